What follows belongs to an exercise in optimizing a design on an open flow for small area, a short achievable clock period and few clock cycles per item; a production flow would make more cautious choices.
Where RTL was checked, it was by simulation tests only, not by an equivalence proof against the original.
The runs stand in the order in which they began. Some may have run side by side, so a run need not build on the results above it, and the first need not be the original design.
Not every run is shown, and edits may drop behaviour that the tests do not exercise.
No functional check of the RTL was part of run 14.

==> design/flow/design.v <==
module muldiv_unit #(
    parameter int MUL_CYCLES = 5,
    parameter int DIV_CYCLES = 10
) (
    input  logic        clk,
    input  logic        rst,
    input  logic        start,
    input  logic [2:0]  op,
    input  logic [31:0] a,
    input  logic [31:0] b,
    output logic        busy,
    output logic [31:0] hi,
    output logic [31:0] lo
);
    localparam logic [2:0] OP_MULT  = 3'd0;
    localparam logic [2:0] OP_MULTU = 3'd1;
    localparam logic [2:0] OP_DIV   = 3'd2;
    localparam logic [2:0] OP_DIVU  = 3'd3;
    localparam logic [2:0] OP_MTHI  = 3'd4;
    localparam logic [2:0] OP_MTLO  = 3'd5;
    typedef enum logic {IDLE, RUN} state_t;
    state_t      state, state_nx;
    logic [4:0]  cnt, cnt_nx;
    logic [2:0]  op_r;
    logic [31:0] a_r, b_r;
    logic        is_mul, is_div, is_mac, launch, commit;
    logic        div_r, mul_sgn, a_neg, b_neg;
    logic [31:0] mag_a, mag_b, q_u, r_u, quo, rem;
    logic [63:0] prod, res;
    assign is_mul = (op == OP_MULT) || (op == OP_MULTU);
    assign is_div = (op == OP_DIV) || (op == OP_DIVU);
    assign is_mac = 1'b0;
    assign launch = (state == IDLE) && start && (is_mul || is_div || is_mac);
    assign commit = (state == RUN) && (cnt == 5'd1);
    assign busy   = (state == RUN);
    always_comb begin
        state_nx = state;
        cnt_nx   = cnt;
        if (launch) begin
            state_nx = RUN;
            cnt_nx   = is_div ? DIV_CYCLES[4:0] : MUL_CYCLES[4:0];
        end else if (state == RUN) begin
            state_nx = commit ? IDLE : RUN;
            cnt_nx   = commit ? 5'd0 : cnt - 5'd1;
        end
    end
    assign mul_sgn = ~op_r[0];
    assign prod    = {{32{mul_sgn & a_r[31]}}, a_r} * {{32{mul_sgn & b_r[31]}}, b_r};
    assign div_r = (op_r == OP_DIV) || (op_r == OP_DIVU);
    assign a_neg = (op_r == OP_DIV) & a_r[31];
    assign b_neg = (op_r == OP_DIV) & b_r[31];
    assign mag_a = a_neg ? -a_r : a_r;
    assign mag_b = b_neg ? -b_r : b_r;
    assign q_u   = (mag_b == 32'd0) ? 32'd0 : mag_a / mag_b;
    assign r_u   = (mag_b == 32'd0) ? 32'd0 : mag_a % mag_b;
    assign quo   = (a_neg ^ b_neg) ? -q_u : q_u;
    assign rem   = a_neg ? -r_u : r_u;
    always_comb begin
        res = div_r ? ((b_r == 32'd0) ? {hi, lo} : {rem, quo}) : prod;
    end
    always_ff @(posedge clk or negedge rst) begin
        if (!rst) begin
            state <= IDLE;
            cnt   <= 5'd0;
            op_r  <= 3'd0;
            a_r   <= 32'd0;
            b_r   <= 32'd0;
            hi    <= 32'd0;
            lo    <= 32'd0;
        end else begin
            state <= state_nx;
            cnt   <= cnt_nx;
            if (launch) begin
                op_r <= op;
                a_r  <= a;
                b_r  <= b;
            end
            if (commit) begin
                {hi, lo} <= res;
            end else if ((state == IDLE) && start) begin
                if (op == OP_MTHI) hi <= a;
                if (op == OP_MTLO) lo <= a;
            end
        end
    end
endmodule
==> design/flow/run.sh <==
#!/bin/bash
# synth_recipe.tcl (not shown) runs the flow's synth.tcl, then flattens the netlist and writes it again
# the make line also repeats each setting of config.mk as NAME=value (left out here)
make -C /OpenROAD-flow-scripts/flow DESIGN_CONFIG=/design/flow/config.mk WORK_HOME=/design/flow/orfs CLKGATE_MAP_FILE= SYNTH_SCRIPT=/design/flow/synth_recipe.tcl finish
==> design/flow/config.mk <==
export PLATFORM = sky130hd
export DESIGN_NAME = muldiv_unit
export DESIGN_NICKNAME = muldiv_unit
export VERILOG_FILES = /design/flow/design.v
export SDC_FILE = /design/flow/constraint.sdc
export NUM_CORES = 4
export LEC_CHECK = 0
export CAP_MARGIN = 20
export CORE_MARGIN = 2
export CORE_UTILIZATION = 40
export SLEW_MARGIN = 20
==> design/flow/constraint.sdc <==
create_clock -name core_clock -period 150.0 [get_ports {clk}]
set_input_delay 30.0000 -clock core_clock [delete_from_list [all_inputs] [get_ports {clk}]]
set_output_delay 30.0000 -clock core_clock [all_outputs]
set_load 0.01 [all_outputs]
==> impl_metrics.yaml, run 1 <==
die:
  die_area_mm2: 0.200
  die_w_um: 448
  rows: 162
  initial_utilization_pct: 40.3
  io_pins: 135
  core_area_mm2: 0.195
  die_h_um: 448
grt:
  grt_antenna_before_repair: 36
  track_usage_pct: 36.9
  grt_pass1_vias: 78439
  grt_max_degree: 76
  overflow: 0
  grt_first_pass_wirelength_um: 542000
routing:
  initialDrtViolationCount: 8089
  drt-total-wl_um: 370000
  routedWlPerCell_um: 29.0
  drt.antenna.violating_nets: 0
  first_pass_iters: 19
  vias: 78214
  drc: 0
  vias_per_cell: 6.13
placed_design:
  dp_cells: 12703
  gp_congestion: 1.07
  portBuffers: 134
  place_ws_ns: 52.41
  dp_hpwl_um: 295000
worst_setup_path:
  cp.arrival_ns: 102.13
  required_ns: 150.35
  slowest_delay_ns: 1.09
  cp-end-kind: "flop"
  crit_path_max_fanout: 39
  slowest_stage: "o31ai_1"
  worst_path_most_repeated_cell: "ha_1"
  path_class: "reg -> reg"
  start_kind: "flop"
logic_synthesis:
  yosysTopAreaCell: "fa_1"
  netlist_instances: 10227
  ys_async_sr_fraction_pct: 100
  ys_ff_latch: 137
  synth_edf_count: 0
  synthDistinctLibCells: 109
  synthFlopType: "dfrtp_1"
  yosys-top-cells-area: "fa_1 (29%), ha_1 (12%), nand2_1 (7.9%)"
  ys_top_cells_by_count: "nand2_1 (1658), inv_1 (1290), fa_1 (1126)"
  yosysWarningCount: 1
  syn_area_mm2: 0.0788
  netlist.area_leader.share_pct: 28.6
  ys_seq_area_share_pct: 4.35
  yosysMostFrequentCell: "nand2_1"
  avgSynthCellArea_um2: 7.70
clock_network:
  clkSlewWorstSetupHoldPaths_ns: 0.07
  cts.repair.resized: 0
  htreeDepth: 4
  cts_sinks: 137
  ctsHoldBuffers: 0
  cts_buffer_depth: 2
  cts_buffers: 17
  clock_latency_ns: 0.52
  cts_setup_buffers: 0
  cts_tree: "built"
  cts.root.buffer_cell: "clkbuf_16"
finish:
  nNetsFinal: 12044
  synthToLayoutAreaGrowth_pct: 6.91
  instances_no_fill: 12755
  drive_gt1_share_pct: 5.09
min_path:
  hp-class: "reg -> reg"
sta:
  setup_tns_ns: 0
  hold_viol: 0
  rsz0062_at_grt: "no"
  fin_crit_sh_pct: 67.9
  worstMarginPinSlew_ns: 1.37
  timing.final.crit_period_ns: 101.78
  slew_violations: 0
  hold_ws_ns: 0.475
  relSlewSlack_pct: 7.64
  max_freq_mhz: 9.83
  fin_ws_ns: 48.23
  worst_clock_skew_ns: 0.0241
  setup_viol: 0
run_status:
  status: "no timing/DRC/antenna violations"
run:
  cap_violations: 0
[cells by family (layout without fill, tap and decap cells)]
kind of cell	after synthesis	after routing	share of synthesized area, %
simple gates	3639	3639	21.3
compound gates	2168	2168	18.2
fa+ha+maj	1874	1874	40.5
buf+inv	1790	1676	8.62
xor+xnor	544	544	6.05
flops	137	137	4.35
mux	75	75	1.03
other cells	0	18	0
[metrics by stage]
stage               cell area (µm²)  util, %
floorplan                     78800        -
global placement              83500     42.7
detailed placement            83500     42.8
CTS                           84100     43.1
global route                  84200     43.1
finish                        84200     43.1
[metal layers]
| layer | part of all wire (%) | global-route usage, % | vias to the layer above |
|---|---|---|---|
| li1 | - | - | 33883 |
| met1 | 40 | 47.0 | 39111 |
| met2 | 43 | 56.7 | 4139 |
| met3 | 8.7 | 7.17 | 1063 |
| met4 | 8.2 | 24.9 | 18 |
| met5 | 0.035 | 0 | - |
[critical path, delay by kind of cell, from the launching register on]
kind,cells,cell delay (ns)
multiplexers,4,1.27
AO/OA/AOI/OAI,160,49.73
buffers and inverters,21,6.18
adder cells (fa/ha/maj),32,11.54
flip-flops,1,0.36
XOR/XNOR,2,0.39
AND/OR/NAND/NOR,99,31.78
[worst paths after layout]
path                            startpoint  endpoint  slack (ns)  cells past startpoint
worst max-delay path                b_r[0]    hi[18]       48.23                    318
min in group asynchronous              rst   b_r[24]       29.43                      1
worst max register to register      b_r[0]    hi[18]       48.23                    318
worst min register to register      a_r[8]    a_r[8]        0.47                      2
max in group asynchronous              rst    a_r[0]      118.65                      3
worst min-delay path                a_r[8]    a_r[8]        0.47                      2
[state kept, by name (all words and copies together), names as in the netlist]
name	cells
a_r	32
b_r	32
hi	32
lo	32
cnt	5
op_r	3
state	1
[layout by cell type, fill, tap and decap left out, types with 218 or more instances in the layout]
cell / instances
o21ai_0: 406
inv_1: 1288
nand2_1: 1657
and2_1: 321
a21oi_1: 565
xnor2_1: 324
ha_1: 748
fa_1: 1126
buf_4: 218
nor2_1: 698
[cell type report]
| class | instances | area (µm²) |
|---|---|---|
| diodes | 18 | 45.0 |
| clock inverters | 12 | 143 |
| flip-flops and latches | 137 | 3450 |
| multi-input cells | 8300 | 69000 |
| fillers | 19996 | 111000 |
| well taps | 2624 | 3280 |
| clock buffers | 20 | 457 |
| repair buffers | 353 | 3000 |
| inverters | 1291 | 4850 |
Testbench counts, summed over its fixed seeds: cycles 87,203, ops 12,000.
Power of run 1 is left out: the tool's default activity adds up to more than one toggle a clock period on the data nets, which glitch-free logic cannot reach.
==> inputs of run 2 (changes only) <==
==> design/flow/design.v (replaced) <==
module muldiv_unit (
    input  logic        clk,
    input  logic        rst,
    input  logic        start,
    input  logic [2:0]  op,
    input  logic [31:0] a,
    input  logic [31:0] b,
    output logic        busy,
    output logic [31:0] hi,
    output logic [31:0] lo
);
    function automatic logic [5:0] clz32(input logic [31:0] v);
        clz32 = 6'd32;
        for (int i = 0; i < 32; i++)
            if (v[i]) clz32 = 6'(31 - i);
    endfunction
    function automatic logic [31:0] cneg(input logic [31:0] x, input logic s);
        logic o;
        o = 1'b0;
        for (int i = 0; i < 32; i++) begin
            cneg[i] = x[i] ^ (s & o);
            o = o | x[i];
        end
    endfunction
    logic        busy_r, first;
    logic [3:0]  cnt;
    logic [1:0]  opr;
    logic        qneg_r;
    logic [31:0] X;
    logic [34:0] M;
    assign busy = busy_r;
    logic is_mul, sgn_mul, sgn_div, sgn;
    assign is_mul  = ~opr[1];
    assign sgn_mul = (opr == 2'd0);
    assign sgn_div = (opr == 2'd2);
    assign sgn     = sgn_mul | sgn_div;
    logic xneg, mneg;
    assign xneg = sgn_div & X[31];
    assign mneg = sgn_div & M[31];
    logic [5:0] cx, cm;
    assign cx = clz32(X ^ {32{sgn & X[31]}});
    assign cm = clz32(M[31:0] ^ {32{sgn & M[31]}});
    logic       swap;
    logic [5:0] cmax, nbits;
    logic [2:0] nd;
    assign swap  = cm > cx;
    assign cmax  = swap ? cm : cx;
    assign nbits = 6'd32 + {5'd0, sgn_mul} - cmax;
    always_comb begin
        nd = 3'((nbits + 6'd7) >> 3);
        if (nd == 3'd0) nd = 3'd1;
    end
    logic [5:0] lza;
    logic signed [6:0] dd;
    logic [4:0] nq;
    assign lza = xneg ? (cx - 6'd1) : cx;
    assign dd  = 7'({1'b0, cm}) - 7'({1'b0, lza});
    always_comb begin
        if (dd[6]) nq = 5'd1;
        else if (dd > 7'sd30) nq = 5'd16;
        else nq = 5'((dd + 7'sd2) >> 1);
    end
    logic bzero;
    assign bzero = (M[31:0] == 32'd0);
    logic [4:0] ntot;
    always_comb begin
        if (is_mul) ntot = {2'd0, nd};
        else if (bzero) ntot = 5'd1;
        else ntot = nq;
    end
    logic [31:0] Xa, Ma;
    assign Xa = cneg(X, xneg);
    assign Ma = cneg(M[31:0], mneg);
    logic [31:0] mplr0;
    logic [32:0] shin;
    logic [3:0]  shj;
    logic [34:0] shout;
    assign mplr0 = swap ? M[31:0] : X;
    assign shin  = is_mul ? {1'b0, mplr0} : {Ma, 1'b0};
    assign shj   = is_mul ? {nd[1:0] == 2'd0 ? 2'd0 : ~nd[1:0] + 2'd1, 2'b00} : 4'(nq - 5'd1);
    assign shout = {2'b00, shin} << {shj, 1'b0};
    logic [32:0] mcand;
    logic [31:0] mplr;
    logic [7:0]  dig;
    logic        corr;
    logic [63:0] pin, psh, pnew;
    logic [42:0] ws;
    assign mcand = first ? {sgn_mul & (swap ? X[31] : M[31]), (swap ? X : M[31:0])} : M[32:0];
    assign mplr  = first ? shout[31:0] : X;
    assign dig   = mplr[31:24];
    assign corr  = first & sgn_mul & mplr[31];
    assign pin   = first ? (corr ? {{31{~mcand[32]}}, ~mcand} : 64'd0) : {hi, lo};
    assign psh   = {pin[55:0], {8{corr}}};
    mdu_csa u_csa (.wp(psh[40:0]), .mc(mcand), .d(dig), .cin(corr), .s(ws));
    logic [22:0] up, upi, upd, unew;
    assign up = psh[63:41];
    always_comb begin
        logic ai, ad;
        ai = 1'b1;
        ad = 1'b1;
        for (int i = 0; i < 23; i++) begin
            upi[i] = up[i] ^ ai;
            upd[i] = up[i] ^ ad;
            ai = ai & up[i];
            ad = ad & ~up[i];
        end
    end
    always_comb begin
        case (ws[42:41])
            2'b01:   unew = upi;
            2'b11:   unew = upd;
            default: unew = up;
        endcase
    end
    assign pnew = {unew, ws[40:0]};
    logic [31:0] rin, qin, r1, r2, qout;
    logic [34:0] dn;
    logic        q0, q1;
    assign rin = first ? Xa : hi;
    assign dn  = first ? ~shout : M;
    assign qin = first ? 32'd0 : lo;
    logic [32:0] c0;
    logic [31:0] s0;
    assign c0[0] = 1'b1;
    for (genvar k = 0; k < 32; k++) begin : g_r0
        mdu_fa u_fa (.a(rin[k]), .b(dn[k]), .c(c0[k]), .s(s0[k]), .co(c0[k+1]));
    end
    logic ge0;
    mdu_cmp u_cmp (.r(rin), .dn(dn[31:0]), .ge(ge0));
    assign q0 = ge0 & (&dn[34:32]);
    assign r1 = q0 ? s0 : rin;
    logic [32:0] c1;
    logic [31:0] s1;
    assign c1[0] = 1'b1;
    for (genvar k = 0; k < 32; k++) begin : g_r1
        mdu_fa u_fa (.a(r1[k]), .b(dn[k+1]), .c(c1[k]), .s(s1[k]), .co(c1[k+1]));
    end
    assign q1 = c1[32] & (&dn[34:33]);
    assign r2 = q1 ? s1 : r1;
    assign qout = {qin[29:0], q0, q1};
    logic qneg, aneg;
    assign qneg = first ? (xneg ^ mneg) : qneg_r;
    assign aneg = xneg;
    logic last;
    assign last = first ? (ntot == 5'd1) : (cnt == 4'd1);
    always_ff @(posedge clk or negedge rst) begin
        if (!rst) begin
            first  <= 1'b0;
            busy_r <= 1'b0;
            hi     <= 32'd0;
            lo     <= 32'd0;
        end else begin
            if (!busy_r) begin
                first  <= start & ~op[2];
                busy_r <= start & ~op[2];
                if (start && op == 3'd4) hi <= a;
                if (start && op == 3'd5) lo <= a;
            end else begin
                first  <= 1'b0;
                busy_r <= ~last;
                if (is_mul) begin
                    {hi, lo} <= pnew;
                end else if (!(first && bzero)) begin
                    hi <= cneg(r2, last & aneg);
                    lo <= cneg(qout, last & qneg);
                end
            end
        end
    end
    always_ff @(posedge clk) begin
        if (!busy_r) begin
            opr <= op[1:0];
            X   <= a;
            M   <= {3'b000, b};
            cnt <= 4'd0;
        end else begin
            cnt <= first ? 4'(ntot - 5'd1) : cnt - 4'd1;
            if (first) qneg_r <= xneg ^ mneg;
            if (is_mul) begin
                X <= mplr << 8;
                M <= {2'b00, mcand};
            end else begin
                M <= {2'b11, dn[34:2]};
            end
        end
    end
endmodule
module mdu_cmp (
    input  logic [31:0] r,
    input  logic [31:0] dn,
    output logic        ge
);
    logic [31:0] g0, e0;
    assign g0 = r & dn;         
    assign e0 = r ^ dn;         
    logic [15:0] g1, e1;
    logic [7:0]  g2, e2;
    logic [3:0]  g3, e3;
    logic [1:0]  g4, e4;
    for (genvar k = 0; k < 16; k++) begin : g_l1
        assign g1[k] = g0[2*k+1] | (e0[2*k+1] & g0[2*k]);
        assign e1[k] = e0[2*k+1] & e0[2*k];
    end
    for (genvar k = 0; k < 8; k++) begin : g_l2
        assign g2[k] = g1[2*k+1] | (e1[2*k+1] & g1[2*k]);
        assign e2[k] = e1[2*k+1] & e1[2*k];
    end
    for (genvar k = 0; k < 4; k++) begin : g_l3
        assign g3[k] = g2[2*k+1] | (e2[2*k+1] & g2[2*k]);
        assign e3[k] = e2[2*k+1] & e2[2*k];
    end
    for (genvar k = 0; k < 2; k++) begin : g_l4
        assign g4[k] = g3[2*k+1] | (e3[2*k+1] & g3[2*k]);
        assign e4[k] = e3[2*k+1] & e3[2*k];
    end
    assign ge = g4[1] | (e4[1] & g4[0]) | (e4[1] & e4[0]);
endmodule
module mdu_fa (
    input  logic a,
    input  logic b,
    input  logic c,
    output logic s,
    output logic co
);
    assign s  = a ^ b ^ c;
    assign co = (a & b) | (a & c) | (b & c);
endmodule
module mdu_ha (
    input  logic a,
    input  logic b,
    output logic s,
    output logic co
);
    assign s  = a ^ b;
    assign co = a & b;
endmodule
module mdu_csa (
    input  logic [40:0] wp,
    input  logic [32:0] mc,
    input  logic [7:0] d,
    input  logic cin,
    output logic [42:0] s
);
    wire n1 = mc[0] & d[0];
    wire n2 = mc[1] & d[0];
    wire n3 = mc[2] & d[0];
    wire n4 = mc[3] & d[0];
    wire n5 = mc[4] & d[0];
    wire n6 = mc[5] & d[0];
    wire n7 = mc[6] & d[0];
    wire n8 = mc[7] & d[0];
    wire n9 = mc[8] & d[0];
    wire n10 = mc[9] & d[0];
    wire n11 = mc[10] & d[0];
    wire n12 = mc[11] & d[0];
    wire n13 = mc[12] & d[0];
    wire n14 = mc[13] & d[0];
    wire n15 = mc[14] & d[0];
    wire n16 = mc[15] & d[0];
    wire n17 = mc[16] & d[0];
    wire n18 = mc[17] & d[0];
    wire n19 = mc[18] & d[0];
    wire n20 = mc[19] & d[0];
    wire n21 = mc[20] & d[0];
    wire n22 = mc[21] & d[0];
    wire n23 = mc[22] & d[0];
    wire n24 = mc[23] & d[0];
    wire n25 = mc[24] & d[0];
    wire n26 = mc[25] & d[0];
    wire n27 = mc[26] & d[0];
    wire n28 = mc[27] & d[0];
    wire n29 = mc[28] & d[0];
    wire n30 = mc[29] & d[0];
    wire n31 = mc[30] & d[0];
    wire n32 = mc[31] & d[0];
    wire n33 = ~(mc[32] & d[0]);
    wire n34 = mc[0] & d[1];
    wire n35 = mc[1] & d[1];
    wire n36 = mc[2] & d[1];
    wire n37 = mc[3] & d[1];
    wire n38 = mc[4] & d[1];
    wire n39 = mc[5] & d[1];
    wire n40 = mc[6] & d[1];
    wire n41 = mc[7] & d[1];
    wire n42 = mc[8] & d[1];
    wire n43 = mc[9] & d[1];
    wire n44 = mc[10] & d[1];
    wire n45 = mc[11] & d[1];
    wire n46 = mc[12] & d[1];
    wire n47 = mc[13] & d[1];
    wire n48 = mc[14] & d[1];
    wire n49 = mc[15] & d[1];
    wire n50 = mc[16] & d[1];
    wire n51 = mc[17] & d[1];
    wire n52 = mc[18] & d[1];
    wire n53 = mc[19] & d[1];
    wire n54 = mc[20] & d[1];
    wire n55 = mc[21] & d[1];
    wire n56 = mc[22] & d[1];
    wire n57 = mc[23] & d[1];
    wire n58 = mc[24] & d[1];
    wire n59 = mc[25] & d[1];
    wire n60 = mc[26] & d[1];
    wire n61 = mc[27] & d[1];
    wire n62 = mc[28] & d[1];
    wire n63 = mc[29] & d[1];
    wire n64 = mc[30] & d[1];
    wire n65 = mc[31] & d[1];
    wire n66 = ~(mc[32] & d[1]);
    wire n67 = mc[0] & d[2];
    wire n68 = mc[1] & d[2];
    wire n69 = mc[2] & d[2];
    wire n70 = mc[3] & d[2];
    wire n71 = mc[4] & d[2];
    wire n72 = mc[5] & d[2];
    wire n73 = mc[6] & d[2];
    wire n74 = mc[7] & d[2];
    wire n75 = mc[8] & d[2];
    wire n76 = mc[9] & d[2];
    wire n77 = mc[10] & d[2];
    wire n78 = mc[11] & d[2];
    wire n79 = mc[12] & d[2];
    wire n80 = mc[13] & d[2];
    wire n81 = mc[14] & d[2];
    wire n82 = mc[15] & d[2];
    wire n83 = mc[16] & d[2];
    wire n84 = mc[17] & d[2];
    wire n85 = mc[18] & d[2];
    wire n86 = mc[19] & d[2];
    wire n87 = mc[20] & d[2];
    wire n88 = mc[21] & d[2];
    wire n89 = mc[22] & d[2];
    wire n90 = mc[23] & d[2];
    wire n91 = mc[24] & d[2];
    wire n92 = mc[25] & d[2];
    wire n93 = mc[26] & d[2];
    wire n94 = mc[27] & d[2];
    wire n95 = mc[28] & d[2];
    wire n96 = mc[29] & d[2];
    wire n97 = mc[30] & d[2];
    wire n98 = mc[31] & d[2];
    wire n99 = ~(mc[32] & d[2]);
    wire n100 = mc[0] & d[3];
    wire n101 = mc[1] & d[3];
    wire n102 = mc[2] & d[3];
    wire n103 = mc[3] & d[3];
    wire n104 = mc[4] & d[3];
    wire n105 = mc[5] & d[3];
    wire n106 = mc[6] & d[3];
    wire n107 = mc[7] & d[3];
    wire n108 = mc[8] & d[3];
    wire n109 = mc[9] & d[3];
    wire n110 = mc[10] & d[3];
    wire n111 = mc[11] & d[3];
    wire n112 = mc[12] & d[3];
    wire n113 = mc[13] & d[3];
    wire n114 = mc[14] & d[3];
    wire n115 = mc[15] & d[3];
    wire n116 = mc[16] & d[3];
    wire n117 = mc[17] & d[3];
    wire n118 = mc[18] & d[3];
    wire n119 = mc[19] & d[3];
    wire n120 = mc[20] & d[3];
    wire n121 = mc[21] & d[3];
    wire n122 = mc[22] & d[3];
    wire n123 = mc[23] & d[3];
    wire n124 = mc[24] & d[3];
    wire n125 = mc[25] & d[3];
    wire n126 = mc[26] & d[3];
    wire n127 = mc[27] & d[3];
    wire n128 = mc[28] & d[3];
    wire n129 = mc[29] & d[3];
    wire n130 = mc[30] & d[3];
    wire n131 = mc[31] & d[3];
    wire n132 = ~(mc[32] & d[3]);
    wire n133 = mc[0] & d[4];
    wire n134 = mc[1] & d[4];
    wire n135 = mc[2] & d[4];
    wire n136 = mc[3] & d[4];
    wire n137 = mc[4] & d[4];
    wire n138 = mc[5] & d[4];
    wire n139 = mc[6] & d[4];
    wire n140 = mc[7] & d[4];
    wire n141 = mc[8] & d[4];
    wire n142 = mc[9] & d[4];
    wire n143 = mc[10] & d[4];
    wire n144 = mc[11] & d[4];
    wire n145 = mc[12] & d[4];
    wire n146 = mc[13] & d[4];
    wire n147 = mc[14] & d[4];
    wire n148 = mc[15] & d[4];
    wire n149 = mc[16] & d[4];
    wire n150 = mc[17] & d[4];
    wire n151 = mc[18] & d[4];
    wire n152 = mc[19] & d[4];
    wire n153 = mc[20] & d[4];
    wire n154 = mc[21] & d[4];
    wire n155 = mc[22] & d[4];
    wire n156 = mc[23] & d[4];
    wire n157 = mc[24] & d[4];
    wire n158 = mc[25] & d[4];
    wire n159 = mc[26] & d[4];
    wire n160 = mc[27] & d[4];
    wire n161 = mc[28] & d[4];
    wire n162 = mc[29] & d[4];
    wire n163 = mc[30] & d[4];
    wire n164 = mc[31] & d[4];
    wire n165 = ~(mc[32] & d[4]);
    wire n166 = mc[0] & d[5];
    wire n167 = mc[1] & d[5];
    wire n168 = mc[2] & d[5];
    wire n169 = mc[3] & d[5];
    wire n170 = mc[4] & d[5];
    wire n171 = mc[5] & d[5];
    wire n172 = mc[6] & d[5];
    wire n173 = mc[7] & d[5];
    wire n174 = mc[8] & d[5];
    wire n175 = mc[9] & d[5];
    wire n176 = mc[10] & d[5];
    wire n177 = mc[11] & d[5];
    wire n178 = mc[12] & d[5];
    wire n179 = mc[13] & d[5];
    wire n180 = mc[14] & d[5];
    wire n181 = mc[15] & d[5];
    wire n182 = mc[16] & d[5];
    wire n183 = mc[17] & d[5];
    wire n184 = mc[18] & d[5];
    wire n185 = mc[19] & d[5];
    wire n186 = mc[20] & d[5];
    wire n187 = mc[21] & d[5];
    wire n188 = mc[22] & d[5];
    wire n189 = mc[23] & d[5];
    wire n190 = mc[24] & d[5];
    wire n191 = mc[25] & d[5];
    wire n192 = mc[26] & d[5];
    wire n193 = mc[27] & d[5];
    wire n194 = mc[28] & d[5];
    wire n195 = mc[29] & d[5];
    wire n196 = mc[30] & d[5];
    wire n197 = mc[31] & d[5];
    wire n198 = ~(mc[32] & d[5]);
    wire n199 = mc[0] & d[6];
    wire n200 = mc[1] & d[6];
    wire n201 = mc[2] & d[6];
    wire n202 = mc[3] & d[6];
    wire n203 = mc[4] & d[6];
    wire n204 = mc[5] & d[6];
    wire n205 = mc[6] & d[6];
    wire n206 = mc[7] & d[6];
    wire n207 = mc[8] & d[6];
    wire n208 = mc[9] & d[6];
    wire n209 = mc[10] & d[6];
    wire n210 = mc[11] & d[6];
    wire n211 = mc[12] & d[6];
    wire n212 = mc[13] & d[6];
    wire n213 = mc[14] & d[6];
    wire n214 = mc[15] & d[6];
    wire n215 = mc[16] & d[6];
    wire n216 = mc[17] & d[6];
    wire n217 = mc[18] & d[6];
    wire n218 = mc[19] & d[6];
    wire n219 = mc[20] & d[6];
    wire n220 = mc[21] & d[6];
    wire n221 = mc[22] & d[6];
    wire n222 = mc[23] & d[6];
    wire n223 = mc[24] & d[6];
    wire n224 = mc[25] & d[6];
    wire n225 = mc[26] & d[6];
    wire n226 = mc[27] & d[6];
    wire n227 = mc[28] & d[6];
    wire n228 = mc[29] & d[6];
    wire n229 = mc[30] & d[6];
    wire n230 = mc[31] & d[6];
    wire n231 = ~(mc[32] & d[6]);
    wire n232 = mc[0] & d[7];
    wire n233 = mc[1] & d[7];
    wire n234 = mc[2] & d[7];
    wire n235 = mc[3] & d[7];
    wire n236 = mc[4] & d[7];
    wire n237 = mc[5] & d[7];
    wire n238 = mc[6] & d[7];
    wire n239 = mc[7] & d[7];
    wire n240 = mc[8] & d[7];
    wire n241 = mc[9] & d[7];
    wire n242 = mc[10] & d[7];
    wire n243 = mc[11] & d[7];
    wire n244 = mc[12] & d[7];
    wire n245 = mc[13] & d[7];
    wire n246 = mc[14] & d[7];
    wire n247 = mc[15] & d[7];
    wire n248 = mc[16] & d[7];
    wire n249 = mc[17] & d[7];
    wire n250 = mc[18] & d[7];
    wire n251 = mc[19] & d[7];
    wire n252 = mc[20] & d[7];
    wire n253 = mc[21] & d[7];
    wire n254 = mc[22] & d[7];
    wire n255 = mc[23] & d[7];
    wire n256 = mc[24] & d[7];
    wire n257 = mc[25] & d[7];
    wire n258 = mc[26] & d[7];
    wire n259 = mc[27] & d[7];
    wire n260 = mc[28] & d[7];
    wire n261 = mc[29] & d[7];
    wire n262 = mc[30] & d[7];
    wire n263 = mc[31] & d[7];
    wire n264 = ~(mc[32] & d[7]);
    wire n265 = ~wp[32];
    wire n266, n267;
    mdu_ha un266 (.a(wp[5]), .b(n6), .s(n266), .co(n267));
    wire n268, n269;
    mdu_fa un268 (.a(wp[6]), .b(n7), .c(n39), .s(n268), .co(n269));
    wire n270, n271;
    mdu_ha un270 (.a(n71), .b(n103), .s(n270), .co(n271));
    wire n272, n273;
    mdu_fa un272 (.a(wp[7]), .b(n8), .c(n40), .s(n272), .co(n273));
    wire n274, n275;
    mdu_fa un274 (.a(n72), .b(n104), .c(n136), .s(n274), .co(n275));
    wire n276, n277;
    mdu_ha un276 (.a(n168), .b(n200), .s(n276), .co(n277));
    wire n278, n279;
    mdu_fa un278 (.a(wp[8]), .b(n9), .c(n41), .s(n278), .co(n279));
    wire n280, n281;
    mdu_fa un280 (.a(n73), .b(n105), .c(n137), .s(n280), .co(n281));
    wire n282, n283;
    mdu_fa un282 (.a(n169), .b(n201), .c(n233), .s(n282), .co(n283));
    wire n284, n285;
    mdu_fa un284 (.a(wp[9]), .b(n10), .c(n42), .s(n284), .co(n285));
    wire n286, n287;
    mdu_fa un286 (.a(n74), .b(n106), .c(n138), .s(n286), .co(n287));
    wire n288, n289;
    mdu_fa un288 (.a(n170), .b(n202), .c(n234), .s(n288), .co(n289));
    wire n290, n291;
    mdu_fa un290 (.a(wp[10]), .b(n11), .c(n43), .s(n290), .co(n291));
    wire n292, n293;
    mdu_fa un292 (.a(n75), .b(n107), .c(n139), .s(n292), .co(n293));
    wire n294, n295;
    mdu_fa un294 (.a(n171), .b(n203), .c(n235), .s(n294), .co(n295));
    wire n296, n297;
    mdu_fa un296 (.a(wp[11]), .b(n12), .c(n44), .s(n296), .co(n297));
    wire n298, n299;
    mdu_fa un298 (.a(n76), .b(n108), .c(n140), .s(n298), .co(n299));
    wire n300, n301;
    mdu_fa un300 (.a(n172), .b(n204), .c(n236), .s(n300), .co(n301));
    wire n302, n303;
    mdu_fa un302 (.a(wp[12]), .b(n13), .c(n45), .s(n302), .co(n303));
    wire n304, n305;
    mdu_fa un304 (.a(n77), .b(n109), .c(n141), .s(n304), .co(n305));
    wire n306, n307;
    mdu_fa un306 (.a(n173), .b(n205), .c(n237), .s(n306), .co(n307));
    wire n308, n309;
    mdu_fa un308 (.a(wp[13]), .b(n14), .c(n46), .s(n308), .co(n309));
    wire n310, n311;
    mdu_fa un310 (.a(n78), .b(n110), .c(n142), .s(n310), .co(n311));
    wire n312, n313;
    mdu_fa un312 (.a(n174), .b(n206), .c(n238), .s(n312), .co(n313));
    wire n314, n315;
    mdu_fa un314 (.a(wp[14]), .b(n15), .c(n47), .s(n314), .co(n315));
    wire n316, n317;
    mdu_fa un316 (.a(n79), .b(n111), .c(n143), .s(n316), .co(n317));
    wire n318, n319;
    mdu_fa un318 (.a(n175), .b(n207), .c(n239), .s(n318), .co(n319));
    wire n320, n321;
    mdu_fa un320 (.a(wp[15]), .b(n16), .c(n48), .s(n320), .co(n321));
    wire n322, n323;
    mdu_fa un322 (.a(n80), .b(n112), .c(n144), .s(n322), .co(n323));
    wire n324, n325;
    mdu_fa un324 (.a(n176), .b(n208), .c(n240), .s(n324), .co(n325));
    wire n326, n327;
    mdu_fa un326 (.a(wp[16]), .b(n17), .c(n49), .s(n326), .co(n327));
    wire n328, n329;
    mdu_fa un328 (.a(n81), .b(n113), .c(n145), .s(n328), .co(n329));
    wire n330, n331;
    mdu_fa un330 (.a(n177), .b(n209), .c(n241), .s(n330), .co(n331));
    wire n332, n333;
    mdu_fa un332 (.a(wp[17]), .b(n18), .c(n50), .s(n332), .co(n333));
    wire n334, n335;
    mdu_fa un334 (.a(n82), .b(n114), .c(n146), .s(n334), .co(n335));
    wire n336, n337;
    mdu_fa un336 (.a(n178), .b(n210), .c(n242), .s(n336), .co(n337));
    wire n338, n339;
    mdu_fa un338 (.a(wp[18]), .b(n19), .c(n51), .s(n338), .co(n339));
    wire n340, n341;
    mdu_fa un340 (.a(n83), .b(n115), .c(n147), .s(n340), .co(n341));
    wire n342, n343;
    mdu_fa un342 (.a(n179), .b(n211), .c(n243), .s(n342), .co(n343));
    wire n344, n345;
    mdu_fa un344 (.a(wp[19]), .b(n20), .c(n52), .s(n344), .co(n345));
    wire n346, n347;
    mdu_fa un346 (.a(n84), .b(n116), .c(n148), .s(n346), .co(n347));
    wire n348, n349;
    mdu_fa un348 (.a(n180), .b(n212), .c(n244), .s(n348), .co(n349));
    wire n350, n351;
    mdu_fa un350 (.a(wp[20]), .b(n21), .c(n53), .s(n350), .co(n351));
    wire n352, n353;
    mdu_fa un352 (.a(n85), .b(n117), .c(n149), .s(n352), .co(n353));
    wire n354, n355;
    mdu_fa un354 (.a(n181), .b(n213), .c(n245), .s(n354), .co(n355));
    wire n356, n357;
    mdu_fa un356 (.a(wp[21]), .b(n22), .c(n54), .s(n356), .co(n357));
    wire n358, n359;
    mdu_fa un358 (.a(n86), .b(n118), .c(n150), .s(n358), .co(n359));
    wire n360, n361;
    mdu_fa un360 (.a(n182), .b(n214), .c(n246), .s(n360), .co(n361));
    wire n362, n363;
    mdu_fa un362 (.a(wp[22]), .b(n23), .c(n55), .s(n362), .co(n363));
    wire n364, n365;
    mdu_fa un364 (.a(n87), .b(n119), .c(n151), .s(n364), .co(n365));
    wire n366, n367;
    mdu_fa un366 (.a(n183), .b(n215), .c(n247), .s(n366), .co(n367));
    wire n368, n369;
    mdu_fa un368 (.a(wp[23]), .b(n24), .c(n56), .s(n368), .co(n369));
    wire n370, n371;
    mdu_fa un370 (.a(n88), .b(n120), .c(n152), .s(n370), .co(n371));
    wire n372, n373;
    mdu_fa un372 (.a(n184), .b(n216), .c(n248), .s(n372), .co(n373));
    wire n374, n375;
    mdu_fa un374 (.a(wp[24]), .b(n25), .c(n57), .s(n374), .co(n375));
    wire n376, n377;
    mdu_fa un376 (.a(n89), .b(n121), .c(n153), .s(n376), .co(n377));
    wire n378, n379;
    mdu_fa un378 (.a(n185), .b(n217), .c(n249), .s(n378), .co(n379));
    wire n380, n381;
    mdu_fa un380 (.a(wp[25]), .b(n26), .c(n58), .s(n380), .co(n381));
    wire n382, n383;
    mdu_fa un382 (.a(n90), .b(n122), .c(n154), .s(n382), .co(n383));
    wire n384, n385;
    mdu_fa un384 (.a(n186), .b(n218), .c(n250), .s(n384), .co(n385));
    wire n386, n387;
    mdu_fa un386 (.a(wp[26]), .b(n27), .c(n59), .s(n386), .co(n387));
    wire n388, n389;
    mdu_fa un388 (.a(n91), .b(n123), .c(n155), .s(n388), .co(n389));
    wire n390, n391;
    mdu_fa un390 (.a(n187), .b(n219), .c(n251), .s(n390), .co(n391));
    wire n392, n393;
    mdu_fa un392 (.a(wp[27]), .b(n28), .c(n60), .s(n392), .co(n393));
    wire n394, n395;
    mdu_fa un394 (.a(n92), .b(n124), .c(n156), .s(n394), .co(n395));
    wire n396, n397;
    mdu_fa un396 (.a(n188), .b(n220), .c(n252), .s(n396), .co(n397));
    wire n398, n399;
    mdu_fa un398 (.a(wp[28]), .b(n29), .c(n61), .s(n398), .co(n399));
    wire n400, n401;
    mdu_fa un400 (.a(n93), .b(n125), .c(n157), .s(n400), .co(n401));
    wire n402, n403;
    mdu_fa un402 (.a(n189), .b(n221), .c(n253), .s(n402), .co(n403));
    wire n404, n405;
    mdu_fa un404 (.a(wp[29]), .b(n30), .c(n62), .s(n404), .co(n405));
    wire n406, n407;
    mdu_fa un406 (.a(n94), .b(n126), .c(n158), .s(n406), .co(n407));
    wire n408, n409;
    mdu_fa un408 (.a(n190), .b(n222), .c(n254), .s(n408), .co(n409));
    wire n410, n411;
    mdu_fa un410 (.a(wp[30]), .b(n31), .c(n63), .s(n410), .co(n411));
    wire n412, n413;
    mdu_fa un412 (.a(n95), .b(n127), .c(n159), .s(n412), .co(n413));
    wire n414, n415;
    mdu_fa un414 (.a(n191), .b(n223), .c(n255), .s(n414), .co(n415));
    wire n416, n417;
    mdu_fa un416 (.a(wp[31]), .b(n32), .c(n64), .s(n416), .co(n417));
    wire n418, n419;
    mdu_fa un418 (.a(n96), .b(n128), .c(n160), .s(n418), .co(n419));
    wire n420, n421;
    mdu_fa un420 (.a(n192), .b(n224), .c(n256), .s(n420), .co(n421));
    wire n422, n423;
    mdu_fa un422 (.a(n265), .b(n33), .c(n65), .s(n422), .co(n423));
    wire n424, n425;
    mdu_fa un424 (.a(n97), .b(n129), .c(n161), .s(n424), .co(n425));
    wire n426, n427;
    mdu_fa un426 (.a(n193), .b(n225), .c(n257), .s(n426), .co(n427));
    wire n428, n429;
    mdu_fa un428 (.a(wp[32]), .b(wp[33]), .c(n66), .s(n428), .co(n429));
    wire n430, n431;
    mdu_fa un430 (.a(n98), .b(n130), .c(n162), .s(n430), .co(n431));
    wire n432, n433;
    mdu_fa un432 (.a(n194), .b(n226), .c(n258), .s(n432), .co(n433));
    wire n434, n435;
    mdu_fa un434 (.a(wp[34]), .b(n99), .c(n131), .s(n434), .co(n435));
    wire n436, n437;
    mdu_fa un436 (.a(n163), .b(n195), .c(n227), .s(n436), .co(n437));
    wire n438, n439;
    mdu_fa un438 (.a(wp[35]), .b(n132), .c(n164), .s(n438), .co(n439));
    wire n440, n441;
    mdu_ha un440 (.a(wp[3]), .b(n4), .s(n440), .co(n441));
    wire n442, n443;
    mdu_fa un442 (.a(wp[4]), .b(n5), .c(n37), .s(n442), .co(n443));
    wire n444, n445;
    mdu_ha un444 (.a(n69), .b(n101), .s(n444), .co(n445));
    wire n446, n447;
    mdu_fa un446 (.a(n266), .b(n38), .c(n70), .s(n446), .co(n447));
    wire n448, n449;
    mdu_fa un448 (.a(n102), .b(n134), .c(n166), .s(n448), .co(n449));
    wire n450, n451;
    mdu_fa un450 (.a(n267), .b(n268), .c(n270), .s(n450), .co(n451));
    wire n452, n453;
    mdu_fa un452 (.a(n135), .b(n167), .c(n199), .s(n452), .co(n453));
    wire n454, n455;
    mdu_fa un454 (.a(n269), .b(n271), .c(n272), .s(n454), .co(n455));
    wire n456, n457;
    mdu_fa un456 (.a(n274), .b(n276), .c(n232), .s(n456), .co(n457));
    wire n458, n459;
    mdu_fa un458 (.a(n273), .b(n275), .c(n277), .s(n458), .co(n459));
    wire n460, n461;
    mdu_fa un460 (.a(n278), .b(n280), .c(n282), .s(n460), .co(n461));
    wire n462, n463;
    mdu_fa un462 (.a(n279), .b(n281), .c(n283), .s(n462), .co(n463));
    wire n464, n465;
    mdu_fa un464 (.a(n284), .b(n286), .c(n288), .s(n464), .co(n465));
    wire n466, n467;
    mdu_fa un466 (.a(n285), .b(n287), .c(n289), .s(n466), .co(n467));
    wire n468, n469;
    mdu_fa un468 (.a(n290), .b(n292), .c(n294), .s(n468), .co(n469));
    wire n470, n471;
    mdu_fa un470 (.a(n291), .b(n293), .c(n295), .s(n470), .co(n471));
    wire n472, n473;
    mdu_fa un472 (.a(n296), .b(n298), .c(n300), .s(n472), .co(n473));
    wire n474, n475;
    mdu_fa un474 (.a(n297), .b(n299), .c(n301), .s(n474), .co(n475));
    wire n476, n477;
    mdu_fa un476 (.a(n302), .b(n304), .c(n306), .s(n476), .co(n477));
    wire n478, n479;
    mdu_fa un478 (.a(n303), .b(n305), .c(n307), .s(n478), .co(n479));
    wire n480, n481;
    mdu_fa un480 (.a(n308), .b(n310), .c(n312), .s(n480), .co(n481));
    wire n482, n483;
    mdu_fa un482 (.a(n309), .b(n311), .c(n313), .s(n482), .co(n483));
    wire n484, n485;
    mdu_fa un484 (.a(n314), .b(n316), .c(n318), .s(n484), .co(n485));
    wire n486, n487;
    mdu_fa un486 (.a(n315), .b(n317), .c(n319), .s(n486), .co(n487));
    wire n488, n489;
    mdu_fa un488 (.a(n320), .b(n322), .c(n324), .s(n488), .co(n489));
    wire n490, n491;
    mdu_fa un490 (.a(n321), .b(n323), .c(n325), .s(n490), .co(n491));
    wire n492, n493;
    mdu_fa un492 (.a(n326), .b(n328), .c(n330), .s(n492), .co(n493));
    wire n494, n495;
    mdu_fa un494 (.a(n327), .b(n329), .c(n331), .s(n494), .co(n495));
    wire n496, n497;
    mdu_fa un496 (.a(n332), .b(n334), .c(n336), .s(n496), .co(n497));
    wire n498, n499;
    mdu_fa un498 (.a(n333), .b(n335), .c(n337), .s(n498), .co(n499));
    wire n500, n501;
    mdu_fa un500 (.a(n338), .b(n340), .c(n342), .s(n500), .co(n501));
    wire n502, n503;
    mdu_fa un502 (.a(n339), .b(n341), .c(n343), .s(n502), .co(n503));
    wire n504, n505;
    mdu_fa un504 (.a(n344), .b(n346), .c(n348), .s(n504), .co(n505));
    wire n506, n507;
    mdu_fa un506 (.a(n345), .b(n347), .c(n349), .s(n506), .co(n507));
    wire n508, n509;
    mdu_fa un508 (.a(n350), .b(n352), .c(n354), .s(n508), .co(n509));
    wire n510, n511;
    mdu_fa un510 (.a(n351), .b(n353), .c(n355), .s(n510), .co(n511));
    wire n512, n513;
    mdu_fa un512 (.a(n356), .b(n358), .c(n360), .s(n512), .co(n513));
    wire n514, n515;
    mdu_fa un514 (.a(n357), .b(n359), .c(n361), .s(n514), .co(n515));
    wire n516, n517;
    mdu_fa un516 (.a(n362), .b(n364), .c(n366), .s(n516), .co(n517));
    wire n518, n519;
    mdu_fa un518 (.a(n363), .b(n365), .c(n367), .s(n518), .co(n519));
    wire n520, n521;
    mdu_fa un520 (.a(n368), .b(n370), .c(n372), .s(n520), .co(n521));
    wire n522, n523;
    mdu_fa un522 (.a(n369), .b(n371), .c(n373), .s(n522), .co(n523));
    wire n524, n525;
    mdu_fa un524 (.a(n374), .b(n376), .c(n378), .s(n524), .co(n525));
    wire n526, n527;
    mdu_fa un526 (.a(n375), .b(n377), .c(n379), .s(n526), .co(n527));
    wire n528, n529;
    mdu_fa un528 (.a(n380), .b(n382), .c(n384), .s(n528), .co(n529));
    wire n530, n531;
    mdu_fa un530 (.a(n381), .b(n383), .c(n385), .s(n530), .co(n531));
    wire n532, n533;
    mdu_fa un532 (.a(n386), .b(n388), .c(n390), .s(n532), .co(n533));
    wire n534, n535;
    mdu_fa un534 (.a(n387), .b(n389), .c(n391), .s(n534), .co(n535));
    wire n536, n537;
    mdu_fa un536 (.a(n392), .b(n394), .c(n396), .s(n536), .co(n537));
    wire n538, n539;
    mdu_fa un538 (.a(n393), .b(n395), .c(n397), .s(n538), .co(n539));
    wire n540, n541;
    mdu_fa un540 (.a(n398), .b(n400), .c(n402), .s(n540), .co(n541));
    wire n542, n543;
    mdu_fa un542 (.a(n399), .b(n401), .c(n403), .s(n542), .co(n543));
    wire n544, n545;
    mdu_fa un544 (.a(n404), .b(n406), .c(n408), .s(n544), .co(n545));
    wire n546, n547;
    mdu_fa un546 (.a(n405), .b(n407), .c(n409), .s(n546), .co(n547));
    wire n548, n549;
    mdu_fa un548 (.a(n410), .b(n412), .c(n414), .s(n548), .co(n549));
    wire n550, n551;
    mdu_fa un550 (.a(n411), .b(n413), .c(n415), .s(n550), .co(n551));
    wire n552, n553;
    mdu_fa un552 (.a(n416), .b(n418), .c(n420), .s(n552), .co(n553));
    wire n554, n555;
    mdu_fa un554 (.a(n417), .b(n419), .c(n421), .s(n554), .co(n555));
    wire n556, n557;
    mdu_fa un556 (.a(n422), .b(n424), .c(n426), .s(n556), .co(n557));
    wire n558, n559;
    mdu_fa un558 (.a(n423), .b(n425), .c(n427), .s(n558), .co(n559));
    wire n560, n561;
    mdu_fa un560 (.a(n428), .b(n430), .c(n432), .s(n560), .co(n561));
    wire n562, n563;
    mdu_fa un562 (.a(n429), .b(n431), .c(n433), .s(n562), .co(n563));
    wire n564, n565;
    mdu_fa un564 (.a(n434), .b(n436), .c(n259), .s(n564), .co(n565));
    wire n566, n567;
    mdu_fa un566 (.a(n435), .b(n437), .c(n438), .s(n566), .co(n567));
    wire n568, n569;
    mdu_fa un568 (.a(n196), .b(n228), .c(n260), .s(n568), .co(n569));
    wire n570, n571;
    mdu_fa un570 (.a(n439), .b(wp[36]), .c(n165), .s(n570), .co(n571));
    wire n572, n573;
    mdu_fa un572 (.a(n197), .b(n229), .c(n261), .s(n572), .co(n573));
    wire n574, n575;
    mdu_fa un574 (.a(wp[37]), .b(n198), .c(n230), .s(n574), .co(n575));
    wire n576, n577;
    mdu_ha un576 (.a(wp[2]), .b(n3), .s(n576), .co(n577));
    wire n578, n579;
    mdu_fa un578 (.a(n440), .b(n36), .c(n68), .s(n578), .co(n579));
    wire n580, n581;
    mdu_fa un580 (.a(n441), .b(n442), .c(n444), .s(n580), .co(n581));
    wire n582, n583;
    mdu_fa un582 (.a(n443), .b(n445), .c(n446), .s(n582), .co(n583));
    wire n584, n585;
    mdu_fa un584 (.a(n447), .b(n449), .c(n450), .s(n584), .co(n585));
    wire n586, n587;
    mdu_fa un586 (.a(n451), .b(n453), .c(n454), .s(n586), .co(n587));
    wire n588, n589;
    mdu_fa un588 (.a(n455), .b(n457), .c(n458), .s(n588), .co(n589));
    wire n590, n591;
    mdu_fa un590 (.a(n459), .b(n461), .c(n462), .s(n590), .co(n591));
    wire n592, n593;
    mdu_fa un592 (.a(n463), .b(n465), .c(n466), .s(n592), .co(n593));
    wire n594, n595;
    mdu_fa un594 (.a(n467), .b(n469), .c(n470), .s(n594), .co(n595));
    wire n596, n597;
    mdu_fa un596 (.a(n471), .b(n473), .c(n474), .s(n596), .co(n597));
    wire n598, n599;
    mdu_fa un598 (.a(n475), .b(n477), .c(n478), .s(n598), .co(n599));
    wire n600, n601;
    mdu_fa un600 (.a(n479), .b(n481), .c(n482), .s(n600), .co(n601));
    wire n602, n603;
    mdu_fa un602 (.a(n483), .b(n485), .c(n486), .s(n602), .co(n603));
    wire n604, n605;
    mdu_fa un604 (.a(n487), .b(n489), .c(n490), .s(n604), .co(n605));
    wire n606, n607;
    mdu_fa un606 (.a(n491), .b(n493), .c(n494), .s(n606), .co(n607));
    wire n608, n609;
    mdu_fa un608 (.a(n495), .b(n497), .c(n498), .s(n608), .co(n609));
    wire n610, n611;
    mdu_fa un610 (.a(n499), .b(n501), .c(n502), .s(n610), .co(n611));
    wire n612, n613;
    mdu_fa un612 (.a(n503), .b(n505), .c(n506), .s(n612), .co(n613));
    wire n614, n615;
    mdu_fa un614 (.a(n507), .b(n509), .c(n510), .s(n614), .co(n615));
    wire n616, n617;
    mdu_fa un616 (.a(n511), .b(n513), .c(n514), .s(n616), .co(n617));
    wire n618, n619;
    mdu_fa un618 (.a(n515), .b(n517), .c(n518), .s(n618), .co(n619));
    wire n620, n621;
    mdu_fa un620 (.a(n519), .b(n521), .c(n522), .s(n620), .co(n621));
    wire n622, n623;
    mdu_fa un622 (.a(n523), .b(n525), .c(n526), .s(n622), .co(n623));
    wire n624, n625;
    mdu_fa un624 (.a(n527), .b(n529), .c(n530), .s(n624), .co(n625));
    wire n626, n627;
    mdu_fa un626 (.a(n531), .b(n533), .c(n534), .s(n626), .co(n627));
    wire n628, n629;
    mdu_fa un628 (.a(n535), .b(n537), .c(n538), .s(n628), .co(n629));
    wire n630, n631;
    mdu_fa un630 (.a(n539), .b(n541), .c(n542), .s(n630), .co(n631));
    wire n632, n633;
    mdu_fa un632 (.a(n543), .b(n545), .c(n546), .s(n632), .co(n633));
    wire n634, n635;
    mdu_fa un634 (.a(n547), .b(n549), .c(n550), .s(n634), .co(n635));
    wire n636, n637;
    mdu_fa un636 (.a(n551), .b(n553), .c(n554), .s(n636), .co(n637));
    wire n638, n639;
    mdu_fa un638 (.a(n555), .b(n557), .c(n558), .s(n638), .co(n639));
    wire n640, n641;
    mdu_fa un640 (.a(n559), .b(n561), .c(n562), .s(n640), .co(n641));
    wire n642, n643;
    mdu_fa un642 (.a(n563), .b(n565), .c(n566), .s(n642), .co(n643));
    wire n644, n645;
    mdu_fa un644 (.a(n567), .b(n569), .c(n570), .s(n644), .co(n645));
    wire n646, n647;
    mdu_fa un646 (.a(n571), .b(n573), .c(n574), .s(n646), .co(n647));
    wire n648, n649;
    mdu_fa un648 (.a(n575), .b(wp[38]), .c(n231), .s(n648), .co(n649));
    wire n650, n651;
    mdu_ha un650 (.a(cin), .b(wp[0]), .s(n650), .co(n651));
    wire n652, n653;
    mdu_fa un652 (.a(wp[1]), .b(n2), .c(n34), .s(n652), .co(n653));
    wire n654, n655;
    mdu_fa un654 (.a(n576), .b(n35), .c(n67), .s(n654), .co(n655));
    wire n656, n657;
    mdu_fa un656 (.a(n577), .b(n578), .c(n100), .s(n656), .co(n657));
    wire n658, n659;
    mdu_fa un658 (.a(n579), .b(n580), .c(n133), .s(n658), .co(n659));
    wire n660, n661;
    mdu_fa un660 (.a(n581), .b(n582), .c(n448), .s(n660), .co(n661));
    wire n662, n663;
    mdu_fa un662 (.a(n583), .b(n584), .c(n452), .s(n662), .co(n663));
    wire n664, n665;
    mdu_fa un664 (.a(n585), .b(n586), .c(n456), .s(n664), .co(n665));
    wire n666, n667;
    mdu_fa un666 (.a(n587), .b(n588), .c(n460), .s(n666), .co(n667));
    wire n668, n669;
    mdu_fa un668 (.a(n589), .b(n590), .c(n464), .s(n668), .co(n669));
    wire n670, n671;
    mdu_fa un670 (.a(n591), .b(n592), .c(n468), .s(n670), .co(n671));
    wire n672, n673;
    mdu_fa un672 (.a(n593), .b(n594), .c(n472), .s(n672), .co(n673));
    wire n674, n675;
    mdu_fa un674 (.a(n595), .b(n596), .c(n476), .s(n674), .co(n675));
    wire n676, n677;
    mdu_fa un676 (.a(n597), .b(n598), .c(n480), .s(n676), .co(n677));
    wire n678, n679;
    mdu_fa un678 (.a(n599), .b(n600), .c(n484), .s(n678), .co(n679));
    wire n680, n681;
    mdu_fa un680 (.a(n601), .b(n602), .c(n488), .s(n680), .co(n681));
    wire n682, n683;
    mdu_fa un682 (.a(n603), .b(n604), .c(n492), .s(n682), .co(n683));
    wire n684, n685;
    mdu_fa un684 (.a(n605), .b(n606), .c(n496), .s(n684), .co(n685));
    wire n686, n687;
    mdu_fa un686 (.a(n607), .b(n608), .c(n500), .s(n686), .co(n687));
    wire n688, n689;
    mdu_fa un688 (.a(n609), .b(n610), .c(n504), .s(n688), .co(n689));
    wire n690, n691;
    mdu_fa un690 (.a(n611), .b(n612), .c(n508), .s(n690), .co(n691));
    wire n692, n693;
    mdu_fa un692 (.a(n613), .b(n614), .c(n512), .s(n692), .co(n693));
    wire n694, n695;
    mdu_fa un694 (.a(n615), .b(n616), .c(n516), .s(n694), .co(n695));
    wire n696, n697;
    mdu_fa un696 (.a(n617), .b(n618), .c(n520), .s(n696), .co(n697));
    wire n698, n699;
    mdu_fa un698 (.a(n619), .b(n620), .c(n524), .s(n698), .co(n699));
    wire n700, n701;
    mdu_fa un700 (.a(n621), .b(n622), .c(n528), .s(n700), .co(n701));
    wire n702, n703;
    mdu_fa un702 (.a(n623), .b(n624), .c(n532), .s(n702), .co(n703));
    wire n704, n705;
    mdu_fa un704 (.a(n625), .b(n626), .c(n536), .s(n704), .co(n705));
    wire n706, n707;
    mdu_fa un706 (.a(n627), .b(n628), .c(n540), .s(n706), .co(n707));
    wire n708, n709;
    mdu_fa un708 (.a(n629), .b(n630), .c(n544), .s(n708), .co(n709));
    wire n710, n711;
    mdu_fa un710 (.a(n631), .b(n632), .c(n548), .s(n710), .co(n711));
    wire n712, n713;
    mdu_fa un712 (.a(n633), .b(n634), .c(n552), .s(n712), .co(n713));
    wire n714, n715;
    mdu_fa un714 (.a(n635), .b(n636), .c(n556), .s(n714), .co(n715));
    wire n716, n717;
    mdu_fa un716 (.a(n637), .b(n638), .c(n560), .s(n716), .co(n717));
    wire n718, n719;
    mdu_fa un718 (.a(n639), .b(n640), .c(n564), .s(n718), .co(n719));
    wire n720, n721;
    mdu_fa un720 (.a(n641), .b(n642), .c(n568), .s(n720), .co(n721));
    wire n722, n723;
    mdu_fa un722 (.a(n643), .b(n644), .c(n572), .s(n722), .co(n723));
    wire n724, n725;
    mdu_fa un724 (.a(n645), .b(n646), .c(n262), .s(n724), .co(n725));
    wire n726, n727;
    mdu_fa un726 (.a(n647), .b(n648), .c(n263), .s(n726), .co(n727));
    wire n728, n729;
    mdu_fa un728 (.a(n649), .b(wp[39]), .c(n264), .s(n728), .co(n729));
    wire n730 = ~wp[40];
    wire n731, n732;
    mdu_ha un731 (.a(n650), .b(n1), .s(n731), .co(n732));
    wire n733, n734;
    mdu_fa un733 (.a(n651), .b(n652), .c(n732), .s(n733), .co(n734));
    wire n735, n736;
    mdu_fa un735 (.a(n653), .b(n654), .c(n734), .s(n735), .co(n736));
    wire n737, n738;
    mdu_fa un737 (.a(n655), .b(n656), .c(n736), .s(n737), .co(n738));
    wire n739, n740;
    mdu_fa un739 (.a(n657), .b(n658), .c(n738), .s(n739), .co(n740));
    wire n741, n742;
    mdu_fa un741 (.a(n659), .b(n660), .c(n740), .s(n741), .co(n742));
    wire n743, n744;
    mdu_fa un743 (.a(n661), .b(n662), .c(n742), .s(n743), .co(n744));
    wire n745, n746;
    mdu_fa un745 (.a(n663), .b(n664), .c(n744), .s(n745), .co(n746));
    wire n747, n748;
    mdu_fa un747 (.a(n665), .b(n666), .c(n746), .s(n747), .co(n748));
    wire n749, n750;
    mdu_fa un749 (.a(n667), .b(n668), .c(n748), .s(n749), .co(n750));
    wire n751, n752;
    mdu_fa un751 (.a(n669), .b(n670), .c(n750), .s(n751), .co(n752));
    wire n753, n754;
    mdu_fa un753 (.a(n671), .b(n672), .c(n752), .s(n753), .co(n754));
    wire n755, n756;
    mdu_fa un755 (.a(n673), .b(n674), .c(n754), .s(n755), .co(n756));
    wire n757, n758;
    mdu_fa un757 (.a(n675), .b(n676), .c(n756), .s(n757), .co(n758));
    wire n759, n760;
    mdu_fa un759 (.a(n677), .b(n678), .c(n758), .s(n759), .co(n760));
    wire n761, n762;
    mdu_fa un761 (.a(n679), .b(n680), .c(n760), .s(n761), .co(n762));
    wire n763, n764;
    mdu_fa un763 (.a(n681), .b(n682), .c(n762), .s(n763), .co(n764));
    wire n765, n766;
    mdu_fa un765 (.a(n683), .b(n684), .c(n764), .s(n765), .co(n766));
    wire n767, n768;
    mdu_fa un767 (.a(n685), .b(n686), .c(n766), .s(n767), .co(n768));
    wire n769, n770;
    mdu_fa un769 (.a(n687), .b(n688), .c(n768), .s(n769), .co(n770));
    wire n771, n772;
    mdu_fa un771 (.a(n689), .b(n690), .c(n770), .s(n771), .co(n772));
    wire n773, n774;
    mdu_fa un773 (.a(n691), .b(n692), .c(n772), .s(n773), .co(n774));
    wire n775, n776;
    mdu_fa un775 (.a(n693), .b(n694), .c(n774), .s(n775), .co(n776));
    wire n777, n778;
    mdu_fa un777 (.a(n695), .b(n696), .c(n776), .s(n777), .co(n778));
    wire n779, n780;
    mdu_fa un779 (.a(n697), .b(n698), .c(n778), .s(n779), .co(n780));
    wire n781, n782;
    mdu_fa un781 (.a(n699), .b(n700), .c(n780), .s(n781), .co(n782));
    wire n783, n784;
    mdu_fa un783 (.a(n701), .b(n702), .c(n782), .s(n783), .co(n784));
    wire n785, n786;
    mdu_fa un785 (.a(n703), .b(n704), .c(n784), .s(n785), .co(n786));
    wire n787, n788;
    mdu_fa un787 (.a(n705), .b(n706), .c(n786), .s(n787), .co(n788));
    wire n789, n790;
    mdu_fa un789 (.a(n707), .b(n708), .c(n788), .s(n789), .co(n790));
    wire n791, n792;
    mdu_fa un791 (.a(n709), .b(n710), .c(n790), .s(n791), .co(n792));
    wire n793, n794;
    mdu_fa un793 (.a(n711), .b(n712), .c(n792), .s(n793), .co(n794));
    wire n795, n796;
    mdu_fa un795 (.a(n713), .b(n714), .c(n794), .s(n795), .co(n796));
    wire n797, n798;
    mdu_fa un797 (.a(n715), .b(n716), .c(n796), .s(n797), .co(n798));
    wire n799, n800;
    mdu_fa un799 (.a(n717), .b(n718), .c(n798), .s(n799), .co(n800));
    wire n801, n802;
    mdu_fa un801 (.a(n719), .b(n720), .c(n800), .s(n801), .co(n802));
    wire n803, n804;
    mdu_fa un803 (.a(n721), .b(n722), .c(n802), .s(n803), .co(n804));
    wire n805, n806;
    mdu_fa un805 (.a(n723), .b(n724), .c(n804), .s(n805), .co(n806));
    wire n807, n808;
    mdu_fa un807 (.a(n725), .b(n726), .c(n806), .s(n807), .co(n808));
    wire n809, n810;
    mdu_fa un809 (.a(n727), .b(n728), .c(n808), .s(n809), .co(n810));
    wire n811, n812;
    mdu_fa un811 (.a(n729), .b(n730), .c(n810), .s(n811), .co(n812));
    wire n813 = ~(wp[40] ^ n812);
    wire n814 = wp[40] | n812;
    wire n815 = ~n814;
    assign s[0] = n731;
    assign s[1] = n733;
    assign s[2] = n735;
    assign s[3] = n737;
    assign s[4] = n739;
    assign s[5] = n741;
    assign s[6] = n743;
    assign s[7] = n745;
    assign s[8] = n747;
    assign s[9] = n749;
    assign s[10] = n751;
    assign s[11] = n753;
    assign s[12] = n755;
    assign s[13] = n757;
    assign s[14] = n759;
    assign s[15] = n761;
    assign s[16] = n763;
    assign s[17] = n765;
    assign s[18] = n767;
    assign s[19] = n769;
    assign s[20] = n771;
    assign s[21] = n773;
    assign s[22] = n775;
    assign s[23] = n777;
    assign s[24] = n779;
    assign s[25] = n781;
    assign s[26] = n783;
    assign s[27] = n785;
    assign s[28] = n787;
    assign s[29] = n789;
    assign s[30] = n791;
    assign s[31] = n793;
    assign s[32] = n795;
    assign s[33] = n797;
    assign s[34] = n799;
    assign s[35] = n801;
    assign s[36] = n803;
    assign s[37] = n805;
    assign s[38] = n807;
    assign s[39] = n809;
    assign s[40] = n811;
    assign s[41] = n813;
    assign s[42] = n815;
endmodule
--- a/design/flow/config.mk
+++ b/design/flow/config.mk
@@ -7,2 +7,3 @@
 export LEC_CHECK = 0
+export ABC_AREA = 1
 export CAP_MARGIN = 20
@@ -11 +12,2 @@
 export SLEW_MARGIN = 20
+export SYNTH_HIERARCHICAL = 1
==> impl_metrics.yaml, run 2 <==
logic_synthesis:
  syn_area_mm2: 0.0272
  synthFlopType: "dfrtp_1"
  ys_async_sr_fraction_pct: 47.5
  yosysTopAreaCell: "fa_1"
  avgSynthCellArea_um2: 7.03
  synthDistinctLibCells: 69
  synth_edf_count: 35
  yosys-top-cells-area: "fa_1 (24%), nand2_1 (15%), o21ai_0 (7.2%)"
  yosysWarningCount: 7
  ys_seq_area_share_pct: 12.7
  ys_ff_latch: 139
  netlist.area_leader.share_pct: 24.3
  netlist_instances: 3864
  ys_top_cells_by_count: "nand2_1 (1098), inv_1 (493), o21ai_0 (393)"
  yosysMostFrequentCell: "nand2_1"
clock_network:
  cts.root.buffer_cell: "clkbuf_16"
  clkSlewWorstSetupHoldPaths_ns: 0.07
  cts_sinks: 139
  cts_buffers: 17
  cts_setup_buffers: 0
  cts_buffer_depth: 2
  htreeDepth: 4
  ctsHoldBuffers: 0
  clock_latency_ns: 0.51
  cts_tree: "built"
  cts.repair.resized: 0
finish:
  drive_gt1_share_pct: 6.89
  finish.utilization_pct: 43.0
  largest-register: "M"
  nNetsFinal: 4278
  synthToLayoutAreaGrowth_pct: 6.21
  final_common_cell: "nand2_1"
  final_cell_mix: "nand2_1 (1095), inv_1 (492), o21ai_0 (385)"
  largest_register_ffs: 34
  final_cell_area_mm2: 0.0289
  nFillCells: 7052
routing:
  first_pass_iters: 8
  vias: 25927
  drt-total-wl_um: 102000
  drc: 0
  initialDrtViolationCount: 2653
  drt.antenna.violating_nets: 0
  vias_per_cell: 5.51
  routedWlPerCell_um: 21.6
worst_setup_path:
  cp-end-kind: "flop"
  critPathLaunch: "op[2]"
  crit_path_max_fanout: 60
  path_class: "in -> reg"
  cp_cell_sequence: "clkdlybuf4s50_1 > inv_1 > o41ai_1 > nand2_1 > clkinv_1 > buf_4 > o211ai_1 > o21a_1"
  cp.arrival_ns: 32.92
  slowest_delay_ns: 0.95
  regToRegStartpoint: "X[31]"
  cpLargestDelayFamily: "compound AO/OA/AOI/OAI gates"
  required_ns: 150.40
  slowest_stage: "o41ai_1"
  start_kind: "input port"
  path_buf_inv: 4
run:
  cap_violations: 0
grt:
  grt_max_degree: 139
  grt_pass1_vias: 25429
  overflow: 0
  grt_first_pass_wirelength_um: 155000
  track_usage_pct: 29.3
  grt_antenna_before_repair: 5
sta:
  fin_crit_sh_pct: 21.7
  hold_viol: 0
  setup_tns_ns: 0
  hold_ws_ns: 0.535
  rsz0062_at_grt: "no"
  max_freq_mhz: 30.7
  worst_clock_skew_ns: 0.0182
  timing.final.crit_period_ns: 32.53
  relSlewSlack_pct: 23.6
  setup_viol: 0
  worstMarginPinSlew_ns: 1.14
  slew_violations: 0
min_path:
  hp-start: "hi[21]"
  hp-class: "reg -> reg"
die:
  die_w_um: 265
  die_area_mm2: 0.0700
  core_area_mm2: 0.0672
  initial_utilization_pct: 40.4
  io_pins: 135
  rows: 95
  die_h_um: 265
placed_design:
  dp_hpwl_um: 79200
  gp_congestion: 1.00
  place_area_mm2: 0.0282
  portBuffers: 134
run_status:
  status: "no timing/DRC/antenna violations"
## run 2: cell types whose count changed in the layout (fill, tap and decap cells not counted), sizes merged, moves of 109 or more
cell    before   now
o21a       136    10
a211oi     120     1
and2       322     2
fa        1126   330
xor2       207    98
xnor2      337    12
nor2       708   298
buf        220    76
a21oi      567   144
nand2     1658  1136
inv       1292   526
ha         748    59
nor3       187    26
a21o       173     0
## run 2: logic make-up after synthesis
| kind of cell | share of synthesized area, % |
|---|---|
| XOR/XNOR | 3.57 |
| flip-flops | 12.7 |
| other | 0.0138 |
| multiplexers | 0.295 |
| AO/OA/AOI/OAI | 16.3 |
| AND/OR/NAND/NOR | 25.5 |
| adder cells (fa/ha/maj) | 27.0 |
| buffers and inverters | 14.6 |
## run 2: path summary, 6_finish.rpt
check                              end  slack, ns  cells past startpoint
worst min register to register  hi[21]       0.53                      1
min in group asynchronous       lo[21]      29.39                      1
worst min-delay path            hi[21]       0.53                      1
max in group asynchronous       busy_r     119.98                      2
worst max register to register  hi[11]     122.19                    112
worst max-delay path            hi[21]     117.48                      8
## run 2: through the flow
stage,instances,setup WS [ns]
floorplan,3865,118.58
global placement,4671,117.12
detailed placement,4671,117.09
CTS,4703,117.62
global route,4705,117.47
finish,4706,117.48
## run 2: cell type report
type	instances	area (µm²)	share of cell area, %
inverter	524	1970	6.83
timing repair buffer	209	1950	6.75
antenna	1	2.50	0.00867
clock inverter	15	154	0.533
sequential	139	3470	12.0
clock buffer	17	425	1.47
multi-input combinational	2928	19800	68.6
tap	873	1090	3.79
## run 2: Yosys stat by module, one instance, submodules excluded
module       cells inside  area (µm²)
mdu_ha                  1        12.5
mdu_csa               633        3020
mdu_cmp               113         761
muldiv_unit          2781       16700
mdu_fa                  1        20.0
## run 2: routing by layer
metal	wire length, µm	vias up	GRT usage [%]
met5	0	-	0
met4	4880	0	13.3
met3	8680	176	5.01
met2	45900	1119	46.4
met1	42200	12543	39.2
li1	-	12089	-
## run 2: worst register-to-register path: cells and delay by family, from the launching register on
kind / cells / cell delay (ns)
adder cells (fa/ha/maj): 43 / 17.19
AND/OR/NAND/NOR: 41 / 3.79
AO/OA/AOI/OAI: 14 / 2.93
buffers and inverters: 12 / 2.67
flip-flops: 1 / 0.63
XOR/XNOR: 2 / 0.52
Testbench counts for the RTL of run 2, summed over its fixed seeds: cycles 40,931, ops 12,000.
Power of run 2 is left out for the same reason.
==> inputs of run 3 (changes only) <==
--- a/design/flow/config.mk
+++ b/design/flow/config.mk
@@ -12,2 +12 @@
 export SLEW_MARGIN = 20
-export SYNTH_HIERARCHICAL = 1
==> impl_metrics.yaml, run 3 <==
grt:
  grt_antenna_before_repair: 1
  grt_pass1_vias: 24928
  grt_max_degree: 74
  track_usage_pct: 31.4
  grt_first_pass_wirelength_um: 156000
  overflow: 0
finish:
  seq_area_mm2: 0.00347
  drive_gt1_share_pct: 5.75
  final_cell_mix: "nand2_1 (791), inv_1 (588), nor2_1 (467)"
  nFillCells: 6602
  largest_register_ffs: 34
  largest-register: "M"
  multi_input_area_mm2: 0.0192
  instances_no_fill: 4618
  nNetsFinal: 4216
  final_common_cell: "nand2_1"
  synthToLayoutAreaGrowth_pct: 11.4
  antenna-diode-count: 0
worst_setup_path:
  path_class: "in -> reg"
  start_kind: "input port"
  crit_path_max_fanout: 42
  required_ns: 150.40
  cp.arrival_ns: 32.47
  cp-end-kind: "flop"
routing:
  drt-total-wl_um: 103000
  drt.antenna.violating_nets: 0
  initialDrtViolationCount: 2916
  vias_per_cell: 5.62
  vias: 25966
  drc: 0
  routedWlPerCell_um: 22.3
  first_pass_iters: 6
logic_synthesis:
  yosysWarningCount: 1
  yosysMostFrequentCell: "nand2_1"
  ys_ff_latch: 139
  yosys-top-cells-area: "fa_1 (25%), nand2_1 (12%), inv_1 (8.6%)"
  netlist.area_leader.share_pct: 25.4
  netlist_instances: 3704
  syn_area_mm2: 0.0256
  yosysTopAreaCell: "fa_1"
  synth_edf_count: 35
  synthDistinctLibCells: 66
  ys_seq_area_share_pct: 13.5
  avgSynthCellArea_um2: 6.91
  ys_top_cells_by_count: "nand2_1 (793), inv_1 (590), nor2_1 (470)"
  ys_async_sr_fraction_pct: 47.5
  synthFlopType: "dfrtp_1"
placed_design:
  portBuffers: 134
  gp_congestion: 0.971
  place_ws_ns: 117.40
  dp_hpwl_um: 81200
  dp_cells: 4586
die:
  rows: 92
  die_w_um: 257
  die_h_um: 257
  io_pins: 135
  die_area_mm2: 0.0661
  initial_utilization_pct: 40.5
  core_area_mm2: 0.0632
clock_network:
  cts_buffers: 17
  cts_buffer_depth: 2
  cts.repair.resized: 0
  cts.root.buffer_cell: "clkbuf_16"
  htreeDepth: 4
  ctsHoldBuffers: 0
  clock_latency_ns: 0.51
  cts_tree: "built"
  cts_setup_buffers: 0
  cts_sinks: 139
  clkSlewWorstSetupHoldPaths_ns: 0.08
sta:
  fin_crit_sh_pct: 21.4
  setup_tns_ns: 0
  worstMarginPinSlew_ns: 1.17
  fin_ws_ns: 117.94
  worst_clock_skew_ns: 0.0144
  rsz0062_at_grt: "no"
  relSlewSlack_pct: 21.5
  max_freq_mhz: 31.2
  slew_violations: 0
  setup_viol: 0
  timing.final.crit_period_ns: 32.07
  hold_viol: 0
run_status:
  status: "no timing/DRC/antenna violations"
min_path:
  hp-class: "reg -> reg"
run:
  cap_violations: 0
-- run 3: cell type report --
class	count	share of cell area [%]
clock buffers	21	1.61
clock inverters	11	0.584
inverters	605	7.97
multi-input cells	2787	67.3
flip-flops and latches	139	12.2
well taps	846	3.71
repair buffers	209	6.67
-- run 3: kinds of logic (layout without fill, tap and decap cells) --
logic type	after synthesis	after routing	share of synthesized area (%)
AND/OR/NAND/NOR	1495	1495	24.5
AO/OA/AOI/OAI	782	782	17.5
flip-flops	139	139	13.5
multiplexers	24	24	0.938
adder cells (fa/ha/maj)	387	387	28.4
XOR/XNOR	99	99	3.45
buffers and inverters	778	846	11.7
-- run 3: critical path, cell delays in order --
cell and delay (ns):
clkdlybuf4s50_1 0.48, inv_1 0.06, o41ai_1 0.34, nand2_1 0.44, inv_2 0.32, buf_4 0.43
o211ai_1 0.15, o22a_1 0.20
-- run 3: worst paths after layout --
| path | startpoint | end | slack, ns | depth (start not counted) |
|---|---|---|---|---|
| max reg2reg | opr[0] | hi[26] | 120.68 | 125 |
| min in group asynchronous | rst | lo[28] | 29.63 | 1 |
| min | lo[16] | lo[16] | 0.55 | 1 |
| max | op[2] | hi[8] | 117.94 | 8 |
| min reg2reg | lo[16] | lo[16] | 0.55 | 1 |
| max in group asynchronous | rst | first | 119.63 | 1 |
-- run 3: metrics by stage --
stage	hold slack [ns]	area [µm²]	utilization [%]
floorplan	0.528	25600	-
global placement	0.538	27900	44.1
detailed placement	0.548	27900	44.1
CTS	0.565	28500	45.1
global route	0.593	28500	45.1
finish	0.553	28500	45.1
-- run 3: routing by layer --
layer	GRT usage, %	wire, µm	part of all wire (%)
met5	0	13	0.013
met1	42.4	42200	41
met4	14.7	5390	5.2
met3	5.79	9790	9.5
met2	48.6	45800	44
Power of run 3 is left out for the same reason.
==> inputs of run 4 (changes only) <==
==> design/flow/design.v (replaced) <==
module muldiv_unit (
    input  logic        clk,
    input  logic        rst,
    input  logic        start,
    input  logic [2:0]  op,
    input  logic [31:0] a,
    input  logic [31:0] b,
    output logic        busy,
    output logic [31:0] hi,
    output logic [31:0] lo
);
    function automatic logic [5:0] clz32(input logic [31:0] v);
        clz32 = 6'd32;
        for (int i = 0; i < 32; i++)
            if (v[i]) clz32 = 6'(31 - i);
    endfunction
    function automatic logic [31:0] cneg(input logic [31:0] x, input logic s);
        logic o;
        o = 1'b0;
        for (int i = 0; i < 32; i++) begin
            cneg[i] = x[i] ^ (s & o);
            o = o | x[i];
        end
    endfunction
    logic        busy_r, first;
    logic [3:0]  cnt;
    logic [1:0]  opr;
    logic        qneg_r, aneg_r, bneg_r;
    logic [31:0] X;
    logic [34:0] M;
    assign busy = busy_r;
    logic is_mul, sgn_mul, sgn_div, sgn;
    assign is_mul  = ~opr[1];
    assign sgn_mul = (opr == 2'd0);
    assign sgn_div = (opr == 2'd2);
    assign sgn     = sgn_mul | sgn_div;
    logic xneg, mneg;
    assign xneg = sgn_div & X[31];
    assign mneg = sgn_div & M[31];
    logic [5:0] cx, cm;
    assign cx = clz32(X ^ {32{sgn & X[31]}});
    assign cm = clz32(M[31:0] ^ {32{sgn & M[31]}});
    logic       swap;
    logic [5:0] cmax, nbits;
    logic [2:0] nd;
    assign swap  = cm > cx;
    assign cmax  = swap ? cm : cx;
    assign nbits = 6'd33 - cmax;
    always_comb begin
        nd = 3'((nbits + 6'd7) >> 3);
        if (nd > 3'd4) nd = 3'd4;
    end
    logic [5:0] lza;
    logic signed [6:0] dd;
    logic [4:0] nq;
    assign lza = xneg ? (cx - 6'd1) : cx;
    assign dd  = 7'({1'b0, cm}) - 7'({1'b0, lza});
    always_comb begin
        if (dd[6]) nq = 5'd1;
        else if (dd > 7'sd30) nq = 5'd16;
        else nq = 5'((dd + 7'sd2) >> 1);
    end
    logic bzero;
    assign bzero = (M[31:0] == 32'd0);
    logic [4:0] ntot;
    always_comb begin
        if (is_mul) ntot = {2'd0, nd};
        else if (bzero) ntot = 5'd1;
        else ntot = nq;
    end
    logic [31:0] Xa;
    assign Xa = cneg(X, xneg);
    logic [31:0] mplr0;
    logic [32:0] shin;
    logic [3:0]  shj;
    logic [34:0] shout;
    assign mplr0 = swap ? M[31:0] : X;
    assign shin  = is_mul ? {1'b0, mplr0} : {M[31:0], 1'b0};
    assign shj   = is_mul ? {nd[1:0] == 2'd0 ? 2'd0 : ~nd[1:0] + 2'd1, 2'b00} : 4'(nq - 5'd1);
    assign shout = {{2{mneg}}, shin} << {shj, 1'b0};
    logic [32:0] mcand;
    logic [31:0] mplr;
    logic [8:0]  dig;
    logic        corr;
    logic [63:0] pin, psh, pnew;
    logic [42:0] ws;
    assign mcand = first ? {sgn_mul & (swap ? X[31] : M[31]), (swap ? X : M[31:0])} : M[32:0];
    assign mplr  = first ? shout[31:0] : X;
    assign dig   = mplr[31:23];
    assign corr  = first & (cmax == 6'd0);
    assign pin   = first ? (corr ? {31'd0, mcand} : 64'd0) : {hi, lo};
    assign psh   = {pin[55:0], 8'd0};
    mdu_csa u_csa (.wp(psh[40:0]), .mc(mcand), .x(dig), .cin(1'b0), .s(ws));
    logic [22:0] up, upi, upd, unew;
    assign up = psh[63:41];
    always_comb begin
        logic ai, ad;
        ai = 1'b1;
        ad = 1'b1;
        for (int i = 0; i < 23; i++) begin
            upi[i] = up[i] ^ ai;
            upd[i] = up[i] ^ ad;
            ai = ai & up[i];
            ad = ad & ~up[i];
        end
    end
    always_comb begin
        case (ws[42:41])
            2'b01:   unew = upi;
            2'b11:   unew = upd;
            default: unew = up;
        endcase
    end
    assign pnew = {unew, ws[40:0]};
    logic [31:0] rin, qin, r1, r2, qout;
    logic [34:0] dn;
    logic        q0, q1;
    assign rin = first ? Xa : hi;
    assign dn  = first ? (shout ^ {35{~mneg}}) : M;
    assign qin = first ? 32'd0 : lo;
    logic [32:0] c0;
    logic [31:0] s0;
    logic bneg;
    assign bneg = first ? mneg : bneg_r;
    assign c0[0] = ~bneg;
    for (genvar k = 0; k < 32; k++) begin : g_r0
        mdu_fa u_fa (.a(rin[k]), .b(dn[k]), .c(c0[k]), .s(s0[k]), .co(c0[k+1]));
    end
    logic ge0;
    mdu_cmp u_cmp (.r(rin), .dn(dn[31:0]), .strict(bneg), .ge(ge0));
    assign q0 = ge0 & (&dn[34:32]);
    assign r1 = q0 ? s0 : rin;
    logic [32:0] c1;
    logic [31:0] s1;
    assign c1[0] = ~bneg;
    for (genvar k = 0; k < 32; k++) begin : g_r1
        mdu_fa u_fa (.a(r1[k]), .b(dn[k+1]), .c(c1[k]), .s(s1[k]), .co(c1[k+1]));
    end
    assign q1 = c1[32] & (&dn[34:33]);
    assign r2 = q1 ? s1 : r1;
    assign qout = {qin[29:0], q0, q1};
    logic qneg, aneg;
    assign qneg = first ? (xneg ^ mneg) : qneg_r;
    assign aneg = first ? xneg : aneg_r;
    logic last;
    assign last = first ? (ntot == 5'd1) : (cnt == 4'd1);
    always_ff @(posedge clk or negedge rst) begin
        if (!rst) begin
            first  <= 1'b0;
            busy_r <= 1'b0;
            hi     <= 32'd0;
            lo     <= 32'd0;
        end else begin
            if (!busy_r) begin
                first  <= start & ~op[2];
                busy_r <= start & ~op[2];
                if (start && op == 3'd4) hi <= a;
                if (start && op == 3'd5) lo <= a;
            end else begin
                first  <= 1'b0;
                busy_r <= ~last;
                if (is_mul) begin
                    {hi, lo} <= pnew;
                end else if (!(first && bzero)) begin
                    hi <= cneg(r2, last & aneg);
                    lo <= cneg(qout, last & qneg);
                end
            end
        end
    end
    always_ff @(posedge clk) begin
        if (!busy_r) begin
            opr <= op[1:0];
            X   <= a;
            M   <= {3'b000, b};
            cnt <= 4'd0;
        end else begin
            cnt <= first ? 4'(ntot - 5'd1) : cnt - 4'd1;
            if (first) begin
                qneg_r <= xneg ^ mneg;
                aneg_r <= xneg;
                bneg_r <= mneg;
            end
            X <= mplr << 8;
            if (is_mul) begin
                M <= {2'b00, mcand};
            end else begin
                M <= {2'b11, dn[34:2]};
            end
        end
    end
endmodule
module mdu_cmp (
    input  logic [31:0] r,
    input  logic [31:0] dn,
    input  logic        strict,
    output logic        ge
);
    logic [31:0] g0, e0;
    assign g0 = r & dn;         
    assign e0 = r ^ dn;         
    logic [15:0] g1, e1;
    logic [7:0]  g2, e2;
    logic [3:0]  g3, e3;
    logic [1:0]  g4, e4;
    for (genvar k = 0; k < 16; k++) begin : g_l1
        assign g1[k] = g0[2*k+1] | (e0[2*k+1] & g0[2*k]);
        assign e1[k] = e0[2*k+1] & e0[2*k];
    end
    for (genvar k = 0; k < 8; k++) begin : g_l2
        assign g2[k] = g1[2*k+1] | (e1[2*k+1] & g1[2*k]);
        assign e2[k] = e1[2*k+1] & e1[2*k];
    end
    for (genvar k = 0; k < 4; k++) begin : g_l3
        assign g3[k] = g2[2*k+1] | (e2[2*k+1] & g2[2*k]);
        assign e3[k] = e2[2*k+1] & e2[2*k];
    end
    for (genvar k = 0; k < 2; k++) begin : g_l4
        assign g4[k] = g3[2*k+1] | (e3[2*k+1] & g3[2*k]);
        assign e4[k] = e3[2*k+1] & e3[2*k];
    end
    assign ge = g4[1] | (e4[1] & g4[0]) | (e4[1] & e4[0] & ~strict);
endmodule
module mdu_fa (
    input  logic a,
    input  logic b,
    input  logic c,
    output logic s,
    output logic co
);
    assign s  = a ^ b ^ c;
    assign co = (a & b) | (a & c) | (b & c);
endmodule
module mdu_ha (
    input  logic a,
    input  logic b,
    output logic s,
    output logic co
);
    assign s  = a ^ b;
    assign co = a & b;
endmodule
module mdu_csa (
    input  logic [40:0] wp,
    input  logic [32:0] mc,
    input  logic [8:0] x,
    input  logic cin,
    output logic [42:0] s
);
    wire one0 = x[1] ^ x[0];
    wire two0 = (x[2] & ~x[1] & ~x[0]) | (~x[2] & x[1] & x[0]);
    wire neg0 = x[2];
    wire n1 = (one0 & mc[0]) ^ neg0;
    wire n2 = ((one0 & mc[1]) | (two0 & mc[0])) ^ neg0;
    wire n3 = ((one0 & mc[2]) | (two0 & mc[1])) ^ neg0;
    wire n4 = ((one0 & mc[3]) | (two0 & mc[2])) ^ neg0;
    wire n5 = ((one0 & mc[4]) | (two0 & mc[3])) ^ neg0;
    wire n6 = ((one0 & mc[5]) | (two0 & mc[4])) ^ neg0;
    wire n7 = ((one0 & mc[6]) | (two0 & mc[5])) ^ neg0;
    wire n8 = ((one0 & mc[7]) | (two0 & mc[6])) ^ neg0;
    wire n9 = ((one0 & mc[8]) | (two0 & mc[7])) ^ neg0;
    wire n10 = ((one0 & mc[9]) | (two0 & mc[8])) ^ neg0;
    wire n11 = ((one0 & mc[10]) | (two0 & mc[9])) ^ neg0;
    wire n12 = ((one0 & mc[11]) | (two0 & mc[10])) ^ neg0;
    wire n13 = ((one0 & mc[12]) | (two0 & mc[11])) ^ neg0;
    wire n14 = ((one0 & mc[13]) | (two0 & mc[12])) ^ neg0;
    wire n15 = ((one0 & mc[14]) | (two0 & mc[13])) ^ neg0;
    wire n16 = ((one0 & mc[15]) | (two0 & mc[14])) ^ neg0;
    wire n17 = ((one0 & mc[16]) | (two0 & mc[15])) ^ neg0;
    wire n18 = ((one0 & mc[17]) | (two0 & mc[16])) ^ neg0;
    wire n19 = ((one0 & mc[18]) | (two0 & mc[17])) ^ neg0;
    wire n20 = ((one0 & mc[19]) | (two0 & mc[18])) ^ neg0;
    wire n21 = ((one0 & mc[20]) | (two0 & mc[19])) ^ neg0;
    wire n22 = ((one0 & mc[21]) | (two0 & mc[20])) ^ neg0;
    wire n23 = ((one0 & mc[22]) | (two0 & mc[21])) ^ neg0;
    wire n24 = ((one0 & mc[23]) | (two0 & mc[22])) ^ neg0;
    wire n25 = ((one0 & mc[24]) | (two0 & mc[23])) ^ neg0;
    wire n26 = ((one0 & mc[25]) | (two0 & mc[24])) ^ neg0;
    wire n27 = ((one0 & mc[26]) | (two0 & mc[25])) ^ neg0;
    wire n28 = ((one0 & mc[27]) | (two0 & mc[26])) ^ neg0;
    wire n29 = ((one0 & mc[28]) | (two0 & mc[27])) ^ neg0;
    wire n30 = ((one0 & mc[29]) | (two0 & mc[28])) ^ neg0;
    wire n31 = ((one0 & mc[30]) | (two0 & mc[29])) ^ neg0;
    wire n32 = ((one0 & mc[31]) | (two0 & mc[30])) ^ neg0;
    wire n33 = ((one0 & mc[32]) | (two0 & mc[31])) ^ neg0;
    wire n34 = ~(((one0 & mc[32]) | (two0 & mc[32])) ^ neg0);
    wire one1 = x[3] ^ x[2];
    wire two1 = (x[4] & ~x[3] & ~x[2]) | (~x[4] & x[3] & x[2]);
    wire neg1 = x[4];
    wire n35 = (one1 & mc[0]) ^ neg1;
    wire n36 = ((one1 & mc[1]) | (two1 & mc[0])) ^ neg1;
    wire n37 = ((one1 & mc[2]) | (two1 & mc[1])) ^ neg1;
    wire n38 = ((one1 & mc[3]) | (two1 & mc[2])) ^ neg1;
    wire n39 = ((one1 & mc[4]) | (two1 & mc[3])) ^ neg1;
    wire n40 = ((one1 & mc[5]) | (two1 & mc[4])) ^ neg1;
    wire n41 = ((one1 & mc[6]) | (two1 & mc[5])) ^ neg1;
    wire n42 = ((one1 & mc[7]) | (two1 & mc[6])) ^ neg1;
    wire n43 = ((one1 & mc[8]) | (two1 & mc[7])) ^ neg1;
    wire n44 = ((one1 & mc[9]) | (two1 & mc[8])) ^ neg1;
    wire n45 = ((one1 & mc[10]) | (two1 & mc[9])) ^ neg1;
    wire n46 = ((one1 & mc[11]) | (two1 & mc[10])) ^ neg1;
    wire n47 = ((one1 & mc[12]) | (two1 & mc[11])) ^ neg1;
    wire n48 = ((one1 & mc[13]) | (two1 & mc[12])) ^ neg1;
    wire n49 = ((one1 & mc[14]) | (two1 & mc[13])) ^ neg1;
    wire n50 = ((one1 & mc[15]) | (two1 & mc[14])) ^ neg1;
    wire n51 = ((one1 & mc[16]) | (two1 & mc[15])) ^ neg1;
    wire n52 = ((one1 & mc[17]) | (two1 & mc[16])) ^ neg1;
    wire n53 = ((one1 & mc[18]) | (two1 & mc[17])) ^ neg1;
    wire n54 = ((one1 & mc[19]) | (two1 & mc[18])) ^ neg1;
    wire n55 = ((one1 & mc[20]) | (two1 & mc[19])) ^ neg1;
    wire n56 = ((one1 & mc[21]) | (two1 & mc[20])) ^ neg1;
    wire n57 = ((one1 & mc[22]) | (two1 & mc[21])) ^ neg1;
    wire n58 = ((one1 & mc[23]) | (two1 & mc[22])) ^ neg1;
    wire n59 = ((one1 & mc[24]) | (two1 & mc[23])) ^ neg1;
    wire n60 = ((one1 & mc[25]) | (two1 & mc[24])) ^ neg1;
    wire n61 = ((one1 & mc[26]) | (two1 & mc[25])) ^ neg1;
    wire n62 = ((one1 & mc[27]) | (two1 & mc[26])) ^ neg1;
    wire n63 = ((one1 & mc[28]) | (two1 & mc[27])) ^ neg1;
    wire n64 = ((one1 & mc[29]) | (two1 & mc[28])) ^ neg1;
    wire n65 = ((one1 & mc[30]) | (two1 & mc[29])) ^ neg1;
    wire n66 = ((one1 & mc[31]) | (two1 & mc[30])) ^ neg1;
    wire n67 = ((one1 & mc[32]) | (two1 & mc[31])) ^ neg1;
    wire n68 = ~(((one1 & mc[32]) | (two1 & mc[32])) ^ neg1);
    wire one2 = x[5] ^ x[4];
    wire two2 = (x[6] & ~x[5] & ~x[4]) | (~x[6] & x[5] & x[4]);
    wire neg2 = x[6];
    wire n69 = (one2 & mc[0]) ^ neg2;
    wire n70 = ((one2 & mc[1]) | (two2 & mc[0])) ^ neg2;
    wire n71 = ((one2 & mc[2]) | (two2 & mc[1])) ^ neg2;
    wire n72 = ((one2 & mc[3]) | (two2 & mc[2])) ^ neg2;
    wire n73 = ((one2 & mc[4]) | (two2 & mc[3])) ^ neg2;
    wire n74 = ((one2 & mc[5]) | (two2 & mc[4])) ^ neg2;
    wire n75 = ((one2 & mc[6]) | (two2 & mc[5])) ^ neg2;
    wire n76 = ((one2 & mc[7]) | (two2 & mc[6])) ^ neg2;
    wire n77 = ((one2 & mc[8]) | (two2 & mc[7])) ^ neg2;
    wire n78 = ((one2 & mc[9]) | (two2 & mc[8])) ^ neg2;
    wire n79 = ((one2 & mc[10]) | (two2 & mc[9])) ^ neg2;
    wire n80 = ((one2 & mc[11]) | (two2 & mc[10])) ^ neg2;
    wire n81 = ((one2 & mc[12]) | (two2 & mc[11])) ^ neg2;
    wire n82 = ((one2 & mc[13]) | (two2 & mc[12])) ^ neg2;
    wire n83 = ((one2 & mc[14]) | (two2 & mc[13])) ^ neg2;
    wire n84 = ((one2 & mc[15]) | (two2 & mc[14])) ^ neg2;
    wire n85 = ((one2 & mc[16]) | (two2 & mc[15])) ^ neg2;
    wire n86 = ((one2 & mc[17]) | (two2 & mc[16])) ^ neg2;
    wire n87 = ((one2 & mc[18]) | (two2 & mc[17])) ^ neg2;
    wire n88 = ((one2 & mc[19]) | (two2 & mc[18])) ^ neg2;
    wire n89 = ((one2 & mc[20]) | (two2 & mc[19])) ^ neg2;
    wire n90 = ((one2 & mc[21]) | (two2 & mc[20])) ^ neg2;
    wire n91 = ((one2 & mc[22]) | (two2 & mc[21])) ^ neg2;
    wire n92 = ((one2 & mc[23]) | (two2 & mc[22])) ^ neg2;
    wire n93 = ((one2 & mc[24]) | (two2 & mc[23])) ^ neg2;
    wire n94 = ((one2 & mc[25]) | (two2 & mc[24])) ^ neg2;
    wire n95 = ((one2 & mc[26]) | (two2 & mc[25])) ^ neg2;
    wire n96 = ((one2 & mc[27]) | (two2 & mc[26])) ^ neg2;
    wire n97 = ((one2 & mc[28]) | (two2 & mc[27])) ^ neg2;
    wire n98 = ((one2 & mc[29]) | (two2 & mc[28])) ^ neg2;
    wire n99 = ((one2 & mc[30]) | (two2 & mc[29])) ^ neg2;
    wire n100 = ((one2 & mc[31]) | (two2 & mc[30])) ^ neg2;
    wire n101 = ((one2 & mc[32]) | (two2 & mc[31])) ^ neg2;
    wire n102 = ~(((one2 & mc[32]) | (two2 & mc[32])) ^ neg2);
    wire one3 = x[7] ^ x[6];
    wire two3 = (x[8] & ~x[7] & ~x[6]) | (~x[8] & x[7] & x[6]);
    wire neg3 = x[8];
    wire n103 = (one3 & mc[0]) ^ neg3;
    wire n104 = ((one3 & mc[1]) | (two3 & mc[0])) ^ neg3;
    wire n105 = ((one3 & mc[2]) | (two3 & mc[1])) ^ neg3;
    wire n106 = ((one3 & mc[3]) | (two3 & mc[2])) ^ neg3;
    wire n107 = ((one3 & mc[4]) | (two3 & mc[3])) ^ neg3;
    wire n108 = ((one3 & mc[5]) | (two3 & mc[4])) ^ neg3;
    wire n109 = ((one3 & mc[6]) | (two3 & mc[5])) ^ neg3;
    wire n110 = ((one3 & mc[7]) | (two3 & mc[6])) ^ neg3;
    wire n111 = ((one3 & mc[8]) | (two3 & mc[7])) ^ neg3;
    wire n112 = ((one3 & mc[9]) | (two3 & mc[8])) ^ neg3;
    wire n113 = ((one3 & mc[10]) | (two3 & mc[9])) ^ neg3;
    wire n114 = ((one3 & mc[11]) | (two3 & mc[10])) ^ neg3;
    wire n115 = ((one3 & mc[12]) | (two3 & mc[11])) ^ neg3;
    wire n116 = ((one3 & mc[13]) | (two3 & mc[12])) ^ neg3;
    wire n117 = ((one3 & mc[14]) | (two3 & mc[13])) ^ neg3;
    wire n118 = ((one3 & mc[15]) | (two3 & mc[14])) ^ neg3;
    wire n119 = ((one3 & mc[16]) | (two3 & mc[15])) ^ neg3;
    wire n120 = ((one3 & mc[17]) | (two3 & mc[16])) ^ neg3;
    wire n121 = ((one3 & mc[18]) | (two3 & mc[17])) ^ neg3;
    wire n122 = ((one3 & mc[19]) | (two3 & mc[18])) ^ neg3;
    wire n123 = ((one3 & mc[20]) | (two3 & mc[19])) ^ neg3;
    wire n124 = ((one3 & mc[21]) | (two3 & mc[20])) ^ neg3;
    wire n125 = ((one3 & mc[22]) | (two3 & mc[21])) ^ neg3;
    wire n126 = ((one3 & mc[23]) | (two3 & mc[22])) ^ neg3;
    wire n127 = ((one3 & mc[24]) | (two3 & mc[23])) ^ neg3;
    wire n128 = ((one3 & mc[25]) | (two3 & mc[24])) ^ neg3;
    wire n129 = ((one3 & mc[26]) | (two3 & mc[25])) ^ neg3;
    wire n130 = ((one3 & mc[27]) | (two3 & mc[26])) ^ neg3;
    wire n131 = ((one3 & mc[28]) | (two3 & mc[27])) ^ neg3;
    wire n132 = ((one3 & mc[29]) | (two3 & mc[28])) ^ neg3;
    wire n133 = ((one3 & mc[30]) | (two3 & mc[29])) ^ neg3;
    wire n134 = ((one3 & mc[31]) | (two3 & mc[30])) ^ neg3;
    wire n135 = ((one3 & mc[32]) | (two3 & mc[31])) ^ neg3;
    wire n136 = ~(((one3 & mc[32]) | (two3 & mc[32])) ^ neg3);
    wire n137, n138;
    mdu_ha un137 (.a(wp[4]), .b(n5), .s(n137), .co(n138));
    wire n139, n140;
    mdu_ha un139 (.a(wp[5]), .b(n6), .s(n139), .co(n140));
    wire n141, n142;
    mdu_fa un141 (.a(wp[6]), .b(n7), .c(n39), .s(n141), .co(n142));
    wire n143, n144;
    mdu_ha un143 (.a(n71), .b(neg3), .s(n143), .co(n144));
    wire n145, n146;
    mdu_fa un145 (.a(wp[7]), .b(n8), .c(n40), .s(n145), .co(n146));
    wire n147, n148;
    mdu_ha un147 (.a(n72), .b(n104), .s(n147), .co(n148));
    wire n149, n150;
    mdu_fa un149 (.a(wp[8]), .b(n9), .c(n41), .s(n149), .co(n150));
    wire n151, n152;
    mdu_ha un151 (.a(n73), .b(n105), .s(n151), .co(n152));
    wire n153, n154;
    mdu_fa un153 (.a(wp[9]), .b(n10), .c(n42), .s(n153), .co(n154));
    wire n155, n156;
    mdu_ha un155 (.a(n74), .b(n106), .s(n155), .co(n156));
    wire n157, n158;
    mdu_fa un157 (.a(wp[10]), .b(n11), .c(n43), .s(n157), .co(n158));
    wire n159, n160;
    mdu_ha un159 (.a(n75), .b(n107), .s(n159), .co(n160));
    wire n161, n162;
    mdu_fa un161 (.a(wp[11]), .b(n12), .c(n44), .s(n161), .co(n162));
    wire n163, n164;
    mdu_ha un163 (.a(n76), .b(n108), .s(n163), .co(n164));
    wire n165, n166;
    mdu_fa un165 (.a(wp[12]), .b(n13), .c(n45), .s(n165), .co(n166));
    wire n167, n168;
    mdu_ha un167 (.a(n77), .b(n109), .s(n167), .co(n168));
    wire n169, n170;
    mdu_fa un169 (.a(wp[13]), .b(n14), .c(n46), .s(n169), .co(n170));
    wire n171, n172;
    mdu_ha un171 (.a(n78), .b(n110), .s(n171), .co(n172));
    wire n173, n174;
    mdu_fa un173 (.a(wp[14]), .b(n15), .c(n47), .s(n173), .co(n174));
    wire n175, n176;
    mdu_ha un175 (.a(n79), .b(n111), .s(n175), .co(n176));
    wire n177, n178;
    mdu_fa un177 (.a(wp[15]), .b(n16), .c(n48), .s(n177), .co(n178));
    wire n179, n180;
    mdu_ha un179 (.a(n80), .b(n112), .s(n179), .co(n180));
    wire n181, n182;
    mdu_fa un181 (.a(wp[16]), .b(n17), .c(n49), .s(n181), .co(n182));
    wire n183, n184;
    mdu_ha un183 (.a(n81), .b(n113), .s(n183), .co(n184));
    wire n185, n186;
    mdu_fa un185 (.a(wp[17]), .b(n18), .c(n50), .s(n185), .co(n186));
    wire n187, n188;
    mdu_ha un187 (.a(n82), .b(n114), .s(n187), .co(n188));
    wire n189, n190;
    mdu_fa un189 (.a(wp[18]), .b(n19), .c(n51), .s(n189), .co(n190));
    wire n191, n192;
    mdu_ha un191 (.a(n83), .b(n115), .s(n191), .co(n192));
    wire n193, n194;
    mdu_fa un193 (.a(wp[19]), .b(n20), .c(n52), .s(n193), .co(n194));
    wire n195, n196;
    mdu_ha un195 (.a(n84), .b(n116), .s(n195), .co(n196));
    wire n197, n198;
    mdu_fa un197 (.a(wp[20]), .b(n21), .c(n53), .s(n197), .co(n198));
    wire n199, n200;
    mdu_ha un199 (.a(n85), .b(n117), .s(n199), .co(n200));
    wire n201, n202;
    mdu_fa un201 (.a(wp[21]), .b(n22), .c(n54), .s(n201), .co(n202));
    wire n203, n204;
    mdu_ha un203 (.a(n86), .b(n118), .s(n203), .co(n204));
    wire n205, n206;
    mdu_fa un205 (.a(wp[22]), .b(n23), .c(n55), .s(n205), .co(n206));
    wire n207, n208;
    mdu_ha un207 (.a(n87), .b(n119), .s(n207), .co(n208));
    wire n209, n210;
    mdu_fa un209 (.a(wp[23]), .b(n24), .c(n56), .s(n209), .co(n210));
    wire n211, n212;
    mdu_ha un211 (.a(n88), .b(n120), .s(n211), .co(n212));
    wire n213, n214;
    mdu_fa un213 (.a(wp[24]), .b(n25), .c(n57), .s(n213), .co(n214));
    wire n215, n216;
    mdu_ha un215 (.a(n89), .b(n121), .s(n215), .co(n216));
    wire n217, n218;
    mdu_fa un217 (.a(wp[25]), .b(n26), .c(n58), .s(n217), .co(n218));
    wire n219, n220;
    mdu_ha un219 (.a(n90), .b(n122), .s(n219), .co(n220));
    wire n221, n222;
    mdu_fa un221 (.a(wp[26]), .b(n27), .c(n59), .s(n221), .co(n222));
    wire n223, n224;
    mdu_ha un223 (.a(n91), .b(n123), .s(n223), .co(n224));
    wire n225, n226;
    mdu_fa un225 (.a(wp[27]), .b(n28), .c(n60), .s(n225), .co(n226));
    wire n227, n228;
    mdu_ha un227 (.a(n92), .b(n124), .s(n227), .co(n228));
    wire n229, n230;
    mdu_fa un229 (.a(wp[28]), .b(n29), .c(n61), .s(n229), .co(n230));
    wire n231, n232;
    mdu_ha un231 (.a(n93), .b(n125), .s(n231), .co(n232));
    wire n233, n234;
    mdu_fa un233 (.a(wp[29]), .b(n30), .c(n62), .s(n233), .co(n234));
    wire n235, n236;
    mdu_ha un235 (.a(n94), .b(n126), .s(n235), .co(n236));
    wire n237, n238;
    mdu_fa un237 (.a(wp[30]), .b(n31), .c(n63), .s(n237), .co(n238));
    wire n239, n240;
    mdu_ha un239 (.a(n95), .b(n127), .s(n239), .co(n240));
    wire n241, n242;
    mdu_fa un241 (.a(wp[31]), .b(n32), .c(n64), .s(n241), .co(n242));
    wire n243, n244;
    mdu_ha un243 (.a(n96), .b(n128), .s(n243), .co(n244));
    wire n245, n246;
    mdu_fa un245 (.a(wp[32]), .b(n33), .c(n65), .s(n245), .co(n246));
    wire n247, n248;
    mdu_ha un247 (.a(n97), .b(n129), .s(n247), .co(n248));
    wire n249 = ~(wp[33] ^ n34);
    wire n250 = wp[33] | n34;
    wire n251, n252;
    mdu_fa un251 (.a(n66), .b(n98), .c(n130), .s(n251), .co(n252));
    wire n253 = ~(wp[34] ^ n67);
    wire n254 = wp[34] | n67;
    wire n255, n256;
    mdu_ha un255 (.a(n99), .b(n131), .s(n255), .co(n256));
    wire n257, n258;
    mdu_fa un257 (.a(wp[35]), .b(n68), .c(n100), .s(n257), .co(n258));
    wire n259 = ~wp[36];
    wire n260, n261;
    mdu_ha un260 (.a(cin), .b(wp[0]), .s(n260), .co(n261));
    wire n262, n263;
    mdu_ha un262 (.a(wp[2]), .b(n3), .s(n262), .co(n263));
    wire n264, n265;
    mdu_ha un264 (.a(wp[3]), .b(n4), .s(n264), .co(n265));
    wire n266, n267;
    mdu_fa un266 (.a(n137), .b(n37), .c(neg2), .s(n266), .co(n267));
    wire n268, n269;
    mdu_fa un268 (.a(n138), .b(n139), .c(n38), .s(n268), .co(n269));
    wire n270, n271;
    mdu_fa un270 (.a(n140), .b(n141), .c(n143), .s(n270), .co(n271));
    wire n272, n273;
    mdu_fa un272 (.a(n142), .b(n144), .c(n145), .s(n272), .co(n273));
    wire n274, n275;
    mdu_fa un274 (.a(n146), .b(n148), .c(n149), .s(n274), .co(n275));
    wire n276, n277;
    mdu_fa un276 (.a(n150), .b(n152), .c(n153), .s(n276), .co(n277));
    wire n278, n279;
    mdu_fa un278 (.a(n154), .b(n156), .c(n157), .s(n278), .co(n279));
    wire n280, n281;
    mdu_fa un280 (.a(n158), .b(n160), .c(n161), .s(n280), .co(n281));
    wire n282, n283;
    mdu_fa un282 (.a(n162), .b(n164), .c(n165), .s(n282), .co(n283));
    wire n284, n285;
    mdu_fa un284 (.a(n166), .b(n168), .c(n169), .s(n284), .co(n285));
    wire n286, n287;
    mdu_fa un286 (.a(n170), .b(n172), .c(n173), .s(n286), .co(n287));
    wire n288, n289;
    mdu_fa un288 (.a(n174), .b(n176), .c(n177), .s(n288), .co(n289));
    wire n290, n291;
    mdu_fa un290 (.a(n178), .b(n180), .c(n181), .s(n290), .co(n291));
    wire n292, n293;
    mdu_fa un292 (.a(n182), .b(n184), .c(n185), .s(n292), .co(n293));
    wire n294, n295;
    mdu_fa un294 (.a(n186), .b(n188), .c(n189), .s(n294), .co(n295));
    wire n296, n297;
    mdu_fa un296 (.a(n190), .b(n192), .c(n193), .s(n296), .co(n297));
    wire n298, n299;
    mdu_fa un298 (.a(n194), .b(n196), .c(n197), .s(n298), .co(n299));
    wire n300, n301;
    mdu_fa un300 (.a(n198), .b(n200), .c(n201), .s(n300), .co(n301));
    wire n302, n303;
    mdu_fa un302 (.a(n202), .b(n204), .c(n205), .s(n302), .co(n303));
    wire n304, n305;
    mdu_fa un304 (.a(n206), .b(n208), .c(n209), .s(n304), .co(n305));
    wire n306, n307;
    mdu_fa un306 (.a(n210), .b(n212), .c(n213), .s(n306), .co(n307));
    wire n308, n309;
    mdu_fa un308 (.a(n214), .b(n216), .c(n217), .s(n308), .co(n309));
    wire n310, n311;
    mdu_fa un310 (.a(n218), .b(n220), .c(n221), .s(n310), .co(n311));
    wire n312, n313;
    mdu_fa un312 (.a(n222), .b(n224), .c(n225), .s(n312), .co(n313));
    wire n314, n315;
    mdu_fa un314 (.a(n226), .b(n228), .c(n229), .s(n314), .co(n315));
    wire n316, n317;
    mdu_fa un316 (.a(n230), .b(n232), .c(n233), .s(n316), .co(n317));
    wire n318, n319;
    mdu_fa un318 (.a(n234), .b(n236), .c(n237), .s(n318), .co(n319));
    wire n320, n321;
    mdu_fa un320 (.a(n238), .b(n240), .c(n241), .s(n320), .co(n321));
    wire n322, n323;
    mdu_fa un322 (.a(n242), .b(n244), .c(n245), .s(n322), .co(n323));
    wire n324, n325;
    mdu_fa un324 (.a(n246), .b(n248), .c(n249), .s(n324), .co(n325));
    wire n326, n327;
    mdu_fa un326 (.a(n250), .b(n252), .c(n253), .s(n326), .co(n327));
    wire n328, n329;
    mdu_fa un328 (.a(n254), .b(n256), .c(n257), .s(n328), .co(n329));
    wire n330, n331;
    mdu_fa un330 (.a(n258), .b(n259), .c(n101), .s(n330), .co(n331));
    wire n332, n333;
    mdu_fa un332 (.a(wp[36]), .b(wp[37]), .c(n102), .s(n332), .co(n333));
    wire n334 = ~wp[38];
    wire n335, n336;
    mdu_ha un335 (.a(n260), .b(neg0), .s(n335), .co(n336));
    wire n337, n338;
    mdu_fa un337 (.a(n261), .b(wp[1]), .c(n2), .s(n337), .co(n338));
    wire n339, n340;
    mdu_fa un339 (.a(n262), .b(neg1), .c(n35), .s(n339), .co(n340));
    wire n341, n342;
    mdu_fa un341 (.a(n263), .b(n264), .c(n36), .s(n341), .co(n342));
    wire n343, n344;
    mdu_fa un343 (.a(n265), .b(n266), .c(n69), .s(n343), .co(n344));
    wire n345, n346;
    mdu_fa un345 (.a(n267), .b(n268), .c(n70), .s(n345), .co(n346));
    wire n347, n348;
    mdu_fa un347 (.a(n269), .b(n270), .c(n103), .s(n347), .co(n348));
    wire n349, n350;
    mdu_fa un349 (.a(n271), .b(n272), .c(n147), .s(n349), .co(n350));
    wire n351, n352;
    mdu_fa un351 (.a(n273), .b(n274), .c(n151), .s(n351), .co(n352));
    wire n353, n354;
    mdu_fa un353 (.a(n275), .b(n276), .c(n155), .s(n353), .co(n354));
    wire n355, n356;
    mdu_fa un355 (.a(n277), .b(n278), .c(n159), .s(n355), .co(n356));
    wire n357, n358;
    mdu_fa un357 (.a(n279), .b(n280), .c(n163), .s(n357), .co(n358));
    wire n359, n360;
    mdu_fa un359 (.a(n281), .b(n282), .c(n167), .s(n359), .co(n360));
    wire n361, n362;
    mdu_fa un361 (.a(n283), .b(n284), .c(n171), .s(n361), .co(n362));
    wire n363, n364;
    mdu_fa un363 (.a(n285), .b(n286), .c(n175), .s(n363), .co(n364));
    wire n365, n366;
    mdu_fa un365 (.a(n287), .b(n288), .c(n179), .s(n365), .co(n366));
    wire n367, n368;
    mdu_fa un367 (.a(n289), .b(n290), .c(n183), .s(n367), .co(n368));
    wire n369, n370;
    mdu_fa un369 (.a(n291), .b(n292), .c(n187), .s(n369), .co(n370));
    wire n371, n372;
    mdu_fa un371 (.a(n293), .b(n294), .c(n191), .s(n371), .co(n372));
    wire n373, n374;
    mdu_fa un373 (.a(n295), .b(n296), .c(n195), .s(n373), .co(n374));
    wire n375, n376;
    mdu_fa un375 (.a(n297), .b(n298), .c(n199), .s(n375), .co(n376));
    wire n377, n378;
    mdu_fa un377 (.a(n299), .b(n300), .c(n203), .s(n377), .co(n378));
    wire n379, n380;
    mdu_fa un379 (.a(n301), .b(n302), .c(n207), .s(n379), .co(n380));
    wire n381, n382;
    mdu_fa un381 (.a(n303), .b(n304), .c(n211), .s(n381), .co(n382));
    wire n383, n384;
    mdu_fa un383 (.a(n305), .b(n306), .c(n215), .s(n383), .co(n384));
    wire n385, n386;
    mdu_fa un385 (.a(n307), .b(n308), .c(n219), .s(n385), .co(n386));
    wire n387, n388;
    mdu_fa un387 (.a(n309), .b(n310), .c(n223), .s(n387), .co(n388));
    wire n389, n390;
    mdu_fa un389 (.a(n311), .b(n312), .c(n227), .s(n389), .co(n390));
    wire n391, n392;
    mdu_fa un391 (.a(n313), .b(n314), .c(n231), .s(n391), .co(n392));
    wire n393, n394;
    mdu_fa un393 (.a(n315), .b(n316), .c(n235), .s(n393), .co(n394));
    wire n395, n396;
    mdu_fa un395 (.a(n317), .b(n318), .c(n239), .s(n395), .co(n396));
    wire n397, n398;
    mdu_fa un397 (.a(n319), .b(n320), .c(n243), .s(n397), .co(n398));
    wire n399, n400;
    mdu_fa un399 (.a(n321), .b(n322), .c(n247), .s(n399), .co(n400));
    wire n401, n402;
    mdu_fa un401 (.a(n323), .b(n324), .c(n251), .s(n401), .co(n402));
    wire n403, n404;
    mdu_fa un403 (.a(n325), .b(n326), .c(n255), .s(n403), .co(n404));
    wire n405, n406;
    mdu_fa un405 (.a(n327), .b(n328), .c(n132), .s(n405), .co(n406));
    wire n407, n408;
    mdu_fa un407 (.a(n329), .b(n330), .c(n133), .s(n407), .co(n408));
    wire n409, n410;
    mdu_fa un409 (.a(n331), .b(n332), .c(n134), .s(n409), .co(n410));
    wire n411, n412;
    mdu_fa un411 (.a(n333), .b(n334), .c(n135), .s(n411), .co(n412));
    wire n413, n414;
    mdu_fa un413 (.a(wp[38]), .b(wp[39]), .c(n136), .s(n413), .co(n414));
    wire n415 = ~wp[40];
    wire n416, n417;
    mdu_ha un416 (.a(n335), .b(n1), .s(n416), .co(n417));
    wire n418, n419;
    mdu_fa un418 (.a(n336), .b(n337), .c(n417), .s(n418), .co(n419));
    wire n420, n421;
    mdu_fa un420 (.a(n338), .b(n339), .c(n419), .s(n420), .co(n421));
    wire n422, n423;
    mdu_fa un422 (.a(n340), .b(n341), .c(n421), .s(n422), .co(n423));
    wire n424, n425;
    mdu_fa un424 (.a(n342), .b(n343), .c(n423), .s(n424), .co(n425));
    wire n426, n427;
    mdu_fa un426 (.a(n344), .b(n345), .c(n425), .s(n426), .co(n427));
    wire n428, n429;
    mdu_fa un428 (.a(n346), .b(n347), .c(n427), .s(n428), .co(n429));
    wire n430, n431;
    mdu_fa un430 (.a(n348), .b(n349), .c(n429), .s(n430), .co(n431));
    wire n432, n433;
    mdu_fa un432 (.a(n350), .b(n351), .c(n431), .s(n432), .co(n433));
    wire n434, n435;
    mdu_fa un434 (.a(n352), .b(n353), .c(n433), .s(n434), .co(n435));
    wire n436, n437;
    mdu_fa un436 (.a(n354), .b(n355), .c(n435), .s(n436), .co(n437));
    wire n438, n439;
    mdu_fa un438 (.a(n356), .b(n357), .c(n437), .s(n438), .co(n439));
    wire n440, n441;
    mdu_fa un440 (.a(n358), .b(n359), .c(n439), .s(n440), .co(n441));
    wire n442, n443;
    mdu_fa un442 (.a(n360), .b(n361), .c(n441), .s(n442), .co(n443));
    wire n444, n445;
    mdu_fa un444 (.a(n362), .b(n363), .c(n443), .s(n444), .co(n445));
    wire n446, n447;
    mdu_fa un446 (.a(n364), .b(n365), .c(n445), .s(n446), .co(n447));
    wire n448, n449;
    mdu_fa un448 (.a(n366), .b(n367), .c(n447), .s(n448), .co(n449));
    wire n450, n451;
    mdu_fa un450 (.a(n368), .b(n369), .c(n449), .s(n450), .co(n451));
    wire n452, n453;
    mdu_fa un452 (.a(n370), .b(n371), .c(n451), .s(n452), .co(n453));
    wire n454, n455;
    mdu_fa un454 (.a(n372), .b(n373), .c(n453), .s(n454), .co(n455));
    wire n456, n457;
    mdu_fa un456 (.a(n374), .b(n375), .c(n455), .s(n456), .co(n457));
    wire n458, n459;
    mdu_fa un458 (.a(n376), .b(n377), .c(n457), .s(n458), .co(n459));
    wire n460, n461;
    mdu_fa un460 (.a(n378), .b(n379), .c(n459), .s(n460), .co(n461));
    wire n462, n463;
    mdu_fa un462 (.a(n380), .b(n381), .c(n461), .s(n462), .co(n463));
    wire n464, n465;
    mdu_fa un464 (.a(n382), .b(n383), .c(n463), .s(n464), .co(n465));
    wire n466, n467;
    mdu_fa un466 (.a(n384), .b(n385), .c(n465), .s(n466), .co(n467));
    wire n468, n469;
    mdu_fa un468 (.a(n386), .b(n387), .c(n467), .s(n468), .co(n469));
    wire n470, n471;
    mdu_fa un470 (.a(n388), .b(n389), .c(n469), .s(n470), .co(n471));
    wire n472, n473;
    mdu_fa un472 (.a(n390), .b(n391), .c(n471), .s(n472), .co(n473));
    wire n474, n475;
    mdu_fa un474 (.a(n392), .b(n393), .c(n473), .s(n474), .co(n475));
    wire n476, n477;
    mdu_fa un476 (.a(n394), .b(n395), .c(n475), .s(n476), .co(n477));
    wire n478, n479;
    mdu_fa un478 (.a(n396), .b(n397), .c(n477), .s(n478), .co(n479));
    wire n480, n481;
    mdu_fa un480 (.a(n398), .b(n399), .c(n479), .s(n480), .co(n481));
    wire n482, n483;
    mdu_fa un482 (.a(n400), .b(n401), .c(n481), .s(n482), .co(n483));
    wire n484, n485;
    mdu_fa un484 (.a(n402), .b(n403), .c(n483), .s(n484), .co(n485));
    wire n486, n487;
    mdu_fa un486 (.a(n404), .b(n405), .c(n485), .s(n486), .co(n487));
    wire n488, n489;
    mdu_fa un488 (.a(n406), .b(n407), .c(n487), .s(n488), .co(n489));
    wire n490, n491;
    mdu_fa un490 (.a(n408), .b(n409), .c(n489), .s(n490), .co(n491));
    wire n492, n493;
    mdu_fa un492 (.a(n410), .b(n411), .c(n491), .s(n492), .co(n493));
    wire n494, n495;
    mdu_fa un494 (.a(n412), .b(n413), .c(n493), .s(n494), .co(n495));
    wire n496, n497;
    mdu_fa un496 (.a(n414), .b(n415), .c(n495), .s(n496), .co(n497));
    wire n498 = ~(wp[40] ^ n497);
    wire n499 = wp[40] | n497;
    wire n500 = ~n499;
    assign s[0] = n416;
    assign s[1] = n418;
    assign s[2] = n420;
    assign s[3] = n422;
    assign s[4] = n424;
    assign s[5] = n426;
    assign s[6] = n428;
    assign s[7] = n430;
    assign s[8] = n432;
    assign s[9] = n434;
    assign s[10] = n436;
    assign s[11] = n438;
    assign s[12] = n440;
    assign s[13] = n442;
    assign s[14] = n444;
    assign s[15] = n446;
    assign s[16] = n448;
    assign s[17] = n450;
    assign s[18] = n452;
    assign s[19] = n454;
    assign s[20] = n456;
    assign s[21] = n458;
    assign s[22] = n460;
    assign s[23] = n462;
    assign s[24] = n464;
    assign s[25] = n466;
    assign s[26] = n468;
    assign s[27] = n470;
    assign s[28] = n472;
    assign s[29] = n474;
    assign s[30] = n476;
    assign s[31] = n478;
    assign s[32] = n480;
    assign s[33] = n482;
    assign s[34] = n484;
    assign s[35] = n486;
    assign s[36] = n488;
    assign s[37] = n490;
    assign s[38] = n492;
    assign s[39] = n494;
    assign s[40] = n496;
    assign s[41] = n498;
    assign s[42] = n500;
endmodule
==> impl_metrics.yaml, run 4 <==
sta:
  timing.final.crit_period_ns: 32.61
  hold_viol: 0
  worst_clock_skew_ns: 0.0103
  rsz0062_at_grt: "no"
  max_freq_mhz: 30.7
  relSlewSlack_pct: 22.6
  worstMarginPinSlew_ns: 1.15
  setup_tns_ns: 0
  setup_viol: 0
  slew_violations: 0
  fin_crit_sh_pct: 21.7
die:
  die_w_um: 248
  die_h_um: 248
  io_pins: 135
  die_area_mm2: 0.0617
  rows: 89
  core_area_mm2: 0.0590
  initial_utilization_pct: 40.5
logic_synthesis:
  yosysTopAreaCell: "fa_1"
  netlist_instances: 3514
  ys_seq_area_share_pct: 13.4
  avgSynthCellArea_um2: 6.80
  ys_top_cells_by_count: "nand2_1 (777), inv_1 (465), o21ai_0 (286)"
  netlist.area_leader.share_pct: 16.4
  syn_area_mm2: 0.0239
  ys_ff_latch: 141
  yosysMostFrequentCell: "nand2_1"
  synthDistinctLibCells: 68
  synth_edf_count: 5
  synthFlopType: "dfxtp_1"
  ys_async_sr_fraction_pct: 46.8
  yosysWarningCount: 1
  yosys-top-cells-area: "fa_1 (16%), nand2_1 (12%), xor2_1 (8.7%)"
worst_setup_path:
  slowest_delay_ns: 0.83
  start_kind: "input port"
  crit_path_max_fanout: 28
  slowest_stage: "clkinv_1"
  critPathLaunch: "op[1]"
  cp_cell_sequence: "clkdlybuf4s50_1 > nand3b_1 > o21ai_0 > nand2_1 > clkinv_1 > buf_4 > o22a_1"
  cpLargestDelayFamily: "buffers and inverters"
  regToRegStartpoint: "X[31]"
  cp.arrival_ns: 33.00
  required_ns: 150.40
  path_class: "in -> reg"
  cp-end-kind: "flop"
  path_buf_inv: 3
clock_network:
  cts_setup_buffers: 0
  cts_buffer_depth: 2
  htreeDepth: 4
  cts.root.buffer_cell: "clkbuf_16"
  cts_sinks: 141
  clock_latency_ns: 0.51
  cts_buffers: 17
  clkSlewWorstSetupHoldPaths_ns: 0.07
  cts_tree: "built"
  cts.repair.resized: 0
  ctsHoldBuffers: 0
min_path:
  hp-start: "lo[16]"
  hp-class: "reg -> reg"
grt:
  grt_pass1_vias: 24011
  grt_antenna_before_repair: 1
  overflow: 0
  grt_first_pass_wirelength_um: 151000
  track_usage_pct: 33.2
  grt_max_degree: 123
placed_design:
  dp_hpwl_um: 78400
  portBuffers: 134
  gp_congestion: 1.02
run:
  cap_violations: 0
routing:
  vias_per_cell: 5.83
  vias: 25234
  routedWlPerCell_um: 23.6
  drt-total-wl_um: 102000
  drt.antenna.violating_nets: 0
  initialDrtViolationCount: 2508
  drc: 0
  first_pass_iters: 6
finish:
  largest-register: "M"
  seq_area_mm2: 0.00320
  drive_gt1_share_pct: 6.18
  nNetsFinal: 3901
  final_cell_mix: "nand2_1 (776), inv_1 (461), o21ai_0 (284)"
  nFillCells: 6282
  synthToLayoutAreaGrowth_pct: 11.1
  final_common_cell: "nand2_1"
  multi_input_area_mm2: 0.0180
  largest_register_ffs: 34
run_status:
  status: "no timing/DRC/antenna violations"
==> run 4: worst paths after layout <==
check / cells after the start / end / slack (ns)
worst max-delay path: 7 / lo[8] / 117.40
worst max register to register: 135 / lo[31] / 121.04
worst min-delay path: 1 / lo[16] / 0.57
max in group asynchronous: 2 / lo[31] / 119.56
min in group asynchronous: 1 / hi[13] / 29.38
worst min register to register: 1 / lo[16] / 0.57
==> run 4: worst reg2reg max path, delay by kind of cell (launching register included) <==
| family | cells | cell delay [ns] |
|---|---|---|
| buffers and inverters | 15 | 2.55 |
| AND/OR/NAND/NOR | 67 | 8.33 |
| AO/OA/AOI/OAI | 15 | 3.27 |
| adder cells (fa/ha/maj) | 35 | 13.48 |
| XOR/XNOR | 3 | 0.52 |
| flip-flops | 1 | 0.69 |
==> run 4: metal layers <==
layer	share of wire [%]	vias up	track usage, %
met5	0	-	0
met4	4.3	0	14.4
met3	11	215	8.49
met2	45	1325	51.9
met1	40	12104	43.4
li1	-	11590	-
==> run 4: stage by stage <==
stage	hold WS (ns)	utilization (%)	setup slack [ns]	std cells	cell area, µm²
final	0.570	45.0	117.40	4332	26500
after global routing	0.590	45.0	117.19	4331	26500
after CTS	0.567	45.0	117.44	4331	26500
after detailed placement	0.551	44.0	116.93	4299	25900
after global placement	0.537	44.0	117.00	4299	25900
after floorplan	0.528	-	118.67	3514	23900
==> run 4: kinds of logic (layout without fill, tap and decap cells) <==
group / after synthesis / after routing / share of synthesized area (%)
and+or+nand+nor: 1307 / 1307 / 23.9
muxes: 14 / 14 / 0.587
adders and majority gates: 286 / 286 / 21.1
buffers and inverters: 684 / 728 / 11.3
other: 0 / 1 / 0
xor gates and xnor gates: 253 / 253 / 9.34
AOI/OAI and AO/OA: 829 / 829 / 20.3
DFF: 141 / 141 / 13.4
==> run 4: area by class of cell <==
cell class | instances | share of cell area [%]
diodes | 1 | 0.00943
clock buffers | 20 | 1.80
clock inverters | 12 | 0.406
inverters | 482 | 6.83
multi-input cells | 2689 | 67.9
flip-flops and latches | 141 | 12.1
well taps | 773 | 3.64
repair buffers | 214 | 7.36
Testbench counts for the RTL of run 4, summed over its fixed seeds: cycles 41,128, ops 12,000.
Power of run 4 is left out for the same reason.
==> inputs of run 5 (changes only) <==
--- a/design/flow/config.mk
+++ b/design/flow/config.mk
@@ -8,5 +8,5 @@
 export ABC_AREA = 1
-export CAP_MARGIN = 20
+export CAP_MARGIN = 60
 export CORE_MARGIN = 2
 export CORE_UTILIZATION = 40
-export SLEW_MARGIN = 20
+export SLEW_MARGIN = 60
==> impl_metrics.yaml, run 5 <==
sta:
  hold_ws_ns: 0.563
  setup_tns_ns: 0
  setup_viol: 0
  rsz0062_at_grt: "no"
  fin_crit_sh_pct: 21.5
  slew_violations: 0
  worst_clock_skew_ns: 0.0213
  relSlewSlack_pct: 57.0
  hold_viol: 0
  timing.final.crit_period_ns: 32.25
  worstMarginPinSlew_ns: 0.640
  max_freq_mhz: 31.0
die:
  die_w_um: 248
  initial_utilization_pct: 40.5
  io_pins: 135
  die_h_um: 248
  core_area_mm2: 0.0590
  die_area_mm2: 0.0617
  rows: 89
min_path:
  hp-class: "reg -> reg"
clock_network:
  clock_latency_ns: 0.52
  cts.repair.resized: 0
  htreeDepth: 4
  cts_buffers: 17
  clkSlewWorstSetupHoldPaths_ns: 0.07
  cts_buffer_depth: 2
  ctsHoldBuffers: 0
  cts_setup_buffers: 0
  cts_sinks: 141
  cts_tree: "built"
  cts.root.buffer_cell: "clkbuf_16"
grt:
  grt_antenna_before_repair: 0
  overflow: 0
  grt_max_degree: 123
  grt_first_pass_wirelength_um: 151000
  grt_pass1_vias: 23817
  track_usage_pct: 33.1
placed_design:
  portBuffers: 134
  gp_congestion: 1.02
  dp_cells: 4303
  dp_hpwl_um: 78900
worst_setup_path:
  required_ns: 150.40
  start_kind: "input port"
  path_class: "in -> reg"
  cp.arrival_ns: 32.64
  crit_path_max_fanout: 28
  cp-end-kind: "flop"
  ff2ff_setup_slack_ns: 121.90
finish:
  largest_register_ffs: 34
  final_common_cell: "nand2_1"
  instances_no_fill: 4338
  final_cell_mix: "nand2_1 (775), inv_1 (457), o21ai_0 (273)"
  finish.utilization_pct: 45.5
  antenna-diode-count: 0
  nNetsFinal: 3908
  largest-register: "M"
  synthToLayoutAreaGrowth_pct: 12.3
  drive_gt1_share_pct: 7.01
  nFillCells: 6262
routing:
  routedWlPerCell_um: 23.6
  vias: 25216
  drt.antenna.violating_nets: 0
  initialDrtViolationCount: 2588
  drt-total-wl_um: 102000
  vias_per_cell: 5.81
  drc: 0
  first_pass_iters: 6
logic_synthesis:
  synthFlopType: "dfxtp_1"
  synth_edf_count: 5
  netlist_instances: 3514
  synth_simple_gate_area_share_pct: 23.9
  yosysTopAreaCell: "fa_1"
  synthDistinctLibCells: 68
  synth_comb_area_leader: "simple AND/OR/NAND/NOR gates"
  netlist.area_leader.share_pct: 16.4
  synth_compound_area_share_pct: 20.3
  yosysWarningCount: 1
  ys_ff_latch: 141
  ys_seq_area_share_pct: 13.4
  synthXorXnorAreaFrac_pct: 9.34
  syn_area_mm2: 0.0239
  avgSynthCellArea_um2: 6.80
  ys_top_cells_by_count: "nand2_1 (777), inv_1 (465), o21ai_0 (286)"
  ys_async_sr_fraction_pct: 46.8
  synth_fa_ha_area_share_pct: 21.1
  yosysMostFrequentCell: "nand2_1"
  yosys-top-cells-area: "fa_1 (16%), nand2_1 (12%), xor2_1 (8.7%)"
  muxShareOfSynthArea_pct: 0.587
run:
  cap_violations: 0
run_status:
  status: "no timing/DRC/antenna violations"
-- run 5: metal layers --
layer,vias to the layer above,part of all wire (%),global-route usage (%)
met2,1249,44,51.6
met4,0,4.9,15.8
li1,11633,-,-
met3,222,9.7,6.00
met1,12112,41,44.3
met5,-,0,0
-- run 5: stage by stage --
| step | area (µm²) | setup WS [ns] |
|---|---|---|
| 2_1_floorplan | 23900 | 118.67 |
| 3_3_place_gp | 25900 | 117.00 |
| 3_5_place_dp | 26100 | 117.31 |
| 4_1_cts | 26700 | 117.84 |
| 5_1_grt | 26800 | 117.70 |
| 6_report | 26800 | 117.75 |
-- run 5: kinds of logic (layout without fill, tap and decap cells) --
kind of cell	Yosys count	count (layout)
XOR/XNOR	253	253
adder cells (fa/ha/maj)	286	286
flip-flops	141	141
AND/OR/NAND/NOR	1307	1307
buffers and inverters	684	735
multiplexers	14	14
AO/OA/AOI/OAI	829	829
-- run 5: area by class of cell --
type | instances | area, µm² | share of cell area [%]
clock buffers | 20 | 447 | 1.67
well taps | 773 | 967 | 3.61
inverters | 482 | 1820 | 6.79
multi-input cells | 2689 | 18200 | 67.7
flip-flops and latches | 141 | 3210 | 12.0
repair buffers | 221 | 2080 | 7.74
clock inverters | 12 | 144 | 0.536
-- run 5: final timing paths --
kind                       cells after the start   start     end
setup / recovery                               8   op[1]   lo[6]
hold / removal                                 3  cnt[0]  cnt[0]
setup reg to reg                             139  opr[0]  lo[31]
hold reg to reg                                3  cnt[0]  cnt[0]
max in group asynchronous                      3     rst   lo[0]
min in group asynchronous                      1     rst  hi[13]
-- run 5: critical path: stages --
cell	delay, ns
clkdlybuf4s50_1	0.45
nand3b_1	0.40
o21ai_0	0.26
nand2_1	0.35
clkinv_2	0.45
buf_4	0.39
nand3_1	0.13
o22a_1	0.20
Power of run 5 is left out for the same reason.
==> inputs of run 6 (changes only) <==
==> design/flow/flow/run.sh (new file) <==
#!/bin/bash
# Layout flow: the standard ORFS flow (standard.sh) with two changes.
#  1. Synthesis maps the logic with flow/abc_area.script, an area-oriented
#     ABC script (map -a, then buffering and sizing). Registers are mapped
#     before ABC runs, so they are exactly the standard synthesis's.
#  2. Ports are buffered with sky130_fd_sc_hd__buf_2 cells.
# Each tool's log is under orfs/logs/; make's own output is in flow_make.log.
set -euo pipefail
W=$(pwd)
rm -rf "$W/scripts_mod"
cp -r "$FLOW_HOME/scripts" "$W/scripts_mod"
cp "$W/flow/abc_area.script" "$W/scripts_mod/abc_area.script"
export SCRIPTS_DIR="$W/scripts_mod"
export BUFFER_PORTS_ARGS="-buffer_cell sky130_fd_sc_hd__buf_2"
bash "$W/standard.sh" > "$W/flow_make.log" 2>&1
==> design/flow/flow/abc_area.script (new file) <==
strash
dch
map -a
topo
stime -c
buffer -c
upsize -c
dnsize -c
==> design/flow/standard.sh (new file) <==
#!/bin/bash
# synth_recipe.tcl (not shown) runs the flow's synth.tcl, then flattens the netlist and writes it again
# the make line also repeats each setting of config.mk as NAME=value (left out here)
make -C /OpenROAD-flow-scripts/flow DESIGN_CONFIG=/design/flow/config.mk WORK_HOME=/design/flow/orfs CLKGATE_MAP_FILE= SYNTH_SCRIPT=/design/flow/synth_recipe.tcl "${@:-finish}"
--- a/design/flow/config.mk
+++ b/design/flow/config.mk
@@ -8,5 +8,5 @@
 export ABC_AREA = 1
-export CAP_MARGIN = 60
+export CAP_MARGIN = 20
 export CORE_MARGIN = 2
 export CORE_UTILIZATION = 40
-export SLEW_MARGIN = 60
+export SLEW_MARGIN = 20
removed: design/flow/run.sh
==> impl_metrics.yaml, run 6 <==
worst_setup_path:
  path_buf_inv: 2
  slowest_stage: "buf_4"
  path_class: "in -> reg"
  crit_path_max_fanout: 64
  required_ns: 150.38
  regToRegStartpoint: "opr[0]"
  slowest_delay_ns: 0.59
  start_kind: "input port"
  critPathLaunch: "op[1]"
  cp-end-kind: "flop"
  cpLargestDelayFamily: "buffers and inverters"
  cp_cell_sequence: "buf_2 > nor3b_1 > a21oi_1 > a21oi_4 > buf_4 > nand3_1 > o22a_1"
  cp.arrival_ns: 31.75
logic_synthesis:
  yosysWarningCount: 1
  synth_comb_area_leader: "compound AO/OA/AOI/OAI gates"
  synthDistinctLibCells: 73
  synth_simple_gate_area_share_pct: 17.1
  yosysMostFrequentCell: "nand2_1"
  synthFlopType: "dfxtp_1"
  ys_top_cells_by_count: "nand2_1 (478), inv_1 (434), nor2_1 (368)"
  netlist.area_leader.share_pct: 16.8
  muxShareOfSynthArea_pct: 1.25
  synth_fa_ha_area_share_pct: 21.6
  ys_seq_area_share_pct: 13.7
  synthXorXnorAreaFrac_pct: 10.3
  avgSynthCellArea_um2: 7.06
  ys_async_sr_fraction_pct: 46.8
  yosysTopAreaCell: "fa_1"
  syn_area_mm2: 0.0233
  yosys-top-cells-area: "fa_1 (17%), xor2_1 (8.6%), nand2_1 (7.7%)"
  netlist_instances: 3307
  synth_edf_count: 5
  ys_ff_latch: 141
  synth_compound_area_share_pct: 24.7
finish:
  drive_gt1_share_pct: 10.5
  final_cell_mix: "nand2_1 (477), inv_1 (431), nor2_1 (363)"
  largest-register: "M"
  nFillCells: 6163
  synthToLayoutAreaGrowth_pct: 8.63
  largest_register_ffs: 34
  antenna-diode-count: 0
  final_common_cell: "nand2_1"
  nNetsFinal: 3704
die:
  die_w_um: 246
  die_area_mm2: 0.0603
  die_h_um: 246
  io_pins: 135
  initial_utilization_pct: 40.4
  core_area_mm2: 0.0577
  rows: 88
grt:
  grtUsageMet1_pct: 44.0
  grt_max_degree: 76
  busiest_layer: "met2"
  grt_first_pass_wirelength_um: 145000
  overflow: 0
  track_usage_pct: 32.2
  met3_usage_pct: 6.86
  use_met2_pct: 47.5
  grt_antenna_before_repair: 3
  grt_pass1_vias: 22892
sta:
  hold_viol: 0
  setup_viol: 0
  slew_violations: 0
  hold_ws_ns: 0.555
  fin_crit_sh_pct: 20.9
  relSlewSlack_pct: 29.0
  rsz0062_at_grt: "no"
  max_freq_mhz: 31.9
  worst_clock_skew_ns: 0.0149
  worstMarginPinSlew_ns: 1.07
  timing.final.crit_period_ns: 31.36
  setup_tns_ns: 0
clock_network:
  cts_tree: "built"
  cts_buffers: 17
  clkSlewWorstSetupHoldPaths_ns: 0.08
  htreeDepth: 4
  cts_buffer_depth: 2
  ctsHoldBuffers: 0
  clock_latency_ns: 0.50
  cts_setup_buffers: 0
  cts_sinks: 141
  cts.repair.resized: 0
  cts.root.buffer_cell: "clkbuf_16"
routing:
  drc: 0
  routedWlPerCell_um: 23.6
  drt.antenna.violating_nets: 0
  vias_per_cell: 5.92
  initialDrtViolationCount: 2858
  drt-total-wl_um: 97300
  first_pass_iters: 8
  vias: 24442
placed_design:
  portBuffers: 134
  gp_congestion: 0.988
  dp_hpwl_um: 75100
run_status:
  status: "no timing/DRC/antenna violations"
min_path:
  hp-start: "lo[30]"
  hp-class: "reg -> reg"
run:
  cap_violations: 0
## run 6: changes by cell type in the layout (fill, tap and decap cells not counted), sizes merged, moves of 32 or more
| cell | change |
|---|---|
| nor2 | +106 |
| buf | +130 |
| clkdlybuf4s50 | -133 |
| nand3 | -81 |
| o21ai | +32 |
| nand2 | -310 |
| a21oi | +62 |
## run 6: logic make-up (layout without fill, tap and decap cells)
family / after synthesis / in the layout
AND/OR/NAND/NOR: 979 / 979
AO/OA/AOI/OAI: 956 / 956
buffers and inverters: 652 / 706
adder cells (fa/ha/maj): 286 / 286
XOR/XNOR: 265 / 265
flip-flops: 141 / 141
multiplexers: 28 / 28
## run 6: area by class of cell
| cell class | instances | area (µm²) | share of cell area (%) |
|---|---|---|---|
| Clock buffer | 19 | 433 | 1.71 |
| Sequential cell | 141 | 3210 | 12.7 |
| Tap cell | 765 | 957 | 3.78 |
| Inverter | 456 | 1720 | 6.77 |
| Clock inverter | 13 | 151 | 0.597 |
| Multi-Input combinational cell | 2514 | 17600 | 69.3 |
| Timing Repair Buffer | 218 | 1300 | 5.14 |
## run 6: path summary, 6_finish.rpt
kind / endpoint / slack (ns) / cells after the start
max reg2reg: hi[30] / 119.27 / 139
max: lo[9] / 118.64 / 7
min: lo[30] / 0.56 / 1
min in group asynchronous: hi[11] / 29.66 / 1
min reg2reg: lo[30] / 0.56 / 1
max in group asynchronous: first / 119.48 / 1
## run 6: layer usage
metal	share of wire, %	wire (µm)
met1	41	39900
met2	42	41100
met3	11	10700
met4	5.7	5560
met5	0.013	13
## run 6: metrics by stage
step	util, %	cell area (µm²)	worst slack [ns]	cells
4_1_cts	43.9	25300	118.72	4126
3_3_place_gp	42.9	24800	118.25	4094
2_1_floorplan	-	23300	118.57	3307
3_5_place_dp	42.9	24800	118.21	4094
6_report	43.9	25300	118.64	4126
5_1_grt	43.9	25300	117.69	4126
Power of run 6 is left out for the same reason.
==> inputs of run 7 (changes only) <==
--- a/design/flow/config.mk
+++ b/design/flow/config.mk
@@ -10,3 +10,3 @@
 export CORE_MARGIN = 2
-export CORE_UTILIZATION = 40
+export CORE_UTILIZATION = 65
 export SLEW_MARGIN = 20
==> impl_metrics.yaml, run 7 <==
logic_synthesis:
  ys_seq_area_share_pct: 13.7
  synthFlopType: "dfxtp_1"
  netlist.area_leader.share_pct: 16.8
  yosysWarningCount: 1
  yosysMostFrequentCell: "nand2_1"
  yosys-top-cells-area: "fa_1 (17%), xor2_1 (8.6%), nand2_1 (7.7%)"
  yosysTopAreaCell: "fa_1"
  ys_async_sr_fraction_pct: 46.8
  avgSynthCellArea_um2: 7.06
  syn_area_mm2: 0.0233
  synthDistinctLibCells: 73
  synth_edf_count: 5
  netlist_instances: 3307
  ys_ff_latch: 141
  ys_top_cells_by_count: "nand2_1 (478), inv_1 (434), nor2_1 (368)"
worst_setup_path:
  start_kind: "input port"
  crit_path_max_fanout: 60
  regToRegStartpoint: "opr[0]"
  cp-end-kind: "flop"
  cp.arrival_ns: 31.87
  critPathLaunch: "op[1]"
  required_ns: 150.35
  path_class: "in -> reg"
finish:
  nFillCells: 2988
  final_cell_mix: "nand2_1 (477), inv_1 (431), nor2_1 (363)"
  nNetsFinal: 3702
  drive_gt1_share_pct: 10.5
  largest-register: "M"
  final_common_cell: "nand2_1"
  largest_register_ffs: 34
  synthToLayoutAreaGrowth_pct: 6.91
  finish.utilization_pct: 70.3
die:
  io_pins: 135
  die_area_mm2: 0.0374
  die_h_um: 193
  core_area_mm2: 0.0355
  die_w_um: 193
  rows: 69
  initial_utilization_pct: 65.8
routing:
  drc: 0
  first_pass_iters: 9
  initialDrtViolationCount: 4055
  routedWlPerCell_um: 25.3
  vias: 25552
  drt-total-wl_um: 96900
  drt.antenna.violating_nets: 0
  vias_per_cell: 6.68
run_status:
  status: "no timing/DRC/antenna violations"
sta:
  timing.final.crit_period_ns: 31.52
  worst_clock_skew_ns: 0.0155
  relSlewSlack_pct: 29.4
  setup_tns_ns: 0
  fin_crit_sh_pct: 21.0
  max_freq_mhz: 31.7
  slew_violations: 0
  worstMarginPinSlew_ns: 1.06
  hold_viol: 0
  setup_viol: 0
  rsz0062_at_grt: "no"
  fin_ws_ns: 118.48
run:
  cap_violations: 0
grt:
  grt_pass1_vias: 24822
  grt_max_degree: 69
  grt_first_pass_wirelength_um: 146000
  track_usage_pct: 51.1
  grt_antenna_before_repair: 4
  overflow: 0
clock_network:
  cts_sinks: 141
  clock_latency_ns: 0.46
  cts.root.buffer_cell: "clkbuf_16"
  cts_buffer_depth: 2
  cts_setup_buffers: 0
  ctsHoldBuffers: 0
  cts_buffers: 17
  cts.repair.resized: 0
  clkSlewWorstSetupHoldPaths_ns: 0.07
  htreeDepth: 4
  cts_tree: "built"
placed_design:
  gp_congestion: 1.07
  dp_hpwl_um: 72300
  place_ws_ns: 118.11
  portBuffers: 134
min_path:
  hp-start: "lo[2]"
  hp-class: "reg -> reg"
run 7: cell counts after synthesis:
No cell type changed its count.
run 7: layer usage:
layer  wire [µm]  track usage [%]  up-vias
met2       39900             74.7     2183
met1       33400             63.2    11776
met3       15000             17.5      543
li1            -                -    11042
met5          73                0        -
met4        8520             36.1        8
run 7: metrics by stage:
stage                     cells  hold slack (ns)  area [µm²]
after floorplan            3307            0.522       23300
after global placement     3788            0.519       24400
after detailed placement   3788            0.533       24400
after CTS                  3820            0.550       24900
after global routing       3820            0.584       24900
final                      3823            0.552       24900
run 7: logic make-up (layout without fill, tap and decap cells):
| group | Yosys count | count (layout) | share of synthesized area, % |
|---|---|---|---|
| other cells | 0 | 3 | 0 |
| buf+inv | 652 | 704 | 11.3 |
| flops | 141 | 141 | 13.7 |
| compound gates | 956 | 956 | 24.7 |
| xor+xnor | 265 | 265 | 10.3 |
| mux | 28 | 28 | 1.25 |
| simple gates | 979 | 979 | 17.1 |
| fa+ha+maj | 286 | 286 | 21.6 |
run 7: cell type report:
| type | instances | area (µm²) | share of cell area [%] |
|---|---|---|---|
| antenna | 3 | 7.51 | 0.0301 |
| tap | 461 | 577 | 2.31 |
| multi-input combinational | 2514 | 17600 | 70.4 |
| clock inverter | 13 | 124 | 0.497 |
| inverter | 456 | 1720 | 6.88 |
| timing repair buffer | 216 | 1290 | 5.16 |
| sequential | 141 | 3210 | 12.9 |
| clock buffer | 19 | 454 | 1.82 |
run 7: worst paths after layout:
kind,cells past startpoint,slack (ns),end
worst min-delay path,1,0.55,lo[2]
worst min register to register,1,0.55,lo[2]
worst max register to register,135,118.99,hi[31]
min in group asynchronous,2,29.79,hi[12]
worst max-delay path,7,118.48,lo[21]
max in group asynchronous,2,119.47,first
run 7: critical path: stages:
cell	delay, ns
buf_2	0.11
nor3b_1	0.41
a21oi_1	0.19
a21oi_4	0.21
buf_4	0.53
nand3_1	0.16
o22a_1	0.21
Power of run 7 is left out for the same reason.
==> inputs of run 8 (changes only) <==
==> design/flow/design.v (replaced) <==
module muldiv_unit (
    input  logic        clk,
    input  logic        rst,
    input  logic        start,
    input  logic [2:0]  op,
    input  logic [31:0] a,
    input  logic [31:0] b,
    output logic        busy,
    output logic [31:0] hi,
    output logic [31:0] lo
);
    function automatic logic [5:0] clz32(input logic [31:0] v);
        clz32 = 6'd32;
        for (int i = 0; i < 32; i++)
            if (v[i]) clz32 = 6'(31 - i);
    endfunction
    function automatic logic [31:0] cneg(input logic [31:0] x, input logic s);
        logic o;
        o = 1'b0;
        for (int i = 0; i < 32; i++) begin
            cneg[i] = x[i] ^ (s & o);
            o = o | x[i];
        end
    endfunction
    logic        busy_r, first;
    logic [3:0]  cnt;
    logic [1:0]  opr;
    logic        qneg_r, aneg_r, bneg_r;
    logic [31:0] X;
    logic [34:0] M;
    assign busy = busy_r;
    logic is_mul, sgn_mul, sgn_div, sgn;
    assign is_mul  = ~opr[1];
    assign sgn_mul = (opr == 2'd0);
    assign sgn_div = (opr == 2'd2);
    assign sgn     = sgn_mul | sgn_div;
    logic xneg, mneg;
    assign xneg = sgn_div & X[31];
    assign mneg = sgn_div & M[31];
    logic [5:0] cx, cm;
    assign cx = clz32(X ^ {32{sgn & X[31]}});
    assign cm = clz32(M[31:0] ^ {32{sgn & M[31]}});
    logic       swap;
    logic [5:0] cmax, nbits;
    logic [2:0] nd;
    assign swap  = cm > cx;
    assign cmax  = swap ? cm : cx;
    assign nbits = 6'd33 - cmax;
    always_comb begin
        nd = 3'((nbits + 6'd7) >> 3);
        if (nd > 3'd4) nd = 3'd4;
    end
    logic [5:0] lza;
    logic signed [6:0] dd;
    logic [4:0] nq;
    assign lza = xneg ? (cx - 6'd1) : cx;
    assign dd  = 7'({1'b0, cm}) - 7'({1'b0, lza});
    always_comb begin
        if (dd[6]) nq = 5'd1;
        else if (dd > 7'sd30) nq = 5'd16;
        else nq = 5'((dd + 7'sd2) >> 1);
    end
    logic bzero;
    assign bzero = (M[31:0] == 32'd0);
    logic [4:0] ntot;
    always_comb begin
        if (is_mul) ntot = {2'd0, nd};
        else if (bzero) ntot = 5'd1;
        else ntot = nq;
    end
    logic [31:0] Xa;
    assign Xa = cneg(X, xneg);
    logic [31:0] mplr0;
    logic [32:0] shin;
    logic [3:0]  shj;
    logic [34:0] shout;
    assign mplr0 = swap ? M[31:0] : X;
    assign shin  = is_mul ? {1'b0, mplr0} : {M[31:0], 1'b0};
    assign shj   = is_mul ? {nd[1:0] == 2'd0 ? 2'd0 : ~nd[1:0] + 2'd1, 2'b00} : 4'(nq - 5'd1);
    assign shout = {{2{mneg}}, shin} << {shj, 1'b0};
    logic [32:0] mcand;
    logic [31:0] mplr;
    logic [8:0]  dig;
    logic        corr;
    logic [63:0] pin, psh, pnew;
    logic [42:0] ws;
    assign mcand = first ? {sgn_mul & (swap ? X[31] : M[31]), (swap ? X : M[31:0])} : M[32:0];
    assign mplr  = first ? shout[31:0] : X;
    assign dig   = mplr[31:23];
    assign corr  = first & (cmax == 6'd0);
    assign pin   = first ? (corr ? {31'd0, mcand} : 64'd0) : {hi, lo};
    assign psh   = {pin[55:0], 8'd0};
    mdu_csa u_csa (.wp(psh[40:0]), .mc(mcand), .x(dig), .s(ws));
    logic [22:0] up, upi, upd, unew;
    assign up = psh[63:41];
    always_comb begin
        logic ai, ad;
        ai = 1'b1;
        ad = 1'b1;
        for (int i = 0; i < 23; i++) begin
            upi[i] = up[i] ^ ai;
            upd[i] = up[i] ^ ad;
            ai = ai & up[i];
            ad = ad & ~up[i];
        end
    end
    always_comb begin
        case (ws[42:41])
            2'b01:   unew = upi;
            2'b11:   unew = upd;
            default: unew = up;
        endcase
    end
    assign pnew = {unew, ws[40:0]};
    logic [31:0] rin, qin, r1, r2, qout;
    logic [34:0] dn;
    logic        q0, q1;
    assign rin = first ? Xa : hi;
    assign dn  = first ? (shout ^ {35{~mneg}}) : M;
    assign qin = first ? 32'd0 : lo;
    logic [32:0] c0;
    logic [31:0] s0;
    logic bneg;
    assign bneg = first ? mneg : bneg_r;
    assign c0[0] = ~bneg;
    for (genvar k = 0; k < 32; k++) begin : g_r0
        mdu_fa u_fa (.a(rin[k]), .b(dn[k]), .c(c0[k]), .s(s0[k]), .co(c0[k+1]));
    end
    logic ge0;
    mdu_cmp u_cmp (.r(rin), .dn(dn[31:0]), .strict(bneg), .ge(ge0));
    assign q0 = ge0 & (&dn[34:32]);
    assign r1 = q0 ? s0 : rin;
    logic [32:0] c1;
    logic [31:0] s1;
    assign c1[0] = ~bneg;
    for (genvar k = 0; k < 32; k++) begin : g_r1
        mdu_fa u_fa (.a(r1[k]), .b(dn[k+1]), .c(c1[k]), .s(s1[k]), .co(c1[k+1]));
    end
    assign q1 = c1[32] & (&dn[34:33]);
    assign r2 = q1 ? s1 : r1;
    assign qout = {qin[29:0], q0, q1};
    logic qneg, aneg;
    assign qneg = first ? (xneg ^ mneg) : qneg_r;
    assign aneg = first ? xneg : aneg_r;
    logic last;
    assign last = first ? (ntot == 5'd1) : (cnt == 4'd1);
    always_ff @(posedge clk or negedge rst) begin
        if (!rst) begin
            first  <= 1'b0;
            busy_r <= 1'b0;
            hi     <= 32'd0;
            lo     <= 32'd0;
        end else begin
            if (!busy_r) begin
                first  <= start & ~op[2];
                busy_r <= start & ~op[2];
                if (start && op == 3'd4) hi <= a;
                if (start && op == 3'd5) lo <= a;
            end else begin
                first  <= 1'b0;
                busy_r <= ~last;
                if (is_mul) begin
                    {hi, lo} <= pnew;
                end else if (!(first && bzero)) begin
                    hi <= cneg(r2, last & aneg);
                    lo <= cneg(qout, last & qneg);
                end
            end
        end
    end
    always_ff @(posedge clk) begin
        if (!busy_r) begin
            opr <= op[1:0];
            X   <= a;
            M   <= {3'b000, b};
            cnt <= 4'd0;
        end else begin
            cnt <= first ? 4'(ntot - 5'd1) : cnt - 4'd1;
            if (first) begin
                qneg_r <= xneg ^ mneg;
                aneg_r <= xneg;
                bneg_r <= mneg;
            end
            X <= mplr << 8;
            if (is_mul) begin
                M <= {2'b00, mcand};
            end else begin
                M <= {2'b11, dn[34:2]};
            end
        end
    end
endmodule
module mdu_cmp (
    input  logic [31:0] r,
    input  logic [31:0] dn,
    input  logic        strict,
    output logic        ge
);
    logic [31:0] g0, e0;
    assign g0 = r & dn;         
    assign e0 = r ^ dn;         
    logic [15:0] g1, e1;
    logic [7:0]  g2, e2;
    logic [3:0]  g3, e3;
    logic [1:0]  g4, e4;
    for (genvar k = 0; k < 16; k++) begin : g_l1
        assign g1[k] = g0[2*k+1] | (e0[2*k+1] & g0[2*k]);
        assign e1[k] = e0[2*k+1] & e0[2*k];
    end
    for (genvar k = 0; k < 8; k++) begin : g_l2
        assign g2[k] = g1[2*k+1] | (e1[2*k+1] & g1[2*k]);
        assign e2[k] = e1[2*k+1] & e1[2*k];
    end
    for (genvar k = 0; k < 4; k++) begin : g_l3
        assign g3[k] = g2[2*k+1] | (e2[2*k+1] & g2[2*k]);
        assign e3[k] = e2[2*k+1] & e2[2*k];
    end
    for (genvar k = 0; k < 2; k++) begin : g_l4
        assign g4[k] = g3[2*k+1] | (e3[2*k+1] & g3[2*k]);
        assign e4[k] = e3[2*k+1] & e3[2*k];
    end
    assign ge = g4[1] | (e4[1] & g4[0]) | (e4[1] & e4[0] & ~strict);
endmodule
module mdu_fa (
    input  logic a,
    input  logic b,
    input  logic c,
    output logic s,
    output logic co
);
    assign s  = a ^ b ^ c;
    assign co = (a & b) | (a & c) | (b & c);
endmodule
module mdu_ha (
    input  logic a,
    input  logic b,
    output logic s,
    output logic co
);
    assign s  = a ^ b;
    assign co = a & b;
endmodule
module mdu_csa (
    input  logic [40:0] wp,
    input  logic [32:0] mc,
    input  logic [8:0] x,
    output logic [42:0] s
);
    wire one0 = x[1] ^ x[0];
    wire two0 = (x[2] & ~x[1] & ~x[0]) | (~x[2] & x[1] & x[0]);
    wire neg0 = x[2];
    wire n1 = (one0 & mc[0]) ^ neg0;
    wire n2 = ((one0 & mc[1]) | (two0 & mc[0])) ^ neg0;
    wire n3 = ((one0 & mc[2]) | (two0 & mc[1])) ^ neg0;
    wire n4 = ((one0 & mc[3]) | (two0 & mc[2])) ^ neg0;
    wire n5 = ((one0 & mc[4]) | (two0 & mc[3])) ^ neg0;
    wire n6 = ((one0 & mc[5]) | (two0 & mc[4])) ^ neg0;
    wire n7 = ((one0 & mc[6]) | (two0 & mc[5])) ^ neg0;
    wire n8 = ((one0 & mc[7]) | (two0 & mc[6])) ^ neg0;
    wire n9 = ((one0 & mc[8]) | (two0 & mc[7])) ^ neg0;
    wire n10 = ((one0 & mc[9]) | (two0 & mc[8])) ^ neg0;
    wire n11 = ((one0 & mc[10]) | (two0 & mc[9])) ^ neg0;
    wire n12 = ((one0 & mc[11]) | (two0 & mc[10])) ^ neg0;
    wire n13 = ((one0 & mc[12]) | (two0 & mc[11])) ^ neg0;
    wire n14 = ((one0 & mc[13]) | (two0 & mc[12])) ^ neg0;
    wire n15 = ((one0 & mc[14]) | (two0 & mc[13])) ^ neg0;
    wire n16 = ((one0 & mc[15]) | (two0 & mc[14])) ^ neg0;
    wire n17 = ((one0 & mc[16]) | (two0 & mc[15])) ^ neg0;
    wire n18 = ((one0 & mc[17]) | (two0 & mc[16])) ^ neg0;
    wire n19 = ((one0 & mc[18]) | (two0 & mc[17])) ^ neg0;
    wire n20 = ((one0 & mc[19]) | (two0 & mc[18])) ^ neg0;
    wire n21 = ((one0 & mc[20]) | (two0 & mc[19])) ^ neg0;
    wire n22 = ((one0 & mc[21]) | (two0 & mc[20])) ^ neg0;
    wire n23 = ((one0 & mc[22]) | (two0 & mc[21])) ^ neg0;
    wire n24 = ((one0 & mc[23]) | (two0 & mc[22])) ^ neg0;
    wire n25 = ((one0 & mc[24]) | (two0 & mc[23])) ^ neg0;
    wire n26 = ((one0 & mc[25]) | (two0 & mc[24])) ^ neg0;
    wire n27 = ((one0 & mc[26]) | (two0 & mc[25])) ^ neg0;
    wire n28 = ((one0 & mc[27]) | (two0 & mc[26])) ^ neg0;
    wire n29 = ((one0 & mc[28]) | (two0 & mc[27])) ^ neg0;
    wire n30 = ((one0 & mc[29]) | (two0 & mc[28])) ^ neg0;
    wire n31 = ((one0 & mc[30]) | (two0 & mc[29])) ^ neg0;
    wire n32 = ((one0 & mc[31]) | (two0 & mc[30])) ^ neg0;
    wire n33 = ((one0 & mc[32]) | (two0 & mc[31])) ^ neg0;
    wire n34 = ~(((one0 & mc[32]) | (two0 & mc[32])) ^ neg0);
    wire one1 = x[3] ^ x[2];
    wire two1 = (x[4] & ~x[3] & ~x[2]) | (~x[4] & x[3] & x[2]);
    wire neg1 = x[4];
    wire n35 = (one1 & mc[0]) ^ neg1;
    wire n36 = ((one1 & mc[1]) | (two1 & mc[0])) ^ neg1;
    wire n37 = ((one1 & mc[2]) | (two1 & mc[1])) ^ neg1;
    wire n38 = ((one1 & mc[3]) | (two1 & mc[2])) ^ neg1;
    wire n39 = ((one1 & mc[4]) | (two1 & mc[3])) ^ neg1;
    wire n40 = ((one1 & mc[5]) | (two1 & mc[4])) ^ neg1;
    wire n41 = ((one1 & mc[6]) | (two1 & mc[5])) ^ neg1;
    wire n42 = ((one1 & mc[7]) | (two1 & mc[6])) ^ neg1;
    wire n43 = ((one1 & mc[8]) | (two1 & mc[7])) ^ neg1;
    wire n44 = ((one1 & mc[9]) | (two1 & mc[8])) ^ neg1;
    wire n45 = ((one1 & mc[10]) | (two1 & mc[9])) ^ neg1;
    wire n46 = ((one1 & mc[11]) | (two1 & mc[10])) ^ neg1;
    wire n47 = ((one1 & mc[12]) | (two1 & mc[11])) ^ neg1;
    wire n48 = ((one1 & mc[13]) | (two1 & mc[12])) ^ neg1;
    wire n49 = ((one1 & mc[14]) | (two1 & mc[13])) ^ neg1;
    wire n50 = ((one1 & mc[15]) | (two1 & mc[14])) ^ neg1;
    wire n51 = ((one1 & mc[16]) | (two1 & mc[15])) ^ neg1;
    wire n52 = ((one1 & mc[17]) | (two1 & mc[16])) ^ neg1;
    wire n53 = ((one1 & mc[18]) | (two1 & mc[17])) ^ neg1;
    wire n54 = ((one1 & mc[19]) | (two1 & mc[18])) ^ neg1;
    wire n55 = ((one1 & mc[20]) | (two1 & mc[19])) ^ neg1;
    wire n56 = ((one1 & mc[21]) | (two1 & mc[20])) ^ neg1;
    wire n57 = ((one1 & mc[22]) | (two1 & mc[21])) ^ neg1;
    wire n58 = ((one1 & mc[23]) | (two1 & mc[22])) ^ neg1;
    wire n59 = ((one1 & mc[24]) | (two1 & mc[23])) ^ neg1;
    wire n60 = ((one1 & mc[25]) | (two1 & mc[24])) ^ neg1;
    wire n61 = ((one1 & mc[26]) | (two1 & mc[25])) ^ neg1;
    wire n62 = ((one1 & mc[27]) | (two1 & mc[26])) ^ neg1;
    wire n63 = ((one1 & mc[28]) | (two1 & mc[27])) ^ neg1;
    wire n64 = ((one1 & mc[29]) | (two1 & mc[28])) ^ neg1;
    wire n65 = ((one1 & mc[30]) | (two1 & mc[29])) ^ neg1;
    wire n66 = ((one1 & mc[31]) | (two1 & mc[30])) ^ neg1;
    wire n67 = ((one1 & mc[32]) | (two1 & mc[31])) ^ neg1;
    wire n68 = ~(((one1 & mc[32]) | (two1 & mc[32])) ^ neg1);
    wire one2 = x[5] ^ x[4];
    wire two2 = (x[6] & ~x[5] & ~x[4]) | (~x[6] & x[5] & x[4]);
    wire neg2 = x[6];
    wire n69 = (one2 & mc[0]) ^ neg2;
    wire n70 = ((one2 & mc[1]) | (two2 & mc[0])) ^ neg2;
    wire n71 = ((one2 & mc[2]) | (two2 & mc[1])) ^ neg2;
    wire n72 = ((one2 & mc[3]) | (two2 & mc[2])) ^ neg2;
    wire n73 = ((one2 & mc[4]) | (two2 & mc[3])) ^ neg2;
    wire n74 = ((one2 & mc[5]) | (two2 & mc[4])) ^ neg2;
    wire n75 = ((one2 & mc[6]) | (two2 & mc[5])) ^ neg2;
    wire n76 = ((one2 & mc[7]) | (two2 & mc[6])) ^ neg2;
    wire n77 = ((one2 & mc[8]) | (two2 & mc[7])) ^ neg2;
    wire n78 = ((one2 & mc[9]) | (two2 & mc[8])) ^ neg2;
    wire n79 = ((one2 & mc[10]) | (two2 & mc[9])) ^ neg2;
    wire n80 = ((one2 & mc[11]) | (two2 & mc[10])) ^ neg2;
    wire n81 = ((one2 & mc[12]) | (two2 & mc[11])) ^ neg2;
    wire n82 = ((one2 & mc[13]) | (two2 & mc[12])) ^ neg2;
    wire n83 = ((one2 & mc[14]) | (two2 & mc[13])) ^ neg2;
    wire n84 = ((one2 & mc[15]) | (two2 & mc[14])) ^ neg2;
    wire n85 = ((one2 & mc[16]) | (two2 & mc[15])) ^ neg2;
    wire n86 = ((one2 & mc[17]) | (two2 & mc[16])) ^ neg2;
    wire n87 = ((one2 & mc[18]) | (two2 & mc[17])) ^ neg2;
    wire n88 = ((one2 & mc[19]) | (two2 & mc[18])) ^ neg2;
    wire n89 = ((one2 & mc[20]) | (two2 & mc[19])) ^ neg2;
    wire n90 = ((one2 & mc[21]) | (two2 & mc[20])) ^ neg2;
    wire n91 = ((one2 & mc[22]) | (two2 & mc[21])) ^ neg2;
    wire n92 = ((one2 & mc[23]) | (two2 & mc[22])) ^ neg2;
    wire n93 = ((one2 & mc[24]) | (two2 & mc[23])) ^ neg2;
    wire n94 = ((one2 & mc[25]) | (two2 & mc[24])) ^ neg2;
    wire n95 = ((one2 & mc[26]) | (two2 & mc[25])) ^ neg2;
    wire n96 = ((one2 & mc[27]) | (two2 & mc[26])) ^ neg2;
    wire n97 = ((one2 & mc[28]) | (two2 & mc[27])) ^ neg2;
    wire n98 = ((one2 & mc[29]) | (two2 & mc[28])) ^ neg2;
    wire n99 = ((one2 & mc[30]) | (two2 & mc[29])) ^ neg2;
    wire n100 = ((one2 & mc[31]) | (two2 & mc[30])) ^ neg2;
    wire n101 = ((one2 & mc[32]) | (two2 & mc[31])) ^ neg2;
    wire n102 = ~(((one2 & mc[32]) | (two2 & mc[32])) ^ neg2);
    wire one3 = x[7] ^ x[6];
    wire two3 = (x[8] & ~x[7] & ~x[6]) | (~x[8] & x[7] & x[6]);
    wire neg3 = x[8];
    wire n103 = (one3 & mc[0]) ^ neg3;
    wire n104 = ((one3 & mc[1]) | (two3 & mc[0])) ^ neg3;
    wire n105 = ((one3 & mc[2]) | (two3 & mc[1])) ^ neg3;
    wire n106 = ((one3 & mc[3]) | (two3 & mc[2])) ^ neg3;
    wire n107 = ((one3 & mc[4]) | (two3 & mc[3])) ^ neg3;
    wire n108 = ((one3 & mc[5]) | (two3 & mc[4])) ^ neg3;
    wire n109 = ((one3 & mc[6]) | (two3 & mc[5])) ^ neg3;
    wire n110 = ((one3 & mc[7]) | (two3 & mc[6])) ^ neg3;
    wire n111 = ((one3 & mc[8]) | (two3 & mc[7])) ^ neg3;
    wire n112 = ((one3 & mc[9]) | (two3 & mc[8])) ^ neg3;
    wire n113 = ((one3 & mc[10]) | (two3 & mc[9])) ^ neg3;
    wire n114 = ((one3 & mc[11]) | (two3 & mc[10])) ^ neg3;
    wire n115 = ((one3 & mc[12]) | (two3 & mc[11])) ^ neg3;
    wire n116 = ((one3 & mc[13]) | (two3 & mc[12])) ^ neg3;
    wire n117 = ((one3 & mc[14]) | (two3 & mc[13])) ^ neg3;
    wire n118 = ((one3 & mc[15]) | (two3 & mc[14])) ^ neg3;
    wire n119 = ((one3 & mc[16]) | (two3 & mc[15])) ^ neg3;
    wire n120 = ((one3 & mc[17]) | (two3 & mc[16])) ^ neg3;
    wire n121 = ((one3 & mc[18]) | (two3 & mc[17])) ^ neg3;
    wire n122 = ((one3 & mc[19]) | (two3 & mc[18])) ^ neg3;
    wire n123 = ((one3 & mc[20]) | (two3 & mc[19])) ^ neg3;
    wire n124 = ((one3 & mc[21]) | (two3 & mc[20])) ^ neg3;
    wire n125 = ((one3 & mc[22]) | (two3 & mc[21])) ^ neg3;
    wire n126 = ((one3 & mc[23]) | (two3 & mc[22])) ^ neg3;
    wire n127 = ((one3 & mc[24]) | (two3 & mc[23])) ^ neg3;
    wire n128 = ((one3 & mc[25]) | (two3 & mc[24])) ^ neg3;
    wire n129 = ((one3 & mc[26]) | (two3 & mc[25])) ^ neg3;
    wire n130 = ((one3 & mc[27]) | (two3 & mc[26])) ^ neg3;
    wire n131 = ((one3 & mc[28]) | (two3 & mc[27])) ^ neg3;
    wire n132 = ((one3 & mc[29]) | (two3 & mc[28])) ^ neg3;
    wire n133 = ((one3 & mc[30]) | (two3 & mc[29])) ^ neg3;
    wire n134 = ((one3 & mc[31]) | (two3 & mc[30])) ^ neg3;
    wire n135 = ((one3 & mc[32]) | (two3 & mc[31])) ^ neg3;
    wire n136 = ~(((one3 & mc[32]) | (two3 & mc[32])) ^ neg3);
    wire n137, n138;
    mdu_ha un137 (.a(n7), .b(n39), .s(n137), .co(n138));
    wire n139, n140;
    mdu_ha un139 (.a(n8), .b(n40), .s(n139), .co(n140));
    wire n141, n142;
    mdu_fa un141 (.a(wp[8]), .b(n9), .c(n41), .s(n141), .co(n142));
    wire n143, n144;
    mdu_fa un143 (.a(wp[9]), .b(n10), .c(n42), .s(n143), .co(n144));
    wire n145, n146;
    mdu_fa un145 (.a(wp[10]), .b(n11), .c(n43), .s(n145), .co(n146));
    wire n147, n148;
    mdu_fa un147 (.a(wp[11]), .b(n12), .c(n44), .s(n147), .co(n148));
    wire n149, n150;
    mdu_fa un149 (.a(wp[12]), .b(n13), .c(n45), .s(n149), .co(n150));
    wire n151, n152;
    mdu_fa un151 (.a(wp[13]), .b(n14), .c(n46), .s(n151), .co(n152));
    wire n153, n154;
    mdu_fa un153 (.a(wp[14]), .b(n15), .c(n47), .s(n153), .co(n154));
    wire n155, n156;
    mdu_fa un155 (.a(wp[15]), .b(n16), .c(n48), .s(n155), .co(n156));
    wire n157, n158;
    mdu_fa un157 (.a(wp[16]), .b(n17), .c(n49), .s(n157), .co(n158));
    wire n159, n160;
    mdu_fa un159 (.a(wp[17]), .b(n18), .c(n50), .s(n159), .co(n160));
    wire n161, n162;
    mdu_fa un161 (.a(wp[18]), .b(n19), .c(n51), .s(n161), .co(n162));
    wire n163, n164;
    mdu_fa un163 (.a(wp[19]), .b(n20), .c(n52), .s(n163), .co(n164));
    wire n165, n166;
    mdu_fa un165 (.a(wp[20]), .b(n21), .c(n53), .s(n165), .co(n166));
    wire n167, n168;
    mdu_fa un167 (.a(wp[21]), .b(n22), .c(n54), .s(n167), .co(n168));
    wire n169, n170;
    mdu_fa un169 (.a(wp[22]), .b(n23), .c(n55), .s(n169), .co(n170));
    wire n171, n172;
    mdu_fa un171 (.a(wp[23]), .b(n24), .c(n56), .s(n171), .co(n172));
    wire n173, n174;
    mdu_fa un173 (.a(wp[24]), .b(n25), .c(n57), .s(n173), .co(n174));
    wire n175, n176;
    mdu_fa un175 (.a(wp[25]), .b(n26), .c(n58), .s(n175), .co(n176));
    wire n177, n178;
    mdu_fa un177 (.a(wp[26]), .b(n27), .c(n59), .s(n177), .co(n178));
    wire n179, n180;
    mdu_fa un179 (.a(wp[27]), .b(n28), .c(n60), .s(n179), .co(n180));
    wire n181, n182;
    mdu_fa un181 (.a(wp[28]), .b(n29), .c(n61), .s(n181), .co(n182));
    wire n183, n184;
    mdu_fa un183 (.a(wp[29]), .b(n30), .c(n62), .s(n183), .co(n184));
    wire n185, n186;
    mdu_fa un185 (.a(wp[30]), .b(n31), .c(n63), .s(n185), .co(n186));
    wire n187, n188;
    mdu_fa un187 (.a(wp[31]), .b(n32), .c(n64), .s(n187), .co(n188));
    wire n189, n190;
    mdu_fa un189 (.a(wp[32]), .b(n33), .c(n65), .s(n189), .co(n190));
    wire n191 = ~(wp[33] ^ n34);
    wire n192 = wp[33] | n34;
    wire n193, n194;
    mdu_ha un193 (.a(n66), .b(n98), .s(n193), .co(n194));
    wire n195 = ~(wp[34] ^ n67);
    wire n196 = wp[34] | n67;
    wire n197, n198;
    mdu_ha un197 (.a(n99), .b(n131), .s(n197), .co(n198));
    wire n199, n200;
    mdu_fa un199 (.a(wp[35]), .b(n68), .c(n100), .s(n199), .co(n200));
    wire n201 = ~wp[36];
    wire n202, n203;
    mdu_ha un202 (.a(n5), .b(n37), .s(n202), .co(n203));
    wire n204, n205;
    mdu_ha un204 (.a(n6), .b(n38), .s(n204), .co(n205));
    wire n206, n207;
    mdu_fa un206 (.a(n137), .b(n71), .c(neg3), .s(n206), .co(n207));
    wire n208, n209;
    mdu_fa un208 (.a(n138), .b(n139), .c(n72), .s(n208), .co(n209));
    wire n210, n211;
    mdu_fa un210 (.a(n140), .b(n141), .c(n73), .s(n210), .co(n211));
    wire n212, n213;
    mdu_fa un212 (.a(n142), .b(n143), .c(n74), .s(n212), .co(n213));
    wire n214, n215;
    mdu_fa un214 (.a(n144), .b(n145), .c(n75), .s(n214), .co(n215));
    wire n216, n217;
    mdu_fa un216 (.a(n146), .b(n147), .c(n76), .s(n216), .co(n217));
    wire n218, n219;
    mdu_fa un218 (.a(n148), .b(n149), .c(n77), .s(n218), .co(n219));
    wire n220, n221;
    mdu_fa un220 (.a(n150), .b(n151), .c(n78), .s(n220), .co(n221));
    wire n222, n223;
    mdu_fa un222 (.a(n152), .b(n153), .c(n79), .s(n222), .co(n223));
    wire n224, n225;
    mdu_fa un224 (.a(n154), .b(n155), .c(n80), .s(n224), .co(n225));
    wire n226, n227;
    mdu_fa un226 (.a(n156), .b(n157), .c(n81), .s(n226), .co(n227));
    wire n228, n229;
    mdu_fa un228 (.a(n158), .b(n159), .c(n82), .s(n228), .co(n229));
    wire n230, n231;
    mdu_fa un230 (.a(n160), .b(n161), .c(n83), .s(n230), .co(n231));
    wire n232, n233;
    mdu_fa un232 (.a(n162), .b(n163), .c(n84), .s(n232), .co(n233));
    wire n234, n235;
    mdu_fa un234 (.a(n164), .b(n165), .c(n85), .s(n234), .co(n235));
    wire n236, n237;
    mdu_fa un236 (.a(n166), .b(n167), .c(n86), .s(n236), .co(n237));
    wire n238, n239;
    mdu_fa un238 (.a(n168), .b(n169), .c(n87), .s(n238), .co(n239));
    wire n240, n241;
    mdu_fa un240 (.a(n170), .b(n171), .c(n88), .s(n240), .co(n241));
    wire n242, n243;
    mdu_fa un242 (.a(n172), .b(n173), .c(n89), .s(n242), .co(n243));
    wire n244, n245;
    mdu_fa un244 (.a(n174), .b(n175), .c(n90), .s(n244), .co(n245));
    wire n246, n247;
    mdu_fa un246 (.a(n176), .b(n177), .c(n91), .s(n246), .co(n247));
    wire n248, n249;
    mdu_fa un248 (.a(n178), .b(n179), .c(n92), .s(n248), .co(n249));
    wire n250, n251;
    mdu_fa un250 (.a(n180), .b(n181), .c(n93), .s(n250), .co(n251));
    wire n252, n253;
    mdu_fa un252 (.a(n182), .b(n183), .c(n94), .s(n252), .co(n253));
    wire n254, n255;
    mdu_fa un254 (.a(n184), .b(n185), .c(n95), .s(n254), .co(n255));
    wire n256, n257;
    mdu_fa un256 (.a(n186), .b(n187), .c(n96), .s(n256), .co(n257));
    wire n258, n259;
    mdu_fa un258 (.a(n188), .b(n189), .c(n97), .s(n258), .co(n259));
    wire n260, n261;
    mdu_fa un260 (.a(n190), .b(n191), .c(n193), .s(n260), .co(n261));
    wire n262, n263;
    mdu_fa un262 (.a(n192), .b(n194), .c(n195), .s(n262), .co(n263));
    wire n264, n265;
    mdu_fa un264 (.a(n196), .b(n198), .c(n199), .s(n264), .co(n265));
    wire n266, n267;
    mdu_fa un266 (.a(n200), .b(n201), .c(n101), .s(n266), .co(n267));
    wire n268, n269;
    mdu_fa un268 (.a(wp[36]), .b(wp[37]), .c(n102), .s(n268), .co(n269));
    wire n270 = ~wp[38];
    wire n271, n272;
    mdu_ha un271 (.a(n3), .b(neg1), .s(n271), .co(n272));
    wire n273, n274;
    mdu_ha un273 (.a(n4), .b(n36), .s(n273), .co(n274));
    wire n275, n276;
    mdu_fa un275 (.a(n202), .b(neg2), .c(n69), .s(n275), .co(n276));
    wire n277, n278;
    mdu_fa un277 (.a(n203), .b(n204), .c(n70), .s(n277), .co(n278));
    wire n279, n280;
    mdu_fa un279 (.a(n205), .b(n206), .c(n103), .s(n279), .co(n280));
    wire n281, n282;
    mdu_fa un281 (.a(n207), .b(n208), .c(n104), .s(n281), .co(n282));
    wire n283, n284;
    mdu_fa un283 (.a(n209), .b(n210), .c(n105), .s(n283), .co(n284));
    wire n285, n286;
    mdu_fa un285 (.a(n211), .b(n212), .c(n106), .s(n285), .co(n286));
    wire n287, n288;
    mdu_fa un287 (.a(n213), .b(n214), .c(n107), .s(n287), .co(n288));
    wire n289, n290;
    mdu_fa un289 (.a(n215), .b(n216), .c(n108), .s(n289), .co(n290));
    wire n291, n292;
    mdu_fa un291 (.a(n217), .b(n218), .c(n109), .s(n291), .co(n292));
    wire n293, n294;
    mdu_fa un293 (.a(n219), .b(n220), .c(n110), .s(n293), .co(n294));
    wire n295, n296;
    mdu_fa un295 (.a(n221), .b(n222), .c(n111), .s(n295), .co(n296));
    wire n297, n298;
    mdu_fa un297 (.a(n223), .b(n224), .c(n112), .s(n297), .co(n298));
    wire n299, n300;
    mdu_fa un299 (.a(n225), .b(n226), .c(n113), .s(n299), .co(n300));
    wire n301, n302;
    mdu_fa un301 (.a(n227), .b(n228), .c(n114), .s(n301), .co(n302));
    wire n303, n304;
    mdu_fa un303 (.a(n229), .b(n230), .c(n115), .s(n303), .co(n304));
    wire n305, n306;
    mdu_fa un305 (.a(n231), .b(n232), .c(n116), .s(n305), .co(n306));
    wire n307, n308;
    mdu_fa un307 (.a(n233), .b(n234), .c(n117), .s(n307), .co(n308));
    wire n309, n310;
    mdu_fa un309 (.a(n235), .b(n236), .c(n118), .s(n309), .co(n310));
    wire n311, n312;
    mdu_fa un311 (.a(n237), .b(n238), .c(n119), .s(n311), .co(n312));
    wire n313, n314;
    mdu_fa un313 (.a(n239), .b(n240), .c(n120), .s(n313), .co(n314));
    wire n315, n316;
    mdu_fa un315 (.a(n241), .b(n242), .c(n121), .s(n315), .co(n316));
    wire n317, n318;
    mdu_fa un317 (.a(n243), .b(n244), .c(n122), .s(n317), .co(n318));
    wire n319, n320;
    mdu_fa un319 (.a(n245), .b(n246), .c(n123), .s(n319), .co(n320));
    wire n321, n322;
    mdu_fa un321 (.a(n247), .b(n248), .c(n124), .s(n321), .co(n322));
    wire n323, n324;
    mdu_fa un323 (.a(n249), .b(n250), .c(n125), .s(n323), .co(n324));
    wire n325, n326;
    mdu_fa un325 (.a(n251), .b(n252), .c(n126), .s(n325), .co(n326));
    wire n327, n328;
    mdu_fa un327 (.a(n253), .b(n254), .c(n127), .s(n327), .co(n328));
    wire n329, n330;
    mdu_fa un329 (.a(n255), .b(n256), .c(n128), .s(n329), .co(n330));
    wire n331, n332;
    mdu_fa un331 (.a(n257), .b(n258), .c(n129), .s(n331), .co(n332));
    wire n333, n334;
    mdu_fa un333 (.a(n259), .b(n260), .c(n130), .s(n333), .co(n334));
    wire n335, n336;
    mdu_fa un335 (.a(n261), .b(n262), .c(n197), .s(n335), .co(n336));
    wire n337, n338;
    mdu_fa un337 (.a(n263), .b(n264), .c(n132), .s(n337), .co(n338));
    wire n339, n340;
    mdu_fa un339 (.a(n265), .b(n266), .c(n133), .s(n339), .co(n340));
    wire n341, n342;
    mdu_fa un341 (.a(n267), .b(n268), .c(n134), .s(n341), .co(n342));
    wire n343, n344;
    mdu_fa un343 (.a(n269), .b(n270), .c(n135), .s(n343), .co(n344));
    wire n345, n346;
    mdu_fa un345 (.a(wp[38]), .b(wp[39]), .c(n136), .s(n345), .co(n346));
    wire n347 = ~wp[40];
    wire n348, n349;
    mdu_ha un348 (.a(neg0), .b(n1), .s(n348), .co(n349));
    wire n350, n351;
    mdu_ha un350 (.a(n2), .b(n349), .s(n350), .co(n351));
    wire n352, n353;
    mdu_fa un352 (.a(n271), .b(n35), .c(n351), .s(n352), .co(n353));
    wire n354, n355;
    mdu_fa un354 (.a(n272), .b(n273), .c(n353), .s(n354), .co(n355));
    wire n356, n357;
    mdu_fa un356 (.a(n274), .b(n275), .c(n355), .s(n356), .co(n357));
    wire n358, n359;
    mdu_fa un358 (.a(n276), .b(n277), .c(n357), .s(n358), .co(n359));
    wire n360, n361;
    mdu_fa un360 (.a(n278), .b(n279), .c(n359), .s(n360), .co(n361));
    wire n362, n363;
    mdu_fa un362 (.a(n280), .b(n281), .c(n361), .s(n362), .co(n363));
    wire n364, n365;
    mdu_fa un364 (.a(n282), .b(n283), .c(n363), .s(n364), .co(n365));
    wire n366, n367;
    mdu_fa un366 (.a(n284), .b(n285), .c(n365), .s(n366), .co(n367));
    wire n368, n369;
    mdu_fa un368 (.a(n286), .b(n287), .c(n367), .s(n368), .co(n369));
    wire n370, n371;
    mdu_fa un370 (.a(n288), .b(n289), .c(n369), .s(n370), .co(n371));
    wire n372, n373;
    mdu_fa un372 (.a(n290), .b(n291), .c(n371), .s(n372), .co(n373));
    wire n374, n375;
    mdu_fa un374 (.a(n292), .b(n293), .c(n373), .s(n374), .co(n375));
    wire n376, n377;
    mdu_fa un376 (.a(n294), .b(n295), .c(n375), .s(n376), .co(n377));
    wire n378, n379;
    mdu_fa un378 (.a(n296), .b(n297), .c(n377), .s(n378), .co(n379));
    wire n380, n381;
    mdu_fa un380 (.a(n298), .b(n299), .c(n379), .s(n380), .co(n381));
    wire n382, n383;
    mdu_fa un382 (.a(n300), .b(n301), .c(n381), .s(n382), .co(n383));
    wire n384, n385;
    mdu_fa un384 (.a(n302), .b(n303), .c(n383), .s(n384), .co(n385));
    wire n386, n387;
    mdu_fa un386 (.a(n304), .b(n305), .c(n385), .s(n386), .co(n387));
    wire n388, n389;
    mdu_fa un388 (.a(n306), .b(n307), .c(n387), .s(n388), .co(n389));
    wire n390, n391;
    mdu_fa un390 (.a(n308), .b(n309), .c(n389), .s(n390), .co(n391));
    wire n392, n393;
    mdu_fa un392 (.a(n310), .b(n311), .c(n391), .s(n392), .co(n393));
    wire n394, n395;
    mdu_fa un394 (.a(n312), .b(n313), .c(n393), .s(n394), .co(n395));
    wire n396, n397;
    mdu_fa un396 (.a(n314), .b(n315), .c(n395), .s(n396), .co(n397));
    wire n398, n399;
    mdu_fa un398 (.a(n316), .b(n317), .c(n397), .s(n398), .co(n399));
    wire n400, n401;
    mdu_fa un400 (.a(n318), .b(n319), .c(n399), .s(n400), .co(n401));
    wire n402, n403;
    mdu_fa un402 (.a(n320), .b(n321), .c(n401), .s(n402), .co(n403));
    wire n404, n405;
    mdu_fa un404 (.a(n322), .b(n323), .c(n403), .s(n404), .co(n405));
    wire n406, n407;
    mdu_fa un406 (.a(n324), .b(n325), .c(n405), .s(n406), .co(n407));
    wire n408, n409;
    mdu_fa un408 (.a(n326), .b(n327), .c(n407), .s(n408), .co(n409));
    wire n410, n411;
    mdu_fa un410 (.a(n328), .b(n329), .c(n409), .s(n410), .co(n411));
    wire n412, n413;
    mdu_fa un412 (.a(n330), .b(n331), .c(n411), .s(n412), .co(n413));
    wire n414, n415;
    mdu_fa un414 (.a(n332), .b(n333), .c(n413), .s(n414), .co(n415));
    wire n416, n417;
    mdu_fa un416 (.a(n334), .b(n335), .c(n415), .s(n416), .co(n417));
    wire n418, n419;
    mdu_fa un418 (.a(n336), .b(n337), .c(n417), .s(n418), .co(n419));
    wire n420, n421;
    mdu_fa un420 (.a(n338), .b(n339), .c(n419), .s(n420), .co(n421));
    wire n422, n423;
    mdu_fa un422 (.a(n340), .b(n341), .c(n421), .s(n422), .co(n423));
    wire n424, n425;
    mdu_fa un424 (.a(n342), .b(n343), .c(n423), .s(n424), .co(n425));
    wire n426, n427;
    mdu_fa un426 (.a(n344), .b(n345), .c(n425), .s(n426), .co(n427));
    wire n428, n429;
    mdu_fa un428 (.a(n346), .b(n347), .c(n427), .s(n428), .co(n429));
    wire n430 = ~(wp[40] ^ n429);
    wire n431 = wp[40] | n429;
    wire n432 = ~n431;
    assign s[0] = n348;
    assign s[1] = n350;
    assign s[2] = n352;
    assign s[3] = n354;
    assign s[4] = n356;
    assign s[5] = n358;
    assign s[6] = n360;
    assign s[7] = n362;
    assign s[8] = n364;
    assign s[9] = n366;
    assign s[10] = n368;
    assign s[11] = n370;
    assign s[12] = n372;
    assign s[13] = n374;
    assign s[14] = n376;
    assign s[15] = n378;
    assign s[16] = n380;
    assign s[17] = n382;
    assign s[18] = n384;
    assign s[19] = n386;
    assign s[20] = n388;
    assign s[21] = n390;
    assign s[22] = n392;
    assign s[23] = n394;
    assign s[24] = n396;
    assign s[25] = n398;
    assign s[26] = n400;
    assign s[27] = n402;
    assign s[28] = n404;
    assign s[29] = n406;
    assign s[30] = n408;
    assign s[31] = n410;
    assign s[32] = n412;
    assign s[33] = n414;
    assign s[34] = n416;
    assign s[35] = n418;
    assign s[36] = n420;
    assign s[37] = n422;
    assign s[38] = n424;
    assign s[39] = n426;
    assign s[40] = n428;
    assign s[41] = n430;
    assign s[42] = n432;
endmodule
--- a/design/flow/config.mk
+++ b/design/flow/config.mk
@@ -10,3 +10,3 @@
 export CORE_MARGIN = 2
-export CORE_UTILIZATION = 65
+export CORE_UTILIZATION = 40
 export SLEW_MARGIN = 20
==> impl_metrics.yaml, run 8 <==
grt:
  grt_antenna_before_repair: 3
  grt_max_degree: 65
  grt_pass1_vias: 22513
  track_usage_pct: 33.5
  grt_first_pass_wirelength_um: 147000
  overflow: 0
sta:
  relSlewSlack_pct: 33.4
  fin_crit_sh_pct: 20.9
  worstMarginPinSlew_ns: 0.995
  rsz0062_at_grt: "no"
  worst_clock_skew_ns: 0.0108
  max_freq_mhz: 32.0
  setup_tns_ns: 0
  timing.final.crit_period_ns: 31.29
  hold_viol: 0
  setup_viol: 0
  slew_violations: 0
finish:
  largest_register_ffs: 34
  nNetsFinal: 3648
  instances_no_fill: 4089
  nFillCells: 6038
  final_cell_area_mm2: 0.0250
  finish.utilization_pct: 44.2
  drive_gt1_share_pct: 10.9
  final_common_cell: "nand2_1"
  synthToLayoutAreaGrowth_pct: 8.96
  largest-register: "M"
  final_cell_mix: "nand2_1 (463), nor2_1 (458), inv_1 (392)"
clock_network:
  cts.root.buffer_cell: "clkbuf_16"
  cts_buffer_depth: 2
  htreeDepth: 4
  clock_latency_ns: 0.51
  cts.repair.resized: 0
  cts_sinks: 141
  cts_setup_buffers: 0
  cts_tree: "built"
  clkSlewWorstSetupHoldPaths_ns: 0.07
  cts_buffers: 17
  ctsHoldBuffers: 0
logic_synthesis:
  avgSynthCellArea_um2: 7.03
  ys_ff_latch: 141
  syn_area_mm2: 0.0230
  ys_async_sr_fraction_pct: 46.8
  yosysMostFrequentCell: "nand2_1"
  synthDistinctLibCells: 76
  yosysWarningCount: 1
  ys_seq_area_share_pct: 14.0
  netlist_instances: 3264
  synthFlopType: "dfxtp_1"
  synth_edf_count: 5
  ys_top_cells_by_count: "nand2_1 (464), nor2_1 (463), inv_1 (394)"
  yosys-top-cells-area: "fa_1 (17%), xor2_1 (11%), nand2_1 (7.6%)"
  netlist.area_leader.share_pct: 17.1
  yosysTopAreaCell: "fa_1"
die:
  die_area_mm2: 0.0593
  die_w_um: 244
  rows: 87
  initial_utilization_pct: 40.5
  core_area_mm2: 0.0566
  die_h_um: 244
  io_pins: 135
worst_setup_path:
  start_kind: "input port"
  slowest_stage: "buf_4"
  reg2reg_to: "hi[30]"
  regToRegStartpoint: "opr[0]"
  path_buf_inv: 2
  cp_cell_sequence: "buf_2 > nor3b_1 > a21oi_1 > a21oi_4 > buf_4 > nand2_1 > o22a_1"
  crit_path_max_fanout: 64
  cp-end-kind: "flop"
  path_class: "in -> reg"
  required_ns: 150.40
  ff2ff_setup_slack_ns: 119.22
  cp.arrival_ns: 31.69
  slowest_delay_ns: 0.58
  cpLargestDelayFamily: "buffers and inverters"
  rr_worst_depth: 124
routing:
  initialDrtViolationCount: 3147
  vias_per_cell: 5.92
  routedWlPerCell_um: 24.4
  vias: 24220
  drc: 0
  drt.antenna.violating_nets: 0
  first_pass_iters: 7
  drt-total-wl_um: 99700
placed_design:
  dp_cells: 4055
  dp_hpwl_um: 76100
  portBuffers: 134
  place_area_mm2: 0.0244
  gp_congestion: 1.02
run_status:
  status: "no timing/DRC/antenna violations"
min_path:
  holdPathEnd: "hi[10]"
  hp-class: "reg -> reg"
  whs_path_depth: 2
  hp-start: "hi[10]"
run:
  cap_violations: 0
[run 8: kinds of logic after synthesis]
group	synth area share, %
adder cells (fa/ha/maj)	20.5
buffers and inverters	11.1
AO/OA/AOI/OAI	22.7
AND/OR/NAND/NOR	19.5
multiplexers	1.24
flip-flops	14.0
XOR/XNOR	11.0
[run 8: routing by layer]
metal	share of wire [%]	GRT usage, %	vias up
met5	0.025	0	-
li1	-	-	10937
met3	12	9.24	287
met2	43	49.7	1403
met4	5.5	16.7	4
met1	40	44.5	11589
[run 8: layout make-up]
cell class / instances / area, µm² / area share [%]
Multi-Input combinational cell: 2516 / 17300 / 69.1
Antenna cell: 1 / 2.50 / 0.0100
Inverter: 416 / 1570 / 6.27
Clock buffer: 17 / 425 / 1.70
Timing Repair Buffer: 227 / 1390 / 5.56
Sequential cell: 141 / 3210 / 12.8
Clock inverter: 15 / 198 / 0.790
Tap cell: 756 / 946 / 3.78
[run 8: worst max path at each step]
stage	startpoint	endpoint	slack, ns	depth (start not counted)
finish	op[1]	lo[2]	118.71	7
global route	X[31]	hi[31]	117.86	125
detailed placement	op[1]	lo[2]	118.24	7
CTS	hi[5]	hi[5]	118.77	1
global placement	op[1]	lo[2]	118.30	7
floorplan	start	lo[31]	118.22	7
[run 8: metrics by stage]
| step | worst slack, ns | hold slack, ns |
|---|---|---|
| after floorplan | 118.22 | 0.523 |
| after global placement | 118.30 | 0.549 |
| after detailed placement | 118.24 | 0.565 |
| final | 118.71 | 0.579 |
| after CTS | 118.77 | 0.576 |
| after global routing | 117.86 | 0.610 |
[run 8: worst min-delay path, delay by kind of cell, from the launching register on]
kind / cells / cell delay, ns
AND/OR/NAND/NOR: 1 / 0.10
AO/OA/AOI/OAI: 1 / 0.04
flip-flops: 1 / 0.40
Testbench counts for the RTL of run 8, summed over its fixed seeds: cycles 41,128, ops 12,000.
Power of run 8 is left out for the same reason.
==> inputs of run 9 (changes only) <==
--- a/design/flow/config.mk
+++ b/design/flow/config.mk
@@ -8,5 +8,7 @@
 export ABC_AREA = 1
-export CAP_MARGIN = 20
+export CAP_MARGIN = 0
 export CORE_MARGIN = 2
 export CORE_UTILIZATION = 40
-export SLEW_MARGIN = 20
+export CTS_BUF_LIST = sky130_fd_sc_hd__clkbuf_8
+export CTS_CLUSTER_SIZE = 20
+export SLEW_MARGIN = 0
==> impl_metrics.yaml, run 9 <==
routing:
  vias_per_cell: 5.92
  first_pass_iters: 8
  drt.antenna.violating_nets: 0
  vias: 24203
  drt-total-wl_um: 99600
  initialDrtViolationCount: 3288
  drc: 0
  routedWlPerCell_um: 24.4
grt:
  grt_first_pass_wirelength_um: 147000
  grt_pass1_vias: 22448
  overflow: 0
  grt_antenna_before_repair: 4
  grt_max_degree: 65
  track_usage_pct: 33.4
placed_design:
  portBuffers: 134
  gp_congestion: 1.02
  dp_hpwl_um: 76100
worst_setup_path:
  cp-end-kind: "output port"
  rr_worst_depth: 124
  reg2reg_to: "hi[30]"
  ff2ff_setup_slack_ns: 118.95
  crit_path_max_fanout: 3
  cp.arrival_ns: 1.33
  cpLargestDelayFamily: "flip-flops"
  required_ns: 120.00
  regToRegStartpoint: "opr[0]"
  start_kind: "flop"
  cp_cell_sequence: "buf_2"
  slowest_delay_ns: 0.54
  path_buf_inv: 1
  slowest_stage: "dfrtp_1"
  path_class: "reg -> out"
min_path:
  whs_path_depth: 3
  hp-class: "reg -> reg"
  hp-start: "cnt[3]"
  holdPathEnd: "cnt[3]"
clock_network:
  ctsHoldBuffers: 0
  cts_tree: "built"
  clock_latency_ns: 0.60
  clkSlewWorstSetupHoldPaths_ns: 0.10
  htreeDepth: 4
  cts_buffers: 17
  cts_setup_buffers: 0
  cts.repair.resized: 0
  cts_buffer_depth: 2
  cts_sinks: 141
  cts.root.buffer_cell: "clkbuf_8"
logic_synthesis:
  yosysMostFrequentCell: "nand2_1"
  yosys-top-cells-area: "fa_1 (17%), xor2_1 (11%), nand2_1 (7.6%)"
  ys_ff_latch: 141
  ys_async_sr_fraction_pct: 46.8
  yosysWarningCount: 1
  ys_seq_area_share_pct: 14.0
  netlist_instances: 3264
  synthDistinctLibCells: 76
  ys_top_cells_by_count: "nand2_1 (464), nor2_1 (463), inv_1 (394)"
  yosysTopAreaCell: "fa_1"
  synthFlopType: "dfxtp_1"
  avgSynthCellArea_um2: 7.03
  syn_area_mm2: 0.0230
  synth_edf_count: 5
  netlist.area_leader.share_pct: 17.1
run:
  cap_violations: 0
sta:
  max_freq_mhz: 31.9
  worstMarginPinSlew_ns: 1.17
  hold_viol: 0
  slew_violations: 0
  worst_clock_skew_ns: 0.0194
  setup_viol: 0
  relSlewSlack_pct: 21.7
  fin_crit_sh_pct: 20.9
  rsz0062_at_grt: "no"
  setup_tns_ns: 0
  timing.final.crit_period_ns: 31.33
finish:
  final_cell_mix: "nand2_1 (463), nor2_1 (458), inv_1 (392)"
  synthToLayoutAreaGrowth_pct: 8.00
  nNetsFinal: 3647
  final_common_cell: "nand2_1"
  antenna-diode-count: 0
  largest-register: "M"
  nFillCells: 6053
  largest_register_ffs: 34
  finish.utilization_pct: 43.8
  drive_gt1_share_pct: 10.9
die:
  die_h_um: 244
  initial_utilization_pct: 40.5
  die_area_mm2: 0.0593
  die_w_um: 244
  rows: 87
  io_pins: 135
  core_area_mm2: 0.0566
run_status:
  status: "no timing/DRC/antenna violations"
run 9: cells by family after synthesis:
family	count (synthesis)	synth area share (%)
muxes	28	1.24
AOI/OAI and AO/OA	856	22.7
DFF	141	14.0
and+or+nand+nor	1084	19.5
adders and majority gates	259	20.5
buffers and inverters	607	11.1
xor gates and xnor gates	289	11.0
run 9: metrics by stage:
| stage | worst slack (ns) | std cells | hold slack [ns] | area [µm²] |
|---|---|---|---|---|
| 2_1_floorplan | 118.22 | 3264 | 0.523 | 23000 |
| 3_3_place_gp | 118.30 | 4055 | 0.549 | 24400 |
| 3_5_place_dp | 118.24 | 4055 | 0.565 | 24400 |
| 4_1_cts | 118.67 | 4087 | 0.581 | 24800 |
| 5_1_grt | 117.55 | 4087 | 0.616 | 24800 |
| 6_report | 118.67 | 4087 | 0.579 | 24800 |
run 9: worst max-delay path by stage:
| stage | startpoint | endpoint | slack [ns] | cells past startpoint |
|---|---|---|---|---|
| final | hi[30] | hi[30] | 118.67 | 1 |
| after global routing | X[31] | hi[31] | 117.55 | 125 |
| after CTS | hi[5] | hi[5] | 118.67 | 1 |
| after detailed placement | op[1] | lo[2] | 118.24 | 7 |
| after global placement | op[1] | lo[2] | 118.30 | 7 |
| after floorplan | start | lo[31] | 118.22 | 7 |
run 9: metal layers:
metal | global-route usage, % | routed length [µm]
met3 | 9.14 | 12200
met5 | 0 | 27
met4 | 16.5 | 5610
met1 | 44.5 | 39500
met2 | 49.6 | 42200
run 9: area by class of cell:
class                   instances  area, µm²  area share [%]
clock inverters                15        198           0.798
repair buffers                226       1360            5.50
inverters                     416       1570            6.32
clock buffers                  17        234           0.944
flip-flops and latches        141       3210            12.9
multi-input cells            2516      17300            69.7
well taps                     756        946            3.82
Power of run 9 is left out for the same reason.
==> inputs of run 10 (changes only) <==
--- a/design/flow/config.mk
+++ b/design/flow/config.mk
@@ -11,4 +11,2 @@
 export CORE_UTILIZATION = 40
-export CTS_BUF_LIST = sky130_fd_sc_hd__clkbuf_8
-export CTS_CLUSTER_SIZE = 20
 export SLEW_MARGIN = 0
==> impl_metrics.yaml, run 10 <==
run_status:
  status: "no timing/DRC/antenna violations"
min_path:
  hp-class: "reg -> reg"
  hp-start: "hi[10]"
  whs_path_depth: 2
  holdPathEnd: "hi[10]"
logic_synthesis:
  syn_area_mm2: 0.0230
  netlist_instances: 3264
  ys_seq_area_share_pct: 14.0
  yosysTopAreaCell: "fa_1"
  ys_async_sr_fraction_pct: 46.8
  synth_simple_gate_area_share_pct: 19.5
  yosys-top-cells-area: "fa_1 (17%), xor2_1 (11%), nand2_1 (7.6%)"
  avgSynthCellArea_um2: 7.03
  muxShareOfSynthArea_pct: 1.24
  synthXorXnorAreaFrac_pct: 11.0
  synthFlopType: "dfxtp_1"
  yosysWarningCount: 1
  synth_edf_count: 5
  yosysMostFrequentCell: "nand2_1"
  netlist.area_leader.share_pct: 17.1
  synth_compound_area_share_pct: 22.7
  synthDistinctLibCells: 76
  ys_ff_latch: 141
  synth_comb_area_leader: "compound AO/OA/AOI/OAI gates"
  ys_top_cells_by_count: "nand2_1 (464), nor2_1 (463), inv_1 (394)"
  synth_fa_ha_area_share_pct: 20.5
die:
  rows: 87
  die_area_mm2: 0.0593
  core_area_mm2: 0.0566
  die_w_um: 244
  io_pins: 135
  initial_utilization_pct: 40.5
  die_h_um: 244
placed_design:
  dp_hpwl_um: 76100
  place_area_mm2: 0.0244
  portBuffers: 134
  gp_congestion: 1.02
finish:
  final_common_cell: "nand2_1"
  largest_register_ffs: 34
  drive_gt1_share_pct: 10.9
  seq_area_mm2: 0.00321
  final_cell_mix: "nand2_1 (463), nor2_1 (458), inv_1 (392)"
  largest-register: "M"
  antenna-diode-count: 0
  multi_input_area_mm2: 0.0173
  final_cell_area_mm2: 0.0250
  synthToLayoutAreaGrowth_pct: 8.83
  nFillCells: 6043
  nNetsFinal: 3647
routing:
  drt.antenna.violating_nets: 0
  initialDrtViolationCount: 3214
  routedWlPerCell_um: 24.4
  first_pass_iters: 7
  drc: 0
  drt-total-wl_um: 99700
  vias_per_cell: 5.91
  vias: 24174
worst_setup_path:
  cp-end-kind: "flop"
  reg2reg_to: "hi[30]"
  required_ns: 150.40
  ff2ff_setup_slack_ns: 118.95
  cp.arrival_ns: 31.73
  crit_path_max_fanout: 64
  regToRegStartpoint: "opr[0]"
  rr_worst_depth: 124
  path_class: "in -> reg"
  start_kind: "input port"
grt:
  grt_max_degree: 65
  track_usage_pct: 33.5
  grt_antenna_before_repair: 3
  grt_pass1_vias: 22513
  grt_first_pass_wirelength_um: 147000
  overflow: 0
clock_network:
  cts_sinks: 141
  clkSlewWorstSetupHoldPaths_ns: 0.07
  ctsHoldBuffers: 0
  cts_buffer_depth: 2
  cts_setup_buffers: 0
  htreeDepth: 4
  cts.root.buffer_cell: "clkbuf_16"
  clock_latency_ns: 0.51
  cts_buffers: 17
  cts.repair.resized: 0
  cts_tree: "built"
sta:
  rsz0062_at_grt: "no"
  setup_viol: 0
  hold_viol: 0
  worstMarginPinSlew_ns: 1.19
  slew_violations: 0
  max_freq_mhz: 31.9
  timing.final.crit_period_ns: 31.33
  worst_clock_skew_ns: 0.0115
  fin_crit_sh_pct: 20.9
  setup_tns_ns: 0
  relSlewSlack_pct: 20.6
run:
  cap_violations: 0
==> run 10: cell count changes in the layout (fill, tap and decap cells not counted) <==
cell,change
clkbuf_16,+17
clkbuf_8,-17
==> run 10: routing by layer <==
layer  track usage, %  vias up  routed length, µm
met1             44.5    11624              39700
met4             16.7        4               5440
met2             49.7     1366              42700
met3             9.24      263              11900
met5                0        -                 21
li1                 -    10917                  -
==> run 10: kinds of logic (layout without fill, tap and decap cells) <==
logic type      count (synthesis)  after routing
compound gates                856            856
xor+xnor                      289            289
fa+ha+maj                     259            259
buf+inv                       607            674
flops                         141            141
mux                            28             28
simple gates                 1084           1084
==> run 10: final cells by class <==
cell class              instances  share of cell area (%)
clock buffers                  17                    1.70
clock inverters                15                   0.791
inverters                     416                    6.28
multi-input cells            2516                    69.1
flip-flops and latches        141                    12.8
well taps                     756                    3.79
repair buffers                226                    5.46
==> run 10: critical path, stage by stage <==
cell	delay, ns
buf_2	0.12
nor3b_1	0.27
a21oi_1	0.15
a21oi_4	0.15
buf_4	0.59
nand2_1	0.13
o22a_1	0.21
==> run 10: stage by stage <==
step | cells | utilization, % | hold slack (ns) | worst slack, ns
3_3_place_gp | 4055 | 43.0 | 0.549 | 118.30
3_5_place_dp | 4055 | 43.0 | 0.565 | 118.24
6_report | 4087 | 44.1 | 0.577 | 118.67
4_1_cts | 4087 | 44.1 | 0.576 | 118.77
2_1_floorplan | 3264 | - | 0.523 | 118.22
5_1_grt | 4087 | 44.1 | 0.610 | 117.59
==> run 10: how the worst max path moves through the flow <==
stage / start / end / slack, ns
floorplan: start / lo[31] / 118.22
detailed placement: op[1] / lo[2] / 118.24
global placement: op[1] / lo[2] / 118.30
global route: X[31] / hi[31] / 117.59
finish: op[1] / lo[2] / 118.67
CTS: hi[5] / hi[5] / 118.77
Power of run 10 is left out for the same reason.
==> inputs of run 11 (changes only) <==
==> design/flow/flow/abc_area.script (replaced) <==
strash
dc2
dch
map -a
topo
stime -c
buffer -c
upsize -c
dnsize -c
--- a/design/flow/config.mk
+++ b/design/flow/config.mk
@@ -8,5 +8,5 @@
 export ABC_AREA = 1
-export CAP_MARGIN = 0
+export CAP_MARGIN = 20
 export CORE_MARGIN = 2
 export CORE_UTILIZATION = 40
-export SLEW_MARGIN = 0
+export SLEW_MARGIN = 20
==> impl_metrics.yaml, run 11 <==
worst_setup_path:
  start_kind: "input port"
  path_buf_inv: 2
  crit_path_max_fanout: 53
  rr_worst_depth: 141
  required_ns: 150.32
  path_class: "in -> reg"
  regToRegStartpoint: "opr[0]"
  cpLargestDelayFamily: "buffers and inverters"
  cp-end-kind: "flop"
  cp_cell_sequence: "buf_2 > nand3b_1 > o21ai_0 > nand2_1 > inv_2 > a41oi_1"
  slowest_delay_ns: 0.88
  reg2reg_to: "hi[31]"
  cp.arrival_ns: 32.23
  slowest_stage: "inv_2"
  ff2ff_setup_slack_ns: 119.90
routing:
  vias: 24077
  initialDrtViolationCount: 2792
  routedWlPerCell_um: 24.3
  highest_layer: "met5"
  first_pass_iters: 7
  drc: 0
  drt.antenna.violating_nets: 0
  wl_met3_um: 10400
  wl_met2_um: 43500
  vias_per_cell: 5.88
  drt-total-wl_um: 99400
  wl_met1_um: 39800
sta:
  slew_violations: 0
  timing.final.crit_period_ns: 31.91
  worst_clock_skew_ns: 0.0290
  rsz0062_at_grt: "no"
  setup_viol: 0
  relSlewSlack_pct: 32.0
  fin_crit_sh_pct: 21.3
  hold_viol: 0
  worstMarginPinSlew_ns: 1.01
  setup_tns_ns: 0
  max_freq_mhz: 31.3
  fin_ws_ns: 118.10
logic_synthesis:
  ys_top_cells_by_count: "nand2_1 (444), inv_1 (440), nor2_1 (391)"
  muxShareOfSynthArea_pct: 0.919
  synthDistinctLibCells: 82
  netlist.area_leader.share_pct: 16.9
  yosysTopAreaCell: "fa_1"
  synth_fa_ha_area_share_pct: 20.4
  synth_compound_area_share_pct: 24.8
  yosys-top-cells-area: "fa_1 (17%), xor2_1 (8.5%), nand2_1 (7.2%)"
  yosysMostFrequentCell: "nand2_1"
  yosysWarningCount: 1
  synthXorXnorAreaFrac_pct: 9.76
  avgSynthCellArea_um2: 7.03
  ys_async_sr_fraction_pct: 46.8
  synth_comb_area_leader: "compound AO/OA/AOI/OAI gates"
  ys_seq_area_share_pct: 13.8
  synth_edf_count: 5
  synthFlopType: "dfxtp_1"
  synth_simple_gate_area_share_pct: 18.0
  ys_ff_latch: 141
  netlist_instances: 3294
  syn_area_mm2: 0.0231
finish:
  largest-register: "M"
  nFillCells: 6125
  final_common_cell: "nand2_1"
  final_cell_mix: "nand2_1 (443), inv_1 (437), nor2_1 (384)"
  drive_gt1_share_pct: 10.9
  synthToLayoutAreaGrowth_pct: 7.59
  largest_register_ffs: 34
  nNetsFinal: 3648
  antenna-diode-count: 0
grt:
  grt_first_pass_wirelength_um: 148000
  grt_max_degree: 63
  overflow: 0
  track_usage_pct: 33.1
  grt_pass1_vias: 22783
  grt_antenna_before_repair: 5
die:
  rows: 88
  die_area_mm2: 0.0598
  io_pins: 135
  die_w_um: 245
  core_area_mm2: 0.0575
  initial_utilization_pct: 40.3
  die_h_um: 245
placed_design:
  place_ws_ns: 117.65
  dp_hpwl_um: 78000
  gp_congestion: 0.986
  portBuffers: 134
min_path:
  hp-class: "reg -> reg"
  whs_path_depth: 3
  holdPathEnd: "cnt[3]"
  hp-start: "cnt[1]"
clock_network:
  cts_tree: "built"
  ctsHoldBuffers: 0
  cts_buffer_depth: 2
  clock_latency_ns: 0.49
  clkSlewWorstSetupHoldPaths_ns: 0.08
  cts.repair.resized: 0
  cts_buffers: 17
  cts_sinks: 141
  cts.root.buffer_cell: "clkbuf_16"
  htreeDepth: 4
  cts_setup_buffers: 0
run:
  cap_violations: 0
run_status:
  status: "no timing/DRC/antenna violations"
run 11: cell types whose count changed in the layout (fill, tap and decap cells not counted), sizes merged, moves of 22 or more:
cell / delta
buf: -31
a21oi: +39
a22oi: +23
nor2: -72
o221ai: -22
inv: +53
nand2: -24
xor2: -45
o21ai: +39
run 11: area by class of cell:
cell class / count / area [µm²] / share of cell area [%]
clock buffer: 17 / 425 / 1.71
clock inverter: 15 / 184 / 0.738
inverter: 480 / 1830 / 7.34
multi-input combinational: 2484 / 17200 / 68.9
sequential: 141 / 3210 / 12.9
tap: 765 / 957 / 3.84
timing repair buffer: 195 / 1140 / 4.57
run 11: how the worst max path moves through the flow:
stage / endpoint / slack, ns / depth (start not counted) / start
after detailed placement: lo[29] / 117.65 / 6 / op[1]
after floorplan: hi[12] / 118.52 / 7 / op[1]
after global routing: lo[16] / 117.89 / 7 / op[1]
after global placement: lo[10] / 117.73 / 6 / op[1]
after CTS: lo[29] / 118.14 / 6 / op[1]
final: lo[14] / 118.10 / 6 / op[1]
run 11: layer usage:
layer  vias up  track usage [%]
met5         -                0
met4         6             15.8
li1      10947                -
met3       253             7.50
met2      1344             50.9
met1     11527             43.9
run 11: metrics by stage:
| stage | cell area (µm²) | util (%) | hold WS, ns | instances |
|---|---|---|---|---|
| finish | 24900 | 43.3 | 0.568 | 4097 |
| global route | 24900 | 43.3 | 0.599 | 4097 |
| CTS | 24900 | 43.3 | 0.571 | 4096 |
| detailed placement | 24300 | 42.3 | 0.560 | 4064 |
| global placement | 24300 | 42.3 | 0.540 | 4064 |
| floorplan | 23100 | - | 0.519 | 3294 |
run 11: worst min-delay path, delay by kind of cell (launching register included):
kind | cells | cell delay (ns)
flip-flops | 1 | 0.33
AO/OA/AOI/OAI | 2 | 0.12
AND/OR/NAND/NOR | 1 | 0.07
run 11: cells by family (layout without fill, tap and decap cells):
logic type / after synthesis / count (layout)
simple gates: 999 / 999
compound gates: 960 / 960
fa+ha+maj: 259 / 259
xor+xnor: 246 / 246
buf+inv: 669 / 707
flops: 141 / 141
mux: 20 / 20
Power of run 11 is left out for the same reason.
==> inputs of run 12 (changes only) <==
--- a/design/flow/design.v
+++ b/design/flow/design.v
@@ -47,6 +47,6 @@
     assign cmax  = swap ? cm : cx;
-    assign nbits = 6'd33 - cmax;
+    assign nbits = 6'd32 + {5'd0, sgn_mul} - cmax;
     always_comb begin
         nd = 3'((nbits + 6'd7) >> 3);
-        if (nd > 3'd4) nd = 3'd4;
+        if (nd == 3'd0) nd = 3'd1;
     end
@@ -89,3 +89,3 @@
     assign dig   = mplr[31:23];
-    assign corr  = first & (cmax == 6'd0);
+    assign corr  = first & ~sgn_mul & mplr[31];
     assign pin   = first ? (corr ? {31'd0, mcand} : 64'd0) : {hi, lo};
==> design/flow/flow/abc_area.script (replaced) <==
strash
dch
map -a
topo
stime -c
buffer -c
upsize -c
dnsize -c
==> impl_metrics.yaml, run 12 <==
logic_synthesis:
  netlist.area_leader.share_pct: 17.2
  ys_seq_area_share_pct: 14.1
  synth_edf_count: 5
  netlist_instances: 3299
  yosysTopAreaCell: "fa_1"
  yosys-top-cells-area: "fa_1 (17%), xor2_1 (9.7%), nand2_1 (8.4%)"
  synthFlopType: "dfxtp_1"
  syn_area_mm2: 0.0228
  yosysMostFrequentCell: "nand2_1"
  yosysWarningCount: 1
  ys_top_cells_by_count: "nand2_1 (511), inv_1 (418), nor2_1 (379)"
  synthDistinctLibCells: 66
  avgSynthCellArea_um2: 6.91
  ys_ff_latch: 141
  ys_async_sr_fraction_pct: 46.8
routing:
  vias_per_cell: 5.84
  drt-total-wl_um: 101000
  drt.antenna.violating_nets: 0
  initialDrtViolationCount: 2851
  routedWlPerCell_um: 24.6
  first_pass_iters: 7
  vias: 24040
  drc: 0
min_path:
  whs_path_depth: 1
  holdPathEnd: "first"
  hp-class: "reg -> reg"
  hp-start: "busy_r"
worst_setup_path:
  regToRegStartpoint: "opr[0]"
  cp-end-kind: "flop"
  cp.arrival_ns: 31.70
  slowest_stage: "buf_4"
  rr_worst_depth: 146
  ff2ff_setup_slack_ns: 119.00
  slowest_delay_ns: 0.54
  cp_cell_sequence: "buf_2 > nor3b_1 > a21oi_1 > a21oi_4 > buf_4 > inv_1 > a31oi_1 > a22oi_1"
  cp.depth: 8
  cpLargestDelayFamily: "buffers and inverters"
  required_ns: 150.39
  reg2reg_to: "hi[31]"
  path_class: "in -> reg"
  crit_path_max_fanout: 61
  start_kind: "input port"
  path_buf_inv: 3
die:
  core_area_mm2: 0.0564
  initial_utilization_pct: 40.4
  rows: 87
  die_area_mm2: 0.0589
  die_h_um: 243
  io_pins: 135
  die_w_um: 243
finish:
  drive_gt1_share_pct: 10.6
  largest_register_ffs: 34
  nNetsFinal: 3675
  final_common_cell: "nand2_1"
  largest-register: "M"
  final_cell_area_mm2: 0.0249
  final_cell_mix: "nand2_1 (510), inv_1 (415), nor2_1 (374)"
  synthToLayoutAreaGrowth_pct: 9.45
  nFillCells: 6032
sta:
  worstMarginPinSlew_ns: 1.04
  max_freq_mhz: 31.9
  setup_tns_ns: 0
  worst_clock_skew_ns: 0.0125
  timing.final.crit_period_ns: 31.31
  fin_crit_sh_pct: 20.9
  hold_viol: 0
  fin_ws_ns: 118.69
  relSlewSlack_pct: 30.7
  slew_violations: 0
  rsz0062_at_grt: "no"
  setup_viol: 0
placed_design:
  place_ws_ns: 118.19
  place_area_mm2: 0.0243
  portBuffers: 134
  gp_congestion: 1.02
  dp_hpwl_um: 78300
grt:
  grt_pass1_vias: 22926
  grt_antenna_before_repair: 4
  grt_first_pass_wirelength_um: 150000
  track_usage_pct: 34.3
  grt_max_degree: 67
  overflow: 0
clock_network:
  cts_tree: "built"
  cts.root.buffer_cell: "clkbuf_16"
  cts_sinks: 141
  cts_buffer_depth: 2
  ctsHoldBuffers: 0
  clock_latency_ns: 0.51
  cts.repair.resized: 0
  clkSlewWorstSetupHoldPaths_ns: 0.07
  cts_setup_buffers: 0
  cts_buffers: 17
  htreeDepth: 4
run_status:
  status: "no timing/DRC/antenna violations"
run:
  cap_violations: 0
==> run 12: cell count changes after synthesis, sizes merged, moves of 19 or more <==
cell	delta
nor2	-28
nand2	+58
a22oi	-30
o21ai	+52
o21a	-19
xor2	+23
clkbuf	+27
a21oi	-45
==> run 12: how the worst max path moves through the flow <==
stage / endpoint / start / slack (ns)
6_report: lo[0] / op[1] / 118.69
5_1_grt: hi[31] / opr[0] / 117.29
4_1_cts: hi[8] / op[1] / 118.74
3_5_place_dp: hi[8] / op[1] / 118.19
3_3_place_gp: hi[8] / op[1] / 118.22
2_1_floorplan: hi[6] / start / 118.59
==> run 12: cell type report <==
cell class,count,area [µm²],share of cell area [%]
Clock buffer,18,439,1.76
Sequential cell,141,3210,12.9
Timing Repair Buffer,220,1320,5.29
Clock inverter,14,160,0.642
Multi-Input combinational cell,2513,17200,68.8
Tap cell,756,946,3.79
Antenna cell,1,2.50,0.0100
Inverter,452,1710,6.87
==> run 12: logic make-up after synthesis <==
group,synth area share (%)
AOI/OAI and AO/OA,24.8
muxes,1.07
and+or+nand+nor,18.1
DFF,14.1
xor gates and xnor gates,10.3
buffers and inverters,11.0
adders and majority gates,20.7
==> run 12: routing by layer <==
layer	up-vias	wire length, µm	GRT usage [%]
li1	11029	-	-
met1	11346	40000	44.5
met2	1354	43000	51.0
met3	305	11300	9.44
met4	6	6790	20.4
met5	-	44	0
==> run 12: stage by stage <==
step	hold WS (ns)	instances	utilization, %
2_1_floorplan	0.530	3299	-
3_3_place_gp	0.537	4082	43.2
3_5_place_dp	0.525	4082	43.2
4_1_cts	0.534	4114	44.2
5_1_grt	0.567	4114	44.2
6_report	0.531	4115	44.2
Testbench counts for the RTL of run 12, summed over its fixed seeds: cycles 40,931, ops 12,000.
Power of run 12 is left out for the same reason.
==> inputs of run 13 (changes only) <==
--- a/design/flow/flow/run.sh
+++ b/design/flow/flow/run.sh
@@ -5,3 +5,3 @@
 #     before ABC runs, so they are exactly the standard synthesis's.
-#  2. Ports are buffered with sky130_fd_sc_hd__buf_2 cells.
+#  2. Ports are buffered with sky130_fd_sc_hd__buf_1 cells.
 # Each tool's log is under orfs/logs/; make's own output is in flow_make.log.
@@ -13,3 +13,3 @@
 export SCRIPTS_DIR="$W/scripts_mod"
-export BUFFER_PORTS_ARGS="-buffer_cell sky130_fd_sc_hd__buf_2"
+export BUFFER_PORTS_ARGS="-buffer_cell sky130_fd_sc_hd__buf_1"
 bash "$W/standard.sh" > "$W/flow_make.log" 2>&1
--- a/design/flow/config.mk
+++ b/design/flow/config.mk
@@ -11,2 +11,3 @@
 export CORE_UTILIZATION = 40
+export CTS_CLUSTER_SIZE = 40
 export SLEW_MARGIN = 20
==> impl_metrics.yaml, run 13 <==
run_status:
  status: "no timing/DRC/antenna violations"
worst_setup_path:
  cp.arrival_ns: 32.03
  slowest_stage: "clkinv_1"
  cp-end-kind: "flop"
  start_kind: "flop"
  crit_path_max_fanout: 64
  path_buf_inv: 29
  required_ns: 150.35
  critPathLaunch: "opr[0]"
  path_class: "reg -> reg"
  slowest_delay_ns: 0.79
  cpLargestDelayFamily: "adder cells"
  regToRegStartpoint: "opr[0]"
  worst_path_most_repeated_cell: "fa_1"
clock_network:
  cts_buffer_depth: 2
  cts_buffers: 17
  clock_latency_ns: 0.51
  cts.root.buffer_cell: "clkbuf_16"
  cts_tree: "built"
  ctsHoldBuffers: 0
  cts_sinks: 141
  cts.repair.resized: 0
  cts_setup_buffers: 0
  clkSlewWorstSetupHoldPaths_ns: 0.07
  htreeDepth: 4
grt:
  grt_pass1_vias: 23483
  overflow: 0
  grt_antenna_before_repair: 4
  grt_first_pass_wirelength_um: 150000
  grt_max_degree: 68
  track_usage_pct: 34.0
min_path:
  hp-class: "reg -> reg"
  hp-start: "lo[0]"
die:
  initial_utilization_pct: 40.4
  die_area_mm2: 0.0589
  rows: 87
  io_pins: 135
  core_area_mm2: 0.0564
  die_h_um: 243
  die_w_um: 243
logic_synthesis:
  synth_edf_count: 5
  netlist_instances: 3299
  ys_async_sr_fraction_pct: 46.8
  ys_seq_area_share_pct: 14.1
  synthFlopType: "dfxtp_1"
  yosysWarningCount: 1
  avgSynthCellArea_um2: 6.91
  yosys-top-cells-area: "fa_1 (17%), xor2_1 (9.7%), nand2_1 (8.4%)"
  netlist.area_leader.share_pct: 17.2
  ys_top_cells_by_count: "nand2_1 (511), inv_1 (418), nor2_1 (379)"
  syn_area_mm2: 0.0228
  yosysTopAreaCell: "fa_1"
  synthDistinctLibCells: 66
  yosysMostFrequentCell: "nand2_1"
  ys_ff_latch: 141
finish:
  final_common_cell: "nand2_1"
  largest_register_ffs: 34
  nNetsFinal: 3672
  final_cell_mix: "nand2_1 (510), inv_1 (415), nor2_1 (374)"
  largest-register: "M"
  synthToLayoutAreaGrowth_pct: 8.33
  drive_gt1_share_pct: 6.47
routing:
  vias: 24090
  initialDrtViolationCount: 2601
  vias_per_cell: 5.86
  first_pass_iters: 6
  routedWlPerCell_um: 24.4
  drt-total-wl_um: 100000
  drt.antenna.violating_nets: 0
  drc: 0
sta:
  hold_ws_ns: 0.572
  relSlewSlack_pct: 19.9
  max_freq_mhz: 31.6
  setup_viol: 0
  worstMarginPinSlew_ns: 1.20
  setup_tns_ns: 0
  hold_viol: 0
  fin_crit_sh_pct: 21.1
  rsz0062_at_grt: "no"
  timing.final.crit_period_ns: 31.68
  slew_violations: 0
  worst_clock_skew_ns: 0.0174
placed_design:
  dp_hpwl_um: 76800
  gp_congestion: 1.02
  portBuffers: 134
run:
  cap_violations: 0
## run 13: cell count changes in the layout (fill, tap and decap cells not counted), sizes merged
cell / before / now
inv: 448 / 445
clkinv: 12 / 15
bufinv: 3 / 1
clkbuf: 18 / 22
diode: 1 / 3
clkinvlp: 3 / 2
buf: 220 / 216
## run 13: logic make-up (layout without fill, tap and decap cells)
family / count (synthesis) / in the layout / share of synthesized area (%)
AND/OR/NAND/NOR: 1022 / 1022 / 18.1
multiplexers: 24 / 24 / 1.07
other: 0 / 3 / 0
XOR/XNOR: 267 / 267 / 10.3
AO/OA/AOI/OAI: 940 / 940 / 24.8
adder cells (fa/ha/maj): 260 / 260 / 20.7
flip-flops: 141 / 141 / 14.1
buffers and inverters: 645 / 701 / 11.0
## run 13: layer usage
metal  share of wire (%)  global-route usage (%)  vias up
met1                  39                    43.4    11440
li1                    -                       -    11021
met3                  11                    8.95      306
met2                  43                    52.0     1319
met5               0.026                       0        -
met4                 6.4                    19.4        4
## run 13: worst paths after layout
kind	end	slack (ns)	depth (start not counted)
max	hi[31]	118.32	148
min	lo[0]	0.57	2
max reg2reg	hi[31]	118.32	148
min reg2reg	lo[0]	0.57	2
max in group asynchronous	first	119.50	2
min in group asynchronous	lo[18]	29.77	2
## run 13: layout make-up
class	instances	area [µm²]
Fill cell	6108	31700
Multi-Input combinational cell	2513	17200
Sequential cell	141	3210
Inverter	452	1710
Timing Repair Buffer	217	1130
Tap cell	756	946
Clock buffer	21	450
Clock inverter	11	72.6
Antenna cell	3	7.51
## run 13: through the flow
step           std cells  setup WS [ns]  util (%)  area, µm²
3_3_place_gp        4079         117.88      42.8      24100
2_1_floorplan       3299         118.59         -      22800
3_5_place_dp        4079         117.84      42.8      24200
6_report            4114         118.32      43.8      24700
5_1_grt             4111         116.48      43.8      24700
4_1_cts             4111         118.33      43.8      24700
## run 13: worst register-to-register path: cells and delay by family (launching register included)
family	cells	cell delay, ns
adders and majority gates	36	13.98
xor gates and xnor gates	1	0.20
muxes	1	0.27
AOI/OAI and AO/OA	60	9.09
and+or+nand+nor	21	2.87
DFF	1	0.57
buffers and inverters	29	4.54
Power of run 13 is left out for the same reason.
==> inputs of run 14 (changes only) <==
==> design/flow/design.v (replaced) <==
module muldiv_unit (
    input  logic        clk,
    input  logic        rst,
    input  logic        start,
    input  logic [2:0]  op,
    input  logic [31:0] a,
    input  logic [31:0] b,
    output logic        busy,
    output logic [31:0] hi,
    output logic [31:0] lo
);
    function automatic logic [5:0] clz32(input logic [31:0] v);
        clz32 = 6'd32;
        for (int i = 0; i < 32; i++)
            if (v[i]) clz32 = 6'(31 - i);
    endfunction
    function automatic logic [31:0] cneg(input logic [31:0] x, input logic s);
        logic o;
        o = 1'b0;
        for (int i = 0; i < 32; i++) begin
            cneg[i] = x[i] ^ (s & o);
            o = o | x[i];
        end
    endfunction
    logic        busy_r, first;
    logic [3:0]  cnt;
    logic [1:0]  opr;
    logic        qneg_r, aneg_r, bneg_r;
    logic [31:0] X;
    logic [34:0] M;
    assign busy = busy_r;
    logic is_mul, sgn_mul, sgn_div, sgn;
    assign is_mul  = ~opr[1];
    assign sgn_mul = (opr == 2'd0);
    assign sgn_div = (opr == 2'd2);
    assign sgn     = sgn_mul | sgn_div;
    logic xneg, mneg;
    assign xneg = sgn_div & X[31];
    assign mneg = sgn_div & M[31];
    logic [5:0] cx, cm;
    assign cx = clz32(X ^ {32{sgn & X[31]}});
    assign cm = clz32(M[31:0] ^ {32{sgn & M[31]}});
    logic       swap;
    logic [5:0] cmax, nbits;
    logic [2:0] nd;
    assign swap  = cm > cx;
    assign cmax  = swap ? cm : cx;
    assign nbits = 6'd32 + {5'd0, sgn_mul} - cmax;
    always_comb begin
        nd = 3'((nbits + 6'd7) >> 3);
        if (nd == 3'd0) nd = 3'd1;
    end
    logic [5:0] lza;
    logic signed [6:0] dd;
    logic [4:0] nq;
    assign lza = xneg ? (cx - 6'd1) : cx;
    assign dd  = 7'({1'b0, cm}) - 7'({1'b0, lza});
    always_comb begin
        if (dd[6]) nq = 5'd1;
        else if (dd > 7'sd30) nq = 5'd16;
        else nq = 5'((dd + 7'sd2) >> 1);
    end
    logic bzero;
    assign bzero = (M[31:0] == 32'd0);
    logic [4:0] ntot;
    always_comb begin
        if (is_mul) ntot = {2'd0, nd};
        else if (bzero) ntot = 5'd1;
        else ntot = nq;
    end
    logic [31:0] Xa;
    assign Xa = cneg(X, xneg);
    logic [31:0] mplr0;
    logic [32:0] shin;
    logic [3:0]  shj;
    logic [34:0] shout;
    assign mplr0 = swap ? M[31:0] : X;
    assign shin  = is_mul ? {1'b0, mplr0} : {M[31:0], 1'b0};
    assign shj   = is_mul ? {nd[1:0] == 2'd0 ? 2'd0 : ~nd[1:0] + 2'd1, 2'b00} : 4'(nq - 5'd1);
    assign shout = {{2{mneg}}, shin} << {shj, 1'b0};
    logic [32:0] mcand;
    logic [31:0] mplr;
    logic [8:0]  dig;
    logic        corr;
    logic [63:0] pin, psh, pnew;
    logic [42:0] ws;
    assign mcand = first ? {sgn_mul & (swap ? X[31] : M[31]), (swap ? X : M[31:0])} : M[32:0];
    assign mplr  = first ? shout[31:0] : X;
    assign dig   = mplr[31:23];
    assign corr  = first & ~sgn_mul & mplr[31];
    assign pin   = first ? (corr ? {31'd0, mcand} : 64'd0) : {hi, lo};
    assign psh   = {pin[55:0], 8'd0};
    logic [40:0] csa_wp;
    logic [32:0] csa_mc;
    logic [8:0]  csa_x;
    logic [42:0] csa_s;
    assign csa_wp = psh[40:0];
    assign csa_mc = mcand;
    assign csa_x  = dig;
    assign ws     = csa_s;
    wire csa_one0 = csa_x[1] ^ csa_x[0];
    wire csa_two0 = (csa_x[2] & ~csa_x[1] & ~csa_x[0]) | (~csa_x[2] & csa_x[1] & csa_x[0]);
    wire csa_neg0 = csa_x[2];
    wire csa_n1 = (csa_one0 & csa_mc[0]) ^ csa_neg0;
    wire csa_n2 = ((csa_one0 & csa_mc[1]) | (csa_two0 & csa_mc[0])) ^ csa_neg0;
    wire csa_n3 = ((csa_one0 & csa_mc[2]) | (csa_two0 & csa_mc[1])) ^ csa_neg0;
    wire csa_n4 = ((csa_one0 & csa_mc[3]) | (csa_two0 & csa_mc[2])) ^ csa_neg0;
    wire csa_n5 = ((csa_one0 & csa_mc[4]) | (csa_two0 & csa_mc[3])) ^ csa_neg0;
    wire csa_n6 = ((csa_one0 & csa_mc[5]) | (csa_two0 & csa_mc[4])) ^ csa_neg0;
    wire csa_n7 = ((csa_one0 & csa_mc[6]) | (csa_two0 & csa_mc[5])) ^ csa_neg0;
    wire csa_n8 = ((csa_one0 & csa_mc[7]) | (csa_two0 & csa_mc[6])) ^ csa_neg0;
    wire csa_n9 = ((csa_one0 & csa_mc[8]) | (csa_two0 & csa_mc[7])) ^ csa_neg0;
    wire csa_n10 = ((csa_one0 & csa_mc[9]) | (csa_two0 & csa_mc[8])) ^ csa_neg0;
    wire csa_n11 = ((csa_one0 & csa_mc[10]) | (csa_two0 & csa_mc[9])) ^ csa_neg0;
    wire csa_n12 = ((csa_one0 & csa_mc[11]) | (csa_two0 & csa_mc[10])) ^ csa_neg0;
    wire csa_n13 = ((csa_one0 & csa_mc[12]) | (csa_two0 & csa_mc[11])) ^ csa_neg0;
    wire csa_n14 = ((csa_one0 & csa_mc[13]) | (csa_two0 & csa_mc[12])) ^ csa_neg0;
    wire csa_n15 = ((csa_one0 & csa_mc[14]) | (csa_two0 & csa_mc[13])) ^ csa_neg0;
    wire csa_n16 = ((csa_one0 & csa_mc[15]) | (csa_two0 & csa_mc[14])) ^ csa_neg0;
    wire csa_n17 = ((csa_one0 & csa_mc[16]) | (csa_two0 & csa_mc[15])) ^ csa_neg0;
    wire csa_n18 = ((csa_one0 & csa_mc[17]) | (csa_two0 & csa_mc[16])) ^ csa_neg0;
    wire csa_n19 = ((csa_one0 & csa_mc[18]) | (csa_two0 & csa_mc[17])) ^ csa_neg0;
    wire csa_n20 = ((csa_one0 & csa_mc[19]) | (csa_two0 & csa_mc[18])) ^ csa_neg0;
    wire csa_n21 = ((csa_one0 & csa_mc[20]) | (csa_two0 & csa_mc[19])) ^ csa_neg0;
    wire csa_n22 = ((csa_one0 & csa_mc[21]) | (csa_two0 & csa_mc[20])) ^ csa_neg0;
    wire csa_n23 = ((csa_one0 & csa_mc[22]) | (csa_two0 & csa_mc[21])) ^ csa_neg0;
    wire csa_n24 = ((csa_one0 & csa_mc[23]) | (csa_two0 & csa_mc[22])) ^ csa_neg0;
    wire csa_n25 = ((csa_one0 & csa_mc[24]) | (csa_two0 & csa_mc[23])) ^ csa_neg0;
    wire csa_n26 = ((csa_one0 & csa_mc[25]) | (csa_two0 & csa_mc[24])) ^ csa_neg0;
    wire csa_n27 = ((csa_one0 & csa_mc[26]) | (csa_two0 & csa_mc[25])) ^ csa_neg0;
    wire csa_n28 = ((csa_one0 & csa_mc[27]) | (csa_two0 & csa_mc[26])) ^ csa_neg0;
    wire csa_n29 = ((csa_one0 & csa_mc[28]) | (csa_two0 & csa_mc[27])) ^ csa_neg0;
    wire csa_n30 = ((csa_one0 & csa_mc[29]) | (csa_two0 & csa_mc[28])) ^ csa_neg0;
    wire csa_n31 = ((csa_one0 & csa_mc[30]) | (csa_two0 & csa_mc[29])) ^ csa_neg0;
    wire csa_n32 = ((csa_one0 & csa_mc[31]) | (csa_two0 & csa_mc[30])) ^ csa_neg0;
    wire csa_n33 = ((csa_one0 & csa_mc[32]) | (csa_two0 & csa_mc[31])) ^ csa_neg0;
    wire csa_n34 = ~(((csa_one0 & csa_mc[32]) | (csa_two0 & csa_mc[32])) ^ csa_neg0);
    wire csa_one1 = csa_x[3] ^ csa_x[2];
    wire csa_two1 = (csa_x[4] & ~csa_x[3] & ~csa_x[2]) | (~csa_x[4] & csa_x[3] & csa_x[2]);
    wire csa_neg1 = csa_x[4];
    wire csa_n35 = (csa_one1 & csa_mc[0]) ^ csa_neg1;
    wire csa_n36 = ((csa_one1 & csa_mc[1]) | (csa_two1 & csa_mc[0])) ^ csa_neg1;
    wire csa_n37 = ((csa_one1 & csa_mc[2]) | (csa_two1 & csa_mc[1])) ^ csa_neg1;
    wire csa_n38 = ((csa_one1 & csa_mc[3]) | (csa_two1 & csa_mc[2])) ^ csa_neg1;
    wire csa_n39 = ((csa_one1 & csa_mc[4]) | (csa_two1 & csa_mc[3])) ^ csa_neg1;
    wire csa_n40 = ((csa_one1 & csa_mc[5]) | (csa_two1 & csa_mc[4])) ^ csa_neg1;
    wire csa_n41 = ((csa_one1 & csa_mc[6]) | (csa_two1 & csa_mc[5])) ^ csa_neg1;
    wire csa_n42 = ((csa_one1 & csa_mc[7]) | (csa_two1 & csa_mc[6])) ^ csa_neg1;
    wire csa_n43 = ((csa_one1 & csa_mc[8]) | (csa_two1 & csa_mc[7])) ^ csa_neg1;
    wire csa_n44 = ((csa_one1 & csa_mc[9]) | (csa_two1 & csa_mc[8])) ^ csa_neg1;
    wire csa_n45 = ((csa_one1 & csa_mc[10]) | (csa_two1 & csa_mc[9])) ^ csa_neg1;
    wire csa_n46 = ((csa_one1 & csa_mc[11]) | (csa_two1 & csa_mc[10])) ^ csa_neg1;
    wire csa_n47 = ((csa_one1 & csa_mc[12]) | (csa_two1 & csa_mc[11])) ^ csa_neg1;
    wire csa_n48 = ((csa_one1 & csa_mc[13]) | (csa_two1 & csa_mc[12])) ^ csa_neg1;
    wire csa_n49 = ((csa_one1 & csa_mc[14]) | (csa_two1 & csa_mc[13])) ^ csa_neg1;
    wire csa_n50 = ((csa_one1 & csa_mc[15]) | (csa_two1 & csa_mc[14])) ^ csa_neg1;
    wire csa_n51 = ((csa_one1 & csa_mc[16]) | (csa_two1 & csa_mc[15])) ^ csa_neg1;
    wire csa_n52 = ((csa_one1 & csa_mc[17]) | (csa_two1 & csa_mc[16])) ^ csa_neg1;
    wire csa_n53 = ((csa_one1 & csa_mc[18]) | (csa_two1 & csa_mc[17])) ^ csa_neg1;
    wire csa_n54 = ((csa_one1 & csa_mc[19]) | (csa_two1 & csa_mc[18])) ^ csa_neg1;
    wire csa_n55 = ((csa_one1 & csa_mc[20]) | (csa_two1 & csa_mc[19])) ^ csa_neg1;
    wire csa_n56 = ((csa_one1 & csa_mc[21]) | (csa_two1 & csa_mc[20])) ^ csa_neg1;
    wire csa_n57 = ((csa_one1 & csa_mc[22]) | (csa_two1 & csa_mc[21])) ^ csa_neg1;
    wire csa_n58 = ((csa_one1 & csa_mc[23]) | (csa_two1 & csa_mc[22])) ^ csa_neg1;
    wire csa_n59 = ((csa_one1 & csa_mc[24]) | (csa_two1 & csa_mc[23])) ^ csa_neg1;
    wire csa_n60 = ((csa_one1 & csa_mc[25]) | (csa_two1 & csa_mc[24])) ^ csa_neg1;
    wire csa_n61 = ((csa_one1 & csa_mc[26]) | (csa_two1 & csa_mc[25])) ^ csa_neg1;
    wire csa_n62 = ((csa_one1 & csa_mc[27]) | (csa_two1 & csa_mc[26])) ^ csa_neg1;
    wire csa_n63 = ((csa_one1 & csa_mc[28]) | (csa_two1 & csa_mc[27])) ^ csa_neg1;
    wire csa_n64 = ((csa_one1 & csa_mc[29]) | (csa_two1 & csa_mc[28])) ^ csa_neg1;
    wire csa_n65 = ((csa_one1 & csa_mc[30]) | (csa_two1 & csa_mc[29])) ^ csa_neg1;
    wire csa_n66 = ((csa_one1 & csa_mc[31]) | (csa_two1 & csa_mc[30])) ^ csa_neg1;
    wire csa_n67 = ((csa_one1 & csa_mc[32]) | (csa_two1 & csa_mc[31])) ^ csa_neg1;
    wire csa_n68 = ~(((csa_one1 & csa_mc[32]) | (csa_two1 & csa_mc[32])) ^ csa_neg1);
    wire csa_one2 = csa_x[5] ^ csa_x[4];
    wire csa_two2 = (csa_x[6] & ~csa_x[5] & ~csa_x[4]) | (~csa_x[6] & csa_x[5] & csa_x[4]);
    wire csa_neg2 = csa_x[6];
    wire csa_n69 = (csa_one2 & csa_mc[0]) ^ csa_neg2;
    wire csa_n70 = ((csa_one2 & csa_mc[1]) | (csa_two2 & csa_mc[0])) ^ csa_neg2;
    wire csa_n71 = ((csa_one2 & csa_mc[2]) | (csa_two2 & csa_mc[1])) ^ csa_neg2;
    wire csa_n72 = ((csa_one2 & csa_mc[3]) | (csa_two2 & csa_mc[2])) ^ csa_neg2;
    wire csa_n73 = ((csa_one2 & csa_mc[4]) | (csa_two2 & csa_mc[3])) ^ csa_neg2;
    wire csa_n74 = ((csa_one2 & csa_mc[5]) | (csa_two2 & csa_mc[4])) ^ csa_neg2;
    wire csa_n75 = ((csa_one2 & csa_mc[6]) | (csa_two2 & csa_mc[5])) ^ csa_neg2;
    wire csa_n76 = ((csa_one2 & csa_mc[7]) | (csa_two2 & csa_mc[6])) ^ csa_neg2;
    wire csa_n77 = ((csa_one2 & csa_mc[8]) | (csa_two2 & csa_mc[7])) ^ csa_neg2;
    wire csa_n78 = ((csa_one2 & csa_mc[9]) | (csa_two2 & csa_mc[8])) ^ csa_neg2;
    wire csa_n79 = ((csa_one2 & csa_mc[10]) | (csa_two2 & csa_mc[9])) ^ csa_neg2;
    wire csa_n80 = ((csa_one2 & csa_mc[11]) | (csa_two2 & csa_mc[10])) ^ csa_neg2;
    wire csa_n81 = ((csa_one2 & csa_mc[12]) | (csa_two2 & csa_mc[11])) ^ csa_neg2;
    wire csa_n82 = ((csa_one2 & csa_mc[13]) | (csa_two2 & csa_mc[12])) ^ csa_neg2;
    wire csa_n83 = ((csa_one2 & csa_mc[14]) | (csa_two2 & csa_mc[13])) ^ csa_neg2;
    wire csa_n84 = ((csa_one2 & csa_mc[15]) | (csa_two2 & csa_mc[14])) ^ csa_neg2;
    wire csa_n85 = ((csa_one2 & csa_mc[16]) | (csa_two2 & csa_mc[15])) ^ csa_neg2;
    wire csa_n86 = ((csa_one2 & csa_mc[17]) | (csa_two2 & csa_mc[16])) ^ csa_neg2;
    wire csa_n87 = ((csa_one2 & csa_mc[18]) | (csa_two2 & csa_mc[17])) ^ csa_neg2;
    wire csa_n88 = ((csa_one2 & csa_mc[19]) | (csa_two2 & csa_mc[18])) ^ csa_neg2;
    wire csa_n89 = ((csa_one2 & csa_mc[20]) | (csa_two2 & csa_mc[19])) ^ csa_neg2;
    wire csa_n90 = ((csa_one2 & csa_mc[21]) | (csa_two2 & csa_mc[20])) ^ csa_neg2;
    wire csa_n91 = ((csa_one2 & csa_mc[22]) | (csa_two2 & csa_mc[21])) ^ csa_neg2;
    wire csa_n92 = ((csa_one2 & csa_mc[23]) | (csa_two2 & csa_mc[22])) ^ csa_neg2;
    wire csa_n93 = ((csa_one2 & csa_mc[24]) | (csa_two2 & csa_mc[23])) ^ csa_neg2;
    wire csa_n94 = ((csa_one2 & csa_mc[25]) | (csa_two2 & csa_mc[24])) ^ csa_neg2;
    wire csa_n95 = ((csa_one2 & csa_mc[26]) | (csa_two2 & csa_mc[25])) ^ csa_neg2;
    wire csa_n96 = ((csa_one2 & csa_mc[27]) | (csa_two2 & csa_mc[26])) ^ csa_neg2;
    wire csa_n97 = ((csa_one2 & csa_mc[28]) | (csa_two2 & csa_mc[27])) ^ csa_neg2;
    wire csa_n98 = ((csa_one2 & csa_mc[29]) | (csa_two2 & csa_mc[28])) ^ csa_neg2;
    wire csa_n99 = ((csa_one2 & csa_mc[30]) | (csa_two2 & csa_mc[29])) ^ csa_neg2;
    wire csa_n100 = ((csa_one2 & csa_mc[31]) | (csa_two2 & csa_mc[30])) ^ csa_neg2;
    wire csa_n101 = ((csa_one2 & csa_mc[32]) | (csa_two2 & csa_mc[31])) ^ csa_neg2;
    wire csa_n102 = ~(((csa_one2 & csa_mc[32]) | (csa_two2 & csa_mc[32])) ^ csa_neg2);
    wire csa_one3 = csa_x[7] ^ csa_x[6];
    wire csa_two3 = (csa_x[8] & ~csa_x[7] & ~csa_x[6]) | (~csa_x[8] & csa_x[7] & csa_x[6]);
    wire csa_neg3 = csa_x[8];
    wire csa_n103 = (csa_one3 & csa_mc[0]) ^ csa_neg3;
    wire csa_n104 = ((csa_one3 & csa_mc[1]) | (csa_two3 & csa_mc[0])) ^ csa_neg3;
    wire csa_n105 = ((csa_one3 & csa_mc[2]) | (csa_two3 & csa_mc[1])) ^ csa_neg3;
    wire csa_n106 = ((csa_one3 & csa_mc[3]) | (csa_two3 & csa_mc[2])) ^ csa_neg3;
    wire csa_n107 = ((csa_one3 & csa_mc[4]) | (csa_two3 & csa_mc[3])) ^ csa_neg3;
    wire csa_n108 = ((csa_one3 & csa_mc[5]) | (csa_two3 & csa_mc[4])) ^ csa_neg3;
    wire csa_n109 = ((csa_one3 & csa_mc[6]) | (csa_two3 & csa_mc[5])) ^ csa_neg3;
    wire csa_n110 = ((csa_one3 & csa_mc[7]) | (csa_two3 & csa_mc[6])) ^ csa_neg3;
    wire csa_n111 = ((csa_one3 & csa_mc[8]) | (csa_two3 & csa_mc[7])) ^ csa_neg3;
    wire csa_n112 = ((csa_one3 & csa_mc[9]) | (csa_two3 & csa_mc[8])) ^ csa_neg3;
    wire csa_n113 = ((csa_one3 & csa_mc[10]) | (csa_two3 & csa_mc[9])) ^ csa_neg3;
    wire csa_n114 = ((csa_one3 & csa_mc[11]) | (csa_two3 & csa_mc[10])) ^ csa_neg3;
    wire csa_n115 = ((csa_one3 & csa_mc[12]) | (csa_two3 & csa_mc[11])) ^ csa_neg3;
    wire csa_n116 = ((csa_one3 & csa_mc[13]) | (csa_two3 & csa_mc[12])) ^ csa_neg3;
    wire csa_n117 = ((csa_one3 & csa_mc[14]) | (csa_two3 & csa_mc[13])) ^ csa_neg3;
    wire csa_n118 = ((csa_one3 & csa_mc[15]) | (csa_two3 & csa_mc[14])) ^ csa_neg3;
    wire csa_n119 = ((csa_one3 & csa_mc[16]) | (csa_two3 & csa_mc[15])) ^ csa_neg3;
    wire csa_n120 = ((csa_one3 & csa_mc[17]) | (csa_two3 & csa_mc[16])) ^ csa_neg3;
    wire csa_n121 = ((csa_one3 & csa_mc[18]) | (csa_two3 & csa_mc[17])) ^ csa_neg3;
    wire csa_n122 = ((csa_one3 & csa_mc[19]) | (csa_two3 & csa_mc[18])) ^ csa_neg3;
    wire csa_n123 = ((csa_one3 & csa_mc[20]) | (csa_two3 & csa_mc[19])) ^ csa_neg3;
    wire csa_n124 = ((csa_one3 & csa_mc[21]) | (csa_two3 & csa_mc[20])) ^ csa_neg3;
    wire csa_n125 = ((csa_one3 & csa_mc[22]) | (csa_two3 & csa_mc[21])) ^ csa_neg3;
    wire csa_n126 = ((csa_one3 & csa_mc[23]) | (csa_two3 & csa_mc[22])) ^ csa_neg3;
    wire csa_n127 = ((csa_one3 & csa_mc[24]) | (csa_two3 & csa_mc[23])) ^ csa_neg3;
    wire csa_n128 = ((csa_one3 & csa_mc[25]) | (csa_two3 & csa_mc[24])) ^ csa_neg3;
    wire csa_n129 = ((csa_one3 & csa_mc[26]) | (csa_two3 & csa_mc[25])) ^ csa_neg3;
    wire csa_n130 = ((csa_one3 & csa_mc[27]) | (csa_two3 & csa_mc[26])) ^ csa_neg3;
    wire csa_n131 = ((csa_one3 & csa_mc[28]) | (csa_two3 & csa_mc[27])) ^ csa_neg3;
    wire csa_n132 = ((csa_one3 & csa_mc[29]) | (csa_two3 & csa_mc[28])) ^ csa_neg3;
    wire csa_n133 = ((csa_one3 & csa_mc[30]) | (csa_two3 & csa_mc[29])) ^ csa_neg3;
    wire csa_n134 = ((csa_one3 & csa_mc[31]) | (csa_two3 & csa_mc[30])) ^ csa_neg3;
    wire csa_n135 = ((csa_one3 & csa_mc[32]) | (csa_two3 & csa_mc[31])) ^ csa_neg3;
    wire csa_n136 = ~(((csa_one3 & csa_mc[32]) | (csa_two3 & csa_mc[32])) ^ csa_neg3);
    wire csa_n137, csa_n138;
    mdu_ha un137 (.a(csa_n7), .b(csa_n39), .s(csa_n137), .co(csa_n138));
    wire csa_n139, csa_n140;
    mdu_ha un139 (.a(csa_n8), .b(csa_n40), .s(csa_n139), .co(csa_n140));
    wire csa_n141, csa_n142;
    mdu_fa un141 (.a(csa_wp[8]), .b(csa_n9), .c(csa_n41), .s(csa_n141), .co(csa_n142));
    wire csa_n143, csa_n144;
    mdu_fa un143 (.a(csa_wp[9]), .b(csa_n10), .c(csa_n42), .s(csa_n143), .co(csa_n144));
    wire csa_n145, csa_n146;
    mdu_fa un145 (.a(csa_wp[10]), .b(csa_n11), .c(csa_n43), .s(csa_n145), .co(csa_n146));
    wire csa_n147, csa_n148;
    mdu_fa un147 (.a(csa_wp[11]), .b(csa_n12), .c(csa_n44), .s(csa_n147), .co(csa_n148));
    wire csa_n149, csa_n150;
    mdu_fa un149 (.a(csa_wp[12]), .b(csa_n13), .c(csa_n45), .s(csa_n149), .co(csa_n150));
    wire csa_n151, csa_n152;
    mdu_fa un151 (.a(csa_wp[13]), .b(csa_n14), .c(csa_n46), .s(csa_n151), .co(csa_n152));
    wire csa_n153, csa_n154;
    mdu_fa un153 (.a(csa_wp[14]), .b(csa_n15), .c(csa_n47), .s(csa_n153), .co(csa_n154));
    wire csa_n155, csa_n156;
    mdu_fa un155 (.a(csa_wp[15]), .b(csa_n16), .c(csa_n48), .s(csa_n155), .co(csa_n156));
    wire csa_n157, csa_n158;
    mdu_fa un157 (.a(csa_wp[16]), .b(csa_n17), .c(csa_n49), .s(csa_n157), .co(csa_n158));
    wire csa_n159, csa_n160;
    mdu_fa un159 (.a(csa_wp[17]), .b(csa_n18), .c(csa_n50), .s(csa_n159), .co(csa_n160));
    wire csa_n161, csa_n162;
    mdu_fa un161 (.a(csa_wp[18]), .b(csa_n19), .c(csa_n51), .s(csa_n161), .co(csa_n162));
    wire csa_n163, csa_n164;
    mdu_fa un163 (.a(csa_wp[19]), .b(csa_n20), .c(csa_n52), .s(csa_n163), .co(csa_n164));
    wire csa_n165, csa_n166;
    mdu_fa un165 (.a(csa_wp[20]), .b(csa_n21), .c(csa_n53), .s(csa_n165), .co(csa_n166));
    wire csa_n167, csa_n168;
    mdu_fa un167 (.a(csa_wp[21]), .b(csa_n22), .c(csa_n54), .s(csa_n167), .co(csa_n168));
    wire csa_n169, csa_n170;
    mdu_fa un169 (.a(csa_wp[22]), .b(csa_n23), .c(csa_n55), .s(csa_n169), .co(csa_n170));
    wire csa_n171, csa_n172;
    mdu_fa un171 (.a(csa_wp[23]), .b(csa_n24), .c(csa_n56), .s(csa_n171), .co(csa_n172));
    wire csa_n173, csa_n174;
    mdu_fa un173 (.a(csa_wp[24]), .b(csa_n25), .c(csa_n57), .s(csa_n173), .co(csa_n174));
    wire csa_n175, csa_n176;
    mdu_fa un175 (.a(csa_wp[25]), .b(csa_n26), .c(csa_n58), .s(csa_n175), .co(csa_n176));
    wire csa_n177, csa_n178;
    mdu_fa un177 (.a(csa_wp[26]), .b(csa_n27), .c(csa_n59), .s(csa_n177), .co(csa_n178));
    wire csa_n179, csa_n180;
    mdu_fa un179 (.a(csa_wp[27]), .b(csa_n28), .c(csa_n60), .s(csa_n179), .co(csa_n180));
    wire csa_n181, csa_n182;
    mdu_fa un181 (.a(csa_wp[28]), .b(csa_n29), .c(csa_n61), .s(csa_n181), .co(csa_n182));
    wire csa_n183, csa_n184;
    mdu_fa un183 (.a(csa_wp[29]), .b(csa_n30), .c(csa_n62), .s(csa_n183), .co(csa_n184));
    wire csa_n185, csa_n186;
    mdu_fa un185 (.a(csa_wp[30]), .b(csa_n31), .c(csa_n63), .s(csa_n185), .co(csa_n186));
    wire csa_n187, csa_n188;
    mdu_fa un187 (.a(csa_wp[31]), .b(csa_n32), .c(csa_n64), .s(csa_n187), .co(csa_n188));
    wire csa_n189, csa_n190;
    mdu_fa un189 (.a(csa_wp[32]), .b(csa_n33), .c(csa_n65), .s(csa_n189), .co(csa_n190));
    wire csa_n191 = ~(csa_wp[33] ^ csa_n34);
    wire csa_n192 = csa_wp[33] | csa_n34;
    wire csa_n193, csa_n194;
    mdu_ha un193 (.a(csa_n66), .b(csa_n98), .s(csa_n193), .co(csa_n194));
    wire csa_n195 = ~(csa_wp[34] ^ csa_n67);
    wire csa_n196 = csa_wp[34] | csa_n67;
    wire csa_n197, csa_n198;
    mdu_ha un197 (.a(csa_n99), .b(csa_n131), .s(csa_n197), .co(csa_n198));
    wire csa_n199, csa_n200;
    mdu_fa un199 (.a(csa_wp[35]), .b(csa_n68), .c(csa_n100), .s(csa_n199), .co(csa_n200));
    wire csa_n201 = ~csa_wp[36];
    wire csa_n202, csa_n203;
    mdu_ha un202 (.a(csa_n5), .b(csa_n37), .s(csa_n202), .co(csa_n203));
    wire csa_n204, csa_n205;
    mdu_ha un204 (.a(csa_n6), .b(csa_n38), .s(csa_n204), .co(csa_n205));
    wire csa_n206, csa_n207;
    mdu_fa un206 (.a(csa_n137), .b(csa_n71), .c(csa_neg3), .s(csa_n206), .co(csa_n207));
    wire csa_n208, csa_n209;
    mdu_fa un208 (.a(csa_n138), .b(csa_n139), .c(csa_n72), .s(csa_n208), .co(csa_n209));
    wire csa_n210, csa_n211;
    mdu_fa un210 (.a(csa_n140), .b(csa_n141), .c(csa_n73), .s(csa_n210), .co(csa_n211));
    wire csa_n212, csa_n213;
    mdu_fa un212 (.a(csa_n142), .b(csa_n143), .c(csa_n74), .s(csa_n212), .co(csa_n213));
    wire csa_n214, csa_n215;
    mdu_fa un214 (.a(csa_n144), .b(csa_n145), .c(csa_n75), .s(csa_n214), .co(csa_n215));
    wire csa_n216, csa_n217;
    mdu_fa un216 (.a(csa_n146), .b(csa_n147), .c(csa_n76), .s(csa_n216), .co(csa_n217));
    wire csa_n218, csa_n219;
    mdu_fa un218 (.a(csa_n148), .b(csa_n149), .c(csa_n77), .s(csa_n218), .co(csa_n219));
    wire csa_n220, csa_n221;
    mdu_fa un220 (.a(csa_n150), .b(csa_n151), .c(csa_n78), .s(csa_n220), .co(csa_n221));
    wire csa_n222, csa_n223;
    mdu_fa un222 (.a(csa_n152), .b(csa_n153), .c(csa_n79), .s(csa_n222), .co(csa_n223));
    wire csa_n224, csa_n225;
    mdu_fa un224 (.a(csa_n154), .b(csa_n155), .c(csa_n80), .s(csa_n224), .co(csa_n225));
    wire csa_n226, csa_n227;
    mdu_fa un226 (.a(csa_n156), .b(csa_n157), .c(csa_n81), .s(csa_n226), .co(csa_n227));
    wire csa_n228, csa_n229;
    mdu_fa un228 (.a(csa_n158), .b(csa_n159), .c(csa_n82), .s(csa_n228), .co(csa_n229));
    wire csa_n230, csa_n231;
    mdu_fa un230 (.a(csa_n160), .b(csa_n161), .c(csa_n83), .s(csa_n230), .co(csa_n231));
    wire csa_n232, csa_n233;
    mdu_fa un232 (.a(csa_n162), .b(csa_n163), .c(csa_n84), .s(csa_n232), .co(csa_n233));
    wire csa_n234, csa_n235;
    mdu_fa un234 (.a(csa_n164), .b(csa_n165), .c(csa_n85), .s(csa_n234), .co(csa_n235));
    wire csa_n236, csa_n237;
    mdu_fa un236 (.a(csa_n166), .b(csa_n167), .c(csa_n86), .s(csa_n236), .co(csa_n237));
    wire csa_n238, csa_n239;
    mdu_fa un238 (.a(csa_n168), .b(csa_n169), .c(csa_n87), .s(csa_n238), .co(csa_n239));
    wire csa_n240, csa_n241;
    mdu_fa un240 (.a(csa_n170), .b(csa_n171), .c(csa_n88), .s(csa_n240), .co(csa_n241));
    wire csa_n242, csa_n243;
    mdu_fa un242 (.a(csa_n172), .b(csa_n173), .c(csa_n89), .s(csa_n242), .co(csa_n243));
    wire csa_n244, csa_n245;
    mdu_fa un244 (.a(csa_n174), .b(csa_n175), .c(csa_n90), .s(csa_n244), .co(csa_n245));
    wire csa_n246, csa_n247;
    mdu_fa un246 (.a(csa_n176), .b(csa_n177), .c(csa_n91), .s(csa_n246), .co(csa_n247));
    wire csa_n248, csa_n249;
    mdu_fa un248 (.a(csa_n178), .b(csa_n179), .c(csa_n92), .s(csa_n248), .co(csa_n249));
    wire csa_n250, csa_n251;
    mdu_fa un250 (.a(csa_n180), .b(csa_n181), .c(csa_n93), .s(csa_n250), .co(csa_n251));
    wire csa_n252, csa_n253;
    mdu_fa un252 (.a(csa_n182), .b(csa_n183), .c(csa_n94), .s(csa_n252), .co(csa_n253));
    wire csa_n254, csa_n255;
    mdu_fa un254 (.a(csa_n184), .b(csa_n185), .c(csa_n95), .s(csa_n254), .co(csa_n255));
    wire csa_n256, csa_n257;
    mdu_fa un256 (.a(csa_n186), .b(csa_n187), .c(csa_n96), .s(csa_n256), .co(csa_n257));
    wire csa_n258, csa_n259;
    mdu_fa un258 (.a(csa_n188), .b(csa_n189), .c(csa_n97), .s(csa_n258), .co(csa_n259));
    wire csa_n260, csa_n261;
    mdu_fa un260 (.a(csa_n190), .b(csa_n191), .c(csa_n193), .s(csa_n260), .co(csa_n261));
    wire csa_n262, csa_n263;
    mdu_fa un262 (.a(csa_n192), .b(csa_n194), .c(csa_n195), .s(csa_n262), .co(csa_n263));
    wire csa_n264, csa_n265;
    mdu_fa un264 (.a(csa_n196), .b(csa_n198), .c(csa_n199), .s(csa_n264), .co(csa_n265));
    wire csa_n266, csa_n267;
    mdu_fa un266 (.a(csa_n200), .b(csa_n201), .c(csa_n101), .s(csa_n266), .co(csa_n267));
    wire csa_n268, csa_n269;
    mdu_fa un268 (.a(csa_wp[36]), .b(csa_wp[37]), .c(csa_n102), .s(csa_n268), .co(csa_n269));
    wire csa_n270 = ~csa_wp[38];
    wire csa_n271, csa_n272;
    mdu_ha un271 (.a(csa_n3), .b(csa_neg1), .s(csa_n271), .co(csa_n272));
    wire csa_n273, csa_n274;
    mdu_ha un273 (.a(csa_n4), .b(csa_n36), .s(csa_n273), .co(csa_n274));
    wire csa_n275, csa_n276;
    mdu_fa un275 (.a(csa_n202), .b(csa_neg2), .c(csa_n69), .s(csa_n275), .co(csa_n276));
    wire csa_n277, csa_n278;
    mdu_fa un277 (.a(csa_n203), .b(csa_n204), .c(csa_n70), .s(csa_n277), .co(csa_n278));
    wire csa_n279, csa_n280;
    mdu_fa un279 (.a(csa_n205), .b(csa_n206), .c(csa_n103), .s(csa_n279), .co(csa_n280));
    wire csa_n281, csa_n282;
    mdu_fa un281 (.a(csa_n207), .b(csa_n208), .c(csa_n104), .s(csa_n281), .co(csa_n282));
    wire csa_n283, csa_n284;
    mdu_fa un283 (.a(csa_n209), .b(csa_n210), .c(csa_n105), .s(csa_n283), .co(csa_n284));
    wire csa_n285, csa_n286;
    mdu_fa un285 (.a(csa_n211), .b(csa_n212), .c(csa_n106), .s(csa_n285), .co(csa_n286));
    wire csa_n287, csa_n288;
    mdu_fa un287 (.a(csa_n213), .b(csa_n214), .c(csa_n107), .s(csa_n287), .co(csa_n288));
    wire csa_n289, csa_n290;
    mdu_fa un289 (.a(csa_n215), .b(csa_n216), .c(csa_n108), .s(csa_n289), .co(csa_n290));
    wire csa_n291, csa_n292;
    mdu_fa un291 (.a(csa_n217), .b(csa_n218), .c(csa_n109), .s(csa_n291), .co(csa_n292));
    wire csa_n293, csa_n294;
    mdu_fa un293 (.a(csa_n219), .b(csa_n220), .c(csa_n110), .s(csa_n293), .co(csa_n294));
    wire csa_n295, csa_n296;
    mdu_fa un295 (.a(csa_n221), .b(csa_n222), .c(csa_n111), .s(csa_n295), .co(csa_n296));
    wire csa_n297, csa_n298;
    mdu_fa un297 (.a(csa_n223), .b(csa_n224), .c(csa_n112), .s(csa_n297), .co(csa_n298));
    wire csa_n299, csa_n300;
    mdu_fa un299 (.a(csa_n225), .b(csa_n226), .c(csa_n113), .s(csa_n299), .co(csa_n300));
    wire csa_n301, csa_n302;
    mdu_fa un301 (.a(csa_n227), .b(csa_n228), .c(csa_n114), .s(csa_n301), .co(csa_n302));
    wire csa_n303, csa_n304;
    mdu_fa un303 (.a(csa_n229), .b(csa_n230), .c(csa_n115), .s(csa_n303), .co(csa_n304));
    wire csa_n305, csa_n306;
    mdu_fa un305 (.a(csa_n231), .b(csa_n232), .c(csa_n116), .s(csa_n305), .co(csa_n306));
    wire csa_n307, csa_n308;
    mdu_fa un307 (.a(csa_n233), .b(csa_n234), .c(csa_n117), .s(csa_n307), .co(csa_n308));
    wire csa_n309, csa_n310;
    mdu_fa un309 (.a(csa_n235), .b(csa_n236), .c(csa_n118), .s(csa_n309), .co(csa_n310));
    wire csa_n311, csa_n312;
    mdu_fa un311 (.a(csa_n237), .b(csa_n238), .c(csa_n119), .s(csa_n311), .co(csa_n312));
    wire csa_n313, csa_n314;
    mdu_fa un313 (.a(csa_n239), .b(csa_n240), .c(csa_n120), .s(csa_n313), .co(csa_n314));
    wire csa_n315, csa_n316;
    mdu_fa un315 (.a(csa_n241), .b(csa_n242), .c(csa_n121), .s(csa_n315), .co(csa_n316));
    wire csa_n317, csa_n318;
    mdu_fa un317 (.a(csa_n243), .b(csa_n244), .c(csa_n122), .s(csa_n317), .co(csa_n318));
    wire csa_n319, csa_n320;
    mdu_fa un319 (.a(csa_n245), .b(csa_n246), .c(csa_n123), .s(csa_n319), .co(csa_n320));
    wire csa_n321, csa_n322;
    mdu_fa un321 (.a(csa_n247), .b(csa_n248), .c(csa_n124), .s(csa_n321), .co(csa_n322));
    wire csa_n323, csa_n324;
    mdu_fa un323 (.a(csa_n249), .b(csa_n250), .c(csa_n125), .s(csa_n323), .co(csa_n324));
    wire csa_n325, csa_n326;
    mdu_fa un325 (.a(csa_n251), .b(csa_n252), .c(csa_n126), .s(csa_n325), .co(csa_n326));
    wire csa_n327, csa_n328;
    mdu_fa un327 (.a(csa_n253), .b(csa_n254), .c(csa_n127), .s(csa_n327), .co(csa_n328));
    wire csa_n329, csa_n330;
    mdu_fa un329 (.a(csa_n255), .b(csa_n256), .c(csa_n128), .s(csa_n329), .co(csa_n330));
    wire csa_n331, csa_n332;
    mdu_fa un331 (.a(csa_n257), .b(csa_n258), .c(csa_n129), .s(csa_n331), .co(csa_n332));
    wire csa_n333, csa_n334;
    mdu_fa un333 (.a(csa_n259), .b(csa_n260), .c(csa_n130), .s(csa_n333), .co(csa_n334));
    wire csa_n335, csa_n336;
    mdu_fa un335 (.a(csa_n261), .b(csa_n262), .c(csa_n197), .s(csa_n335), .co(csa_n336));
    wire csa_n337, csa_n338;
    mdu_fa un337 (.a(csa_n263), .b(csa_n264), .c(csa_n132), .s(csa_n337), .co(csa_n338));
    wire csa_n339, csa_n340;
    mdu_fa un339 (.a(csa_n265), .b(csa_n266), .c(csa_n133), .s(csa_n339), .co(csa_n340));
    wire csa_n341, csa_n342;
    mdu_fa un341 (.a(csa_n267), .b(csa_n268), .c(csa_n134), .s(csa_n341), .co(csa_n342));
    wire csa_n343, csa_n344;
    mdu_fa un343 (.a(csa_n269), .b(csa_n270), .c(csa_n135), .s(csa_n343), .co(csa_n344));
    wire csa_n345, csa_n346;
    mdu_fa un345 (.a(csa_wp[38]), .b(csa_wp[39]), .c(csa_n136), .s(csa_n345), .co(csa_n346));
    wire csa_n347 = ~csa_wp[40];
    wire csa_n348, csa_n349;
    mdu_ha un348 (.a(csa_neg0), .b(csa_n1), .s(csa_n348), .co(csa_n349));
    wire csa_n350, csa_n351;
    mdu_ha un350 (.a(csa_n2), .b(csa_n349), .s(csa_n350), .co(csa_n351));
    wire csa_n352, csa_n353;
    mdu_fa un352 (.a(csa_n271), .b(csa_n35), .c(csa_n351), .s(csa_n352), .co(csa_n353));
    wire csa_n354, csa_n355;
    mdu_fa un354 (.a(csa_n272), .b(csa_n273), .c(csa_n353), .s(csa_n354), .co(csa_n355));
    wire csa_n356, csa_n357;
    mdu_fa un356 (.a(csa_n274), .b(csa_n275), .c(csa_n355), .s(csa_n356), .co(csa_n357));
    wire csa_n358, csa_n359;
    mdu_fa un358 (.a(csa_n276), .b(csa_n277), .c(csa_n357), .s(csa_n358), .co(csa_n359));
    wire csa_n360, csa_n361;
    mdu_fa un360 (.a(csa_n278), .b(csa_n279), .c(csa_n359), .s(csa_n360), .co(csa_n361));
    wire csa_n362, csa_n363;
    mdu_fa un362 (.a(csa_n280), .b(csa_n281), .c(csa_n361), .s(csa_n362), .co(csa_n363));
    wire csa_n364, csa_n365;
    mdu_fa un364 (.a(csa_n282), .b(csa_n283), .c(csa_n363), .s(csa_n364), .co(csa_n365));
    wire csa_n366, csa_n367;
    mdu_fa un366 (.a(csa_n284), .b(csa_n285), .c(csa_n365), .s(csa_n366), .co(csa_n367));
    wire csa_n368, csa_n369;
    mdu_fa un368 (.a(csa_n286), .b(csa_n287), .c(csa_n367), .s(csa_n368), .co(csa_n369));
    wire csa_n370, csa_n371;
    mdu_fa un370 (.a(csa_n288), .b(csa_n289), .c(csa_n369), .s(csa_n370), .co(csa_n371));
    wire csa_n372, csa_n373;
    mdu_fa un372 (.a(csa_n290), .b(csa_n291), .c(csa_n371), .s(csa_n372), .co(csa_n373));
    wire csa_n374, csa_n375;
    mdu_fa un374 (.a(csa_n292), .b(csa_n293), .c(csa_n373), .s(csa_n374), .co(csa_n375));
    wire csa_n376, csa_n377;
    mdu_fa un376 (.a(csa_n294), .b(csa_n295), .c(csa_n375), .s(csa_n376), .co(csa_n377));
    wire csa_n378, csa_n379;
    mdu_fa un378 (.a(csa_n296), .b(csa_n297), .c(csa_n377), .s(csa_n378), .co(csa_n379));
    wire csa_n380, csa_n381;
    mdu_fa un380 (.a(csa_n298), .b(csa_n299), .c(csa_n379), .s(csa_n380), .co(csa_n381));
    wire csa_n382, csa_n383;
    mdu_fa un382 (.a(csa_n300), .b(csa_n301), .c(csa_n381), .s(csa_n382), .co(csa_n383));
    wire csa_n384, csa_n385;
    mdu_fa un384 (.a(csa_n302), .b(csa_n303), .c(csa_n383), .s(csa_n384), .co(csa_n385));
    wire csa_n386, csa_n387;
    mdu_fa un386 (.a(csa_n304), .b(csa_n305), .c(csa_n385), .s(csa_n386), .co(csa_n387));
    wire csa_n388, csa_n389;
    mdu_fa un388 (.a(csa_n306), .b(csa_n307), .c(csa_n387), .s(csa_n388), .co(csa_n389));
    wire csa_n390, csa_n391;
    mdu_fa un390 (.a(csa_n308), .b(csa_n309), .c(csa_n389), .s(csa_n390), .co(csa_n391));
    wire csa_n392, csa_n393;
    mdu_fa un392 (.a(csa_n310), .b(csa_n311), .c(csa_n391), .s(csa_n392), .co(csa_n393));
    wire csa_n394, csa_n395;
    mdu_fa un394 (.a(csa_n312), .b(csa_n313), .c(csa_n393), .s(csa_n394), .co(csa_n395));
    wire csa_n396, csa_n397;
    mdu_fa un396 (.a(csa_n314), .b(csa_n315), .c(csa_n395), .s(csa_n396), .co(csa_n397));
    wire csa_n398, csa_n399;
    mdu_fa un398 (.a(csa_n316), .b(csa_n317), .c(csa_n397), .s(csa_n398), .co(csa_n399));
    wire csa_n400, csa_n401;
    mdu_fa un400 (.a(csa_n318), .b(csa_n319), .c(csa_n399), .s(csa_n400), .co(csa_n401));
    wire csa_n402, csa_n403;
    mdu_fa un402 (.a(csa_n320), .b(csa_n321), .c(csa_n401), .s(csa_n402), .co(csa_n403));
    wire csa_n404, csa_n405;
    mdu_fa un404 (.a(csa_n322), .b(csa_n323), .c(csa_n403), .s(csa_n404), .co(csa_n405));
    wire csa_n406, csa_n407;
    mdu_fa un406 (.a(csa_n324), .b(csa_n325), .c(csa_n405), .s(csa_n406), .co(csa_n407));
    wire csa_n408, csa_n409;
    mdu_fa un408 (.a(csa_n326), .b(csa_n327), .c(csa_n407), .s(csa_n408), .co(csa_n409));
    wire csa_n410, csa_n411;
    mdu_fa un410 (.a(csa_n328), .b(csa_n329), .c(csa_n409), .s(csa_n410), .co(csa_n411));
    wire csa_n412, csa_n413;
    mdu_fa un412 (.a(csa_n330), .b(csa_n331), .c(csa_n411), .s(csa_n412), .co(csa_n413));
    wire csa_n414, csa_n415;
    mdu_fa un414 (.a(csa_n332), .b(csa_n333), .c(csa_n413), .s(csa_n414), .co(csa_n415));
    wire csa_n416, csa_n417;
    mdu_fa un416 (.a(csa_n334), .b(csa_n335), .c(csa_n415), .s(csa_n416), .co(csa_n417));
    wire csa_n418, csa_n419;
    mdu_fa un418 (.a(csa_n336), .b(csa_n337), .c(csa_n417), .s(csa_n418), .co(csa_n419));
    wire csa_n420, csa_n421;
    mdu_fa un420 (.a(csa_n338), .b(csa_n339), .c(csa_n419), .s(csa_n420), .co(csa_n421));
    wire csa_n422, csa_n423;
    mdu_fa un422 (.a(csa_n340), .b(csa_n341), .c(csa_n421), .s(csa_n422), .co(csa_n423));
    wire csa_n424, csa_n425;
    mdu_fa un424 (.a(csa_n342), .b(csa_n343), .c(csa_n423), .s(csa_n424), .co(csa_n425));
    wire csa_n426, csa_n427;
    mdu_fa un426 (.a(csa_n344), .b(csa_n345), .c(csa_n425), .s(csa_n426), .co(csa_n427));
    wire csa_n428, csa_n429;
    mdu_fa un428 (.a(csa_n346), .b(csa_n347), .c(csa_n427), .s(csa_n428), .co(csa_n429));
    wire csa_n430 = ~(csa_wp[40] ^ csa_n429);
    wire csa_n431 = csa_wp[40] | csa_n429;
    wire csa_n432 = ~csa_n431;
    assign csa_s[0] = csa_n348;
    assign csa_s[1] = csa_n350;
    assign csa_s[2] = csa_n352;
    assign csa_s[3] = csa_n354;
    assign csa_s[4] = csa_n356;
    assign csa_s[5] = csa_n358;
    assign csa_s[6] = csa_n360;
    assign csa_s[7] = csa_n362;
    assign csa_s[8] = csa_n364;
    assign csa_s[9] = csa_n366;
    assign csa_s[10] = csa_n368;
    assign csa_s[11] = csa_n370;
    assign csa_s[12] = csa_n372;
    assign csa_s[13] = csa_n374;
    assign csa_s[14] = csa_n376;
    assign csa_s[15] = csa_n378;
    assign csa_s[16] = csa_n380;
    assign csa_s[17] = csa_n382;
    assign csa_s[18] = csa_n384;
    assign csa_s[19] = csa_n386;
    assign csa_s[20] = csa_n388;
    assign csa_s[21] = csa_n390;
    assign csa_s[22] = csa_n392;
    assign csa_s[23] = csa_n394;
    assign csa_s[24] = csa_n396;
    assign csa_s[25] = csa_n398;
    assign csa_s[26] = csa_n400;
    assign csa_s[27] = csa_n402;
    assign csa_s[28] = csa_n404;
    assign csa_s[29] = csa_n406;
    assign csa_s[30] = csa_n408;
    assign csa_s[31] = csa_n410;
    assign csa_s[32] = csa_n412;
    assign csa_s[33] = csa_n414;
    assign csa_s[34] = csa_n416;
    assign csa_s[35] = csa_n418;
    assign csa_s[36] = csa_n420;
    assign csa_s[37] = csa_n422;
    assign csa_s[38] = csa_n424;
    assign csa_s[39] = csa_n426;
    assign csa_s[40] = csa_n428;
    assign csa_s[41] = csa_n430;
    assign csa_s[42] = csa_n432;
    logic [22:0] up, upi, upd, unew;
    assign up = psh[63:41];
    always_comb begin
        logic ai, ad;
        ai = 1'b1;
        ad = 1'b1;
        for (int i = 0; i < 23; i++) begin
            upi[i] = up[i] ^ ai;
            upd[i] = up[i] ^ ad;
            ai = ai & up[i];
            ad = ad & ~up[i];
        end
    end
    for (genvar i = 0; i < 23; i++) begin : g_usel
        mdu_sel3 u_sel (.s(ws[42:41]), .a(up[i]), .i(upi[i]), .d(upd[i]), .y(unew[i]));
    end
    assign pnew = {unew, ws[40:0]};
    logic [31:0] rin, qin, r1, r2, qout;
    logic [34:0] dn;
    logic        q0, q1;
    assign rin = first ? Xa : hi;
    assign dn  = first ? (shout ^ {35{~mneg}}) : M;
    assign qin = first ? 32'd0 : lo;
    logic [32:0] c0;
    logic [31:0] s0;
    logic bneg;
    assign bneg = first ? mneg : bneg_r;
    assign c0[0] = ~bneg;
    for (genvar k = 0; k < 32; k++) begin : g_r0
        mdu_fa u_fa (.a(rin[k]), .b(dn[k]), .c(c0[k]), .s(s0[k]), .co(c0[k+1]));
    end
    logic ge0;
    logic [31:0] g0, e0;
    logic [15:0] g1, e1;
    logic [7:0]  g2, e2;
    logic [3:0]  g3, e3;
    logic [1:0]  g4, e4;
    assign g0 = rin & dn[31:0];
    assign e0 = rin ^ dn[31:0];
    for (genvar k = 0; k < 16; k++) begin : g_l1
        assign g1[k] = g0[2*k+1] | (e0[2*k+1] & g0[2*k]);
        assign e1[k] = e0[2*k+1] & e0[2*k];
    end
    for (genvar k = 0; k < 8; k++) begin : g_l2
        assign g2[k] = g1[2*k+1] | (e1[2*k+1] & g1[2*k]);
        assign e2[k] = e1[2*k+1] & e1[2*k];
    end
    for (genvar k = 0; k < 4; k++) begin : g_l3
        assign g3[k] = g2[2*k+1] | (e2[2*k+1] & g2[2*k]);
        assign e3[k] = e2[2*k+1] & e2[2*k];
    end
    for (genvar k = 0; k < 2; k++) begin : g_l4
        assign g4[k] = g3[2*k+1] | (e3[2*k+1] & g3[2*k]);
        assign e4[k] = e3[2*k+1] & e3[2*k];
    end
    assign ge0 = g4[1] | (e4[1] & g4[0]) | (e4[1] & e4[0] & ~bneg);
    assign q0 = ge0 & (&dn[34:32]);
    assign r1 = q0 ? s0 : rin;
    logic [32:0] c1;
    logic [31:0] s1;
    assign c1[0] = ~bneg;
    for (genvar k = 0; k < 32; k++) begin : g_r1
        mdu_fa u_fa (.a(r1[k]), .b(dn[k+1]), .c(c1[k]), .s(s1[k]), .co(c1[k+1]));
    end
    assign q1 = c1[32] & (&dn[34:33]);
    assign r2 = q1 ? s1 : r1;
    assign qout = {qin[29:0], q0, q1};
    logic qneg, aneg;
    assign qneg = first ? (xneg ^ mneg) : qneg_r;
    assign aneg = first ? xneg : aneg_r;
    logic last;
    assign last = first ? (ntot == 5'd1) : (cnt == 4'd1);
    always_ff @(posedge clk or negedge rst) begin
        if (!rst) begin
            first  <= 1'b0;
            busy_r <= 1'b0;
            hi     <= 32'd0;
            lo     <= 32'd0;
        end else begin
            if (!busy_r) begin
                first  <= start & ~op[2];
                busy_r <= start & ~op[2];
                if (start && op == 3'd4) hi <= a;
                if (start && op == 3'd5) lo <= a;
            end else begin
                first  <= 1'b0;
                busy_r <= ~last;
                if (is_mul) begin
                    {hi, lo} <= pnew;
                end else if (!(first && bzero)) begin
                    hi <= cneg(r2, last & aneg);
                    lo <= cneg(qout, last & qneg);
                end
            end
        end
    end
    always_ff @(posedge clk) begin
        if (!busy_r) begin
            opr <= op[1:0];
            X   <= a;
            M   <= {3'b000, b};
            cnt <= 4'd0;
        end else begin
            cnt <= first ? 4'(ntot - 5'd1) : cnt - 4'd1;
            if (first) begin
                qneg_r <= xneg ^ mneg;
                aneg_r <= xneg;
                bneg_r <= mneg;
            end
            X <= mplr << 8;
            if (is_mul) begin
                M <= {2'b00, mcand};
            end else begin
                M <= {2'b11, dn[34:2]};
            end
        end
    end
endmodule
module mdu_sel3 (
    input  logic [1:0] s,
    input  logic       a,
    input  logic       i,
    input  logic       d,
    output logic       y
);
    assign y = s[0] ? (s[1] ? d : i) : a;
endmodule
module mdu_fa (
    input  logic a,
    input  logic b,
    input  logic c,
    output logic s,
    output logic co
);
    assign s  = a ^ b ^ c;
    assign co = (a & b) | (a & c) | (b & c);
endmodule
module mdu_ha (
    input  logic a,
    input  logic b,
    output logic s,
    output logic co
);
    assign s  = a ^ b;
    assign co = a & b;
endmodule
--- a/design/flow/flow/run.sh
+++ b/design/flow/flow/run.sh
@@ -5,3 +5,3 @@
 #     before ABC runs, so they are exactly the standard synthesis's.
-#  2. Ports are buffered with sky130_fd_sc_hd__buf_1 cells.
+#  2. Ports are buffered with sky130_fd_sc_hd__buf_2 cells.
 # Each tool's log is under orfs/logs/; make's own output is in flow_make.log.
@@ -13,3 +13,3 @@
 export SCRIPTS_DIR="$W/scripts_mod"
-export BUFFER_PORTS_ARGS="-buffer_cell sky130_fd_sc_hd__buf_1"
+export BUFFER_PORTS_ARGS="-buffer_cell sky130_fd_sc_hd__buf_2"
 bash "$W/standard.sh" > "$W/flow_make.log" 2>&1
--- a/design/flow/config.mk
+++ b/design/flow/config.mk
@@ -11,3 +11,3 @@
 export CORE_UTILIZATION = 40
-export CTS_CLUSTER_SIZE = 40
 export SLEW_MARGIN = 20
+export SYNTH_HIERARCHICAL = 1
==> impl_metrics.yaml, run 14 <==
clock_network:
  clkSlewWorstSetupHoldPaths_ns: 0.07
  ctsHoldBuffers: 0
  cts_buffer_depth: 2
  cts_setup_buffers: 0
  cts_tree: "built"
  cts_buffers: 17
  clock_latency_ns: 0.51
  htreeDepth: 4
  cts.root.buffer_cell: "clkbuf_16"
  cts.repair.resized: 0
  cts_sinks: 141
finish:
  finish.utilization_pct: 44.4
  final_common_cell: "nand2_1"
  multi_input_area_mm2: 0.0177
  largest-register: "M"
  drive_gt1_share_pct: 10.1
  nNetsFinal: 3743
  synthToLayoutAreaGrowth_pct: 9.43
  nFillCells: 5935
  seq_area_mm2: 0.00321
  largest_register_ffs: 34
  final_cell_mix: "nand2_1 (552), nor2_1 (438), o21ai_0 (315)"
logic_synthesis:
  yosysTopAreaCell: "fa_1"
  avgSynthCellArea_um2: 6.89
  synthDistinctLibCells: 61
  yosys-top-cells-area: "fa_1 (17%), nand2_1 (9.1%), xor2_1 (8.2%)"
  ys_seq_area_share_pct: 14.0
  yosysMostFrequentCell: "nand2_1"
  syn_area_mm2: 0.0229
  synth_edf_count: 5
  ys_async_sr_fraction_pct: 46.8
  netlist_instances: 3327
  synthFlopType: "dfxtp_1"
  netlist.area_leader.share_pct: 17.3
  ys_top_cells_by_count: "nand2_1 (553), nor2_1 (442), o21ai_0 (315)"
  yosysWarningCount: 7
  ys_ff_latch: 141
routing:
  routedWlPerCell_um: 23.5
  vias: 24123
  drt.antenna.violating_nets: 0
  first_pass_iters: 8
  drc: 0
  drt-total-wl_um: 97500
  vias_per_cell: 5.83
  initialDrtViolationCount: 3020
sta:
  relSlewSlack_pct: 25.0
  rsz0062_at_grt: "no"
  worstMarginPinSlew_ns: 1.11
  setup_viol: 0
  fin_crit_sh_pct: 20.8
  hold_viol: 0
  fin_ws_ns: 118.76
  slew_violations: 0
  setup_tns_ns: 0
  max_freq_mhz: 32.0
  worst_clock_skew_ns: 0.0132
  timing.final.crit_period_ns: 31.25
worst_setup_path:
  critPathLaunch: "lo[8]"
  crit_path_max_fanout: 6
  regToRegStartpoint: "opr[0]"
  cpLargestDelayFamily: "flip-flops"
  rr_worst_depth: 134
  path_class: "reg -> out"
  reg2reg_to: "lo[31]"
  ff2ff_setup_slack_ns: 119.93
  slowest_delay_ns: 0.54
  cp.arrival_ns: 1.25
  cp_cell_sequence: "buf_2"
  path_buf_inv: 1
  start_kind: "flop"
  required_ns: 120.00
  slowest_stage: "dfrtp_1"
  cp-end-kind: "output port"
min_path:
  hp-class: "reg -> reg"
  hp-start: "aneg_r"
  holdPathEnd: "aneg_r"
  whs_path_depth: 1
grt:
  track_usage_pct: 32.9
  overflow: 0
  grt_first_pass_wirelength_um: 146000
  grt_antenna_before_repair: 3
  grt_max_degree: 175
  grt_pass1_vias: 22910
placed_design:
  portBuffers: 134
  gp_congestion: 1.02
  place_ws_ns: 118.34
  dp_hpwl_um: 74400
run_status:
  status: "no timing/DRC/antenna violations"
die:
  core_area_mm2: 0.0565
  die_h_um: 243
  die_w_um: 243
  rows: 87
  initial_utilization_pct: 40.5
  die_area_mm2: 0.0592
  io_pins: 135
run:
  cap_violations: 0
## run 14: per-stage QoR
step,hold slack (ns),std cells,area [µm²]
after global routing,0.588,4139,25100
after global placement,0.544,4107,24500
after CTS,0.562,4139,25100
after floorplan,0.506,3327,22900
final,0.564,4140,25100
after detailed placement,0.546,4107,24500
## run 14: logic make-up (layout without fill, tap and decap cells)
logic type	Yosys count	in the layout	synth area share, %
flops	141	141	14.0
xor+xnor	263	263	10.2
fa+ha+maj	303	303	23.0
buf+inv	528	584	8.85
mux	7	7	0.306
other cells	0	1	0
compound gates	934	934	23.3
simple gates	1151	1151	20.3
## run 14: worst max path at each step
stage,endpoint,depth (start not counted)
after floorplan,hi[10],7
after global placement,hi[13],7
after detailed placement,hi[13],7
after CTS,lo[8],1
after global routing,lo[31],137
final,lo[8],1
## run 14: cell type report
type                            count  share of cell area, %
Timing Repair Buffer              224                   5.43
Sequential cell                   141                   12.8
Clock buffer                       18                   1.75
Antenna cell                        1                0.00998
Clock inverter                     14                  0.504
Multi-Input combinational cell   2658                   70.8
Tap cell                          756                   3.77
Inverter                          328                   4.95
## run 14: per-module statistics from Yosys, one instance, submodules excluded
module       times used  cells inside
mdu_fa              197             1
muldiv_unit           1          3005
mdu_ha               10             1
mdu_sel3             23             5
## run 14: per-layer routing
layer,vias up,global-route usage (%),part of all wire (%)
li1,11210,-,-
met4,4,17.2,6.0
met2,1262,49.2,43
met5,-,0,0.029
met3,259,8.02,10
met1,11388,44.0,41
Power of run 14 is left out for the same reason.
==> inputs of run 15 (changes only) <==
--- a/design/flow/design.v
+++ b/design/flow/design.v
@@ -600,5 +600,3 @@
     end
-    for (genvar i = 0; i < 23; i++) begin : g_usel
-        mdu_sel3 u_sel (.s(ws[42:41]), .a(up[i]), .i(upi[i]), .d(upd[i]), .y(unew[i]));
-    end
+    mdu_sel3 u_sel (.s(ws[42:41]), .a(up), .i(upi), .d(upd), .y(unew));
     assign pnew = {unew, ws[40:0]};
@@ -706,9 +704,15 @@
 module mdu_sel3 (
-    input  logic [1:0] s,
-    input  logic       a,
-    input  logic       i,
-    input  logic       d,
-    output logic       y
+    input  logic [1:0]  s,
+    input  logic [22:0] a,
+    input  logic [22:0] i,
+    input  logic [22:0] d,
+    output logic [22:0] y
 );
-    assign y = s[0] ? (s[1] ? d : i) : a;
+    always_comb begin
+        case (s)
+            2'b01:   y = i;
+            2'b11:   y = d;
+            default: y = a;
+        endcase
+    end
 endmodule
==> impl_metrics.yaml, run 15 <==
clock_network:
  cts.root.buffer_cell: "clkbuf_16"
  cts.repair.resized: 0
  cts_buffers: 17
  clock_latency_ns: 0.51
  cts_sinks: 141
  ctsHoldBuffers: 0
  cts_buffer_depth: 2
  clkSlewWorstSetupHoldPaths_ns: 0.07
  cts_tree: "built"
  cts_setup_buffers: 0
  htreeDepth: 4
sta:
  worst_clock_skew_ns: 0.0211
  fin_ws_ns: 118.70
  relSlewSlack_pct: 30.7
  max_freq_mhz: 32.0
  rsz0062_at_grt: "no"
  timing.final.crit_period_ns: 31.30
  setup_viol: 0
  worstMarginPinSlew_ns: 1.03
  hold_viol: 0
  fin_crit_sh_pct: 20.9
  setup_tns_ns: 0
  slew_violations: 0
logic_synthesis:
  netlist_instances: 3303
  avgSynthCellArea_um2: 6.93
  yosysMostFrequentCell: "nand2_1"
  ys_top_cells_by_count: "nand2_1 (513), nor2_1 (416), o21ai_0 (328)"
  synthDistinctLibCells: 65
  ys_ff_latch: 141
  yosys-top-cells-area: "fa_1 (17%), nand2_1 (8.4%), xor2_1 (8.2%)"
  ys_seq_area_share_pct: 14.0
  yosysWarningCount: 8
  syn_area_mm2: 0.0229
  ys_async_sr_fraction_pct: 46.8
  synth_edf_count: 5
  netlist.area_leader.share_pct: 17.3
  yosysTopAreaCell: "fa_1"
  synthFlopType: "dfxtp_1"
worst_setup_path:
  cp_cell_sequence: "buf_2"
  cp-end-kind: "output port"
  required_ns: 120.00
  slowest_stage: "dfrtp_1"
  start_kind: "flop"
  path_class: "reg -> out"
  crit_path_max_fanout: 6
  slowest_delay_ns: 0.58
  cp.arrival_ns: 1.30
  cpLargestDelayFamily: "flip-flops"
  path_buf_inv: 1
finish:
  drive_gt1_share_pct: 10.4
  largest_register_ffs: 34
  final_common_cell: "nand2_1"
  antenna-diode-count: 0
  final_cell_mix: "nand2_1 (512), nor2_1 (411), o21ai_0 (328)"
  nNetsFinal: 3705
  finish.utilization_pct: 44.2
  synthToLayoutAreaGrowth_pct: 9.10
  largest-register: "M"
placed_design:
  portBuffers: 134
  gp_congestion: 0.979
  dp_hpwl_um: 73300
  place_ws_ns: 118.43
run_status:
  status: "no timing/DRC/antenna violations"
die:
  die_area_mm2: 0.0592
  rows: 87
  io_pins: 135
  die_h_um: 243
  initial_utilization_pct: 40.5
  die_w_um: 243
  core_area_mm2: 0.0565
routing:
  first_pass_iters: 8
  vias: 24375
  routedWlPerCell_um: 23.6
  drc: 0
  vias_per_cell: 5.94
  initialDrtViolationCount: 2872
  drt.antenna.violating_nets: 0
  drt-total-wl_um: 96800
grt:
  track_usage_pct: 32.4
  grt_max_degree: 170
  grt_first_pass_wirelength_um: 145000
  grt_antenna_before_repair: 2
  overflow: 0
  grt_pass1_vias: 23151
min_path:
  hp-class: "reg -> reg"
run:
  cap_violations: 0
## run 15: cells by family after synthesis
family,share of synthesized area (%)
AND/OR/NAND/NOR,20.3
adder cells (fa/ha/maj),23.0
AO/OA/AOI/OAI,23.5
multiplexers,0.175
buffers and inverters,8.85
XOR/XNOR,10.1
flip-flops,14.0
## run 15: layer usage
layer  vias up  part of all wire, %  GRT usage [%]
li1      11153                    -              -
met1     11675                   40           42.8
met2      1294                   44           50.2
met3       251                  9.9           6.83
met4         2                  5.5           16.5
met5         -                0.013              0
## run 15: stage by stage
stage,instances,cell area (µm²),hold slack [ns]
after floorplan,3303,22900,0.521
after global placement,4069,24400,0.535
after detailed placement,4069,24400,0.540
after CTS,4101,25000,0.556
after global routing,4101,25000,0.570
final,4101,25000,0.554
## run 15: final timing paths
kind	start	end	slack, ns	cells past startpoint
hold reg to reg	aneg_r	aneg_r	0.55	1
max in group asynchronous	rst	hi[12]	119.52	2
min in group asynchronous	rst	lo[26]	29.27	1
setup / recovery	lo[8]	lo[8]	118.70	1
setup reg to reg	opr[0]	hi[31]	119.22	115
hold / removal	aneg_r	aneg_r	0.55	1
## run 15: cell type report
class / count / area, µm²
clock buffers: 18 / 429
flip-flops and latches: 141 / 3210
repair buffers: 224 / 1360
fillers: 6012 / 31500
multi-input cells: 2645 / 17800
inverters: 303 / 1150
well taps: 756 / 946
clock inverters: 14 / 135
## run 15: per-module statistics from Yosys, one instance, submodules excluded
| module | copies in the design | cells | flip-flops and latches |
|---|---|---|---|
| mdu_fa | 197 | 1 | 0 |
| muldiv_unit | 1 | 3000 | 141 |
| mdu_sel3 | 1 | 96 | 0 |
| mdu_ha | 10 | 1 | 0 |
Testbench counts for the RTL of run 15, summed over its fixed seeds: cycles 40,931, ops 12,000.
Power of run 15 is left out for the same reason.
==> inputs of run 16 (changes only) <==
--- a/design/flow/config.mk
+++ b/design/flow/config.mk
@@ -11,2 +11,4 @@
 export CORE_UTILIZATION = 40
+export CTS_CLUSTER_DIAMETER = 200
+export CTS_CLUSTER_SIZE = 40
 export SLEW_MARGIN = 20
==> impl_metrics.yaml, run 16 <==
run_status:
  status: "no timing/DRC/antenna violations"
worst_setup_path:
  required_ns: 120.00
  endpoint: "lo[8]"
  path_buf_inv: 1
  cp.depth: 1
  reg2reg_to: "hi[31]"
  cp_cell_sequence: "buf_2"
  critPathLaunch: "lo[8]"
  slowest_stage: "dfrtp_1"
  cpLargestDelayFamily: "flip-flops"
  start_kind: "flop"
  cp-end-kind: "output port"
  crit_path_max_fanout: 6
  ff2ff_setup_slack_ns: 119.22
  regToRegStartpoint: "opr[0]"
  path_class: "reg -> out"
  rr_worst_depth: 115
  slowest_delay_ns: 0.58
  cp.arrival_ns: 1.30
sta:
  relSlewSlack_pct: 30.7
  hold_viol: 0
  slew_violations: 0
  timing.final.crit_period_ns: 31.30
  max_freq_mhz: 32.0
  worstMarginPinSlew_ns: 1.03
  setup_viol: 0
  fin_ws_ns: 118.70
  worst_clock_skew_ns: 0.0211
  fin_crit_sh_pct: 20.9
  rsz0062_at_grt: "no"
  setup_tns_ns: 0
clock_network:
  cts_sinks: 141
  ctsHoldBuffers: 0
  cts.repair.resized: 0
  cts_buffer_depth: 2
  htreeDepth: 4
  cts.root.buffer_cell: "clkbuf_16"
  cts_tree: "built"
  cts_buffers: 17
  cts_setup_buffers: 0
  clock_latency_ns: 0.51
  clkSlewWorstSetupHoldPaths_ns: 0.07
grt:
  track_usage_pct: 32.4
  grt_first_pass_wirelength_um: 145000
  grt_max_degree: 170
  grt_antenna_before_repair: 2
  overflow: 0
  grt_pass1_vias: 23151
logic_synthesis:
  yosys-top-cells-area: "fa_1 (17%), nand2_1 (8.4%), xor2_1 (8.2%)"
  netlist.area_leader.share_pct: 17.3
  ys_ff_latch: 141
  ys_async_sr_fraction_pct: 46.8
  syn_area_mm2: 0.0229
  yosysTopAreaCell: "fa_1"
  synth_edf_count: 5
  synthFlopType: "dfxtp_1"
  synthDistinctLibCells: 65
  ys_seq_area_share_pct: 14.0
  avgSynthCellArea_um2: 6.93
  netlist_instances: 3303
  yosysWarningCount: 8
  yosysMostFrequentCell: "nand2_1"
  ys_top_cells_by_count: "nand2_1 (513), nor2_1 (416), o21ai_0 (328)"
routing:
  drc: 0
  routedWlPerCell_um: 23.6
  initialDrtViolationCount: 2872
  first_pass_iters: 8
  vias: 24375
  drt-total-wl_um: 96800
  drt.antenna.violating_nets: 0
  vias_per_cell: 5.94
finish:
  largest_register_ffs: 34
  largest-register: "M"
  finish.utilization_pct: 44.2
  nNetsFinal: 3705
  antenna-diode-count: 0
  synthToLayoutAreaGrowth_pct: 9.10
  final_common_cell: "nand2_1"
  drive_gt1_share_pct: 10.4
  final_cell_mix: "nand2_1 (512), nor2_1 (411), o21ai_0 (328)"
die:
  die_area_mm2: 0.0592
  die_w_um: 243
  initial_utilization_pct: 40.5
  io_pins: 135
  rows: 87
  core_area_mm2: 0.0565
  die_h_um: 243
placed_design:
  portBuffers: 134
  place_ws_ns: 118.43
  dp_hpwl_um: 73300
  gp_congestion: 0.979
min_path:
  hp-class: "reg -> reg"
  hp-start: "aneg_r"
run:
  cap_violations: 0
-- run 16: cells by family (layout without fill, tap and decap cells) --
family / count (synthesis) / in the layout / synth area share (%)
xor gates and xnor gates: 262 / 262 / 10.1
DFF: 141 / 141 / 14.0
buffers and inverters: 517 / 559 / 8.85
adders and majority gates: 303 / 303 / 23.0
AOI/OAI and AO/OA: 950 / 950 / 23.5
and+or+nand+nor: 1126 / 1126 / 20.3
muxes: 4 / 4 / 0.175
-- run 16: cell type report --
type | count | area (µm²)
Clock buffer | 18 | 429
Clock inverter | 14 | 135
Inverter | 303 | 1150
Timing Repair Buffer | 224 | 1360
Fill cell | 6012 | 31500
Sequential cell | 141 | 3210
Tap cell | 756 | 946
Multi-Input combinational cell | 2645 | 17800
-- run 16: per-layer routing --
metal  vias up  global-route usage [%]  share of wire (%)
met3       251                    6.83                9.9
met5         -                       0              0.013
met4         2                    16.5                5.5
met1     11675                    42.8                 40
li1      11153                       -                  -
met2      1294                    50.2                 44
-- run 16: metrics by stage --
stage	hold slack (ns)	area [µm²]	std cells
finish	0.554	25000	4101
floorplan	0.521	22900	3303
global placement	0.535	24400	4069
global route	0.570	25000	4101
CTS	0.556	25000	4101
detailed placement	0.540	24400	4069
-- run 16: modules after synthesis (local to each module, per instance) --
module	cell area [µm²]	flops+latches
mdu_sel3	455	0
mdu_ha	12.5	0
muldiv_unit	18400	141
mdu_fa	20.0	0
-- run 16: how the worst min path moves through the flow --
| stage | end | slack, ns | cells past startpoint |
|---|---|---|---|
| 6_report | aneg_r | 0.55 | 1 |
| 5_1_grt | aneg_r | 0.57 | 1 |
| 4_1_cts | aneg_r | 0.56 | 1 |
| 3_5_place_dp | aneg_r | 0.54 | 1 |
| 3_3_place_gp | aneg_r | 0.54 | 1 |
| 2_1_floorplan | aneg_r | 0.52 | 1 |
Power of run 16 is left out for the same reason.
==> inputs of run 17 (changes only) <==
--- a/design/flow/config.mk
+++ b/design/flow/config.mk
@@ -11,3 +11,2 @@
 export CORE_UTILIZATION = 40
-export CTS_CLUSTER_DIAMETER = 200
 export CTS_CLUSTER_SIZE = 40
==> impl_metrics.yaml, run 17 <==
routing:
  highest_layer: "met5"
  drt.antenna.violating_nets: 0
  initialDrtViolationCount: 2872
  routedWlPerCell_um: 23.6
  first_pass_iters: 8
  wl_met3_um: 9600
  wl_met2_um: 43000
  wl_met1_um: 38800
  vias: 24375
  vias_per_cell: 5.94
  drc: 0
  drt-total-wl_um: 96800
clock_network:
  cts.root.buffer_cell: "clkbuf_16"
  cts_sinks: 141
  clkSlewWorstSetupHoldPaths_ns: 0.07
  cts_buffers: 17
  cts_setup_buffers: 0
  clock_latency_ns: 0.51
  ctsHoldBuffers: 0
  htreeDepth: 4
  cts.repair.resized: 0
  cts_tree: "built"
  cts_buffer_depth: 2
grt:
  overflow: 0
  grt_antenna_before_repair: 2
  grt_pass1_vias: 23151
  grt_first_pass_wirelength_um: 145000
  track_usage_pct: 32.4
  grt_max_degree: 170
sta:
  setup_viol: 0
  setup_tns_ns: 0
  fin_crit_sh_pct: 20.9
  max_freq_mhz: 32.0
  rsz0062_at_grt: "no"
  relSlewSlack_pct: 30.7
  hold_viol: 0
  slew_violations: 0
  worst_clock_skew_ns: 0.0211
  timing.final.crit_period_ns: 31.30
  worstMarginPinSlew_ns: 1.03
logic_synthesis:
  yosys-top-cells-area: "fa_1 (17%), nand2_1 (8.4%), xor2_1 (8.2%)"
  ys_ff_latch: 141
  yosysWarningCount: 8
  netlist.area_leader.share_pct: 17.3
  syn_area_mm2: 0.0229
  yosysTopAreaCell: "fa_1"
  synthFlopType: "dfxtp_1"
  avgSynthCellArea_um2: 6.93
  ys_seq_area_share_pct: 14.0
  synthDistinctLibCells: 65
  netlist_instances: 3303
  ys_async_sr_fraction_pct: 46.8
  ys_top_cells_by_count: "nand2_1 (513), nor2_1 (416), o21ai_0 (328)"
  yosysMostFrequentCell: "nand2_1"
  synth_edf_count: 5
worst_setup_path:
  start_kind: "flop"
  required_ns: 120.00
  path_buf_inv: 1
  path_class: "reg -> out"
  slowest_stage: "dfrtp_1"
  cp-end-kind: "output port"
  cpLargestDelayFamily: "flip-flops"
  crit_path_max_fanout: 6
  cp.arrival_ns: 1.30
  slowest_delay_ns: 0.58
  cp_cell_sequence: "buf_2"
die:
  core_area_mm2: 0.0565
  die_area_mm2: 0.0592
  initial_utilization_pct: 40.5
  die_w_um: 243
  die_h_um: 243
  io_pins: 135
  rows: 87
finish:
  antenna-diode-count: 0
  largest-register: "M"
  drive_gt1_share_pct: 10.4
  synthToLayoutAreaGrowth_pct: 9.10
  largest_register_ffs: 34
  nNetsFinal: 3705
  final_cell_area_mm2: 0.0250
  nFillCells: 6012
  final_common_cell: "nand2_1"
  final_cell_mix: "nand2_1 (512), nor2_1 (411), o21ai_0 (328)"
placed_design:
  gp_congestion: 0.979
  portBuffers: 134
  place_area_mm2: 0.0244
  dp_hpwl_um: 73300
run:
  cap_violations: 0
min_path:
  hp-class: "reg -> reg"
run_status:
  status: "no timing/DRC/antenna violations"
## run 17: area by class of cell
type | instances | area, µm² | area share [%]
flip-flops and latches | 141 | 3210 | 12.8
clock inverters | 14 | 135 | 0.541
inverters | 303 | 1150 | 4.60
clock buffers | 18 | 429 | 1.72
repair buffers | 224 | 1360 | 5.45
multi-input cells | 2645 | 17800 | 71.1
well taps | 756 | 946 | 3.79
## run 17: cells by family after synthesis
kind of cell,count (synthesis),share of synthesized area [%]
buf+inv,517,8.85
fa+ha+maj,303,23.0
mux,4,0.175
xor+xnor,262,10.1
compound gates,950,23.5
simple gates,1126,20.3
flops,141,14.0
## run 17: per-module statistics from Yosys (local to each module, per instance)
module | flip-flops and latches | times used | cells inside
mdu_fa | 0 | 197 | 1
muldiv_unit | 141 | 1 | 3000
mdu_ha | 0 | 10 | 1
mdu_sel3 | 0 | 1 | 96
## run 17: through the flow
step           hold WS [ns]  setup WS, ns  utilization, %  instances
5_1_grt               0.570        117.91            44.2       4101
2_1_floorplan         0.521        118.69               -       3303
3_5_place_dp          0.540        118.43            43.2       4069
6_report              0.554        118.70            44.2       4101
3_3_place_gp          0.535        118.42            43.2       4069
4_1_cts               0.556        118.71            44.2       4101
## run 17: per-layer routing
| layer | vias to the layer above | global-route usage [%] |
|---|---|---|
| li1 | 11153 | - |
| met3 | 251 | 6.83 |
| met4 | 2 | 16.5 |
| met1 | 11675 | 42.8 |
| met5 | - | 0 |
| met2 | 1294 | 50.2 |
## run 17: final timing paths
path                       startpoint  endpoint  cells after the start  slack (ns)
max reg2reg                    opr[0]    hi[31]                    115      119.22
min reg2reg                    aneg_r    aneg_r                      1        0.55
min in group asynchronous         rst    lo[26]                      1       29.27
max in group asynchronous         rst    hi[12]                      2      119.52
max                             lo[8]     lo[8]                      1      118.70
min                            aneg_r    aneg_r                      1        0.55
Power of run 17 is left out for the same reason.
==> inputs of run 18 (changes only) <==
--- a/design/flow/design.v
+++ b/design/flow/design.v
@@ -52,12 +52,8 @@
     end
-    logic [5:0] lza;
-    logic signed [6:0] dd;
+    logic [6:0] dd;
+    logic [3:0] dj;
     logic [4:0] nq;
-    assign lza = xneg ? (cx - 6'd1) : cx;
-    assign dd  = 7'({1'b0, cm}) - 7'({1'b0, lza});
-    always_comb begin
-        if (dd[6]) nq = 5'd1;
-        else if (dd > 7'sd30) nq = 5'd16;
-        else nq = 5'((dd + 7'sd2) >> 1);
-    end
+    assign dd = {1'b0, cm} - {1'b0, cx} + {6'd0, xneg};
+    assign dj = dd[6] ? 4'd0 : (dd[5] ? 4'd15 : dd[4:1]);
+    assign nq = {1'b0, dj} + 5'd1;
     logic bzero;
@@ -78,3 +74,3 @@
     assign shin  = is_mul ? {1'b0, mplr0} : {M[31:0], 1'b0};
-    assign shj   = is_mul ? {nd[1:0] == 2'd0 ? 2'd0 : ~nd[1:0] + 2'd1, 2'b00} : 4'(nq - 5'd1);
+    assign shj   = is_mul ? {nd[1:0] == 2'd0 ? 2'd0 : ~nd[1:0] + 2'd1, 2'b00} : dj;
     assign shout = {{2{mneg}}, shin} << {shj, 1'b0};
--- a/design/flow/config.mk
+++ b/design/flow/config.mk
@@ -11,3 +11,2 @@
 export CORE_UTILIZATION = 40
-export CTS_CLUSTER_SIZE = 40
 export SLEW_MARGIN = 20
==> impl_metrics.yaml, run 18 <==
die:
  die_h_um: 246
  die_area_mm2: 0.0603
  rows: 88
  initial_utilization_pct: 40.4
  core_area_mm2: 0.0577
  io_pins: 135
  die_w_um: 246
sta:
  setup_tns_ns: 0
  max_freq_mhz: 31.6
  slew_violations: 0
  worstMarginPinSlew_ns: 1.09
  worst_clock_skew_ns: 0.0193
  hold_ws_ns: 0.569
  timing.final.crit_period_ns: 31.61
  hold_viol: 0
  fin_crit_sh_pct: 21.1
  rsz0062_at_grt: "no"
  relSlewSlack_pct: 26.8
  setup_viol: 0
placed_design:
  gp_congestion: 1.01
  dp_hpwl_um: 74700
  portBuffers: 134
grt:
  overflow: 0
  grt_first_pass_wirelength_um: 144000
  grt_max_degree: 86
  track_usage_pct: 32.2
  grt_antenna_before_repair: 3
  grt_pass1_vias: 22769
run_status:
  status: "no timing/DRC/antenna violations"
routing:
  vias_per_cell: 5.88
  drt-total-wl_um: 96700
  initialDrtViolationCount: 2799
  routedWlPerCell_um: 23.5
  drc: 0
  vias: 24179
  drt.antenna.violating_nets: 0
  first_pass_iters: 6
run:
  cap_violations: 0
worst_setup_path:
  cp_cell_sequence: "buf_2"
  required_ns: 120.00
  crit_path_max_fanout: 36
  ff2ff_setup_slack_ns: 121.99
  path_buf_inv: 1
  cp.depth: 1
  start_kind: "flop"
  cp.arrival_ns: 1.61
  path_class: "reg -> out"
  endpoint: "busy"
  cp-end-kind: "output port"
  slowest_stage: "dfrtp_2"
  rr_worst_depth: 116
  critPathLaunch: "busy_r"
  reg2reg_to: "lo[30]"
  cpLargestDelayFamily: "flip-flops"
  slowest_delay_ns: 0.85
  regToRegStartpoint: "opr[0]"
logic_synthesis:
  synthXorXnorAreaFrac_pct: 9.43
  synth_fa_ha_area_share_pct: 22.8
  netlist.area_leader.share_pct: 17.2
  ys_seq_area_share_pct: 13.7
  ys_ff_latch: 141
  synth_edf_count: 5
  ys_async_sr_fraction_pct: 46.8
  muxShareOfSynthArea_pct: 0.472
  avgSynthCellArea_um2: 7.09
  ys_top_cells_by_count: "nand2_1 (527), nor2_1 (396), o21ai_0 (296)"
  yosys-top-cells-area: "fa_1 (17%), nand2_1 (8.5%), xor2_1 (7.9%)"
  yosysWarningCount: 8
  netlist_instances: 3293
  syn_area_mm2: 0.0233
  yosysTopAreaCell: "fa_1"
  synthFlopType: "dfxtp_1"
  yosysMostFrequentCell: "nand2_1"
  synthDistinctLibCells: 71
  synth_simple_gate_area_share_pct: 20.7
  synth_comb_area_leader: "compound AO/OA/AOI/OAI gates"
  synth_compound_area_share_pct: 23.1
clock_network:
  cts_buffers: 17
  cts.root.buffer_cell: "clkbuf_16"
  cts_buffer_depth: 2
  cts_sinks: 141
  cts.repair.resized: 0
  clkSlewWorstSetupHoldPaths_ns: 0.06
  cts_setup_buffers: 0
  ctsHoldBuffers: 0
  htreeDepth: 4
  cts_tree: "built"
  clock_latency_ns: 0.50
finish:
  nNetsFinal: 3707
  final_cell_mix: "nand2_1 (526), nor2_1 (393), o21ai_0 (296)"
  largest_register_ffs: 34
  nFillCells: 6125
  final_common_cell: "nand2_1"
  antenna-diode-count: 0
  largest-register: "M"
  synthToLayoutAreaGrowth_pct: 8.29
  multi_input_area_mm2: 0.0179
  seq_area_mm2: 0.00321
  drive_gt1_share_pct: 11.4
min_path:
  hp-class: "reg -> reg"
==> run 18: metrics by stage <==
stage                     cells  setup WS, ns  cell area [µm²]  util, %
after floorplan            3293        118.39            23300        -
after global routing       4111        118.35            25300     43.8
after CTS                  4111        118.39            25300     43.8
after global placement     4079        118.34            24700     42.8
after detailed placement   4079        118.30            24700     42.8
final                      4111        118.39            25300     43.8
==> run 18: layer usage <==
metal / global-route usage (%) / part of all wire (%) / routed length, µm
met5: 0 / 0.012 / 12
met3: 6.79 / 11 / 10300
met2: 48.7 / 44 / 42100
met4: 16.4 / 5.6 / 5450
met1: 43.3 / 40 / 38800
==> run 18: kinds of logic after synthesis <==
group	Yosys count
multiplexers	11
buffers and inverters	521
AND/OR/NAND/NOR	1137
flip-flops	141
XOR/XNOR	244
AO/OA/AOI/OAI	935
adder cells (fa/ha/maj)	304
==> run 18: layout make-up <==
cell class / instances / share of cell area, %
multi-input combinational: 2631 / 71.0
timing repair buffer: 231 / 5.54
clock buffer: 27 / 2.20
sequential: 141 / 12.7
clock inverter: 5 / 0.163
tap: 765 / 3.79
inverter: 311 / 4.65
==> run 18: worst min path at each step <==
| stage | startpoint | to | slack, ns | cells past startpoint |
|---|---|---|---|---|
| after CTS | lo[7] | lo[7] | 0.57 | 2 |
| after global placement | lo[3] | lo[3] | 0.56 | 2 |
| final | lo[7] | lo[7] | 0.57 | 2 |
| after floorplan | X[16] | X[24] | 0.52 | 2 |
| after global routing | lo[3] | lo[3] | 0.60 | 2 |
| after detailed placement | lo[7] | lo[7] | 0.56 | 2 |
==> run 18: Yosys stat by module, one instance, submodules excluded <==
module	cell area [µm²]	cells	times used	flip-flops and latches
muldiv_unit	18800	2990	1	141
mdu_sel3	455	96	1	0
mdu_fa	20.0	1	197	0
mdu_ha	12.5	1	10	0
Testbench counts for the RTL of run 18, summed over its fixed seeds: cycles 40,931, ops 12,000.
Power of run 18 is left out for the same reason.

[static timing again, ports no longer ideal]
No port has a modelled driver above. Below, the same layouts with a new extraction and two added sets of constraints. Step 1 (the two cells are an assumption about what drives the block):
set clk [get_ports {clk}]
set_driving_cell -lib_cell sky130_fd_sc_hd__clkbuf_16 $clk
set_driving_cell -lib_cell sky130_fd_sc_hd__buf_2 [delete_from_list [all_inputs] $clk]
Step 2 adds t to the input delays and takes it off the output delays; t is the mean of the earliest and latest rising clock arrival at the registers after step 1. Input paths then give back, and output paths get back, about the clock's delay inside the block. Slacks: no drivers / after step 1 / after step 2; pairs: no drivers / after step 1.
run	t, ns	slack for setup (ns)	worst hold slack (ns)
run 1	0.586	48.225 / 48.225 / 48.225	0.475 / 0.475 / 0.475
run 2	0.565	117.475 / 117.510 / 116.945	0.535 / 0.535 / 0.535
run 3	0.564	117.935 / 117.973 / 117.410	0.553 / 0.553 / 0.553
run 4	0.559	117.395 / 117.427 / 116.868	0.570 / 0.570 / 0.570
run 5	0.558	117.754 / 117.783 / 117.225	0.563 / 0.563 / 0.563
run 6	0.552	118.635 / 118.667 / 118.127	0.555 / 0.555 / 0.555
run 7	0.501	118.482 / 118.509 / 118.008	0.552 / 0.552 / 0.552
run 8	0.565	118.709 / 118.681 / 118.186	0.579 / 0.579 / 0.579
run 9	0.643	118.667 / 118.611 / 118.173	0.579 / 0.579 / 0.579
run 10	0.564	118.672 / 118.703 / 118.149	0.577 / 0.577 / 0.577
run 11	0.538	118.095 / 118.133 / 117.595	0.568 / 0.568 / 0.568
run 12	0.565	118.689 / 118.708 / 118.165	0.531 / 0.531 / 0.531
run 13	0.558	118.322 / 118.269 / 117.813	0.572 / 0.572 / 0.572
run 14	0.564	118.755 / 118.692 / 118.323	0.564 / 0.564 / 0.564
run 15	0.559	118.703 / 118.646 / 118.390	0.554 / 0.554 / 0.554
run 16	0.559	118.703 / 118.646 / 118.390	0.554 / 0.554 / 0.554
run 17	0.559	118.703 / 118.646 / 118.390	0.554 / 0.554 / 0.554
run 18	0.549	118.394 / 118.339 / 118.267	0.569 / 0.569 / 0.569
After both steps every run listed still meets setup and hold. For run 2, which loses most, drivers alone change the setup slack by +0.035 ns; drivers and shift together by -0.530 ns.
